Source: an optimization exercise on an open RTL-to-GDS flow (aim: small area, a short achievable clock period and few clock cycles per item). Production flows keep margins and buffers that such runs may drop. The RTL was checked by simulation tests, not by an equivalence proof against the original design. Order is by start time. A run may have started before the one above it ended, and the first run may already hold edits. The series may have gaps, and a smaller design here may also do less where the tests do not look. Power is estimated from default activity; no workload was simulated.

==> flow/design.v <==
module goertzel_multi #(
  parameter int NUM_BINS     = 4,
  parameter int LOG2_SAMPLES = 9,
  parameter int D_W          = 16,
  parameter int S_W          = 8,
  parameter int FRAC         = 14
) (
  input  logic                    dsp_clk,
  input  logic                    rst_n,
  input  logic                    start,
  input  logic                    coef_wr,
  input  logic [2:0]              coef_idx,
  input  logic [D_W-1:0]          coef_val,
  output logic [LOG2_SAMPLES-1:0] sample_address,
  input  logic [S_W-1:0]          sample_data_in,
  output logic                    busy,
  output logic                    mag_valid,
  input  logic                    mag_ready,
  output logic [2:0]              mag_bin,
  output logic [D_W-1:0]          mag_data,
  output logic                    frame_done
);
  logic [10:0] k;
  logic        busy_q, done_q, ovalid;
  logic [2:0]  obin;         
  logic [1:0]  mbin;
  logic [15:0] mdata;
  logic [15:0] cf [4];
  logic [7:0]  x_q;
  wire kodd = k[0];
  logic [10:0] kn;
  wire accept  = ovalid & mag_ready;
  wire lastacc = accept & (mbin == 2'd3);
  always_comb begin
    if (!rst_n) kn = 11'd0;
    else if (!busy_q) kn = start ? 11'd1 : 11'd0;
    else if (lastacc) kn = 11'd0;
    else if (k == 11'h7FF) kn = k;
    else kn = k + 11'd1;
  end
  wire [10:0] kn1 = kn + 11'd1;
  logic n_c, n_q, n_t;
  logic s1_rec, s1_early, s1_v, s1_b, s1_a;
  logic rdy_a, rdy_b;
  always_ff @(posedge dsp_clk) begin
    n_c    <= ((kn1 >= 11'd3) && (kn1 <= 11'd1025)) || (kn1 == 11'd1028);
    n_q    <= (kn1 == 11'd1027) || (kn1 == 11'd1030);
    n_t    <= (kn1 == 11'd1029) || (kn1 == 11'd1032);
    s1_rec   <= (kn >= 11'd1) && (kn <= 11'd1024);
    s1_early <= (kn >= 11'd1) && (kn <= 11'd4);
    s1_v     <= (kn == 11'd1025) || (kn == 11'd1028);
    s1_b     <= (kn == 11'd1027) || (kn == 11'd1030);
    s1_a     <= (kn == 11'd1029) || (kn == 11'd1032);
    rdy_a  <= (kn >= 11'd1031);
    rdy_b  <= (kn >= 11'd1034);
  end
  wire negall  = s1_b;
  wire luse    = s1_a;
  wire zlo_en  = s1_b | s1_a;
  wire ty_en   = s1_v;
  logic xuse;
  wire [7:0] xr = x_q & {8{xuse}};
  always_ff @(posedge dsp_clk) xuse <= s1_rec;
  logic [17:0] r1_0, r2_0;
  logic [18:0] q1_0, q2_0;
  logic [23:0] ha_0, hb_0;
  logic        c10_0;
  logic [15:0] ty_0;
  logic [9:0]  zlo_0;
  logic [3:0]  zhi_0;
  logic [15:0] aop0;
  logic q2x_0, q2g_0, q2inc_0, r1s_0, r1w_0, r1t_0, r1c_0, r1k_0, q1w_0, q1r_0, q1k_0, zhi_en_0;
  always_ff @(posedge dsp_clk) begin
    aop0 <= (n_c ? (kodd ? cf[2] : cf[0]) : 16'h0000) | (q2_0[15:0] & {16{n_q}}) | (ty_0 & {16{n_t}});
    q2x_0   <= (s1_rec & ~s1_early) | s1_v;
    q2inc_0 <= (s1_rec & ~s1_early) | s1_v;
    q2g_0   <= (s1_rec & ~s1_early) | s1_v | s1_a;
    r1s_0   <= s1_rec;
    r1w_0   <= s1_v;
    r1t_0   <= s1_b;
    r1c_0   <= s1_a;
    r1k_0   <= ~(s1_rec | s1_v | s1_b | s1_a);
    q1w_0   <= s1_b;
    q1r_0   <= s1_rec;
    q1k_0   <= ~(s1_rec | s1_b);
    zhi_en_0 <= s1_b;
  end
  wire  [13:0] lrow0 = {zhi_0, zlo_0} & {14{luse}};
  wire  [18:0] q2r_0 = (q2_0 ^ {19{q2x_0}}) & {19{q2g_0}};
  wire l0a_one1;
  wire l0a_two2;
  wire l0a_neg3;
  wire l0a_pp4;
  wire l0a_pp5;
  wire l0a_pp6;
  wire l0a_pp7;
  wire l0a_pp8;
  wire l0a_pp9;
  wire l0a_pp10;
  wire l0a_pp11;
  wire l0a_pp12;
  wire l0a_pp13;
  wire l0a_pp14;
  wire l0a_pp15;
  wire l0a_pp16;
  wire l0a_pp17;
  wire l0a_pp18;
  wire l0a_pp19;
  wire l0a_pp20;
  wire l0a_pp21;
  wire l0a_pp22;
  wire l0a_one23;
  wire l0a_two24;
  wire l0a_neg25;
  wire l0a_pp26;
  wire l0a_pp27;
  wire l0a_pp28;
  wire l0a_pp29;
  wire l0a_pp30;
  wire l0a_pp31;
  wire l0a_pp32;
  wire l0a_pp33;
  wire l0a_pp34;
  wire l0a_pp35;
  wire l0a_pp36;
  wire l0a_pp37;
  wire l0a_pp38;
  wire l0a_pp39;
  wire l0a_pp40;
  wire l0a_pp41;
  wire l0a_pp42;
  wire l0a_pp43;
  wire l0a_pp44;
  wire l0a_one45;
  wire l0a_two46;
  wire l0a_neg47;
  wire l0a_pp48;
  wire l0a_pp49;
  wire l0a_pp50;
  wire l0a_pp51;
  wire l0a_pp52;
  wire l0a_pp53;
  wire l0a_pp54;
  wire l0a_pp55;
  wire l0a_pp56;
  wire l0a_pp57;
  wire l0a_pp58;
  wire l0a_pp59;
  wire l0a_pp60;
  wire l0a_pp61;
  wire l0a_pp62;
  wire l0a_pp63;
  wire l0a_pp64;
  wire l0a_pp65;
  wire l0a_pp66;
  wire l0a_one67;
  wire l0a_two68;
  wire l0a_neg69;
  wire l0a_pp70;
  wire l0a_pp71;
  wire l0a_pp72;
  wire l0a_pp73;
  wire l0a_pp74;
  wire l0a_pp75;
  wire l0a_pp76;
  wire l0a_pp77;
  wire l0a_pp78;
  wire l0a_pp79;
  wire l0a_pp80;
  wire l0a_pp81;
  wire l0a_pp82;
  wire l0a_pp83;
  wire l0a_pp84;
  wire l0a_pp85;
  wire l0a_pp86;
  wire l0a_pp87;
  wire l0a_pp88;
  wire l0a_one89;
  wire l0a_two90;
  wire l0a_neg91;
  wire l0a_pp92;
  wire l0a_pp93;
  wire l0a_pp94;
  wire l0a_pp95;
  wire l0a_pp96;
  wire l0a_pp97;
  wire l0a_pp98;
  wire l0a_pp99;
  wire l0a_pp100;
  wire l0a_pp101;
  wire l0a_pp102;
  wire l0a_pp103;
  wire l0a_pp104;
  wire l0a_pp105;
  wire l0a_pp106;
  wire l0a_pp107;
  wire l0a_pp108;
  wire l0a_pp109;
  wire l0a_pp110;
  wire l0a_one111;
  wire l0a_two112;
  wire l0a_neg113;
  wire l0a_pp114;
  wire l0a_pp115;
  wire l0a_pp116;
  wire l0a_pp117;
  wire l0a_pp118;
  wire l0a_pp119;
  wire l0a_pp120;
  wire l0a_pp121;
  wire l0a_pp122;
  wire l0a_pp123;
  wire l0a_pp124;
  wire l0a_pp125;
  wire l0a_pp126;
  wire l0a_pp127;
  wire l0a_pp128;
  wire l0a_pp129;
  wire l0a_pp130;
  wire l0a_pp131;
  wire l0a_pp132;
  wire l0a_one133;
  wire l0a_two134;
  wire l0a_neg135;
  wire l0a_pp136;
  wire l0a_pp137;
  wire l0a_pp138;
  wire l0a_pp139;
  wire l0a_pp140;
  wire l0a_pp141;
  wire l0a_pp142;
  wire l0a_pp143;
  wire l0a_pp144;
  wire l0a_pp145;
  wire l0a_pp146;
  wire l0a_pp147;
  wire l0a_pp148;
  wire l0a_pp149;
  wire l0a_pp150;
  wire l0a_pp151;
  wire l0a_pp152;
  wire l0a_pp153;
  wire l0a_pp154;
  wire l0a_one155;
  wire l0a_two156;
  wire l0a_neg157;
  wire l0a_pp158;
  wire l0a_pp159;
  wire l0a_pp160;
  wire l0a_pp161;
  wire l0a_pp162;
  wire l0a_pp163;
  wire l0a_pp164;
  wire l0a_pp165;
  wire l0a_pp166;
  wire l0a_pp167;
  wire l0a_pp168;
  wire l0a_pp169;
  wire l0a_pp170;
  wire l0a_pp171;
  wire l0a_pp172;
  wire l0a_pp173;
  wire l0a_pp174;
  wire l0a_pp175;
  wire l0a_pp176;
  wire l0a_s177;
  wire l0a_c178;
  wire l0a_s179;
  wire l0a_c180;
  wire l0a_s181;
  wire l0a_c182;
  wire l0a_s183;
  wire l0a_c184;
  wire l0a_s185;
  wire l0a_c186;
  wire l0a_s187;
  wire l0a_c188;
  wire l0a_s189;
  wire l0a_c190;
  wire l0a_s191;
  wire l0a_c192;
  wire l0a_s193;
  wire l0a_c194;
  wire l0a_s195;
  wire l0a_c196;
  wire l0a_s197;
  wire l0a_c198;
  wire l0a_s199;
  wire l0a_c200;
  wire l0a_s201;
  wire l0a_c202;
  wire l0a_s203;
  wire l0a_c204;
  wire l0a_s205;
  wire l0a_c206;
  wire l0a_s207;
  wire l0a_c208;
  wire l0a_s209;
  wire l0a_c210;
  wire l0a_s211;
  wire l0a_c212;
  wire l0a_s213;
  wire l0a_c214;
  wire l0a_s215;
  wire l0a_c216;
  wire l0a_s217;
  wire l0a_c218;
  wire l0a_s219;
  wire l0a_c220;
  wire l0a_s221;
  wire l0a_c222;
  wire l0a_s223;
  wire l0a_c224;
  wire l0a_s225;
  wire l0a_c226;
  wire l0a_s227;
  wire l0a_c228;
  wire l0a_s229;
  wire l0a_c230;
  wire l0a_s231;
  wire l0a_c232;
  wire l0a_s233;
  wire l0a_c234;
  wire l0a_s235;
  wire l0a_c236;
  wire l0a_s237;
  wire l0a_c238;
  wire l0a_s239;
  wire l0a_c240;
  wire l0a_s241;
  wire l0a_c242;
  wire l0a_s243;
  wire l0a_c244;
  wire l0a_s245;
  wire l0a_c246;
  wire l0a_s247;
  wire l0a_c248;
  wire l0a_s249;
  wire l0a_c250;
  wire l0a_s251;
  wire l0a_c252;
  wire l0a_s253;
  wire l0a_c254;
  wire l0a_s255;
  wire l0a_c256;
  wire l0a_s257;
  wire l0a_c258;
  wire l0a_s259;
  wire l0a_c260;
  wire l0a_s261;
  wire l0a_c262;
  wire l0a_s263;
  wire l0a_c264;
  wire l0a_s265;
  wire l0a_c266;
  wire l0a_s267;
  wire l0a_c268;
  wire l0a_s269;
  wire l0a_c270;
  wire l0a_s271;
  wire l0a_c272;
  wire l0a_s273;
  wire l0a_c274;
  wire l0a_s275;
  wire l0a_c276;
  wire l0a_s277;
  wire l0a_c278;
  wire l0a_s279;
  wire l0a_c280;
  wire l0a_s281;
  wire l0a_c282;
  wire l0a_s283;
  wire l0a_c284;
  wire l0a_s285;
  wire l0a_c286;
  wire l0a_s287;
  wire l0a_c288;
  wire l0a_s289;
  wire l0a_c290;
  wire l0a_s291;
  wire l0a_c292;
  wire l0a_s293;
  wire l0a_c294;
  wire l0a_s295;
  wire l0a_c296;
  wire l0a_s297;
  wire l0a_c298;
  wire l0a_s299;
  wire l0a_c300;
  wire l0a_s301;
  wire l0a_c302;
  wire l0a_s303;
  wire l0a_c304;
  wire l0a_s305;
  wire l0a_c306;
  wire l0a_s307;
  wire l0a_c308;
  wire l0a_s309;
  wire l0a_c310;
  wire l0a_s311;
  wire l0a_c312;
  wire l0a_s313;
  wire l0a_c314;
  wire l0a_s315;
  wire l0a_c316;
  wire l0a_s317;
  wire l0a_c318;
  wire l0a_s319;
  wire l0a_c320;
  wire l0a_s321;
  wire l0a_c322;
  wire l0a_s323;
  wire l0a_c324;
  wire l0a_s325;
  wire l0a_c326;
  wire l0a_s327;
  wire l0a_c328;
  wire l0a_s329;
  wire l0a_c330;
  wire l0a_s331;
  wire l0a_c332;
  wire l0a_s333;
  wire l0a_c334;
  wire l0a_s335;
  wire l0a_c336;
  wire l0a_s337;
  wire l0a_c338;
  wire l0a_s339;
  wire l0a_c340;
  wire l0a_s341;
  wire l0a_c342;
  wire l0a_s343;
  wire l0a_c344;
  wire l0a_s345;
  wire l0a_c346;
  wire l0a_s347;
  wire l0a_c348;
  wire l0a_s349;
  wire l0a_c350;
  wire l0a_s351;
  wire l0a_c352;
  wire l0a_s353;
  wire l0a_c354;
  wire l0a_s355;
  wire l0a_c356;
  wire l0a_s357;
  wire l0a_c358;
  wire l0a_s359;
  wire l0a_c360;
  wire l0a_s361;
  wire l0a_c362;
  wire l0a_s363;
  wire l0a_c364;
  wire l0a_s365;
  wire l0a_c366;
  wire l0a_s367;
  wire l0a_c368;
  wire l0a_s369;
  wire l0a_c370;
  wire l0a_s371;
  wire l0a_c372;
  wire l0a_s373;
  wire l0a_c374;
  wire l0a_s375;
  wire l0a_c376;
  wire l0a_s377;
  wire l0a_c378;
  wire l0a_s379;
  wire l0a_c380;
  wire l0a_s381;
  wire l0a_c382;
  wire l0a_s383;
  wire l0a_c384;
  wire l0a_s385;
  wire l0a_c386;
  wire l0a_s387;
  wire l0a_c388;
  wire l0a_s389;
  wire l0a_c390;
  wire l0a_s391;
  wire l0a_c392;
  wire l0a_s393;
  wire l0a_c394;
  wire l0a_s395;
  wire l0a_c396;
  wire l0a_s397;
  wire l0a_c398;
  wire l0a_s399;
  wire l0a_c400;
  wire l0a_s401;
  wire l0a_c402;
  wire l0a_s403;
  wire l0a_c404;
  wire l0a_s405;
  wire l0a_c406;
  wire l0a_s407;
  wire l0a_c408;
  wire l0a_s409;
  wire l0a_c410;
  wire l0a_s411;
  wire l0a_c412;
  wire l0a_s413;
  wire l0a_c414;
  wire l0a_s415;
  wire l0a_c416;
  wire l0a_s417;
  wire l0a_c418;
  wire l0a_s419;
  wire l0a_c420;
  wire l0a_s421;
  wire l0a_c422;
  wire l0a_s423;
  wire l0a_c424;
  wire l0a_s425;
  wire l0a_c426;
  wire l0a_s427;
  wire l0a_c428;
  wire l0a_s429;
  wire l0a_c430;
  wire l0a_s431;
  wire l0a_c432;
  wire l0a_s433;
  wire l0a_c434;
  wire l0a_s435;
  wire l0a_c436;
  wire l0a_s437;
  wire l0a_c438;
  wire l0a_s439;
  wire l0a_c440;
  wire l0a_s441;
  wire l0a_c442;
  wire l0a_s443;
  wire l0a_c444;
  wire l0a_s445;
  wire l0a_c446;
  wire l0a_s447;
  wire l0a_c448;
  wire l0a_s449;
  wire l0a_c450;
  wire l0a_s451;
  wire l0a_c452;
  wire l0a_s453;
  wire l0a_c454;
  wire l0a_s455;
  wire l0a_c456;
  assign l0a_one1 = (aop0[0] ^ 1'b0);
  assign l0a_two2 = ((aop0[1] & ~aop0[0] & ~1'b0) | (~aop0[1] & aop0[0] & 1'b0));
  assign l0a_neg3 = ((aop0[1]) ^ negall);
  assign l0a_pp4 = ((l0a_one1 & r1_0[0]) | (l0a_two2 & 1'b0)) ^ l0a_neg3;
  assign l0a_pp5 = ((l0a_one1 & r1_0[1]) | (l0a_two2 & r1_0[0])) ^ l0a_neg3;
  assign l0a_pp6 = ((l0a_one1 & r1_0[2]) | (l0a_two2 & r1_0[1])) ^ l0a_neg3;
  assign l0a_pp7 = ((l0a_one1 & r1_0[3]) | (l0a_two2 & r1_0[2])) ^ l0a_neg3;
  assign l0a_pp8 = ((l0a_one1 & r1_0[4]) | (l0a_two2 & r1_0[3])) ^ l0a_neg3;
  assign l0a_pp9 = ((l0a_one1 & r1_0[5]) | (l0a_two2 & r1_0[4])) ^ l0a_neg3;
  assign l0a_pp10 = ((l0a_one1 & r1_0[6]) | (l0a_two2 & r1_0[5])) ^ l0a_neg3;
  assign l0a_pp11 = ((l0a_one1 & r1_0[7]) | (l0a_two2 & r1_0[6])) ^ l0a_neg3;
  assign l0a_pp12 = ((l0a_one1 & r1_0[8]) | (l0a_two2 & r1_0[7])) ^ l0a_neg3;
  assign l0a_pp13 = ((l0a_one1 & r1_0[9]) | (l0a_two2 & r1_0[8])) ^ l0a_neg3;
  assign l0a_pp14 = ((l0a_one1 & r1_0[10]) | (l0a_two2 & r1_0[9])) ^ l0a_neg3;
  assign l0a_pp15 = ((l0a_one1 & r1_0[11]) | (l0a_two2 & r1_0[10])) ^ l0a_neg3;
  assign l0a_pp16 = ((l0a_one1 & r1_0[12]) | (l0a_two2 & r1_0[11])) ^ l0a_neg3;
  assign l0a_pp17 = ((l0a_one1 & r1_0[13]) | (l0a_two2 & r1_0[12])) ^ l0a_neg3;
  assign l0a_pp18 = ((l0a_one1 & r1_0[14]) | (l0a_two2 & r1_0[13])) ^ l0a_neg3;
  assign l0a_pp19 = ((l0a_one1 & r1_0[15]) | (l0a_two2 & r1_0[14])) ^ l0a_neg3;
  assign l0a_pp20 = ((l0a_one1 & r1_0[16]) | (l0a_two2 & r1_0[15])) ^ l0a_neg3;
  assign l0a_pp21 = ((l0a_one1 & r1_0[17]) | (l0a_two2 & r1_0[16])) ^ l0a_neg3;
  assign l0a_pp22 = ((l0a_one1 & r1_0[17]) | (l0a_two2 & r1_0[17])) ^ l0a_neg3;
  assign l0a_one23 = (aop0[2] ^ aop0[1]);
  assign l0a_two24 = ((aop0[3] & ~aop0[2] & ~aop0[1]) | (~aop0[3] & aop0[2] & aop0[1]));
  assign l0a_neg25 = ((aop0[3]) ^ negall);
  assign l0a_pp26 = ((l0a_one23 & r1_0[0]) | (l0a_two24 & 1'b0)) ^ l0a_neg25;
  assign l0a_pp27 = ((l0a_one23 & r1_0[1]) | (l0a_two24 & r1_0[0])) ^ l0a_neg25;
  assign l0a_pp28 = ((l0a_one23 & r1_0[2]) | (l0a_two24 & r1_0[1])) ^ l0a_neg25;
  assign l0a_pp29 = ((l0a_one23 & r1_0[3]) | (l0a_two24 & r1_0[2])) ^ l0a_neg25;
  assign l0a_pp30 = ((l0a_one23 & r1_0[4]) | (l0a_two24 & r1_0[3])) ^ l0a_neg25;
  assign l0a_pp31 = ((l0a_one23 & r1_0[5]) | (l0a_two24 & r1_0[4])) ^ l0a_neg25;
  assign l0a_pp32 = ((l0a_one23 & r1_0[6]) | (l0a_two24 & r1_0[5])) ^ l0a_neg25;
  assign l0a_pp33 = ((l0a_one23 & r1_0[7]) | (l0a_two24 & r1_0[6])) ^ l0a_neg25;
  assign l0a_pp34 = ((l0a_one23 & r1_0[8]) | (l0a_two24 & r1_0[7])) ^ l0a_neg25;
  assign l0a_pp35 = ((l0a_one23 & r1_0[9]) | (l0a_two24 & r1_0[8])) ^ l0a_neg25;
  assign l0a_pp36 = ((l0a_one23 & r1_0[10]) | (l0a_two24 & r1_0[9])) ^ l0a_neg25;
  assign l0a_pp37 = ((l0a_one23 & r1_0[11]) | (l0a_two24 & r1_0[10])) ^ l0a_neg25;
  assign l0a_pp38 = ((l0a_one23 & r1_0[12]) | (l0a_two24 & r1_0[11])) ^ l0a_neg25;
  assign l0a_pp39 = ((l0a_one23 & r1_0[13]) | (l0a_two24 & r1_0[12])) ^ l0a_neg25;
  assign l0a_pp40 = ((l0a_one23 & r1_0[14]) | (l0a_two24 & r1_0[13])) ^ l0a_neg25;
  assign l0a_pp41 = ((l0a_one23 & r1_0[15]) | (l0a_two24 & r1_0[14])) ^ l0a_neg25;
  assign l0a_pp42 = ((l0a_one23 & r1_0[16]) | (l0a_two24 & r1_0[15])) ^ l0a_neg25;
  assign l0a_pp43 = ((l0a_one23 & r1_0[17]) | (l0a_two24 & r1_0[16])) ^ l0a_neg25;
  assign l0a_pp44 = ((l0a_one23 & r1_0[17]) | (l0a_two24 & r1_0[17])) ^ l0a_neg25;
  assign l0a_one45 = (aop0[4] ^ aop0[3]);
  assign l0a_two46 = ((aop0[5] & ~aop0[4] & ~aop0[3]) | (~aop0[5] & aop0[4] & aop0[3]));
  assign l0a_neg47 = ((aop0[5]) ^ negall);
  assign l0a_pp48 = ((l0a_one45 & r1_0[0]) | (l0a_two46 & 1'b0)) ^ l0a_neg47;
  assign l0a_pp49 = ((l0a_one45 & r1_0[1]) | (l0a_two46 & r1_0[0])) ^ l0a_neg47;
  assign l0a_pp50 = ((l0a_one45 & r1_0[2]) | (l0a_two46 & r1_0[1])) ^ l0a_neg47;
  assign l0a_pp51 = ((l0a_one45 & r1_0[3]) | (l0a_two46 & r1_0[2])) ^ l0a_neg47;
  assign l0a_pp52 = ((l0a_one45 & r1_0[4]) | (l0a_two46 & r1_0[3])) ^ l0a_neg47;
  assign l0a_pp53 = ((l0a_one45 & r1_0[5]) | (l0a_two46 & r1_0[4])) ^ l0a_neg47;
  assign l0a_pp54 = ((l0a_one45 & r1_0[6]) | (l0a_two46 & r1_0[5])) ^ l0a_neg47;
  assign l0a_pp55 = ((l0a_one45 & r1_0[7]) | (l0a_two46 & r1_0[6])) ^ l0a_neg47;
  assign l0a_pp56 = ((l0a_one45 & r1_0[8]) | (l0a_two46 & r1_0[7])) ^ l0a_neg47;
  assign l0a_pp57 = ((l0a_one45 & r1_0[9]) | (l0a_two46 & r1_0[8])) ^ l0a_neg47;
  assign l0a_pp58 = ((l0a_one45 & r1_0[10]) | (l0a_two46 & r1_0[9])) ^ l0a_neg47;
  assign l0a_pp59 = ((l0a_one45 & r1_0[11]) | (l0a_two46 & r1_0[10])) ^ l0a_neg47;
  assign l0a_pp60 = ((l0a_one45 & r1_0[12]) | (l0a_two46 & r1_0[11])) ^ l0a_neg47;
  assign l0a_pp61 = ((l0a_one45 & r1_0[13]) | (l0a_two46 & r1_0[12])) ^ l0a_neg47;
  assign l0a_pp62 = ((l0a_one45 & r1_0[14]) | (l0a_two46 & r1_0[13])) ^ l0a_neg47;
  assign l0a_pp63 = ((l0a_one45 & r1_0[15]) | (l0a_two46 & r1_0[14])) ^ l0a_neg47;
  assign l0a_pp64 = ((l0a_one45 & r1_0[16]) | (l0a_two46 & r1_0[15])) ^ l0a_neg47;
  assign l0a_pp65 = ((l0a_one45 & r1_0[17]) | (l0a_two46 & r1_0[16])) ^ l0a_neg47;
  assign l0a_pp66 = ((l0a_one45 & r1_0[17]) | (l0a_two46 & r1_0[17])) ^ l0a_neg47;
  assign l0a_one67 = (aop0[6] ^ aop0[5]);
  assign l0a_two68 = ((aop0[7] & ~aop0[6] & ~aop0[5]) | (~aop0[7] & aop0[6] & aop0[5]));
  assign l0a_neg69 = ((aop0[7]) ^ negall);
  assign l0a_pp70 = ((l0a_one67 & r1_0[0]) | (l0a_two68 & 1'b0)) ^ l0a_neg69;
  assign l0a_pp71 = ((l0a_one67 & r1_0[1]) | (l0a_two68 & r1_0[0])) ^ l0a_neg69;
  assign l0a_pp72 = ((l0a_one67 & r1_0[2]) | (l0a_two68 & r1_0[1])) ^ l0a_neg69;
  assign l0a_pp73 = ((l0a_one67 & r1_0[3]) | (l0a_two68 & r1_0[2])) ^ l0a_neg69;
  assign l0a_pp74 = ((l0a_one67 & r1_0[4]) | (l0a_two68 & r1_0[3])) ^ l0a_neg69;
  assign l0a_pp75 = ((l0a_one67 & r1_0[5]) | (l0a_two68 & r1_0[4])) ^ l0a_neg69;
  assign l0a_pp76 = ((l0a_one67 & r1_0[6]) | (l0a_two68 & r1_0[5])) ^ l0a_neg69;
  assign l0a_pp77 = ((l0a_one67 & r1_0[7]) | (l0a_two68 & r1_0[6])) ^ l0a_neg69;
  assign l0a_pp78 = ((l0a_one67 & r1_0[8]) | (l0a_two68 & r1_0[7])) ^ l0a_neg69;
  assign l0a_pp79 = ((l0a_one67 & r1_0[9]) | (l0a_two68 & r1_0[8])) ^ l0a_neg69;
  assign l0a_pp80 = ((l0a_one67 & r1_0[10]) | (l0a_two68 & r1_0[9])) ^ l0a_neg69;
  assign l0a_pp81 = ((l0a_one67 & r1_0[11]) | (l0a_two68 & r1_0[10])) ^ l0a_neg69;
  assign l0a_pp82 = ((l0a_one67 & r1_0[12]) | (l0a_two68 & r1_0[11])) ^ l0a_neg69;
  assign l0a_pp83 = ((l0a_one67 & r1_0[13]) | (l0a_two68 & r1_0[12])) ^ l0a_neg69;
  assign l0a_pp84 = ((l0a_one67 & r1_0[14]) | (l0a_two68 & r1_0[13])) ^ l0a_neg69;
  assign l0a_pp85 = ((l0a_one67 & r1_0[15]) | (l0a_two68 & r1_0[14])) ^ l0a_neg69;
  assign l0a_pp86 = ((l0a_one67 & r1_0[16]) | (l0a_two68 & r1_0[15])) ^ l0a_neg69;
  assign l0a_pp87 = ((l0a_one67 & r1_0[17]) | (l0a_two68 & r1_0[16])) ^ l0a_neg69;
  assign l0a_pp88 = ((l0a_one67 & r1_0[17]) | (l0a_two68 & r1_0[17])) ^ l0a_neg69;
  assign l0a_one89 = (aop0[8] ^ aop0[7]);
  assign l0a_two90 = ((aop0[9] & ~aop0[8] & ~aop0[7]) | (~aop0[9] & aop0[8] & aop0[7]));
  assign l0a_neg91 = ((aop0[9]) ^ negall);
  assign l0a_pp92 = ((l0a_one89 & r1_0[0]) | (l0a_two90 & 1'b0)) ^ l0a_neg91;
  assign l0a_pp93 = ((l0a_one89 & r1_0[1]) | (l0a_two90 & r1_0[0])) ^ l0a_neg91;
  assign l0a_pp94 = ((l0a_one89 & r1_0[2]) | (l0a_two90 & r1_0[1])) ^ l0a_neg91;
  assign l0a_pp95 = ((l0a_one89 & r1_0[3]) | (l0a_two90 & r1_0[2])) ^ l0a_neg91;
  assign l0a_pp96 = ((l0a_one89 & r1_0[4]) | (l0a_two90 & r1_0[3])) ^ l0a_neg91;
  assign l0a_pp97 = ((l0a_one89 & r1_0[5]) | (l0a_two90 & r1_0[4])) ^ l0a_neg91;
  assign l0a_pp98 = ((l0a_one89 & r1_0[6]) | (l0a_two90 & r1_0[5])) ^ l0a_neg91;
  assign l0a_pp99 = ((l0a_one89 & r1_0[7]) | (l0a_two90 & r1_0[6])) ^ l0a_neg91;
  assign l0a_pp100 = ((l0a_one89 & r1_0[8]) | (l0a_two90 & r1_0[7])) ^ l0a_neg91;
  assign l0a_pp101 = ((l0a_one89 & r1_0[9]) | (l0a_two90 & r1_0[8])) ^ l0a_neg91;
  assign l0a_pp102 = ((l0a_one89 & r1_0[10]) | (l0a_two90 & r1_0[9])) ^ l0a_neg91;
  assign l0a_pp103 = ((l0a_one89 & r1_0[11]) | (l0a_two90 & r1_0[10])) ^ l0a_neg91;
  assign l0a_pp104 = ((l0a_one89 & r1_0[12]) | (l0a_two90 & r1_0[11])) ^ l0a_neg91;
  assign l0a_pp105 = ((l0a_one89 & r1_0[13]) | (l0a_two90 & r1_0[12])) ^ l0a_neg91;
  assign l0a_pp106 = ((l0a_one89 & r1_0[14]) | (l0a_two90 & r1_0[13])) ^ l0a_neg91;
  assign l0a_pp107 = ((l0a_one89 & r1_0[15]) | (l0a_two90 & r1_0[14])) ^ l0a_neg91;
  assign l0a_pp108 = ((l0a_one89 & r1_0[16]) | (l0a_two90 & r1_0[15])) ^ l0a_neg91;
  assign l0a_pp109 = ((l0a_one89 & r1_0[17]) | (l0a_two90 & r1_0[16])) ^ l0a_neg91;
  assign l0a_pp110 = ((l0a_one89 & r1_0[17]) | (l0a_two90 & r1_0[17])) ^ l0a_neg91;
  assign l0a_one111 = (aop0[10] ^ aop0[9]);
  assign l0a_two112 = ((aop0[11] & ~aop0[10] & ~aop0[9]) | (~aop0[11] & aop0[10] & aop0[9]));
  assign l0a_neg113 = ((aop0[11]) ^ negall);
  assign l0a_pp114 = ((l0a_one111 & r1_0[0]) | (l0a_two112 & 1'b0)) ^ l0a_neg113;
  assign l0a_pp115 = ((l0a_one111 & r1_0[1]) | (l0a_two112 & r1_0[0])) ^ l0a_neg113;
  assign l0a_pp116 = ((l0a_one111 & r1_0[2]) | (l0a_two112 & r1_0[1])) ^ l0a_neg113;
  assign l0a_pp117 = ((l0a_one111 & r1_0[3]) | (l0a_two112 & r1_0[2])) ^ l0a_neg113;
  assign l0a_pp118 = ((l0a_one111 & r1_0[4]) | (l0a_two112 & r1_0[3])) ^ l0a_neg113;
  assign l0a_pp119 = ((l0a_one111 & r1_0[5]) | (l0a_two112 & r1_0[4])) ^ l0a_neg113;
  assign l0a_pp120 = ((l0a_one111 & r1_0[6]) | (l0a_two112 & r1_0[5])) ^ l0a_neg113;
  assign l0a_pp121 = ((l0a_one111 & r1_0[7]) | (l0a_two112 & r1_0[6])) ^ l0a_neg113;
  assign l0a_pp122 = ((l0a_one111 & r1_0[8]) | (l0a_two112 & r1_0[7])) ^ l0a_neg113;
  assign l0a_pp123 = ((l0a_one111 & r1_0[9]) | (l0a_two112 & r1_0[8])) ^ l0a_neg113;
  assign l0a_pp124 = ((l0a_one111 & r1_0[10]) | (l0a_two112 & r1_0[9])) ^ l0a_neg113;
  assign l0a_pp125 = ((l0a_one111 & r1_0[11]) | (l0a_two112 & r1_0[10])) ^ l0a_neg113;
  assign l0a_pp126 = ((l0a_one111 & r1_0[12]) | (l0a_two112 & r1_0[11])) ^ l0a_neg113;
  assign l0a_pp127 = ((l0a_one111 & r1_0[13]) | (l0a_two112 & r1_0[12])) ^ l0a_neg113;
  assign l0a_pp128 = ((l0a_one111 & r1_0[14]) | (l0a_two112 & r1_0[13])) ^ l0a_neg113;
  assign l0a_pp129 = ((l0a_one111 & r1_0[15]) | (l0a_two112 & r1_0[14])) ^ l0a_neg113;
  assign l0a_pp130 = ((l0a_one111 & r1_0[16]) | (l0a_two112 & r1_0[15])) ^ l0a_neg113;
  assign l0a_pp131 = ((l0a_one111 & r1_0[17]) | (l0a_two112 & r1_0[16])) ^ l0a_neg113;
  assign l0a_pp132 = ((l0a_one111 & r1_0[17]) | (l0a_two112 & r1_0[17])) ^ l0a_neg113;
  assign l0a_one133 = (aop0[12] ^ aop0[11]);
  assign l0a_two134 = ((aop0[13] & ~aop0[12] & ~aop0[11]) | (~aop0[13] & aop0[12] & aop0[11]));
  assign l0a_neg135 = ((aop0[13]) ^ negall);
  assign l0a_pp136 = ((l0a_one133 & r1_0[0]) | (l0a_two134 & 1'b0)) ^ l0a_neg135;
  assign l0a_pp137 = ((l0a_one133 & r1_0[1]) | (l0a_two134 & r1_0[0])) ^ l0a_neg135;
  assign l0a_pp138 = ((l0a_one133 & r1_0[2]) | (l0a_two134 & r1_0[1])) ^ l0a_neg135;
  assign l0a_pp139 = ((l0a_one133 & r1_0[3]) | (l0a_two134 & r1_0[2])) ^ l0a_neg135;
  assign l0a_pp140 = ((l0a_one133 & r1_0[4]) | (l0a_two134 & r1_0[3])) ^ l0a_neg135;
  assign l0a_pp141 = ((l0a_one133 & r1_0[5]) | (l0a_two134 & r1_0[4])) ^ l0a_neg135;
  assign l0a_pp142 = ((l0a_one133 & r1_0[6]) | (l0a_two134 & r1_0[5])) ^ l0a_neg135;
  assign l0a_pp143 = ((l0a_one133 & r1_0[7]) | (l0a_two134 & r1_0[6])) ^ l0a_neg135;
  assign l0a_pp144 = ((l0a_one133 & r1_0[8]) | (l0a_two134 & r1_0[7])) ^ l0a_neg135;
  assign l0a_pp145 = ((l0a_one133 & r1_0[9]) | (l0a_two134 & r1_0[8])) ^ l0a_neg135;
  assign l0a_pp146 = ((l0a_one133 & r1_0[10]) | (l0a_two134 & r1_0[9])) ^ l0a_neg135;
  assign l0a_pp147 = ((l0a_one133 & r1_0[11]) | (l0a_two134 & r1_0[10])) ^ l0a_neg135;
  assign l0a_pp148 = ((l0a_one133 & r1_0[12]) | (l0a_two134 & r1_0[11])) ^ l0a_neg135;
  assign l0a_pp149 = ((l0a_one133 & r1_0[13]) | (l0a_two134 & r1_0[12])) ^ l0a_neg135;
  assign l0a_pp150 = ((l0a_one133 & r1_0[14]) | (l0a_two134 & r1_0[13])) ^ l0a_neg135;
  assign l0a_pp151 = ((l0a_one133 & r1_0[15]) | (l0a_two134 & r1_0[14])) ^ l0a_neg135;
  assign l0a_pp152 = ((l0a_one133 & r1_0[16]) | (l0a_two134 & r1_0[15])) ^ l0a_neg135;
  assign l0a_pp153 = ((l0a_one133 & r1_0[17]) | (l0a_two134 & r1_0[16])) ^ l0a_neg135;
  assign l0a_pp154 = ((l0a_one133 & r1_0[17]) | (l0a_two134 & r1_0[17])) ^ l0a_neg135;
  assign l0a_one155 = (aop0[14] ^ aop0[13]);
  assign l0a_two156 = ((aop0[15] & ~aop0[14] & ~aop0[13]) | (~aop0[15] & aop0[14] & aop0[13]));
  assign l0a_neg157 = ((aop0[15]) ^ negall);
  assign l0a_pp158 = ((l0a_one155 & r1_0[0]) | (l0a_two156 & 1'b0)) ^ l0a_neg157;
  assign l0a_pp159 = ((l0a_one155 & r1_0[1]) | (l0a_two156 & r1_0[0])) ^ l0a_neg157;
  assign l0a_pp160 = ((l0a_one155 & r1_0[2]) | (l0a_two156 & r1_0[1])) ^ l0a_neg157;
  assign l0a_pp161 = ((l0a_one155 & r1_0[3]) | (l0a_two156 & r1_0[2])) ^ l0a_neg157;
  assign l0a_pp162 = ((l0a_one155 & r1_0[4]) | (l0a_two156 & r1_0[3])) ^ l0a_neg157;
  assign l0a_pp163 = ((l0a_one155 & r1_0[5]) | (l0a_two156 & r1_0[4])) ^ l0a_neg157;
  assign l0a_pp164 = ((l0a_one155 & r1_0[6]) | (l0a_two156 & r1_0[5])) ^ l0a_neg157;
  assign l0a_pp165 = ((l0a_one155 & r1_0[7]) | (l0a_two156 & r1_0[6])) ^ l0a_neg157;
  assign l0a_pp166 = ((l0a_one155 & r1_0[8]) | (l0a_two156 & r1_0[7])) ^ l0a_neg157;
  assign l0a_pp167 = ((l0a_one155 & r1_0[9]) | (l0a_two156 & r1_0[8])) ^ l0a_neg157;
  assign l0a_pp168 = ((l0a_one155 & r1_0[10]) | (l0a_two156 & r1_0[9])) ^ l0a_neg157;
  assign l0a_pp169 = ((l0a_one155 & r1_0[11]) | (l0a_two156 & r1_0[10])) ^ l0a_neg157;
  assign l0a_pp170 = ((l0a_one155 & r1_0[12]) | (l0a_two156 & r1_0[11])) ^ l0a_neg157;
  assign l0a_pp171 = ((l0a_one155 & r1_0[13]) | (l0a_two156 & r1_0[12])) ^ l0a_neg157;
  assign l0a_pp172 = ((l0a_one155 & r1_0[14]) | (l0a_two156 & r1_0[13])) ^ l0a_neg157;
  assign l0a_pp173 = ((l0a_one155 & r1_0[15]) | (l0a_two156 & r1_0[14])) ^ l0a_neg157;
  assign l0a_pp174 = ((l0a_one155 & r1_0[16]) | (l0a_two156 & r1_0[15])) ^ l0a_neg157;
  assign l0a_pp175 = ((l0a_one155 & r1_0[17]) | (l0a_two156 & r1_0[16])) ^ l0a_neg157;
  assign l0a_pp176 = ((l0a_one155 & r1_0[17]) | (l0a_two156 & r1_0[17])) ^ l0a_neg157;
  assign l0a_s177 = l0a_pp12 ^ l0a_pp32;
  assign l0a_c178 = l0a_pp12 & l0a_pp32;
  assign l0a_s179 = l0a_pp13 ^ l0a_pp33;
  assign l0a_c180 = l0a_pp13 & l0a_pp33;
  assign l0a_s181 = l0a_pp14 ^ l0a_pp34 ^ l0a_pp54;
  assign l0a_c182 = (l0a_pp14 & l0a_pp34) | (l0a_pp54 & (l0a_pp14 ^ l0a_pp34));
  assign l0a_s183 = l0a_pp74 ^ l0a_pp94;
  assign l0a_c184 = l0a_pp74 & l0a_pp94;
  assign l0a_s185 = l0a_pp15 ^ l0a_pp35 ^ l0a_pp55;
  assign l0a_c186 = (l0a_pp15 & l0a_pp35) | (l0a_pp55 & (l0a_pp15 ^ l0a_pp35));
  assign l0a_s187 = l0a_pp75 ^ l0a_pp95;
  assign l0a_c188 = l0a_pp75 & l0a_pp95;
  assign l0a_s189 = l0a_pp16 ^ l0a_pp36 ^ l0a_pp56;
  assign l0a_c190 = (l0a_pp16 & l0a_pp36) | (l0a_pp56 & (l0a_pp16 ^ l0a_pp36));
  assign l0a_s191 = l0a_pp76 ^ l0a_pp96 ^ l0a_pp116;
  assign l0a_c192 = (l0a_pp76 & l0a_pp96) | (l0a_pp116 & (l0a_pp76 ^ l0a_pp96));
  assign l0a_s193 = l0a_pp136 ^ l0a_neg135;
  assign l0a_c194 = l0a_pp136 & l0a_neg135;
  assign l0a_s195 = l0a_pp17 ^ l0a_pp37 ^ l0a_pp57;
  assign l0a_c196 = (l0a_pp17 & l0a_pp37) | (l0a_pp57 & (l0a_pp17 ^ l0a_pp37));
  assign l0a_s197 = l0a_pp77 ^ l0a_pp97 ^ l0a_pp117;
  assign l0a_c198 = (l0a_pp77 & l0a_pp97) | (l0a_pp117 & (l0a_pp77 ^ l0a_pp97));
  assign l0a_s199 = l0a_pp137 ^ lrow0[13];
  assign l0a_c200 = l0a_pp137 & lrow0[13];
  assign l0a_s201 = l0a_pp18 ^ l0a_pp38 ^ l0a_pp58;
  assign l0a_c202 = (l0a_pp18 & l0a_pp38) | (l0a_pp58 & (l0a_pp18 ^ l0a_pp38));
  assign l0a_s203 = l0a_pp78 ^ l0a_pp98 ^ l0a_pp118;
  assign l0a_c204 = (l0a_pp78 & l0a_pp98) | (l0a_pp118 & (l0a_pp78 ^ l0a_pp98));
  assign l0a_s205 = l0a_pp138 ^ l0a_pp158 ^ l0a_neg157;
  assign l0a_c206 = (l0a_pp138 & l0a_pp158) | (l0a_neg157 & (l0a_pp138 ^ l0a_pp158));
  assign l0a_s207 = l0a_pp19 ^ l0a_pp39 ^ l0a_pp59;
  assign l0a_c208 = (l0a_pp19 & l0a_pp39) | (l0a_pp59 & (l0a_pp19 ^ l0a_pp39));
  assign l0a_s209 = l0a_pp79 ^ l0a_pp99 ^ l0a_pp119;
  assign l0a_c210 = (l0a_pp79 & l0a_pp99) | (l0a_pp119 & (l0a_pp79 ^ l0a_pp99));
  assign l0a_s211 = l0a_pp139 ^ l0a_pp159;
  assign l0a_c212 = l0a_pp139 & l0a_pp159;
  assign l0a_s213 = l0a_pp20 ^ l0a_pp40 ^ l0a_pp60;
  assign l0a_c214 = (l0a_pp20 & l0a_pp40) | (l0a_pp60 & (l0a_pp20 ^ l0a_pp40));
  assign l0a_s215 = l0a_pp80 ^ l0a_pp100 ^ l0a_pp120;
  assign l0a_c216 = (l0a_pp80 & l0a_pp100) | (l0a_pp120 & (l0a_pp80 ^ l0a_pp100));
  assign l0a_s217 = l0a_pp140 ^ l0a_pp160;
  assign l0a_c218 = l0a_pp140 & l0a_pp160;
  assign l0a_s219 = l0a_pp21 ^ l0a_pp41 ^ l0a_pp61;
  assign l0a_c220 = (l0a_pp21 & l0a_pp41) | (l0a_pp61 & (l0a_pp21 ^ l0a_pp41));
  assign l0a_s221 = l0a_pp81 ^ l0a_pp101 ^ l0a_pp121;
  assign l0a_c222 = (l0a_pp81 & l0a_pp101) | (l0a_pp121 & (l0a_pp81 ^ l0a_pp101));
  assign l0a_s223 = l0a_pp141 ^ l0a_pp161;
  assign l0a_c224 = l0a_pp141 & l0a_pp161;
  assign l0a_s225 = ~(l0a_pp22) ^ l0a_pp42 ^ l0a_pp62;
  assign l0a_c226 = (~(l0a_pp22) & l0a_pp42) | (l0a_pp62 & (~(l0a_pp22) ^ l0a_pp42));
  assign l0a_s227 = l0a_pp82 ^ l0a_pp102 ^ l0a_pp122;
  assign l0a_c228 = (l0a_pp82 & l0a_pp102) | (l0a_pp122 & (l0a_pp82 ^ l0a_pp102));
  assign l0a_s229 = l0a_pp142 ^ l0a_pp162 ^ 1'b1;
  assign l0a_c230 = (l0a_pp142 & l0a_pp162) | (1'b1 & (l0a_pp142 ^ l0a_pp162));
  assign l0a_s231 = l0a_pp43 ^ l0a_pp63 ^ l0a_pp83;
  assign l0a_c232 = (l0a_pp43 & l0a_pp63) | (l0a_pp83 & (l0a_pp43 ^ l0a_pp63));
  assign l0a_s233 = l0a_pp103 ^ l0a_pp123 ^ l0a_pp143;
  assign l0a_c234 = (l0a_pp103 & l0a_pp123) | (l0a_pp143 & (l0a_pp103 ^ l0a_pp123));
  assign l0a_s235 = l0a_pp163 ^ 1'b1;
  assign l0a_c236 = l0a_pp163 & 1'b1;
  assign l0a_s237 = ~(l0a_pp44) ^ l0a_pp64 ^ l0a_pp84;
  assign l0a_c238 = (~(l0a_pp44) & l0a_pp64) | (l0a_pp84 & (~(l0a_pp44) ^ l0a_pp64));
  assign l0a_s239 = l0a_pp104 ^ l0a_pp124 ^ l0a_pp144;
  assign l0a_c240 = (l0a_pp104 & l0a_pp124) | (l0a_pp144 & (l0a_pp104 ^ l0a_pp124));
  assign l0a_s241 = l0a_pp65 ^ l0a_pp85 ^ l0a_pp105;
  assign l0a_c242 = (l0a_pp65 & l0a_pp85) | (l0a_pp105 & (l0a_pp65 ^ l0a_pp85));
  assign l0a_s243 = l0a_pp125 ^ l0a_pp145;
  assign l0a_c244 = l0a_pp125 & l0a_pp145;
  assign l0a_s245 = ~(l0a_pp66) ^ l0a_pp86 ^ l0a_pp106;
  assign l0a_c246 = (~(l0a_pp66) & l0a_pp86) | (l0a_pp106 & (~(l0a_pp66) ^ l0a_pp86));
  assign l0a_s247 = l0a_pp87 ^ l0a_pp107;
  assign l0a_c248 = l0a_pp87 & l0a_pp107;
  assign l0a_s249 = l0a_pp8 ^ l0a_pp28;
  assign l0a_c250 = l0a_pp8 & l0a_pp28;
  assign l0a_s251 = l0a_pp9 ^ l0a_pp29;
  assign l0a_c252 = l0a_pp9 & l0a_pp29;
  assign l0a_s253 = l0a_pp10 ^ l0a_pp30 ^ l0a_pp50;
  assign l0a_c254 = (l0a_pp10 & l0a_pp30) | (l0a_pp50 & (l0a_pp10 ^ l0a_pp30));
  assign l0a_s255 = l0a_pp70 ^ l0a_neg69;
  assign l0a_c256 = l0a_pp70 & l0a_neg69;
  assign l0a_s257 = l0a_pp11 ^ l0a_pp31 ^ l0a_pp51;
  assign l0a_c258 = (l0a_pp11 & l0a_pp31) | (l0a_pp51 & (l0a_pp11 ^ l0a_pp31));
  assign l0a_s259 = l0a_pp71 ^ lrow0[7];
  assign l0a_c260 = l0a_pp71 & lrow0[7];
  assign l0a_s261 = l0a_pp52 ^ l0a_pp72 ^ l0a_pp92;
  assign l0a_c262 = (l0a_pp52 & l0a_pp72) | (l0a_pp92 & (l0a_pp52 ^ l0a_pp72));
  assign l0a_s263 = l0a_neg91 ^ lrow0[8] ^ l0a_s177;
  assign l0a_c264 = (l0a_neg91 & lrow0[8]) | (l0a_s177 & (l0a_neg91 ^ lrow0[8]));
  assign l0a_s265 = l0a_c178 ^ l0a_pp53 ^ l0a_pp73;
  assign l0a_c266 = (l0a_c178 & l0a_pp53) | (l0a_pp73 & (l0a_c178 ^ l0a_pp53));
  assign l0a_s267 = l0a_pp93 ^ lrow0[9] ^ l0a_s179;
  assign l0a_c268 = (l0a_pp93 & lrow0[9]) | (l0a_s179 & (l0a_pp93 ^ lrow0[9]));
  assign l0a_s269 = l0a_c180 ^ l0a_pp114 ^ l0a_neg113;
  assign l0a_c270 = (l0a_c180 & l0a_pp114) | (l0a_neg113 & (l0a_c180 ^ l0a_pp114));
  assign l0a_s271 = lrow0[10] ^ l0a_s181 ^ l0a_s183;
  assign l0a_c272 = (lrow0[10] & l0a_s181) | (l0a_s183 & (lrow0[10] ^ l0a_s181));
  assign l0a_s273 = l0a_c182 ^ l0a_c184 ^ l0a_pp115;
  assign l0a_c274 = (l0a_c182 & l0a_c184) | (l0a_pp115 & (l0a_c182 ^ l0a_c184));
  assign l0a_s275 = lrow0[11] ^ l0a_s185 ^ l0a_s187;
  assign l0a_c276 = (lrow0[11] & l0a_s185) | (l0a_s187 & (lrow0[11] ^ l0a_s185));
  assign l0a_s277 = l0a_c186 ^ l0a_c188 ^ lrow0[12];
  assign l0a_c278 = (l0a_c186 & l0a_c188) | (lrow0[12] & (l0a_c186 ^ l0a_c188));
  assign l0a_s279 = l0a_s189 ^ l0a_s191 ^ l0a_s193;
  assign l0a_c280 = (l0a_s189 & l0a_s191) | (l0a_s193 & (l0a_s189 ^ l0a_s191));
  assign l0a_s281 = l0a_c190 ^ l0a_c192 ^ l0a_c194;
  assign l0a_c282 = (l0a_c190 & l0a_c192) | (l0a_c194 & (l0a_c190 ^ l0a_c192));
  assign l0a_s283 = l0a_s195 ^ l0a_s197 ^ l0a_s199;
  assign l0a_c284 = (l0a_s195 & l0a_s197) | (l0a_s199 & (l0a_s195 ^ l0a_s197));
  assign l0a_s285 = l0a_c196 ^ l0a_c198 ^ l0a_c200;
  assign l0a_c286 = (l0a_c196 & l0a_c198) | (l0a_c200 & (l0a_c196 ^ l0a_c198));
  assign l0a_s287 = l0a_s201 ^ l0a_s203 ^ l0a_s205;
  assign l0a_c288 = (l0a_s201 & l0a_s203) | (l0a_s205 & (l0a_s201 ^ l0a_s203));
  assign l0a_s289 = l0a_c202 ^ l0a_c204 ^ l0a_c206;
  assign l0a_c290 = (l0a_c202 & l0a_c204) | (l0a_c206 & (l0a_c202 ^ l0a_c204));
  assign l0a_s291 = l0a_s207 ^ l0a_s209 ^ l0a_s211;
  assign l0a_c292 = (l0a_s207 & l0a_s209) | (l0a_s211 & (l0a_s207 ^ l0a_s209));
  assign l0a_s293 = l0a_c208 ^ l0a_c210 ^ l0a_c212;
  assign l0a_c294 = (l0a_c208 & l0a_c210) | (l0a_c212 & (l0a_c208 ^ l0a_c210));
  assign l0a_s295 = l0a_s213 ^ l0a_s215 ^ l0a_s217;
  assign l0a_c296 = (l0a_s213 & l0a_s215) | (l0a_s217 & (l0a_s213 ^ l0a_s215));
  assign l0a_s297 = l0a_c214 ^ l0a_c216 ^ l0a_c218;
  assign l0a_c298 = (l0a_c214 & l0a_c216) | (l0a_c218 & (l0a_c214 ^ l0a_c216));
  assign l0a_s299 = l0a_s219 ^ l0a_s221 ^ l0a_s223;
  assign l0a_c300 = (l0a_s219 & l0a_s221) | (l0a_s223 & (l0a_s219 ^ l0a_s221));
  assign l0a_s301 = l0a_c220 ^ l0a_c222 ^ l0a_c224;
  assign l0a_c302 = (l0a_c220 & l0a_c222) | (l0a_c224 & (l0a_c220 ^ l0a_c222));
  assign l0a_s303 = l0a_s225 ^ l0a_s227 ^ l0a_s229;
  assign l0a_c304 = (l0a_s225 & l0a_s227) | (l0a_s229 & (l0a_s225 ^ l0a_s227));
  assign l0a_s305 = l0a_c226 ^ l0a_c228 ^ l0a_c230;
  assign l0a_c306 = (l0a_c226 & l0a_c228) | (l0a_c230 & (l0a_c226 ^ l0a_c228));
  assign l0a_s307 = l0a_s231 ^ l0a_s233 ^ l0a_s235;
  assign l0a_c308 = (l0a_s231 & l0a_s233) | (l0a_s235 & (l0a_s231 ^ l0a_s233));
  assign l0a_s309 = l0a_c232 ^ l0a_c234 ^ l0a_c236;
  assign l0a_c310 = (l0a_c232 & l0a_c234) | (l0a_c236 & (l0a_c232 ^ l0a_c234));
  assign l0a_s311 = l0a_pp164 ^ l0a_s237 ^ l0a_s239;
  assign l0a_c312 = (l0a_pp164 & l0a_s237) | (l0a_s239 & (l0a_pp164 ^ l0a_s237));
  assign l0a_s313 = l0a_c238 ^ l0a_c240 ^ l0a_pp165;
  assign l0a_c314 = (l0a_c238 & l0a_c240) | (l0a_pp165 & (l0a_c238 ^ l0a_c240));
  assign l0a_s315 = 1'b1 ^ l0a_s241 ^ l0a_s243;
  assign l0a_c316 = (1'b1 & l0a_s241) | (l0a_s243 & (1'b1 ^ l0a_s241));
  assign l0a_s317 = l0a_c242 ^ l0a_c244 ^ l0a_pp126;
  assign l0a_c318 = (l0a_c242 & l0a_c244) | (l0a_pp126 & (l0a_c242 ^ l0a_c244));
  assign l0a_s319 = l0a_pp146 ^ l0a_pp166 ^ l0a_s245;
  assign l0a_c320 = (l0a_pp146 & l0a_pp166) | (l0a_s245 & (l0a_pp146 ^ l0a_pp166));
  assign l0a_s321 = l0a_c246 ^ l0a_pp127 ^ l0a_pp147;
  assign l0a_c322 = (l0a_c246 & l0a_pp127) | (l0a_pp147 & (l0a_c246 ^ l0a_pp127));
  assign l0a_s323 = l0a_pp167 ^ 1'b1 ^ l0a_s247;
  assign l0a_c324 = (l0a_pp167 & 1'b1) | (l0a_s247 & (l0a_pp167 ^ 1'b1));
  assign l0a_s325 = l0a_c248 ^ ~(l0a_pp88) ^ l0a_pp108;
  assign l0a_c326 = (l0a_c248 & ~(l0a_pp88)) | (l0a_pp108 & (l0a_c248 ^ ~(l0a_pp88)));
  assign l0a_s327 = l0a_pp128 ^ l0a_pp148 ^ l0a_pp168;
  assign l0a_c328 = (l0a_pp128 & l0a_pp148) | (l0a_pp168 & (l0a_pp128 ^ l0a_pp148));
  assign l0a_s329 = l0a_pp109 ^ l0a_pp129 ^ l0a_pp149;
  assign l0a_c330 = (l0a_pp109 & l0a_pp129) | (l0a_pp149 & (l0a_pp109 ^ l0a_pp129));
  assign l0a_s331 = l0a_pp169 ^ 1'b1;
  assign l0a_c332 = l0a_pp169 & 1'b1;
  assign l0a_s333 = ~(l0a_pp110) ^ l0a_pp130 ^ l0a_pp150;
  assign l0a_c334 = (~(l0a_pp110) & l0a_pp130) | (l0a_pp150 & (~(l0a_pp110) ^ l0a_pp130));
  assign l0a_s335 = l0a_pp131 ^ l0a_pp151;
  assign l0a_c336 = l0a_pp131 & l0a_pp151;
  assign l0a_s337 = l0a_pp6 ^ l0a_pp26;
  assign l0a_c338 = l0a_pp6 & l0a_pp26;
  assign l0a_s339 = l0a_pp7 ^ l0a_pp27;
  assign l0a_c340 = l0a_pp7 & l0a_pp27;
  assign l0a_s341 = l0a_pp48 ^ l0a_neg47 ^ lrow0[4];
  assign l0a_c342 = (l0a_pp48 & l0a_neg47) | (lrow0[4] & (l0a_pp48 ^ l0a_neg47));
  assign l0a_s343 = l0a_c250 ^ l0a_pp49 ^ lrow0[5];
  assign l0a_c344 = (l0a_c250 & l0a_pp49) | (lrow0[5] & (l0a_c250 ^ l0a_pp49));
  assign l0a_s345 = l0a_c252 ^ lrow0[6] ^ l0a_s253;
  assign l0a_c346 = (l0a_c252 & lrow0[6]) | (l0a_s253 & (l0a_c252 ^ lrow0[6]));
  assign l0a_s347 = l0a_c254 ^ l0a_c256 ^ l0a_s257;
  assign l0a_c348 = (l0a_c254 & l0a_c256) | (l0a_s257 & (l0a_c254 ^ l0a_c256));
  assign l0a_s349 = l0a_c258 ^ l0a_c260 ^ l0a_s261;
  assign l0a_c350 = (l0a_c258 & l0a_c260) | (l0a_s261 & (l0a_c258 ^ l0a_c260));
  assign l0a_s351 = l0a_c262 ^ l0a_c264 ^ l0a_s265;
  assign l0a_c352 = (l0a_c262 & l0a_c264) | (l0a_s265 & (l0a_c262 ^ l0a_c264));
  assign l0a_s353 = l0a_c266 ^ l0a_c268 ^ l0a_s269;
  assign l0a_c354 = (l0a_c266 & l0a_c268) | (l0a_s269 & (l0a_c266 ^ l0a_c268));
  assign l0a_s355 = l0a_c270 ^ l0a_c272 ^ l0a_s273;
  assign l0a_c356 = (l0a_c270 & l0a_c272) | (l0a_s273 & (l0a_c270 ^ l0a_c272));
  assign l0a_s357 = l0a_c274 ^ l0a_c276 ^ l0a_s277;
  assign l0a_c358 = (l0a_c274 & l0a_c276) | (l0a_s277 & (l0a_c274 ^ l0a_c276));
  assign l0a_s359 = l0a_c278 ^ l0a_c280 ^ l0a_s281;
  assign l0a_c360 = (l0a_c278 & l0a_c280) | (l0a_s281 & (l0a_c278 ^ l0a_c280));
  assign l0a_s361 = l0a_c282 ^ l0a_c284 ^ l0a_s285;
  assign l0a_c362 = (l0a_c282 & l0a_c284) | (l0a_s285 & (l0a_c282 ^ l0a_c284));
  assign l0a_s363 = l0a_c286 ^ l0a_c288 ^ l0a_s289;
  assign l0a_c364 = (l0a_c286 & l0a_c288) | (l0a_s289 & (l0a_c286 ^ l0a_c288));
  assign l0a_s365 = l0a_c290 ^ l0a_c292 ^ l0a_s293;
  assign l0a_c366 = (l0a_c290 & l0a_c292) | (l0a_s293 & (l0a_c290 ^ l0a_c292));
  assign l0a_s367 = l0a_c294 ^ l0a_c296 ^ l0a_s297;
  assign l0a_c368 = (l0a_c294 & l0a_c296) | (l0a_s297 & (l0a_c294 ^ l0a_c296));
  assign l0a_s369 = l0a_c298 ^ l0a_c300 ^ l0a_s301;
  assign l0a_c370 = (l0a_c298 & l0a_c300) | (l0a_s301 & (l0a_c298 ^ l0a_c300));
  assign l0a_s371 = l0a_c302 ^ l0a_c304 ^ l0a_s305;
  assign l0a_c372 = (l0a_c302 & l0a_c304) | (l0a_s305 & (l0a_c302 ^ l0a_c304));
  assign l0a_s373 = l0a_c306 ^ l0a_c308 ^ l0a_s309;
  assign l0a_c374 = (l0a_c306 & l0a_c308) | (l0a_s309 & (l0a_c306 ^ l0a_c308));
  assign l0a_s375 = l0a_c310 ^ l0a_c312 ^ l0a_s313;
  assign l0a_c376 = (l0a_c310 & l0a_c312) | (l0a_s313 & (l0a_c310 ^ l0a_c312));
  assign l0a_s377 = l0a_c314 ^ l0a_c316 ^ l0a_s317;
  assign l0a_c378 = (l0a_c314 & l0a_c316) | (l0a_s317 & (l0a_c314 ^ l0a_c316));
  assign l0a_s379 = l0a_c318 ^ l0a_c320 ^ l0a_s321;
  assign l0a_c380 = (l0a_c318 & l0a_c320) | (l0a_s321 & (l0a_c318 ^ l0a_c320));
  assign l0a_s381 = l0a_c322 ^ l0a_c324 ^ l0a_s325;
  assign l0a_c382 = (l0a_c322 & l0a_c324) | (l0a_s325 & (l0a_c322 ^ l0a_c324));
  assign l0a_s383 = l0a_c326 ^ l0a_c328 ^ l0a_s329;
  assign l0a_c384 = (l0a_c326 & l0a_c328) | (l0a_s329 & (l0a_c326 ^ l0a_c328));
  assign l0a_s385 = l0a_c330 ^ l0a_c332 ^ l0a_pp170;
  assign l0a_c386 = (l0a_c330 & l0a_c332) | (l0a_pp170 & (l0a_c330 ^ l0a_c332));
  assign l0a_s387 = l0a_c334 ^ l0a_pp171 ^ 1'b1;
  assign l0a_c388 = (l0a_c334 & l0a_pp171) | (1'b1 & (l0a_c334 ^ l0a_pp171));
  assign l0a_s389 = l0a_c336 ^ ~(l0a_pp132) ^ l0a_pp152;
  assign l0a_c390 = (l0a_c336 & ~(l0a_pp132)) | (l0a_pp152 & (l0a_c336 ^ ~(l0a_pp132)));
  assign l0a_s391 = l0a_pp153 ^ l0a_pp173;
  assign l0a_c392 = l0a_pp153 & l0a_pp173;
  assign l0a_s393 = l0a_pp4 ^ l0a_neg3;
  assign l0a_c394 = l0a_pp4 & l0a_neg3;
  assign l0a_s395 = l0a_pp5 ^ lrow0[1];
  assign l0a_c396 = l0a_pp5 & lrow0[1];
  assign l0a_s397 = l0a_neg25 ^ lrow0[2] ^ l0a_s337;
  assign l0a_c398 = (l0a_neg25 & lrow0[2]) | (l0a_s337 & (l0a_neg25 ^ lrow0[2]));
  assign l0a_s399 = l0a_c338 ^ lrow0[3] ^ l0a_s339;
  assign l0a_c400 = (l0a_c338 & lrow0[3]) | (l0a_s339 & (l0a_c338 ^ lrow0[3]));
  assign l0a_s401 = l0a_c340 ^ l0a_s249 ^ l0a_s341;
  assign l0a_c402 = (l0a_c340 & l0a_s249) | (l0a_s341 & (l0a_c340 ^ l0a_s249));
  assign l0a_s403 = l0a_c342 ^ l0a_s251 ^ l0a_s343;
  assign l0a_c404 = (l0a_c342 & l0a_s251) | (l0a_s343 & (l0a_c342 ^ l0a_s251));
  assign l0a_s405 = l0a_c344 ^ l0a_s255 ^ l0a_s345;
  assign l0a_c406 = (l0a_c344 & l0a_s255) | (l0a_s345 & (l0a_c344 ^ l0a_s255));
  assign l0a_s407 = l0a_c346 ^ l0a_s259 ^ l0a_s347;
  assign l0a_c408 = (l0a_c346 & l0a_s259) | (l0a_s347 & (l0a_c346 ^ l0a_s259));
  assign l0a_s409 = l0a_c348 ^ l0a_s263 ^ l0a_s349;
  assign l0a_c410 = (l0a_c348 & l0a_s263) | (l0a_s349 & (l0a_c348 ^ l0a_s263));
  assign l0a_s411 = l0a_c350 ^ l0a_s267 ^ l0a_s351;
  assign l0a_c412 = (l0a_c350 & l0a_s267) | (l0a_s351 & (l0a_c350 ^ l0a_s267));
  assign l0a_s413 = l0a_c352 ^ l0a_s271 ^ l0a_s353;
  assign l0a_c414 = (l0a_c352 & l0a_s271) | (l0a_s353 & (l0a_c352 ^ l0a_s271));
  assign l0a_s415 = l0a_c354 ^ l0a_s275 ^ l0a_s355;
  assign l0a_c416 = (l0a_c354 & l0a_s275) | (l0a_s355 & (l0a_c354 ^ l0a_s275));
  assign l0a_s417 = l0a_c356 ^ l0a_s279 ^ l0a_s357;
  assign l0a_c418 = (l0a_c356 & l0a_s279) | (l0a_s357 & (l0a_c356 ^ l0a_s279));
  assign l0a_s419 = l0a_c358 ^ l0a_s283 ^ l0a_s359;
  assign l0a_c420 = (l0a_c358 & l0a_s283) | (l0a_s359 & (l0a_c358 ^ l0a_s283));
  assign l0a_s421 = l0a_c360 ^ l0a_s287 ^ l0a_s361;
  assign l0a_c422 = (l0a_c360 & l0a_s287) | (l0a_s361 & (l0a_c360 ^ l0a_s287));
  assign l0a_s423 = l0a_c362 ^ l0a_s291 ^ l0a_s363;
  assign l0a_c424 = (l0a_c362 & l0a_s291) | (l0a_s363 & (l0a_c362 ^ l0a_s291));
  assign l0a_s425 = l0a_c364 ^ l0a_s295 ^ l0a_s365;
  assign l0a_c426 = (l0a_c364 & l0a_s295) | (l0a_s365 & (l0a_c364 ^ l0a_s295));
  assign l0a_s427 = l0a_c366 ^ l0a_s299 ^ l0a_s367;
  assign l0a_c428 = (l0a_c366 & l0a_s299) | (l0a_s367 & (l0a_c366 ^ l0a_s299));
  assign l0a_s429 = l0a_c368 ^ l0a_s303 ^ l0a_s369;
  assign l0a_c430 = (l0a_c368 & l0a_s303) | (l0a_s369 & (l0a_c368 ^ l0a_s303));
  assign l0a_s431 = l0a_c370 ^ l0a_s307 ^ l0a_s371;
  assign l0a_c432 = (l0a_c370 & l0a_s307) | (l0a_s371 & (l0a_c370 ^ l0a_s307));
  assign l0a_s433 = l0a_c372 ^ l0a_s311 ^ l0a_s373;
  assign l0a_c434 = (l0a_c372 & l0a_s311) | (l0a_s373 & (l0a_c372 ^ l0a_s311));
  assign l0a_s435 = l0a_c374 ^ l0a_s315 ^ l0a_s375;
  assign l0a_c436 = (l0a_c374 & l0a_s315) | (l0a_s375 & (l0a_c374 ^ l0a_s315));
  assign l0a_s437 = l0a_c376 ^ l0a_s319 ^ l0a_s377;
  assign l0a_c438 = (l0a_c376 & l0a_s319) | (l0a_s377 & (l0a_c376 ^ l0a_s319));
  assign l0a_s439 = l0a_c378 ^ l0a_s323 ^ l0a_s379;
  assign l0a_c440 = (l0a_c378 & l0a_s323) | (l0a_s379 & (l0a_c378 ^ l0a_s323));
  assign l0a_s441 = l0a_c380 ^ l0a_s327 ^ l0a_s381;
  assign l0a_c442 = (l0a_c380 & l0a_s327) | (l0a_s381 & (l0a_c380 ^ l0a_s327));
  assign l0a_s443 = l0a_c382 ^ l0a_s331 ^ l0a_s383;
  assign l0a_c444 = (l0a_c382 & l0a_s331) | (l0a_s383 & (l0a_c382 ^ l0a_s331));
  assign l0a_s445 = l0a_c384 ^ l0a_s333 ^ l0a_s385;
  assign l0a_c446 = (l0a_c384 & l0a_s333) | (l0a_s385 & (l0a_c384 ^ l0a_s333));
  assign l0a_s447 = l0a_c386 ^ l0a_s335 ^ l0a_s387;
  assign l0a_c448 = (l0a_c386 & l0a_s335) | (l0a_s387 & (l0a_c386 ^ l0a_s335));
  assign l0a_s449 = l0a_c388 ^ l0a_pp172 ^ l0a_s389;
  assign l0a_c450 = (l0a_c388 & l0a_pp172) | (l0a_s389 & (l0a_c388 ^ l0a_pp172));
  assign l0a_s451 = l0a_c390 ^ 1'b1 ^ l0a_s391;
  assign l0a_c452 = (l0a_c390 & 1'b1) | (l0a_s391 & (l0a_c390 ^ 1'b1));
  assign l0a_s453 = l0a_c392 ^ ~(l0a_pp154) ^ l0a_pp174;
  assign l0a_c454 = (l0a_c392 & ~(l0a_pp154)) | (l0a_pp174 & (l0a_c392 ^ ~(l0a_pp154)));
  assign l0a_s455 = l0a_pp175 ^ 1'b1;
  assign l0a_c456 = l0a_pp175 & 1'b1;
  wire [33:0] s1a_0 = {1'b1, l0a_c456, l0a_c454, l0a_c452, l0a_c450, l0a_c448, l0a_c446, l0a_c444, l0a_c442, l0a_c440, l0a_c438, l0a_c436, l0a_c434, l0a_c432, l0a_c430, l0a_c428, l0a_c426, l0a_c424, l0a_c422, l0a_c420, l0a_c418, l0a_c416, l0a_c414, l0a_c412, l0a_c410, l0a_c408, l0a_c406, l0a_c404, l0a_c402, l0a_c400, l0a_c398, l0a_c396, l0a_c394, lrow0[0]};
  wire [33:0] s1b_0 = {1'b0, ~(l0a_pp176), l0a_s455, l0a_s453, l0a_s451, l0a_s449, l0a_s447, l0a_s445, l0a_s443, l0a_s441, l0a_s439, l0a_s437, l0a_s435, l0a_s433, l0a_s431, l0a_s429, l0a_s427, l0a_s425, l0a_s423, l0a_s421, l0a_s419, l0a_s417, l0a_s415, l0a_s413, l0a_s411, l0a_s409, l0a_s407, l0a_s405, l0a_s403, l0a_s401, l0a_s399, l0a_s397, l0a_s395, l0a_s393};
  wire [10:0] lowsum_0 = {1'b0, s1a_0[9:0]} + {1'b0, s1b_0[9:0]};
  wire l0b_s1;
  wire l0b_c2;
  wire l0b_s3;
  wire l0b_c4;
  wire l0b_s5;
  wire l0b_c6;
  wire l0b_s7;
  wire l0b_c8;
  wire l0b_s9;
  wire l0b_c10;
  wire l0b_s11;
  wire l0b_c12;
  wire l0b_s13;
  wire l0b_c14;
  wire l0b_s15;
  wire l0b_c16;
  wire l0b_s17;
  wire l0b_c18;
  wire l0b_s19;
  wire l0b_c20;
  wire l0b_s21;
  wire l0b_c22;
  wire l0b_s23;
  wire l0b_c24;
  wire l0b_s25;
  wire l0b_c26;
  wire l0b_s27;
  wire l0b_c28;
  wire l0b_s29;
  wire l0b_c30;
  wire l0b_s31;
  wire l0b_c32;
  wire l0b_s33;
  wire l0b_c34;
  wire l0b_s35;
  wire l0b_c36;
  wire l0b_s37;
  wire l0b_c38;
  wire l0b_s39;
  wire l0b_c40;
  wire l0b_s41;
  wire l0b_c42;
  wire l0b_s43;
  wire l0b_c44;
  wire l0b_s45;
  wire l0b_c46;
  wire l0b_s47;
  wire l0b_c48;
  wire l0b_s49;
  wire l0b_c50;
  wire l0b_s51;
  wire l0b_c52;
  wire l0b_s53;
  wire l0b_c54;
  wire l0b_s55;
  wire l0b_c56;
  wire l0b_s57;
  wire l0b_c58;
  wire l0b_s59;
  wire l0b_c60;
  wire l0b_s61;
  wire l0b_c62;
  wire l0b_s63;
  wire l0b_c64;
  wire l0b_s65;
  wire l0b_c66;
  wire l0b_s67;
  wire l0b_c68;
  wire l0b_s69;
  wire l0b_c70;
  wire l0b_s71;
  wire l0b_c72;
  wire l0b_s73;
  wire l0b_c74;
  wire l0b_s75;
  wire l0b_c76;
  wire l0b_s77;
  wire l0b_c78;
  wire l0b_s79;
  wire l0b_c80;
  wire l0b_s81;
  wire l0b_c82;
  wire l0b_s83;
  wire l0b_c84;
  wire l0b_s85;
  wire l0b_c86;
  wire l0b_s87;
  wire l0b_c88;
  wire l0b_s89;
  wire l0b_c90;
  wire l0b_s91;
  wire l0b_c92;
  wire l0b_s93;
  wire l0b_c94;
  wire l0b_s95;
  wire l0b_c96;
  wire l0b_s97;
  wire l0b_c98;
  wire l0b_s99;
  wire l0b_c100;
  wire l0b_s101;
  wire l0b_c102;
  wire l0b_s103;
  wire l0b_c104;
  wire l0b_s105;
  wire l0b_c106;
  wire l0b_s107;
  wire l0b_c108;
  wire l0b_s109;
  wire l0b_c110;
  wire l0b_s111;
  wire l0b_c112;
  wire l0b_s113;
  wire l0b_c114;
  wire l0b_s115;
  wire l0b_c116;
  wire l0b_s117;
  wire l0b_c118;
  wire l0b_s119;
  wire l0b_c120;
  wire l0b_s121;
  wire l0b_c122;
  wire l0b_s123;
  wire l0b_c124;
  assign l0b_s1 = ha_0[4] ^ hb_0[4];
  assign l0b_c2 = ha_0[4] & hb_0[4];
  assign l0b_s3 = ha_0[5] ^ hb_0[5];
  assign l0b_c4 = ha_0[5] & hb_0[5];
  assign l0b_s5 = ha_0[6] ^ hb_0[6];
  assign l0b_c6 = ha_0[6] & hb_0[6];
  assign l0b_s7 = ha_0[7] ^ hb_0[7];
  assign l0b_c8 = ha_0[7] & hb_0[7];
  assign l0b_s9 = ha_0[8] ^ hb_0[8];
  assign l0b_c10 = ha_0[8] & hb_0[8];
  assign l0b_s11 = ha_0[9] ^ hb_0[9];
  assign l0b_c12 = ha_0[9] & hb_0[9];
  assign l0b_s13 = ha_0[10] ^ hb_0[10];
  assign l0b_c14 = ha_0[10] & hb_0[10];
  assign l0b_s15 = ha_0[11] ^ hb_0[11] ^ ~(xr[7]);
  assign l0b_c16 = (ha_0[11] & hb_0[11]) | (~(xr[7]) & (ha_0[11] ^ hb_0[11]));
  assign l0b_s17 = ha_0[12] ^ hb_0[12];
  assign l0b_c18 = ha_0[12] & hb_0[12];
  assign l0b_s19 = ha_0[13] ^ hb_0[13];
  assign l0b_c20 = ha_0[13] & hb_0[13];
  assign l0b_s21 = ha_0[14] ^ hb_0[14];
  assign l0b_c22 = ha_0[14] & hb_0[14];
  assign l0b_s23 = ha_0[15] ^ hb_0[15];
  assign l0b_c24 = ha_0[15] & hb_0[15];
  assign l0b_s25 = ha_0[16] ^ hb_0[16];
  assign l0b_c26 = ha_0[16] & hb_0[16];
  assign l0b_s27 = ha_0[17] ^ hb_0[17];
  assign l0b_c28 = ha_0[17] & hb_0[17];
  assign l0b_s29 = ha_0[18] ^ hb_0[18];
  assign l0b_c30 = ha_0[18] & hb_0[18];
  assign l0b_s31 = ha_0[19] ^ hb_0[19];
  assign l0b_c32 = ha_0[19] & hb_0[19];
  assign l0b_s33 = ha_0[20] ^ hb_0[20];
  assign l0b_c34 = ha_0[20] & hb_0[20];
  assign l0b_s35 = ha_0[21] ^ hb_0[21];
  assign l0b_c36 = ha_0[21] & hb_0[21];
  assign l0b_s37 = xr[0] ^ q2r_0[0];
  assign l0b_c38 = xr[0] & q2r_0[0];
  assign l0b_s39 = l0b_c2 ^ xr[1] ^ q2r_0[1];
  assign l0b_c40 = (l0b_c2 & xr[1]) | (q2r_0[1] & (l0b_c2 ^ xr[1]));
  assign l0b_s41 = l0b_c4 ^ xr[2] ^ q2r_0[2];
  assign l0b_c42 = (l0b_c4 & xr[2]) | (q2r_0[2] & (l0b_c4 ^ xr[2]));
  assign l0b_s43 = l0b_c6 ^ xr[3] ^ q2r_0[3];
  assign l0b_c44 = (l0b_c6 & xr[3]) | (q2r_0[3] & (l0b_c6 ^ xr[3]));
  assign l0b_s45 = l0b_c8 ^ xr[4] ^ q2r_0[4];
  assign l0b_c46 = (l0b_c8 & xr[4]) | (q2r_0[4] & (l0b_c8 ^ xr[4]));
  assign l0b_s47 = l0b_c10 ^ xr[5] ^ q2r_0[5];
  assign l0b_c48 = (l0b_c10 & xr[5]) | (q2r_0[5] & (l0b_c10 ^ xr[5]));
  assign l0b_s49 = l0b_c12 ^ xr[6] ^ q2r_0[6];
  assign l0b_c50 = (l0b_c12 & xr[6]) | (q2r_0[6] & (l0b_c12 ^ xr[6]));
  assign l0b_s51 = l0b_c14 ^ q2r_0[7] ^ 1'b1;
  assign l0b_c52 = (l0b_c14 & q2r_0[7]) | (1'b1 & (l0b_c14 ^ q2r_0[7]));
  assign l0b_s53 = l0b_c16 ^ q2r_0[8] ^ 1'b1;
  assign l0b_c54 = (l0b_c16 & q2r_0[8]) | (1'b1 & (l0b_c16 ^ q2r_0[8]));
  assign l0b_s55 = l0b_c18 ^ q2r_0[9] ^ 1'b1;
  assign l0b_c56 = (l0b_c18 & q2r_0[9]) | (1'b1 & (l0b_c18 ^ q2r_0[9]));
  assign l0b_s57 = l0b_c20 ^ q2r_0[10] ^ 1'b1;
  assign l0b_c58 = (l0b_c20 & q2r_0[10]) | (1'b1 & (l0b_c20 ^ q2r_0[10]));
  assign l0b_s59 = l0b_c22 ^ q2r_0[11] ^ 1'b1;
  assign l0b_c60 = (l0b_c22 & q2r_0[11]) | (1'b1 & (l0b_c22 ^ q2r_0[11]));
  assign l0b_s61 = l0b_c24 ^ q2r_0[12] ^ 1'b1;
  assign l0b_c62 = (l0b_c24 & q2r_0[12]) | (1'b1 & (l0b_c24 ^ q2r_0[12]));
  assign l0b_s63 = l0b_c26 ^ q2r_0[13] ^ 1'b1;
  assign l0b_c64 = (l0b_c26 & q2r_0[13]) | (1'b1 & (l0b_c26 ^ q2r_0[13]));
  assign l0b_s65 = l0b_c28 ^ q2r_0[14] ^ 1'b1;
  assign l0b_c66 = (l0b_c28 & q2r_0[14]) | (1'b1 & (l0b_c28 ^ q2r_0[14]));
  assign l0b_s67 = l0b_c30 ^ q2r_0[15] ^ 1'b1;
  assign l0b_c68 = (l0b_c30 & q2r_0[15]) | (1'b1 & (l0b_c30 ^ q2r_0[15]));
  assign l0b_s69 = l0b_c32 ^ q2r_0[16] ^ 1'b1;
  assign l0b_c70 = (l0b_c32 & q2r_0[16]) | (1'b1 & (l0b_c32 ^ q2r_0[16]));
  assign l0b_s71 = l0b_c34 ^ q2r_0[17] ^ 1'b1;
  assign l0b_c72 = (l0b_c34 & q2r_0[17]) | (1'b1 & (l0b_c34 ^ q2r_0[17]));
  assign l0b_s73 = l0b_c36 ^ ha_0[22] ^ hb_0[22];
  assign l0b_c74 = (l0b_c36 & ha_0[22]) | (hb_0[22] & (l0b_c36 ^ ha_0[22]));
  assign l0b_s75 = ha_0[23] ^ hb_0[23];
  assign l0b_c76 = ha_0[23] & hb_0[23];
  assign l0b_s77 = ha_0[0] ^ hb_0[0];
  assign l0b_c78 = ha_0[0] & hb_0[0];
  assign l0b_s79 = ha_0[1] ^ hb_0[1];
  assign l0b_c80 = ha_0[1] & hb_0[1];
  assign l0b_s81 = ha_0[2] ^ hb_0[2];
  assign l0b_c82 = ha_0[2] & hb_0[2];
  assign l0b_s83 = ha_0[3] ^ hb_0[3];
  assign l0b_c84 = ha_0[3] & hb_0[3];
  assign l0b_s85 = q2inc_0 ^ l0b_s1 ^ l0b_s37;
  assign l0b_c86 = (q2inc_0 & l0b_s1) | (l0b_s37 & (q2inc_0 ^ l0b_s1));
  assign l0b_s87 = l0b_c38 ^ l0b_s3 ^ l0b_s39;
  assign l0b_c88 = (l0b_c38 & l0b_s3) | (l0b_s39 & (l0b_c38 ^ l0b_s3));
  assign l0b_s89 = l0b_c40 ^ l0b_s5 ^ l0b_s41;
  assign l0b_c90 = (l0b_c40 & l0b_s5) | (l0b_s41 & (l0b_c40 ^ l0b_s5));
  assign l0b_s91 = l0b_c42 ^ l0b_s7 ^ l0b_s43;
  assign l0b_c92 = (l0b_c42 & l0b_s7) | (l0b_s43 & (l0b_c42 ^ l0b_s7));
  assign l0b_s93 = l0b_c44 ^ l0b_s9 ^ l0b_s45;
  assign l0b_c94 = (l0b_c44 & l0b_s9) | (l0b_s45 & (l0b_c44 ^ l0b_s9));
  assign l0b_s95 = l0b_c46 ^ l0b_s11 ^ l0b_s47;
  assign l0b_c96 = (l0b_c46 & l0b_s11) | (l0b_s47 & (l0b_c46 ^ l0b_s11));
  assign l0b_s97 = l0b_c48 ^ l0b_s13 ^ l0b_s49;
  assign l0b_c98 = (l0b_c48 & l0b_s13) | (l0b_s49 & (l0b_c48 ^ l0b_s13));
  assign l0b_s99 = l0b_c50 ^ l0b_s15 ^ l0b_s51;
  assign l0b_c100 = (l0b_c50 & l0b_s15) | (l0b_s51 & (l0b_c50 ^ l0b_s15));
  assign l0b_s101 = l0b_c52 ^ l0b_s17 ^ l0b_s53;
  assign l0b_c102 = (l0b_c52 & l0b_s17) | (l0b_s53 & (l0b_c52 ^ l0b_s17));
  assign l0b_s103 = l0b_c54 ^ l0b_s19 ^ l0b_s55;
  assign l0b_c104 = (l0b_c54 & l0b_s19) | (l0b_s55 & (l0b_c54 ^ l0b_s19));
  assign l0b_s105 = l0b_c56 ^ l0b_s21 ^ l0b_s57;
  assign l0b_c106 = (l0b_c56 & l0b_s21) | (l0b_s57 & (l0b_c56 ^ l0b_s21));
  assign l0b_s107 = l0b_c58 ^ l0b_s23 ^ l0b_s59;
  assign l0b_c108 = (l0b_c58 & l0b_s23) | (l0b_s59 & (l0b_c58 ^ l0b_s23));
  assign l0b_s109 = l0b_c60 ^ l0b_s25 ^ l0b_s61;
  assign l0b_c110 = (l0b_c60 & l0b_s25) | (l0b_s61 & (l0b_c60 ^ l0b_s25));
  assign l0b_s111 = l0b_c62 ^ l0b_s27 ^ l0b_s63;
  assign l0b_c112 = (l0b_c62 & l0b_s27) | (l0b_s63 & (l0b_c62 ^ l0b_s27));
  assign l0b_s113 = l0b_c64 ^ l0b_s29 ^ l0b_s65;
  assign l0b_c114 = (l0b_c64 & l0b_s29) | (l0b_s65 & (l0b_c64 ^ l0b_s29));
  assign l0b_s115 = l0b_c66 ^ l0b_s31 ^ l0b_s67;
  assign l0b_c116 = (l0b_c66 & l0b_s31) | (l0b_s67 & (l0b_c66 ^ l0b_s31));
  assign l0b_s117 = l0b_c68 ^ l0b_s33 ^ l0b_s69;
  assign l0b_c118 = (l0b_c68 & l0b_s33) | (l0b_s69 & (l0b_c68 ^ l0b_s33));
  assign l0b_s119 = l0b_c70 ^ l0b_s35 ^ l0b_s71;
  assign l0b_c120 = (l0b_c70 & l0b_s35) | (l0b_s71 & (l0b_c70 ^ l0b_s35));
  assign l0b_s121 = l0b_c72 ^ ~(q2r_0[18]) ^ l0b_s73;
  assign l0b_c122 = (l0b_c72 & ~(q2r_0[18])) | (l0b_s73 & (l0b_c72 ^ ~(q2r_0[18])));
  assign l0b_s123 = l0b_c74 ^ 1'b1 ^ l0b_s75;
  assign l0b_c124 = (l0b_c74 & 1'b1) | (l0b_s75 & (l0b_c74 ^ 1'b1));
  wire [23:0] o24_0 = {l0b_c122, l0b_c120, l0b_c118, l0b_c116, l0b_c114, l0b_c112, l0b_c110, l0b_c108, l0b_c106, l0b_c104, l0b_c102, l0b_c100, l0b_c98, l0b_c96, l0b_c94, l0b_c92, l0b_c90, l0b_c88, l0b_c86, l0b_c84, l0b_c82, l0b_c80, l0b_c78, c10_0} + {l0b_s123, l0b_s121, l0b_s119, l0b_s117, l0b_s115, l0b_s113, l0b_s111, l0b_s109, l0b_s107, l0b_s105, l0b_s103, l0b_s101, l0b_s99, l0b_s97, l0b_s95, l0b_s93, l0b_s91, l0b_s89, l0b_s87, l0b_s85, l0b_s83, l0b_s81, l0b_s79, l0b_s77};
  wire [19:0] out_0 = o24_0[23:4];
  wire        ovf_0 = ~((&out_0[19:15]) | ~(|out_0[19:15]));
  wire [15:0] sat_0 = ovf_0 ? {out_0[19], {15{~out_0[19]}}} : out_0[15:0];
  wire [15:0] pcl_0 = out_0[19] ? 16'h0000 : (|out_0[18:2]) ? 16'hFFFF : {out_0[1:0], o24_0[3:0], zlo_0};
  always_ff @(posedge dsp_clk) begin
    ha_0  <= s1a_0[33:10];
    hb_0  <= s1b_0[33:10];
    c10_0 <= lowsum_0[10];
    if (zlo_en) zlo_0 <= lowsum_0[9:0];
    if (zhi_en_0) zhi_0 <= o24_0[3:0];
    if (ty_en) ty_0 <= r1_0[15:0];
    r2_0 <= r1_0;
    q2_0 <= q1_0;
    r1_0 <= ({{2{sat_0[15]}}, sat_0} & {18{r1s_0}}) | (out_0[17:0] & {18{r1w_0}}) |
             ({{2{ty_0[15]}}, ty_0} & {18{r1t_0}}) | ({2'b00, pcl_0} & {18{r1c_0}}) |
             (r2_0 & {18{r1k_0}});
    q1_0 <= ({r2_0[17], r2_0} & {19{q1r_0}}) | (out_0[18:0] & {19{q1w_0}}) |
             (q2_0 & {19{q1k_0}});
  end
  logic [17:0] r1_1, r2_1;
  logic [18:0] q1_1, q2_1;
  logic [23:0] ha_1, hb_1;
  logic        c10_1;
  logic [15:0] ty_1;
  logic [9:0]  zlo_1;
  logic [3:0]  zhi_1;
  logic [15:0] aop1;
  logic q2x_1, q2g_1, q2inc_1, r1s_1, r1w_1, r1t_1, r1c_1, r1k_1, q1w_1, q1r_1, q1k_1, zhi_en_1;
  always_ff @(posedge dsp_clk) begin
    aop1 <= (n_c ? (kodd ? cf[3] : cf[1]) : 16'h0000) | (q2_1[15:0] & {16{n_q}}) | (ty_1 & {16{n_t}});
    q2x_1   <= (s1_rec & ~s1_early) | s1_v;
    q2inc_1 <= (s1_rec & ~s1_early) | s1_v;
    q2g_1   <= (s1_rec & ~s1_early) | s1_v | s1_a;
    r1s_1   <= s1_rec;
    r1w_1   <= s1_v;
    r1t_1   <= s1_b;
    r1c_1   <= s1_a;
    r1k_1   <= ~(s1_rec | s1_v | s1_b | s1_a);
    q1w_1   <= s1_b;
    q1r_1   <= s1_rec;
    q1k_1   <= ~(s1_rec | s1_b);
    zhi_en_1 <= s1_b;
  end
  wire  [13:0] lrow1 = {zhi_1, zlo_1} & {14{luse}};
  wire  [18:0] q2r_1 = (q2_1 ^ {19{q2x_1}}) & {19{q2g_1}};
  wire l1a_one1;
  wire l1a_two2;
  wire l1a_neg3;
  wire l1a_pp4;
  wire l1a_pp5;
  wire l1a_pp6;
  wire l1a_pp7;
  wire l1a_pp8;
  wire l1a_pp9;
  wire l1a_pp10;
  wire l1a_pp11;
  wire l1a_pp12;
  wire l1a_pp13;
  wire l1a_pp14;
  wire l1a_pp15;
  wire l1a_pp16;
  wire l1a_pp17;
  wire l1a_pp18;
  wire l1a_pp19;
  wire l1a_pp20;
  wire l1a_pp21;
  wire l1a_pp22;
  wire l1a_one23;
  wire l1a_two24;
  wire l1a_neg25;
  wire l1a_pp26;
  wire l1a_pp27;
  wire l1a_pp28;
  wire l1a_pp29;
  wire l1a_pp30;
  wire l1a_pp31;
  wire l1a_pp32;
  wire l1a_pp33;
  wire l1a_pp34;
  wire l1a_pp35;
  wire l1a_pp36;
  wire l1a_pp37;
  wire l1a_pp38;
  wire l1a_pp39;
  wire l1a_pp40;
  wire l1a_pp41;
  wire l1a_pp42;
  wire l1a_pp43;
  wire l1a_pp44;
  wire l1a_one45;
  wire l1a_two46;
  wire l1a_neg47;
  wire l1a_pp48;
  wire l1a_pp49;
  wire l1a_pp50;
  wire l1a_pp51;
  wire l1a_pp52;
  wire l1a_pp53;
  wire l1a_pp54;
  wire l1a_pp55;
  wire l1a_pp56;
  wire l1a_pp57;
  wire l1a_pp58;
  wire l1a_pp59;
  wire l1a_pp60;
  wire l1a_pp61;
  wire l1a_pp62;
  wire l1a_pp63;
  wire l1a_pp64;
  wire l1a_pp65;
  wire l1a_pp66;
  wire l1a_one67;
  wire l1a_two68;
  wire l1a_neg69;
  wire l1a_pp70;
  wire l1a_pp71;
  wire l1a_pp72;
  wire l1a_pp73;
  wire l1a_pp74;
  wire l1a_pp75;
  wire l1a_pp76;
  wire l1a_pp77;
  wire l1a_pp78;
  wire l1a_pp79;
  wire l1a_pp80;
  wire l1a_pp81;
  wire l1a_pp82;
  wire l1a_pp83;
  wire l1a_pp84;
  wire l1a_pp85;
  wire l1a_pp86;
  wire l1a_pp87;
  wire l1a_pp88;
  wire l1a_one89;
  wire l1a_two90;
  wire l1a_neg91;
  wire l1a_pp92;
  wire l1a_pp93;
  wire l1a_pp94;
  wire l1a_pp95;
  wire l1a_pp96;
  wire l1a_pp97;
  wire l1a_pp98;
  wire l1a_pp99;
  wire l1a_pp100;
  wire l1a_pp101;
  wire l1a_pp102;
  wire l1a_pp103;
  wire l1a_pp104;
  wire l1a_pp105;
  wire l1a_pp106;
  wire l1a_pp107;
  wire l1a_pp108;
  wire l1a_pp109;
  wire l1a_pp110;
  wire l1a_one111;
  wire l1a_two112;
  wire l1a_neg113;
  wire l1a_pp114;
  wire l1a_pp115;
  wire l1a_pp116;
  wire l1a_pp117;
  wire l1a_pp118;
  wire l1a_pp119;
  wire l1a_pp120;
  wire l1a_pp121;
  wire l1a_pp122;
  wire l1a_pp123;
  wire l1a_pp124;
  wire l1a_pp125;
  wire l1a_pp126;
  wire l1a_pp127;
  wire l1a_pp128;
  wire l1a_pp129;
  wire l1a_pp130;
  wire l1a_pp131;
  wire l1a_pp132;
  wire l1a_one133;
  wire l1a_two134;
  wire l1a_neg135;
  wire l1a_pp136;
  wire l1a_pp137;
  wire l1a_pp138;
  wire l1a_pp139;
  wire l1a_pp140;
  wire l1a_pp141;
  wire l1a_pp142;
  wire l1a_pp143;
  wire l1a_pp144;
  wire l1a_pp145;
  wire l1a_pp146;
  wire l1a_pp147;
  wire l1a_pp148;
  wire l1a_pp149;
  wire l1a_pp150;
  wire l1a_pp151;
  wire l1a_pp152;
  wire l1a_pp153;
  wire l1a_pp154;
  wire l1a_one155;
  wire l1a_two156;
  wire l1a_neg157;
  wire l1a_pp158;
  wire l1a_pp159;
  wire l1a_pp160;
  wire l1a_pp161;
  wire l1a_pp162;
  wire l1a_pp163;
  wire l1a_pp164;
  wire l1a_pp165;
  wire l1a_pp166;
  wire l1a_pp167;
  wire l1a_pp168;
  wire l1a_pp169;
  wire l1a_pp170;
  wire l1a_pp171;
  wire l1a_pp172;
  wire l1a_pp173;
  wire l1a_pp174;
  wire l1a_pp175;
  wire l1a_pp176;
  wire l1a_s177;
  wire l1a_c178;
  wire l1a_s179;
  wire l1a_c180;
  wire l1a_s181;
  wire l1a_c182;
  wire l1a_s183;
  wire l1a_c184;
  wire l1a_s185;
  wire l1a_c186;
  wire l1a_s187;
  wire l1a_c188;
  wire l1a_s189;
  wire l1a_c190;
  wire l1a_s191;
  wire l1a_c192;
  wire l1a_s193;
  wire l1a_c194;
  wire l1a_s195;
  wire l1a_c196;
  wire l1a_s197;
  wire l1a_c198;
  wire l1a_s199;
  wire l1a_c200;
  wire l1a_s201;
  wire l1a_c202;
  wire l1a_s203;
  wire l1a_c204;
  wire l1a_s205;
  wire l1a_c206;
  wire l1a_s207;
  wire l1a_c208;
  wire l1a_s209;
  wire l1a_c210;
  wire l1a_s211;
  wire l1a_c212;
  wire l1a_s213;
  wire l1a_c214;
  wire l1a_s215;
  wire l1a_c216;
  wire l1a_s217;
  wire l1a_c218;
  wire l1a_s219;
  wire l1a_c220;
  wire l1a_s221;
  wire l1a_c222;
  wire l1a_s223;
  wire l1a_c224;
  wire l1a_s225;
  wire l1a_c226;
  wire l1a_s227;
  wire l1a_c228;
  wire l1a_s229;
  wire l1a_c230;
  wire l1a_s231;
  wire l1a_c232;
  wire l1a_s233;
  wire l1a_c234;
  wire l1a_s235;
  wire l1a_c236;
  wire l1a_s237;
  wire l1a_c238;
  wire l1a_s239;
  wire l1a_c240;
  wire l1a_s241;
  wire l1a_c242;
  wire l1a_s243;
  wire l1a_c244;
  wire l1a_s245;
  wire l1a_c246;
  wire l1a_s247;
  wire l1a_c248;
  wire l1a_s249;
  wire l1a_c250;
  wire l1a_s251;
  wire l1a_c252;
  wire l1a_s253;
  wire l1a_c254;
  wire l1a_s255;
  wire l1a_c256;
  wire l1a_s257;
  wire l1a_c258;
  wire l1a_s259;
  wire l1a_c260;
  wire l1a_s261;
  wire l1a_c262;
  wire l1a_s263;
  wire l1a_c264;
  wire l1a_s265;
  wire l1a_c266;
  wire l1a_s267;
  wire l1a_c268;
  wire l1a_s269;
  wire l1a_c270;
  wire l1a_s271;
  wire l1a_c272;
  wire l1a_s273;
  wire l1a_c274;
  wire l1a_s275;
  wire l1a_c276;
  wire l1a_s277;
  wire l1a_c278;
  wire l1a_s279;
  wire l1a_c280;
  wire l1a_s281;
  wire l1a_c282;
  wire l1a_s283;
  wire l1a_c284;
  wire l1a_s285;
  wire l1a_c286;
  wire l1a_s287;
  wire l1a_c288;
  wire l1a_s289;
  wire l1a_c290;
  wire l1a_s291;
  wire l1a_c292;
  wire l1a_s293;
  wire l1a_c294;
  wire l1a_s295;
  wire l1a_c296;
  wire l1a_s297;
  wire l1a_c298;
  wire l1a_s299;
  wire l1a_c300;
  wire l1a_s301;
  wire l1a_c302;
  wire l1a_s303;
  wire l1a_c304;
  wire l1a_s305;
  wire l1a_c306;
  wire l1a_s307;
  wire l1a_c308;
  wire l1a_s309;
  wire l1a_c310;
  wire l1a_s311;
  wire l1a_c312;
  wire l1a_s313;
  wire l1a_c314;
  wire l1a_s315;
  wire l1a_c316;
  wire l1a_s317;
  wire l1a_c318;
  wire l1a_s319;
  wire l1a_c320;
  wire l1a_s321;
  wire l1a_c322;
  wire l1a_s323;
  wire l1a_c324;
  wire l1a_s325;
  wire l1a_c326;
  wire l1a_s327;
  wire l1a_c328;
  wire l1a_s329;
  wire l1a_c330;
  wire l1a_s331;
  wire l1a_c332;
  wire l1a_s333;
  wire l1a_c334;
  wire l1a_s335;
  wire l1a_c336;
  wire l1a_s337;
  wire l1a_c338;
  wire l1a_s339;
  wire l1a_c340;
  wire l1a_s341;
  wire l1a_c342;
  wire l1a_s343;
  wire l1a_c344;
  wire l1a_s345;
  wire l1a_c346;
  wire l1a_s347;
  wire l1a_c348;
  wire l1a_s349;
  wire l1a_c350;
  wire l1a_s351;
  wire l1a_c352;
  wire l1a_s353;
  wire l1a_c354;
  wire l1a_s355;
  wire l1a_c356;
  wire l1a_s357;
  wire l1a_c358;
  wire l1a_s359;
  wire l1a_c360;
  wire l1a_s361;
  wire l1a_c362;
  wire l1a_s363;
  wire l1a_c364;
  wire l1a_s365;
  wire l1a_c366;
  wire l1a_s367;
  wire l1a_c368;
  wire l1a_s369;
  wire l1a_c370;
  wire l1a_s371;
  wire l1a_c372;
  wire l1a_s373;
  wire l1a_c374;
  wire l1a_s375;
  wire l1a_c376;
  wire l1a_s377;
  wire l1a_c378;
  wire l1a_s379;
  wire l1a_c380;
  wire l1a_s381;
  wire l1a_c382;
  wire l1a_s383;
  wire l1a_c384;
  wire l1a_s385;
  wire l1a_c386;
  wire l1a_s387;
  wire l1a_c388;
  wire l1a_s389;
  wire l1a_c390;
  wire l1a_s391;
  wire l1a_c392;
  wire l1a_s393;
  wire l1a_c394;
  wire l1a_s395;
  wire l1a_c396;
  wire l1a_s397;
  wire l1a_c398;
  wire l1a_s399;
  wire l1a_c400;
  wire l1a_s401;
  wire l1a_c402;
  wire l1a_s403;
  wire l1a_c404;
  wire l1a_s405;
  wire l1a_c406;
  wire l1a_s407;
  wire l1a_c408;
  wire l1a_s409;
  wire l1a_c410;
  wire l1a_s411;
  wire l1a_c412;
  wire l1a_s413;
  wire l1a_c414;
  wire l1a_s415;
  wire l1a_c416;
  wire l1a_s417;
  wire l1a_c418;
  wire l1a_s419;
  wire l1a_c420;
  wire l1a_s421;
  wire l1a_c422;
  wire l1a_s423;
  wire l1a_c424;
  wire l1a_s425;
  wire l1a_c426;
  wire l1a_s427;
  wire l1a_c428;
  wire l1a_s429;
  wire l1a_c430;
  wire l1a_s431;
  wire l1a_c432;
  wire l1a_s433;
  wire l1a_c434;
  wire l1a_s435;
  wire l1a_c436;
  wire l1a_s437;
  wire l1a_c438;
  wire l1a_s439;
  wire l1a_c440;
  wire l1a_s441;
  wire l1a_c442;
  wire l1a_s443;
  wire l1a_c444;
  wire l1a_s445;
  wire l1a_c446;
  wire l1a_s447;
  wire l1a_c448;
  wire l1a_s449;
  wire l1a_c450;
  wire l1a_s451;
  wire l1a_c452;
  wire l1a_s453;
  wire l1a_c454;
  wire l1a_s455;
  wire l1a_c456;
  assign l1a_one1 = (aop1[0] ^ 1'b0);
  assign l1a_two2 = ((aop1[1] & ~aop1[0] & ~1'b0) | (~aop1[1] & aop1[0] & 1'b0));
  assign l1a_neg3 = ((aop1[1]) ^ negall);
  assign l1a_pp4 = ((l1a_one1 & r1_1[0]) | (l1a_two2 & 1'b0)) ^ l1a_neg3;
  assign l1a_pp5 = ((l1a_one1 & r1_1[1]) | (l1a_two2 & r1_1[0])) ^ l1a_neg3;
  assign l1a_pp6 = ((l1a_one1 & r1_1[2]) | (l1a_two2 & r1_1[1])) ^ l1a_neg3;
  assign l1a_pp7 = ((l1a_one1 & r1_1[3]) | (l1a_two2 & r1_1[2])) ^ l1a_neg3;
  assign l1a_pp8 = ((l1a_one1 & r1_1[4]) | (l1a_two2 & r1_1[3])) ^ l1a_neg3;
  assign l1a_pp9 = ((l1a_one1 & r1_1[5]) | (l1a_two2 & r1_1[4])) ^ l1a_neg3;
  assign l1a_pp10 = ((l1a_one1 & r1_1[6]) | (l1a_two2 & r1_1[5])) ^ l1a_neg3;
  assign l1a_pp11 = ((l1a_one1 & r1_1[7]) | (l1a_two2 & r1_1[6])) ^ l1a_neg3;
  assign l1a_pp12 = ((l1a_one1 & r1_1[8]) | (l1a_two2 & r1_1[7])) ^ l1a_neg3;
  assign l1a_pp13 = ((l1a_one1 & r1_1[9]) | (l1a_two2 & r1_1[8])) ^ l1a_neg3;
  assign l1a_pp14 = ((l1a_one1 & r1_1[10]) | (l1a_two2 & r1_1[9])) ^ l1a_neg3;
  assign l1a_pp15 = ((l1a_one1 & r1_1[11]) | (l1a_two2 & r1_1[10])) ^ l1a_neg3;
  assign l1a_pp16 = ((l1a_one1 & r1_1[12]) | (l1a_two2 & r1_1[11])) ^ l1a_neg3;
  assign l1a_pp17 = ((l1a_one1 & r1_1[13]) | (l1a_two2 & r1_1[12])) ^ l1a_neg3;
  assign l1a_pp18 = ((l1a_one1 & r1_1[14]) | (l1a_two2 & r1_1[13])) ^ l1a_neg3;
  assign l1a_pp19 = ((l1a_one1 & r1_1[15]) | (l1a_two2 & r1_1[14])) ^ l1a_neg3;
  assign l1a_pp20 = ((l1a_one1 & r1_1[16]) | (l1a_two2 & r1_1[15])) ^ l1a_neg3;
  assign l1a_pp21 = ((l1a_one1 & r1_1[17]) | (l1a_two2 & r1_1[16])) ^ l1a_neg3;
  assign l1a_pp22 = ((l1a_one1 & r1_1[17]) | (l1a_two2 & r1_1[17])) ^ l1a_neg3;
  assign l1a_one23 = (aop1[2] ^ aop1[1]);
  assign l1a_two24 = ((aop1[3] & ~aop1[2] & ~aop1[1]) | (~aop1[3] & aop1[2] & aop1[1]));
  assign l1a_neg25 = ((aop1[3]) ^ negall);
  assign l1a_pp26 = ((l1a_one23 & r1_1[0]) | (l1a_two24 & 1'b0)) ^ l1a_neg25;
  assign l1a_pp27 = ((l1a_one23 & r1_1[1]) | (l1a_two24 & r1_1[0])) ^ l1a_neg25;
  assign l1a_pp28 = ((l1a_one23 & r1_1[2]) | (l1a_two24 & r1_1[1])) ^ l1a_neg25;
  assign l1a_pp29 = ((l1a_one23 & r1_1[3]) | (l1a_two24 & r1_1[2])) ^ l1a_neg25;
  assign l1a_pp30 = ((l1a_one23 & r1_1[4]) | (l1a_two24 & r1_1[3])) ^ l1a_neg25;
  assign l1a_pp31 = ((l1a_one23 & r1_1[5]) | (l1a_two24 & r1_1[4])) ^ l1a_neg25;
  assign l1a_pp32 = ((l1a_one23 & r1_1[6]) | (l1a_two24 & r1_1[5])) ^ l1a_neg25;
  assign l1a_pp33 = ((l1a_one23 & r1_1[7]) | (l1a_two24 & r1_1[6])) ^ l1a_neg25;
  assign l1a_pp34 = ((l1a_one23 & r1_1[8]) | (l1a_two24 & r1_1[7])) ^ l1a_neg25;
  assign l1a_pp35 = ((l1a_one23 & r1_1[9]) | (l1a_two24 & r1_1[8])) ^ l1a_neg25;
  assign l1a_pp36 = ((l1a_one23 & r1_1[10]) | (l1a_two24 & r1_1[9])) ^ l1a_neg25;
  assign l1a_pp37 = ((l1a_one23 & r1_1[11]) | (l1a_two24 & r1_1[10])) ^ l1a_neg25;
  assign l1a_pp38 = ((l1a_one23 & r1_1[12]) | (l1a_two24 & r1_1[11])) ^ l1a_neg25;
  assign l1a_pp39 = ((l1a_one23 & r1_1[13]) | (l1a_two24 & r1_1[12])) ^ l1a_neg25;
  assign l1a_pp40 = ((l1a_one23 & r1_1[14]) | (l1a_two24 & r1_1[13])) ^ l1a_neg25;
  assign l1a_pp41 = ((l1a_one23 & r1_1[15]) | (l1a_two24 & r1_1[14])) ^ l1a_neg25;
  assign l1a_pp42 = ((l1a_one23 & r1_1[16]) | (l1a_two24 & r1_1[15])) ^ l1a_neg25;
  assign l1a_pp43 = ((l1a_one23 & r1_1[17]) | (l1a_two24 & r1_1[16])) ^ l1a_neg25;
  assign l1a_pp44 = ((l1a_one23 & r1_1[17]) | (l1a_two24 & r1_1[17])) ^ l1a_neg25;
  assign l1a_one45 = (aop1[4] ^ aop1[3]);
  assign l1a_two46 = ((aop1[5] & ~aop1[4] & ~aop1[3]) | (~aop1[5] & aop1[4] & aop1[3]));
  assign l1a_neg47 = ((aop1[5]) ^ negall);
  assign l1a_pp48 = ((l1a_one45 & r1_1[0]) | (l1a_two46 & 1'b0)) ^ l1a_neg47;
  assign l1a_pp49 = ((l1a_one45 & r1_1[1]) | (l1a_two46 & r1_1[0])) ^ l1a_neg47;
  assign l1a_pp50 = ((l1a_one45 & r1_1[2]) | (l1a_two46 & r1_1[1])) ^ l1a_neg47;
  assign l1a_pp51 = ((l1a_one45 & r1_1[3]) | (l1a_two46 & r1_1[2])) ^ l1a_neg47;
  assign l1a_pp52 = ((l1a_one45 & r1_1[4]) | (l1a_two46 & r1_1[3])) ^ l1a_neg47;
  assign l1a_pp53 = ((l1a_one45 & r1_1[5]) | (l1a_two46 & r1_1[4])) ^ l1a_neg47;
  assign l1a_pp54 = ((l1a_one45 & r1_1[6]) | (l1a_two46 & r1_1[5])) ^ l1a_neg47;
  assign l1a_pp55 = ((l1a_one45 & r1_1[7]) | (l1a_two46 & r1_1[6])) ^ l1a_neg47;
  assign l1a_pp56 = ((l1a_one45 & r1_1[8]) | (l1a_two46 & r1_1[7])) ^ l1a_neg47;
  assign l1a_pp57 = ((l1a_one45 & r1_1[9]) | (l1a_two46 & r1_1[8])) ^ l1a_neg47;
  assign l1a_pp58 = ((l1a_one45 & r1_1[10]) | (l1a_two46 & r1_1[9])) ^ l1a_neg47;
  assign l1a_pp59 = ((l1a_one45 & r1_1[11]) | (l1a_two46 & r1_1[10])) ^ l1a_neg47;
  assign l1a_pp60 = ((l1a_one45 & r1_1[12]) | (l1a_two46 & r1_1[11])) ^ l1a_neg47;
  assign l1a_pp61 = ((l1a_one45 & r1_1[13]) | (l1a_two46 & r1_1[12])) ^ l1a_neg47;
  assign l1a_pp62 = ((l1a_one45 & r1_1[14]) | (l1a_two46 & r1_1[13])) ^ l1a_neg47;
  assign l1a_pp63 = ((l1a_one45 & r1_1[15]) | (l1a_two46 & r1_1[14])) ^ l1a_neg47;
  assign l1a_pp64 = ((l1a_one45 & r1_1[16]) | (l1a_two46 & r1_1[15])) ^ l1a_neg47;
  assign l1a_pp65 = ((l1a_one45 & r1_1[17]) | (l1a_two46 & r1_1[16])) ^ l1a_neg47;
  assign l1a_pp66 = ((l1a_one45 & r1_1[17]) | (l1a_two46 & r1_1[17])) ^ l1a_neg47;
  assign l1a_one67 = (aop1[6] ^ aop1[5]);
  assign l1a_two68 = ((aop1[7] & ~aop1[6] & ~aop1[5]) | (~aop1[7] & aop1[6] & aop1[5]));
  assign l1a_neg69 = ((aop1[7]) ^ negall);
  assign l1a_pp70 = ((l1a_one67 & r1_1[0]) | (l1a_two68 & 1'b0)) ^ l1a_neg69;
  assign l1a_pp71 = ((l1a_one67 & r1_1[1]) | (l1a_two68 & r1_1[0])) ^ l1a_neg69;
  assign l1a_pp72 = ((l1a_one67 & r1_1[2]) | (l1a_two68 & r1_1[1])) ^ l1a_neg69;
  assign l1a_pp73 = ((l1a_one67 & r1_1[3]) | (l1a_two68 & r1_1[2])) ^ l1a_neg69;
  assign l1a_pp74 = ((l1a_one67 & r1_1[4]) | (l1a_two68 & r1_1[3])) ^ l1a_neg69;
  assign l1a_pp75 = ((l1a_one67 & r1_1[5]) | (l1a_two68 & r1_1[4])) ^ l1a_neg69;
  assign l1a_pp76 = ((l1a_one67 & r1_1[6]) | (l1a_two68 & r1_1[5])) ^ l1a_neg69;
  assign l1a_pp77 = ((l1a_one67 & r1_1[7]) | (l1a_two68 & r1_1[6])) ^ l1a_neg69;
  assign l1a_pp78 = ((l1a_one67 & r1_1[8]) | (l1a_two68 & r1_1[7])) ^ l1a_neg69;
  assign l1a_pp79 = ((l1a_one67 & r1_1[9]) | (l1a_two68 & r1_1[8])) ^ l1a_neg69;
  assign l1a_pp80 = ((l1a_one67 & r1_1[10]) | (l1a_two68 & r1_1[9])) ^ l1a_neg69;
  assign l1a_pp81 = ((l1a_one67 & r1_1[11]) | (l1a_two68 & r1_1[10])) ^ l1a_neg69;
  assign l1a_pp82 = ((l1a_one67 & r1_1[12]) | (l1a_two68 & r1_1[11])) ^ l1a_neg69;
  assign l1a_pp83 = ((l1a_one67 & r1_1[13]) | (l1a_two68 & r1_1[12])) ^ l1a_neg69;
  assign l1a_pp84 = ((l1a_one67 & r1_1[14]) | (l1a_two68 & r1_1[13])) ^ l1a_neg69;
  assign l1a_pp85 = ((l1a_one67 & r1_1[15]) | (l1a_two68 & r1_1[14])) ^ l1a_neg69;
  assign l1a_pp86 = ((l1a_one67 & r1_1[16]) | (l1a_two68 & r1_1[15])) ^ l1a_neg69;
  assign l1a_pp87 = ((l1a_one67 & r1_1[17]) | (l1a_two68 & r1_1[16])) ^ l1a_neg69;
  assign l1a_pp88 = ((l1a_one67 & r1_1[17]) | (l1a_two68 & r1_1[17])) ^ l1a_neg69;
  assign l1a_one89 = (aop1[8] ^ aop1[7]);
  assign l1a_two90 = ((aop1[9] & ~aop1[8] & ~aop1[7]) | (~aop1[9] & aop1[8] & aop1[7]));
  assign l1a_neg91 = ((aop1[9]) ^ negall);
  assign l1a_pp92 = ((l1a_one89 & r1_1[0]) | (l1a_two90 & 1'b0)) ^ l1a_neg91;
  assign l1a_pp93 = ((l1a_one89 & r1_1[1]) | (l1a_two90 & r1_1[0])) ^ l1a_neg91;
  assign l1a_pp94 = ((l1a_one89 & r1_1[2]) | (l1a_two90 & r1_1[1])) ^ l1a_neg91;
  assign l1a_pp95 = ((l1a_one89 & r1_1[3]) | (l1a_two90 & r1_1[2])) ^ l1a_neg91;
  assign l1a_pp96 = ((l1a_one89 & r1_1[4]) | (l1a_two90 & r1_1[3])) ^ l1a_neg91;
  assign l1a_pp97 = ((l1a_one89 & r1_1[5]) | (l1a_two90 & r1_1[4])) ^ l1a_neg91;
  assign l1a_pp98 = ((l1a_one89 & r1_1[6]) | (l1a_two90 & r1_1[5])) ^ l1a_neg91;
  assign l1a_pp99 = ((l1a_one89 & r1_1[7]) | (l1a_two90 & r1_1[6])) ^ l1a_neg91;
  assign l1a_pp100 = ((l1a_one89 & r1_1[8]) | (l1a_two90 & r1_1[7])) ^ l1a_neg91;
  assign l1a_pp101 = ((l1a_one89 & r1_1[9]) | (l1a_two90 & r1_1[8])) ^ l1a_neg91;
  assign l1a_pp102 = ((l1a_one89 & r1_1[10]) | (l1a_two90 & r1_1[9])) ^ l1a_neg91;
  assign l1a_pp103 = ((l1a_one89 & r1_1[11]) | (l1a_two90 & r1_1[10])) ^ l1a_neg91;
  assign l1a_pp104 = ((l1a_one89 & r1_1[12]) | (l1a_two90 & r1_1[11])) ^ l1a_neg91;
  assign l1a_pp105 = ((l1a_one89 & r1_1[13]) | (l1a_two90 & r1_1[12])) ^ l1a_neg91;
  assign l1a_pp106 = ((l1a_one89 & r1_1[14]) | (l1a_two90 & r1_1[13])) ^ l1a_neg91;
  assign l1a_pp107 = ((l1a_one89 & r1_1[15]) | (l1a_two90 & r1_1[14])) ^ l1a_neg91;
  assign l1a_pp108 = ((l1a_one89 & r1_1[16]) | (l1a_two90 & r1_1[15])) ^ l1a_neg91;
  assign l1a_pp109 = ((l1a_one89 & r1_1[17]) | (l1a_two90 & r1_1[16])) ^ l1a_neg91;
  assign l1a_pp110 = ((l1a_one89 & r1_1[17]) | (l1a_two90 & r1_1[17])) ^ l1a_neg91;
  assign l1a_one111 = (aop1[10] ^ aop1[9]);
  assign l1a_two112 = ((aop1[11] & ~aop1[10] & ~aop1[9]) | (~aop1[11] & aop1[10] & aop1[9]));
  assign l1a_neg113 = ((aop1[11]) ^ negall);
  assign l1a_pp114 = ((l1a_one111 & r1_1[0]) | (l1a_two112 & 1'b0)) ^ l1a_neg113;
  assign l1a_pp115 = ((l1a_one111 & r1_1[1]) | (l1a_two112 & r1_1[0])) ^ l1a_neg113;
  assign l1a_pp116 = ((l1a_one111 & r1_1[2]) | (l1a_two112 & r1_1[1])) ^ l1a_neg113;
  assign l1a_pp117 = ((l1a_one111 & r1_1[3]) | (l1a_two112 & r1_1[2])) ^ l1a_neg113;
  assign l1a_pp118 = ((l1a_one111 & r1_1[4]) | (l1a_two112 & r1_1[3])) ^ l1a_neg113;
  assign l1a_pp119 = ((l1a_one111 & r1_1[5]) | (l1a_two112 & r1_1[4])) ^ l1a_neg113;
  assign l1a_pp120 = ((l1a_one111 & r1_1[6]) | (l1a_two112 & r1_1[5])) ^ l1a_neg113;
  assign l1a_pp121 = ((l1a_one111 & r1_1[7]) | (l1a_two112 & r1_1[6])) ^ l1a_neg113;
  assign l1a_pp122 = ((l1a_one111 & r1_1[8]) | (l1a_two112 & r1_1[7])) ^ l1a_neg113;
  assign l1a_pp123 = ((l1a_one111 & r1_1[9]) | (l1a_two112 & r1_1[8])) ^ l1a_neg113;
  assign l1a_pp124 = ((l1a_one111 & r1_1[10]) | (l1a_two112 & r1_1[9])) ^ l1a_neg113;
  assign l1a_pp125 = ((l1a_one111 & r1_1[11]) | (l1a_two112 & r1_1[10])) ^ l1a_neg113;
  assign l1a_pp126 = ((l1a_one111 & r1_1[12]) | (l1a_two112 & r1_1[11])) ^ l1a_neg113;
  assign l1a_pp127 = ((l1a_one111 & r1_1[13]) | (l1a_two112 & r1_1[12])) ^ l1a_neg113;
  assign l1a_pp128 = ((l1a_one111 & r1_1[14]) | (l1a_two112 & r1_1[13])) ^ l1a_neg113;
  assign l1a_pp129 = ((l1a_one111 & r1_1[15]) | (l1a_two112 & r1_1[14])) ^ l1a_neg113;
  assign l1a_pp130 = ((l1a_one111 & r1_1[16]) | (l1a_two112 & r1_1[15])) ^ l1a_neg113;
  assign l1a_pp131 = ((l1a_one111 & r1_1[17]) | (l1a_two112 & r1_1[16])) ^ l1a_neg113;
  assign l1a_pp132 = ((l1a_one111 & r1_1[17]) | (l1a_two112 & r1_1[17])) ^ l1a_neg113;
  assign l1a_one133 = (aop1[12] ^ aop1[11]);
  assign l1a_two134 = ((aop1[13] & ~aop1[12] & ~aop1[11]) | (~aop1[13] & aop1[12] & aop1[11]));
  assign l1a_neg135 = ((aop1[13]) ^ negall);
  assign l1a_pp136 = ((l1a_one133 & r1_1[0]) | (l1a_two134 & 1'b0)) ^ l1a_neg135;
  assign l1a_pp137 = ((l1a_one133 & r1_1[1]) | (l1a_two134 & r1_1[0])) ^ l1a_neg135;
  assign l1a_pp138 = ((l1a_one133 & r1_1[2]) | (l1a_two134 & r1_1[1])) ^ l1a_neg135;
  assign l1a_pp139 = ((l1a_one133 & r1_1[3]) | (l1a_two134 & r1_1[2])) ^ l1a_neg135;
  assign l1a_pp140 = ((l1a_one133 & r1_1[4]) | (l1a_two134 & r1_1[3])) ^ l1a_neg135;
  assign l1a_pp141 = ((l1a_one133 & r1_1[5]) | (l1a_two134 & r1_1[4])) ^ l1a_neg135;
  assign l1a_pp142 = ((l1a_one133 & r1_1[6]) | (l1a_two134 & r1_1[5])) ^ l1a_neg135;
  assign l1a_pp143 = ((l1a_one133 & r1_1[7]) | (l1a_two134 & r1_1[6])) ^ l1a_neg135;
  assign l1a_pp144 = ((l1a_one133 & r1_1[8]) | (l1a_two134 & r1_1[7])) ^ l1a_neg135;
  assign l1a_pp145 = ((l1a_one133 & r1_1[9]) | (l1a_two134 & r1_1[8])) ^ l1a_neg135;
  assign l1a_pp146 = ((l1a_one133 & r1_1[10]) | (l1a_two134 & r1_1[9])) ^ l1a_neg135;
  assign l1a_pp147 = ((l1a_one133 & r1_1[11]) | (l1a_two134 & r1_1[10])) ^ l1a_neg135;
  assign l1a_pp148 = ((l1a_one133 & r1_1[12]) | (l1a_two134 & r1_1[11])) ^ l1a_neg135;
  assign l1a_pp149 = ((l1a_one133 & r1_1[13]) | (l1a_two134 & r1_1[12])) ^ l1a_neg135;
  assign l1a_pp150 = ((l1a_one133 & r1_1[14]) | (l1a_two134 & r1_1[13])) ^ l1a_neg135;
  assign l1a_pp151 = ((l1a_one133 & r1_1[15]) | (l1a_two134 & r1_1[14])) ^ l1a_neg135;
  assign l1a_pp152 = ((l1a_one133 & r1_1[16]) | (l1a_two134 & r1_1[15])) ^ l1a_neg135;
  assign l1a_pp153 = ((l1a_one133 & r1_1[17]) | (l1a_two134 & r1_1[16])) ^ l1a_neg135;
  assign l1a_pp154 = ((l1a_one133 & r1_1[17]) | (l1a_two134 & r1_1[17])) ^ l1a_neg135;
  assign l1a_one155 = (aop1[14] ^ aop1[13]);
  assign l1a_two156 = ((aop1[15] & ~aop1[14] & ~aop1[13]) | (~aop1[15] & aop1[14] & aop1[13]));
  assign l1a_neg157 = ((aop1[15]) ^ negall);
  assign l1a_pp158 = ((l1a_one155 & r1_1[0]) | (l1a_two156 & 1'b0)) ^ l1a_neg157;
  assign l1a_pp159 = ((l1a_one155 & r1_1[1]) | (l1a_two156 & r1_1[0])) ^ l1a_neg157;
  assign l1a_pp160 = ((l1a_one155 & r1_1[2]) | (l1a_two156 & r1_1[1])) ^ l1a_neg157;
  assign l1a_pp161 = ((l1a_one155 & r1_1[3]) | (l1a_two156 & r1_1[2])) ^ l1a_neg157;
  assign l1a_pp162 = ((l1a_one155 & r1_1[4]) | (l1a_two156 & r1_1[3])) ^ l1a_neg157;
  assign l1a_pp163 = ((l1a_one155 & r1_1[5]) | (l1a_two156 & r1_1[4])) ^ l1a_neg157;
  assign l1a_pp164 = ((l1a_one155 & r1_1[6]) | (l1a_two156 & r1_1[5])) ^ l1a_neg157;
  assign l1a_pp165 = ((l1a_one155 & r1_1[7]) | (l1a_two156 & r1_1[6])) ^ l1a_neg157;
  assign l1a_pp166 = ((l1a_one155 & r1_1[8]) | (l1a_two156 & r1_1[7])) ^ l1a_neg157;
  assign l1a_pp167 = ((l1a_one155 & r1_1[9]) | (l1a_two156 & r1_1[8])) ^ l1a_neg157;
  assign l1a_pp168 = ((l1a_one155 & r1_1[10]) | (l1a_two156 & r1_1[9])) ^ l1a_neg157;
  assign l1a_pp169 = ((l1a_one155 & r1_1[11]) | (l1a_two156 & r1_1[10])) ^ l1a_neg157;
  assign l1a_pp170 = ((l1a_one155 & r1_1[12]) | (l1a_two156 & r1_1[11])) ^ l1a_neg157;
  assign l1a_pp171 = ((l1a_one155 & r1_1[13]) | (l1a_two156 & r1_1[12])) ^ l1a_neg157;
  assign l1a_pp172 = ((l1a_one155 & r1_1[14]) | (l1a_two156 & r1_1[13])) ^ l1a_neg157;
  assign l1a_pp173 = ((l1a_one155 & r1_1[15]) | (l1a_two156 & r1_1[14])) ^ l1a_neg157;
  assign l1a_pp174 = ((l1a_one155 & r1_1[16]) | (l1a_two156 & r1_1[15])) ^ l1a_neg157;
  assign l1a_pp175 = ((l1a_one155 & r1_1[17]) | (l1a_two156 & r1_1[16])) ^ l1a_neg157;
  assign l1a_pp176 = ((l1a_one155 & r1_1[17]) | (l1a_two156 & r1_1[17])) ^ l1a_neg157;
  assign l1a_s177 = l1a_pp12 ^ l1a_pp32;
  assign l1a_c178 = l1a_pp12 & l1a_pp32;
  assign l1a_s179 = l1a_pp13 ^ l1a_pp33;
  assign l1a_c180 = l1a_pp13 & l1a_pp33;
  assign l1a_s181 = l1a_pp14 ^ l1a_pp34 ^ l1a_pp54;
  assign l1a_c182 = (l1a_pp14 & l1a_pp34) | (l1a_pp54 & (l1a_pp14 ^ l1a_pp34));
  assign l1a_s183 = l1a_pp74 ^ l1a_pp94;
  assign l1a_c184 = l1a_pp74 & l1a_pp94;
  assign l1a_s185 = l1a_pp15 ^ l1a_pp35 ^ l1a_pp55;
  assign l1a_c186 = (l1a_pp15 & l1a_pp35) | (l1a_pp55 & (l1a_pp15 ^ l1a_pp35));
  assign l1a_s187 = l1a_pp75 ^ l1a_pp95;
  assign l1a_c188 = l1a_pp75 & l1a_pp95;
  assign l1a_s189 = l1a_pp16 ^ l1a_pp36 ^ l1a_pp56;
  assign l1a_c190 = (l1a_pp16 & l1a_pp36) | (l1a_pp56 & (l1a_pp16 ^ l1a_pp36));
  assign l1a_s191 = l1a_pp76 ^ l1a_pp96 ^ l1a_pp116;
  assign l1a_c192 = (l1a_pp76 & l1a_pp96) | (l1a_pp116 & (l1a_pp76 ^ l1a_pp96));
  assign l1a_s193 = l1a_pp136 ^ l1a_neg135;
  assign l1a_c194 = l1a_pp136 & l1a_neg135;
  assign l1a_s195 = l1a_pp17 ^ l1a_pp37 ^ l1a_pp57;
  assign l1a_c196 = (l1a_pp17 & l1a_pp37) | (l1a_pp57 & (l1a_pp17 ^ l1a_pp37));
  assign l1a_s197 = l1a_pp77 ^ l1a_pp97 ^ l1a_pp117;
  assign l1a_c198 = (l1a_pp77 & l1a_pp97) | (l1a_pp117 & (l1a_pp77 ^ l1a_pp97));
  assign l1a_s199 = l1a_pp137 ^ lrow1[13];
  assign l1a_c200 = l1a_pp137 & lrow1[13];
  assign l1a_s201 = l1a_pp18 ^ l1a_pp38 ^ l1a_pp58;
  assign l1a_c202 = (l1a_pp18 & l1a_pp38) | (l1a_pp58 & (l1a_pp18 ^ l1a_pp38));
  assign l1a_s203 = l1a_pp78 ^ l1a_pp98 ^ l1a_pp118;
  assign l1a_c204 = (l1a_pp78 & l1a_pp98) | (l1a_pp118 & (l1a_pp78 ^ l1a_pp98));
  assign l1a_s205 = l1a_pp138 ^ l1a_pp158 ^ l1a_neg157;
  assign l1a_c206 = (l1a_pp138 & l1a_pp158) | (l1a_neg157 & (l1a_pp138 ^ l1a_pp158));
  assign l1a_s207 = l1a_pp19 ^ l1a_pp39 ^ l1a_pp59;
  assign l1a_c208 = (l1a_pp19 & l1a_pp39) | (l1a_pp59 & (l1a_pp19 ^ l1a_pp39));
  assign l1a_s209 = l1a_pp79 ^ l1a_pp99 ^ l1a_pp119;
  assign l1a_c210 = (l1a_pp79 & l1a_pp99) | (l1a_pp119 & (l1a_pp79 ^ l1a_pp99));
  assign l1a_s211 = l1a_pp139 ^ l1a_pp159;
  assign l1a_c212 = l1a_pp139 & l1a_pp159;
  assign l1a_s213 = l1a_pp20 ^ l1a_pp40 ^ l1a_pp60;
  assign l1a_c214 = (l1a_pp20 & l1a_pp40) | (l1a_pp60 & (l1a_pp20 ^ l1a_pp40));
  assign l1a_s215 = l1a_pp80 ^ l1a_pp100 ^ l1a_pp120;
  assign l1a_c216 = (l1a_pp80 & l1a_pp100) | (l1a_pp120 & (l1a_pp80 ^ l1a_pp100));
  assign l1a_s217 = l1a_pp140 ^ l1a_pp160;
  assign l1a_c218 = l1a_pp140 & l1a_pp160;
  assign l1a_s219 = l1a_pp21 ^ l1a_pp41 ^ l1a_pp61;
  assign l1a_c220 = (l1a_pp21 & l1a_pp41) | (l1a_pp61 & (l1a_pp21 ^ l1a_pp41));
  assign l1a_s221 = l1a_pp81 ^ l1a_pp101 ^ l1a_pp121;
  assign l1a_c222 = (l1a_pp81 & l1a_pp101) | (l1a_pp121 & (l1a_pp81 ^ l1a_pp101));
  assign l1a_s223 = l1a_pp141 ^ l1a_pp161;
  assign l1a_c224 = l1a_pp141 & l1a_pp161;
  assign l1a_s225 = ~(l1a_pp22) ^ l1a_pp42 ^ l1a_pp62;
  assign l1a_c226 = (~(l1a_pp22) & l1a_pp42) | (l1a_pp62 & (~(l1a_pp22) ^ l1a_pp42));
  assign l1a_s227 = l1a_pp82 ^ l1a_pp102 ^ l1a_pp122;
  assign l1a_c228 = (l1a_pp82 & l1a_pp102) | (l1a_pp122 & (l1a_pp82 ^ l1a_pp102));
  assign l1a_s229 = l1a_pp142 ^ l1a_pp162 ^ 1'b1;
  assign l1a_c230 = (l1a_pp142 & l1a_pp162) | (1'b1 & (l1a_pp142 ^ l1a_pp162));
  assign l1a_s231 = l1a_pp43 ^ l1a_pp63 ^ l1a_pp83;
  assign l1a_c232 = (l1a_pp43 & l1a_pp63) | (l1a_pp83 & (l1a_pp43 ^ l1a_pp63));
  assign l1a_s233 = l1a_pp103 ^ l1a_pp123 ^ l1a_pp143;
  assign l1a_c234 = (l1a_pp103 & l1a_pp123) | (l1a_pp143 & (l1a_pp103 ^ l1a_pp123));
  assign l1a_s235 = l1a_pp163 ^ 1'b1;
  assign l1a_c236 = l1a_pp163 & 1'b1;
  assign l1a_s237 = ~(l1a_pp44) ^ l1a_pp64 ^ l1a_pp84;
  assign l1a_c238 = (~(l1a_pp44) & l1a_pp64) | (l1a_pp84 & (~(l1a_pp44) ^ l1a_pp64));
  assign l1a_s239 = l1a_pp104 ^ l1a_pp124 ^ l1a_pp144;
  assign l1a_c240 = (l1a_pp104 & l1a_pp124) | (l1a_pp144 & (l1a_pp104 ^ l1a_pp124));
  assign l1a_s241 = l1a_pp65 ^ l1a_pp85 ^ l1a_pp105;
  assign l1a_c242 = (l1a_pp65 & l1a_pp85) | (l1a_pp105 & (l1a_pp65 ^ l1a_pp85));
  assign l1a_s243 = l1a_pp125 ^ l1a_pp145;
  assign l1a_c244 = l1a_pp125 & l1a_pp145;
  assign l1a_s245 = ~(l1a_pp66) ^ l1a_pp86 ^ l1a_pp106;
  assign l1a_c246 = (~(l1a_pp66) & l1a_pp86) | (l1a_pp106 & (~(l1a_pp66) ^ l1a_pp86));
  assign l1a_s247 = l1a_pp87 ^ l1a_pp107;
  assign l1a_c248 = l1a_pp87 & l1a_pp107;
  assign l1a_s249 = l1a_pp8 ^ l1a_pp28;
  assign l1a_c250 = l1a_pp8 & l1a_pp28;
  assign l1a_s251 = l1a_pp9 ^ l1a_pp29;
  assign l1a_c252 = l1a_pp9 & l1a_pp29;
  assign l1a_s253 = l1a_pp10 ^ l1a_pp30 ^ l1a_pp50;
  assign l1a_c254 = (l1a_pp10 & l1a_pp30) | (l1a_pp50 & (l1a_pp10 ^ l1a_pp30));
  assign l1a_s255 = l1a_pp70 ^ l1a_neg69;
  assign l1a_c256 = l1a_pp70 & l1a_neg69;
  assign l1a_s257 = l1a_pp11 ^ l1a_pp31 ^ l1a_pp51;
  assign l1a_c258 = (l1a_pp11 & l1a_pp31) | (l1a_pp51 & (l1a_pp11 ^ l1a_pp31));
  assign l1a_s259 = l1a_pp71 ^ lrow1[7];
  assign l1a_c260 = l1a_pp71 & lrow1[7];
  assign l1a_s261 = l1a_pp52 ^ l1a_pp72 ^ l1a_pp92;
  assign l1a_c262 = (l1a_pp52 & l1a_pp72) | (l1a_pp92 & (l1a_pp52 ^ l1a_pp72));
  assign l1a_s263 = l1a_neg91 ^ lrow1[8] ^ l1a_s177;
  assign l1a_c264 = (l1a_neg91 & lrow1[8]) | (l1a_s177 & (l1a_neg91 ^ lrow1[8]));
  assign l1a_s265 = l1a_c178 ^ l1a_pp53 ^ l1a_pp73;
  assign l1a_c266 = (l1a_c178 & l1a_pp53) | (l1a_pp73 & (l1a_c178 ^ l1a_pp53));
  assign l1a_s267 = l1a_pp93 ^ lrow1[9] ^ l1a_s179;
  assign l1a_c268 = (l1a_pp93 & lrow1[9]) | (l1a_s179 & (l1a_pp93 ^ lrow1[9]));
  assign l1a_s269 = l1a_c180 ^ l1a_pp114 ^ l1a_neg113;
  assign l1a_c270 = (l1a_c180 & l1a_pp114) | (l1a_neg113 & (l1a_c180 ^ l1a_pp114));
  assign l1a_s271 = lrow1[10] ^ l1a_s181 ^ l1a_s183;
  assign l1a_c272 = (lrow1[10] & l1a_s181) | (l1a_s183 & (lrow1[10] ^ l1a_s181));
  assign l1a_s273 = l1a_c182 ^ l1a_c184 ^ l1a_pp115;
  assign l1a_c274 = (l1a_c182 & l1a_c184) | (l1a_pp115 & (l1a_c182 ^ l1a_c184));
  assign l1a_s275 = lrow1[11] ^ l1a_s185 ^ l1a_s187;
  assign l1a_c276 = (lrow1[11] & l1a_s185) | (l1a_s187 & (lrow1[11] ^ l1a_s185));
  assign l1a_s277 = l1a_c186 ^ l1a_c188 ^ lrow1[12];
  assign l1a_c278 = (l1a_c186 & l1a_c188) | (lrow1[12] & (l1a_c186 ^ l1a_c188));
  assign l1a_s279 = l1a_s189 ^ l1a_s191 ^ l1a_s193;
  assign l1a_c280 = (l1a_s189 & l1a_s191) | (l1a_s193 & (l1a_s189 ^ l1a_s191));
  assign l1a_s281 = l1a_c190 ^ l1a_c192 ^ l1a_c194;
  assign l1a_c282 = (l1a_c190 & l1a_c192) | (l1a_c194 & (l1a_c190 ^ l1a_c192));
  assign l1a_s283 = l1a_s195 ^ l1a_s197 ^ l1a_s199;
  assign l1a_c284 = (l1a_s195 & l1a_s197) | (l1a_s199 & (l1a_s195 ^ l1a_s197));
  assign l1a_s285 = l1a_c196 ^ l1a_c198 ^ l1a_c200;
  assign l1a_c286 = (l1a_c196 & l1a_c198) | (l1a_c200 & (l1a_c196 ^ l1a_c198));
  assign l1a_s287 = l1a_s201 ^ l1a_s203 ^ l1a_s205;
  assign l1a_c288 = (l1a_s201 & l1a_s203) | (l1a_s205 & (l1a_s201 ^ l1a_s203));
  assign l1a_s289 = l1a_c202 ^ l1a_c204 ^ l1a_c206;
  assign l1a_c290 = (l1a_c202 & l1a_c204) | (l1a_c206 & (l1a_c202 ^ l1a_c204));
  assign l1a_s291 = l1a_s207 ^ l1a_s209 ^ l1a_s211;
  assign l1a_c292 = (l1a_s207 & l1a_s209) | (l1a_s211 & (l1a_s207 ^ l1a_s209));
  assign l1a_s293 = l1a_c208 ^ l1a_c210 ^ l1a_c212;
  assign l1a_c294 = (l1a_c208 & l1a_c210) | (l1a_c212 & (l1a_c208 ^ l1a_c210));
  assign l1a_s295 = l1a_s213 ^ l1a_s215 ^ l1a_s217;
  assign l1a_c296 = (l1a_s213 & l1a_s215) | (l1a_s217 & (l1a_s213 ^ l1a_s215));
  assign l1a_s297 = l1a_c214 ^ l1a_c216 ^ l1a_c218;
  assign l1a_c298 = (l1a_c214 & l1a_c216) | (l1a_c218 & (l1a_c214 ^ l1a_c216));
  assign l1a_s299 = l1a_s219 ^ l1a_s221 ^ l1a_s223;
  assign l1a_c300 = (l1a_s219 & l1a_s221) | (l1a_s223 & (l1a_s219 ^ l1a_s221));
  assign l1a_s301 = l1a_c220 ^ l1a_c222 ^ l1a_c224;
  assign l1a_c302 = (l1a_c220 & l1a_c222) | (l1a_c224 & (l1a_c220 ^ l1a_c222));
  assign l1a_s303 = l1a_s225 ^ l1a_s227 ^ l1a_s229;
  assign l1a_c304 = (l1a_s225 & l1a_s227) | (l1a_s229 & (l1a_s225 ^ l1a_s227));
  assign l1a_s305 = l1a_c226 ^ l1a_c228 ^ l1a_c230;
  assign l1a_c306 = (l1a_c226 & l1a_c228) | (l1a_c230 & (l1a_c226 ^ l1a_c228));
  assign l1a_s307 = l1a_s231 ^ l1a_s233 ^ l1a_s235;
  assign l1a_c308 = (l1a_s231 & l1a_s233) | (l1a_s235 & (l1a_s231 ^ l1a_s233));
  assign l1a_s309 = l1a_c232 ^ l1a_c234 ^ l1a_c236;
  assign l1a_c310 = (l1a_c232 & l1a_c234) | (l1a_c236 & (l1a_c232 ^ l1a_c234));
  assign l1a_s311 = l1a_pp164 ^ l1a_s237 ^ l1a_s239;
  assign l1a_c312 = (l1a_pp164 & l1a_s237) | (l1a_s239 & (l1a_pp164 ^ l1a_s237));
  assign l1a_s313 = l1a_c238 ^ l1a_c240 ^ l1a_pp165;
  assign l1a_c314 = (l1a_c238 & l1a_c240) | (l1a_pp165 & (l1a_c238 ^ l1a_c240));
  assign l1a_s315 = 1'b1 ^ l1a_s241 ^ l1a_s243;
  assign l1a_c316 = (1'b1 & l1a_s241) | (l1a_s243 & (1'b1 ^ l1a_s241));
  assign l1a_s317 = l1a_c242 ^ l1a_c244 ^ l1a_pp126;
  assign l1a_c318 = (l1a_c242 & l1a_c244) | (l1a_pp126 & (l1a_c242 ^ l1a_c244));
  assign l1a_s319 = l1a_pp146 ^ l1a_pp166 ^ l1a_s245;
  assign l1a_c320 = (l1a_pp146 & l1a_pp166) | (l1a_s245 & (l1a_pp146 ^ l1a_pp166));
  assign l1a_s321 = l1a_c246 ^ l1a_pp127 ^ l1a_pp147;
  assign l1a_c322 = (l1a_c246 & l1a_pp127) | (l1a_pp147 & (l1a_c246 ^ l1a_pp127));
  assign l1a_s323 = l1a_pp167 ^ 1'b1 ^ l1a_s247;
  assign l1a_c324 = (l1a_pp167 & 1'b1) | (l1a_s247 & (l1a_pp167 ^ 1'b1));
  assign l1a_s325 = l1a_c248 ^ ~(l1a_pp88) ^ l1a_pp108;
  assign l1a_c326 = (l1a_c248 & ~(l1a_pp88)) | (l1a_pp108 & (l1a_c248 ^ ~(l1a_pp88)));
  assign l1a_s327 = l1a_pp128 ^ l1a_pp148 ^ l1a_pp168;
  assign l1a_c328 = (l1a_pp128 & l1a_pp148) | (l1a_pp168 & (l1a_pp128 ^ l1a_pp148));
  assign l1a_s329 = l1a_pp109 ^ l1a_pp129 ^ l1a_pp149;
  assign l1a_c330 = (l1a_pp109 & l1a_pp129) | (l1a_pp149 & (l1a_pp109 ^ l1a_pp129));
  assign l1a_s331 = l1a_pp169 ^ 1'b1;
  assign l1a_c332 = l1a_pp169 & 1'b1;
  assign l1a_s333 = ~(l1a_pp110) ^ l1a_pp130 ^ l1a_pp150;
  assign l1a_c334 = (~(l1a_pp110) & l1a_pp130) | (l1a_pp150 & (~(l1a_pp110) ^ l1a_pp130));
  assign l1a_s335 = l1a_pp131 ^ l1a_pp151;
  assign l1a_c336 = l1a_pp131 & l1a_pp151;
  assign l1a_s337 = l1a_pp6 ^ l1a_pp26;
  assign l1a_c338 = l1a_pp6 & l1a_pp26;
  assign l1a_s339 = l1a_pp7 ^ l1a_pp27;
  assign l1a_c340 = l1a_pp7 & l1a_pp27;
  assign l1a_s341 = l1a_pp48 ^ l1a_neg47 ^ lrow1[4];
  assign l1a_c342 = (l1a_pp48 & l1a_neg47) | (lrow1[4] & (l1a_pp48 ^ l1a_neg47));
  assign l1a_s343 = l1a_c250 ^ l1a_pp49 ^ lrow1[5];
  assign l1a_c344 = (l1a_c250 & l1a_pp49) | (lrow1[5] & (l1a_c250 ^ l1a_pp49));
  assign l1a_s345 = l1a_c252 ^ lrow1[6] ^ l1a_s253;
  assign l1a_c346 = (l1a_c252 & lrow1[6]) | (l1a_s253 & (l1a_c252 ^ lrow1[6]));
  assign l1a_s347 = l1a_c254 ^ l1a_c256 ^ l1a_s257;
  assign l1a_c348 = (l1a_c254 & l1a_c256) | (l1a_s257 & (l1a_c254 ^ l1a_c256));
  assign l1a_s349 = l1a_c258 ^ l1a_c260 ^ l1a_s261;
  assign l1a_c350 = (l1a_c258 & l1a_c260) | (l1a_s261 & (l1a_c258 ^ l1a_c260));
  assign l1a_s351 = l1a_c262 ^ l1a_c264 ^ l1a_s265;
  assign l1a_c352 = (l1a_c262 & l1a_c264) | (l1a_s265 & (l1a_c262 ^ l1a_c264));
  assign l1a_s353 = l1a_c266 ^ l1a_c268 ^ l1a_s269;
  assign l1a_c354 = (l1a_c266 & l1a_c268) | (l1a_s269 & (l1a_c266 ^ l1a_c268));
  assign l1a_s355 = l1a_c270 ^ l1a_c272 ^ l1a_s273;
  assign l1a_c356 = (l1a_c270 & l1a_c272) | (l1a_s273 & (l1a_c270 ^ l1a_c272));
  assign l1a_s357 = l1a_c274 ^ l1a_c276 ^ l1a_s277;
  assign l1a_c358 = (l1a_c274 & l1a_c276) | (l1a_s277 & (l1a_c274 ^ l1a_c276));
  assign l1a_s359 = l1a_c278 ^ l1a_c280 ^ l1a_s281;
  assign l1a_c360 = (l1a_c278 & l1a_c280) | (l1a_s281 & (l1a_c278 ^ l1a_c280));
  assign l1a_s361 = l1a_c282 ^ l1a_c284 ^ l1a_s285;
  assign l1a_c362 = (l1a_c282 & l1a_c284) | (l1a_s285 & (l1a_c282 ^ l1a_c284));
  assign l1a_s363 = l1a_c286 ^ l1a_c288 ^ l1a_s289;
  assign l1a_c364 = (l1a_c286 & l1a_c288) | (l1a_s289 & (l1a_c286 ^ l1a_c288));
  assign l1a_s365 = l1a_c290 ^ l1a_c292 ^ l1a_s293;
  assign l1a_c366 = (l1a_c290 & l1a_c292) | (l1a_s293 & (l1a_c290 ^ l1a_c292));
  assign l1a_s367 = l1a_c294 ^ l1a_c296 ^ l1a_s297;
  assign l1a_c368 = (l1a_c294 & l1a_c296) | (l1a_s297 & (l1a_c294 ^ l1a_c296));
  assign l1a_s369 = l1a_c298 ^ l1a_c300 ^ l1a_s301;
  assign l1a_c370 = (l1a_c298 & l1a_c300) | (l1a_s301 & (l1a_c298 ^ l1a_c300));
  assign l1a_s371 = l1a_c302 ^ l1a_c304 ^ l1a_s305;
  assign l1a_c372 = (l1a_c302 & l1a_c304) | (l1a_s305 & (l1a_c302 ^ l1a_c304));
  assign l1a_s373 = l1a_c306 ^ l1a_c308 ^ l1a_s309;
  assign l1a_c374 = (l1a_c306 & l1a_c308) | (l1a_s309 & (l1a_c306 ^ l1a_c308));
  assign l1a_s375 = l1a_c310 ^ l1a_c312 ^ l1a_s313;
  assign l1a_c376 = (l1a_c310 & l1a_c312) | (l1a_s313 & (l1a_c310 ^ l1a_c312));
  assign l1a_s377 = l1a_c314 ^ l1a_c316 ^ l1a_s317;
  assign l1a_c378 = (l1a_c314 & l1a_c316) | (l1a_s317 & (l1a_c314 ^ l1a_c316));
  assign l1a_s379 = l1a_c318 ^ l1a_c320 ^ l1a_s321;
  assign l1a_c380 = (l1a_c318 & l1a_c320) | (l1a_s321 & (l1a_c318 ^ l1a_c320));
  assign l1a_s381 = l1a_c322 ^ l1a_c324 ^ l1a_s325;
  assign l1a_c382 = (l1a_c322 & l1a_c324) | (l1a_s325 & (l1a_c322 ^ l1a_c324));
  assign l1a_s383 = l1a_c326 ^ l1a_c328 ^ l1a_s329;
  assign l1a_c384 = (l1a_c326 & l1a_c328) | (l1a_s329 & (l1a_c326 ^ l1a_c328));
  assign l1a_s385 = l1a_c330 ^ l1a_c332 ^ l1a_pp170;
  assign l1a_c386 = (l1a_c330 & l1a_c332) | (l1a_pp170 & (l1a_c330 ^ l1a_c332));
  assign l1a_s387 = l1a_c334 ^ l1a_pp171 ^ 1'b1;
  assign l1a_c388 = (l1a_c334 & l1a_pp171) | (1'b1 & (l1a_c334 ^ l1a_pp171));
  assign l1a_s389 = l1a_c336 ^ ~(l1a_pp132) ^ l1a_pp152;
  assign l1a_c390 = (l1a_c336 & ~(l1a_pp132)) | (l1a_pp152 & (l1a_c336 ^ ~(l1a_pp132)));
  assign l1a_s391 = l1a_pp153 ^ l1a_pp173;
  assign l1a_c392 = l1a_pp153 & l1a_pp173;
  assign l1a_s393 = l1a_pp4 ^ l1a_neg3;
  assign l1a_c394 = l1a_pp4 & l1a_neg3;
  assign l1a_s395 = l1a_pp5 ^ lrow1[1];
  assign l1a_c396 = l1a_pp5 & lrow1[1];
  assign l1a_s397 = l1a_neg25 ^ lrow1[2] ^ l1a_s337;
  assign l1a_c398 = (l1a_neg25 & lrow1[2]) | (l1a_s337 & (l1a_neg25 ^ lrow1[2]));
  assign l1a_s399 = l1a_c338 ^ lrow1[3] ^ l1a_s339;
  assign l1a_c400 = (l1a_c338 & lrow1[3]) | (l1a_s339 & (l1a_c338 ^ lrow1[3]));
  assign l1a_s401 = l1a_c340 ^ l1a_s249 ^ l1a_s341;
  assign l1a_c402 = (l1a_c340 & l1a_s249) | (l1a_s341 & (l1a_c340 ^ l1a_s249));
  assign l1a_s403 = l1a_c342 ^ l1a_s251 ^ l1a_s343;
  assign l1a_c404 = (l1a_c342 & l1a_s251) | (l1a_s343 & (l1a_c342 ^ l1a_s251));
  assign l1a_s405 = l1a_c344 ^ l1a_s255 ^ l1a_s345;
  assign l1a_c406 = (l1a_c344 & l1a_s255) | (l1a_s345 & (l1a_c344 ^ l1a_s255));
  assign l1a_s407 = l1a_c346 ^ l1a_s259 ^ l1a_s347;
  assign l1a_c408 = (l1a_c346 & l1a_s259) | (l1a_s347 & (l1a_c346 ^ l1a_s259));
  assign l1a_s409 = l1a_c348 ^ l1a_s263 ^ l1a_s349;
  assign l1a_c410 = (l1a_c348 & l1a_s263) | (l1a_s349 & (l1a_c348 ^ l1a_s263));
  assign l1a_s411 = l1a_c350 ^ l1a_s267 ^ l1a_s351;
  assign l1a_c412 = (l1a_c350 & l1a_s267) | (l1a_s351 & (l1a_c350 ^ l1a_s267));
  assign l1a_s413 = l1a_c352 ^ l1a_s271 ^ l1a_s353;
  assign l1a_c414 = (l1a_c352 & l1a_s271) | (l1a_s353 & (l1a_c352 ^ l1a_s271));
  assign l1a_s415 = l1a_c354 ^ l1a_s275 ^ l1a_s355;
  assign l1a_c416 = (l1a_c354 & l1a_s275) | (l1a_s355 & (l1a_c354 ^ l1a_s275));
  assign l1a_s417 = l1a_c356 ^ l1a_s279 ^ l1a_s357;
  assign l1a_c418 = (l1a_c356 & l1a_s279) | (l1a_s357 & (l1a_c356 ^ l1a_s279));
  assign l1a_s419 = l1a_c358 ^ l1a_s283 ^ l1a_s359;
  assign l1a_c420 = (l1a_c358 & l1a_s283) | (l1a_s359 & (l1a_c358 ^ l1a_s283));
  assign l1a_s421 = l1a_c360 ^ l1a_s287 ^ l1a_s361;
  assign l1a_c422 = (l1a_c360 & l1a_s287) | (l1a_s361 & (l1a_c360 ^ l1a_s287));
  assign l1a_s423 = l1a_c362 ^ l1a_s291 ^ l1a_s363;
  assign l1a_c424 = (l1a_c362 & l1a_s291) | (l1a_s363 & (l1a_c362 ^ l1a_s291));
  assign l1a_s425 = l1a_c364 ^ l1a_s295 ^ l1a_s365;
  assign l1a_c426 = (l1a_c364 & l1a_s295) | (l1a_s365 & (l1a_c364 ^ l1a_s295));
  assign l1a_s427 = l1a_c366 ^ l1a_s299 ^ l1a_s367;
  assign l1a_c428 = (l1a_c366 & l1a_s299) | (l1a_s367 & (l1a_c366 ^ l1a_s299));
  assign l1a_s429 = l1a_c368 ^ l1a_s303 ^ l1a_s369;
  assign l1a_c430 = (l1a_c368 & l1a_s303) | (l1a_s369 & (l1a_c368 ^ l1a_s303));
  assign l1a_s431 = l1a_c370 ^ l1a_s307 ^ l1a_s371;
  assign l1a_c432 = (l1a_c370 & l1a_s307) | (l1a_s371 & (l1a_c370 ^ l1a_s307));
  assign l1a_s433 = l1a_c372 ^ l1a_s311 ^ l1a_s373;
  assign l1a_c434 = (l1a_c372 & l1a_s311) | (l1a_s373 & (l1a_c372 ^ l1a_s311));
  assign l1a_s435 = l1a_c374 ^ l1a_s315 ^ l1a_s375;
  assign l1a_c436 = (l1a_c374 & l1a_s315) | (l1a_s375 & (l1a_c374 ^ l1a_s315));
  assign l1a_s437 = l1a_c376 ^ l1a_s319 ^ l1a_s377;
  assign l1a_c438 = (l1a_c376 & l1a_s319) | (l1a_s377 & (l1a_c376 ^ l1a_s319));
  assign l1a_s439 = l1a_c378 ^ l1a_s323 ^ l1a_s379;
  assign l1a_c440 = (l1a_c378 & l1a_s323) | (l1a_s379 & (l1a_c378 ^ l1a_s323));
  assign l1a_s441 = l1a_c380 ^ l1a_s327 ^ l1a_s381;
  assign l1a_c442 = (l1a_c380 & l1a_s327) | (l1a_s381 & (l1a_c380 ^ l1a_s327));
  assign l1a_s443 = l1a_c382 ^ l1a_s331 ^ l1a_s383;
  assign l1a_c444 = (l1a_c382 & l1a_s331) | (l1a_s383 & (l1a_c382 ^ l1a_s331));
  assign l1a_s445 = l1a_c384 ^ l1a_s333 ^ l1a_s385;
  assign l1a_c446 = (l1a_c384 & l1a_s333) | (l1a_s385 & (l1a_c384 ^ l1a_s333));
  assign l1a_s447 = l1a_c386 ^ l1a_s335 ^ l1a_s387;
  assign l1a_c448 = (l1a_c386 & l1a_s335) | (l1a_s387 & (l1a_c386 ^ l1a_s335));
  assign l1a_s449 = l1a_c388 ^ l1a_pp172 ^ l1a_s389;
  assign l1a_c450 = (l1a_c388 & l1a_pp172) | (l1a_s389 & (l1a_c388 ^ l1a_pp172));
  assign l1a_s451 = l1a_c390 ^ 1'b1 ^ l1a_s391;
  assign l1a_c452 = (l1a_c390 & 1'b1) | (l1a_s391 & (l1a_c390 ^ 1'b1));
  assign l1a_s453 = l1a_c392 ^ ~(l1a_pp154) ^ l1a_pp174;
  assign l1a_c454 = (l1a_c392 & ~(l1a_pp154)) | (l1a_pp174 & (l1a_c392 ^ ~(l1a_pp154)));
  assign l1a_s455 = l1a_pp175 ^ 1'b1;
  assign l1a_c456 = l1a_pp175 & 1'b1;
  wire [33:0] s1a_1 = {1'b1, l1a_c456, l1a_c454, l1a_c452, l1a_c450, l1a_c448, l1a_c446, l1a_c444, l1a_c442, l1a_c440, l1a_c438, l1a_c436, l1a_c434, l1a_c432, l1a_c430, l1a_c428, l1a_c426, l1a_c424, l1a_c422, l1a_c420, l1a_c418, l1a_c416, l1a_c414, l1a_c412, l1a_c410, l1a_c408, l1a_c406, l1a_c404, l1a_c402, l1a_c400, l1a_c398, l1a_c396, l1a_c394, lrow1[0]};
  wire [33:0] s1b_1 = {1'b0, ~(l1a_pp176), l1a_s455, l1a_s453, l1a_s451, l1a_s449, l1a_s447, l1a_s445, l1a_s443, l1a_s441, l1a_s439, l1a_s437, l1a_s435, l1a_s433, l1a_s431, l1a_s429, l1a_s427, l1a_s425, l1a_s423, l1a_s421, l1a_s419, l1a_s417, l1a_s415, l1a_s413, l1a_s411, l1a_s409, l1a_s407, l1a_s405, l1a_s403, l1a_s401, l1a_s399, l1a_s397, l1a_s395, l1a_s393};
  wire [10:0] lowsum_1 = {1'b0, s1a_1[9:0]} + {1'b0, s1b_1[9:0]};
  wire l1b_s1;
  wire l1b_c2;
  wire l1b_s3;
  wire l1b_c4;
  wire l1b_s5;
  wire l1b_c6;
  wire l1b_s7;
  wire l1b_c8;
  wire l1b_s9;
  wire l1b_c10;
  wire l1b_s11;
  wire l1b_c12;
  wire l1b_s13;
  wire l1b_c14;
  wire l1b_s15;
  wire l1b_c16;
  wire l1b_s17;
  wire l1b_c18;
  wire l1b_s19;
  wire l1b_c20;
  wire l1b_s21;
  wire l1b_c22;
  wire l1b_s23;
  wire l1b_c24;
  wire l1b_s25;
  wire l1b_c26;
  wire l1b_s27;
  wire l1b_c28;
  wire l1b_s29;
  wire l1b_c30;
  wire l1b_s31;
  wire l1b_c32;
  wire l1b_s33;
  wire l1b_c34;
  wire l1b_s35;
  wire l1b_c36;
  wire l1b_s37;
  wire l1b_c38;
  wire l1b_s39;
  wire l1b_c40;
  wire l1b_s41;
  wire l1b_c42;
  wire l1b_s43;
  wire l1b_c44;
  wire l1b_s45;
  wire l1b_c46;
  wire l1b_s47;
  wire l1b_c48;
  wire l1b_s49;
  wire l1b_c50;
  wire l1b_s51;
  wire l1b_c52;
  wire l1b_s53;
  wire l1b_c54;
  wire l1b_s55;
  wire l1b_c56;
  wire l1b_s57;
  wire l1b_c58;
  wire l1b_s59;
  wire l1b_c60;
  wire l1b_s61;
  wire l1b_c62;
  wire l1b_s63;
  wire l1b_c64;
  wire l1b_s65;
  wire l1b_c66;
  wire l1b_s67;
  wire l1b_c68;
  wire l1b_s69;
  wire l1b_c70;
  wire l1b_s71;
  wire l1b_c72;
  wire l1b_s73;
  wire l1b_c74;
  wire l1b_s75;
  wire l1b_c76;
  wire l1b_s77;
  wire l1b_c78;
  wire l1b_s79;
  wire l1b_c80;
  wire l1b_s81;
  wire l1b_c82;
  wire l1b_s83;
  wire l1b_c84;
  wire l1b_s85;
  wire l1b_c86;
  wire l1b_s87;
  wire l1b_c88;
  wire l1b_s89;
  wire l1b_c90;
  wire l1b_s91;
  wire l1b_c92;
  wire l1b_s93;
  wire l1b_c94;
  wire l1b_s95;
  wire l1b_c96;
  wire l1b_s97;
  wire l1b_c98;
  wire l1b_s99;
  wire l1b_c100;
  wire l1b_s101;
  wire l1b_c102;
  wire l1b_s103;
  wire l1b_c104;
  wire l1b_s105;
  wire l1b_c106;
  wire l1b_s107;
  wire l1b_c108;
  wire l1b_s109;
  wire l1b_c110;
  wire l1b_s111;
  wire l1b_c112;
  wire l1b_s113;
  wire l1b_c114;
  wire l1b_s115;
  wire l1b_c116;
  wire l1b_s117;
  wire l1b_c118;
  wire l1b_s119;
  wire l1b_c120;
  wire l1b_s121;
  wire l1b_c122;
  wire l1b_s123;
  wire l1b_c124;
  assign l1b_s1 = ha_1[4] ^ hb_1[4];
  assign l1b_c2 = ha_1[4] & hb_1[4];
  assign l1b_s3 = ha_1[5] ^ hb_1[5];
  assign l1b_c4 = ha_1[5] & hb_1[5];
  assign l1b_s5 = ha_1[6] ^ hb_1[6];
  assign l1b_c6 = ha_1[6] & hb_1[6];
  assign l1b_s7 = ha_1[7] ^ hb_1[7];
  assign l1b_c8 = ha_1[7] & hb_1[7];
  assign l1b_s9 = ha_1[8] ^ hb_1[8];
  assign l1b_c10 = ha_1[8] & hb_1[8];
  assign l1b_s11 = ha_1[9] ^ hb_1[9];
  assign l1b_c12 = ha_1[9] & hb_1[9];
  assign l1b_s13 = ha_1[10] ^ hb_1[10];
  assign l1b_c14 = ha_1[10] & hb_1[10];
  assign l1b_s15 = ha_1[11] ^ hb_1[11] ^ ~(xr[7]);
  assign l1b_c16 = (ha_1[11] & hb_1[11]) | (~(xr[7]) & (ha_1[11] ^ hb_1[11]));
  assign l1b_s17 = ha_1[12] ^ hb_1[12];
  assign l1b_c18 = ha_1[12] & hb_1[12];
  assign l1b_s19 = ha_1[13] ^ hb_1[13];
  assign l1b_c20 = ha_1[13] & hb_1[13];
  assign l1b_s21 = ha_1[14] ^ hb_1[14];
  assign l1b_c22 = ha_1[14] & hb_1[14];
  assign l1b_s23 = ha_1[15] ^ hb_1[15];
  assign l1b_c24 = ha_1[15] & hb_1[15];
  assign l1b_s25 = ha_1[16] ^ hb_1[16];
  assign l1b_c26 = ha_1[16] & hb_1[16];
  assign l1b_s27 = ha_1[17] ^ hb_1[17];
  assign l1b_c28 = ha_1[17] & hb_1[17];
  assign l1b_s29 = ha_1[18] ^ hb_1[18];
  assign l1b_c30 = ha_1[18] & hb_1[18];
  assign l1b_s31 = ha_1[19] ^ hb_1[19];
  assign l1b_c32 = ha_1[19] & hb_1[19];
  assign l1b_s33 = ha_1[20] ^ hb_1[20];
  assign l1b_c34 = ha_1[20] & hb_1[20];
  assign l1b_s35 = ha_1[21] ^ hb_1[21];
  assign l1b_c36 = ha_1[21] & hb_1[21];
  assign l1b_s37 = xr[0] ^ q2r_1[0];
  assign l1b_c38 = xr[0] & q2r_1[0];
  assign l1b_s39 = l1b_c2 ^ xr[1] ^ q2r_1[1];
  assign l1b_c40 = (l1b_c2 & xr[1]) | (q2r_1[1] & (l1b_c2 ^ xr[1]));
  assign l1b_s41 = l1b_c4 ^ xr[2] ^ q2r_1[2];
  assign l1b_c42 = (l1b_c4 & xr[2]) | (q2r_1[2] & (l1b_c4 ^ xr[2]));
  assign l1b_s43 = l1b_c6 ^ xr[3] ^ q2r_1[3];
  assign l1b_c44 = (l1b_c6 & xr[3]) | (q2r_1[3] & (l1b_c6 ^ xr[3]));
  assign l1b_s45 = l1b_c8 ^ xr[4] ^ q2r_1[4];
  assign l1b_c46 = (l1b_c8 & xr[4]) | (q2r_1[4] & (l1b_c8 ^ xr[4]));
  assign l1b_s47 = l1b_c10 ^ xr[5] ^ q2r_1[5];
  assign l1b_c48 = (l1b_c10 & xr[5]) | (q2r_1[5] & (l1b_c10 ^ xr[5]));
  assign l1b_s49 = l1b_c12 ^ xr[6] ^ q2r_1[6];
  assign l1b_c50 = (l1b_c12 & xr[6]) | (q2r_1[6] & (l1b_c12 ^ xr[6]));
  assign l1b_s51 = l1b_c14 ^ q2r_1[7] ^ 1'b1;
  assign l1b_c52 = (l1b_c14 & q2r_1[7]) | (1'b1 & (l1b_c14 ^ q2r_1[7]));
  assign l1b_s53 = l1b_c16 ^ q2r_1[8] ^ 1'b1;
  assign l1b_c54 = (l1b_c16 & q2r_1[8]) | (1'b1 & (l1b_c16 ^ q2r_1[8]));
  assign l1b_s55 = l1b_c18 ^ q2r_1[9] ^ 1'b1;
  assign l1b_c56 = (l1b_c18 & q2r_1[9]) | (1'b1 & (l1b_c18 ^ q2r_1[9]));
  assign l1b_s57 = l1b_c20 ^ q2r_1[10] ^ 1'b1;
  assign l1b_c58 = (l1b_c20 & q2r_1[10]) | (1'b1 & (l1b_c20 ^ q2r_1[10]));
  assign l1b_s59 = l1b_c22 ^ q2r_1[11] ^ 1'b1;
  assign l1b_c60 = (l1b_c22 & q2r_1[11]) | (1'b1 & (l1b_c22 ^ q2r_1[11]));
  assign l1b_s61 = l1b_c24 ^ q2r_1[12] ^ 1'b1;
  assign l1b_c62 = (l1b_c24 & q2r_1[12]) | (1'b1 & (l1b_c24 ^ q2r_1[12]));
  assign l1b_s63 = l1b_c26 ^ q2r_1[13] ^ 1'b1;
  assign l1b_c64 = (l1b_c26 & q2r_1[13]) | (1'b1 & (l1b_c26 ^ q2r_1[13]));
  assign l1b_s65 = l1b_c28 ^ q2r_1[14] ^ 1'b1;
  assign l1b_c66 = (l1b_c28 & q2r_1[14]) | (1'b1 & (l1b_c28 ^ q2r_1[14]));
  assign l1b_s67 = l1b_c30 ^ q2r_1[15] ^ 1'b1;
  assign l1b_c68 = (l1b_c30 & q2r_1[15]) | (1'b1 & (l1b_c30 ^ q2r_1[15]));
  assign l1b_s69 = l1b_c32 ^ q2r_1[16] ^ 1'b1;
  assign l1b_c70 = (l1b_c32 & q2r_1[16]) | (1'b1 & (l1b_c32 ^ q2r_1[16]));
  assign l1b_s71 = l1b_c34 ^ q2r_1[17] ^ 1'b1;
  assign l1b_c72 = (l1b_c34 & q2r_1[17]) | (1'b1 & (l1b_c34 ^ q2r_1[17]));
  assign l1b_s73 = l1b_c36 ^ ha_1[22] ^ hb_1[22];
  assign l1b_c74 = (l1b_c36 & ha_1[22]) | (hb_1[22] & (l1b_c36 ^ ha_1[22]));
  assign l1b_s75 = ha_1[23] ^ hb_1[23];
  assign l1b_c76 = ha_1[23] & hb_1[23];
  assign l1b_s77 = ha_1[0] ^ hb_1[0];
  assign l1b_c78 = ha_1[0] & hb_1[0];
  assign l1b_s79 = ha_1[1] ^ hb_1[1];
  assign l1b_c80 = ha_1[1] & hb_1[1];
  assign l1b_s81 = ha_1[2] ^ hb_1[2];
  assign l1b_c82 = ha_1[2] & hb_1[2];
  assign l1b_s83 = ha_1[3] ^ hb_1[3];
  assign l1b_c84 = ha_1[3] & hb_1[3];
  assign l1b_s85 = q2inc_1 ^ l1b_s1 ^ l1b_s37;
  assign l1b_c86 = (q2inc_1 & l1b_s1) | (l1b_s37 & (q2inc_1 ^ l1b_s1));
  assign l1b_s87 = l1b_c38 ^ l1b_s3 ^ l1b_s39;
  assign l1b_c88 = (l1b_c38 & l1b_s3) | (l1b_s39 & (l1b_c38 ^ l1b_s3));
  assign l1b_s89 = l1b_c40 ^ l1b_s5 ^ l1b_s41;
  assign l1b_c90 = (l1b_c40 & l1b_s5) | (l1b_s41 & (l1b_c40 ^ l1b_s5));
  assign l1b_s91 = l1b_c42 ^ l1b_s7 ^ l1b_s43;
  assign l1b_c92 = (l1b_c42 & l1b_s7) | (l1b_s43 & (l1b_c42 ^ l1b_s7));
  assign l1b_s93 = l1b_c44 ^ l1b_s9 ^ l1b_s45;
  assign l1b_c94 = (l1b_c44 & l1b_s9) | (l1b_s45 & (l1b_c44 ^ l1b_s9));
  assign l1b_s95 = l1b_c46 ^ l1b_s11 ^ l1b_s47;
  assign l1b_c96 = (l1b_c46 & l1b_s11) | (l1b_s47 & (l1b_c46 ^ l1b_s11));
  assign l1b_s97 = l1b_c48 ^ l1b_s13 ^ l1b_s49;
  assign l1b_c98 = (l1b_c48 & l1b_s13) | (l1b_s49 & (l1b_c48 ^ l1b_s13));
  assign l1b_s99 = l1b_c50 ^ l1b_s15 ^ l1b_s51;
  assign l1b_c100 = (l1b_c50 & l1b_s15) | (l1b_s51 & (l1b_c50 ^ l1b_s15));
  assign l1b_s101 = l1b_c52 ^ l1b_s17 ^ l1b_s53;
  assign l1b_c102 = (l1b_c52 & l1b_s17) | (l1b_s53 & (l1b_c52 ^ l1b_s17));
  assign l1b_s103 = l1b_c54 ^ l1b_s19 ^ l1b_s55;
  assign l1b_c104 = (l1b_c54 & l1b_s19) | (l1b_s55 & (l1b_c54 ^ l1b_s19));
  assign l1b_s105 = l1b_c56 ^ l1b_s21 ^ l1b_s57;
  assign l1b_c106 = (l1b_c56 & l1b_s21) | (l1b_s57 & (l1b_c56 ^ l1b_s21));
  assign l1b_s107 = l1b_c58 ^ l1b_s23 ^ l1b_s59;
  assign l1b_c108 = (l1b_c58 & l1b_s23) | (l1b_s59 & (l1b_c58 ^ l1b_s23));
  assign l1b_s109 = l1b_c60 ^ l1b_s25 ^ l1b_s61;
  assign l1b_c110 = (l1b_c60 & l1b_s25) | (l1b_s61 & (l1b_c60 ^ l1b_s25));
  assign l1b_s111 = l1b_c62 ^ l1b_s27 ^ l1b_s63;
  assign l1b_c112 = (l1b_c62 & l1b_s27) | (l1b_s63 & (l1b_c62 ^ l1b_s27));
  assign l1b_s113 = l1b_c64 ^ l1b_s29 ^ l1b_s65;
  assign l1b_c114 = (l1b_c64 & l1b_s29) | (l1b_s65 & (l1b_c64 ^ l1b_s29));
  assign l1b_s115 = l1b_c66 ^ l1b_s31 ^ l1b_s67;
  assign l1b_c116 = (l1b_c66 & l1b_s31) | (l1b_s67 & (l1b_c66 ^ l1b_s31));
  assign l1b_s117 = l1b_c68 ^ l1b_s33 ^ l1b_s69;
  assign l1b_c118 = (l1b_c68 & l1b_s33) | (l1b_s69 & (l1b_c68 ^ l1b_s33));
  assign l1b_s119 = l1b_c70 ^ l1b_s35 ^ l1b_s71;
  assign l1b_c120 = (l1b_c70 & l1b_s35) | (l1b_s71 & (l1b_c70 ^ l1b_s35));
  assign l1b_s121 = l1b_c72 ^ ~(q2r_1[18]) ^ l1b_s73;
  assign l1b_c122 = (l1b_c72 & ~(q2r_1[18])) | (l1b_s73 & (l1b_c72 ^ ~(q2r_1[18])));
  assign l1b_s123 = l1b_c74 ^ 1'b1 ^ l1b_s75;
  assign l1b_c124 = (l1b_c74 & 1'b1) | (l1b_s75 & (l1b_c74 ^ 1'b1));
  wire [23:0] o24_1 = {l1b_c122, l1b_c120, l1b_c118, l1b_c116, l1b_c114, l1b_c112, l1b_c110, l1b_c108, l1b_c106, l1b_c104, l1b_c102, l1b_c100, l1b_c98, l1b_c96, l1b_c94, l1b_c92, l1b_c90, l1b_c88, l1b_c86, l1b_c84, l1b_c82, l1b_c80, l1b_c78, c10_1} + {l1b_s123, l1b_s121, l1b_s119, l1b_s117, l1b_s115, l1b_s113, l1b_s111, l1b_s109, l1b_s107, l1b_s105, l1b_s103, l1b_s101, l1b_s99, l1b_s97, l1b_s95, l1b_s93, l1b_s91, l1b_s89, l1b_s87, l1b_s85, l1b_s83, l1b_s81, l1b_s79, l1b_s77};
  wire [19:0] out_1 = o24_1[23:4];
  wire        ovf_1 = ~((&out_1[19:15]) | ~(|out_1[19:15]));
  wire [15:0] sat_1 = ovf_1 ? {out_1[19], {15{~out_1[19]}}} : out_1[15:0];
  wire [15:0] pcl_1 = out_1[19] ? 16'h0000 : (|out_1[18:2]) ? 16'hFFFF : {out_1[1:0], o24_1[3:0], zlo_1};
  always_ff @(posedge dsp_clk) begin
    ha_1  <= s1a_1[33:10];
    hb_1  <= s1b_1[33:10];
    c10_1 <= lowsum_1[10];
    if (zlo_en) zlo_1 <= lowsum_1[9:0];
    if (zhi_en_1) zhi_1 <= o24_1[3:0];
    if (ty_en) ty_1 <= r1_1[15:0];
    r2_1 <= r1_1;
    q2_1 <= q1_1;
    r1_1 <= ({{2{sat_1[15]}}, sat_1} & {18{r1s_1}}) | (out_1[17:0] & {18{r1w_1}}) |
             ({{2{ty_1[15]}}, ty_1} & {18{r1t_1}}) | ({2'b00, pcl_1} & {18{r1c_1}}) |
             (r2_1 & {18{r1k_1}});
    q1_1 <= ({r2_1[17], r2_1} & {19{q1r_1}}) | (out_1[18:0] & {19{q1w_1}}) |
             (q2_1 & {19{q1k_1}});
  end
  wire can_ld  = (~ovalid | mag_ready) & ~obin[2] & (obin[1] ? rdy_b : rdy_a);
  wire use_r1  = kodd ^ obin[1];
  wire [15:0] src0 = use_r1 ? r1_0[15:0] : r2_0[15:0];
  wire [15:0] src1 = use_r1 ? r1_1[15:0] : r2_1[15:0];
  wire [15:0] src  = obin[0] ? src1 : src0;
  always_ff @(posedge dsp_clk) begin
    x_q <= sample_data_in;
    if (!rst_n) begin
      k      <= '0;
      busy_q <= 1'b0;
      done_q <= 1'b0;
      ovalid <= 1'b0;
      obin   <= '0;
      mbin   <= '0;
      for (int i = 0; i < 4; i++) cf[i] <= '0;
    end else begin
      done_q <= lastacc;
      k      <= kn;
      if (!busy_q) begin
        if (coef_wr && !coef_idx[2]) cf[coef_idx[1:0]] <= coef_val;
        if (start) begin
          busy_q <= 1'b1;
          obin   <= '0;
        end
      end else if (lastacc) begin
        busy_q <= 1'b0;
      end
      if (can_ld && busy_q) begin
        ovalid <= 1'b1;
        mbin   <= obin[1:0];
        mdata  <= src;
        obin   <= obin + 3'd1;
      end else if (accept) begin
        ovalid <= 1'b0;
      end
    end
  end
  assign sample_address = k[9:1];
  assign busy           = busy_q;
  assign mag_valid      = ovalid;
  assign mag_bin        = {1'b0, mbin};
  assign mag_data       = mdata;
  assign frame_done     = done_q;
endmodule
==> flow/run.sh <==
#!/bin/bash
# synth_recipe.tcl (not shown) runs the flow's synth.tcl, then flattens the netlist and writes it again
# the make line also repeats each setting of config.mk as NAME=value (left out here)
make -C /OpenROAD-flow-scripts/flow DESIGN_CONFIG=/design/flow/config.mk WORK_HOME=/design/flow/orfs CLKGATE_MAP_FILE= SYNTH_SCRIPT=/design/flow/synth_recipe.tcl finish
==> flow/config.mk <==
export PLATFORM = sky130hd
export DESIGN_NAME = goertzel_multi
export DESIGN_NICKNAME = goertzel_multi
export VERILOG_FILES = /design/flow/design.v
export SDC_FILE = /design/flow/constraint.sdc
export NUM_CORES = 4
export LEC_CHECK = 0
export ABC_AREA = 1
export CAP_MARGIN = 20
export CORE_MARGIN = 2
export CORE_UTILIZATION = 40
export SLEW_MARGIN = 20
==> flow/constraint.sdc <==
create_clock -name core_clock -period 13.0 [get_ports {dsp_clk}]
set_input_delay 2.6000 -clock core_clock [delete_from_list [all_inputs] [get_ports {dsp_clk}]]
set_output_delay 2.6000 -clock core_clock [all_outputs]
set_load 0.01 [all_outputs]
==> results of run 1 <==
## synthesized netlist by cell type, types with 7 or more instances
master / instances / share of area
a21oi_1: 137 / 0.020
buf_1: 12 / 0.0013
buf_2: 19 / 0.0028
buf_4: 19 / 0.0042
clkbuf_1: 122 / 0.013
clkinv_1: 9 / 0.00099
dfxtp_1: 319 / 0.19
edfxtp_1: 140 / 0.12
fa_1: 274 / 0.16
ha_1: 189 / 0.069
inv_1: 738 / 0.081
inv_2: 15 / 0.0016
nand2_1: 606 / 0.066
nand2_2: 10 / 0.0018
nand3_1: 94 / 0.014
nand3b_1: 10 / 0.0022
nand4_1: 60 / 0.011
nor2_1: 257 / 0.028
nor2_2: 9 / 0.0016
nor2_4: 7 / 0.0023
nor3_1: 20 / 0.0029
o211ai_1: 42 / 0.0092
o21ai_0: 125 / 0.018
o21ai_1: 7 / 0.0010
o21bai_1: 8 / 0.0018
o221ai_1: 60 / 0.015
o22ai_1: 285 / 0.052
xnor2_1: 47 / 0.012
xor2_1: 318 / 0.081
## registers in the layout (all words and copies together) (netlist names), 18 cells and up
register / count
cf: 64
ha_0: 23
ha_1: 23
hb_0: 23
hb_1: 23
q1_0: 19
q1_1: 19
q2_0: 19
q2_1: 19
r1_0: 18
r1_1: 18
r2_0: 18
r2_1: 18
## cell type report
type | count | area (sq um) | area share
tap | 1144 | 1430 | 0.0380
clock inverter | 19 | 249 | 0.00661
multi-input combinational | 2621 | 20100 | 0.534
inverter | 762 | 2860 | 0.0759
clock buffer | 76 | 1510 | 0.0400
timing repair buffer | 102 | 918 | 0.0244
sequential | 459 | 10600 | 0.281
## logic make-up after synthesis
kind of cell | share of synthesized area
xor gates and xnor gates | 0.0942
and+or+nand+nor | 0.136
AOI/OAI and AO/OA | 0.125
DFF | 0.309
other | 0.000109
muxes | 0.000292
buffers and inverters | 0.107
adders and majority gates | 0.229
## critical path, cell delays in order
cell             delay [ps]
clkdlybuf4s50_1         570
inv_1                   290
nor2_1                   80
inv_1                   760
nor2_1                  130
nand2_1                 480
nand2_1                 560
## layout by cell type, fill, tap and decap left out, types with 60 or more instances in the layout
cell and count:
nand4_1 60, nor2_1 254, a21oi_1 131, o22ai_1 285
o21ai_0 124, nand2_1 606, inv_1 738, xor2_1 318
fa_1 274, clkdlybuf4s50_1 61, edfxtp_1 140, nand3_1 94
o221ai_1 60, dfxtp_1 317, ha_1 189
## through the flow
| step | cells | cell area, sq um |
|---|---|---|
| global placement | 5088 | 35900 |
| CTS | 5183 | 37700 |
| detailed placement | 5088 | 35900 |
| floorplan | 4019 | 34300 |
| finish | 5183 | 37700 |
| global route | 5183 | 37700 |
## routing by layer
layer | track usage | routed length, um
met1 | 0.348 | 47900
met2 | 0.374 | 47100
met3 | 0.0332 | 8920
met4 | 0.0598 | 2590
met5 | 0 | 0
## worst paths after layout
kind	end	cells past startpoint
max reg2reg	r1_0[13]	22
min reg2reg	q2_0[14]	0
min	q2_0[14]	0
max	cf[1][15]	7
==> flow_metrics.env, run 1 <==
export IMPL_fmax_mhz=190
export IMPL_clk_pin_slew_ps=60
export IMPL_yosys_cell_types_count=56
export IMPL_dp_hpwl_um=79600
export IMPL_antenna_found_initial=0
export IMPL_max_clock_path_buffers=3
export IMPL_slew_violations=0
export IMPL_grt_pass1_wl_um=164000
export IMPL_postRouteAntennaNets=0
export IMPL_holdWs_ps=315
export IMPL_io_pins=63
export IMPL_grt_overflow_total=0
export IMPL_post_place_ws_ps=7110
export IMPL_die_area_sq_mm=0.0881
export IMPL_drv_cap=0
export IMPL_cts_root_buf="clkbuf_16"
export IMPL_grt_pass1_vias=27300
export IMPL_fin_crit_ps=5270
export IMPL_drive_above_1_share=0.0508
export IMPL_final_setup_viol_count=0
export IMPL_worstHoldPathType="flip-flop to flip-flop"
export IMPL_vias_per_cell=5.38
export IMPL_synthFlopType="dfxtp_1"
export IMPL_num_vias=27900
export IMPL_final_setup_tns_ps=0
export IMPL_die_x_um=297
export IMPL_diodes=0
export IMPL_critPathMaxFanout=33
export IMPL_synth_edf_count=140
export IMPL_critPathKind="input pin to flip-flop"
export IMPL_htreeDepth=2
export IMPL_relSlewSlack=0.223
export IMPL_dr_first_iter_drc_count=2772
export IMPL_tightestPinTransition_ps=1160
export IMPL_fin_skew_ps=29.8
export IMPL_fp_dieH_um=297
export IMPL_fin_nets=4492
export IMPL_clk_latency_ps=620
export IMPL_synth_cell_area_sq_mm=0.0343
export IMPL_final_period_utilization=0.406
export IMPL_grt_max_degree=63
export IMPL_drt_wl_total_um=107000
export IMPL_wl_per_cell_um=20.6
export IMPL_gp_congestion=0.929
export IMPL_finalCoreUtilization=0.443
export IMPL_cts_buffers=51
export IMPL_synthCells=4019
export IMPL_r2r_slack_ps=7780
export IMPL_ys_warn_count=1
export IMPL_ctsResizeCount=0
export IMPL_dr_pass1_iters=8
export IMPL_outcome="complete, no violations"
export IMPL_rows=107
export IMPL_core_area_sq_mm=0.0850
export IMPL_crit_path_end_kind="flip-flop"
export IMPL_cts_tree="done"
export IMPL_hp_start="q1_0[14]"
export IMPL_grt_usage=0.239
export IMPL_nFillCells=8425
export IMPL_cts_sinks=459
export IMPL_worstReg2RegStart="q2x_1"
export IMPL_postCtsSetupRepairBufs=0
export IMPL_synth_nets=4514
export IMPL_finalHoldViolations=0
export IMPL_grt_setup_unrepaired="no"
export IMPL_layout_setup_ws_ps=7730
export IMPL_initial_core_util=0.403
export IMPL_portBuffers=61
export IMPL_ys_ff_latch=459
export IMPL_crit_required_ps=13220
export IMPL_yosysSeqAreaShare=0.309
export IMPL_crit_start="rst_n"
export IMPL_cts_hold_buf=0
export IMPL_avgSynthCellArea_sq_um=8.53
export IMPL_async_reset_ff_frac=0
export IMPL_drc=0
export IMPL_cp_start_kind="input pin"
export IMPL_syn2layout_area_growth_pct=9.96
export IMPL_cp_arrival_ps=5490
Testbench counts, summed over its fixed seeds: cycles 24,888, frames 24.
Power of run 1 is left out: the tool's default activity adds up to more than one toggle a clock period on the data nets, which glitch-free logic cannot reach.
--- run 2: outline of the changes from run 1 ---
flow/design.v: 2525 -> 2181 lines; modules unchanged: 0
  goertzel_multi: edited, 2525 -> 2181 lines, shown in part
==> module goertzel_multi, changes in run 2, first 46 of 2861 lines <==
@@ -26,6 +26,7 @@
   logic [1:0]  mbin;
   logic [15:0] mdata;
   logic [15:0] cf [4];
+  logic        rst_q;        
   logic [7:0]  x_q;
   wire kodd = k[0];
   logic [10:0] kn;
@@ -38,43 +39,45 @@
     else if (k == 11'h7FF) kn = k;
     else kn = k + 11'd1;
   end
-  wire [10:0] kn1 = kn + 11'd1;
+  wire [10:0] kd  = !busy_q ? 11'd1 : (k == 11'h7FF) ? k : k + 11'd1;
+  wire [10:0] kn1 = kd + 11'd1;
   logic n_c, n_q, n_t;
   logic s1_rec, s1_early, s1_v, s1_b, s1_a;
   logic rdy_a, rdy_b;
   always_ff @(posedge dsp_clk) begin
-    n_c    <= ((kn1 >= 11'd3) && (kn1 <= 11'd1025)) || (kn1 == 11'd1028);
-    n_q    <= (kn1 == 11'd1027) || (kn1 == 11'd1030);
-    n_t    <= (kn1 == 11'd1029) || (kn1 == 11'd1032);
-    s1_rec   <= (kn >= 11'd1) && (kn <= 11'd1024);
-    s1_early <= (kn >= 11'd1) && (kn <= 11'd4);
-    s1_v     <= (kn == 11'd1025) || (kn == 11'd1028);
-    s1_b     <= (kn == 11'd1027) || (kn == 11'd1030);
-    s1_a     <= (kn == 11'd1029) || (kn == 11'd1032);
-    rdy_a  <= (kn >= 11'd1031);
-    rdy_b  <= (kn >= 11'd1034);
+    n_c      <= ((kn1 >= 11'd4) && (kn1 <= 11'd1025)) || (kn1 == 11'd1026) || (kn1 == 11'd1029);
+    n_q      <= (kn1 == 11'd1028) || (kn1 == 11'd1031);
+    n_t      <= (kn1 == 11'd1030) || (kn1 == 11'd1033);
+    s1_rec   <= (kd >= 11'd2) && (kd <= 11'd1025);
+    s1_early <= (kd >= 11'd2) && (kd <= 11'd5);
+    s1_v     <= (kd == 11'd1026) || (kd == 11'd1029);
+    s1_b     <= (kd == 11'd1028) || (kd == 11'd1031);
+    s1_a     <= (kd == 11'd1030) || (kd == 11'd1033);
+    rdy_a    <= (kd >= 11'd1032);
+    rdy_b    <= (kd >= 11'd1035);
   end
-  wire negall  = s1_b;
-  wire luse    = s1_a;
-  wire zlo_en  = s1_b | s1_a;
-  wire ty_en   = s1_v;
-  logic xuse;
-  wire [7:0] xr = x_q & {8{xuse}};
==> run 2 against run 1 <==
- still clean on timing, DRC and antenna
- synthesized cell count is 7.4% higher
- via count is 4.8% higher
- setup slack better by 480 ps
- synthesized area is 5.8% higher
- utilization is 0.25 points lower
- fmax is 10% higher
- register-to-register slack better by 1100 ps
- sequential cell count is 63 higher
- critical endpoint is now cf[0][2]
- largest cell class unchanged
==> flow_metrics.env, run 2 <==
export IMPL_outcome="complete, no violations"
export IMPL_syn2layout_area_growth_pct=9.27
export IMPL_cp_slowest_cell="nand2_1"
export IMPL_die_x_um=305
export IMPL_r2r_worst_path_cells=15
export IMPL_ys_warn_count=2
export IMPL_final_setup_viol_count=0
export IMPL_synth_top_cells_by_area="dfxtp_1 21%, fa_1 14%, edfxtp_1 12%, xor2_1 9.0%, nand2_1 8.0%"
export IMPL_dr_pass1_iters=6
export IMPL_yosys_cell_types_count=56
export IMPL_max_vdd_ir_drop_uv=135
export IMPL_grt_setup_unrepaired="no"
export IMPL_ctsResizeCount=0
export IMPL_post_place_ws_ps=7570
export IMPL_cts_buffers=56
export IMPL_leakagePower_nw=18.3
export IMPL_synth_most_common_cell="nand2_1"
export IMPL_crit_top_cell="nand2_1"
export IMPL_io_pins=63
export IMPL_synth_top_area_cell="dfxtp_1"
export IMPL_portBuffers=61
export IMPL_synth_common_cells="774 x nand2_1, 626 x inv_1, 382 x dfxtp_1"
export IMPL_diodes=0
export IMPL_drv_cap=0
export IMPL_fin_crit_ps=4790
export IMPL_cp_start_kind="input pin"
export IMPL_drive_above_1_share=0.0472
export IMPL_nFillCells=8933
export IMPL_postCtsSetupRepairBufs=0
export IMPL_yosysSeqAreaShare=0.327
export IMPL_finalHoldViolations=0
export IMPL_final_setup_tns_ps=0
export IMPL_crit_required_ps=13240
export IMPL_synth_edf_count=140
export IMPL_synth_top_area_share=0.211
export IMPL_fin_nets=4733
export IMPL_crit_path_max_incr_delay_ps=740
export IMPL_htreeDepth=2
export IMPL_drc=0
export IMPL_largest_register_ffs=64
export IMPL_rows=110
export IMPL_dp_hpwl_um=83200
export IMPL_tightestPinTransition_ps=1080
export IMPL_wl_per_cell_um=20.2
export IMPL_dpl_cell_count=5389
export IMPL_whs_path_depth=0
export IMPL_ys_ff_latch=522
export IMPL_num_vias=29200
export IMPL_drt_wl_total_um=111000
export IMPL_cts_sinks=522
export IMPL_cts_hold_buf=0
export IMPL_grt_pass1_vias=28300
export IMPL_synthFlopType="dfxtp_1"
export IMPL_dr_first_iter_drc_count=3104
export IMPL_core_area_sq_mm=0.0899
export IMPL_die_area_sq_mm=0.0931
export IMPL_grt_pass1_wl_um=170000
export IMPL_crit_chain="clkdlybuf4s50_1 > nand2_1 > nor3_1 > nand3_1 > nand2_1"
export IMPL_slew_violations=0
export IMPL_final_common_cell="nand2_1"
export IMPL_grt_max_degree=60
export IMPL_cp_arrival_ps=5030
export IMPL_synthCells=4316
export IMPL_max_clock_path_buffers=3
export IMPL_fp_dieH_um=305
export IMPL_async_reset_ff_frac=0
export IMPL_synth_cell_area_sq_mm=0.0363
export IMPL_top_register="cf"
export IMPL_fin_skew_ps=41.8
export IMPL_synth_nets=4777
export IMPL_crit_path_end_kind="flip-flop"
export IMPL_cts_tree="done"
export IMPL_postRouteAntennaNets=0
export IMPL_critPathMaxFanout=17
export IMPL_clk_latency_ps=640
export IMPL_vias_per_cell=5.32
export IMPL_clk_pin_slew_ps=60
export IMPL_fmax_mhz=209
export IMPL_final_period_utilization=0.369
export IMPL_gp_congestion=0.928
export IMPL_grt_overflow_total=0
export IMPL_relSlewSlack=0.277
export IMPL_power_density_mw_per_mm2=205
export IMPL_layout_setup_ws_ps=8210
export IMPL_worstHoldPathType="flip-flop to flip-flop"
export IMPL_layout_common_cells="774 x nand2_1, 626 x inv_1, 379 x dfxtp_1, 374 x xor2_1"
export IMPL_grt_usage=0.236
export IMPL_avgSynthCellArea_sq_um=8.40
export IMPL_cts_root_buf="clkbuf_16"
export IMPL_holdWs_ps=362
export IMPL_antenna_found_initial=1
export IMPL_initial_core_util=0.403
export IMPL_stdcell_count=5494
export IMPL_critPathKind="input pin to flip-flop"
==> run 2: final cells by class <==
type / count / area, sq um / share of cell area
Multi-Input combinational cell: 2904 / 21000 / 0.529
Clock buffer: 72 / 1580 / 0.0400
Inverter: 708 / 2660 / 0.0671
Tap cell: 1176 / 1470 / 0.0371
Timing Repair Buffer: 80 / 761 / 0.0192
Clock inverter: 32 / 320 / 0.00808
Sequential cell: 522 / 11900 / 0.299
==> run 2: layer usage <==
metal | GRT usage | vias up | share of wire
met4 | 0.0503 | 0 | 0.020
met2 | 0.365 | 1267 | 0.44
met3 | 0.0331 | 143 | 0.085
met5 | 0 | - | 0
li1 | - | 13900 | -
met1 | 0.350 | 13900 | 0.46
==> run 2: worst max-delay path, delay by kind of cell <==
family	cells	cell delay [ps]
and+or+nand+nor	4	1820
buffers and inverters	1	610
==> run 2: metrics by stage <==
step	instance area (sq um)	utilization	power [mW]
global placement	37700	0.420	6.37
global route	39600	0.441	8.71
floorplan	36300	-	5.08
detailed placement	37700	0.420	6.42
finish	39600	0.441	8.14
CTS	39600	0.441	8.09
==> run 2: logic make-up (layout without fill, tap and decap cells) <==
family,Yosys count,after routing,synth area share
AOI/OAI and AO/OA,724,724,0.120
xor gates and xnor gates,393,393,0.0949
adders and majority gates,429,429,0.202
buffers and inverters,890,892,0.0949
DFF,522,522,0.327
muxes,2,2,0.000621
other,1,1,0.000103
and+or+nand+nor,1355,1355,0.160
==> run 2: where the power goes <==
part	switching, mW	internal [mW]	total [mW]	leakage [nW]
sequential	0.337	2.10	2.43	4.52
combinational	2.82	1.24	4.06	12.8
clock	0.704	0.944	1.65	0.930
total	3.86	4.28	8.14	18.3
==> run 2: path summary, 6_finish.rpt <==
| check | startpoint | end | slack (ps) |
|---|---|---|---|
| min reg2reg | q1_0[16] | q2_0[16] | 360 |
| min | q1_0[16] | q2_0[16] | 360 |
| max reg2reg | r1_1[0] | zlo_1[7] | 8890 |
| max | rst_n | cf[0][2] | 8210 |
Testbench counts for the RTL of run 2, summed over its fixed seeds: cycles 24,912, frames 24.
==> run 3, diff against run 2 <==
--- a/flow/config.mk
+++ b/flow/config.mk
@@ -8,5 +8,6 @@
 export ABC_AREA = 1
 export CAP_MARGIN = 20
 export CORE_MARGIN = 2
-export CORE_UTILIZATION = 40
+export CORE_UTILIZATION = 65
+export PLACE_DENSITY = 0.75
 export SLEW_MARGIN = 20
==> run 3 against run 2 <==
- still clean
- die area fell by 38%
- sequential power barely moved
- critical path type is now flip-flop to primary output
- clock skew fell by 18 ps
- largest cell class unchanged
- highest routed layer is now met5
- combinational power rose by 1%
- sequential cell count did not move
==> flow_metrics.env, run 3 <==
export IMPL_layout_common_cells="774 x nand2_1, 626 x inv_1, 380 x dfxtp_1, 374 x xor2_1"
export IMPL_core_area_sq_mm=0.0551
export IMPL_max_clock_path_buffers=3
export IMPL_avgSynthCellArea_sq_um=8.40
export IMPL_hp_start="q1_1[14]"
export IMPL_holdWs_ps=357
export IMPL_synth_common_cells="774 x nand2_1, 626 x inv_1, 382 x dfxtp_1"
export IMPL_tightestPinTransition_ps=1060
export IMPL_drv_cap=0
export IMPL_final_setup_viol_count=0
export IMPL_postCtsSetupRepairBufs=0
export IMPL_yosysSeqAreaShare=0.327
export IMPL_leakagePower_nw=18.2
export IMPL_postRouteAntennaNets=0
export IMPL_final_common_cell="nand2_1"
export IMPL_antenna_found_initial=1
export IMPL_crit_path_max_incr_delay_ps=880
export IMPL_rows=86
export IMPL_fp_dieH_um=240
export IMPL_fin_crit_ps=4810
export IMPL_cp_start_kind="flip-flop"
export IMPL_met3_usage=0.0867
export IMPL_cts_buffers=55
export IMPL_r2r_worst_path_cells=16
export IMPL_final_period_utilization=0.370
export IMPL_critPathMaxFanout=20
export IMPL_grt_pass1_vias=28600
export IMPL_vias_per_cell=5.93
export IMPL_outcome="complete, no violations"
export IMPL_async_reset_ff_frac=0
export IMPL_drt_wl_total_um=106000
export IMPL_yosys_cell_types_count=56
export IMPL_synth_nets=4777
export IMPL_crit_required_ps=10400
export IMPL_cp_slowest_cell="dfxtp_1"
export IMPL_power_mw=8.14
export IMPL_worstHoldEndpoint="q2_1[14]"
export IMPL_clk_latency_ps=640
export IMPL_synth_top_area_share=0.211
export IMPL_slew_violations=0
export IMPL_cts_tree="done"
export IMPL_synthCells=4316
export IMPL_drive_above_1_share=0.0436
export IMPL_worstHoldPathType="flip-flop to flip-flop"
export IMPL_dr_pass1_iters=5
export IMPL_synth_top_cells_by_area="dfxtp_1 21%, fa_1 14%, edfxtp_1 12%, xor2_1 9.0%, nand2_1 8.0%"
export IMPL_io_pins=63
export IMPL_grt_usage=0.372
export IMPL_cts_root_buf="clkbuf_16"
export IMPL_fin_skew_ps=23.6
export IMPL_dr_first_iter_drc_count=4174
export IMPL_clk_pin_slew_ps=60
export IMPL_synth_most_common_cell="nand2_1"
export IMPL_drc=0
export IMPL_initial_core_util=0.658
export IMPL_die_area_sq_mm=0.0577
export IMPL_synth_top_area_cell="dfxtp_1"
export IMPL_cts_sinks=522
export IMPL_portBuffers=61
export IMPL_ys_ff_latch=522
export IMPL_final_cell_area_sq_mm=0.0389
export IMPL_r2r_end="zlo_0[7]"
export IMPL_wl_per_cell_um=21.0
export IMPL_die_x_um=240
export IMPL_synthFlopType="dfxtp_1"
export IMPL_r2r_slack_ps=8910
export IMPL_dp_hpwl_um=78100
export IMPL_synth_edf_count=140
export IMPL_cp_arrival_ps=2210
export IMPL_cts_hold_buf=0
export IMPL_finalHoldViolations=0
export IMPL_internal_power_mw=4.25
export IMPL_critPathKind="flip-flop to primary output"
export IMPL_crit_chain="clkdlybuf4s50_1"
export IMPL_grt_pass1_wl_um=163000
export IMPL_grt_setup_unrepaired="no"
export IMPL_ys_warn_count=2
export IMPL_power_density_mw_per_mm2=209
export IMPL_p_seq_frac=0.300
export IMPL_largest_register_ffs=64
export IMPL_gp_congestion=0.969
export IMPL_crit_path_end_kind="primary output"
export IMPL_grt_util_met1=0.555
export IMPL_fin_nets=4726
export IMPL_htreeDepth=2
export IMPL_power_switching_mw=3.89
export IMPL_finalCoreUtilization=0.707
export IMPL_worstReg2RegStart="r1_0[0]"
export IMPL_worst_path_buf_inv=1
export IMPL_num_vias=30000
export IMPL_final_setup_tns_ps=0
export IMPL_syn2layout_area_growth_pct=7.37
export IMPL_grt_max_degree=53
export IMPL_max_vdd_ir_drop_uv=171
export IMPL_grt_overflow_total=0
export IMPL_top_register="cf"
export IMPL_synth_cell_area_sq_mm=0.0363
export IMPL_relSlewSlack=0.290
export IMPL_switching_share=0.478
export IMPL_busiest_layer="met1"
export IMPL_grt_use_met2=0.537
export IMPL_pwr_share_comb=0.505
export IMPL_ctsResizeCount=0
export IMPL_p_clk_frac=0.195
export IMPL_whs_path_depth=0
export IMPL_path_delay_family="flip-flops"
export IMPL_fmax_mhz=208
export IMPL_diodes=0
export IMPL_dpl_cell_area_sq_mm=0.0371
## run 3: cell count changes in the layout (fill, tap and decap cells not counted), sizes merged
| cell | change |
|---|---|
| inv | +1 |
| bufinv | -1 |
| clkbuf | +2 |
| buf | -6 |
| clkinvlp | -2 |
## run 3: metal layers
metal	share of wire	wire length [um]	vias to the layer above
met1	0.43	45600	14200
met3	0.13	13300	207
li1	-	-	13900
met2	0.42	44100	1745
met5	0.00019	20	-
met4	0.030	3150	2
## run 3: layout make-up
| class | count | area [sq um] |
|---|---|---|
| Tap cell | 748 | 936 |
| Timing Repair Buffer | 74 | 708 |
| Fill cell | 4549 | 16200 |
| Sequential cell | 522 | 11900 |
| Inverter | 708 | 2660 |
| Multi-Input combinational cell | 2904 | 21000 |
| Clock buffer | 74 | 1520 |
| Clock inverter | 30 | 284 |
## run 3: cell families after synthesis
logic type	count (synthesis)	synth area share
buffers and inverters	890	0.0949
AO/OA/AOI/OAI	724	0.120
multiplexers	2	0.000621
other	1	0.000103
XOR/XNOR	393	0.0949
adder cells (fa/ha/maj)	429	0.202
flip-flops	522	0.327
AND/OR/NAND/NOR	1355	0.160
## run 3: worst max-delay path by stage
| stage | startpoint | to | slack [ps] | cells after the start |
|---|---|---|---|---|
| floorplan | rst_n | cf[0][0] | 8850 | 5 |
| global placement | rst_n | cf[1][13] | 7740 | 5 |
| detailed placement | rst_n | cf[1][12] | 7690 | 5 |
| CTS | busy_q | busy | 8160 | 1 |
| global route | rst_n | cf[2][7] | 8050 | 5 |
| finish | busy_q | busy | 8190 | 1 |
## run 3: stage by stage
stage	setup slack, ps	instances
after floorplan	8850	4316
after global placement	7740	4956
after detailed placement	7690	4956
after CTS	8160	5060
after global routing	8050	5060
final	8190	5060
## run 3: power by group through the flow
stage / clock network, mW / logic, mW / registers (mW)
2_1_floorplan: 0 / 2.80 / 2.28
3_3_place_gp: 0 / 3.86 / 2.44
3_5_place_dp: 0 / 3.94 / 2.44
4_1_cts: 1.59 / 3.98 / 2.42
5_1_grt: 1.66 / 4.51 / 2.46
6_report: 1.59 / 4.11 / 2.44
==> run 4, diff against run 3 <==
--- a/flow/design.v
+++ b/flow/design.v
@@ -97,7 +97,7 @@
     epos_0 <= (kd == 11'd1030) || (kd == 11'd1033);
   end
   wire  [7:0]  xe_0 = x_q & {8{ex_0}};
-  wire  [19:0] en_0 = {{12{xe_0[7]}}, xe_0} + ((qx_0 & {20{epos_0}}) | ((~qx_0) & {20{eneg_0}})) + {19'd0, eneg_0};
+  wire  [19:0] qs_0 = (qx_0 & {20{epos_0}}) | ((~qx_0) & {20{eneg_0}});
   wire l0a_pp1;
   wire l0a_pp2;
   wire l0a_pp3;
@@ -1073,7 +1073,646 @@
   assign l0b_c52 = (ha_0[24] & hb_0[24]) | (e2_0[18] & (ha_0[24] ^ hb_0[24]));
   assign l0b_s53 = ~(e2_0[19]) ^ 1'b1 ^ l0b_s1;
   assign l0b_c54 = (~(e2_0[19]) & 1'b1) | (l0b_s1 & (~(e2_0[19]) ^ 1'b1));
-  wire [25:0] o26_0 = {l0b_c52, l0b_c50, l0b_c48, l0b_c46, l0b_c44, l0b_c42, l0b_c40, l0b_c38, l0b_c36, l0b_c34, l0b_c32, l0b_c30, l0b_c28, l0b_c26, l0b_c24, l0b_c22, l0b_c20, l0b_c18, l0b_c16, l0b_c14, l0b_c12, l0b_c10, l0b_c8, l0b_c6, l0b_c4, c8_0} + {l0b_s53, l0b_s51, l0b_s49, l0b_s47, l0b_s45, l0b_s43, l0b_s41, l0b_s39, l0b_s37, l0b_s35, l0b_s33, l0b_s31, l0b_s29, l0b_s27, l0b_s25, l0b_s23, l0b_s21, l0b_s19, l0b_s17, l0b_s15, l0b_s13, l0b_s11, l0b_s9, l0b_s7, l0b_s5, l0b_s3};
+  wire l0c_g0;
+  wire l0c_g1;
+  wire l0c_g2;
+  wire l0c_g3;
+  wire l0c_g4;
+  wire l0c_g5;
+  wire l0c_g6;
+  wire l0c_g7;
+  wire l0c_g8;
+  wire l0c_g9;
+  wire l0c_g10;
+  wire l0c_g11;
+  wire l0c_g12;
+  wire l0c_g13;
+  wire l0c_g14;
+  wire l0c_g15;
+  wire l0c_g16;
+  wire l0c_g17;
+  wire l0c_g18;
+  wire l0c_g19;
+  wire l0c_g20;
+  wire l0c_g21;
+  wire l0c_g22;
+  wire l0c_g23;
+  wire l0c_g24;
+  wire l0c_g25;
+  wire l0c_p0;
+  wire l0c_p1;
+  wire l0c_p2;
+  wire l0c_p3;
+  wire l0c_p4;
+  wire l0c_p5;
+  wire l0c_p6;
+  wire l0c_p7;
+  wire l0c_p8;
+  wire l0c_p9;
+  wire l0c_p10;
+  wire l0c_p11;
+  wire l0c_p12;
+  wire l0c_p13;
+  wire l0c_p14;
+  wire l0c_p15;
+  wire l0c_p16;
+  wire l0c_p17;
+  wire l0c_p18;
+  wire l0c_p19;
+  wire l0c_p20;
+  wire l0c_p21;
+  wire l0c_p22;
+  wire l0c_p23;
+  wire l0c_p24;
+  wire l0c_p25;
+  wire l0c_G1;
+  wire l0c_P1;
+  wire l0c_G2;
+  wire l0c_P2;
+  wire l0c_G3;
+  wire l0c_P3;
+  wire l0c_G4;
+  wire l0c_P4;
+  wire l0c_G5;
+  wire l0c_P5;
+  wire l0c_G6;
+  wire l0c_P6;
+  wire l0c_G7;
+  wire l0c_P7;
+  wire l0c_G8;
+  wire l0c_P8;
+  wire l0c_G9;
+  wire l0c_P9;
+  wire l0c_G10;
+  wire l0c_P10;
+  wire l0c_G11;
+  wire l0c_P11;
+  wire l0c_G12;
+  wire l0c_P12;
+  wire l0c_G13;
+  wire l0c_P13;
+  wire l0c_G14;
+  wire l0c_P14;
+  wire l0c_G15;
+  wire l0c_P15;
+  wire l0c_G16;
+  wire l0c_P16;
+  wire l0c_G17;
+  wire l0c_P17;
+  wire l0c_G18;
+  wire l0c_P18;
+  wire l0c_G19;
+  wire l0c_P19;
+  wire l0c_G20;
+  wire l0c_P20;
+  wire l0c_G21;
+  wire l0c_P21;
+  wire l0c_G22;
+  wire l0c_P22;
+  wire l0c_G23;
+  wire l0c_P23;
+  wire l0c_G24;
+  wire l0c_P24;
+  wire l0c_G25;
+  wire l0c_P25;
+  wire l0c_G26;
+  wire l0c_P26;
+  wire l0c_G27;
+  wire l0c_P27;
+  wire l0c_G28;
+  wire l0c_P28;
+  wire l0c_G29;
+  wire l0c_P29;
+  wire l0c_G30;
+  wire l0c_P30;
+  wire l0c_G31;
+  wire l0c_P31;
+  wire l0c_G32;
+  wire l0c_P32;
+  wire l0c_G33;
+  wire l0c_P33;
+  wire l0c_G34;
+  wire l0c_P34;
+  wire l0c_G35;
+  wire l0c_P35;
+  wire l0c_G36;
+  wire l0c_P36;
+  wire l0c_G37;
+  wire l0c_P37;
+  wire l0c_G38;
+  wire l0c_P38;
+  wire l0c_G39;
+  wire l0c_P39;
+  wire l0c_G40;
+  wire l0c_P40;
+  wire l0c_G41;
+  wire l0c_P41;
+  wire l0c_G42;
+  wire l0c_P42;
+  wire l0c_G43;
+  wire l0c_P43;
+  wire l0c_G44;
+  wire l0c_P44;
+  wire l0c_G45;
+  wire l0c_P45;
+  wire l0c_G46;
+  wire l0c_P46;
+  wire l0c_G47;
+  wire l0c_P47;
+  wire l0c_G48;
+  wire l0c_P48;
+  wire l0c_G49;
+  wire l0c_P49;
+  wire l0c_G50;
+  wire l0c_P50;
+  wire l0c_G51;
+  wire l0c_P51;
+  wire l0c_G52;
+  wire l0c_P52;
+  wire l0c_G53;
+  wire l0c_P53;
+  wire l0c_G54;
+  wire l0c_P54;
+  wire l0c_G55;
+  wire l0c_P55;
+  wire l0c_G56;
+  wire l0c_P56;
+  wire l0c_G57;
+  wire l0c_P57;
+  wire l0c_s0;
+  wire l0c_s1;
+  wire l0c_s2;
+  wire l0c_s3;
+  wire l0c_s4;
+  wire l0c_s5;
+  wire l0c_s6;
+  wire l0c_s7;
+  wire l0c_s8;
+  wire l0c_s9;
+  wire l0c_s10;
+  wire l0c_s11;
+  wire l0c_s12;
+  wire l0c_s13;
+  wire l0c_s14;
+  wire l0c_s15;
+  wire l0c_s16;
+  wire l0c_s17;
+  wire l0c_s18;
+  wire l0c_s19;
+  wire l0c_s20;
+  wire l0c_s21;
+  wire l0c_s22;
+  wire l0c_s23;
+  wire l0c_s24;
+  wire l0c_s25;
+  assign l0c_g0 = c8_0 & l0b_s3;
+  assign l0c_p0 = c8_0 ^ l0b_s3;
+  assign l0c_g1 = l0b_c4 & l0b_s5;
+  assign l0c_p1 = l0b_c4 ^ l0b_s5;
+  assign l0c_g2 = l0b_c6 & l0b_s7;
+  assign l0c_p2 = l0b_c6 ^ l0b_s7;
+  assign l0c_g3 = l0b_c8 & l0b_s9;
+  assign l0c_p3 = l0b_c8 ^ l0b_s9;
+  assign l0c_g4 = l0b_c10 & l0b_s11;
+  assign l0c_p4 = l0b_c10 ^ l0b_s11;
+  assign l0c_g5 = l0b_c12 & l0b_s13;
+  assign l0c_p5 = l0b_c12 ^ l0b_s13;
+  assign l0c_g6 = l0b_c14 & l0b_s15;
+  assign l0c_p6 = l0b_c14 ^ l0b_s15;
+  assign l0c_g7 = l0b_c16 & l0b_s17;
+  assign l0c_p7 = l0b_c16 ^ l0b_s17;
+  assign l0c_g8 = l0b_c18 & l0b_s19;
+  assign l0c_p8 = l0b_c18 ^ l0b_s19;
+  assign l0c_g9 = l0b_c20 & l0b_s21;
+  assign l0c_p9 = l0b_c20 ^ l0b_s21;
+  assign l0c_g10 = l0b_c22 & l0b_s23;
+  assign l0c_p10 = l0b_c22 ^ l0b_s23;
+  assign l0c_g11 = l0b_c24 & l0b_s25;
+  assign l0c_p11 = l0b_c24 ^ l0b_s25;
+  assign l0c_g12 = l0b_c26 & l0b_s27;
+  assign l0c_p12 = l0b_c26 ^ l0b_s27;
+  assign l0c_g13 = l0b_c28 & l0b_s29;
+  assign l0c_p13 = l0b_c28 ^ l0b_s29;
+  assign l0c_g14 = l0b_c30 & l0b_s31;
+  assign l0c_p14 = l0b_c30 ^ l0b_s31;
+  assign l0c_g15 = l0b_c32 & l0b_s33;
+  assign l0c_p15 = l0b_c32 ^ l0b_s33;
+  assign l0c_g16 = l0b_c34 & l0b_s35;
+  assign l0c_p16 = l0b_c34 ^ l0b_s35;
+  assign l0c_g17 = l0b_c36 & l0b_s37;
+  assign l0c_p17 = l0b_c36 ^ l0b_s37;
+  assign l0c_g18 = l0b_c38 & l0b_s39;
+  assign l0c_p18 = l0b_c38 ^ l0b_s39;
+  assign l0c_g19 = l0b_c40 & l0b_s41;
+  assign l0c_p19 = l0b_c40 ^ l0b_s41;
+  assign l0c_g20 = l0b_c42 & l0b_s43;
+  assign l0c_p20 = l0b_c42 ^ l0b_s43;
+  assign l0c_g21 = l0b_c44 & l0b_s45;
+  assign l0c_p21 = l0b_c44 ^ l0b_s45;
+  assign l0c_g22 = l0b_c46 & l0b_s47;
+  assign l0c_p22 = l0b_c46 ^ l0b_s47;
+  assign l0c_g23 = l0b_c48 & l0b_s49;
+  assign l0c_p23 = l0b_c48 ^ l0b_s49;
+  assign l0c_g24 = l0b_c50 & l0b_s51;
+  assign l0c_p24 = l0b_c50 ^ l0b_s51;
+  assign l0c_g25 = l0b_c52 & l0b_s53;
+  assign l0c_p25 = l0b_c52 ^ l0b_s53;
+  assign l0c_G1 = l0c_g1 | (l0c_p1 & l0c_g0);
+  assign l0c_P1 = l0c_p1 & l0c_p0;
+  assign l0c_G2 = l0c_g3 | (l0c_p3 & l0c_g2);
+  assign l0c_P2 = l0c_p3 & l0c_p2;
+  assign l0c_G3 = l0c_g5 | (l0c_p5 & l0c_g4);
+  assign l0c_P3 = l0c_p5 & l0c_p4;
+  assign l0c_G4 = l0c_g7 | (l0c_p7 & l0c_g6);
+  assign l0c_P4 = l0c_p7 & l0c_p6;
+  assign l0c_G5 = l0c_g9 | (l0c_p9 & l0c_g8);
+  assign l0c_P5 = l0c_p9 & l0c_p8;
+  assign l0c_G6 = l0c_g11 | (l0c_p11 & l0c_g10);
+  assign l0c_P6 = l0c_p11 & l0c_p10;
+  assign l0c_G7 = l0c_g13 | (l0c_p13 & l0c_g12);
+  assign l0c_P7 = l0c_p13 & l0c_p12;
+  assign l0c_G8 = l0c_g15 | (l0c_p15 & l0c_g14);
+  assign l0c_P8 = l0c_p15 & l0c_p14;
+  assign l0c_G9 = l0c_g17 | (l0c_p17 & l0c_g16);
+  assign l0c_P9 = l0c_p17 & l0c_p16;
+  assign l0c_G10 = l0c_g19 | (l0c_p19 & l0c_g18);
+  assign l0c_P10 = l0c_p19 & l0c_p18;
+  assign l0c_G11 = l0c_g21 | (l0c_p21 & l0c_g20);
+  assign l0c_P11 = l0c_p21 & l0c_p20;
+  assign l0c_G12 = l0c_g23 | (l0c_p23 & l0c_g22);
+  assign l0c_P12 = l0c_p23 & l0c_p22;
+  assign l0c_G13 = l0c_g25 | (l0c_p25 & l0c_g24);
+  assign l0c_P13 = l0c_p25 & l0c_p24;
+  assign l0c_G14 = l0c_g2 | (l0c_p2 & l0c_G1);
+  assign l0c_P14 = l0c_p2 & l0c_P1;
+  assign l0c_G15 = l0c_G2 | (l0c_P2 & l0c_G1);
+  assign l0c_P15 = l0c_P2 & l0c_P1;
+  assign l0c_G16 = l0c_g6 | (l0c_p6 & l0c_G3);
+  assign l0c_P16 = l0c_p6 & l0c_P3;
+  assign l0c_G17 = l0c_G4 | (l0c_P4 & l0c_G3);
+  assign l0c_P17 = l0c_P4 & l0c_P3;
+  assign l0c_G18 = l0c_g10 | (l0c_p10 & l0c_G5);
+  assign l0c_P18 = l0c_p10 & l0c_P5;
+  assign l0c_G19 = l0c_G6 | (l0c_P6 & l0c_G5);
+  assign l0c_P19 = l0c_P6 & l0c_P5;
+  assign l0c_G20 = l0c_g14 | (l0c_p14 & l0c_G7);
+  assign l0c_P20 = l0c_p14 & l0c_P7;
+  assign l0c_G21 = l0c_G8 | (l0c_P8 & l0c_G7);
+  assign l0c_P21 = l0c_P8 & l0c_P7;
+  assign l0c_G22 = l0c_g18 | (l0c_p18 & l0c_G9);
+  assign l0c_P22 = l0c_p18 & l0c_P9;
+  assign l0c_G23 = l0c_G10 | (l0c_P10 & l0c_G9);
+  assign l0c_P23 = l0c_P10 & l0c_P9;
+  assign l0c_G24 = l0c_g22 | (l0c_p22 & l0c_G11);
+  assign l0c_P24 = l0c_p22 & l0c_P11;
+  assign l0c_G25 = l0c_G12 | (l0c_P12 & l0c_G11);
+  assign l0c_P25 = l0c_P12 & l0c_P11;
+  assign l0c_G26 = l0c_g4 | (l0c_p4 & l0c_G15);
+  assign l0c_P26 = l0c_p4 & l0c_P15;
+  assign l0c_G27 = l0c_G3 | (l0c_P3 & l0c_G15);
+  assign l0c_P27 = l0c_P3 & l0c_P15;
+  assign l0c_G28 = l0c_G16 | (l0c_P16 & l0c_G15);
+  assign l0c_P28 = l0c_P16 & l0c_P15;
+  assign l0c_G29 = l0c_G17 | (l0c_P17 & l0c_G15);
+  assign l0c_P29 = l0c_P17 & l0c_P15;
+  assign l0c_G30 = l0c_g12 | (l0c_p12 & l0c_G19);
+  assign l0c_P30 = l0c_p12 & l0c_P19;
+  assign l0c_G31 = l0c_G7 | (l0c_P7 & l0c_G19);
+  assign l0c_P31 = l0c_P7 & l0c_P19;
+  assign l0c_G32 = l0c_G20 | (l0c_P20 & l0c_G19);
+  assign l0c_P32 = l0c_P20 & l0c_P19;
+  assign l0c_G33 = l0c_G21 | (l0c_P21 & l0c_G19);
+  assign l0c_P33 = l0c_P21 & l0c_P19;
+  assign l0c_G34 = l0c_g20 | (l0c_p20 & l0c_G23);
+  assign l0c_P34 = l0c_p20 & l0c_P23;
+  assign l0c_G35 = l0c_G11 | (l0c_P11 & l0c_G23);
+  assign l0c_P35 = l0c_P11 & l0c_P23;
+  assign l0c_G36 = l0c_G24 | (l0c_P24 & l0c_G23);
+  assign l0c_P36 = l0c_P24 & l0c_P23;
+  assign l0c_G37 = l0c_G25 | (l0c_P25 & l0c_G23);
+  assign l0c_P37 = l0c_P25 & l0c_P23;
+  assign l0c_G38 = l0c_g8 | (l0c_p8 & l0c_G29);
+  assign l0c_P38 = l0c_p8 & l0c_P29;
+  assign l0c_G39 = l0c_G5 | (l0c_P5 & l0c_G29);
+  assign l0c_P39 = l0c_P5 & l0c_P29;
+  assign l0c_G40 = l0c_G18 | (l0c_P18 & l0c_G29);
+  assign l0c_P40 = l0c_P18 & l0c_P29;
+  assign l0c_G41 = l0c_G19 | (l0c_P19 & l0c_G29);
+  assign l0c_P41 = l0c_P19 & l0c_P29;
+  assign l0c_G42 = l0c_G30 | (l0c_P30 & l0c_G29);
+  assign l0c_P42 = l0c_P30 & l0c_P29;
+  assign l0c_G43 = l0c_G31 | (l0c_P31 & l0c_G29);
+  assign l0c_P43 = l0c_P31 & l0c_P29;
+  assign l0c_G44 = l0c_G32 | (l0c_P32 & l0c_G29);
+  assign l0c_P44 = l0c_P32 & l0c_P29;
+  assign l0c_G45 = l0c_G33 | (l0c_P33 & l0c_G29);
+  assign l0c_P45 = l0c_P33 & l0c_P29;
+  assign l0c_G46 = l0c_g24 | (l0c_p24 & l0c_G37);
+  assign l0c_P46 = l0c_p24 & l0c_P37;
+  assign l0c_G47 = l0c_G13 | (l0c_P13 & l0c_G37);
+  assign l0c_P47 = l0c_P13 & l0c_P37;
+  assign l0c_G48 = l0c_g16 | (l0c_p16 & l0c_G45);
+  assign l0c_P48 = l0c_p16 & l0c_P45;
+  assign l0c_G49 = l0c_G9 | (l0c_P9 & l0c_G45);
+  assign l0c_P49 = l0c_P9 & l0c_P45;
+  assign l0c_G50 = l0c_G22 | (l0c_P22 & l0c_G45);
+  assign l0c_P50 = l0c_P22 & l0c_P45;
+  assign l0c_G51 = l0c_G23 | (l0c_P23 & l0c_G45);
+  assign l0c_P51 = l0c_P23 & l0c_P45;
+  assign l0c_G52 = l0c_G34 | (l0c_P34 & l0c_G45);
+  assign l0c_P52 = l0c_P34 & l0c_P45;
+  assign l0c_G53 = l0c_G35 | (l0c_P35 & l0c_G45);
+  assign l0c_P53 = l0c_P35 & l0c_P45;
+  assign l0c_G54 = l0c_G36 | (l0c_P36 & l0c_G45);
+  assign l0c_P54 = l0c_P36 & l0c_P45;
+  assign l0c_G55 = l0c_G37 | (l0c_P37 & l0c_G45);
+  assign l0c_P55 = l0c_P37 & l0c_P45;
+  assign l0c_G56 = l0c_G46 | (l0c_P46 & l0c_G45);
+  assign l0c_P56 = l0c_P46 & l0c_P45;
+  assign l0c_G57 = l0c_G47 | (l0c_P47 & l0c_G45);
+  assign l0c_P57 = l0c_P47 & l0c_P45;
+  assign l0c_s0 = l0c_p0 ^ 1'b0;
+  assign l0c_s1 = l0c_p1 ^ l0c_g0;
+  assign l0c_s2 = l0c_p2 ^ l0c_G1;
+  assign l0c_s3 = l0c_p3 ^ l0c_G14;
+  assign l0c_s4 = l0c_p4 ^ l0c_G15;
+  assign l0c_s5 = l0c_p5 ^ l0c_G26;
+  assign l0c_s6 = l0c_p6 ^ l0c_G27;
+  assign l0c_s7 = l0c_p7 ^ l0c_G28;
+  assign l0c_s8 = l0c_p8 ^ l0c_G29;
+  assign l0c_s9 = l0c_p9 ^ l0c_G38;
+  assign l0c_s10 = l0c_p10 ^ l0c_G39;
+  assign l0c_s11 = l0c_p11 ^ l0c_G40;
+  assign l0c_s12 = l0c_p12 ^ l0c_G41;
+  assign l0c_s13 = l0c_p13 ^ l0c_G42;
+  assign l0c_s14 = l0c_p14 ^ l0c_G43;
+  assign l0c_s15 = l0c_p15 ^ l0c_G44;
+  assign l0c_s16 = l0c_p16 ^ l0c_G45;
+  assign l0c_s17 = l0c_p17 ^ l0c_G48;
+  assign l0c_s18 = l0c_p18 ^ l0c_G49;
+  assign l0c_s19 = l0c_p19 ^ l0c_G50;
+  assign l0c_s20 = l0c_p20 ^ l0c_G51;
+  assign l0c_s21 = l0c_p21 ^ l0c_G52;
+  assign l0c_s22 = l0c_p22 ^ l0c_G53;
+  assign l0c_s23 = l0c_p23 ^ l0c_G54;
+  assign l0c_s24 = l0c_p24 ^ l0c_G55;
+  assign l0c_s25 = l0c_p25 ^ l0c_G56;
+  wire [25:0] o26_0 = {l0c_s25, l0c_s24, l0c_s23, l0c_s22, l0c_s21, l0c_s20, l0c_s19, l0c_s18, l0c_s17, l0c_s16, l0c_s15, l0c_s14, l0c_s13, l0c_s12, l0c_s11, l0c_s10, l0c_s9, l0c_s8, l0c_s7, l0c_s6, l0c_s5, l0c_s4, l0c_s3, l0c_s2, l0c_s1, l0c_s0};
+  wire l0e_g0;
+  wire l0e_g1;
+  wire l0e_g2;
+  wire l0e_g3;
+  wire l0e_g4;
+  wire l0e_g5;
+  wire l0e_g6;
+  wire l0e_g7;
+  wire l0e_g8;
+  wire l0e_g9;
+  wire l0e_g10;
+  wire l0e_g11;
+  wire l0e_g12;
+  wire l0e_g13;
+  wire l0e_g14;
+  wire l0e_g15;
+  wire l0e_g16;
+  wire l0e_g17;
+  wire l0e_g18;
+  wire l0e_g19;
+  wire l0e_p0;
+  wire l0e_p1;
+  wire l0e_p2;
+  wire l0e_p3;
+  wire l0e_p4;
+  wire l0e_p5;
+  wire l0e_p6;
+  wire l0e_p7;
+  wire l0e_p8;
+  wire l0e_p9;
+  wire l0e_p10;
+  wire l0e_p11;
+  wire l0e_p12;
+  wire l0e_p13;
+  wire l0e_p14;
+  wire l0e_p15;
+  wire l0e_p16;
+  wire l0e_p17;
+  wire l0e_p18;
+  wire l0e_p19;
+  wire l0e_gc0;
+  wire l0e_G1;
+  wire l0e_P1;
+  wire l0e_G2;
+  wire l0e_P2;
+  wire l0e_G3;
+  wire l0e_P3;
+  wire l0e_G4;
+  wire l0e_P4;
+  wire l0e_G5;
+  wire l0e_P5;
+  wire l0e_G6;
+  wire l0e_P6;
+  wire l0e_G7;
+  wire l0e_P7;
+  wire l0e_G8;
+  wire l0e_P8;
+  wire l0e_G9;
+  wire l0e_P9;
+  wire l0e_G10;
+  wire l0e_P10;
+  wire l0e_G11;
+  wire l0e_P11;
+  wire l0e_G12;
+  wire l0e_P12;
+  wire l0e_G13;
+  wire l0e_P13;
+  wire l0e_G14;
+  wire l0e_P14;
+  wire l0e_G15;
+  wire l0e_P15;
+  wire l0e_G16;
+  wire l0e_P16;
+  wire l0e_G17;
+  wire l0e_P17;
+  wire l0e_G18;
+  wire l0e_P18;
+  wire l0e_G19;
+  wire l0e_P19;
+  wire l0e_G20;
+  wire l0e_P20;
+  wire l0e_G21;
+  wire l0e_P21;
+  wire l0e_G22;
+  wire l0e_P22;
+  wire l0e_G23;
+  wire l0e_P23;
+  wire l0e_G24;
+  wire l0e_P24;
+  wire l0e_G25;
+  wire l0e_P25;
+  wire l0e_G26;
+  wire l0e_P26;
+  wire l0e_G27;
+  wire l0e_P27;
+  wire l0e_G28;
+  wire l0e_P28;
+  wire l0e_G29;
+  wire l0e_P29;
+  wire l0e_G30;
+  wire l0e_P30;
+  wire l0e_G31;
+  wire l0e_P31;
+  wire l0e_G32;
+  wire l0e_P32;
+  wire l0e_G33;
+  wire l0e_P33;
+  wire l0e_s0;
+  wire l0e_s1;
+  wire l0e_s2;
+  wire l0e_s3;
+  wire l0e_s4;
+  wire l0e_s5;
+  wire l0e_s6;
+  wire l0e_s7;
+  wire l0e_s8;
+  wire l0e_s9;
+  wire l0e_s10;
+  wire l0e_s11;
+  wire l0e_s12;
+  wire l0e_s13;
+  wire l0e_s14;
+  wire l0e_s15;
+  wire l0e_s16;
+  wire l0e_s17;
+  wire l0e_s18;
+  wire l0e_s19;
+  assign l0e_g0 = xe_0[0] & qs_0[0];
+  assign l0e_p0 = xe_0[0] ^ qs_0[0];
+  assign l0e_g1 = xe_0[1] & qs_0[1];
+  assign l0e_p1 = xe_0[1] ^ qs_0[1];
+  assign l0e_g2 = xe_0[2] & qs_0[2];
+  assign l0e_p2 = xe_0[2] ^ qs_0[2];
+  assign l0e_g3 = xe_0[3] & qs_0[3];
+  assign l0e_p3 = xe_0[3] ^ qs_0[3];
+  assign l0e_g4 = xe_0[4] & qs_0[4];
+  assign l0e_p4 = xe_0[4] ^ qs_0[4];
+  assign l0e_g5 = xe_0[5] & qs_0[5];
+  assign l0e_p5 = xe_0[5] ^ qs_0[5];
+  assign l0e_g6 = xe_0[6] & qs_0[6];
+  assign l0e_p6 = xe_0[6] ^ qs_0[6];
+  assign l0e_g7 = xe_0[7] & qs_0[7];
+  assign l0e_p7 = xe_0[7] ^ qs_0[7];
+  assign l0e_g8 = xe_0[7] & qs_0[8];
+  assign l0e_p8 = xe_0[7] ^ qs_0[8];
+  assign l0e_g9 = xe_0[7] & qs_0[9];
+  assign l0e_p9 = xe_0[7] ^ qs_0[9];
+  assign l0e_g10 = xe_0[7] & qs_0[10];
+  assign l0e_p10 = xe_0[7] ^ qs_0[10];
+  assign l0e_g11 = xe_0[7] & qs_0[11];
+  assign l0e_p11 = xe_0[7] ^ qs_0[11];
+  assign l0e_g12 = xe_0[7] & qs_0[12];
+  assign l0e_p12 = xe_0[7] ^ qs_0[12];
+  assign l0e_g13 = xe_0[7] & qs_0[13];
+  assign l0e_p13 = xe_0[7] ^ qs_0[13];
+  assign l0e_g14 = xe_0[7] & qs_0[14];
+  assign l0e_p14 = xe_0[7] ^ qs_0[14];
+  assign l0e_g15 = xe_0[7] & qs_0[15];
+  assign l0e_p15 = xe_0[7] ^ qs_0[15];
+  assign l0e_g16 = xe_0[7] & qs_0[16];
+  assign l0e_p16 = xe_0[7] ^ qs_0[16];
+  assign l0e_g17 = xe_0[7] & qs_0[17];
+  assign l0e_p17 = xe_0[7] ^ qs_0[17];
+  assign l0e_g18 = xe_0[7] & qs_0[18];
+  assign l0e_p18 = xe_0[7] ^ qs_0[18];
+  assign l0e_g19 = xe_0[7] & qs_0[19];
+  assign l0e_p19 = xe_0[7] ^ qs_0[19];
+  assign l0e_gc0 = l0e_g0 | (l0e_p0 & eneg_0);
+  assign l0e_G1 = l0e_g1 | (l0e_p1 & l0e_gc0);
+  assign l0e_P1 = l0e_p1 & l0e_p0;
+  assign l0e_G2 = l0e_g3 | (l0e_p3 & l0e_g2);
+  assign l0e_P2 = l0e_p3 & l0e_p2;
+  assign l0e_G3 = l0e_g5 | (l0e_p5 & l0e_g4);
+  assign l0e_P3 = l0e_p5 & l0e_p4;
+  assign l0e_G4 = l0e_g7 | (l0e_p7 & l0e_g6);
+  assign l0e_P4 = l0e_p7 & l0e_p6;
+  assign l0e_G5 = l0e_g9 | (l0e_p9 & l0e_g8);
+  assign l0e_P5 = l0e_p9 & l0e_p8;
+  assign l0e_G6 = l0e_g11 | (l0e_p11 & l0e_g10);
+  assign l0e_P6 = l0e_p11 & l0e_p10;
+  assign l0e_G7 = l0e_g13 | (l0e_p13 & l0e_g12);
+  assign l0e_P7 = l0e_p13 & l0e_p12;
+  assign l0e_G8 = l0e_g15 | (l0e_p15 & l0e_g14);
+  assign l0e_P8 = l0e_p15 & l0e_p14;
+  assign l0e_G9 = l0e_g17 | (l0e_p17 & l0e_g16);
+  assign l0e_P9 = l0e_p17 & l0e_p16;
+  assign l0e_G10 = l0e_g19 | (l0e_p19 & l0e_g18);
+  assign l0e_P10 = l0e_p19 & l0e_p18;
+  assign l0e_G11 = l0e_G2 | (l0e_P2 & l0e_G1);
+  assign l0e_P11 = l0e_P2 & l0e_P1;
+  assign l0e_G12 = l0e_G4 | (l0e_P4 & l0e_G3);
+  assign l0e_P12 = l0e_P4 & l0e_P3;
+  assign l0e_G13 = l0e_G6 | (l0e_P6 & l0e_G5);
+  assign l0e_P13 = l0e_P6 & l0e_P5;
+  assign l0e_G14 = l0e_G8 | (l0e_P8 & l0e_G7);
+  assign l0e_P14 = l0e_P8 & l0e_P7;
+  assign l0e_G15 = l0e_G10 | (l0e_P10 & l0e_G9);
+  assign l0e_P15 = l0e_P10 & l0e_P9;
+  assign l0e_G16 = l0e_G12 | (l0e_P12 & l0e_G11);
+  assign l0e_P16 = l0e_P12 & l0e_P11;
+  assign l0e_G17 = l0e_G14 | (l0e_P14 & l0e_G13);
+  assign l0e_P17 = l0e_P14 & l0e_P13;
+  assign l0e_G18 = l0e_G17 | (l0e_P17 & l0e_G16);
+  assign l0e_P18 = l0e_P17 & l0e_P16;
+  assign l0e_G19 = l0e_G13 | (l0e_P13 & l0e_G16);
+  assign l0e_P19 = l0e_P13 & l0e_P16;
+  assign l0e_G20 = l0e_G15 | (l0e_P15 & l0e_G18);
+  assign l0e_P20 = l0e_P15 & l0e_P18;
+  assign l0e_G21 = l0e_G3 | (l0e_P3 & l0e_G11);
+  assign l0e_P21 = l0e_P3 & l0e_P11;
+  assign l0e_G22 = l0e_G5 | (l0e_P5 & l0e_G16);
+  assign l0e_P22 = l0e_P5 & l0e_P16;
+  assign l0e_G23 = l0e_G7 | (l0e_P7 & l0e_G19);
+  assign l0e_P23 = l0e_P7 & l0e_P19;
+  assign l0e_G24 = l0e_G9 | (l0e_P9 & l0e_G18);
+  assign l0e_P24 = l0e_P9 & l0e_P18;
+  assign l0e_G25 = l0e_g2 | (l0e_p2 & l0e_G1);
+  assign l0e_P25 = l0e_p2 & l0e_P1;
+  assign l0e_G26 = l0e_g4 | (l0e_p4 & l0e_G11);
+  assign l0e_P26 = l0e_p4 & l0e_P11;
+  assign l0e_G27 = l0e_g6 | (l0e_p6 & l0e_G21);
+  assign l0e_P27 = l0e_p6 & l0e_P21;
+  assign l0e_G28 = l0e_g8 | (l0e_p8 & l0e_G16);
+  assign l0e_P28 = l0e_p8 & l0e_P16;
+  assign l0e_G29 = l0e_g10 | (l0e_p10 & l0e_G22);
+  assign l0e_P29 = l0e_p10 & l0e_P22;
+  assign l0e_G30 = l0e_g12 | (l0e_p12 & l0e_G19);
+  assign l0e_P30 = l0e_p12 & l0e_P19;
+  assign l0e_G31 = l0e_g14 | (l0e_p14 & l0e_G23);
+  assign l0e_P31 = l0e_p14 & l0e_P23;
+  assign l0e_G32 = l0e_g16 | (l0e_p16 & l0e_G18);
+  assign l0e_P32 = l0e_p16 & l0e_P18;
+  assign l0e_G33 = l0e_g18 | (l0e_p18 & l0e_G24);
+  assign l0e_P33 = l0e_p18 & l0e_P24;
+  assign l0e_s0 = l0e_p0 ^ eneg_0;
+  assign l0e_s1 = l0e_p1 ^ l0e_gc0;
+  assign l0e_s2 = l0e_p2 ^ l0e_G1;
+  assign l0e_s3 = l0e_p3 ^ l0e_G25;
+  assign l0e_s4 = l0e_p4 ^ l0e_G11;
+  assign l0e_s5 = l0e_p5 ^ l0e_G26;
+  assign l0e_s6 = l0e_p6 ^ l0e_G21;
+  assign l0e_s7 = l0e_p7 ^ l0e_G27;
+  assign l0e_s8 = l0e_p8 ^ l0e_G16;
+  assign l0e_s9 = l0e_p9 ^ l0e_G28;
+  assign l0e_s10 = l0e_p10 ^ l0e_G22;
+  assign l0e_s11 = l0e_p11 ^ l0e_G29;
+  assign l0e_s12 = l0e_p12 ^ l0e_G19;
+  assign l0e_s13 = l0e_p13 ^ l0e_G30;
+  assign l0e_s14 = l0e_p14 ^ l0e_G23;
+  assign l0e_s15 = l0e_p15 ^ l0e_G31;
+  assign l0e_s16 = l0e_p16 ^ l0e_G18;
+  assign l0e_s17 = l0e_p17 ^ l0e_G32;
+  assign l0e_s18 = l0e_p18 ^ l0e_G24;
+  assign l0e_s19 = l0e_p19 ^ l0e_G33;
+  wire [19:0] en_0 = {l0e_s19, l0e_s18, l0e_s17, l0e_s16, l0e_s15, l0e_s14, l0e_s13, l0e_s12, l0e_s11, l0e_s10, l0e_s9, l0e_s8, l0e_s7, l0e_s6, l0e_s5, l0e_s4, l0e_s3, l0e_s2, l0e_s1, l0e_s0};
   wire [19:0] out_0 = o26_0[25:6];
   wire        ovf_0 = ~((&out_0[19:15]) | ~(|out_0[19:15]));
   wire [15:0] sat_0 = ovf_0 ? {out_0[19], {15{~out_0[19]}}} : out_0[15:0];
@@ -1132,7 +1771,7 @@
     epos_1 <= (kd == 11'd1030) || (kd == 11'd1033);
   end
   wire  [7:0]  xe_1 = x_q & {8{ex_1}};
-  wire  [19:0] en_1 = {{12{xe_1[7]}}, xe_1} + ((qx_1 & {20{epos_1}}) | ((~qx_1) & {20{eneg_1}})) + {19'd0, eneg_1};
+  wire  [19:0] qs_1 = (qx_1 & {20{epos_1}}) | ((~qx_1) & {20{eneg_1}});
   wire l1a_pp1;
   wire l1a_pp2;
   wire l1a_pp3;
@@ -2108,7 +2747,646 @@
   assign l1b_c52 = (ha_1[24] & hb_1[24]) | (e2_1[18] & (ha_1[24] ^ hb_1[24]));
   assign l1b_s53 = ~(e2_1[19]) ^ 1'b1 ^ l1b_s1;
   assign l1b_c54 = (~(e2_1[19]) & 1'b1) | (l1b_s1 & (~(e2_1[19]) ^ 1'b1));
-  wire [25:0] o26_1 = {l1b_c52, l1b_c50, l1b_c48, l1b_c46, l1b_c44, l1b_c42, l1b_c40, l1b_c38, l1b_c36, l1b_c34, l1b_c32, l1b_c30, l1b_c28, l1b_c26, l1b_c24, l1b_c22, l1b_c20, l1b_c18, l1b_c16, l1b_c14, l1b_c12, l1b_c10, l1b_c8, l1b_c6, l1b_c4, c8_1} + {l1b_s53, l1b_s51, l1b_s49, l1b_s47, l1b_s45, l1b_s43, l1b_s41, l1b_s39, l1b_s37, l1b_s35, l1b_s33, l1b_s31, l1b_s29, l1b_s27, l1b_s25, l1b_s23, l1b_s21, l1b_s19, l1b_s17, l1b_s15, l1b_s13, l1b_s11, l1b_s9, l1b_s7, l1b_s5, l1b_s3};
+  wire l1c_g0;
+  wire l1c_g1;
+  wire l1c_g2;
+  wire l1c_g3;
+  wire l1c_g4;
+  wire l1c_g5;
+  wire l1c_g6;
+  wire l1c_g7;
+  wire l1c_g8;
+  wire l1c_g9;
+  wire l1c_g10;
+  wire l1c_g11;
+  wire l1c_g12;
+  wire l1c_g13;
+  wire l1c_g14;
+  wire l1c_g15;
+  wire l1c_g16;
+  wire l1c_g17;
+  wire l1c_g18;
+  wire l1c_g19;
+  wire l1c_g20;
+  wire l1c_g21;
+  wire l1c_g22;
+  wire l1c_g23;
+  wire l1c_g24;
+  wire l1c_g25;
+  wire l1c_p0;
+  wire l1c_p1;
+  wire l1c_p2;
+  wire l1c_p3;
+  wire l1c_p4;
+  wire l1c_p5;
+  wire l1c_p6;
+  wire l1c_p7;
+  wire l1c_p8;
+  wire l1c_p9;
+  wire l1c_p10;
+  wire l1c_p11;
+  wire l1c_p12;
+  wire l1c_p13;
+  wire l1c_p14;
+  wire l1c_p15;
+  wire l1c_p16;
+  wire l1c_p17;
+  wire l1c_p18;
+  wire l1c_p19;
+  wire l1c_p20;
+  wire l1c_p21;
+  wire l1c_p22;
+  wire l1c_p23;
+  wire l1c_p24;
+  wire l1c_p25;
+  wire l1c_G1;
+  wire l1c_P1;
+  wire l1c_G2;
+  wire l1c_P2;
+  wire l1c_G3;
+  wire l1c_P3;
+  wire l1c_G4;
+  wire l1c_P4;
+  wire l1c_G5;
+  wire l1c_P5;
+  wire l1c_G6;
+  wire l1c_P6;
+  wire l1c_G7;
+  wire l1c_P7;
+  wire l1c_G8;
+  wire l1c_P8;
+  wire l1c_G9;
+  wire l1c_P9;
+  wire l1c_G10;
+  wire l1c_P10;
+  wire l1c_G11;
+  wire l1c_P11;
+  wire l1c_G12;
+  wire l1c_P12;
+  wire l1c_G13;
+  wire l1c_P13;
+  wire l1c_G14;
+  wire l1c_P14;
+  wire l1c_G15;
+  wire l1c_P15;
+  wire l1c_G16;
+  wire l1c_P16;
+  wire l1c_G17;
+  wire l1c_P17;
+  wire l1c_G18;
+  wire l1c_P18;
+  wire l1c_G19;
+  wire l1c_P19;
+  wire l1c_G20;
+  wire l1c_P20;
+  wire l1c_G21;
+  wire l1c_P21;
+  wire l1c_G22;
+  wire l1c_P22;
+  wire l1c_G23;
+  wire l1c_P23;
+  wire l1c_G24;
+  wire l1c_P24;
+  wire l1c_G25;
+  wire l1c_P25;
+  wire l1c_G26;
+  wire l1c_P26;
+  wire l1c_G27;
+  wire l1c_P27;
+  wire l1c_G28;
+  wire l1c_P28;
+  wire l1c_G29;
+  wire l1c_P29;
+  wire l1c_G30;
+  wire l1c_P30;
+  wire l1c_G31;
+  wire l1c_P31;
+  wire l1c_G32;
+  wire l1c_P32;
+  wire l1c_G33;
+  wire l1c_P33;
+  wire l1c_G34;
+  wire l1c_P34;
+  wire l1c_G35;
+  wire l1c_P35;
+  wire l1c_G36;
+  wire l1c_P36;
+  wire l1c_G37;
+  wire l1c_P37;
+  wire l1c_G38;
+  wire l1c_P38;
+  wire l1c_G39;
+  wire l1c_P39;
+  wire l1c_G40;
+  wire l1c_P40;
+  wire l1c_G41;
+  wire l1c_P41;
+  wire l1c_G42;
+  wire l1c_P42;
+  wire l1c_G43;
+  wire l1c_P43;
+  wire l1c_G44;
+  wire l1c_P44;
+  wire l1c_G45;
+  wire l1c_P45;
+  wire l1c_G46;
+  wire l1c_P46;
+  wire l1c_G47;
+  wire l1c_P47;
+  wire l1c_G48;
+  wire l1c_P48;
+  wire l1c_G49;
+  wire l1c_P49;
+  wire l1c_G50;
+  wire l1c_P50;
+  wire l1c_G51;
+  wire l1c_P51;
+  wire l1c_G52;
+  wire l1c_P52;
+  wire l1c_G53;
+  wire l1c_P53;
+  wire l1c_G54;
+  wire l1c_P54;
+  wire l1c_G55;
+  wire l1c_P55;
+  wire l1c_G56;
+  wire l1c_P56;
+  wire l1c_G57;
+  wire l1c_P57;
+  wire l1c_s0;
+  wire l1c_s1;
+  wire l1c_s2;
+  wire l1c_s3;
+  wire l1c_s4;
+  wire l1c_s5;
+  wire l1c_s6;
+  wire l1c_s7;
+  wire l1c_s8;
+  wire l1c_s9;
+  wire l1c_s10;
+  wire l1c_s11;
+  wire l1c_s12;
+  wire l1c_s13;
+  wire l1c_s14;
+  wire l1c_s15;
+  wire l1c_s16;
+  wire l1c_s17;
+  wire l1c_s18;
+  wire l1c_s19;
+  wire l1c_s20;
+  wire l1c_s21;
+  wire l1c_s22;
+  wire l1c_s23;
+  wire l1c_s24;
+  wire l1c_s25;
+  assign l1c_g0 = c8_1 & l1b_s3;
+  assign l1c_p0 = c8_1 ^ l1b_s3;
+  assign l1c_g1 = l1b_c4 & l1b_s5;
+  assign l1c_p1 = l1b_c4 ^ l1b_s5;
+  assign l1c_g2 = l1b_c6 & l1b_s7;
+  assign l1c_p2 = l1b_c6 ^ l1b_s7;
+  assign l1c_g3 = l1b_c8 & l1b_s9;
+  assign l1c_p3 = l1b_c8 ^ l1b_s9;
+  assign l1c_g4 = l1b_c10 & l1b_s11;
+  assign l1c_p4 = l1b_c10 ^ l1b_s11;
+  assign l1c_g5 = l1b_c12 & l1b_s13;
+  assign l1c_p5 = l1b_c12 ^ l1b_s13;
+  assign l1c_g6 = l1b_c14 & l1b_s15;
+  assign l1c_p6 = l1b_c14 ^ l1b_s15;
+  assign l1c_g7 = l1b_c16 & l1b_s17;
+  assign l1c_p7 = l1b_c16 ^ l1b_s17;
+  assign l1c_g8 = l1b_c18 & l1b_s19;
+  assign l1c_p8 = l1b_c18 ^ l1b_s19;
+  assign l1c_g9 = l1b_c20 & l1b_s21;
+  assign l1c_p9 = l1b_c20 ^ l1b_s21;
+  assign l1c_g10 = l1b_c22 & l1b_s23;
+  assign l1c_p10 = l1b_c22 ^ l1b_s23;
+  assign l1c_g11 = l1b_c24 & l1b_s25;
+  assign l1c_p11 = l1b_c24 ^ l1b_s25;
+  assign l1c_g12 = l1b_c26 & l1b_s27;
+  assign l1c_p12 = l1b_c26 ^ l1b_s27;
+  assign l1c_g13 = l1b_c28 & l1b_s29;
+  assign l1c_p13 = l1b_c28 ^ l1b_s29;
+  assign l1c_g14 = l1b_c30 & l1b_s31;
+  assign l1c_p14 = l1b_c30 ^ l1b_s31;
+  assign l1c_g15 = l1b_c32 & l1b_s33;
+  assign l1c_p15 = l1b_c32 ^ l1b_s33;
+  assign l1c_g16 = l1b_c34 & l1b_s35;
+  assign l1c_p16 = l1b_c34 ^ l1b_s35;
+  assign l1c_g17 = l1b_c36 & l1b_s37;
+  assign l1c_p17 = l1b_c36 ^ l1b_s37;
+  assign l1c_g18 = l1b_c38 & l1b_s39;
+  assign l1c_p18 = l1b_c38 ^ l1b_s39;
+  assign l1c_g19 = l1b_c40 & l1b_s41;
+  assign l1c_p19 = l1b_c40 ^ l1b_s41;
+  assign l1c_g20 = l1b_c42 & l1b_s43;
+  assign l1c_p20 = l1b_c42 ^ l1b_s43;
+  assign l1c_g21 = l1b_c44 & l1b_s45;
+  assign l1c_p21 = l1b_c44 ^ l1b_s45;
+  assign l1c_g22 = l1b_c46 & l1b_s47;
+  assign l1c_p22 = l1b_c46 ^ l1b_s47;
+  assign l1c_g23 = l1b_c48 & l1b_s49;
+  assign l1c_p23 = l1b_c48 ^ l1b_s49;
+  assign l1c_g24 = l1b_c50 & l1b_s51;
+  assign l1c_p24 = l1b_c50 ^ l1b_s51;
+  assign l1c_g25 = l1b_c52 & l1b_s53;
+  assign l1c_p25 = l1b_c52 ^ l1b_s53;
+  assign l1c_G1 = l1c_g1 | (l1c_p1 & l1c_g0);
+  assign l1c_P1 = l1c_p1 & l1c_p0;
+  assign l1c_G2 = l1c_g3 | (l1c_p3 & l1c_g2);
+  assign l1c_P2 = l1c_p3 & l1c_p2;
+  assign l1c_G3 = l1c_g5 | (l1c_p5 & l1c_g4);
+  assign l1c_P3 = l1c_p5 & l1c_p4;
+  assign l1c_G4 = l1c_g7 | (l1c_p7 & l1c_g6);
+  assign l1c_P4 = l1c_p7 & l1c_p6;
+  assign l1c_G5 = l1c_g9 | (l1c_p9 & l1c_g8);
+  assign l1c_P5 = l1c_p9 & l1c_p8;
+  assign l1c_G6 = l1c_g11 | (l1c_p11 & l1c_g10);
+  assign l1c_P6 = l1c_p11 & l1c_p10;
+  assign l1c_G7 = l1c_g13 | (l1c_p13 & l1c_g12);
+  assign l1c_P7 = l1c_p13 & l1c_p12;
+  assign l1c_G8 = l1c_g15 | (l1c_p15 & l1c_g14);
+  assign l1c_P8 = l1c_p15 & l1c_p14;
+  assign l1c_G9 = l1c_g17 | (l1c_p17 & l1c_g16);
+  assign l1c_P9 = l1c_p17 & l1c_p16;
+  assign l1c_G10 = l1c_g19 | (l1c_p19 & l1c_g18);
+  assign l1c_P10 = l1c_p19 & l1c_p18;
+  assign l1c_G11 = l1c_g21 | (l1c_p21 & l1c_g20);
+  assign l1c_P11 = l1c_p21 & l1c_p20;
+  assign l1c_G12 = l1c_g23 | (l1c_p23 & l1c_g22);
+  assign l1c_P12 = l1c_p23 & l1c_p22;
+  assign l1c_G13 = l1c_g25 | (l1c_p25 & l1c_g24);
+  assign l1c_P13 = l1c_p25 & l1c_p24;
+  assign l1c_G14 = l1c_g2 | (l1c_p2 & l1c_G1);
+  assign l1c_P14 = l1c_p2 & l1c_P1;
+  assign l1c_G15 = l1c_G2 | (l1c_P2 & l1c_G1);
+  assign l1c_P15 = l1c_P2 & l1c_P1;
+  assign l1c_G16 = l1c_g6 | (l1c_p6 & l1c_G3);
+  assign l1c_P16 = l1c_p6 & l1c_P3;
+  assign l1c_G17 = l1c_G4 | (l1c_P4 & l1c_G3);
+  assign l1c_P17 = l1c_P4 & l1c_P3;
+  assign l1c_G18 = l1c_g10 | (l1c_p10 & l1c_G5);
+  assign l1c_P18 = l1c_p10 & l1c_P5;
+  assign l1c_G19 = l1c_G6 | (l1c_P6 & l1c_G5);
+  assign l1c_P19 = l1c_P6 & l1c_P5;
+  assign l1c_G20 = l1c_g14 | (l1c_p14 & l1c_G7);
+  assign l1c_P20 = l1c_p14 & l1c_P7;
+  assign l1c_G21 = l1c_G8 | (l1c_P8 & l1c_G7);
+  assign l1c_P21 = l1c_P8 & l1c_P7;
+  assign l1c_G22 = l1c_g18 | (l1c_p18 & l1c_G9);
+  assign l1c_P22 = l1c_p18 & l1c_P9;
+  assign l1c_G23 = l1c_G10 | (l1c_P10 & l1c_G9);
+  assign l1c_P23 = l1c_P10 & l1c_P9;
+  assign l1c_G24 = l1c_g22 | (l1c_p22 & l1c_G11);
+  assign l1c_P24 = l1c_p22 & l1c_P11;
+  assign l1c_G25 = l1c_G12 | (l1c_P12 & l1c_G11);
+  assign l1c_P25 = l1c_P12 & l1c_P11;
+  assign l1c_G26 = l1c_g4 | (l1c_p4 & l1c_G15);
+  assign l1c_P26 = l1c_p4 & l1c_P15;
+  assign l1c_G27 = l1c_G3 | (l1c_P3 & l1c_G15);
+  assign l1c_P27 = l1c_P3 & l1c_P15;
+  assign l1c_G28 = l1c_G16 | (l1c_P16 & l1c_G15);
+  assign l1c_P28 = l1c_P16 & l1c_P15;
+  assign l1c_G29 = l1c_G17 | (l1c_P17 & l1c_G15);
+  assign l1c_P29 = l1c_P17 & l1c_P15;
+  assign l1c_G30 = l1c_g12 | (l1c_p12 & l1c_G19);
+  assign l1c_P30 = l1c_p12 & l1c_P19;
+  assign l1c_G31 = l1c_G7 | (l1c_P7 & l1c_G19);
+  assign l1c_P31 = l1c_P7 & l1c_P19;
+  assign l1c_G32 = l1c_G20 | (l1c_P20 & l1c_G19);
+  assign l1c_P32 = l1c_P20 & l1c_P19;
+  assign l1c_G33 = l1c_G21 | (l1c_P21 & l1c_G19);
+  assign l1c_P33 = l1c_P21 & l1c_P19;
+  assign l1c_G34 = l1c_g20 | (l1c_p20 & l1c_G23);
+  assign l1c_P34 = l1c_p20 & l1c_P23;
+  assign l1c_G35 = l1c_G11 | (l1c_P11 & l1c_G23);
+  assign l1c_P35 = l1c_P11 & l1c_P23;
+  assign l1c_G36 = l1c_G24 | (l1c_P24 & l1c_G23);
+  assign l1c_P36 = l1c_P24 & l1c_P23;
+  assign l1c_G37 = l1c_G25 | (l1c_P25 & l1c_G23);
+  assign l1c_P37 = l1c_P25 & l1c_P23;
+  assign l1c_G38 = l1c_g8 | (l1c_p8 & l1c_G29);
+  assign l1c_P38 = l1c_p8 & l1c_P29;
+  assign l1c_G39 = l1c_G5 | (l1c_P5 & l1c_G29);
+  assign l1c_P39 = l1c_P5 & l1c_P29;
+  assign l1c_G40 = l1c_G18 | (l1c_P18 & l1c_G29);
+  assign l1c_P40 = l1c_P18 & l1c_P29;
+  assign l1c_G41 = l1c_G19 | (l1c_P19 & l1c_G29);
+  assign l1c_P41 = l1c_P19 & l1c_P29;
+  assign l1c_G42 = l1c_G30 | (l1c_P30 & l1c_G29);
+  assign l1c_P42 = l1c_P30 & l1c_P29;
+  assign l1c_G43 = l1c_G31 | (l1c_P31 & l1c_G29);
+  assign l1c_P43 = l1c_P31 & l1c_P29;
+  assign l1c_G44 = l1c_G32 | (l1c_P32 & l1c_G29);
+  assign l1c_P44 = l1c_P32 & l1c_P29;
+  assign l1c_G45 = l1c_G33 | (l1c_P33 & l1c_G29);
+  assign l1c_P45 = l1c_P33 & l1c_P29;
+  assign l1c_G46 = l1c_g24 | (l1c_p24 & l1c_G37);
+  assign l1c_P46 = l1c_p24 & l1c_P37;
+  assign l1c_G47 = l1c_G13 | (l1c_P13 & l1c_G37);
+  assign l1c_P47 = l1c_P13 & l1c_P37;
+  assign l1c_G48 = l1c_g16 | (l1c_p16 & l1c_G45);
+  assign l1c_P48 = l1c_p16 & l1c_P45;
+  assign l1c_G49 = l1c_G9 | (l1c_P9 & l1c_G45);
+  assign l1c_P49 = l1c_P9 & l1c_P45;
+  assign l1c_G50 = l1c_G22 | (l1c_P22 & l1c_G45);
+  assign l1c_P50 = l1c_P22 & l1c_P45;
+  assign l1c_G51 = l1c_G23 | (l1c_P23 & l1c_G45);
+  assign l1c_P51 = l1c_P23 & l1c_P45;
+  assign l1c_G52 = l1c_G34 | (l1c_P34 & l1c_G45);
+  assign l1c_P52 = l1c_P34 & l1c_P45;
+  assign l1c_G53 = l1c_G35 | (l1c_P35 & l1c_G45);
+  assign l1c_P53 = l1c_P35 & l1c_P45;
+  assign l1c_G54 = l1c_G36 | (l1c_P36 & l1c_G45);
+  assign l1c_P54 = l1c_P36 & l1c_P45;
+  assign l1c_G55 = l1c_G37 | (l1c_P37 & l1c_G45);
+  assign l1c_P55 = l1c_P37 & l1c_P45;
+  assign l1c_G56 = l1c_G46 | (l1c_P46 & l1c_G45);
+  assign l1c_P56 = l1c_P46 & l1c_P45;
+  assign l1c_G57 = l1c_G47 | (l1c_P47 & l1c_G45);
+  assign l1c_P57 = l1c_P47 & l1c_P45;
+  assign l1c_s0 = l1c_p0 ^ 1'b0;
+  assign l1c_s1 = l1c_p1 ^ l1c_g0;
+  assign l1c_s2 = l1c_p2 ^ l1c_G1;
+  assign l1c_s3 = l1c_p3 ^ l1c_G14;
+  assign l1c_s4 = l1c_p4 ^ l1c_G15;
+  assign l1c_s5 = l1c_p5 ^ l1c_G26;
+  assign l1c_s6 = l1c_p6 ^ l1c_G27;
+  assign l1c_s7 = l1c_p7 ^ l1c_G28;
+  assign l1c_s8 = l1c_p8 ^ l1c_G29;
+  assign l1c_s9 = l1c_p9 ^ l1c_G38;
+  assign l1c_s10 = l1c_p10 ^ l1c_G39;
+  assign l1c_s11 = l1c_p11 ^ l1c_G40;
+  assign l1c_s12 = l1c_p12 ^ l1c_G41;
+  assign l1c_s13 = l1c_p13 ^ l1c_G42;
+  assign l1c_s14 = l1c_p14 ^ l1c_G43;
+  assign l1c_s15 = l1c_p15 ^ l1c_G44;
+  assign l1c_s16 = l1c_p16 ^ l1c_G45;
+  assign l1c_s17 = l1c_p17 ^ l1c_G48;
+  assign l1c_s18 = l1c_p18 ^ l1c_G49;
+  assign l1c_s19 = l1c_p19 ^ l1c_G50;
+  assign l1c_s20 = l1c_p20 ^ l1c_G51;
+  assign l1c_s21 = l1c_p21 ^ l1c_G52;
+  assign l1c_s22 = l1c_p22 ^ l1c_G53;
+  assign l1c_s23 = l1c_p23 ^ l1c_G54;
+  assign l1c_s24 = l1c_p24 ^ l1c_G55;
+  assign l1c_s25 = l1c_p25 ^ l1c_G56;
+  wire [25:0] o26_1 = {l1c_s25, l1c_s24, l1c_s23, l1c_s22, l1c_s21, l1c_s20, l1c_s19, l1c_s18, l1c_s17, l1c_s16, l1c_s15, l1c_s14, l1c_s13, l1c_s12, l1c_s11, l1c_s10, l1c_s9, l1c_s8, l1c_s7, l1c_s6, l1c_s5, l1c_s4, l1c_s3, l1c_s2, l1c_s1, l1c_s0};
+  wire l1e_g0;
+  wire l1e_g1;
+  wire l1e_g2;
+  wire l1e_g3;
+  wire l1e_g4;
+  wire l1e_g5;
+  wire l1e_g6;
+  wire l1e_g7;
+  wire l1e_g8;
+  wire l1e_g9;
+  wire l1e_g10;
+  wire l1e_g11;
+  wire l1e_g12;
+  wire l1e_g13;
+  wire l1e_g14;
+  wire l1e_g15;
+  wire l1e_g16;
+  wire l1e_g17;
+  wire l1e_g18;
+  wire l1e_g19;
+  wire l1e_p0;
+  wire l1e_p1;
+  wire l1e_p2;
+  wire l1e_p3;
+  wire l1e_p4;
+  wire l1e_p5;
+  wire l1e_p6;
+  wire l1e_p7;
+  wire l1e_p8;
+  wire l1e_p9;
+  wire l1e_p10;
+  wire l1e_p11;
+  wire l1e_p12;
+  wire l1e_p13;
+  wire l1e_p14;
+  wire l1e_p15;
+  wire l1e_p16;
+  wire l1e_p17;
+  wire l1e_p18;
+  wire l1e_p19;
+  wire l1e_gc0;
+  wire l1e_G1;
+  wire l1e_P1;
+  wire l1e_G2;
+  wire l1e_P2;
+  wire l1e_G3;
+  wire l1e_P3;
+  wire l1e_G4;
+  wire l1e_P4;
+  wire l1e_G5;
+  wire l1e_P5;
+  wire l1e_G6;
+  wire l1e_P6;
+  wire l1e_G7;
+  wire l1e_P7;
+  wire l1e_G8;
+  wire l1e_P8;
+  wire l1e_G9;
+  wire l1e_P9;
+  wire l1e_G10;
+  wire l1e_P10;
+  wire l1e_G11;
+  wire l1e_P11;
+  wire l1e_G12;
+  wire l1e_P12;
+  wire l1e_G13;
+  wire l1e_P13;
+  wire l1e_G14;
+  wire l1e_P14;
+  wire l1e_G15;
+  wire l1e_P15;
+  wire l1e_G16;
+  wire l1e_P16;
+  wire l1e_G17;
+  wire l1e_P17;
+  wire l1e_G18;
+  wire l1e_P18;
+  wire l1e_G19;
+  wire l1e_P19;
+  wire l1e_G20;
+  wire l1e_P20;
+  wire l1e_G21;
+  wire l1e_P21;
+  wire l1e_G22;
+  wire l1e_P22;
+  wire l1e_G23;
+  wire l1e_P23;
+  wire l1e_G24;
+  wire l1e_P24;
+  wire l1e_G25;
+  wire l1e_P25;
+  wire l1e_G26;
+  wire l1e_P26;
+  wire l1e_G27;
+  wire l1e_P27;
+  wire l1e_G28;
+  wire l1e_P28;
+  wire l1e_G29;
+  wire l1e_P29;
+  wire l1e_G30;
+  wire l1e_P30;
+  wire l1e_G31;
+  wire l1e_P31;
+  wire l1e_G32;
+  wire l1e_P32;
+  wire l1e_G33;
+  wire l1e_P33;
+  wire l1e_s0;
+  wire l1e_s1;
+  wire l1e_s2;
+  wire l1e_s3;
+  wire l1e_s4;
+  wire l1e_s5;
+  wire l1e_s6;
+  wire l1e_s7;
+  wire l1e_s8;
+  wire l1e_s9;
+  wire l1e_s10;
+  wire l1e_s11;
+  wire l1e_s12;
+  wire l1e_s13;
+  wire l1e_s14;
+  wire l1e_s15;
+  wire l1e_s16;
+  wire l1e_s17;
+  wire l1e_s18;
+  wire l1e_s19;
+  assign l1e_g0 = xe_1[0] & qs_1[0];
+  assign l1e_p0 = xe_1[0] ^ qs_1[0];
+  assign l1e_g1 = xe_1[1] & qs_1[1];
+  assign l1e_p1 = xe_1[1] ^ qs_1[1];
+  assign l1e_g2 = xe_1[2] & qs_1[2];
+  assign l1e_p2 = xe_1[2] ^ qs_1[2];
+  assign l1e_g3 = xe_1[3] & qs_1[3];
+  assign l1e_p3 = xe_1[3] ^ qs_1[3];
+  assign l1e_g4 = xe_1[4] & qs_1[4];
+  assign l1e_p4 = xe_1[4] ^ qs_1[4];
+  assign l1e_g5 = xe_1[5] & qs_1[5];
+  assign l1e_p5 = xe_1[5] ^ qs_1[5];
+  assign l1e_g6 = xe_1[6] & qs_1[6];
+  assign l1e_p6 = xe_1[6] ^ qs_1[6];
+  assign l1e_g7 = xe_1[7] & qs_1[7];
+  assign l1e_p7 = xe_1[7] ^ qs_1[7];
+  assign l1e_g8 = xe_1[7] & qs_1[8];
+  assign l1e_p8 = xe_1[7] ^ qs_1[8];
+  assign l1e_g9 = xe_1[7] & qs_1[9];
+  assign l1e_p9 = xe_1[7] ^ qs_1[9];
+  assign l1e_g10 = xe_1[7] & qs_1[10];
+  assign l1e_p10 = xe_1[7] ^ qs_1[10];
+  assign l1e_g11 = xe_1[7] & qs_1[11];
+  assign l1e_p11 = xe_1[7] ^ qs_1[11];
+  assign l1e_g12 = xe_1[7] & qs_1[12];
+  assign l1e_p12 = xe_1[7] ^ qs_1[12];
+  assign l1e_g13 = xe_1[7] & qs_1[13];
+  assign l1e_p13 = xe_1[7] ^ qs_1[13];
+  assign l1e_g14 = xe_1[7] & qs_1[14];
+  assign l1e_p14 = xe_1[7] ^ qs_1[14];
+  assign l1e_g15 = xe_1[7] & qs_1[15];
+  assign l1e_p15 = xe_1[7] ^ qs_1[15];
+  assign l1e_g16 = xe_1[7] & qs_1[16];
+  assign l1e_p16 = xe_1[7] ^ qs_1[16];
+  assign l1e_g17 = xe_1[7] & qs_1[17];
+  assign l1e_p17 = xe_1[7] ^ qs_1[17];
+  assign l1e_g18 = xe_1[7] & qs_1[18];
+  assign l1e_p18 = xe_1[7] ^ qs_1[18];
+  assign l1e_g19 = xe_1[7] & qs_1[19];
+  assign l1e_p19 = xe_1[7] ^ qs_1[19];
+  assign l1e_gc0 = l1e_g0 | (l1e_p0 & eneg_1);
+  assign l1e_G1 = l1e_g1 | (l1e_p1 & l1e_gc0);
+  assign l1e_P1 = l1e_p1 & l1e_p0;
+  assign l1e_G2 = l1e_g3 | (l1e_p3 & l1e_g2);
+  assign l1e_P2 = l1e_p3 & l1e_p2;
+  assign l1e_G3 = l1e_g5 | (l1e_p5 & l1e_g4);
+  assign l1e_P3 = l1e_p5 & l1e_p4;
+  assign l1e_G4 = l1e_g7 | (l1e_p7 & l1e_g6);
+  assign l1e_P4 = l1e_p7 & l1e_p6;
+  assign l1e_G5 = l1e_g9 | (l1e_p9 & l1e_g8);
+  assign l1e_P5 = l1e_p9 & l1e_p8;
+  assign l1e_G6 = l1e_g11 | (l1e_p11 & l1e_g10);
+  assign l1e_P6 = l1e_p11 & l1e_p10;
+  assign l1e_G7 = l1e_g13 | (l1e_p13 & l1e_g12);
+  assign l1e_P7 = l1e_p13 & l1e_p12;
+  assign l1e_G8 = l1e_g15 | (l1e_p15 & l1e_g14);
+  assign l1e_P8 = l1e_p15 & l1e_p14;
+  assign l1e_G9 = l1e_g17 | (l1e_p17 & l1e_g16);
+  assign l1e_P9 = l1e_p17 & l1e_p16;
+  assign l1e_G10 = l1e_g19 | (l1e_p19 & l1e_g18);
+  assign l1e_P10 = l1e_p19 & l1e_p18;
+  assign l1e_G11 = l1e_G2 | (l1e_P2 & l1e_G1);
+  assign l1e_P11 = l1e_P2 & l1e_P1;
+  assign l1e_G12 = l1e_G4 | (l1e_P4 & l1e_G3);
+  assign l1e_P12 = l1e_P4 & l1e_P3;
+  assign l1e_G13 = l1e_G6 | (l1e_P6 & l1e_G5);
+  assign l1e_P13 = l1e_P6 & l1e_P5;
+  assign l1e_G14 = l1e_G8 | (l1e_P8 & l1e_G7);
+  assign l1e_P14 = l1e_P8 & l1e_P7;
+  assign l1e_G15 = l1e_G10 | (l1e_P10 & l1e_G9);
+  assign l1e_P15 = l1e_P10 & l1e_P9;
+  assign l1e_G16 = l1e_G12 | (l1e_P12 & l1e_G11);
+  assign l1e_P16 = l1e_P12 & l1e_P11;
+  assign l1e_G17 = l1e_G14 | (l1e_P14 & l1e_G13);
+  assign l1e_P17 = l1e_P14 & l1e_P13;
+  assign l1e_G18 = l1e_G17 | (l1e_P17 & l1e_G16);
+  assign l1e_P18 = l1e_P17 & l1e_P16;
+  assign l1e_G19 = l1e_G13 | (l1e_P13 & l1e_G16);
+  assign l1e_P19 = l1e_P13 & l1e_P16;
+  assign l1e_G20 = l1e_G15 | (l1e_P15 & l1e_G18);
+  assign l1e_P20 = l1e_P15 & l1e_P18;
+  assign l1e_G21 = l1e_G3 | (l1e_P3 & l1e_G11);
+  assign l1e_P21 = l1e_P3 & l1e_P11;
+  assign l1e_G22 = l1e_G5 | (l1e_P5 & l1e_G16);
+  assign l1e_P22 = l1e_P5 & l1e_P16;
+  assign l1e_G23 = l1e_G7 | (l1e_P7 & l1e_G19);
+  assign l1e_P23 = l1e_P7 & l1e_P19;
+  assign l1e_G24 = l1e_G9 | (l1e_P9 & l1e_G18);
+  assign l1e_P24 = l1e_P9 & l1e_P18;
+  assign l1e_G25 = l1e_g2 | (l1e_p2 & l1e_G1);
+  assign l1e_P25 = l1e_p2 & l1e_P1;
+  assign l1e_G26 = l1e_g4 | (l1e_p4 & l1e_G11);
+  assign l1e_P26 = l1e_p4 & l1e_P11;
+  assign l1e_G27 = l1e_g6 | (l1e_p6 & l1e_G21);
+  assign l1e_P27 = l1e_p6 & l1e_P21;
+  assign l1e_G28 = l1e_g8 | (l1e_p8 & l1e_G16);
+  assign l1e_P28 = l1e_p8 & l1e_P16;
+  assign l1e_G29 = l1e_g10 | (l1e_p10 & l1e_G22);
+  assign l1e_P29 = l1e_p10 & l1e_P22;
+  assign l1e_G30 = l1e_g12 | (l1e_p12 & l1e_G19);
+  assign l1e_P30 = l1e_p12 & l1e_P19;
+  assign l1e_G31 = l1e_g14 | (l1e_p14 & l1e_G23);
+  assign l1e_P31 = l1e_p14 & l1e_P23;
+  assign l1e_G32 = l1e_g16 | (l1e_p16 & l1e_G18);
+  assign l1e_P32 = l1e_p16 & l1e_P18;
+  assign l1e_G33 = l1e_g18 | (l1e_p18 & l1e_G24);
+  assign l1e_P33 = l1e_p18 & l1e_P24;
+  assign l1e_s0 = l1e_p0 ^ eneg_1;
+  assign l1e_s1 = l1e_p1 ^ l1e_gc0;
+  assign l1e_s2 = l1e_p2 ^ l1e_G1;
+  assign l1e_s3 = l1e_p3 ^ l1e_G25;
+  assign l1e_s4 = l1e_p4 ^ l1e_G11;
+  assign l1e_s5 = l1e_p5 ^ l1e_G26;
+  assign l1e_s6 = l1e_p6 ^ l1e_G21;
+  assign l1e_s7 = l1e_p7 ^ l1e_G27;
+  assign l1e_s8 = l1e_p8 ^ l1e_G16;
+  assign l1e_s9 = l1e_p9 ^ l1e_G28;
+  assign l1e_s10 = l1e_p10 ^ l1e_G22;
+  assign l1e_s11 = l1e_p11 ^ l1e_G29;
+  assign l1e_s12 = l1e_p12 ^ l1e_G19;
+  assign l1e_s13 = l1e_p13 ^ l1e_G30;
+  assign l1e_s14 = l1e_p14 ^ l1e_G23;
+  assign l1e_s15 = l1e_p15 ^ l1e_G31;
+  assign l1e_s16 = l1e_p16 ^ l1e_G18;
+  assign l1e_s17 = l1e_p17 ^ l1e_G32;
+  assign l1e_s18 = l1e_p18 ^ l1e_G24;
+  assign l1e_s19 = l1e_p19 ^ l1e_G33;
+  wire [19:0] en_1 = {l1e_s19, l1e_s18, l1e_s17, l1e_s16, l1e_s15, l1e_s14, l1e_s13, l1e_s12, l1e_s11, l1e_s10, l1e_s9, l1e_s8, l1e_s7, l1e_s6, l1e_s5, l1e_s4, l1e_s3, l1e_s2, l1e_s1, l1e_s0};
   wire [19:0] out_1 = o26_1[25:6];
   wire        ovf_1 = ~((&out_1[19:15]) | ~(|out_1[19:15]));
   wire [15:0] sat_1 = ovf_1 ? {out_1[19], {15{~out_1[19]}}} : out_1[15:0];
@@ -2134,11 +3412,15 @@
   wire [15:0] src0 = use_r1 ? r1_0[15:0] : r2_0[15:0];
   wire [15:0] src1 = use_r1 ? r1_1[15:0] : r2_1[15:0];
   wire [15:0] src  = obin[0] ? src1 : src0;
+  logic [3:0]  cw_q;
+  logic [15:0] cv_q;
   wire cw_ok = rst_n & coef_wr & ~busy_q & ~coef_idx[2];
   always_ff @(posedge dsp_clk) begin
     rst_q <= ~rst_n;
+    cv_q  <= coef_val;
     for (int i = 0; i < 4; i++) begin
-      if (cw_ok && coef_idx[1:0] == 2'(i)) cf[i] <= coef_val;
+      cw_q[i] <= cw_ok && (coef_idx[1:0] == 2'(i));
+      if (cw_q[i]) cf[i] <= cv_q;
       else if (rst_q) cf[i] <= '0;
     end
   end
--- a/flow/config.mk
+++ b/flow/config.mk
@@ -8,6 +8,5 @@
 export ABC_AREA = 1
 export CAP_MARGIN = 20
 export CORE_MARGIN = 2
-export CORE_UTILIZATION = 65
-export PLACE_DENSITY = 0.75
+export CORE_UTILIZATION = 40
 export SLEW_MARGIN = 20
==> run 4 against run 3 <==
- still clean on timing, DRC and antenna
- fmax grew 5.4%
- global-route usage shrank 14 points
- critical endpoint unchanged
- utilization decreased by 27 points
- design area decreased by 0.60%
==> flow_metrics.env, run 4 <==
export IMPL_outcome="complete, no violations"
export IMPL_r2r_slack_ps=8700
export IMPL_grt_usage=0.230
export IMPL_grt_max_degree=51
export IMPL_stdcell_count=5150
export IMPL_crit_path_end_kind="primary output"
export IMPL_dp_hpwl_um=75300
export IMPL_final_period_utilization=0.351
export IMPL_rows=109
export IMPL_portBuffers=61
export IMPL_max_clock_path_buffers=3
export IMPL_grt_overflow_total=0
export IMPL_postRouteAntennaNets=0
export IMPL_crit_chain="clkdlybuf4s50_1"
export IMPL_synth_top_area_cell="dfxtp_1"
export IMPL_critPathMaxFanout=16
export IMPL_drv_cap=0
export IMPL_crit_path_max_incr_delay_ps=690
export IMPL_fp_dieH_um=301
export IMPL_fin_crit_ps=4560
export IMPL_avgSynthCellArea_sq_um=8.88
export IMPL_synthCells=3982
export IMPL_worstHoldPathType="flip-flop to flip-flop"
export IMPL_final_setup_viol_count=0
export IMPL_ys_warn_count=2
export IMPL_grt_pass1_wl_um=159000
export IMPL_cts_buffers=57
export IMPL_top_register="cf"
export IMPL_crit_start="busy_q"
export IMPL_die_area_sq_mm=0.0908
export IMPL_drive_above_1_share=0.0499
export IMPL_postCtsSetupRepairBufs=0
export IMPL_gp_congestion=0.889
export IMPL_largest_register_ffs=64
export IMPL_synth_nets=4465
export IMPL_ctsResizeCount=0
export IMPL_worstSetupPathDepth=1
export IMPL_path_delay_family="flip-flops"
export IMPL_leakagePower_nw=17.9
export IMPL_slew_violations=0
export IMPL_dr_first_iter_drc_count=2567
export IMPL_dpl_cell_count=5042
export IMPL_final_common_cell="nand2_1"
export IMPL_relSlewSlack=0.292
export IMPL_critPathKind="flip-flop to primary output"
export IMPL_worst_path_buf_inv=1
export IMPL_dr_pass1_iters=5
export IMPL_htreeDepth=2
export IMPL_r2r_worst_path_cells=20
export IMPL_yosysSeqAreaShare=0.347
export IMPL_worstReg2RegStart="ha_1[0]"
export IMPL_io_pins=63
export IMPL_grt_pass1_vias=26800
export IMPL_cp_arrival_ps=1960
export IMPL_ys_ff_latch=542
export IMPL_synthFlopType="dfxtp_1"
export IMPL_synth_top_area_share=0.228
export IMPL_max_vdd_ir_drop_uv=125
export IMPL_synth_edf_count=140
export IMPL_synth_most_common_cell="nand2_1"
export IMPL_vias_per_cell=5.27
export IMPL_cp_start_kind="flip-flop"
export IMPL_crit_required_ps=10400
export IMPL_cts_tree="done"
export IMPL_layout_common_cells="670 x nand2_1, 618 x inv_1, 400 x dfxtp_1, 356 x xor2_1, 290 x fa_1"
export IMPL_tightestPinTransition_ps=1060
export IMPL_initial_core_util=0.402
export IMPL_power_density_mw_per_mm2=208
export IMPL_cts_sinks=542
export IMPL_clk_latency_ps=640
export IMPL_r2r_end="r1_1[10]"
export IMPL_num_vias=27100
export IMPL_clk_pin_slew_ps=60
export IMPL_syn2layout_area_growth_pct=9.50
export IMPL_cts_root_buf="clkbuf_16"
export IMPL_diodes=0
export IMPL_synth_cell_area_sq_mm=0.0353
export IMPL_yosys_cell_types_count=59
export IMPL_fin_nets=4419
export IMPL_wl_per_cell_um=20.3
export IMPL_drt_wl_total_um=105000
export IMPL_drc=0
export IMPL_async_reset_ff_frac=0
export IMPL_die_x_um=301
export IMPL_synth_common_cells="670 x nand2_1, 618 x inv_1, 402 x dfxtp_1"
export IMPL_antenna_found_initial=1
export IMPL_fmax_mhz=219
export IMPL_grt_setup_unrepaired="no"
export IMPL_cts_hold_buf=0
export IMPL_core_area_sq_mm=0.0880
export IMPL_fin_skew_ps=25.8
export IMPL_cp_slowest_cell="dfxtp_1"
export IMPL_finalHoldViolations=0
export IMPL_crit_path_end="busy"
export IMPL_synth_top_cells_by_area="dfxtp_1 23%, fa_1 16%, edfxtp_1 12%, xor2_1 8.8%, nand2_1 7.1%"
export IMPL_final_setup_tns_ps=0
## run 4: cell types whose count changed after synthesis, sizes merged, moves of 9 or more
| cell | change |
|---|---|
| dfxtp | +20 |
| inv | -12 |
| xor2 | -18 |
| nand2 | -103 |
| nor2 | -104 |
| nand4 | -24 |
| nand3 | -46 |
| fa | +28 |
| o221ai | -9 |
| o21ai | -21 |
| a21oi | -31 |
## run 4: per-stage QoR
stage               worst slack (ps)  utilization  power (mW)  hold slack [ps]  instance area, sq um
finish                          8440        0.440        8.06              357                 38700
global route                    8290        0.440        8.61              367                 38700
CTS                             8390        0.440        8.00              356                 38700
detailed placement              8440        0.418        6.28              345                 36700
global placement                8460        0.418        6.23              338                 36700
floorplan                       9030            -        5.01              329                 35300
## run 4: final cells by class
| cell class | count | area [sq um] |
|---|---|---|
| Timing Repair Buffer | 78 | 738 |
| Sequential cell | 542 | 12300 |
| Clock inverter | 38 | 410 |
| Tap cell | 1165 | 1460 |
| Clock buffer | 70 | 1550 |
| Multi-Input combinational cell | 2566 | 19700 |
| Fill cell | 8627 | 49300 |
| Inverter | 691 | 2590 |
## run 4: routing by layer
metal | vias to the layer above | GRT usage | part of all wire
li1 | 12700 | - | -
met1 | 13100 | 0.316 | 0.43
met2 | 1164 | 0.352 | 0.44
met3 | 209 | 0.0563 | 0.095
met4 | 0 | 0.0809 | 0.035
met5 | - | 0 | 0
## run 4: where the power goes
group	switching, mW	leakage [nW]	internal, mW
registers	0.352	4.68	2.17
logic	2.65	12.3	1.18
clock network	0.740	0.943	0.958
## run 4: cells by family after synthesis
| logic type | count (synthesis) | synth area share |
|---|---|---|
| buf+inv | 874 | 0.0961 |
| mux | 2 | 0.000637 |
| simple gates | 1085 | 0.130 |
| xor+xnor | 368 | 0.0912 |
| other cells | 1 | 0.000106 |
| fa+ha+maj | 451 | 0.221 |
| flops | 542 | 0.347 |
| compound gates | 659 | 0.114 |
## run 4: how the worst min path moves through the flow
stage	from	to	depth (start not counted)	slack, ps
after floorplan	epos_1	r1c_1	0	330
after global placement	r1_0[16]	r2_0[16]	0	340
after detailed placement	r1_0[16]	r2_0[16]	0	340
after CTS	r1_0[16]	r2_0[16]	0	360
after global routing	q1_1[18]	q2_1[18]	0	370
final	r1_0[16]	r2_0[16]	0	360
Testbench counts for the RTL of run 4, summed over its fixed seeds: cycles 24,912, frames 24.
==> run 5, diff against run 4 <==
==> flow/flow/run.sh (new file) <==
#!/bin/bash
# The standard layout (standard.sh: the standard flow's synthesis and ORFS flow), with two changes to how
# the layout is made: the port buffers are buf_4 cells instead of the delay-type buffer the
# default choice picks, and timing repair aims 9 ns above the 13 ns constraint so that it also
# works on paths that already meet it. make's full output goes to standard_make.log here.
set -euo pipefail
bash standard.sh "BUFFER_PORTS_ARGS=-buffer_cell sky130_fd_sc_hd__buf_4" SETUP_SLACK_MARGIN=9 finish > standard_make.log 2>&1
==> flow/standard.sh (new file) <==
#!/bin/bash
# synth_recipe.tcl (not shown) runs the flow's synth.tcl, then flattens the netlist and writes it again
# the make line also repeats each setting of config.mk as NAME=value (left out here)
make -C /OpenROAD-flow-scripts/flow DESIGN_CONFIG=/design/flow/config.mk WORK_HOME=/design/flow/orfs CLKGATE_MAP_FILE= SYNTH_SCRIPT=/design/flow/synth_recipe.tcl "${@:-finish}"
removed: flow/run.sh
==> run 5 against run 4 <==
- fmax increased by 14%
- design area up 1.4%
- critical path type unchanged
- critical path depth did not move
- cell count is 0.52% higher
- largest power group unchanged
- non-clock buffer count up 22
- register-to-register slack better by 430 ps
- worst hold slack gained 5.3 ps
- via count rose by 1.0%
- die area did not move
==> flow_metrics.env, run 5 <==
export IMPL_outcome="complete, no violations"
export IMPL_synth_top_cells_by_area="dfxtp_1 23%, fa_1 16%, edfxtp_1 12%, xor2_1 8.8%, nand2_1 7.1%"
export IMPL_leakagePower_nw=18.2
export IMPL_async_reset_ff_frac=0
export IMPL_grt_max_degree=43
export IMPL_vias_per_cell=5.30
export IMPL_max_clock_path_buffers=3
export IMPL_synthSimpleGateAreaFrac=0.130
export IMPL_internal_power_mw=4.49
export IMPL_antenna_found_initial=1
export IMPL_fin_skew_ps=24.0
export IMPL_avgSynthCellArea_sq_um=8.88
export IMPL_cts_tree="done"
export IMPL_grt_usage=0.233
export IMPL_diodes=0
export IMPL_synth_cell_area_sq_mm=0.0353
export IMPL_synth_common_cells="670 x nand2_1, 618 x inv_1, 402 x dfxtp_1"
export IMPL_layout_common_cells="662 x nand2_1, 611 x inv_1, 395 x dfxtp_1, 356 x xor2_1, 288 x fa_1"
export IMPL_top_register="cf"
export IMPL_gp_congestion=0.875
export IMPL_cts_sinks=542
export IMPL_synthFlopType="dfxtp_1"
export IMPL_synth_adder_area_share=0.221
export IMPL_stdcell_count=5177
export IMPL_fin_nets=4444
export IMPL_finalHoldViolations=0
export IMPL_ys_warn_count=2
export IMPL_synth_top_area_share=0.228
export IMPL_power_switching_mw=3.78
export IMPL_largest_register_ffs=64
export IMPL_core_area_sq_mm=0.0880
export IMPL_fmax_mhz=249
export IMPL_grt_pass1_wl_um=162000
export IMPL_power_density_mw_per_mm2=211
export IMPL_cts_hold_buf=0
export IMPL_die_x_um=301
export IMPL_yosys_cell_types_count=59
export IMPL_die_area_sq_mm=0.0908
export IMPL_slew_violations=0
export IMPL_grt_setup_unrepaired="no"
export IMPL_max_vdd_ir_drop_uv=128
export IMPL_fin_crit_ps=4010
export IMPL_yosysSeqAreaShare=0.347
export IMPL_final_setup_tns_ps=0
export IMPL_p_seq_frac=0.309
export IMPL_synth_top_area_cell="dfxtp_1"
export IMPL_crit_path_end_kind="primary output"
export IMPL_path_delay_family="flip-flops"
export IMPL_p_clk_frac=0.222
export IMPL_tightestPinTransition_ps=1030
export IMPL_cp_start_kind="flip-flop"
export IMPL_drv_cap=0
export IMPL_dpl_cell_count=5041
export IMPL_drive_above_1_share=0.0862
export IMPL_pwr_share_comb=0.470
export IMPL_cts_buffers=59
export IMPL_postRouteAntennaNets=0
export IMPL_worst_path_buf_inv=1
export IMPL_final_setup_viol_count=0
export IMPL_final_common_cell="nand2_1"
export IMPL_dp_hpwl_um=76700
export IMPL_grt_overflow_total=0
export IMPL_rows=109
export IMPL_initial_core_util=0.402
export IMPL_syn2layout_area_growth_pct=11.0
export IMPL_synthMuxAreaShare=0.000637
export IMPL_relSlewSlack=0.316
export IMPL_r2r_slack_ps=9130
export IMPL_cp_slowest_cell="edfxtp_1"
export IMPL_crit_required_ps=10400
export IMPL_critPathKind="flip-flop to primary output"
export IMPL_clk_pin_slew_ps=60
export IMPL_io_pins=63
export IMPL_synth_edf_count=140
export IMPL_final_period_utilization=0.308
export IMPL_ys_ff_latch=542
export IMPL_num_vias=27400
export IMPL_wl_per_cell_um=20.5
export IMPL_synth_most_common_cell="nand2_1"
export IMPL_crit_chain="buf_4"
export IMPL_critPathMaxFanout=1
export IMPL_portBuffers=61
export IMPL_synth_xor_area_frac=0.0912
export IMPL_power_mw=8.27
export IMPL_synth_compound_area_frac=0.114
export IMPL_drc=0
export IMPL_fp_dieH_um=301
export IMPL_cp_arrival_ps=1410
export IMPL_clk_latency_ps=650
export IMPL_switching_share=0.457
export IMPL_dr_first_iter_drc_count=2591
export IMPL_grt_pass1_vias=27200
export IMPL_crit_path_max_incr_delay_ps=550
export IMPL_worstHoldPathType="flip-flop to flip-flop"
export IMPL_dr_pass1_iters=5
export IMPL_cts_root_buf="clkbuf_16"
export IMPL_synth_comb_area_leader="adder cells"
export IMPL_drt_wl_total_um=106000
export IMPL_synthCells=3982
export IMPL_synth_nets=4465
export IMPL_htreeDepth=2
## run 5: cell types whose count changed in the layout (fill, tap and decap cells not counted), sizes merged, moves of 10 or more
cell,change
clkinv,-29
clkdlybuf4s50,-61
clkinvlp,+25
clkbuf,+10
buf,+82
## run 5: through the flow
stage | hold WS (ps) | setup slack (ps) | util | area, sq um
4_1_cts | 363 | 9000 | 0.440 | 38700
3_3_place_gp | 351 | 8880 | 0.416 | 36600
5_1_grt | 367 | 8940 | 0.446 | 39200
3_5_place_dp | 354 | 8870 | 0.416 | 36600
6_report | 362 | 8990 | 0.446 | 39200
2_1_floorplan | 329 | 9030 | - | 35300
## run 5: cells by family after synthesis
logic type / Yosys count
AND/OR/NAND/NOR: 1085
buffers and inverters: 874
AO/OA/AOI/OAI: 659
flip-flops: 542
adder cells (fa/ha/maj): 451
XOR/XNOR: 368
multiplexers: 2
other: 1
## run 5: final cells by class
type                            count  area (sq um)
Inverter                          691          2690
Tap cell                         1165          1460
Multi-Input combinational cell   2566         19900
Clock buffer                       79          1720
Sequential cell                   542         12300
Timing Repair inverter              1          5.00
Timing Repair Buffer              100           813
Clock inverter                     33           414
Fill cell                        8542         48700
## run 5: worst paths after layout
path,startpoint,end,cells after the start
min,s1_b,r1t_1,0
max,mdata[6],mag_data[6],1
min reg2reg,s1_b,r1t_1,0
max reg2reg,dn_1[5],hb_1[6],7
## run 5: repair_timing
action	in CTS	in global routing
cloned	0	2
gates resized for setup	3	61
endpoints found under the setup margin	34	60
endpoints found under the hold margin	0	0
setup buffers	1	21
pin swaps	1	15
## run 5: power by group through the flow
stage | Clock [mW] | Sequential (mW) | Combinational, mW
finish | 1.83 | 2.55 | 3.89
global placement | 0 | 2.57 | 3.63
floorplan | 0 | 2.37 | 2.64
global route | 1.91 | 2.58 | 4.33
detailed placement | 0 | 2.56 | 3.67
CTS | 1.85 | 2.53 | 3.71
## run 5: layer usage
layer,part of all wire,GRT usage,up-vias
li1,-,-,12700
met4,0.024,0.0625,0
met1,0.43,0.327,13300
met3,0.087,0.0409,175
met2,0.45,0.368,1198
met5,0,0,-
==> run 6, diff against run 5 <==
--- a/flow/design.v
+++ b/flow/design.v
@@ -3408,10 +3408,13 @@
              (q2_1 & {19{q1k_1}});
   end
   wire can_ld  = (~ovalid | mag_ready) & ~obin[2] & (obin[1] ? rdy_b : rdy_a);
-  wire use_r1  = (kodd == obin[1]);
+  logic       ph;            
+  wire  [1:0] sbin   = (can_ld & busy_q) ? obin[1:0] : mbin;
+  wire        use_r1 = (ph == sbin[1]);
   wire [15:0] src0 = use_r1 ? r1_0[15:0] : r2_0[15:0];
   wire [15:0] src1 = use_r1 ? r1_1[15:0] : r2_1[15:0];
-  wire [15:0] src  = obin[0] ? src1 : src0;
+  wire [15:0] src  = sbin[0] ? src1 : src0;
+  always_ff @(posedge dsp_clk) ph <= (!busy_q) ? 1'b1 : ~ph;
   logic [3:0]  cw_q;
   logic [15:0] cv_q;
   wire cw_ok = rst_n & coef_wr & ~busy_q & ~coef_idx[2];
@@ -3447,13 +3450,14 @@
       if (can_ld && busy_q) begin
         ovalid <= 1'b1;
         mbin   <= obin[1:0];
-        mdata  <= src;
         obin   <= obin + 3'd1;
       end else if (accept) begin
         ovalid <= 1'b0;
       end
     end
   end
+  wire ld = can_ld & busy_q;
+  always_ff @(posedge dsp_clk) mdata <= src;
   assign sample_address = k[9:1];
   assign busy           = busy_q;
   assign mag_valid      = ovalid;
==> run 6 against run 5 <==
- register-to-register slack worse by 60 ps
- setup slack better by 82 ps
- still clean
- utilization fell by 0.075 points
- largest cell class unchanged
==> flow_metrics.env, run 6 <==
export IMPL_outcome="complete, no violations"
export IMPL_rows=109
export IMPL_cp_arrival_ps=4470
export IMPL_critPathKind="flip-flop to flip-flop"
export IMPL_syn2layout_area_growth_pct=10.7
export IMPL_final_common_cell="nand2_1"
export IMPL_grt_pass1_vias=27000
export IMPL_synth_top_area_cell="dfxtp_1"
export IMPL_finalHoldViolations=0
export IMPL_synth_cell_area_sq_mm=0.0354
export IMPL_final_setup_viol_count=0
export IMPL_crit_required_ps=13540
export IMPL_synth_top_area_share=0.237
export IMPL_synth_edf_count=124
export IMPL_fp_dieH_um=301
export IMPL_portBuffers=61
export IMPL_ys_ff_latch=543
export IMPL_worstHoldPathType="flip-flop to flip-flop"
export IMPL_fin_nets=4455
export IMPL_drt_wl_total_um=105000
export IMPL_synthCells=3991
export IMPL_max_vdd_ir_drop_uv=134
export IMPL_cts_sinks=543
export IMPL_ys_warn_count=2
export IMPL_die_area_sq_mm=0.0908
export IMPL_grt_pass1_wl_um=160000
export IMPL_diodes=0
export IMPL_fin_crit_ps=3930
export IMPL_drv_cap=0
export IMPL_dr_pass1_iters=5
export IMPL_grt_usage=0.230
export IMPL_cts_root_buf="clkbuf_16"
export IMPL_cts_tree="done"
export IMPL_synth_top_cells_by_area="dfxtp_1 24%, fa_1 16%, edfxtp_1 11%, xor2_1 8.7%, nand2_1 6.9%"
export IMPL_largest_register_ffs=64
export IMPL_io_pins=63
export IMPL_cp_start_kind="flip-flop"
export IMPL_synth_compound_area_frac=0.117
export IMPL_synth_most_common_cell="nand2_1"
export IMPL_drc=0
export IMPL_leakagePower_nw=18.3
export IMPL_avgSynthCellArea_sq_um=8.86
export IMPL_final_period_utilization=0.302
export IMPL_synth_nets=4474
export IMPL_layout_common_cells="641 x nand2_1, 626 x inv_1, 415 x dfxtp_1, 351 x xor2_1, 286 x fa_1"
export IMPL_grt_overflow_total=0
export IMPL_clk_pin_slew_ps=60
export IMPL_tightestPinTransition_ps=1060
export IMPL_yosysSeqAreaShare=0.342
export IMPL_max_clock_path_buffers=3
export IMPL_power_density_mw_per_mm2=210
export IMPL_synthFlopType="dfxtp_1"
export IMPL_async_reset_ff_frac=0
export IMPL_synth_common_cells="650 x nand2_1, 634 x inv_1, 419 x dfxtp_1"
export IMPL_num_vias=27400
export IMPL_top_register="cf"
export IMPL_initial_core_util=0.402
export IMPL_gp_congestion=0.882
export IMPL_slew_violations=0
export IMPL_relSlewSlack=0.296
export IMPL_clk_latency_ps=660
export IMPL_final_setup_tns_ps=0
export IMPL_crit_path_end_kind="flip-flop"
export IMPL_synth_xor_area_frac=0.0903
export IMPL_synthMuxAreaShare=0.000955
export IMPL_core_area_sq_mm=0.0880
export IMPL_synthSimpleGateAreaFrac=0.132
export IMPL_antenna_found_initial=2
export IMPL_vias_per_cell=5.28
export IMPL_htreeDepth=2
export IMPL_fmax_mhz=255
export IMPL_synth_adder_area_share=0.221
export IMPL_postRouteAntennaNets=0
export IMPL_synth_comb_area_leader="adder cells"
export IMPL_cts_buffers=58
export IMPL_yosys_cell_types_count=62
export IMPL_grt_max_degree=50
export IMPL_die_x_um=301
export IMPL_drive_above_1_share=0.0878
export IMPL_critPathMaxFanout=7
export IMPL_dp_hpwl_um=75300
export IMPL_power_mw=8.21
export IMPL_fin_skew_ps=31.7
export IMPL_grt_setup_unrepaired="no"
export IMPL_dr_first_iter_drc_count=2596
export IMPL_wl_per_cell_um=20.2
[run 6: cell types whose count changed after synthesis, moves of 16 or more]
| cell | delta |
|---|---|
| dfxtp_1 | +17 |
| edfxtp_1 | -16 |
| inv_1 | +16 |
| nand2_1 | -20 |
| nand3_1 | +24 |
| nand4_1 | -18 |
| o211ai_1 | -41 |
| o21ai_0 | -17 |
| o221ai_1 | +23 |
[run 6: cells by family (layout without fill, tap and decap cells)]
family / count (synthesis) / count (layout)
AND/OR/NAND/NOR: 1085 / 1085
buffers and inverters: 877 / 908
AO/OA/AOI/OAI: 668 / 668
flip-flops: 543 / 543
adder cells (fa/ha/maj): 451 / 451
XOR/XNOR: 363 / 363
multiplexers: 3 / 3
other: 1 / 1
[run 6: worst max-delay path, stage by stage, from the launching register on]
cell and delay, ps:
dfxtp_1 500, o21ai_0 760, fa_1 300, inv_1 50
fa_1 400, nand3_1 100, nand2_1 190, a221o_1 400
nand2_1 80, nand2_1 90, nand3_1 90, nand2_1 80
nand3_1 80, nand2_1 90, nand3_1 80, nand2_1 90
fa_1 430
[run 6: worst paths after layout]
kind / end / depth (start not counted) / startpoint / slack [ps]
hold / removal: q2_0[13] / 0 / q1_0[13] / 360
setup reg to reg: e2_1[18] / 16 / eneg_1 / 9070
setup / recovery: e2_1[18] / 16 / eneg_1 / 9070
hold reg to reg: q2_0[13] / 0 / q1_0[13] / 360
[run 6: metal layers]
metal	vias to the layer above	part of all wire	track usage
met4	4	0.029	0.0726
met5	-	0.00018	0
met2	1075	0.46	0.365
met3	191	0.077	0.0347
li1	12800	-	-
met1	13300	0.44	0.321
[run 6: metrics by stage]
step	cell area (sq um)	utilization	hold slack (ps)	worst slack, ps	std cells
2_1_floorplan	35400	-	329	9010	3991
3_3_place_gp	36600	0.417	349	7690	5055
3_5_place_dp	36600	0.417	353	7550	5055
4_1_cts	38800	0.442	358	9000	5173
5_1_grt	39200	0.445	370	8980	5187
6_report	39200	0.445	357	9070	5187
[run 6: cell type report]
class | instances | area [sq um]
Timing Repair inverter | 1 | 8.76
Inverter | 700 | 2680
Clock inverter | 30 | 324
Clock buffer | 80 | 1630
Timing Repair Buffer | 97 | 807
Fill cell | 8480 | 48800
Tap cell | 1165 | 1460
Sequential cell | 543 | 12100
Multi-Input combinational cell | 2571 | 20100
[run 6: repair_timing]
action,4_1_cts,5_1_grt
cloned,1,2
setup buffers,7,12
gates resized for setup,31,46
hold buffers,0,0
pin swaps,10,25
setup endpoints to repair,60,67
[run 6: power by group]
group          total, mW  switching, mW  internal, mW  leakage (nW)
clock               1.69          0.740         0.946         0.945
sequential          2.52          0.330          2.19          4.68
combinational       4.00           2.67          1.33          12.7
total               8.21           3.74          4.47          18.3
Testbench counts for the RTL of run 6, summed over its fixed seeds: cycles 24,912, frames 24.
==> run 7, diff against run 6 <==
--- a/flow/design.v
+++ b/flow/design.v
@@ -3415,15 +3415,11 @@
   wire [15:0] src1 = use_r1 ? r1_1[15:0] : r2_1[15:0];
   wire [15:0] src  = sbin[0] ? src1 : src0;
   always_ff @(posedge dsp_clk) ph <= (!busy_q) ? 1'b1 : ~ph;
-  logic [3:0]  cw_q;
-  logic [15:0] cv_q;
   wire cw_ok = rst_n & coef_wr & ~busy_q & ~coef_idx[2];
   always_ff @(posedge dsp_clk) begin
     rst_q <= ~rst_n;
-    cv_q  <= coef_val;
     for (int i = 0; i < 4; i++) begin
-      cw_q[i] <= cw_ok && (coef_idx[1:0] == 2'(i));
-      if (cw_q[i]) cf[i] <= cv_q;
+      if (cw_ok && coef_idx[1:0] == 2'(i)) cf[i] <= coef_val;
       else if (rst_q) cf[i] <= '0;
     end
   end
--- a/flow/config.mk
+++ b/flow/config.mk
@@ -8,5 +8,5 @@
 export ABC_AREA = 1
 export CAP_MARGIN = 20
 export CORE_MARGIN = 2
-export CORE_UTILIZATION = 40
+export CORE_UTILIZATION = 60
 export SLEW_MARGIN = 20
==> run 7 against run 6 <==
- design area is 2.2% lower
- largest cell class unchanged
- via count is 1.8% higher
- critical endpoint is now hb_0[7]
- setup slack better by 11 ps
- clock skew hardly changed
- clock power is 5% higher
- combinational power is 2% higher
- count of clock-buffer cells in the layout is 6 higher
- largest power group unchanged
==> flow_metrics.env, run 7 <==
export IMPL_fin_crit_ps=3910
export IMPL_stdcell_count=4704
export IMPL_holdWs_ps=360
export IMPL_max_clock_path_buffers=3
export IMPL_cp_start_kind="flip-flop"
export IMPL_crit_path_end_kind="flip-flop"
export IMPL_synth_top_area_cell="dfxtp_1"
export IMPL_pwr_share_comb=0.488
export IMPL_dpl_cell_area_sq_mm=0.0354
export IMPL_clk_latency_ps=650
export IMPL_r2r_worst_path_cells=8
export IMPL_synthCells=3895
export IMPL_cts_hold_buf=0
export IMPL_power_density_mw_per_mm2=217
export IMPL_switching_share=0.456
export IMPL_fin_skew_ps=32.2
export IMPL_synth_top_cells_by_area="dfxtp_1 23%, fa_1 17%, edfxtp_1 11%, xor2_1 8.9%, nand2_1 6.4%"
export IMPL_grt_max_degree=50
export IMPL_grt_usage=0.350
export IMPL_die_area_sq_mm=0.0596
export IMPL_cp_arrival_ps=4400
export IMPL_dr_pass1_iters=6
export IMPL_grt_pass1_wl_um=159000
export IMPL_gp_congestion=0.921
export IMPL_cts_root_buf="clkbuf_16"
export IMPL_wl_per_cell_um=22.3
export IMPL_crit_start="d1_0[5]"
export IMPL_final_period_utilization=0.301
export IMPL_drc=0
export IMPL_fmax_mhz=255
export IMPL_num_vias=27900
export IMPL_diodes=0
export IMPL_leakagePower_nw=17.6
export IMPL_core_area_sq_mm=0.0574
export IMPL_p_seq_frac=0.299
export IMPL_final_cell_area_sq_mm=0.0383
export IMPL_worstHoldPathType="flip-flop to flip-flop"
export IMPL_slew_violations=0
export IMPL_outcome="complete, no violations"
export IMPL_worstReg2RegStart="d1_0[5]"
export IMPL_cts_buffers=57
export IMPL_avgSynthCellArea_sq_um=8.89
export IMPL_dpl_cell_count=4559
export IMPL_yosys_cell_types_count=63
export IMPL_synth_cell_area_sq_mm=0.0346
export IMPL_postRouteAntennaNets=0
export IMPL_drt_wl_total_um=105000
export IMPL_grt_overflow_total=0
export IMPL_r2r_slack_ps=9090
export IMPL_io_pins=63
export IMPL_portBuffers=61
export IMPL_vias_per_cell=5.92
export IMPL_drv_cap=0
export IMPL_r2r_end="hb_0[7]"
export IMPL_internal_power_mw=4.52
export IMPL_async_reset_ff_frac=0
export IMPL_grt_setup_unrepaired="yes"
export IMPL_layout_setup_ws_ps=9090
export IMPL_yosysSeqAreaShare=0.338
export IMPL_syn2layout_area_growth_pct=10.7
export IMPL_top_register="cf"
export IMPL_synth_top_area_share=0.231
export IMPL_largest_register_ffs=64
export IMPL_synth_common_cells="593 x nand2_1, 581 x inv_1, 399 x dfxtp_1"
export IMPL_critPathMaxFanout=19
export IMPL_tightestPinTransition_ps=1140
export IMPL_final_common_cell="nand2_1"
export IMPL_max_vdd_ir_drop_uv=205
export IMPL_finalHoldViolations=0
export IMPL_relSlewSlack=0.241
export IMPL_ys_ff_latch=523
export IMPL_finalCoreUtilization=0.668
export IMPL_clk_pin_slew_ps=60
export IMPL_final_setup_tns_ps=0
export IMPL_synth_most_common_cell="nand2_1"
export IMPL_crit_path_end="hb_0[7]"
export IMPL_rows=88
export IMPL_final_setup_viol_count=0
export IMPL_drive_above_1_share=0.0962
export IMPL_layout_common_cells="580 x nand2_1, 571 x inv_1, 387 x dfxtp_1, 349 x xor2_1, 284 x fa_1"
export IMPL_power_mw=8.32
export IMPL_fp_dieH_um=244
export IMPL_dr_first_iter_drc_count=3043
export IMPL_nFillCells=4714
export IMPL_cts_sinks=523
export IMPL_synthFlopType="dfxtp_1"
export IMPL_p_clk_frac=0.213
export IMPL_post_place_ws_ps=7690
export IMPL_ys_warn_count=2
export IMPL_synth_nets=4378
export IMPL_power_switching_mw=3.80
export IMPL_fin_nets=4373
export IMPL_die_x_um=244
export IMPL_crit_required_ps=13490
export IMPL_htreeDepth=2
export IMPL_cts_tree="done"
export IMPL_antenna_found_initial=2
export IMPL_initial_core_util=0.604
export IMPL_critPathKind="flip-flop to flip-flop"
export IMPL_grt_pass1_vias=27200
export IMPL_dp_hpwl_um=75500
export IMPL_synth_edf_count=124
==> run 7: cell types whose count changed after synthesis, sizes merged, moves of 15 or more <==
cell    delta
inv       -62
nand2     -62
o211ai    +15
nor2      +51
dfxtp     -20
==> run 7: layout make-up <==
cell class                 count  area [sq um]  area share
sequential                   523         11700       0.306
inverter                     637          2460      0.0641
clock buffer                  86          1750      0.0458
tap                          765           957      0.0250
timing repair buffer         106           888      0.0232
timing repair inverter         5          35.0    0.000914
clock inverter                22           323     0.00843
multi-input combinational   2560         20200       0.526
==> run 7: power by group through the flow <==
stage / clock [mW] / sequential [mW] / combinational (mW)
after global placement: 0 / 2.50 / 3.60
final: 1.77 / 2.49 / 4.06
after global routing: 1.85 / 2.52 / 4.49
after CTS: 1.79 / 2.47 / 3.77
after floorplan: 0 / 2.33 / 2.63
after detailed placement: 0 / 2.50 / 3.71
==> run 7: worst min path at each step <==
| stage | from | end | slack, ps | cells past startpoint |
|---|---|---|---|---|
| after floorplan | epos_1 | r1c_1 | 330 | 0 |
| after global routing | q1_1[17] | q2_1[17] | 370 | 0 |
| after CTS | q1_1[3] | q2_1[3] | 360 | 0 |
| after global placement | q1_1[1] | q2_1[1] | 350 | 0 |
| final | q1_1[3] | q2_1[3] | 360 | 0 |
| after detailed placement | q1_1[0] | q2_1[0] | 350 | 0 |
==> run 7: worst max-delay path, cell delays in order, from the launching register on <==
cell	delay [ps]
dfxtp_1	510
clkinv_1	650
o22ai_1	450
xor2_1	200
fa_1	460
fa_1	440
fa_1	510
inv_1	50
fa_1	460
==> run 7: metal layers <==
| layer | vias to the layer above | global-route usage | wire [um] |
|---|---|---|---|
| met3 | 232 | 0.0770 | 11800 |
| met5 | - | 0 | 23 |
| met2 | 1566 | 0.523 | 45700 |
| li1 | 12600 | - | - |
| met1 | 13400 | 0.503 | 43900 |
| met4 | 4 | 0.118 | 3660 |
==> run 7: repair_timing <==
item                                    CTS  global route
gates cloned                              3             5
pin swaps                                 4            35
resized for setup                        32            89
setup buffers                             9            20
endpoints found under the setup margin  135            61
==> run 7: logic make-up (layout without fill, tap and decap cells) <==
family | Yosys count | after routing | share of synthesized area
AOI/OAI and AO/OA | 679 | 679 | 0.122
xor gates and xnor gates | 362 | 362 | 0.0916
adders and majority gates | 451 | 451 | 0.226
buffers and inverters | 813 | 856 | 0.0912
DFF | 523 | 523 | 0.338
muxes | 3 | 3 | 0.000976
other | 1 | 1 | 0.000108
and+or+nand+nor | 1063 | 1064 | 0.130
Testbench counts for the RTL of run 7, summed over its fixed seeds: cycles 24,912, frames 24.
==> run 8, diff against run 7 <==
--- a/flow/config.mk
+++ b/flow/config.mk
@@ -9,4 +9,5 @@
 export CAP_MARGIN = 20
 export CORE_MARGIN = 2
 export CORE_UTILIZATION = 60
+export CTS_BUF_LIST = sky130_fd_sc_hd__clkbuf_4 sky130_fd_sc_hd__clkbuf_8
 export SLEW_MARGIN = 20
==> run 8 against run 7 <==
- still clean
- sequential share of layout area rose by 0.056 points
- combinational power barely moved
- total power fell by 1.1%
- fmax fell by 1.9%
- first-iteration DRC count fell by 3.0%
- setup slack got worse by 77 ps
- die area did not move
- cell count rose by 1.3%
- clock skew rose by 2.0 ps
- synthesized cell count did not move
- highest routed layer unchanged
==> flow_metrics.env, run 8 <==
export IMPL_outcome="complete, no violations"
export IMPL_num_vias=28200
export IMPL_crit_path_end_kind="primary output"
export IMPL_htreeDepth=3
export IMPL_fmax_mhz=250
export IMPL_synth_top_cells_by_area="dfxtp_1 23%, fa_1 17%, edfxtp_1 11%, xor2_1 8.9%, nand2_1 6.4%"
export IMPL_grt_setup_unrepaired="yes"
export IMPL_pwr_share_comb=0.496
export IMPL_postRouteAntennaNets=0
export IMPL_crit_required_ps=10400
export IMPL_fin_nets=4407
export IMPL_gp_congestion=0.921
export IMPL_dp_hpwl_um=75500
export IMPL_wl_per_cell_um=22.1
export IMPL_tightestPinTransition_ps=1110
export IMPL_final_period_utilization=0.307
export IMPL_cts_buffers=89
export IMPL_cts_tree="done"
export IMPL_cp_arrival_ps=1390
export IMPL_dr_first_iter_drc_count=2951
export IMPL_finalHoldViolations=0
export IMPL_max_clock_path_buffers=3
export IMPL_syn2layout_area_growth_pct=10.5
export IMPL_leakagePower_nw=17.7
export IMPL_drt_wl_total_um=105000
export IMPL_fin_crit_ps=3990
export IMPL_grt_pass1_vias=27400
export IMPL_grt_overflow_total=0
export IMPL_internal_power_mw=4.42
export IMPL_grt_max_degree=50
export IMPL_synth_most_common_cell="nand2_1"
export IMPL_crit_chain="buf_4"
export IMPL_nFillCells=4767
export IMPL_top_register="cf"
export IMPL_die_x_um=244
export IMPL_yosysSeqAreaShare=0.338
export IMPL_crit_path_max_incr_delay_ps=500
export IMPL_synth_nets=4378
export IMPL_clk_latency_ps=710
export IMPL_yosys_cell_types_count=63
export IMPL_synth_top_area_share=0.231
export IMPL_avgSynthCellArea_sq_um=8.89
export IMPL_switching_share=0.463
export IMPL_critPathKind="flip-flop to primary output"
export IMPL_portBuffers=61
export IMPL_cp_start_kind="flip-flop"
export IMPL_relSlewSlack=0.260
export IMPL_layout_common_cells="580 x nand2_1, 570 x inv_1, 385 x dfxtp_1, 349 x xor2_1, 284 x fa_1"
export IMPL_cts_sinks=523
export IMPL_p_seq_frac=0.303
export IMPL_largest_register_ffs=64
export IMPL_slew_violations=0
export IMPL_final_common_cell="nand2_1"
export IMPL_synth_edf_count=124
export IMPL_regArea_sq_mm=0.0117
export IMPL_multi_input_area_sq_mm=0.0202
export IMPL_initial_core_util=0.604
export IMPL_cts_root_buf="clkbuf_8"
export IMPL_rows=88
export IMPL_synth_top_area_cell="dfxtp_1"
export IMPL_power_switching_mw=3.81
export IMPL_layout_setup_ws_ps=9010
export IMPL_cp_slowest_cell="dfxtp_1"
export IMPL_p_clk_frac=0.202
export IMPL_ys_ff_latch=523
export IMPL_die_area_sq_mm=0.0596
export IMPL_synthFlopType="dfxtp_1"
export IMPL_power_density_mw_per_mm2=215
export IMPL_final_setup_viol_count=0
export IMPL_grt_pass1_wl_um=160000
export IMPL_worstHoldPathType="flip-flop to flip-flop"
export IMPL_drv_cap=0
export IMPL_grt_usage=0.351
export IMPL_async_reset_ff_frac=0
export IMPL_fp_dieH_um=244
export IMPL_path_delay_family="flip-flops"
export IMPL_vias_per_cell=5.91
export IMPL_clk_pin_slew_ps=60
export IMPL_fin_skew_ps=34.2
export IMPL_max_vdd_ir_drop_uv=181
export IMPL_ys_warn_count=2
export IMPL_synth_common_cells="593 x nand2_1, 581 x inv_1, 399 x dfxtp_1"
export IMPL_cts_hold_buf=0
export IMPL_io_pins=63
export IMPL_post_place_ws_ps=7690
export IMPL_drc=0
export IMPL_synthCells=3895
export IMPL_core_area_sq_mm=0.0574
export IMPL_synth_cell_area_sq_mm=0.0346
export IMPL_power_mw=8.22
export IMPL_critPathMaxFanout=1
export IMPL_final_setup_tns_ps=0
export IMPL_worst_path_buf_inv=1
export IMPL_antenna_found_initial=2
export IMPL_drive_above_1_share=0.113
export IMPL_dr_pass1_iters=6
==> run 8: cell types whose count changed in the layout (fill, tap and decap cells not counted), sizes merged <==
cell	before	now
buf	104	107
clkbuf	88	135
clkinv	45	54
clkinvlp	21	23
diode	0	2
inv	592	593
nand2	617	616
==> run 8: timing repair <==
action                     in CTS  in global routing
setup buffers                  10                 22
resized for setup              29                 93
pin swaps                       3                 35
setup endpoints to repair     135                107
cloned                          4                  3
==> run 8: layout make-up <==
cell class	count	area share
timing repair inverter	5	0.000850
antenna	2	0.000131
clock inverter	34	0.00919
tap	765	0.0250
sequential	523	0.307
multi-input combinational	2559	0.527
inverter	637	0.0644
clock buffer	133	0.0428
timing repair buffer	109	0.0238
==> run 8: path summary, 6_finish.rpt <==
path | startpoint | endpoint | slack (ps) | cells after the start
worst max-delay path | mdata[8] | mag_data[8] | 9010 | 1
worst min-delay path | q1_1[1] | q2_1[1] | 360 | 0
worst max register to register | hb_1[9] | r1_1[6] | 9120 | 19
worst min register to register | q1_1[1] | q2_1[1] | 360 | 0
==> run 8: logic make-up after synthesis <==
family                     share of synthesized area
buffers and inverters                         0.0912
AOI/OAI and AO/OA                              0.122
DFF                                            0.338
and+or+nand+nor                                0.130
xor gates and xnor gates                      0.0916
muxes                                       0.000976
other                                       0.000108
adders and majority gates                      0.226
==> run 8: per-layer routing <==
layer / global-route usage / wire length (um) / vias to the layer above
li1: - / - / 12700
met5: 0 / 13 / -
met2: 0.523 / 45700 / 1573
met1: 0.500 / 44500 / 13700
met3: 0.0880 / 11700 / 240
met4: 0.116 / 3380 / 2
==> run 8: power by group through the flow <==
stage,Sequential (mW),Combinational [mW],Clock [mW]
4_1_cts,2.47,3.76,1.67
5_1_grt,2.52,4.51,1.74
3_3_place_gp,2.50,3.60,0
3_5_place_dp,2.50,3.71,0
2_1_floorplan,2.33,2.63,0
6_report,2.49,4.08,1.66
==> run 8: per-stage QoR <==
stage	instances	util	area (sq um)	hold WS [ps]
after global routing	4767	0.667	38300	371
after CTS	4740	0.655	37600	362
after floorplan	3895	-	34600	329
after global placement	4559	0.617	35400	352
final	4767	0.667	38300	362
after detailed placement	4559	0.617	35400	355
==> run 9: too many edits to list; what changed since run 8 <==
flow/design.v: 3463 -> 3301 lines; modules unchanged: 0
  goertzel_multi: edited, 3463 -> 3301 lines, shown in part
==> module goertzel_multi, changes in run 9, first 69 of 1846 lines <==
@@ -97,7 +97,14 @@
     epos_0 <= (kd == 11'd1030) || (kd == 11'd1033);
   end
   wire  [7:0]  xe_0 = x_q & {8{ex_0}};
-  wire  [19:0] qs_0 = (qx_0 & {20{epos_0}}) | ((~qx_0) & {20{eneg_0}});
+  wire        kp1_0 = s1_b & (r1_0[17:15] == 3'b001 || r1_0[17:15] == 3'b010);    
+  wire        kp2_0 = s1_b & (r1_0[17:15] == 3'b011);                                 
+  wire        km1_0 = s1_b & (r1_0[17:15] == 3'b101 || r1_0[17:15] == 3'b110);    
+  wire  [19:0] q4_0 = {qx_0[17:0], 2'b00};
+  wire  [19:0] q8_0 = {qx_0[16:0], 3'b000};
+  wire  [19:0] qs_0 = (qx_0 & {20{epos_0}}) | ((~qx_0) & {20{eneg_0}}) |
+                        (q4_0 & {20{km1_0}}) | ((~q4_0) & {20{kp1_0}}) | ((~q8_0) & {20{kp2_0}});
+  wire        ecin_0 = eneg_0 | kp1_0 | kp2_0;
   wire l0a_pp1;
   wire l0a_pp2;
   wire l0a_pp3;
@@ -234,22 +241,22 @@
   wire l0a_pp134;
   wire l0a_pp135;
   wire l0a_pp136;
-  wire l0a_pp137;
-  wire l0a_pp138;
-  wire l0a_pp139;
-  wire l0a_pp140;
-  wire l0a_pp141;
-  wire l0a_pp142;
-  wire l0a_pp143;
-  wire l0a_pp144;
-  wire l0a_pp145;
-  wire l0a_pp146;
-  wire l0a_pp147;
-  wire l0a_pp148;
-  wire l0a_pp149;
-  wire l0a_pp150;
-  wire l0a_pp151;
-  wire l0a_pp152;
+  wire l0a_s137;
+  wire l0a_c138;
+  wire l0a_s139;
+  wire l0a_c140;
+  wire l0a_s141;
+  wire l0a_c142;
+  wire l0a_s143;
+  wire l0a_c144;
+  wire l0a_s145;
+  wire l0a_c146;
+  wire l0a_s147;
+  wire l0a_c148;
+  wire l0a_s149;
+  wire l0a_c150;
+  wire l0a_s151;
+  wire l0a_c152;
   wire l0a_s153;
   wire l0a_c154;
   wire l0a_s155;
@@ -486,50 +493,6 @@
   wire l0a_c386;
   wire l0a_s387;
   wire l0a_c388;
-  wire l0a_s389;
-  wire l0a_c390;
-  wire l0a_s391;
-  wire l0a_c392;
-  wire l0a_s393;
-  wire l0a_c394;
-  wire l0a_s395;
-  wire l0a_c396;
-  wire l0a_s397;
-  wire l0a_c398;
--- a/flow/config.mk
+++ b/flow/config.mk
@@ -9,5 +9,4 @@
 export CAP_MARGIN = 20
 export CORE_MARGIN = 2
 export CORE_UTILIZATION = 60
-export CTS_BUF_LIST = sky130_fd_sc_hd__clkbuf_4 sky130_fd_sc_hd__clkbuf_8
 export SLEW_MARGIN = 20
==> run 9 against run 8 <==
- critical path depth did not move
- via count is 1.1% higher
- synthesized area is 0.79% lower
- critical endpoint is now busy
- highest routed layer is now met4
==> flow_metrics.env, run 9 <==
export IMPL_cts_tree="done"
export IMPL_grt_pass1_vias=27800
export IMPL_critPathMaxFanout=21
export IMPL_dr_first_iter_drc_count=3218
export IMPL_final_common_cell="inv_1"
export IMPL_layout_common_cells="649 x inv_1, 577 x nand2_1, 380 x dfxtp_1, 310 x xor2_1, 271 x nor2_1"
export IMPL_yosysSeqAreaShare=0.336
export IMPL_core_area_sq_mm=0.0565
export IMPL_fmax_mhz=255
export IMPL_synth_top_area_share=0.228
export IMPL_fin_crit_ps=3920
export IMPL_synthFlopType="dfxtp_1"
export IMPL_antenna_found_initial=3
export IMPL_grt_usage=0.357
export IMPL_drt_wl_total_um=107000
export IMPL_holdWs_ps=363
export IMPL_initial_core_util=0.608
export IMPL_synth_common_cells="663 x inv_1, 595 x nand2_1, 391 x dfxtp_1"
export IMPL_postRouteAntennaNets=0
export IMPL_relSlewSlack=0.207
export IMPL_cts_sinks=515
export IMPL_critPathKind="flip-flop to primary output"
export IMPL_outcome="complete, no violations"
export IMPL_synth_most_common_cell="inv_1"
export IMPL_drive_above_1_share=0.0923
export IMPL_die_x_um=243
export IMPL_yosys_cell_types_count=63
export IMPL_post_place_ws_ps=7710
export IMPL_leakagePower_nw=17.4
export IMPL_largest_register_ffs=64
export IMPL_die_area_sq_mm=0.0592
export IMPL_grt_setup_unrepaired="no"
export IMPL_path_delay_family="flip-flops"
export IMPL_dpl_cell_count=4610
export IMPL_wl_per_cell_um=22.5
export IMPL_slew_violations=0
export IMPL_synth_nets=4410
export IMPL_cts_root_buf="clkbuf_16"
export IMPL_cp_arrival_ps=1320
export IMPL_worstHoldPathType="flip-flop to flip-flop"
export IMPL_vias_per_cell=6.01
export IMPL_num_vias=28500
export IMPL_rows=87
export IMPL_worst_path_buf_inv=1
export IMPL_ys_warn_count=2
export IMPL_grt_pass1_wl_um=162000
export IMPL_avgSynthCellArea_sq_um=8.67
export IMPL_final_period_utilization=0.302
export IMPL_gp_congestion=0.950
export IMPL_max_vdd_ir_drop_uv=233
export IMPL_ys_ff_latch=515
export IMPL_grt_overflow_total=0
export IMPL_syn2layout_area_growth_pct=9.63
export IMPL_final_setup_tns_ps=0
export IMPL_power_mw=8.25
export IMPL_final_setup_viol_count=0
export IMPL_top_register="cf"
export IMPL_finalHoldViolations=0
export IMPL_synthCells=3961
export IMPL_cp_start_kind="flip-flop"
export IMPL_fin_skew_ps=32.9
export IMPL_stdcell_count=4743
export IMPL_io_pins=63
export IMPL_cp_slowest_cell="dfxtp_4"
export IMPL_synth_top_cells_by_area="dfxtp_1 23%, fa_1 15%, edfxtp_1 11%, xor2_1 7.9%, inv_1 7.2%"
export IMPL_crit_chain="buf_4"
export IMPL_drv_cap=0
export IMPL_htreeDepth=2
export IMPL_max_clock_path_buffers=3
export IMPL_synth_cell_area_sq_mm=0.0343
export IMPL_async_reset_ff_frac=0
export IMPL_grt_max_degree=44
export IMPL_clk_pin_slew_ps=60
export IMPL_synth_edf_count=124
export IMPL_crit_path_end_kind="primary output"
export IMPL_power_density_mw_per_mm2=219
export IMPL_fp_dieH_um=243
export IMPL_synth_top_area_cell="dfxtp_1"
export IMPL_dp_hpwl_um=77100
export IMPL_crit_required_ps=10400
export IMPL_nFillCells=4638
export IMPL_fin_nets=4389
export IMPL_layout_setup_ws_ps=9080
export IMPL_cts_buffers=55
export IMPL_tightestPinTransition_ps=1190
export IMPL_dr_pass1_iters=6
export IMPL_crit_path_max_incr_delay_ps=510
export IMPL_clk_latency_ps=650
export IMPL_portBuffers=61
export IMPL_drc=0
## run 9: cell count changes after synthesis, sizes merged, moves of 16 or more
cell / delta
clkinv: -30
fa: -30
inv: +84
nand4: +17
nor2: +45
o2111ai: +17
o211ai: -16
o21ai: -27
o221ai: +27
o22ai: -19
xnor2: +16
xor2: -40
## run 9: power breakdown
part | internal (mW) | total [mW] | leakage, nW | switching (mW)
logic | 1.38 | 4.18 | 12.1 | 2.80
clock network | 0.879 | 1.57 | 0.880 | 0.693
registers | 2.10 | 2.50 | 4.45 | 0.402
## run 9: layout make-up
type,count,area (sq um),share of cell area
inverters,691,2630,0.0699
clock inverters,24,225,0.00598
repair buffers,97,795,0.0211
flip-flops and latches,515,11600,0.307
diodes,1,2.50,0.0000665
multi-input cells,2576,19900,0.528
repair inverters,4,30.0,0.000797
well taps,756,946,0.0251
clock buffers,79,1560,0.0414
## run 9: final timing paths
check / startpoint / to / slack, ps / cells after the start
setup reg to reg: r1_1[4] / zlo_1[7] / 9140 / 10
hold / removal: q1_1[18] / q2_1[18] / 360 / 0
hold reg to reg: q1_1[18] / q2_1[18] / 360 / 0
setup / recovery: busy_q / busy / 9080 / 1
## run 9: metal layers
metal | track usage | up-vias | wire length [um]
li1 | - | 12800 | -
met1 | 0.507 | 13700 | 44300
met2 | 0.534 | 1668 | 45800
met3 | 0.0854 | 313 | 12500
met4 | 0.127 | 0 | 4150
met5 | 0 | - | 0
## run 9: cells by family (layout without fill, tap and decap cells)
family / Yosys count / count (layout) / share of synthesized area
AND/OR/NAND/NOR: 1135 / 1135 / 0.141
buffers and inverters: 870 / 895 / 0.0981
AO/OA/AOI/OAI: 682 / 682 / 0.128
flip-flops: 515 / 515 / 0.336
adder cells (fa/ha/maj): 417 / 417 / 0.209
XOR/XNOR: 338 / 338 / 0.0864
multiplexers: 3 / 3 / 0.000983
other: 1 / 2 / 0.000109
## run 9: repair_timing
item,CTS,global route
gates resized for setup,50,70
hold buffers,0,0
setup buffers,8,15
setup endpoints to repair,140,62
cloned,2,4
pin swaps,11,29
## run 9: worst reg2reg max path, stage by stage, from the launching register on
cell and delay [ps]:
dfxtp_1 380, inv_1 590, o22ai_1 220, xor2_1 200, fa_1 540, fa_1 540, fa_1 500, ha_1 320
o21ai_0 80, nand2_1 80, xor2_1 140
## run 9: per-stage QoR
step	cell area [sq um]	util
after global placement	35100	0.621
after global routing	37700	0.666
after CTS	37200	0.658
after detailed placement	35100	0.621
after floorplan	34400	-
final	37700	0.667
Testbench counts for the RTL of run 9, summed over its fixed seeds: cycles 24,912, frames 24.
==> run 10, diff against run 9 <==
==> flow/flow/run.sh (replaced) <==
#!/bin/bash
# The standard layout (standard.sh: the standard flow's synthesis and ORFS flow), with two changes to how
# the layout is made: the port buffers are buf_4 cells instead of the delay-type buffer the
# default choice picks, and timing repair aims 9.5 ns above the 13 ns constraint so that it also
# works on paths that already meet it. make's full output goes to standard_make.log here.
set -euo pipefail
bash standard.sh "BUFFER_PORTS_ARGS=-buffer_cell sky130_fd_sc_hd__buf_4" SETUP_SLACK_MARGIN=9.5 finish > standard_make.log 2>&1
==> run 10 against run 9 <==
- still clean on timing, DRC and antenna
- critical path depth grew 21
- synthesized cell count unchanged
- non-clock buffer count increased by 160
- count of clock-buffer cells in the layout is 4 lower
- highest routed layer is now met5
==> flow_metrics.env, run 10 <==
export IMPL_outcome="complete, no violations"
export IMPL_finalHoldViolations=0
export IMPL_dp_hpwl_um=76800
export IMPL_synth_top_cells_by_area="dfxtp_1 23%, fa_1 15%, edfxtp_1 11%, xor2_1 7.9%, inv_1 7.2%"
export IMPL_yosys_cell_types_count=63
export IMPL_ys_ff_latch=515
export IMPL_synth_cell_area_sq_mm=0.0343
export IMPL_yosysSeqAreaShare=0.336
export IMPL_drv_cap=0
export IMPL_die_area_sq_mm=0.0592
export IMPL_wl_per_cell_um=22.4
export IMPL_syn2layout_area_growth_pct=16.9
export IMPL_top_register="cf"
export IMPL_finalCoreUtilization=0.710
export IMPL_synth_nets=4410
export IMPL_clk_latency_ps=650
export IMPL_crit_path_max_incr_delay_ps=540
export IMPL_crit_required_ps=13520
export IMPL_fin_nets=4548
export IMPL_drc=0
export IMPL_leakagePower_nw=18.4
export IMPL_cp_start_kind="flip-flop"
export IMPL_crit_path_end_kind="flip-flop"
export IMPL_grt_max_degree=49
export IMPL_ys_warn_count=2
export IMPL_final_setup_viol_count=0
export IMPL_cts_buffers=55
export IMPL_avgSynthCellArea_sq_um=8.67
export IMPL_synthCells=3961
export IMPL_vias_per_cell=5.95
export IMPL_core_area_sq_mm=0.0565
export IMPL_relSlewSlack=0.224
export IMPL_fp_dieH_um=243
export IMPL_async_reset_ff_frac=0
export IMPL_rows=87
export IMPL_postRouteAntennaNets=0
export IMPL_antenna_found_initial=5
export IMPL_power_mw=8.84
export IMPL_cp_arrival_ps=4280
export IMPL_cts_tree="done"
export IMPL_fmax_mhz=266
export IMPL_critPathMaxFanout=6
export IMPL_cp_slowest_cell="fa_1"
export IMPL_final_common_cell="inv_1"
export IMPL_dr_pass1_iters=8
export IMPL_drive_above_1_share=0.173
export IMPL_synth_top_area_cell="dfxtp_1"
export IMPL_layout_common_cells="596 x inv_1, 568 x nand2_1, 313 x dfxtp_1, 309 x xor2_1, 264 x nor2_1"
export IMPL_synth_top_area_share=0.228
export IMPL_power_density_mw_per_mm2=220
export IMPL_grt_usage=0.363
export IMPL_cts_sinks=515
export IMPL_cts_hold_buf=0
export IMPL_clk_pin_slew_ps=70
export IMPL_diodes=0
export IMPL_grt_pass1_vias=28400
export IMPL_max_clock_path_buffers=3
export IMPL_gp_congestion=0.943
export IMPL_synth_most_common_cell="inv_1"
export IMPL_grt_pass1_wl_um=165000
export IMPL_synth_common_cells="663 x inv_1, 595 x nand2_1, 391 x dfxtp_1"
export IMPL_cts_root_buf="clkbuf_16"
export IMPL_grt_setup_unrepaired="yes"
export IMPL_initial_core_util=0.608
export IMPL_htreeDepth=2
export IMPL_num_vias=29200
export IMPL_final_period_utilization=0.289
export IMPL_max_vdd_ir_drop_uv=122
export IMPL_worstHoldPathType="flip-flop to flip-flop"
export IMPL_crit_chain="inv_2 > fa_1 > inv_2 > ha_4 > inv_2 > o21bai_1 > a21oi_2 > nand2_4 > nand2_4 > nand2_4 > fa_2 > or2_4 > and2_4 > nor4_4 > nand3_1 > nor2_1 > nand3_1 > nor2_4 > buf_6 > nand4_1 > nand2_1 > nand3_1"
export IMPL_dr_first_iter_drc_count=3739
export IMPL_grt_overflow_total=0
export IMPL_tightestPinTransition_ps=1160
export IMPL_largest_register_ffs=64
export IMPL_die_x_um=243
export IMPL_synth_edf_count=124
export IMPL_synthFlopType="dfxtp_1"
export IMPL_portBuffers=61
export IMPL_io_pins=63
export IMPL_critPathKind="flip-flop to flip-flop"
export IMPL_fin_skew_ps=22.2
export IMPL_fin_crit_ps=3750
export IMPL_final_cell_area_sq_mm=0.0401
export IMPL_slew_violations=0
export IMPL_final_setup_tns_ps=0
export IMPL_drt_wl_total_um=110000
export IMPL_dpl_cell_area_sq_mm=0.0354
run 10: changes by cell type in the layout (fill, tap and decap cells not counted), sizes merged:
cell and change:
buf +158, bufinv +6, clkbuf -2, clkinvlp +33, diode -1, inv -37, nand2 +2
run 10: path summary, 6_finish.rpt:
kind                 start  endpoint  slack, ps  cells past startpoint
hold / removal    q1_1[18]  q2_1[18]        370                      0
setup / recovery   e2_1[1]  r1_1[13]       9250                     22
hold reg to reg   q1_1[18]  q2_1[18]        370                      0
setup reg to reg   e2_1[1]  r1_1[13]       9250                     22
run 10: metal layers:
metal  track usage  up-vias  routed length (um)
met3        0.0891      305               12800
li1              -    13200                   -
met2         0.549     1693               47900
met4         0.129        4                4540
met5             0        -                  23
met1         0.508    14000               44500
run 10: what timing repair did:
| action | in CTS | in global routing |
|---|---|---|
| endpoints found under the setup margin | 191 | 171 |
| cloned | 4 | 4 |
| pin swaps | 29 | 46 |
| gates resized for setup | 203 | 177 |
| setup buffers | 108 | 74 |
run 10: cell type report:
cell class              instances  area, sq um
inverters                     691         2810
well taps                     756          946
clock inverters                29          393
clock buffers                  75         1530
multi-input cells            2578        20400
fillers                      4328        16400
repair inverters                1         7.51
flip-flops and latches        515        11700
repair buffers                257         2340
run 10: critical path: cells and delay by family (launching register included):
| family | cells | cell delay, ps |
|---|---|---|
| compound gates | 2 | 250 |
| fa+ha+maj | 3 | 1140 |
| buf+inv | 4 | 300 |
| flops | 1 | 330 |
| simple gates | 13 | 1630 |
run 10: power by group:
| group | switching (mW) | internal (mW) |
|---|---|---|
| clock | 0.701 | 0.992 |
| combinational | 2.92 | 1.67 |
| sequential | 0.434 | 2.12 |
| total | 4.05 | 4.78 |
run 10: cell families (layout without fill, tap and decap cells):
| group | after synthesis | in the layout | share of synthesized area |
|---|---|---|---|
| multiplexers | 3 | 3 | 0.000983 |
| buffers and inverters | 870 | 1053 | 0.0981 |
| other | 1 | 1 | 0.000109 |
| adder cells (fa/ha/maj) | 417 | 417 | 0.209 |
| AO/OA/AOI/OAI | 682 | 682 | 0.128 |
| AND/OR/NAND/NOR | 1135 | 1137 | 0.141 |
| flip-flops | 515 | 515 | 0.336 |
| XOR/XNOR | 338 | 338 | 0.0864 |
run 10: per-stage QoR:
stage / hold WS (ps) / cells / worst slack (ps)
2_1_floorplan: 329 / 3961 / 9070
3_3_place_gp: 359 / 4608 / 7970
3_5_place_dp: 359 / 4608 / 7800
4_1_cts: 375 / 4824 / 9240
5_1_grt: 393 / 4902 / 9070
6_report: 374 / 4902 / 9250
==> run 11, diff against run 10 <==
--- a/flow/design.v
+++ b/flow/design.v
@@ -39,22 +39,20 @@
     else if (k == 11'h7FF) kn = k;
     else kn = k + 11'd1;
   end
-  wire [10:0] kd  = !busy_q ? 11'd1 : (k == 11'h7FF) ? k : k + 11'd1;
-  wire [10:0] kn1 = kd + 11'd1;
   logic n_c, n_q, n_t;
   logic s1_rec, s1_early, s1_v, s1_b, s1_a;
   logic rdy_a, rdy_b;
   always_ff @(posedge dsp_clk) begin
-    n_c      <= ((kn1 >= 11'd4) && (kn1 <= 11'd1025)) || (kn1 == 11'd1026) || (kn1 == 11'd1029);
-    n_q      <= (kn1 == 11'd1028) || (kn1 == 11'd1031);
-    n_t      <= (kn1 == 11'd1030) || (kn1 == 11'd1033);
-    s1_rec   <= (kd >= 11'd2) && (kd <= 11'd1025);
-    s1_early <= (kd >= 11'd2) && (kd <= 11'd5);
-    s1_v     <= (kd == 11'd1026) || (kd == 11'd1029);
-    s1_b     <= (kd == 11'd1028) || (kd == 11'd1031);
-    s1_a     <= (kd == 11'd1030) || (kd == 11'd1033);
-    rdy_a    <= (kd >= 11'd1032);
-    rdy_b    <= (kd >= 11'd1035);
+    n_c      <= busy_q & (((k >= 11'd2) && (k <= 11'd1023)) || (k == 11'd1024) || (k == 11'd1027));
+    n_q      <= busy_q & ((k == 11'd1026) || (k == 11'd1029));
+    n_t      <= busy_q & ((k == 11'd1028) || (k == 11'd1031));
+    s1_rec   <= busy_q & ((k >= 11'd1) && (k <= 11'd1024));
+    s1_early <= busy_q & ((k >= 11'd1) && (k <= 11'd4));
+    s1_v     <= busy_q & ((k == 11'd1025) || (k == 11'd1028));
+    s1_b     <= busy_q & ((k == 11'd1027) || (k == 11'd1030));
+    s1_a     <= busy_q & ((k == 11'd1029) || (k == 11'd1032));
+    rdy_a    <= busy_q & ((k >= 11'd1031));
+    rdy_b    <= busy_q & ((k >= 11'd1034));
   end
   wire luse   = s1_a;
   wire zlo_en = s1_b | s1_a;
@@ -92,9 +90,9 @@
   wire  [19:0] qx_0 = {q1_0[18], q1_0};
   logic ex_0, eneg_0, epos_0;
   always_ff @(posedge dsp_clk) begin
-    ex_0   <= (kd >= 11'd2) && (kd <= 11'd1025);
-    eneg_0 <= ((kd >= 11'd6) && (kd <= 11'd1025)) || (kd == 11'd1026) || (kd == 11'd1029);
-    epos_0 <= (kd == 11'd1030) || (kd == 11'd1033);
+    ex_0   <= busy_q & ((k >= 11'd1) && (k <= 11'd1024));
+    eneg_0 <= busy_q & (((k >= 11'd5) && (k <= 11'd1024)) || (k == 11'd1025) || (k == 11'd1028));
+    epos_0 <= busy_q & ((k == 11'd1029) || (k == 11'd1032));
   end
   wire  [7:0]  xe_0 = x_q & {8{ex_0}};
   wire        kp1_0 = s1_b & (r1_0[17:15] == 3'b001 || r1_0[17:15] == 3'b010);    
@@ -883,7 +881,99 @@
   assign l0a_c388 = l0a_pp135 & 1'b1;
   wire [33:0] s1a_0 = {1'b1, 1'b1, 1'b1, l0a_c388, l0a_c386, l0a_c384, l0a_c382, l0a_c380, l0a_c378, l0a_c376, l0a_c374, l0a_c372, l0a_c370, l0a_c368, l0a_c366, l0a_c364, l0a_c362, l0a_c360, l0a_c358, l0a_c356, l0a_c354, l0a_c352, l0a_c350, l0a_c348, l0a_c346, l0a_c344, l0a_c342, l0a_c340, l0a_c338, l0a_c336, l0a_c334, l0a_c332, l0a_c330, lrow0[0]};
   wire [33:0] s1b_0 = {1'b0, 1'b0, 1'b0, ~(l0a_pp136), l0a_s387, l0a_s385, l0a_s383, l0a_s381, l0a_s379, l0a_s377, l0a_s375, l0a_s373, l0a_s371, l0a_s369, l0a_s367, l0a_s365, l0a_s363, l0a_s361, l0a_s359, l0a_s357, l0a_s355, l0a_s353, l0a_s351, l0a_s349, l0a_s347, l0a_s345, l0a_s343, l0a_s341, l0a_s339, l0a_s337, l0a_s335, l0a_s333, l0a_s331, l0a_s329};
-  wire [8:0] lowsum_0 = {1'b0, s1a_0[7:0]} + {1'b0, s1b_0[7:0]};
+  wire l0l_g0;
+  wire l0l_g1;
+  wire l0l_g2;
+  wire l0l_g3;
+  wire l0l_g4;
+  wire l0l_g5;
+  wire l0l_g6;
+  wire l0l_g7;
+  wire l0l_p0;
+  wire l0l_p1;
+  wire l0l_p2;
+  wire l0l_p3;
+  wire l0l_p4;
+  wire l0l_p5;
+  wire l0l_p6;
+  wire l0l_p7;
+  wire l0l_G1;
+  wire l0l_P1;
+  wire l0l_G2;
+  wire l0l_P2;
+  wire l0l_G3;
+  wire l0l_P3;
+  wire l0l_G4;
+  wire l0l_P4;
+  wire l0l_G5;
+  wire l0l_P5;
+  wire l0l_G6;
+  wire l0l_P6;
+  wire l0l_G7;
+  wire l0l_P7;
+  wire l0l_G8;
+  wire l0l_P8;
+  wire l0l_G9;
+  wire l0l_P9;
+  wire l0l_G10;
+  wire l0l_P10;
+  wire l0l_G11;
+  wire l0l_P11;
+  wire l0l_s0;
+  wire l0l_s1;
+  wire l0l_s2;
+  wire l0l_s3;
+  wire l0l_s4;
+  wire l0l_s5;
+  wire l0l_s6;
+  wire l0l_s7;
+  assign l0l_g0 = lrow0[0] & l0a_s329;
+  assign l0l_p0 = lrow0[0] ^ l0a_s329;
+  assign l0l_g1 = l0a_c330 & l0a_s331;
+  assign l0l_p1 = l0a_c330 ^ l0a_s331;
+  assign l0l_g2 = l0a_c332 & l0a_s333;
+  assign l0l_p2 = l0a_c332 ^ l0a_s333;
+  assign l0l_g3 = l0a_c334 & l0a_s335;
+  assign l0l_p3 = l0a_c334 ^ l0a_s335;
+  assign l0l_g4 = l0a_c336 & l0a_s337;
+  assign l0l_p4 = l0a_c336 ^ l0a_s337;
+  assign l0l_g5 = l0a_c338 & l0a_s339;
+  assign l0l_p5 = l0a_c338 ^ l0a_s339;
+  assign l0l_g6 = l0a_c340 & l0a_s341;
+  assign l0l_p6 = l0a_c340 ^ l0a_s341;
+  assign l0l_g7 = l0a_c342 & l0a_s343;
+  assign l0l_p7 = l0a_c342 ^ l0a_s343;
+  assign l0l_G1 = l0l_g1 | (l0l_p1 & l0l_g0);
+  assign l0l_P1 = l0l_p1 & l0l_p0;
+  assign l0l_G2 = l0l_g3 | (l0l_p3 & l0l_g2);
+  assign l0l_P2 = l0l_p3 & l0l_p2;
+  assign l0l_G3 = l0l_g5 | (l0l_p5 & l0l_g4);
+  assign l0l_P3 = l0l_p5 & l0l_p4;
+  assign l0l_G4 = l0l_g7 | (l0l_p7 & l0l_g6);
+  assign l0l_P4 = l0l_p7 & l0l_p6;
+  assign l0l_G5 = l0l_G2 | (l0l_P2 & l0l_G1);
+  assign l0l_P5 = l0l_P2 & l0l_P1;
+  assign l0l_G6 = l0l_G4 | (l0l_P4 & l0l_G3);
+  assign l0l_P6 = l0l_P4 & l0l_P3;
+  assign l0l_G7 = l0l_G6 | (l0l_P6 & l0l_G5);
+  assign l0l_P7 = l0l_P6 & l0l_P5;
+  assign l0l_G8 = l0l_G3 | (l0l_P3 & l0l_G5);
+  assign l0l_P8 = l0l_P3 & l0l_P5;
+  assign l0l_G9 = l0l_g2 | (l0l_p2 & l0l_G1);
+  assign l0l_P9 = l0l_p2 & l0l_P1;
+  assign l0l_G10 = l0l_g4 | (l0l_p4 & l0l_G5);
+  assign l0l_P10 = l0l_p4 & l0l_P5;
+  assign l0l_G11 = l0l_g6 | (l0l_p6 & l0l_G8);
+  assign l0l_P11 = l0l_p6 & l0l_P8;
+  assign l0l_s0 = l0l_p0 ^ 1'b0;
+  assign l0l_s1 = l0l_p1 ^ l0l_g0;
+  assign l0l_s2 = l0l_p2 ^ l0l_G1;
+  assign l0l_s3 = l0l_p3 ^ l0l_G9;
+  assign l0l_s4 = l0l_p4 ^ l0l_G5;
+  assign l0l_s5 = l0l_p5 ^ l0l_G10;
+  assign l0l_s6 = l0l_p6 ^ l0l_G8;
+  assign l0l_s7 = l0l_p7 ^ l0l_G11;
+  wire [8:0] lowsum_0 = {l0l_G7, l0l_s7, l0l_s6, l0l_s5, l0l_s4, l0l_s3, l0l_s2, l0l_s1, l0l_s0};
   wire l0b_s1;
   wire l0b_c2;
   wire l0b_s3;
@@ -1685,9 +1775,9 @@
   wire  [19:0] qx_1 = {q1_1[18], q1_1};
   logic ex_1, eneg_1, epos_1;
   always_ff @(posedge dsp_clk) begin
-    ex_1   <= (kd >= 11'd2) && (kd <= 11'd1025);
-    eneg_1 <= ((kd >= 11'd6) && (kd <= 11'd1025)) || (kd == 11'd1026) || (kd == 11'd1029);
-    epos_1 <= (kd == 11'd1030) || (kd == 11'd1033);
+    ex_1   <= busy_q & ((k >= 11'd1) && (k <= 11'd1024));
+    eneg_1 <= busy_q & (((k >= 11'd5) && (k <= 11'd1024)) || (k == 11'd1025) || (k == 11'd1028));
+    epos_1 <= busy_q & ((k == 11'd1029) || (k == 11'd1032));
   end
   wire  [7:0]  xe_1 = x_q & {8{ex_1}};
   wire        kp1_1 = s1_b & (r1_1[17:15] == 3'b001 || r1_1[17:15] == 3'b010);    
@@ -2476,7 +2566,99 @@
   assign l1a_c388 = l1a_pp135 & 1'b1;
   wire [33:0] s1a_1 = {1'b1, 1'b1, 1'b1, l1a_c388, l1a_c386, l1a_c384, l1a_c382, l1a_c380, l1a_c378, l1a_c376, l1a_c374, l1a_c372, l1a_c370, l1a_c368, l1a_c366, l1a_c364, l1a_c362, l1a_c360, l1a_c358, l1a_c356, l1a_c354, l1a_c352, l1a_c350, l1a_c348, l1a_c346, l1a_c344, l1a_c342, l1a_c340, l1a_c338, l1a_c336, l1a_c334, l1a_c332, l1a_c330, lrow1[0]};
   wire [33:0] s1b_1 = {1'b0, 1'b0, 1'b0, ~(l1a_pp136), l1a_s387, l1a_s385, l1a_s383, l1a_s381, l1a_s379, l1a_s377, l1a_s375, l1a_s373, l1a_s371, l1a_s369, l1a_s367, l1a_s365, l1a_s363, l1a_s361, l1a_s359, l1a_s357, l1a_s355, l1a_s353, l1a_s351, l1a_s349, l1a_s347, l1a_s345, l1a_s343, l1a_s341, l1a_s339, l1a_s337, l1a_s335, l1a_s333, l1a_s331, l1a_s329};
-  wire [8:0] lowsum_1 = {1'b0, s1a_1[7:0]} + {1'b0, s1b_1[7:0]};
+  wire l1l_g0;
+  wire l1l_g1;
+  wire l1l_g2;
+  wire l1l_g3;
+  wire l1l_g4;
+  wire l1l_g5;
+  wire l1l_g6;
+  wire l1l_g7;
+  wire l1l_p0;
+  wire l1l_p1;
+  wire l1l_p2;
+  wire l1l_p3;
+  wire l1l_p4;
+  wire l1l_p5;
+  wire l1l_p6;
+  wire l1l_p7;
+  wire l1l_G1;
+  wire l1l_P1;
+  wire l1l_G2;
+  wire l1l_P2;
+  wire l1l_G3;
+  wire l1l_P3;
+  wire l1l_G4;
+  wire l1l_P4;
+  wire l1l_G5;
+  wire l1l_P5;
+  wire l1l_G6;
+  wire l1l_P6;
+  wire l1l_G7;
+  wire l1l_P7;
+  wire l1l_G8;
+  wire l1l_P8;
+  wire l1l_G9;
+  wire l1l_P9;
+  wire l1l_G10;
+  wire l1l_P10;
+  wire l1l_G11;
+  wire l1l_P11;
+  wire l1l_s0;
+  wire l1l_s1;
+  wire l1l_s2;
+  wire l1l_s3;
+  wire l1l_s4;
+  wire l1l_s5;
+  wire l1l_s6;
+  wire l1l_s7;
+  assign l1l_g0 = lrow1[0] & l1a_s329;
+  assign l1l_p0 = lrow1[0] ^ l1a_s329;
+  assign l1l_g1 = l1a_c330 & l1a_s331;
+  assign l1l_p1 = l1a_c330 ^ l1a_s331;
+  assign l1l_g2 = l1a_c332 & l1a_s333;
+  assign l1l_p2 = l1a_c332 ^ l1a_s333;
+  assign l1l_g3 = l1a_c334 & l1a_s335;
+  assign l1l_p3 = l1a_c334 ^ l1a_s335;
+  assign l1l_g4 = l1a_c336 & l1a_s337;
+  assign l1l_p4 = l1a_c336 ^ l1a_s337;
+  assign l1l_g5 = l1a_c338 & l1a_s339;
+  assign l1l_p5 = l1a_c338 ^ l1a_s339;
+  assign l1l_g6 = l1a_c340 & l1a_s341;
+  assign l1l_p6 = l1a_c340 ^ l1a_s341;
+  assign l1l_g7 = l1a_c342 & l1a_s343;
+  assign l1l_p7 = l1a_c342 ^ l1a_s343;
+  assign l1l_G1 = l1l_g1 | (l1l_p1 & l1l_g0);
+  assign l1l_P1 = l1l_p1 & l1l_p0;
+  assign l1l_G2 = l1l_g3 | (l1l_p3 & l1l_g2);
+  assign l1l_P2 = l1l_p3 & l1l_p2;
+  assign l1l_G3 = l1l_g5 | (l1l_p5 & l1l_g4);
+  assign l1l_P3 = l1l_p5 & l1l_p4;
+  assign l1l_G4 = l1l_g7 | (l1l_p7 & l1l_g6);
+  assign l1l_P4 = l1l_p7 & l1l_p6;
+  assign l1l_G5 = l1l_G2 | (l1l_P2 & l1l_G1);
+  assign l1l_P5 = l1l_P2 & l1l_P1;
+  assign l1l_G6 = l1l_G4 | (l1l_P4 & l1l_G3);
+  assign l1l_P6 = l1l_P4 & l1l_P3;
+  assign l1l_G7 = l1l_G6 | (l1l_P6 & l1l_G5);
+  assign l1l_P7 = l1l_P6 & l1l_P5;
+  assign l1l_G8 = l1l_G3 | (l1l_P3 & l1l_G5);
+  assign l1l_P8 = l1l_P3 & l1l_P5;
+  assign l1l_G9 = l1l_g2 | (l1l_p2 & l1l_G1);
+  assign l1l_P9 = l1l_p2 & l1l_P1;
+  assign l1l_G10 = l1l_g4 | (l1l_p4 & l1l_G5);
+  assign l1l_P10 = l1l_p4 & l1l_P5;
+  assign l1l_G11 = l1l_g6 | (l1l_p6 & l1l_G8);
+  assign l1l_P11 = l1l_p6 & l1l_P8;
+  assign l1l_s0 = l1l_p0 ^ 1'b0;
+  assign l1l_s1 = l1l_p1 ^ l1l_g0;
+  assign l1l_s2 = l1l_p2 ^ l1l_G1;
+  assign l1l_s3 = l1l_p3 ^ l1l_G9;
+  assign l1l_s4 = l1l_p4 ^ l1l_G5;
+  assign l1l_s5 = l1l_p5 ^ l1l_G10;
+  assign l1l_s6 = l1l_p6 ^ l1l_G8;
+  assign l1l_s7 = l1l_p7 ^ l1l_G11;
+  wire [8:0] lowsum_1 = {l1l_G7, l1l_s7, l1l_s6, l1l_s5, l1l_s4, l1l_s3, l1l_s2, l1l_s1, l1l_s0};
   wire l1b_s1;
   wire l1b_c2;
   wire l1b_s3;
==> flow/flow/run.sh (replaced) <==
#!/bin/bash
# The standard layout (standard.sh: the standard flow's synthesis and ORFS flow), with two changes to how
# the layout is made: the port buffers are buf_4 cells instead of the delay-type buffer the
# default choice picks, and timing repair aims 9 ns above the 13 ns constraint so that it also
# works on paths that already meet it. make's full output goes to standard_make.log here.
set -euo pipefail
bash standard.sh "BUFFER_PORTS_ARGS=-buffer_cell sky130_fd_sc_hd__buf_4" SETUP_SLACK_MARGIN=9 finish > standard_make.log 2>&1
==> run 11 against run 10 <==
- still clean on timing, DRC and antenna
- utilization down 4.9 points
- non-clock buffer count is 152 lower
- register-to-register slack worse by 150 ps
- clock power about the same
- critical path depth is 3 lower
- global-route usage decreased by 1.1 points
- critical endpoint is now r1_0[5]
- largest cell class unchanged
- highest routed layer unchanged
==> flow_metrics.env, run 11 <==
export IMPL_crit_path_end_kind="flip-flop"
export IMPL_synth_edf_count=124
export IMPL_path_delay_family="simple AND/OR/NAND/NOR gates"
export IMPL_crit_chain="fa_1 > ha_1 > nand2_1 > nand2_1 > nand2_1 > nand2_2 > a21oi_4 > nand2_4 > fa_2 > xor2_1 > nor4_1 > nand3_1 > nor2_1 > nand3_2 > nor2_4 > clkbuf_16 > nand4_1 > nand2_1 > nand3_1"
export IMPL_p_clk_frac=0.260
export IMPL_largest_register_ffs=64
export IMPL_leakagePower_nw=17.2
export IMPL_outcome="complete, no violations"
export IMPL_crit_top_cell="nand2_1"
export IMPL_synth_nets=4328
export IMPL_crit_path_end="r1_0[5]"
export IMPL_syn2layout_area_growth_pct=9.47
export IMPL_synth_cell_area_sq_mm=0.0339
export IMPL_p_seq_frac=0.363
export IMPL_worstReg2RegStart="e2_0[3]"
export IMPL_power_mw=6.43
export IMPL_num_vias=27500
export IMPL_crit_required_ps=13520
export IMPL_core_area_sq_mm=0.0562
export IMPL_finalHoldViolations=0
export IMPL_worst_path_buf_inv=1
export IMPL_dp_hpwl_um=76100
export IMPL_final_common_cell="inv_1"
export IMPL_relSlewSlack=0.215
export IMPL_htreeDepth=2
export IMPL_drc=0
export IMPL_critPathMaxFanout=6
export IMPL_portBuffers=61
export IMPL_synth_common_cells="676 x inv_1, 570 x nand2_1, 391 x dfxtp_1"
export IMPL_synth_top_area_cell="dfxtp_1"
export IMPL_yosysSeqAreaShare=0.340
export IMPL_cp_arrival_ps=4420
export IMPL_grt_max_degree=51
export IMPL_grt_pass1_wl_um=159000
export IMPL_drive_above_1_share=0.0921
export IMPL_dr_first_iter_drc_count=3279
export IMPL_r2r_end="r1_0[5]"
export IMPL_crit_path_max_incr_delay_ps=450
export IMPL_yosys_cell_types_count=53
export IMPL_antenna_found_initial=4
export IMPL_final_setup_tns_ps=0
export IMPL_cts_sinks=515
export IMPL_max_clock_path_buffers=3
export IMPL_grt_overflow_total=0
export IMPL_die_x_um=242
export IMPL_drv_cap=0
export IMPL_avgSynthCellArea_sq_um=8.75
export IMPL_power_density_mw_per_mm2=173
export IMPL_layout_common_cells="662 x inv_1, 556 x nand2_1, 384 x dfxtp_1, 305 x xor2_1, 263 x fa_1"
export IMPL_synthCells=3877
export IMPL_power_switching_mw=2.74
export IMPL_fp_dieH_um=242
export IMPL_cp_start_kind="flip-flop"
export IMPL_fin_crit_ps=3900
export IMPL_ys_ff_latch=515
export IMPL_io_pins=63
export IMPL_critPathKind="flip-flop to flip-flop"
export IMPL_r2r_worst_path_cells=19
export IMPL_rows=87
export IMPL_gp_congestion=0.963
export IMPL_finalCoreUtilization=0.661
export IMPL_synth_top_area_share=0.231
export IMPL_clk_pin_slew_ps=70
export IMPL_crit_start="e2_0[3]"
export IMPL_ys_warn_count=2
export IMPL_fin_skew_ps=30.2
export IMPL_switching_share=0.425
export IMPL_drt_wl_total_um=104000
export IMPL_grt_pass1_vias=26500
export IMPL_pwr_share_comb=0.377
export IMPL_final_period_utilization=0.300
export IMPL_vias_per_cell=5.90
export IMPL_wl_per_cell_um=22.3
export IMPL_worstSetupPathDepth=19
export IMPL_tightestPinTransition_ps=1180
export IMPL_initial_core_util=0.604
export IMPL_fin_nets=4312
export IMPL_cts_tree="done"
export IMPL_holdWs_ps=369
export IMPL_clk_latency_ps=640
export IMPL_synth_top_cells_by_area="dfxtp_1 23%, fa_1 16%, edfxtp_1 11%, xor2_1 7.9%, inv_1 7.5%"
export IMPL_dr_pass1_iters=6
export IMPL_fmax_mhz=256
export IMPL_slew_violations=0
export IMPL_cts_root_buf="clkbuf_16"
export IMPL_grt_usage=0.352
export IMPL_internal_power_mw=3.70
export IMPL_max_vdd_ir_drop_uv=166
export IMPL_final_setup_viol_count=0
export IMPL_cts_buffers=56
export IMPL_worstHoldPathType="flip-flop to flip-flop"
export IMPL_grt_setup_unrepaired="yes"
export IMPL_r2r_slack_ps=9100
export IMPL_synth_most_common_cell="inv_1"
export IMPL_synthFlopType="dfxtp_1"
export IMPL_postRouteAntennaNets=0
export IMPL_die_area_sq_mm=0.0585
export IMPL_async_reset_ff_frac=0
export IMPL_cp_slowest_cell="fa_1"
export IMPL_top_register="cf"
==> run 11: cell families (layout without fill, tap and decap cells) <==
| kind of cell | Yosys count | count (layout) | share of synthesized area |
|---|---|---|---|
| other cells | 1 | 2 | 0.000111 |
| xor+xnor | 331 | 331 | 0.0854 |
| mux | 2 | 2 | 0.000664 |
| simple gates | 1039 | 1039 | 0.131 |
| compound gates | 687 | 687 | 0.128 |
| flops | 515 | 515 | 0.340 |
| buf+inv | 883 | 915 | 0.101 |
| fa+ha+maj | 419 | 419 | 0.213 |
==> run 11: cell type report <==
cell class / instances / area (sq um)
diodes: 1 / 2.50
clock buffers: 67 / 1490
clock inverters: 39 / 418
fillers: 4748 / 19000
inverters: 704 / 2710
multi-input cells: 2479 / 19200
flip-flops and latches: 515 / 11600
well taps: 756 / 946
repair buffers: 105 / 835
==> run 11: worst min-delay path by stage <==
stage	start	to	slack [ps]	cells past startpoint
after global placement	q1_0[17]	q2_0[17]	350	0
after CTS	q1_0[17]	q2_0[17]	370	0
after global routing	q1_0[16]	q2_0[16]	380	0
after detailed placement	q1_0[17]	q2_0[17]	360	0
after floorplan	epos_1	r1c_1	330	0
final	q1_0[18]	q2_0[18]	370	0
==> run 11: timing repair <==
action | CTS | global route
pin swaps | 1 | 9
endpoints found under the setup margin | 122 | 67
gates resized for setup | 19 | 51
cloned | 0 | 1
setup buffers | 5 | 21
hold buffers | 0 | 0
==> run 11: per-layer routing <==
metal / track usage / wire, um
met5: 0 / 9
met3: 0.0797 / 11800
met2: 0.519 / 44500
met4: 0.104 / 3280
met1: 0.518 / 44600
==> run 11: through the flow <==
stage	area [sq um]	setup slack [ps]	cells
CTS	36700	8980	4643
global placement	34700	7850	4532
global route	37100	8930	4665
detailed placement	34700	7780	4532
finish	37100	9100	4666
floorplan	33900	8850	3877
==> run 11: power by group through the flow <==
stage | combinational [mW] | sequential (mW) | clock, mW
after floorplan | 1.58 | 2.18 | 0
final | 2.43 | 2.34 | 1.67
after detailed placement | 2.23 | 2.33 | 0
after global placement | 2.18 | 2.33 | 0
after global routing | 2.64 | 2.35 | 1.74
after CTS | 2.26 | 2.31 | 1.68
==> run 11: worst reg2reg max path, cell delays in order (launching register included) <==
cell and delay [ps]:
dfxtp_1 440, fa_1 450, ha_1 350, nand2_1 70, nand2_1 80, nand2_1 100, nand2_2 110, a21oi_4 160
nand2_4 80, fa_2 380, xor2_1 190, nor4_1 290, nand3_1 110, nor2_1 130, nand3_2 100, nor2_4 270
clkbuf_16 200, nand4_1 80, nand2_1 90, nand3_1 80
Testbench counts for the RTL of run 11, summed over its fixed seeds: cycles 24,912, frames 24.
==> run 12, diff against run 11 <==
==> flow/flow/run.sh (replaced) <==
#!/bin/bash
# The standard layout (standard.sh: the standard flow's synthesis and ORFS flow), with two changes to how
# the layout is made: the port buffers are buf_4 cells instead of the delay-type buffer the
# default choice picks, and timing repair aims 8.5 ns above the 13 ns constraint so that it also
# works on paths that already meet it. make's full output goes to standard_make.log here.
set -euo pipefail
bash standard.sh "BUFFER_PORTS_ARGS=-buffer_cell sky130_fd_sc_hd__buf_4" SETUP_SLACK_MARGIN=8.5 finish > standard_make.log 2>&1
==> run 12 against run 11 <==
- synthesized cell count unchanged
- via count about the same
- count of clock-buffer cells in the layout increased by 5
- setup slack got worse by 390 ps
- sequential share of layout area increased by 0.37 points
- largest power group unchanged
- highest routed layer is now met4
==> flow_metrics.env, run 12 <==
export IMPL_avgSynthCellArea_sq_um=8.75
export IMPL_vias_per_cell=5.93
export IMPL_synth_compound_area_frac=0.128
export IMPL_yosys_cell_types_count=53
export IMPL_synth_common_cells="676 x inv_1, 570 x nand2_1, 391 x dfxtp_1"
export IMPL_stdcell_count=4639
export IMPL_synth_top_area_share=0.231
export IMPL_syn2layout_area_growth_pct=8.11
export IMPL_rows=87
export IMPL_worstHoldPathType="flip-flop to flip-flop"
export IMPL_cts_buffers=56
export IMPL_whs_path_depth=0
export IMPL_synth_comb_area_leader="adder cells"
export IMPL_grt_usage=0.357
export IMPL_synth_nets=4328
export IMPL_ys_ff_latch=515
export IMPL_clk_latency_ps=630
export IMPL_drc=0
export IMPL_synthMuxAreaShare=0.000664
export IMPL_cts_tree="done"
export IMPL_drv_cap=0
export IMPL_fin_nets=4286
export IMPL_grt_overflow_total=0
export IMPL_dr_pass1_iters=6
export IMPL_critPathMaxFanout=16
export IMPL_synth_adder_area_share=0.213
export IMPL_largest_register_ffs=64
export IMPL_cp_start_kind="flip-flop"
export IMPL_clk_pin_slew_ps=60
export IMPL_postRouteAntennaNets=0
export IMPL_io_pins=63
export IMPL_leakagePower_nw=17.1
export IMPL_max_clock_path_buffers=3
export IMPL_cts_root_buf="clkbuf_16"
export IMPL_gp_congestion=0.954
export IMPL_die_x_um=242
export IMPL_layout_common_cells="675 x inv_1, 566 x nand2_1, 389 x dfxtp_1, 305 x xor2_1, 266 x fa_1"
export IMPL_final_period_utilization=0.330
export IMPL_synthFlopType="dfxtp_1"
export IMPL_final_setup_viol_count=0
export IMPL_crit_required_ps=13520
export IMPL_initial_core_util=0.604
export IMPL_worstHoldEndpoint="q2_0[17]"
export IMPL_hp_start="q1_0[17]"
export IMPL_core_area_sq_mm=0.0562
export IMPL_grt_max_degree=51
export IMPL_finalHoldViolations=0
export IMPL_fp_dieH_um=242
export IMPL_fin_crit_ps=4290
export IMPL_grt_pass1_wl_um=160000
export IMPL_max_vdd_ir_drop_uv=165
export IMPL_synth_most_common_cell="inv_1"
export IMPL_portBuffers=61
export IMPL_worstReg2RegStart="e2_0[1]"
export IMPL_nFillCells=4724
export IMPL_grt_setup_unrepaired="no"
export IMPL_cp_arrival_ps=4810
export IMPL_outcome="complete, no violations"
export IMPL_top_register="cf"
export IMPL_die_area_sq_mm=0.0585
export IMPL_drive_above_1_share=0.0737
export IMPL_cts_sinks=515
export IMPL_dr_first_iter_drc_count=3338
export IMPL_fin_skew_ps=23.3
export IMPL_r2r_end="r1_0[15]"
export IMPL_synthSimpleGateAreaFrac=0.131
export IMPL_crit_path_end_kind="flip-flop"
export IMPL_r2r_worst_path_cells=20
export IMPL_fmax_mhz=233
export IMPL_ys_warn_count=2
export IMPL_synth_edf_count=124
export IMPL_power_density_mw_per_mm2=173
export IMPL_relSlewSlack=0.159
export IMPL_final_common_cell="inv_1"
export IMPL_diodes=0
export IMPL_antenna_found_initial=2
export IMPL_final_setup_tns_ps=0
export IMPL_dpl_cell_count=4531
export IMPL_synth_cell_area_sq_mm=0.0339
export IMPL_synth_xor_area_frac=0.0854
export IMPL_yosysSeqAreaShare=0.340
export IMPL_synth_top_cells_by_area="dfxtp_1 23%, fa_1 16%, edfxtp_1 11%, xor2_1 7.9%, inv_1 7.5%"
export IMPL_htreeDepth=2
export IMPL_critPathKind="flip-flop to flip-flop"
export IMPL_synth_top_area_cell="dfxtp_1"
export IMPL_dp_hpwl_um=76300
export IMPL_wl_per_cell_um=22.5
export IMPL_tightestPinTransition_ps=1260
export IMPL_slew_violations=0
export IMPL_drt_wl_total_um=104000
export IMPL_num_vias=27500
export IMPL_async_reset_ff_frac=0
export IMPL_grt_pass1_vias=27100
export IMPL_synthCells=3877
export IMPL_r2r_slack_ps=8710
run 12: cell counts after synthesis:
No cell type changed its count.
run 12: area by class of cell:
| class | instances | area, sq um | area share |
|---|---|---|---|
| Clock buffer | 72 | 1580 | 0.0431 |
| Clock inverter | 34 | 378 | 0.0103 |
| Inverter | 704 | 2650 | 0.0721 |
| Multi-Input combinational cell | 2479 | 19000 | 0.517 |
| Sequential cell | 515 | 11600 | 0.315 |
| Tap cell | 756 | 946 | 0.0258 |
| Timing Repair Buffer | 79 | 606 | 0.0165 |
run 12: how the worst max path moves through the flow:
stage / startpoint / endpoint / cells past startpoint
2_1_floorplan: rst_n / cf[0][0] / 5
3_3_place_gp: rst_n / cf[1][11] / 5
3_5_place_dp: coef_idx[2] / cf[1][15] / 4
4_1_cts: coef_idx[2] / cf[3][13] / 4
5_1_grt: e2_0[1] / r1_0[15] / 20
6_report: e2_0[1] / r1_0[15] / 20
run 12: cell families (layout without fill, tap and decap cells):
group	Yosys count	in the layout
adders and majority gates	419	419
DFF	515	515
muxes	2	2
xor gates and xnor gates	331	331
and+or+nand+nor	1039	1039
buffers and inverters	883	889
other	1	1
AOI/OAI and AO/OA	687	687
run 12: timing repair:
action | CTS | global route
hold buffers | 0 | 0
setup buffers | 0 | 2
gates resized for setup | 2 | 4
pin swaps | 0 | 1
endpoints found under the setup margin | 32 | 39
run 12: through the flow:
step / hold slack, ps / power [mW] / utilization / instance area [sq um] / setup slack (ps)
2_1_floorplan: 329 / 3.76 / - / 33900 / 8850
3_5_place_dp: 353 / 4.58 / 0.617 / 34700 / 7780
3_3_place_gp: 351 / 4.53 / 0.617 / 34700 / 7840
6_report: 360 / 6.34 / 0.653 / 36700 / 8710
4_1_cts: 362 / 6.28 / 0.652 / 36600 / 8530
5_1_grt: 376 / 6.64 / 0.653 / 36700 / 8510
run 12: where the power goes:
part           switching, mW  internal, mW
clock                  0.710         0.987
sequential             0.333          1.98
combinational           1.65         0.676
run 12: layer usage:
metal  track usage  vias up  part of all wire
li1              -    12500                 -
met1         0.516    13300              0.42
met2         0.532     1551              0.43
met3        0.0818      251              0.11
met4         0.115        0             0.034
met5             0        -                 0
run 12: critical path: stages (launching register included):
cell	delay [ps]
dfxtp_1	310
inv_1	60
fa_1	520
inv_1	40
ha_1	330
nand2_1	100
inv_1	50
a21oi_2	170
nand2_4	130
nand2_2	100
nand2_4	110
fa_1	450
xor2_1	200
nor4_1	240
nand3_1	110
nor2_1	90
nand3_1	80
nor2_2	620
nand3_1	140
o21ai_0	240
nand2_1	70
==> run 13, diff against run 12 <==
==> flow/flow/run.sh (replaced) <==
#!/bin/bash
# The standard layout (standard.sh: the standard flow's synthesis and ORFS flow), with two changes to how
# the layout is made: the port buffers are buf_4 cells instead of the delay-type buffer the
# default choice picks, and timing repair aims 9 ns above the 13 ns constraint so that it also
# works on paths that already meet it. make's full output goes to standard_make.log here.
set -euo pipefail
bash standard.sh "BUFFER_PORTS_ARGS=-buffer_cell sky130_fd_sc_hd__buf_4" SETUP_SLACK_MARGIN=9 finish > standard_make.log 2>&1
--- a/flow/config.mk
+++ b/flow/config.mk
@@ -6,7 +6,7 @@
 export NUM_CORES = 4
 export LEC_CHECK = 0
 export ABC_AREA = 1
-export CAP_MARGIN = 20
+export CAP_MARGIN = 5
 export CORE_MARGIN = 2
 export CORE_UTILIZATION = 60
-export SLEW_MARGIN = 20
+export SLEW_MARGIN = 5
==> run 13 against run 12 <==
- still clean on timing, DRC and antenna
- synthesized cell count did not move
- non-clock buffer count grew 26
- wire length is 0.30% lower
- sequential power about the same
- clock power about the same
- cell count up 0.58%
- clock skew is 5.5 ps higher
- sequential share of layout area down 0.37 points
- sequential cell count did not move
- utilization rose by 0.81 points
- global-route usage fell by 0.48 points
- largest power group unchanged
==> flow_metrics.env, run 13 <==
export IMPL_wl_per_cell_um=22.3
export IMPL_worst_path_buf_inv=1
export IMPL_synthCells=3877
export IMPL_die_x_um=242
export IMPL_fin_nets=4312
export IMPL_grt_pass1_vias=26500
export IMPL_critPathKind="flip-flop to primary output"
export IMPL_synthFlopType="dfxtp_1"
export IMPL_clk_latency_ps=640
export IMPL_slew_violations=0
export IMPL_die_area_sq_mm=0.0585
export IMPL_fin_crit_ps=3900
export IMPL_cts_root_buf="clkbuf_16"
export IMPL_p_clk_frac=0.259
export IMPL_synth_cell_area_sq_mm=0.0339
export IMPL_final_common_cell="inv_1"
export IMPL_cp_arrival_ps=1300
export IMPL_finalHoldViolations=0
export IMPL_synth_top_area_share=0.231
export IMPL_outcome="complete, no violations"
export IMPL_crit_chain="buf_4"
export IMPL_drc=0
export IMPL_max_vdd_ir_drop_uv=168
export IMPL_drt_wl_total_um=104000
export IMPL_power_switching_mw=2.74
export IMPL_fp_dieH_um=242
export IMPL_layout_common_cells="663 x inv_1, 556 x nand2_1, 384 x dfxtp_1, 305 x xor2_1, 263 x fa_1"
export IMPL_dr_first_iter_drc_count=3276
export IMPL_avgSynthCellArea_sq_um=8.75
export IMPL_grt_max_degree=51
export IMPL_cts_buffers=56
export IMPL_rows=87
export IMPL_worstHoldPathType="flip-flop to flip-flop"
export IMPL_cts_tree="done"
export IMPL_postRouteAntennaNets=0
export IMPL_post_place_ws_ps=7780
export IMPL_grt_pass1_wl_um=159000
export IMPL_grt_usage=0.352
export IMPL_synth_common_cells="676 x inv_1, 570 x nand2_1, 391 x dfxtp_1"
export IMPL_r2r_slack_ps=9110
export IMPL_clk_pin_slew_ps=60
export IMPL_cts_sinks=515
export IMPL_portBuffers=61
export IMPL_critPathMaxFanout=8
export IMPL_synth_top_area_cell="dfxtp_1"
export IMPL_crit_path_max_incr_delay_ps=490
export IMPL_antenna_found_initial=4
export IMPL_tightestPinTransition_ps=1180
export IMPL_async_reset_ff_frac=0
export IMPL_vias_per_cell=5.91
export IMPL_dp_hpwl_um=76100
export IMPL_leakagePower_nw=17.2
export IMPL_cp_slowest_cell="dfxtp_1"
export IMPL_max_clock_path_buffers=3
export IMPL_final_setup_viol_count=0
export IMPL_synth_top_cells_by_area="dfxtp_1 23%, fa_1 16%, edfxtp_1 11%, xor2_1 7.9%, inv_1 7.5%"
export IMPL_switching_share=0.425
export IMPL_synth_most_common_cell="inv_1"
export IMPL_drive_above_1_share=0.0918
export IMPL_largest_register_ffs=64
export IMPL_num_vias=27600
export IMPL_io_pins=63
export IMPL_core_area_sq_mm=0.0562
export IMPL_synth_edf_count=124
export IMPL_relSlewSlack=0.213
export IMPL_dr_pass1_iters=8
export IMPL_top_register="cf"
export IMPL_gp_congestion=0.963
export IMPL_ys_ff_latch=515
export IMPL_crit_path_end_kind="primary output"
export IMPL_syn2layout_area_growth_pct=9.45
export IMPL_internal_power_mw=3.70
export IMPL_fin_skew_ps=28.8
export IMPL_power_density_mw_per_mm2=173
export IMPL_crit_required_ps=10400
export IMPL_layout_setup_ws_ps=9100
export IMPL_initial_core_util=0.604
export IMPL_path_delay_family="flip-flops"
export IMPL_grt_overflow_total=0
export IMPL_fmax_mhz=256
export IMPL_final_setup_tns_ps=0
export IMPL_p_seq_frac=0.363
export IMPL_grt_setup_unrepaired="yes"
export IMPL_htreeDepth=2
export IMPL_final_period_utilization=0.300
export IMPL_drv_cap=0
export IMPL_pwr_share_comb=0.378
export IMPL_yosys_cell_types_count=53
export IMPL_yosysSeqAreaShare=0.340
export IMPL_cp_start_kind="flip-flop"
export IMPL_ys_warn_count=2
export IMPL_synth_nets=4328
## run 13: cell types whose count changed in the layout (fill, tap and decap cells not counted), moves of 7 or more
cell,change
buf_4,+23
clkbuf_8,-7
clkinv_2,+9
clkinvlp_4,+12
inv_1,-12
nand2_1,-10
## run 13: cell families after synthesis
kind of cell,count (synthesis),share of synthesized area
AND/OR/NAND/NOR,1039,0.131
buffers and inverters,883,0.101
AO/OA/AOI/OAI,687,0.128
flip-flops,515,0.340
adder cells (fa/ha/maj),419,0.213
XOR/XNOR,331,0.0854
multiplexers,2,0.000664
other,1,0.000111
## run 13: layout make-up
| type | instances | area, sq um |
|---|---|---|
| diodes | 1 | 2.50 |
| clock buffers | 67 | 1490 |
| clock inverters | 39 | 418 |
| fillers | 4748 | 19000 |
| inverters | 704 | 2700 |
| multi-input cells | 2479 | 19200 |
| flip-flops and latches | 515 | 11600 |
| well taps | 756 | 946 |
| repair buffers | 105 | 835 |
## run 13: repair_timing
item                       4_1_cts  5_1_grt
cloned                           0        1
gates resized for setup         19       50
hold endpoints to repair         0        0
setup endpoints to repair      122       67
pin swaps                        1        9
setup buffers                    5       21
hold buffers                     0        0
## run 13: final timing paths
check	to	start	cells after the start
worst min register to register	q2_0[18]	q1_0[18]	0
worst min-delay path	q2_0[18]	q1_0[18]	0
worst max-delay path	sample_address[2]	k[3]	1
worst max register to register	r1_0[5]	e2_0[3]	19
## run 13: per-layer routing
layer / share of wire / vias to the layer above / global-route usage
met4: 0.032 / 2 / 0.104
met5: 0.000086 / - / 0
met1: 0.43 / 13300 / 0.518
li1: - / 12500 / -
met3: 0.11 / 245 / 0.0797
met2: 0.43 / 1575 / 0.519
## run 13: power by group through the flow
stage / combinational [mW] / sequential (mW) / clock (mW)
floorplan: 1.58 / 2.18 / 0
global placement: 2.18 / 2.33 / 0
detailed placement: 2.23 / 2.33 / 0
CTS: 2.26 / 2.31 / 1.68
global route: 2.64 / 2.35 / 1.74
finish: 2.43 / 2.34 / 1.67
## run 13: per-stage QoR
stage                     cells  total power [mW]  hold WS (ps)  instance area (sq um)  utilization
final                      4666              6.43           369                  37100        0.661
after global routing       4665              6.73           378                  37100        0.661
after CTS                  4643              6.25           367                  36700        0.654
after floorplan            3877              3.76           329                  33900            -
after global placement     4532              4.52           353                  34700        0.618
after detailed placement   4532              4.56           362                  34700        0.618

static timing again, ports no longer ideal:
No port has a modelled driver above. Below, the same layouts with a new extraction and two added sets of constraints.
Step 1: set_driving_cell puts a clkbuf_16 on dsp_clk and a buf_2 on each other input, an assumption about the parent block.
Step 2 moves the port delays by t, midway between the first and last clock arrival at a register: inputs arrive t later, outputs are due t later. That takes back most of the time a late clock gives input paths.
Three values: ideal ports, drivers, drivers and shift; two values: the first two.
run | shift t [ns] | setup WS [ns] | worst hold slack (ns) | worst setup path at the end | latest minus earliest clock arrival (ns)
run 1 | 0.675 | 7.725 / 7.771 / 7.096 | 0.315 / 0.315 / 0.315 | input to register | 0.034 / 0.034
run 2 | 0.693 | 8.207 / 8.251 / 7.558 | 0.362 / 0.362 / 0.362 | input to register | 0.045 / 0.044
run 3 | 0.693 | 8.192 / 8.129 / 7.671 | 0.357 / 0.357 / 0.357 | input to register | 0.028 / 0.028
run 4 | 0.694 | 8.439 / 8.374 / 8.420 | 0.357 / 0.357 / 0.357 | input to register | 0.027 / 0.027
run 5 | 0.704 | 8.992 / 8.925 / 8.879 | 0.362 / 0.362 / 0.362 | input to register | 0.026 / 0.025
run 6 | 0.715 | 9.074 / 9.025 / 8.547 | 0.357 / 0.357 / 0.357 | input to register | 0.036 / 0.036
run 7 | 0.707 | 9.085 / 9.022 / 8.495 | 0.360 / 0.360 / 0.360 | input to register | 0.035 / 0.034
run 8 | 0.749 | 9.008 / 8.948 / 8.332 | 0.362 / 0.362 / 0.362 | input to register | 0.035 / 0.036
run 9 | 0.699 | 9.079 / 9.011 / 8.491 | 0.363 / 0.363 / 0.363 | input to register | 0.034 / 0.035
run 10 | 0.704 | 9.246 / 9.190 / 8.882 | 0.374 / 0.374 / 0.374 | input to register | 0.023 / 0.023
run 11 | 0.689 | 9.098 / 9.038 / 8.476 | 0.369 / 0.369 / 0.369 | input to register | 0.032 / 0.031
run 12 | 0.685 | 8.712 / 8.712 / 8.120 | 0.360 / 0.360 / 0.360 | input to register | 0.024 / 0.025
run 13 | 0.689 | 9.099 / 9.033 / 8.481 | 0.369 / 0.369 / 0.369 | input to register | 0.030 / 0.030
After both steps every run listed still meets setup and hold. The setup slack of run 8, which loses most, moves by -0.060 ns with the drivers and by -0.676 ns with both steps.
